This is an optimization exercise on Yosys and OpenROAD, whose aim is small area, a short achievable clock period and few clock cycles, not a production implementation.
RTL that was checked went through simulation tests only; none was proved equivalent to the original.
The runs stand in the order in which they began. Some may have run side by side, so a run need not build on the results above it, and the first need not be the original design.
Not every run is shown, and edits may drop behaviour that the tests do not exercise.
Function not checked in runs 2 to 13: the RTL went through the layout flow alone.
The clock cells of runs 19 to 25 come from the design's own scripts or RTL, not from TritonCTS.
No driver is modelled on the clock port, so clock power and skew are understated where the tree is cut down; a real chip needs a root buffer or a tree.

$ cat design.v
package polar_encoder_pkg;
    localparam int NMAX     = 512;
    localparam int LOGN_MAX = 9;
    localparam logic [9:0] N_128 = 10'd128;
    localparam logic [9:0] N_256 = 10'd256;
    localparam logic [9:0] N_512 = 10'd512;
    localparam logic [1:0] ST_IDLE   = 2'd0;
    localparam logic [1:0] ST_LOAD   = 2'd1;
    localparam logic [1:0] ST_ENCODE = 2'd2;
    localparam logic [1:0] ST_OUTPUT = 2'd3;
    function automatic logic legal_n(input logic [9:0] n);
        legal_n = (n == N_128) || (n == N_256) || (n == N_512);
    endfunction
    function automatic logic [3:0] log2_n(input logic [9:0] n);
        if (n[9]) begin
            log2_n = 4'd9;
        end else if (n[8]) begin
            log2_n = 4'd8;
        end else begin
            log2_n = 4'd7;
        end
    endfunction
endpackage
import polar_encoder_pkg::*;
module reliability_LUT (
    input  logic [1:0] N_channel,
    input  logic [8:0] channel_index,
    output logic [8:0] reliability_index
);
    localparam logic [899:0] BINOM_TAB = {
        9'd1, 9'd9, 9'd36, 9'd84, 9'd126, 9'd126, 9'd84, 9'd36, 9'd9, 9'd1,
        9'd0, 9'd1, 9'd8, 9'd28, 9'd56, 9'd70, 9'd56, 9'd28, 9'd8, 9'd1,
        9'd0, 9'd0, 9'd1, 9'd7, 9'd21, 9'd35, 9'd35, 9'd21, 9'd7, 9'd1,
        9'd0, 9'd0, 9'd0, 9'd1, 9'd6, 9'd15, 9'd20, 9'd15, 9'd6, 9'd1,
        9'd0, 9'd0, 9'd0, 9'd0, 9'd1, 9'd5, 9'd10, 9'd10, 9'd5, 9'd1,
        9'd0, 9'd0, 9'd0, 9'd0, 9'd0, 9'd1, 9'd4, 9'd6, 9'd4, 9'd1,
        9'd0, 9'd0, 9'd0, 9'd0, 9'd0, 9'd0, 9'd1, 9'd3, 9'd3, 9'd1,
        9'd0, 9'd0, 9'd0, 9'd0, 9'd0, 9'd0, 9'd0, 9'd1, 9'd2, 9'd1,
        9'd0, 9'd0, 9'd0, 9'd0, 9'd0, 9'd0, 9'd0, 9'd0, 9'd1, 9'd1,
        9'd0, 9'd0, 9'd0, 9'd0, 9'd0, 9'd0, 9'd0, 9'd0, 9'd0, 9'd1
    };
    logic [3:0] n_log;
    logic [3:0] ones;
    logic [9:0] rank;
    always_comb begin
        case (N_channel)
            2'b00:   n_log = 4'd7;
            2'b01:   n_log = 4'd8;
            default: n_log = 4'd9;
        endcase
    end
    always_comb begin
        rank = '0;
        ones = '0;
        for (int p = 0; p < LOGN_MAX; p++) begin
            if ((p < n_log) && channel_index[p]) begin
                ones = ones + 4'd1;
                rank = rank + {1'b0, BINOM_TAB[9 * (10 * p + ones) +: 9]};
            end
        end
        for (int w = 0; w < LOGN_MAX; w++) begin
            if (w < ones) begin
                rank = rank + {1'b0, BINOM_TAB[9 * (10 * n_log + w) +: 9]};
            end
        end
    end
    assign reliability_index = rank[8:0];
endmodule
import polar_encoder_pkg::*;
module polar_encoder
(
    input  logic       clk,
    input  logic       rst_n,
    input  logic       start,
    input  logic [9:0] N,
    input  logic [7:0] K,
    input  logic       in_valid,
    input  logic       in_bit,
    output logic       in_ready,
    output logic       out_valid,
    output logic       out_bit,
    input  logic       out_ready,
    output logic       busy,
    output logic       out_last
);
    logic [1:0]      state_q, state_d;
    logic [9:0]      n_q, n_d;
    logic [7:0]      k_q, k_d;
    logic [8:0]      ch_idx_q, ch_idx_d;
    logic [3:0]      s_q, s_d;
    logic [8:0]      out_idx_q, out_idx_d;
    logic [NMAX-1:0] u_q, u_d;
    logic [8:0] rindex;
    logic [9:0] frozen_limit;
    logic [3:0] log_n;
    logic       frozen, start_ok, ch_last, ch_adv, last_stage, out_hs, out_end;
    reliability_LUT u_lut (
        .N_channel         (n_q[9:8]),
        .channel_index     (ch_idx_q),
        .reliability_index (rindex)
    );
    assign frozen_limit = n_q - {2'b00, k_q};
    assign frozen       = ({1'b0, rindex} < frozen_limit);
    assign start_ok     = start & polar_encoder_pkg::legal_n(N);
    assign ch_last      = ({1'b0, ch_idx_q} == (n_q - 10'd1));
    assign ch_adv       = (state_q == ST_LOAD) & (frozen | in_valid);
    assign log_n        = polar_encoder_pkg::log2_n(n_q);
    assign last_stage   = (s_q == (log_n - 4'd1));
    assign out_hs       = out_valid & out_ready;
    assign out_end      = out_hs & out_last;
    always_ff @(posedge clk or negedge rst_n) begin
        if (!rst_n) begin
            state_q <= ST_IDLE;
        end else begin
            state_q <= state_d;
        end
    end
    always_comb begin
        state_d = state_q;
        case (state_q)
            ST_IDLE:   if (start_ok)            state_d = ST_LOAD;
            ST_LOAD:   if (ch_adv && ch_last)   state_d = ST_ENCODE;
            ST_ENCODE: if (last_stage)          state_d = ST_OUTPUT;
            ST_OUTPUT: if (out_end)             state_d = ST_IDLE;
            default:                            state_d = ST_IDLE;
        endcase
    end
    always_comb begin
        in_ready    = (state_q == ST_LOAD) & ~frozen;
        out_valid   = (state_q == ST_OUTPUT);
        out_bit     = out_valid & u_q[out_idx_q];
        out_last    = out_valid & ({1'b0, out_idx_q} == (n_q - 10'd1));
        busy        = (state_q != ST_IDLE);
    end
    always_ff @(posedge clk or negedge rst_n) begin
        if (!rst_n) begin
            n_q       <= '0;
            k_q       <= '0;
            ch_idx_q  <= '0;
            s_q       <= '0;
            out_idx_q <= '0;
            u_q       <= '0;
        end else begin
            n_q       <= n_d;
            k_q       <= k_d;
            ch_idx_q  <= ch_idx_d;
            s_q       <= s_d;
            out_idx_q <= out_idx_d;
            u_q       <= u_d;
        end
    end
    always_comb begin
        n_d       = n_q;
        k_d       = k_q;
        ch_idx_d  = ch_idx_q;
        s_d       = s_q;
        out_idx_d = out_idx_q;
        u_d       = u_q;
        case (state_q)
            ST_IDLE: begin
                if (start_ok) begin
                    n_d      = N;
                    k_d      = K;
                    ch_idx_d = '0;
                end
            end
            ST_LOAD: begin
                if (ch_adv) begin
                    u_d[ch_idx_q] = frozen ? 1'b0 : in_bit;
                    ch_idx_d      = ch_idx_q + 9'd1;
                    if (ch_last) begin
                        s_d = '0;
                    end
                end
            end
            ST_ENCODE: begin
                for (int st = 0; st < LOGN_MAX; st++) begin
                    if (s_q == st) begin
                        for (int i = 0; i < NMAX; i++) begin
                            if ((i & (1 << st)) == 0) begin
                                u_d[i] = u_q[i] ^ u_q[i + (1 << st)];
                            end
                        end
                    end
                end
                s_d = s_q + 4'd1;
                if (last_stage) begin
                    out_idx_d = '0;
                end
            end
            ST_OUTPUT: begin
                if (out_end) begin
                    out_idx_d = '0;
                end else if (out_hs) begin
                    out_idx_d = out_idx_q + 9'd1;
                end
            end
            default: ;
        endcase
    end
endmodule
$ cat run.sh
#!/bin/bash
# synth_recipe.tcl (not shown) runs the flow's synth.tcl, then flattens the netlist and writes it again
# the make line also repeats each setting of config.mk as NAME=value (left out here)
make -C /OpenROAD-flow-scripts/flow DESIGN_CONFIG=/design/flow/config.mk WORK_HOME=/design/flow/orfs CLKGATE_MAP_FILE= SYNTH_SCRIPT=/design/flow/synth_recipe.tcl finish
$ cat config.mk
export PLATFORM = sky130hd
export DESIGN_NAME = polar_encoder
export DESIGN_NICKNAME = polar_encoder
export VERILOG_FILES = /design/flow/design.v
export SDC_FILE = /design/flow/constraint.sdc
export NUM_CORES = 8
export LEC_CHECK = 0
export CAP_MARGIN = 20
export CORE_MARGIN = 2
export CORE_UTILIZATION = 20
export PLACE_DENSITY = 0.35
export SLEW_MARGIN = 20
$ cat constraint.sdc
create_clock -name core_clock -period 30.0 [get_ports {clk}]
set_input_delay 6.0000 -clock core_clock [delete_from_list [all_inputs] [get_ports {clk}]]
set_output_delay 6.0000 -clock core_clock [all_outputs]
set_load 0.01 [all_outputs]
==> summary.txt, run 1 <==
----------------------------------------------------
[Hold path]
  Min-Delay Startpoint ... k_q[7]$_DFFE_PN0P_
  Classification of the worst-slack hold path ... reg -> reg

[Floorplan]
  Effective utilization at floorplan ... 0.201
  Total die area ... between 400,000 and 500,000 µm²
  # IOs ... 29
  Row cnt ... about 250
  Die height ... between 600 and 700 µm
  Placeable core area ... roughly 470,000 µm²
  Die extent in x ... around 700 µm

[Global route]
  Wire length of the first global-routing pass ... approximately 1,100,000 µm
  Initial antenna violation count ... 176
  Overall global routing resource usage ... 0.345
  Maximum number of pins on one net before global-route repair ... between 150 and 200
  Vias in the first global route ... 118,848
  GRT overflow ... 0

[Clock network]
  TritonCTS clock tree ... built
  Maximum buffer depth of the clock tree ... 3
  Clock slew at reported path FFs ... 0.05 ns
  H-tree Lvls ... 3
  Number of clock buffers inserted by TritonCTS ... between 80 and 90
  Clock sink count ... about 550
  Count of hold buffers inserted by post-cts repair ... 0
  Clock latency at the later pin of the worst-skew pair ... ~0.83 ns
  Root buffer cell ... sky130_fd_sc_hd__clkbuf_16

[Drt]
  Drt pass-1 iters ... 7
  Post-route antenna net violation count ... 0
  Total wire length after detailed routing ... just under 900,000 µm
  Via Count ... approximately 130k
  Vias per std cell ... about 6.5
  # DRC ... 0
  Number of DRC violations after detailed-routing iteration 0 ... about 23,000
  WL per Instance ... about 42 µm

[Logic synthesis]
  Commonest register cell after synthesis ... sky130_fd_sc_hd__dfrtp_1
  Fraction of the yosys area taken by sequential cells ... 0.147
  Synth warn ... 2
  Number of enable-type register cells in the synthesized netlist ... 0
  Synthesized area per cell ... 6.59 µm²
  Total standard cell area after synthesis ... around 94,000 µm²
  Count leader, synth ... sky130_fd_sc_hd__nand2_1
  Post-synthesis instance total ... 14,308
  Fraction of post-synthesis cell area in the top cell type by area ... 0.147
  Synth top area cells ... sky130_fd_sc_hd__dfrtp_1 (15%), sky130_fd_sc_hd__a21oi_1 (9.5%), sky130_fd_sc_hd__o21ai_0 (8.5%)
  Async set-reset flop share out of synthesis ... 1.00
  Yosys cell types ... about 110
  Number of synthesized register bits ... about 550
  Leading area contributor after synthesis ... sky130_fd_sc_hd__dfrtp_1
  Cell types with the highest counts after synthesis ... sky130_fd_sc_hd__nand2_1 (1,905), sky130_fd_sc_hd__a21oi_1 (1,789), sky130_fd_sc_hd__o21ai_0 (1,606)

[Worst setup path]
  CP dominant cell by count ... sky130_fd_sc_hd__xnor2_1
  Worst reg2reg startpoint ... n_q[8]$_DFFE_PN0P_
  Critical Path Slowest Stage Cell ... sky130_fd_sc_hd__fa_4
  Crit. End Element ... primary output
  Largest stage delay, worst path ... between 0.6 and 0.7 ns
  Data required time of the worst path ... between 20 and 25 ns
  Setup CP Type ... reg -> out
  Data arrival time of the worst path ... 22.88 ns
  Max FO, Critical Path ... 12
  Timing startpoint of the critical path ... n_q[8]$_DFFE_PN0P_
  Nature of the critical path startpoint ... flip-flop

[STA]
  Max-slew violation count ... 0
  Final worst path period need ... 28.88 ns
  Maximum frequency from static timing analysis ... about 0.035 GHz
  Aggregate negative setup slack ... 0 ns
  Total count of hold-check failures in the final report ... 0
  Headroom to the max-slew limit ... 0.0798
  Final Cycle Share ... 0.963
  Slew at the pin with the worst max-slew slack ... 1.38 ns
  Total of endpoints with negative setup slack in the final report ... 0
  Clock Skew ... 0.0753 ns

[Run]
  Maxcap violations ... 0

[Outcome]
  Result of the run ... no timing/DRC/antenna violations

[Layout]
  Final std cells w/o fill ... between 20,000 and 25,000
  Final net count ... roughly 15,000
  Fraction of layout instances using a drive strength above 1 ... 0.172
  Layout Area Growth over Synthesis ... 21.1%

[Placed design]
  Port buffer count ... 28
  Hpwl dp ... a little over 600,000 µm
  Placed cell count ... around 20,000
  Final RePlAce weighted congestion ... between 1 and 1.5

----------------------------------------------------
==> state kept, by name, summed over array words and instances (netlist names) <==
register,cells
n_q,10
k_q,8
state_q,2
s_q,4
out_idx_q,9
u_q,512
ch_idx_q,9
==> area by class of cell <==
type | count | area (µm²)
tap | 6223 | 7790
timing repair buffer | 1637 | 13200
inverter | 211 | 805
fill | 52846 | 356000
clock inverter | 20 | 230
antenna | 133 | 333
multi-input combinational | 11918 | 75300
sequential | 554 | 13900
clock buffer | 140 | 2700
==> critical path, delay by kind of cell, from the launching register on <==
family	cells	cell delay (ns)
adder cells (fa/ha/maj)	22	6.46
AO/OA/AOI/OAI	32	5.28
buffers and inverters	14	1.87
multiplexers	2	0.50
XOR/XNOR	19	3.39
AND/OR/NAND/NOR	23	4.16
flip-flops	1	0.40
==> routing by layer <==
metal  global-route usage  vias up  wire length, µm  share of wire
met2                0.466    11114           336000           0.39
met1                0.452    67052           356000           0.41
met4                0.213       94            64000          0.073
met5              0.00410        -              728        0.00084
met3                0.139     2850           114000           0.13
li1                     -    53698                -              -
==> cell families (layout without fill, tap and decap cells) <==
kind of cell,after synthesis,in the layout,synth area share
flops,554,554,0.147
simple gates,4552,4552,0.211
compound gates,6138,6138,0.407
mux,404,404,0.0696
buf+inv,1838,2008,0.0739
fa+ha+maj,283,283,0.0387
other cells,1,136,0.0000398
xor+xnor,538,538,0.0523
==> per-stage QoR <==
step	worst slack, ns	util	hold WS, ns	cell area [µm²]
4_1_cts	0.0200	0.240	0.558	113000
3_3_place_gp	-0.784	0.233	0.541	110000
2_1_floorplan	0.0487	-	0.485	94500
5_1_grt	-0.0738	0.242	0.571	114000
3_5_place_dp	-0.717	0.234	0.544	110000
6_report	1.12	0.243	0.552	114000
==> worst paths after layout <==
| check | slack, ns | to | depth (start not counted) |
|---|---|---|---|
| max reg2reg | 4.72 | u_q[461]$_DFFE_PN0P_ | 118 |
| min reg2reg | 0.55 | k_q[7]$_DFFE_PN0P_ | 2 |
| min | 0.55 | k_q[7]$_DFFE_PN0P_ | 2 |
| min in group asynchronous | 5.20 | u_q[15]$_DFFE_PN0P_ | 1 |
| max | 1.12 | in_ready | 112 |
| max in group asynchronous | 21.06 | u_q[354]$_DFFE_PN0P_ | 5 |
==> layout by cell type (no fill, tap or decap), types with 305 or more instances in the layout <==
cell type / instances
sky130_fd_sc_hd__nor3_1: 372
sky130_fd_sc_hd__nor2_1: 1147
sky130_fd_sc_hd__a211oi_1: 440
sky130_fd_sc_hd__o21ai_0: 1582
sky130_fd_sc_hd__a21oi_1: 1761
sky130_fd_sc_hd__a31oi_1: 305
sky130_fd_sc_hd__buf_4: 1536
sky130_fd_sc_hd__nand2_1: 1874
sky130_fd_sc_hd__dfrtp_1: 548
sky130_fd_sc_hd__nand3_1: 394
==> timing repair <==
item,CTS,global route
setup buffers,6,18
endpoints found under the setup margin,1,1
pin swaps,18,76
resized for setup,29,141
Testbench counts, summed over its fixed seeds: cycles 74,361.
Power of run 1 is not shown: the default activity estimate is doubtful for this run.
==> inputs of run 2 (changes only) <==
==> design.v (replaced) <==
package polar_encoder_pkg;
    localparam int NSLOT = 256;
endpackage
import polar_encoder_pkg::*;
module polar_encoder
(
    input  logic       clk,
    input  logic       rst_n,
    input  logic       start,
    input  logic [9:0] N,
    input  logic [7:0] K,
    input  logic       in_valid,
    input  logic       in_bit,
    output logic       in_ready,
    output logic       out_valid,
    output logic       out_bit,
    input  logic       out_ready,
    output logic       busy,
    output logic       out_last
);
    localparam logic [899:0] BINOM_TAB = {
        9'd1, 9'd9, 9'd36, 9'd84, 9'd126, 9'd126, 9'd84, 9'd36, 9'd9, 9'd1,
        9'd0, 9'd1, 9'd8, 9'd28, 9'd56, 9'd70, 9'd56, 9'd28, 9'd8, 9'd1,
        9'd0, 9'd0, 9'd1, 9'd7, 9'd21, 9'd35, 9'd35, 9'd21, 9'd7, 9'd1,
        9'd0, 9'd0, 9'd0, 9'd1, 9'd6, 9'd15, 9'd20, 9'd15, 9'd6, 9'd1,
        9'd0, 9'd0, 9'd0, 9'd0, 9'd1, 9'd5, 9'd10, 9'd10, 9'd5, 9'd1,
        9'd0, 9'd0, 9'd0, 9'd0, 9'd0, 9'd1, 9'd4, 9'd6, 9'd4, 9'd1,
        9'd0, 9'd0, 9'd0, 9'd0, 9'd0, 9'd0, 9'd1, 9'd3, 9'd3, 9'd1,
        9'd0, 9'd0, 9'd0, 9'd0, 9'd0, 9'd0, 9'd0, 9'd1, 9'd2, 9'd1,
        9'd0, 9'd0, 9'd0, 9'd0, 9'd0, 9'd0, 9'd0, 9'd0, 9'd1, 9'd1,
        9'd0, 9'd0, 9'd0, 9'd0, 9'd0, 9'd0, 9'd0, 9'd0, 9'd0, 9'd1
    };
    localparam logic [99:0] CUM7 = {
        10'd128, 10'd128, 10'd128, 10'd127, 10'd120,
        10'd99,  10'd64,  10'd29,  10'd8,   10'd1
    };
    localparam logic [99:0] CUM8 = {
        10'd256, 10'd256, 10'd255, 10'd247, 10'd219,
        10'd163, 10'd93,  10'd37,  10'd9,   10'd1
    };
    localparam logic [99:0] CUM9 = {
        10'd512, 10'd511, 10'd502, 10'd466, 10'd382,
        10'd256, 10'd130, 10'd46,  10'd10,  10'd1
    };
    logic       busy_q, in_ready_q, out_valid_q, out_bit_q, out_last_q;
    logic [2:0] nsel_q;           
    logic [7:0] rem_q;            
    logic       s1_q, s2_q, s3_q;  
    logic       par_q;            
    logic       v0_q, v1_q, v2_q, b0_q, b1_q, b2_q, l0_q, l1_q, l2_q;
    logic [3:0] w_q;
    logic [6:0] r_q;
    logic [8:0] ta_q;             
    logic [6:0] ra_q;
    logic [3:0] ka_q;
    logic [8:0] t_q;              
    logic [9:0] c_q;              
    logic       lt_q;             
    logic [8:0] jn_q;             
    logic [NSLOT-1:0] slot_q;
    logic start_acc, hs_in, hs_out, m512, m256, m128;
    assign m128 = nsel_q[0];
    assign m256 = nsel_q[1];
    assign m512 = nsel_q[2];
    assign start_acc = start & ~busy_q &
                       ((N == 10'd128) | (N == 10'd256) | (N == 10'd512));
    assign hs_in  = in_valid & in_ready_q;
    assign hs_out = out_valid_q & out_ready;
    assign busy      = busy_q;
    assign in_ready  = in_ready_q;
    assign out_valid = out_valid_q;
    assign out_bit   = out_bit_q;
    assign out_last  = out_last_q;
    logic [9:0] rr, cum_v, cum_prev;
    logic [3:0] w_d;
    logic [9:0] r_full;
    always_comb begin
        rr = (m512 ? 10'd512 : m256 ? 10'd256 : 10'd128) - {2'b00, rem_q};
        w_d      = '0;
        cum_prev = '0;
        for (int v = 0; v < 10; v++) begin
            cum_v = m512 ? CUM9[10 * v +: 10] : m256 ? CUM8[10 * v +: 10]
                                                     : CUM7[10 * v +: 10];
            if (cum_v <= rr) begin
                w_d      = w_d + 4'd1;
                cum_prev = cum_v;
            end
        end
        r_full = rr - cum_prev;
    end
    logic [8:0] ta_d, t_d;
    logic [6:0] ra_d, rb;
    logic [3:0] ka_d, kb;
    logic [8:0] bc;
    always_comb begin
        ta_d = '0;
        ra_d = r_q;
        ka_d = w_q;
        for (int p = 8; p >= 4; p--) begin
            bc = BINOM_TAB[9 * (10 * p + ka_d) +: 9];
            if ((m512 || (p < 8 && m256) || p < 7) && {2'b00, ra_d} >= bc) begin
                ta_d[p] = 1'b1;
                ra_d    = ra_d - bc[6:0];
                ka_d    = ka_d - 4'd1;
            end
        end
    end
    always_comb begin
        t_d = ta_q;
        rb  = ra_q;
        kb  = ka_q;
        for (int p = 3; p >= 0; p--) begin
            bc = BINOM_TAB[9 * (10 * p + kb) +: 9];
            if ({2'b00, rb} >= bc) begin
                t_d[p] = 1'b1;
                rb     = rb - bc[6:0];
                kb     = kb - 4'd1;
            end
        end
    end
    logic [9:0] heavy0;
    always_comb begin
        for (int i = 0; i < 10; i++) heavy0[i] = (i <= w_q);
    end
    logic [9:0] d, y;
    logic [3:0] m, pc, need, zc;
    always_comb begin
        m  = lt_q ? (w_q + 4'd1) : w_q;
        d  = c_q + 10'd1;
        pc = '0;
        for (int i = 0; i < 10; i++) pc = pc + {3'b000, d[i]};
        need = (m > pc) ? (m - pc) : 4'd0;
        zc = '0;
        for (int i = 0; i < 10; i++) begin
            y[i] = d[i] | (zc < need);
            zc   = zc + {3'b000, ~d[i]};
        end
    end
    logic [9:0] c_next;
    logic       lt_next;
    always_comb begin
        if (lt_q && (y >= {1'b0, t_q})) begin
            c_next  = {1'b0, t_q};
            lt_next = 1'b0;
        end else begin
            c_next  = y;
            lt_next = lt_q;
        end
    end
    logic [7:0] wslot;
    assign wslot = c_q[7:0] ^ {8{m512 & c_q[8]}};
    logic [15:0] sup_hi, sup_lo, dis_hi, dis_lo, a_hi, a_lo, b_hi, b_lo;
    logic [NSLOT-1:0] mask;
    logic xbit;
    always_comb begin
        for (int q = 0; q < 16; q++) begin
            sup_hi[q] = ((jn_q[7:4] & ~4'(q)) == 4'd0);
            sup_lo[q] = ((jn_q[3:0] & ~4'(q)) == 4'd0);
            dis_hi[q] = ((jn_q[7:4] & 4'(q)) == 4'd0);
            dis_lo[q] = ((jn_q[3:0] & 4'(q)) == 4'd0);
        end
        a_hi = sup_hi & {16{~jn_q[8]}};
        a_lo = sup_lo;
        b_hi = m512 ? dis_hi : sup_hi;
        b_lo = m512 ? dis_lo : sup_lo;
        for (int p = 0; p < NSLOT; p++) begin
            if ($countones(p) >= 5)
                mask[p] = a_hi[p / 16] & a_lo[p % 16];
            else
                mask[p] = b_hi[p / 16] & b_lo[p % 16];
        end
        xbit = ^(slot_q & mask);
    end
    always_ff @(posedge clk or negedge rst_n) begin
        if (!rst_n) begin
            busy_q      <= 1'b0;
            in_ready_q  <= 1'b0;
            out_valid_q <= 1'b0;
            s1_q        <= 1'b0;
            s2_q        <= 1'b0;
            s3_q        <= 1'b0;
            v0_q        <= 1'b0;
            v1_q        <= 1'b0;
            v2_q        <= 1'b0;
        end else begin
            s1_q <= start_acc;
            s2_q <= s1_q;
            s3_q <= s2_q;
            v0_q <= hs_in;
            v1_q <= v0_q;
            v2_q <= v1_q;
            if (!busy_q) begin
                busy_q     <= start_acc;
                in_ready_q <= start_acc & (K != 8'd0);
            end else begin
                if (hs_in && rem_q == 8'd1) in_ready_q <= 1'b0;
                if ((s1_q && rem_q == 8'd0) || (v2_q && l2_q)) begin
                    out_valid_q <= 1'b1;
                end else if (hs_out && out_last_q) begin
                    out_valid_q <= 1'b0;
                    busy_q      <= 1'b0;
                end
            end
        end
    end
    always_ff @(posedge clk) begin
        b0_q <= in_bit;
        b1_q <= b0_q;
        b2_q <= b1_q;
        l0_q <= (rem_q == 8'd1);
        l1_q <= l0_q;
        l2_q <= l1_q;
        if (!busy_q) begin
            nsel_q <= N[9:7];
            rem_q  <= K;
            par_q  <= 1'b0;
        end else begin
            if (hs_in) begin
                rem_q <= rem_q - 8'd1;
                par_q <= par_q ^ in_bit;
            end
        end
        if (s1_q) begin
            w_q <= w_d;
            r_q <= r_full[6:0];
        end
        if (s2_q) begin
            ta_q <= ta_d;
            ra_q <= ra_d;
            ka_q <= ka_d;
        end
        if (s3_q) begin
            t_q <= t_d;
            if (heavy0 < {1'b0, t_d}) begin
                c_q  <= heavy0;
                lt_q <= 1'b1;
            end else begin
                c_q  <= {1'b0, t_d};
                lt_q <= 1'b0;
            end
        end else if (v2_q) begin
            c_q  <= c_next;
            lt_q <= lt_next;
        end
        if ((s1_q && rem_q == 8'd0) || (v2_q && l2_q)) begin
            out_bit_q  <= par_q;
            out_last_q <= 1'b0;
            jn_q       <= 9'd1;
        end else if (hs_out) begin
            out_bit_q  <= xbit;
            out_last_q <= m512 ? (jn_q == 9'd511) :
                          m256 ? (jn_q == 9'd255) : (jn_q == 9'd127);
            jn_q       <= jn_q + 9'd1;
        end
    end
    always_ff @(posedge clk) begin
        for (int p = 0; p < NSLOT; p++) begin
            if (!busy_q)
                slot_q[p] <= 1'b0;
            else if (v2_q && wslot == 8'(p))
                slot_q[p] <= b2_q;
        end
    end
endmodule
==> run 2 against run 1 <==
Largest cell class unchanged. Final cell count is 75% lower. Global-route usage decreased by 21 points. Non-clock buffer count decreased by 1546. Clock skew is 0.045 ns lower. Sequential share of layout area rose by 12 points. Synthesized area shrank 72%. First-iteration DRC count down 93%. Utilization shrank 1.2 points. Fmax grew 90%.
==> summary.txt, run 2 <==
----------------------------------------------------
[Floorplan]
  Row cnt ... 133 (-47%)
  Placeable core area ... 131,000 µm² (-72%)
  Effective utilization at floorplan ... 0.202 (+0.00115)
  Total die area ... 135,000 µm² (-72%)
  # IOs ... 29 (unchanged)
  Die height ... 368 µm (-47%)
  Die extent in x ... 368 µm (-47%)

[Placed design]
  Port buffer count ... 28 (unchanged)
  Hpwl dp ... 61,400 µm (-90%)
  Final RePlAce weighted congestion ... 0.785 (-25%)

[Worst setup path]
  End of the worst register-to-register path ... ka_q[3]$_DFFE_PP_
  Setup CP Type ... reg -> reg
  Max FO, Critical Path ... 14 (+2)
  Critical Path Slowest Stage Cell ... sky130_fd_sc_hd__mux2i_1
  Setup slack of the most critical reg-to-reg path ... 14.80 ns (+10.08 ns)
  Data required time of the worst path ... 30.44 ns (+6.44 ns)
  Largest stage delay, worst path ... 0.84 ns (+0.16 ns)
  Nature of the critical path startpoint ... flip-flop
  CP dominant cell by count ... sky130_fd_sc_hd__ha_1
  Crit. End Element ... flip-flop
  Number of cells on the worst reg-to-reg path ... 58 (-51%)
  Worst reg2reg startpoint ... w_q[0]$_DFFE_PP_
  Data arrival time of the worst path ... 15.64 ns (-7.24 ns)

[Hold path]
  Classification of the worst-slack hold path ... reg -> reg
  Cell depth of the worst min-delay path ... 0 (-2)
  Min-Delay Startpoint ... b1_q$_DFF_P_
  End point of the most critical hold path ... b2_q$_DFF_P_

[Drt]
  # DRC ... 0 (unchanged)
  Via Count ... 23,648 (-82%)
  Number of DRC violations after detailed-routing iteration 0 ... 1,592 (-93%)
  Vias per std cell ... 4.51 (-30%)
  Post-route antenna net violation count ... 0 (unchanged)
  Drt pass-1 iters ... 6 (-1)
  Total wire length after detailed routing ... 92,700 µm (-89%)
  WL per Instance ... 17.7 µm (-58%)

[Logic synthesis]
  Synth warn ... 10 (+8)
  Fraction of post-synthesis cell area in the top cell type by area ... 0.206 (+0.0592)
  Cell types with the highest counts after synthesis ... sky130_fd_sc_hd__nand2_1 (748), sky130_fd_sc_hd__a21oi_1 (342), sky130_fd_sc_hd__nand3_1 (310)
  Commonest register cell after synthesis ... sky130_fd_sc_hd__dfxtp_1
  Synthesized area per cell ... 7.47 µm² (+13%)
  Synth top area cells ... sky130_fd_sc_hd__dfxtp_1 (21%), sky130_fd_sc_hd__nand2_1 (11%), sky130_fd_sc_hd__ha_1 (8.6%)
  Fraction of the yosys area taken by sequential cells ... 0.280 (+0.133)
  Number of enable-type register cells in the synthesized netlist ... 58 (+58)
  Leading area contributor after synthesis ... sky130_fd_sc_hd__dfxtp_1
  Async set-reset flop share out of synthesis ... 0.0265 (-0.974)
  Yosys cell types ... 103 (-9.6%)
  Count leader, synth ... sky130_fd_sc_hd__nand2_1
  Number of synthesized register bits ... 340 (-39%)
  Total standard cell area after synthesis ... 26,500 µm² (-72%)
  Post-synthesis instance total ... 3,548 (-75%)

[STA]
  Aggregate negative setup slack ... 0 ns (unchanged)
  Unrepaired setup endpoints after global routing ... false
  Total of endpoints with negative setup slack in the final report ... 0 (unchanged)
  Total count of hold-check failures in the final report ... 0 (unchanged)
  Post-Route Hold Slack ... 0.324 ns (-0.228 ns)
  Slew at the pin with the worst max-slew slack ... 1.04 ns (-0.344 ns)
  Final Cycle Share ... 0.507 (-0.456)
  Final worst path period need ... 15.20 ns (-13.68 ns)
  Maximum frequency from static timing analysis ... 0.0658 GHz (+90%)
  Headroom to the max-slew limit ... 0.309 (+0.230)
  Clock Skew ... 0.0306 ns (-0.0446 ns)
  Max-slew violation count ... 0 (unchanged)

[Global route]
  Wire length of the first global-routing pass ... 142,000 µm (-88%)
  GRT overflow ... 0 (unchanged)
  Initial antenna violation count ... 2 (-99%)
  Overall global routing resource usage ... 0.134 (-0.211)
  Maximum number of pins on one net before global-route repair ... 164 (-4.7%)
  Vias in the first global route ... 22,422 (-81%)

[Clock network]
  Number of clock buffers inserted by TritonCTS ... 46 (-48%)
  Setup fix buffers added after clock tree synthesis ... 0 (-6)
  Post-CTS sizing ... 0 (-100%)
  Count of hold buffers inserted by post-cts repair ... 0 (unchanged)
  Maximum buffer depth of the clock tree ... 3 (unchanged)
  H-tree Lvls ... 2 (-1)
  Clock latency at the later pin of the worst-skew pair ... 0.62 ns (-0.21 ns)
  Clock slew at reported path FFs ... 0.06 ns (about the same)
  Root buffer cell ... sky130_fd_sc_hd__clkbuf_16
  Clock sink count ... 340 (-39%)
  TritonCTS clock tree ... built

[Layout]
  Layout Area Growth over Synthesis ... 14.4%
  Flip-flop count of the largest register, all copies and words added ... 256 (-50%)
  Commonest non-fill, non-tap cells in the layout ... sky130_fd_sc_hd__nand2_1 (748), sky130_fd_sc_hd__a21oi_1 (342), sky130_fd_sc_hd__nand3_1 (310)
  Fillers ... 14,711 (-72%)
  Final net count ... 3,675 (-75%)
  Register containing the most flip-flops in the final layout ... slot_q
  Largest registers ... slot_q: 256 flops, c_q: 10 flops
  Diode count ... 0 (-100%)
  Commonest non-fill, non-tap cell in the layout ... sky130_fd_sc_hd__nand2_1
  Fraction of layout instances using a drive strength above 1 ... 0.0697 (-0.102)

[Outcome]
  Result of the run ... no timing/DRC/antenna violations

[Run]
  Maxcap violations ... 0 (unchanged)

----------------------------------------------------
run 2: cell count changes in the layout (fill, tap and decap cells not counted), sizes merged, moves of 167 or more:
| cell | previous run | this run |
|---|---|---|
| a211oi | 454 | 17 |
| o211ai | 204 | 23 |
| dfxtp | 0 | 273 |
| nand2 | 1906 | 748 |
| o22ai | 262 | 16 |
| nor3 | 385 | 46 |
| mux4 | 188 | 1 |
| and2 | 179 | 12 |
| nor2 | 1205 | 196 |
| a31oi | 311 | 16 |
| a21oi | 1789 | 342 |
| o21ai | 1619 | 99 |
| buf | 1609 | 63 |
| dfrtp | 554 | 9 |
run 2: kinds of logic (layout without fill, tap and decap cells):
logic type / after synthesis / after routing / share of synthesized area
and+or+nand+nor: 1594 / 1594 / 0.276
AOI/OAI and AO/OA: 669 / 669 / 0.154
buffers and inverters: 364 / 304 / 0.0527
DFF: 340 / 340 / 0.280
xor gates and xnor gates: 326 / 326 / 0.115
adders and majority gates: 197 / 197 / 0.0969
muxes: 58 / 58 / 0.0246
run 2: layout make-up:
class	instances	area, µm²	area share
clock buffer	62	1300	0.0429
clock inverter	20	264	0.00871
inverter	131	500	0.0165
multi-input combinational	2844	17800	0.588
sequential	340	7440	0.245
tap	1755	2200	0.0724
timing repair buffer	91	778	0.0257
run 2: per-layer routing:
layer,global-route usage,share of wire,vias to the layer above
met5,0,0,-
met4,0.0320,0.020,0
met3,0.0116,0.029,82
met2,0.220,0.45,376
met1,0.189,0.50,11262
li1,-,-,11928
run 2: metrics by stage:
step | util | instance area, µm² | setup slack (ns) | std cells
finish | 0.231 | 30300 | 14.80 | 5243
global route | 0.231 | 30300 | 13.32 | 5243
global placement | 0.219 | 28700 | 14.89 | 5159
CTS | 0.231 | 30300 | 14.69 | 5242
detailed placement | 0.219 | 28700 | 14.74 | 5160
floorplan | - | 26500 | 17.20 | 3548
run 2: how the worst max path moves through the flow:
stage / start / endpoint / slack [ns] / cells past startpoint
floorplan: w_q[0]$_DFFE_PP_ / ka_q[3]$_DFFE_PP_ / 17.20 / 62
global placement: w_q[1]$_DFFE_PP_ / ka_q[3]$_DFFE_PP_ / 14.89 / 59
detailed placement: w_q[0]$_DFFE_PP_ / ka_q[3]$_DFFE_PP_ / 14.74 / 58
CTS: w_q[1]$_DFFE_PP_ / ka_q[3]$_DFFE_PP_ / 14.69 / 58
global route: w_q[1]$_DFFE_PP_ / ra_q[5]$_DFFE_PP_ / 13.32 / 58
finish: w_q[0]$_DFFE_PP_ / ka_q[3]$_DFFE_PP_ / 14.80 / 58
run 2: worst max-delay path, delay by kind of cell, from the launching register on:
kind / cells / cell delay (ns)
and+or+nand+nor: 21 / 4.35
adders and majority gates: 6 / 1.66
AOI/OAI and AO/OA: 18 / 4.10
buffers and inverters: 6 / 0.74
xor gates and xnor gates: 3 / 1.78
DFF: 1 / 0.59
muxes: 4 / 1.80
Power of run 2 is not shown: the default activity estimate is doubtful for this run.
==> inputs of run 3 (changes only) <==
==> design.v (replaced) <==
package polar_encoder_pkg;
    localparam int NSLOT = 256;
endpackage
import polar_encoder_pkg::*;
module polar_encoder
(
    input  logic       clk,
    input  logic       rst_n,
    input  logic       start,
    input  logic [9:0] N,
    input  logic [7:0] K,
    input  logic       in_valid,
    input  logic       in_bit,
    output logic       in_ready,
    output logic       out_valid,
    output logic       out_bit,
    input  logic       out_ready,
    output logic       busy,
    output logic       out_last
);
    logic       busy_q, in_ready_q, out_valid_q, out_bit_q, out_last_q;
    logic       m512, m256;       
    logic       su_q;             
    logic       pha_q;            
    logic       init_q;           
    logic       par_q;            
    logic [7:0] q_q;
    logic [3:0] k_q;
    logic [3:0] p_q;
    logic [8:0] tn_q;             
    logic [3:0] w_q;
    logic [9:0] c_q;              
    logic       lt_q;             
    logic [8:0] jn_q;             
    logic [NSLOT-1:0] slot_q;
    logic start_acc, hs_in, hs_out, c_last, out_go;
    logic [8:0] nm1, t;
    assign start_acc = start & ~busy_q &
                       ((N == 10'd128) | (N == 10'd256) | (N == 10'd512));
    assign hs_in  = in_valid & in_ready_q;
    assign hs_out = out_valid_q & out_ready;
    assign nm1    = {m512, m512 | m256, 7'h7F};
    assign t      = ~tn_q & nm1;
    assign c_last = (c_q == {1'b0, nm1});
    assign out_go = hs_in & c_last;
    assign busy      = busy_q;
    assign in_ready  = in_ready_q;
    assign out_valid = out_valid_q;
    assign out_bit   = out_bit_q;
    assign out_last  = out_last_q;
    logic [6:0] binom;
    always_comb begin
        case ({p_q, k_q})
            {4'd1, 4'd1}: binom = 7'd1;
            {4'd2, 4'd1}: binom = 7'd2;
            {4'd2, 4'd2}: binom = 7'd1;
            {4'd3, 4'd1}: binom = 7'd3;
            {4'd3, 4'd2}: binom = 7'd3;
            {4'd3, 4'd3}: binom = 7'd1;
            {4'd4, 4'd1}: binom = 7'd4;
            {4'd4, 4'd2}: binom = 7'd6;
            {4'd4, 4'd3}: binom = 7'd4;
            {4'd4, 4'd4}: binom = 7'd1;
            {4'd5, 4'd1}: binom = 7'd5;
            {4'd5, 4'd2}: binom = 7'd10;
            {4'd5, 4'd3}: binom = 7'd10;
            {4'd5, 4'd4}: binom = 7'd5;
            {4'd5, 4'd5}: binom = 7'd1;
            {4'd6, 4'd1}: binom = 7'd6;
            {4'd6, 4'd2}: binom = 7'd15;
            {4'd6, 4'd3}: binom = 7'd20;
            {4'd6, 4'd4}: binom = 7'd15;
            {4'd6, 4'd5}: binom = 7'd6;
            {4'd6, 4'd6}: binom = 7'd1;
            {4'd7, 4'd1}: binom = 7'd7;
            {4'd7, 4'd2}: binom = 7'd21;
            {4'd7, 4'd3}: binom = 7'd35;
            {4'd7, 4'd4}: binom = 7'd35;
            {4'd7, 4'd5}: binom = 7'd21;
            {4'd7, 4'd6}: binom = 7'd7;
            {4'd7, 4'd7}: binom = 7'd1;
            {4'd8, 4'd1}: binom = 7'd8;
            {4'd8, 4'd2}: binom = 7'd28;
            {4'd8, 4'd3}: binom = 7'd56;
            {4'd8, 4'd4}: binom = 7'd70;
            {4'd8, 4'd5}: binom = 7'd56;
            {4'd8, 4'd6}: binom = 7'd28;
            {4'd8, 4'd7}: binom = 7'd8;
            {4'd8, 4'd8}: binom = 7'd1;
            {4'd9, 4'd1}: binom = 7'd9;
            {4'd9, 4'd2}: binom = 7'd36;
            {4'd9, 4'd3}: binom = 7'd84;
            {4'd9, 4'd4}: binom = 7'd126;
            {4'd9, 4'd5}: binom = 7'd126;
            {4'd9, 4'd6}: binom = 7'd84;
            {4'd9, 4'd7}: binom = 7'd36;
            {4'd9, 4'd8}: binom = 7'd9;
            {4'd9, 4'd9}: binom = 7'd1;
            default:      binom = (k_q == 4'd0) ? 7'd1 : 7'd0;
        endcase
    end
    logic gt;
    assign gt = (q_q > {1'b0, binom});
    logic [9:0] d, y, c_next;
    logic [3:0] m, pc, need;
    logic       lt_next;
    always_comb begin
        m  = w_q + {3'b000, lt_q};
        d  = c_q + 10'd1;
        pc = '0;
        for (int i = 0; i < 10; i++) pc = pc + {3'b000, d[i]};
        need = (m > pc) ? (m - pc) : 4'd0;
        for (int i = 0; i < 10; i++) y[i] = d[i] | (need > 4'(i));
        if (lt_q && (y >= {1'b0, t})) begin
            c_next  = {1'b0, t};
            lt_next = 1'b0;
        end else begin
            c_next  = y;
            lt_next = lt_q;
        end
    end
    logic [7:0]  wslot;
    logic [15:0] wr_hi, wr_lo;
    assign wslot = c_q[7:0] ^ {8{m512 & c_q[8]}};
    always_comb begin
        for (int q = 0; q < 16; q++) begin
            wr_hi[q] = (wslot[7:4] == 4'(q));
            wr_lo[q] = (wslot[3:0] == 4'(q)) & hs_in & in_bit;
        end
    end
    logic [15:0] sup_hi, sup_lo, a_hi, b_hi, b_lo;
    logic [15:0] row_a, row_b;
    logic xbit;
    always_comb begin
        for (int q = 0; q < 16; q++) begin
            sup_hi[q] = ((jn_q[7:4] & ~4'(q)) == 4'd0);
            sup_lo[q] = ((jn_q[3:0] & ~4'(q)) == 4'd0);
            b_hi[q]   = ((jn_q[7:4] & (m512 ? 4'(q) : ~4'(q))) == 4'd0);
            b_lo[q]   = ((jn_q[3:0] & (m512 ? 4'(q) : ~4'(q))) == 4'd0);
        end
        a_hi = sup_hi & {16{~jn_q[8]}};
        for (int h = 0; h < 16; h++) begin
            row_a[h] = 1'b0;
            row_b[h] = 1'b0;
            for (int l = 0; l < 16; l++) begin
                if ($countones(16 * h + l) >= 5)
                    row_a[h] = row_a[h] ^ (slot_q[16 * h + l] & sup_lo[l]);
                else
                    row_b[h] = row_b[h] ^ (slot_q[16 * h + l] & b_lo[l]);
            end
        end
        xbit = ^((row_a & a_hi) ^ (row_b & b_hi));
    end
    always_ff @(posedge clk or negedge rst_n) begin
        if (!rst_n) begin
            busy_q      <= 1'b0;
            in_ready_q  <= 1'b0;
            out_valid_q <= 1'b0;
            su_q        <= 1'b0;
            init_q      <= 1'b0;
        end else begin
            if (!busy_q) begin
                busy_q      <= start_acc;
                su_q        <= start_acc & (K != 8'd0);
                out_valid_q <= start_acc & (K == 8'd0);
            end else begin
                init_q <= su_q & ~pha_q & (p_q == 4'd0);
                if (su_q & ~pha_q & (p_q == 4'd0)) su_q <= 1'b0;
                if (init_q)      in_ready_q <= 1'b1;
                else if (out_go) in_ready_q <= 1'b0;
                if (out_go) begin
                    out_valid_q <= 1'b1;
                end else if (hs_out && out_last_q) begin
                    out_valid_q <= 1'b0;
                    busy_q      <= 1'b0;
                end
            end
        end
    end
    always_ff @(posedge clk) begin
        if (!busy_q) begin
            m512  <= N[9];
            m256  <= N[8];
            q_q   <= K;
            k_q   <= 4'd0;
            p_q   <= N[9] ? 4'd9 : N[8] ? 4'd8 : 4'd7;
            pha_q <= 1'b1;
            tn_q  <= '0;
            c_q   <= 10'h3FF;
            lt_q  <= 1'b1;
            par_q <= 1'b0;
            out_bit_q  <= 1'b0;
            out_last_q <= 1'b0;
            jn_q       <= 9'd1;
        end else begin
            if (su_q) begin
                if (pha_q) begin
                    if (gt) begin
                        q_q <= q_q - {1'b0, binom};
                        k_q <= k_q + 4'd1;
                    end else begin
                        pha_q <= 1'b0;
                        w_q   <= p_q - k_q;
                        p_q   <= p_q - 4'd1;
                    end
                end else begin
                    tn_q <= {tn_q[7:0], gt};
                    p_q  <= p_q - 4'd1;
                    if (gt) begin
                        q_q <= q_q - {1'b0, binom};
                        k_q <= k_q - 4'd1;
                    end
                end
            end
            if (init_q || hs_in) begin
                c_q  <= c_next;
                lt_q <= lt_next;
            end
            if (hs_in) par_q <= par_q ^ in_bit;
            if (out_go) begin
                out_bit_q <= par_q ^ in_bit;
            end else if (hs_out) begin
                out_bit_q  <= xbit;
                out_last_q <= (jn_q == nm1);
                jn_q       <= jn_q + 9'd1;
            end
        end
    end
    always_ff @(posedge clk) begin
        for (int h = 0; h < 16; h++) begin
            for (int l = 0; l < 16; l++) begin
                slot_q[16 * h + l] <= (slot_q[16 * h + l] & busy_q) |
                                      (wr_hi[h] & wr_lo[l]);
            end
        end
    end
endmodule
==> run 3 against run 2 <==
Clock skew is 0.026 ns higher. Highest routed layer unchanged. Critical path depth fell by 49. First-iteration DRC count fell by 40%.
==> summary.txt, run 3 <==
----------------------------------------------------
[Clock network]
  Count of hold buffers inserted by post-cts repair ... 0 (unchanged)
  Clock sink count ... 316 (-7.1%)
  Root buffer cell ... sky130_fd_sc_hd__clkbuf_16
  Post-CTS sizing ... 0 (unchanged)
  Maximum buffer depth of the clock tree ... 3 (unchanged)
  Clock latency at the later pin of the worst-skew pair ... 0.59 ns (-0.03 ns)
  Setup fix buffers added after clock tree synthesis ... 0 (unchanged)
  Clock slew at reported path FFs ... 0.06 ns (about the same)
  H-tree Lvls ... 2 (unchanged)
  TritonCTS clock tree ... built
  Number of clock buffers inserted by TritonCTS ... 42 (-8.7%)

[Global route]
  Wire length of the first global-routing pass ... 90,700 µm (-36%)
  Vias in the first global route ... 14,438 (-36%)
  GRT overflow ... 0 (unchanged)
  Overall global routing resource usage ... 0.136 (+0.00237)
  Maximum number of pins on one net before global-route repair ... 93 (-43%)
  Initial antenna violation count ... 1 (-1)

[Layout]
  Commonest non-fill, non-tap cells in the layout ... sky130_fd_sc_hd__nand2_1 (431), sky130_fd_sc_hd__o21ai_0 (326), sky130_fd_sc_hd__dfxtp_1 (289)
  Fillers ... 9,250 (-37%)
  Fraction of layout instances using a drive strength above 1 ... 0.0716 (+0.00189)
  Flip-flop count of the largest register, all copies and words added ... 256 (unchanged)
  Footprint of the multi-input gates ... 9740 µm² (-45%)
  Register containing the most flip-flops in the final layout ... slot_q
  Layout Area Growth over Synthesis ... 17.7%
  Final net count ... 2,189 (-40%)
  Largest registers ... slot_q: 256 flops, c_q: 10 flops
  Commonest non-fill, non-tap cell in the layout ... sky130_fd_sc_hd__nand2_1
  Utilization of the core after routing ... 0.239 (+0.00791)
  Area taken by flip-flops and latches ... 6540 µm² (-12%)

[STA]
  Total of endpoints with negative setup slack in the final report ... 0 (unchanged)
  Clock Skew ... 0.0566 ns (+0.0260 ns)
  Maximum frequency from static timing analysis ... 0.125 GHz (+89%)
  Slew at the pin with the worst max-slew slack ... 1.04 ns (+0.00318 ns)
  Final Cycle Share ... 0.268 (-0.239)
  Total count of hold-check failures in the final report ... 0 (unchanged)
  Aggregate negative setup slack ... 0 ns (unchanged)
  Unrepaired setup endpoints after global routing ... false
  Max-slew violation count ... 0 (unchanged)
  Crit path setup slack, layout ... 21.97 ns (+7.18 ns)
  Headroom to the max-slew limit ... 0.307 (-0.00212)
  Final worst path period need ... 8.03 ns (-7.18 ns)

[Logic synthesis]
  Number of synthesized register bits ... 316 (-7.1%)
  Count leader, synth ... sky130_fd_sc_hd__nand2_1
  Total standard cell area after synthesis ... 17,000 µm² (-36%)
  Post-synthesis instance total ... 2,137 (-40%)
  Leading area contributor after synthesis ... sky130_fd_sc_hd__dfxtp_1
  Synthesized area per cell ... 7.95 µm² (+6.4%)
  Cell types with the highest counts after synthesis ... sky130_fd_sc_hd__nand2_1 (432), sky130_fd_sc_hd__o21ai_0 (326), sky130_fd_sc_hd__dfxtp_1 (293)
  Async set-reset flop share out of synthesis ... 0.0158 (-0.0106)
  Number of enable-type register cells in the synthesized netlist ... 18 (-69%)
  Synth warn ... 1 (-9)
  Yosys cell types ... 69 (-33%)
  Synth top area cells ... sky130_fd_sc_hd__dfxtp_1 (35%), sky130_fd_sc_hd__o21ai_0 (9.6%), sky130_fd_sc_hd__nand2_1 (9.5%)
  Fraction of the yosys area taken by sequential cells ... 0.385 (+0.104)
  Fraction of post-synthesis cell area in the top cell type by area ... 0.345 (+0.139)
  Commonest register cell after synthesis ... sky130_fd_sc_hd__dfxtp_1

[Hold path]
  Classification of the worst-slack hold path ... reg -> reg
  Cell depth of the worst min-delay path ... 2 (+2)

[Floorplan]
  Die height ... 295 µm (-20%)
  Row cnt ... 106 (-20%)
  Effective utilization at floorplan ... 0.203 (+0.000941)
  # IOs ... 29 (unchanged)
  Total die area ... 87,300 µm² (-36%)
  Die extent in x ... 295 µm (-20%)
  Placeable core area ... 83,800 µm² (-36%)

[Outcome]
  Result of the run ... no timing/DRC/antenna violations

[Drt]
  Total wire length after detailed routing ... 59,400 µm (-36%)
  Drt pass-1 iters ... 5 (-1)
  # DRC ... 0 (unchanged)
  Number of DRC violations after detailed-routing iteration 0 ... 958 (-40%)
  Vias per std cell ... 4.48 (-0.77%)
  WL per Instance ... 18.1 µm (+2.2%)
  Post-route antenna net violation count ... 0 (unchanged)
  Via Count ... 14,711 (-38%)

[Worst setup path]
  Number of cells on the worst reg-to-reg path ... 33 (-43%)
  Nature of the critical path startpoint ... input port
  Data required time of the worst path ... 30.44 ns (about the same)
  Critical Path Slowest Stage Cell ... sky130_fd_sc_hd__or4_1
  Crit. End Element ... flip-flop
  Setup CP Type ... in -> reg
  CP dominant cell by count ... sky130_fd_sc_hd__and3_1
  Data arrival time of the worst path ... 8.46 ns (-7.18 ns)
  Largest stage delay, worst path ... 0.65 ns (-0.19 ns)
  Max FO, Critical Path ... 9 (-5)
  Cell breakdown of the critical path ... clkdlybuf4s50_1 > nand2_1 > or4_1 > and3_1 > and4_1 > and3_1 > nand3_1 > xor2_1 > nor2_1

[Run]
  Maxcap violations ... 0 (unchanged)

[Placed design]
  Post-Place Worst Slack ... 21.36 ns (+6.62 ns)
  Port buffer count ... 28 (unchanged)
  Hpwl dp ... 36,700 µm (-40%)
  Final RePlAce weighted congestion ... 0.767 (-2.4%)

----------------------------------------------------
run 3: changes by cell type after synthesis, moves of 21 or more:
cell,delta
sky130_fd_sc_hd__edfxtp_1,-40
sky130_fd_sc_hd__ha_1,-145
sky130_fd_sc_hd__nand2_1,-316
sky130_fd_sc_hd__nor2b_1,-25
sky130_fd_sc_hd__xor2_1,-24
sky130_fd_sc_hd__o21ai_0,+233
sky130_fd_sc_hd__mux2i_1,-21
sky130_fd_sc_hd__nor2_1,-80
sky130_fd_sc_hd__xnor2_1,-71
sky130_fd_sc_hd__nand3_1,-279
sky130_fd_sc_hd__a21oi_1,-248
sky130_fd_sc_hd__clkbuf_1,-105
sky130_fd_sc_hd__inv_1,-85
run 3: metrics by stage:
step                      std cells  instance area (µm²)  hold WS, ns
after floorplan                2137                17000        0.418
final                          3287                20000        0.449
after CTS                      3286                20000        0.452
after global routing           3286                20000        0.476
after global placement         3208                18500        0.429
after detailed placement       3208                18500        0.437
run 3: routing by layer:
layer | vias up | GRT usage | part of all wire
met5 | - | 0 | 0
met4 | 0 | 0.0360 | 0.020
met3 | 78 | 0.0188 | 0.036
met2 | 266 | 0.230 | 0.47
met1 | 7156 | 0.182 | 0.47
li1 | 7211 | - | -
run 3: area by class of cell:
class,instances,share of cell area
multi-input cells,1643,0.487
flip-flops and latches,316,0.327
well taps,1134,0.0710
clock buffers,60,0.0636
repair buffers,74,0.0319
clock inverters,18,0.0114
inverters,41,0.00770
diodes,1,0.000125
run 3: worst max-delay path, delay by kind of cell:
family / cells / cell delay, ns
xor gates and xnor gates: 1 / 0.17
and+or+nand+nor: 7 / 1.74
buffers and inverters: 1 / 0.55
run 3: cells by family after synthesis:
kind of cell / Yosys count / synth area share
fa+ha+maj: 47 / 0.0386
xor+xnor: 227 / 0.126
mux: 26 / 0.0164
flops: 316 / 0.385
compound gates: 562 / 0.186
simple gates: 781 / 0.206
buf+inv: 178 / 0.0423
run 3: final timing paths:
check                      slack, ns                  from                 endpoint
max                            21.97              in_valid     jn_q[7]$_SDFFE_PN0P_
min                             0.45  tn_q[8]$_SDFFE_PN0P_     tn_q[8]$_SDFFE_PN0P_
max reg2reg                    22.05   c_q[0]$_SDFFE_PN1N_      c_q[5]$_SDFFE_PN1N_
min reg2reg                     0.45  tn_q[8]$_SDFFE_PN0P_     tn_q[8]$_SDFFE_PN0P_
max in group asynchronous      24.10                 rst_n         busy_q$_DFF_PN0_
min in group asynchronous       5.66                 rst_n  out_valid_q$_DFFE_PN0P_
Power of run 3 is not shown: the default activity estimate is doubtful for this run.
==> inputs of run 4 (changes only) <==
--- a/design.v
+++ b/design.v
@@ -20,4 +20,6 @@
 );
     logic       busy_q, in_ready_q, out_valid_q, out_bit_q, out_last_q;
+    logic       busy_o;           
+    logic       v_q, b_q;         
     logic       m512, m256;       
     logic       su_q;             
@@ -29,10 +31,10 @@
     logic [3:0] p_q;
     logic [8:0] tn_q;             
-    logic [3:0] w_q;
     logic [9:0] c_q;              
     logic       lt_q;             
+    logic [3:0] f_q;              
     logic [8:0] jn_q;             
     logic [NSLOT-1:0] slot_q;
-    logic start_acc, hs_in, hs_out, c_last, out_go;
+    logic start_acc, hs_in, hs_out, c_last, out_go, last_tgt;
     logic [8:0] nm1, t;
     assign start_acc = start & ~busy_q &
@@ -43,6 +45,6 @@
     assign t      = ~tn_q & nm1;
     assign c_last = (c_q == {1'b0, nm1});
-    assign out_go = hs_in & c_last;
-    assign busy      = busy_q;
+    assign out_go = v_q & c_last;
+    assign busy      = busy_o;
     assign in_ready  = in_ready_q;
     assign out_valid = out_valid_q;
@@ -102,22 +104,25 @@
     logic gt;
     assign gt = (q_q > {1'b0, binom});
-    logic [9:0] d, y, c_next;
-    logic [3:0] m, pc, need;
+    logic [9:0] y, c_next;
+    logic [3:0] tz, need, fy, f_next;
     logic       lt_next;
     always_comb begin
-        m  = w_q + {3'b000, lt_q};
-        d  = c_q + 10'd1;
-        pc = '0;
-        for (int i = 0; i < 10; i++) pc = pc + {3'b000, d[i]};
-        need = (m > pc) ? (m - pc) : 4'd0;
-        for (int i = 0; i < 10; i++) y[i] = d[i] | (need > 4'(i));
+        tz = 4'd10;
+        for (int i = 9; i >= 0; i--) if (!c_q[i]) tz = 4'(i);
+        need = (tz > f_q) ? (tz - f_q) : 4'd0;
+        fy   = (f_q > tz) ? (f_q - tz + 4'd1) : 4'd1;
+        y    = c_q + 10'd1;
+        for (int i = 0; i < 10; i++) if (need > 4'(i)) y[i] = 1'b1;
         if (lt_q && (y >= {1'b0, t})) begin
             c_next  = {1'b0, t};
+            f_next  = 4'd1;
             lt_next = 1'b0;
         end else begin
             c_next  = y;
+            f_next  = fy;
             lt_next = lt_q;
         end
     end
+    assign last_tgt = ((v_q | init_q) ? c_next : c_q) == {1'b0, nm1};
     logic [7:0]  wslot;
     logic [15:0] wr_hi, wr_lo;
@@ -126,5 +131,5 @@
         for (int q = 0; q < 16; q++) begin
             wr_hi[q] = (wslot[7:4] == 4'(q));
-            wr_lo[q] = (wslot[3:0] == 4'(q)) & hs_in & in_bit;
+            wr_lo[q] = (wslot[3:0] == 4'(q)) & v_q & b_q;
         end
     end
@@ -157,9 +162,13 @@
             in_ready_q  <= 1'b0;
             out_valid_q <= 1'b0;
+            busy_o      <= 1'b0;
+            v_q         <= 1'b0;
             su_q        <= 1'b0;
             init_q      <= 1'b0;
         end else begin
+            v_q <= hs_in;
             if (!busy_q) begin
                 busy_q      <= start_acc;
+                busy_o      <= start_acc;
                 su_q        <= start_acc & (K != 8'd0);
                 out_valid_q <= start_acc & (K == 8'd0);
@@ -167,6 +176,6 @@
                 init_q <= su_q & ~pha_q & (p_q == 4'd0);
                 if (su_q & ~pha_q & (p_q == 4'd0)) su_q <= 1'b0;
-                if (init_q)      in_ready_q <= 1'b1;
-                else if (out_go) in_ready_q <= 1'b0;
+                if (su_q & ~pha_q & (p_q == 4'd0)) in_ready_q <= 1'b1;
+                else if (in_valid & last_tgt)      in_ready_q <= 1'b0;
                 if (out_go) begin
                     out_valid_q <= 1'b1;
@@ -174,4 +183,5 @@
                     out_valid_q <= 1'b0;
                     busy_q      <= 1'b0;
+                    busy_o      <= 1'b0;
                 end
             end
@@ -179,4 +189,5 @@
     end
     always_ff @(posedge clk) begin
+        b_q <= in_bit;
         if (!busy_q) begin
             m512  <= N[9];
@@ -201,5 +212,5 @@
                     end else begin
                         pha_q <= 1'b0;
-                        w_q   <= p_q - k_q;
+                        f_q   <= 4'd9 - p_q + k_q;
                         p_q   <= p_q - 4'd1;
                     end
@@ -213,12 +224,12 @@
                 end
             end
-            if (init_q || hs_in) begin
+            if (init_q || v_q) begin
                 c_q  <= c_next;
+                f_q  <= f_next;
                 lt_q <= lt_next;
             end
-            if (hs_in) par_q <= par_q ^ in_bit;
-            if (out_go) begin
-                out_bit_q <= par_q ^ in_bit;
-            end else if (hs_out) begin
+            if (v_q) par_q <= par_q ^ b_q;
+            if (out_go) out_bit_q <= par_q ^ b_q;
+            if (hs_out) begin
                 out_bit_q  <= xbit;
                 out_last_q <= (jn_q == nm1);
==> run 4 against run 3 <==
Global-route usage increased by 0.15 points. First-iteration DRC count increased by 2.8%. Via count decreased by 1.5%. Utilization decreased by 0.096 points. Wire length increased by 4.9%. Clock skew decreased by 0.031 ns. Final area increased by 1.7%. Die area increased by 2.1%. Critical path depth decreased by 8. Synthesized cell count decreased by 8.0%. Register-to-register slack improved by 1.6 ns.
==> summary.txt, run 4 <==
----------------------------------------------------
[STA]
  Clock Skew ... 0.0253 ns (-0.0313 ns)
  Max-slew violation count ... 0 (unchanged)
  Crit path setup slack, layout ... 22.47 ns (+0.491 ns)
  Slew at the pin with the worst max-slew slack ... 1.06 ns (+0.0248 ns)
  Maximum frequency from static timing analysis ... 0.133 GHz (+6.5%)
  Headroom to the max-slew limit ... 0.291 (-0.0166)
  Total count of hold-check failures in the final report ... 0 (unchanged)
  Total of endpoints with negative setup slack in the final report ... 0 (unchanged)
  Final Cycle Share ... 0.251 (-0.0164)
  Unrepaired setup endpoints after global routing ... false
  Final worst path period need ... 7.53 ns (-0.491 ns)
  Aggregate negative setup slack ... 0 ns (unchanged)
  Post-Route Hold Slack ... 0.455 ns (+0.00518 ns)

[Logic synthesis]
  Leading area contributor after synthesis ... sky130_fd_sc_hd__dfxtp_1
  Commonest register cell after synthesis ... sky130_fd_sc_hd__dfxtp_1
  Cell types with the highest counts after synthesis ... sky130_fd_sc_hd__dfxtp_1 (294), sky130_fd_sc_hd__a22o_1 (243), sky130_fd_sc_hd__nand2_1 (186)
  Count leader, synth ... sky130_fd_sc_hd__dfxtp_1
  Synthesized area per cell ... 8.83 µm² (+11%)
  Synth top area cells ... sky130_fd_sc_hd__dfxtp_1 (34%), sky130_fd_sc_hd__a22o_1 (12%), sky130_fd_sc_hd__xnor2_1 (7.1%)
  Number of synthesized register bits ... 319 (+0.95%)
  Fraction of the yosys area taken by sequential cells ... 0.381 (-0.00392)
  Number of enable-type register cells in the synthesized netlist ... 18 (unchanged)
  Synth warn ... 1 (unchanged)
  Post-synthesis instance total ... 1,965 (-8.0%)
  Total standard cell area after synthesis ... 17,300 µm² (+2.1%)
  Async set-reset flop share out of synthesis ... 0.0219 (+0.00612)
  Fraction of post-synthesis cell area in the top cell type by area ... 0.339 (-0.00600)
  Yosys cell types ... 73 (+5.8%)

[Floorplan]
  Die height ... 298 µm (+1.0%)
  Row cnt ... 107 (+0.94%)
  Total die area ... 89,100 µm² (+2.1%)
  # IOs ... 29 (unchanged)
  Placeable core area ... 85,500 µm² (+2.1%)
  Die extent in x ... 298 µm (+1.0%)
  Effective utilization at floorplan ... 0.203 (about the same)

[Placed design]
  Placed cell count ... 3,034 (-5.4%)
  Hpwl dp ... 37,700 µm (+2.6%)
  Final RePlAce weighted congestion ... 0.756 (-1.4%)
  Port buffer count ... 28 (unchanged)
  Post-Place Worst Slack ... 22.04 ns (+0.682 ns)

[Global route]
  GRT overflow ... 0 (unchanged)
  Maximum number of pins on one net before global-route repair ... 95 (+2.2%)
  Initial antenna violation count ... 1 (unchanged)
  Wire length of the first global-routing pass ... 93,100 µm (+2.7%)
  Overall global routing resource usage ... 0.138 (+0.00146)
  Vias in the first global route ... 14,000 (-3.0%)

[Drt]
  # DRC ... 0 (unchanged)
  Post-route antenna net violation count ... 0 (unchanged)
  Via Count ... 14,484 (-1.5%)
  Number of DRC violations after detailed-routing iteration 0 ... 985 (+2.8%)
  Total wire length after detailed routing ... 62,300 µm (+4.9%)
  Drt pass-1 iters ... 5 (unchanged)
  Vias per std cell ... 4.65 (+3.9%)
  WL per Instance ... 20.0 µm (+11%)

[Clock network]
  Root buffer cell ... sky130_fd_sc_hd__clkbuf_16
  Clock latency at the later pin of the worst-skew pair ... 0.58 ns (about the same)
  Post-CTS sizing ... 0 (unchanged)
  Setup fix buffers added after clock tree synthesis ... 0 (unchanged)
  Clock sink count ... 319 (+0.95%)
  H-tree Lvls ... 2 (unchanged)
  Number of clock buffers inserted by TritonCTS ... 43 (+2.4%)
  Maximum buffer depth of the clock tree ... 3 (unchanged)
  Clock slew at reported path FFs ... 0.06 ns (about the same)
  Count of hold buffers inserted by post-cts repair ... 0 (unchanged)
  TritonCTS clock tree ... built

[Layout]
  Final net count ... 2,003 (-8.5%)
  Largest registers ... slot_q: 256 flops, c_q: 10 flops
  Commonest non-fill, non-tap cells in the layout ... sky130_fd_sc_hd__dfxtp_1 (290), sky130_fd_sc_hd__a22o_1 (243), sky130_fd_sc_hd__nand2_1 (185)
  Footprint of the multi-input gates ... 10,100 µm² (+3.5%)
  Fillers ... 9,197 (-0.57%)
  Register containing the most flip-flops in the final layout ... slot_q
  Commonest non-fill, non-tap cell in the layout ... sky130_fd_sc_hd__dfxtp_1
  Final std cells w/o fill ... 3,116 (-5.2%)
  Fraction of layout instances using a drive strength above 1 ... 0.0797 (+0.00817)
  Flip-flop count of the largest register, all copies and words added ... 256 (unchanged)
  Area taken by flip-flops and latches ... 6610 µm² (+1.1%)
  Layout Area Growth over Synthesis ... 17.2%

[Worst setup path]
  Data required time of the worst path ... 24.00 ns (-6.44 ns)
  Largest stage delay, worst path ... 0.56 ns (-0.09 ns)
  Nature of the critical path startpoint ... flip-flop
  Crit. path cell count ... 1 (-8)
  Kind of cell with the highest combined delay on the critical path ... buffers and inverters
  Data arrival time of the worst path ... 1.53 ns (-6.93 ns)
  Number of cells on the worst reg-to-reg path ... 29 (-12%)
  Buf/Inv on CP ... 1 (unchanged)
  Cell breakdown of the critical path ... clkdlybuf4s50_1
  Crit. End Element ... primary output
  Max FO, Critical Path ... 4 (-5)
  Setup CP Type ... reg -> out
  Critical Path Slowest Stage Cell ... sky130_fd_sc_hd__clkdlybuf4s50_1

[Outcome]
  Result of the run ... no timing/DRC/antenna violations

[Hold path]
  Classification of the worst-slack hold path ... reg -> reg
  Cell depth of the worst min-delay path ... 2 (unchanged)

[Run]
  Maxcap violations ... 0 (unchanged)

----------------------------------------------------
-- run 4: cell types whose count changed in the layout (fill, tap and decap cells not counted), sizes merged, moves of 8 or more --
cell and change:
or3 +8, inv +8, nand2b +9, mux2i +9
xnor2 -43, a22o +242, clkbuf +11, nor2 +23
o21ai -225, nand2 -247
-- run 4: final timing paths --
kind                                               from                endpoint  slack, ns
worst max-delay path            out_valid_q$_DFFE_PN0P_               out_valid      22.47
worst min-delay path               tn_q[8]$_SDFFE_PN0P_    tn_q[8]$_SDFFE_PN0P_       0.45
worst max register to register      c_q[7]$_SDFFE_PN1N_  in_ready_q$_DFFE_PN0P_      23.64
worst min register to register     tn_q[8]$_SDFFE_PN0P_    tn_q[8]$_SDFFE_PN0P_       0.45
max in group asynchronous                         rst_n        busy_q$_DFF_PN0_      23.97
min in group asynchronous                         rst_n  in_ready_q$_DFFE_PN0P_       5.71
-- run 4: final cells by class --
cell class                      instances  share of cell area
Inverter                               52             0.00960
Clock buffer                           71              0.0666
Tap cell                             1144              0.0704
Antenna cell                            3            0.000369
Multi-Input combinational cell       1453               0.496
Sequential cell                       319               0.325
Clock inverter                          7             0.00265
Timing Repair Buffer                   67              0.0292
-- run 4: logic make-up after synthesis --
family	after synthesis	share of synthesized area
buffers and inverters	193	0.0447
adder cells (fa/ha/maj)	43	0.0332
multiplexers	33	0.0199
AND/OR/NAND/NOR	576	0.161
flip-flops	319	0.381
XOR/XNOR	183	0.101
AO/OA/AOI/OAI	618	0.260
-- run 4: stage by stage --
stage	util	instance area, µm²
2_1_floorplan	-	17300
3_3_place_gp	0.221	18900
3_5_place_dp	0.221	18900
4_1_cts	0.237	20300
5_1_grt	0.238	20300
6_report	0.238	20300
-- run 4: layer usage --
layer / part of all wire / up-vias / wire (µm) / GRT usage
met5: 0 / - / 0 / 0
met4: 0.018 / 0 / 1120 / 0.0300
met3: 0.041 / 66 / 2540 / 0.0233
met2: 0.44 / 300 / 27500 / 0.214
met1: 0.50 / 7104 / 31200 / 0.199
li1: - / 7014 / - / -
Power of run 4 is not shown: the default activity estimate is doubtful for this run.
==> inputs of run 5 (changes only) <==
--- a/config.mk
+++ b/config.mk
@@ -9,4 +9,6 @@
 export CORE_MARGIN = 2
 export CORE_UTILIZATION = 20
+export CTS_BUF_LIST = sky130_fd_sc_hd__clkbuf_8
+export CTS_CLUSTER_SIZE = 30
 export PLACE_DENSITY = 0.35
 export SLEW_MARGIN = 20
==> run 5 against run 4 <==
Still clean on timing, DRC and antenna. Final cell count grew 1.2%. Fmax down 0.99%. Hold slack got worse by 0.0026 ns. Critical path depth stayed put. Global-route usage grew 0.11 points. Final area down 0.50%. Die area stayed put. Setup slack worse by 0.075 ns. First-iteration DRC count rose by 2.4%. Synthesized area unchanged. Critical path type unchanged. Largest cell class unchanged.
==> summary.txt, run 5 <==
----------------------------------------------------
[Floorplan]
  Die height ... 298 µm (unchanged)
  Placeable core area ... 85,500 µm² (unchanged)
  Die extent in x ... 298 µm (unchanged)
  Row cnt ... 107 (unchanged)
  Effective utilization at floorplan ... 0.203 (unchanged)
  Total die area ... 89,100 µm² (unchanged)
  # IOs ... 29 (unchanged)

[Clock network]
  Clock sink count ... 319 (unchanged)
  Clock slew at reported path FFs ... 0.06 ns (about the same)
  Root buffer cell ... sky130_fd_sc_hd__clkbuf_8
  H-tree Lvls ... 3 (+1)
  Post-CTS sizing ... 0 (unchanged)
  Maximum buffer depth of the clock tree ... 3 (unchanged)
  Count of hold buffers inserted by post-cts repair ... 0 (unchanged)
  Setup fix buffers added after clock tree synthesis ... 0 (unchanged)
  Number of clock buffers inserted by TritonCTS ... 67 (+56%)
  TritonCTS clock tree ... built
  Clock latency at the later pin of the worst-skew pair ... 0.65 ns (+0.07 ns)

[Worst setup path]
  Setup slack of the most critical reg-to-reg path ... 23.63 ns (about the same)
  Data required time of the worst path ... 24.00 ns (about the same)
  Critical Path Slowest Stage Cell ... sky130_fd_sc_hd__clkdlybuf4s50_1
  Data arrival time of the worst path ... 1.61 ns (+0.08 ns)
  Largest stage delay, worst path ... 0.56 ns (about the same)
  End of the worst register-to-register path ... in_ready_q$_DFFE_PN0P_
  Kind of cell with the highest combined delay on the critical path ... buffers and inverters
  Max FO, Critical Path ... 4 (unchanged)
  Cell breakdown of the critical path ... clkdlybuf4s50_1
  Nature of the critical path startpoint ... flip-flop
  Setup CP Type ... reg -> out
  Crit. End Element ... primary output
  Buf/Inv on CP ... 1 (unchanged)
  Number of cells on the worst reg-to-reg path ... 29 (unchanged)
  Worst reg2reg startpoint ... c_q[7]$_SDFFE_PN1N_

[Layout]
  Largest registers ... slot_q: 256 flops, c_q: 10 flops
  Register containing the most flip-flops in the final layout ... slot_q
  Fraction of layout instances using a drive strength above 1 ... 0.0917 (+0.0120)
  Commonest non-fill, non-tap cells in the layout ... sky130_fd_sc_hd__dfxtp_1 (290), sky130_fd_sc_hd__a22o_1 (243), sky130_fd_sc_hd__nand2_1 (185)
  Layout Area Growth over Synthesis ... 16.6%
  Flip-flop count of the largest register, all copies and words added ... 256 (unchanged)
  Commonest non-fill, non-tap cell in the layout ... sky130_fd_sc_hd__dfxtp_1
  Fillers ... 9,249 (+0.57%)
  Final net count ... 2,026 (+1.1%)

[Drt]
  Post-route antenna net violation count ... 0 (unchanged)
  Number of DRC violations after detailed-routing iteration 0 ... 1,009 (+2.4%)
  Drt pass-1 iters ... 5 (unchanged)
  Total wire length after detailed routing ... 62,800 µm (+0.74%)
  WL per Instance ... 19.9 µm (-0.44%)
  Vias per std cell ... 4.64 (-0.19%)
  Via Count ... 14,628 (+0.99%)
  # DRC ... 0 (unchanged)

[Logic synthesis]
  Synthesized area per cell ... 8.83 µm² (unchanged)
  Number of synthesized register bits ... 319 (unchanged)
  Post-synthesis instance total ... 1,965 (unchanged)
  Synth warn ... 1 (unchanged)
  Total standard cell area after synthesis ... 17,300 µm² (unchanged)
  Number of enable-type register cells in the synthesized netlist ... 18 (unchanged)
  Commonest register cell after synthesis ... sky130_fd_sc_hd__dfxtp_1
  Synth top area cells ... sky130_fd_sc_hd__dfxtp_1 (34%), sky130_fd_sc_hd__a22o_1 (12%), sky130_fd_sc_hd__xnor2_1 (7.1%)
  Cell types with the highest counts after synthesis ... sky130_fd_sc_hd__dfxtp_1 (294), sky130_fd_sc_hd__a22o_1 (243), sky130_fd_sc_hd__nand2_1 (186)
  Yosys cell types ... 73 (unchanged)
  Count leader, synth ... sky130_fd_sc_hd__dfxtp_1
  Fraction of the yosys area taken by sequential cells ... 0.381 (unchanged)
  Async set-reset flop share out of synthesis ... 0.0219 (unchanged)
  Leading area contributor after synthesis ... sky130_fd_sc_hd__dfxtp_1
  Fraction of post-synthesis cell area in the top cell type by area ... 0.339 (unchanged)

[STA]
  Total of endpoints with negative setup slack in the final report ... 0 (unchanged)
  Maximum frequency from static timing analysis ... 0.131 GHz (-0.99%)
  Aggregate negative setup slack ... 0 ns (unchanged)
  Max-slew violation count ... 0 (unchanged)
  Unrepaired setup endpoints after global routing ... false
  Headroom to the max-slew limit ... 0.265 (-0.0257)
  Clock Skew ... 0.0290 ns (+0.00372 ns)
  Final Cycle Share ... 0.254 (+0.00251)
  Slew at the pin with the worst max-slew slack ... 1.10 ns (+0.0386 ns)
  Total count of hold-check failures in the final report ... 0 (unchanged)
  Final worst path period need ... 7.61 ns (+0.0753 ns)

[Placed design]
  Port buffer count ... 28 (unchanged)
  Final RePlAce weighted congestion ... 0.756 (unchanged)
  Hpwl dp ... 37,700 µm (unchanged)

[Hold path]
  Cell depth of the worst min-delay path ... 2 (unchanged)
  Min-Delay Startpoint ... tn_q[8]$_SDFFE_PN0P_
  Classification of the worst-slack hold path ... reg -> reg
  End point of the most critical hold path ... tn_q[8]$_SDFFE_PN0P_

[Global route]
  Vias in the first global route ... 14,256 (+1.8%)
  Initial antenna violation count ... 1 (unchanged)
  GRT overflow ... 0 (unchanged)
  Maximum number of pins on one net before global-route repair ... 95 (unchanged)
  Overall global routing resource usage ... 0.139 (+0.00107)
  Wire length of the first global-routing pass ... 93,500 µm (+0.38%)

[Run]
  Maxcap violations ... 0 (unchanged)

[Outcome]
  Result of the run ... no timing/DRC/antenna violations

----------------------------------------------------
==> run 5: per-layer routing <==
metal | share of wire | track usage | vias up
li1 | - | - | 7070
met1 | 0.49 | 0.196 | 7156
met2 | 0.44 | 0.214 | 315
met3 | 0.044 | 0.0272 | 87
met4 | 0.023 | 0.0384 | 0
met5 | 0 | 0 | -
==> run 5: cell families after synthesis <==
logic type               synth area share
AND/OR/NAND/NOR                     0.161
adder cells (fa/ha/maj)            0.0332
flip-flops                          0.381
AO/OA/AOI/OAI                       0.260
buffers and inverters              0.0447
XOR/XNOR                            0.101
multiplexers                       0.0199
==> run 5: cell type report <==
cell class / count / area [µm²] / share of cell area
multi-input cells: 1453 / 10100 / 0.498
well taps: 1144 / 1430 / 0.0708
repair buffers: 66 / 566 / 0.0280
inverters: 52 / 195 / 0.00965
clock inverters: 36 / 233 / 0.0115
diodes: 3 / 7.51 / 0.000371
clock buffers: 80 / 1100 / 0.0544
flip-flops and latches: 319 / 6610 / 0.327
==> run 5: how the worst max path moves through the flow <==
stage               depth (start not counted)                     from                 endpoint  slack, ns
finish                                      1  out_valid_q$_DFFE_PN0P_                out_valid      22.39
global route                                1  out_valid_q$_DFFE_PN0P_                out_valid      22.30
CTS                                         1  out_valid_q$_DFFE_PN0P_                out_valid      22.31
detailed placement                          5                     K[6]  out_valid_q$_DFFE_PN0P_      22.04
global placement                            5                     K[6]  out_valid_q$_DFFE_PN0P_      22.06
floorplan                                   6                out_ready     jn_q[6]$_SDFFE_PN0P_      22.88
==> run 5: stage by stage <==
| stage | utilization | instances | hold slack [ns] | instance area (µm²) | setup slack (ns) |
|---|---|---|---|---|---|
| after floorplan | - | 1965 | 0.431 | 17300 | 22.88 |
| after global placement | 0.221 | 3034 | 0.451 | 18900 | 22.06 |
| after detailed placement | 0.221 | 3034 | 0.453 | 18900 | 22.04 |
| after CTS | 0.236 | 3150 | 0.461 | 20200 | 22.31 |
| after global routing | 0.236 | 3151 | 0.479 | 20200 | 22.30 |
| final | 0.236 | 3153 | 0.452 | 20200 | 22.39 |
Power of run 5 is not shown: the default activity estimate is doubtful for this run.
==> inputs of run 6 (changes only) <==
--- a/config.mk
+++ b/config.mk
@@ -9,6 +9,5 @@
 export CORE_MARGIN = 2
 export CORE_UTILIZATION = 20
-export CTS_BUF_LIST = sky130_fd_sc_hd__clkbuf_8
-export CTS_CLUSTER_SIZE = 30
+export CTS_BUF_LIST = sky130_fd_sc_hd__clkbuf_4
 export PLACE_DENSITY = 0.35
 export SLEW_MARGIN = 20
==> run 6 against run 5 <==
First-iteration DRC count down 6.0%. Register-to-register slack about the same. Final area down 0.61%. Fmax down 2.1%. Still clean. Critical path type unchanged. Final cell count up 2.1%. Synthesized cell count unchanged. Largest cell class unchanged. Die area unchanged. Sequential share of layout area up 0.20 points. Synthesized area unchanged. Hold slack worse by 0.00068 ns. Utilization down 0.14 points. Non-clock buffer count unchanged.
==> summary.txt, run 6 <==
----------------------------------------------------
[Logic synthesis]
  Synth top area cells ... sky130_fd_sc_hd__dfxtp_1 (34%), sky130_fd_sc_hd__a22o_1 (12%), sky130_fd_sc_hd__xnor2_1 (7.1%)
  Number of synthesized register bits ... 319 (unchanged)
  Synth warn ... 1 (unchanged)
  Cell types with the highest counts after synthesis ... sky130_fd_sc_hd__dfxtp_1 (294), sky130_fd_sc_hd__a22o_1 (243), sky130_fd_sc_hd__nand2_1 (186)
  Number of enable-type register cells in the synthesized netlist ... 18 (unchanged)
  Post-synthesis instance total ... 1,965 (unchanged)
  Fraction of post-synthesis cell area in the top cell type by area ... 0.339 (unchanged)
  Commonest register cell after synthesis ... sky130_fd_sc_hd__dfxtp_1
  Count leader, synth ... sky130_fd_sc_hd__dfxtp_1
  Async set-reset flop share out of synthesis ... 0.0219 (unchanged)
  Synthesized area per cell ... 8.83 µm² (unchanged)
  Total standard cell area after synthesis ... 17,300 µm² (unchanged)
  Leading area contributor after synthesis ... sky130_fd_sc_hd__dfxtp_1
  Yosys cell types ... 73 (unchanged)
  Fraction of the yosys area taken by sequential cells ... 0.381 (unchanged)

[Placed design]
  Final RePlAce weighted congestion ... 0.756 (unchanged)
  Hpwl dp ... 37,700 µm (unchanged)
  Port buffer count ... 28 (unchanged)
  Area post-placement ... 18,900 µm² (unchanged)

[Clock network]
  H-tree Lvls ... 3 (unchanged)
  Clock latency at the later pin of the worst-skew pair ... 0.88 ns (+0.23 ns)
  Root buffer cell ... sky130_fd_sc_hd__clkbuf_4
  Count of hold buffers inserted by post-cts repair ... 0 (unchanged)
  Maximum buffer depth of the clock tree ... 3 (unchanged)
  TritonCTS clock tree ... built
  Number of clock buffers inserted by TritonCTS ... 102 (+52%)
  Setup fix buffers added after clock tree synthesis ... 0 (unchanged)
  Post-CTS sizing ... 0 (unchanged)
  Clock slew at reported path FFs ... 0.06 ns (about the same)
  Clock sink count ... 319 (unchanged)

[Drt]
  Post-route antenna net violation count ... 0 (unchanged)
  # DRC ... 0 (unchanged)
  WL per Instance ... 19.5 µm (-2.1%)
  M1 WL ... 30,600 µm (-1.3%)
  Number of DRC violations after detailed-routing iteration 0 ... 948 (-6.0%)
  Total wire length after detailed routing ... 62,800 µm (about the same)
  Metal3 WL ... 3250 µm (+19%)
  Met2 Routed Length ... 27,700 µm (+0.43%)
  Drt pass-1 iters ... 5 (unchanged)
  Vias per std cell ... 4.64 (about the same)
  Via Count ... 14,919 (+2.0%)
  Top Layer Used ... met4

[Floorplan]
  Die height ... 298 µm (unchanged)
  Placeable core area ... 85,500 µm² (unchanged)
  Row cnt ... 107 (unchanged)
  # IOs ... 29 (unchanged)
  Die extent in x ... 298 µm (unchanged)
  Effective utilization at floorplan ... 0.203 (unchanged)
  Total die area ... 89,100 µm² (unchanged)

[Global route]
  Initial antenna violation count ... 4 (+3)
  Wire length of the first global-routing pass ... 93,800 µm (+0.41%)
  GRT overflow ... 0 (unchanged)
  Maximum number of pins on one net before global-route repair ... 95 (unchanged)
  Overall global routing resource usage ... 0.139 (about the same)
  Vias in the first global route ... 14,602 (+2.4%)

[Worst setup path]
  Buf/Inv on CP ... 1 (unchanged)
  Data arrival time of the worst path ... 1.77 ns (+0.16 ns)
  Nature of the critical path startpoint ... flip-flop
  Largest stage delay, worst path ... 0.57 ns (about the same)
  Data required time of the worst path ... 24.00 ns (about the same)
  Critical Path Slowest Stage Cell ... sky130_fd_sc_hd__clkdlybuf4s50_1
  Cell breakdown of the critical path ... clkdlybuf4s50_1
  Kind of cell with the highest combined delay on the critical path ... buffers and inverters
  Setup CP Type ... reg -> out
  Crit. End Element ... primary output
  Max FO, Critical Path ... 2 (-2)

[STA]
  Clock Skew ... 0.0873 ns (+0.0583 ns)
  Unrepaired setup endpoints after global routing ... false
  Aggregate negative setup slack ... 0 ns (unchanged)
  Headroom to the max-slew limit ... 0.252 (-0.0130)
  Slew at the pin with the worst max-slew slack ... 1.12 ns (+0.0195 ns)
  Total count of hold-check failures in the final report ... 0 (unchanged)
  Final Cycle Share ... 0.259 (+0.00533)
  Maximum frequency from static timing analysis ... 0.129 GHz (-2.1%)
  Final worst path period need ... 7.77 ns (+0.160 ns)
  Total of endpoints with negative setup slack in the final report ... 0 (unchanged)
  Max-slew violation count ... 0 (unchanged)

[Run]
  Maxcap violations ... 0 (unchanged)

[Layout]
  Layout Area Growth over Synthesis ... 15.9%
  Commonest non-fill, non-tap cell in the layout ... sky130_fd_sc_hd__dfxtp_1
  Utilization of the core after routing ... 0.235 (-0.00145)
  Register containing the most flip-flops in the final layout ... slot_q
  Final instance area ... 20,100 µm² (-0.61%)
  Fillers ... 9,312 (+0.68%)
  Commonest non-fill, non-tap cells in the layout ... sky130_fd_sc_hd__dfxtp_1 (290), sky130_fd_sc_hd__a22o_1 (243), sky130_fd_sc_hd__nand2_1 (185)
  Flip-flop count of the largest register, all copies and words added ... 256 (unchanged)
  Fraction of layout instances using a drive strength above 1 ... 0.111 (+0.0197)
  Final net count ... 2,061 (+1.7%)
  Largest registers ... slot_q: 256 flops, c_q: 10 flops

[Outcome]
  Result of the run ... no timing/DRC/antenna violations

[Hold path]
  Classification of the worst-slack hold path ... reg -> reg

----------------------------------------------------
run 6: cell count changes in the layout (fill, tap and decap cells not counted), sizes merged:
cell / change
clkbuf: +50
clkinv: +37
inv: -26
diode: +6
bufinv: -1
clkinvlp: -1
run 6: through the flow:
step                      instances  hold WS [ns]  worst slack [ns]
after global placement         3034         0.451             22.06
after global routing           3216         0.479             22.08
after floorplan                1965         0.431             22.88
final                          3218         0.451             22.23
after detailed placement       3034         0.453             22.04
after CTS                      3209         0.462             22.12
run 6: final timing paths:
kind	startpoint	end	cells past startpoint	slack (ns)
setup reg to reg	c_q[7]$_SDFFE_PN1N_	in_ready_q$_DFFE_PN0P_	29	23.62
hold reg to reg	tn_q[8]$_SDFFE_PN0P_	tn_q[8]$_SDFFE_PN0P_	2	0.45
max in group asynchronous	rst_n	busy_q$_DFF_PN0_	1	24.21
setup / recovery	out_bit_q$_SDFFE_PN0P_	out_bit	1	22.23
min in group asynchronous	rst_n	in_ready_q$_DFFE_PN0P_	1	5.48
hold / removal	tn_q[8]$_SDFFE_PN0P_	tn_q[8]$_SDFFE_PN0P_	2	0.45
run 6: logic make-up (layout without fill, tap and decap cells):
logic type	after synthesis	count (layout)	synth area share
AND/OR/NAND/NOR	576	576	0.161
multiplexers	33	33	0.0199
adder cells (fa/ha/maj)	43	43	0.0332
flip-flops	319	319	0.381
AO/OA/AOI/OAI	618	618	0.260
XOR/XNOR	183	183	0.101
buffers and inverters	193	293	0.0447
other	0	9	0
run 6: per-layer routing:
| metal | vias up | GRT usage |
|---|---|---|
| li1 | 7205 | - |
| met1 | 7235 | 0.194 |
| met2 | 394 | 0.215 |
| met3 | 85 | 0.0296 |
| met4 | 0 | 0.0397 |
| met5 | - | 0 |
run 6: layout make-up:
type                       instances  area [µm²]  share of cell area
antenna                            9        22.5             0.00112
clock buffer                     130         976              0.0486
multi-input combinational       1453       10100               0.502
timing repair buffer              66         566              0.0281
tap                             1144        1430              0.0712
sequential                       319        6610               0.329
clock inverter                    45         219              0.0109
inverter                          52         195             0.00971
Power of run 6 is not shown: the default activity estimate is doubtful for this run.
==> inputs of run 7 (changes only) <==
--- a/design.v
+++ b/design.v
@@ -45,5 +45,5 @@
     assign t      = ~tn_q & nm1;
     assign c_last = (c_q == {1'b0, nm1});
-    assign out_go = v_q & c_last;
+    assign out_go = hs_in & last_tgt;
     assign busy      = busy_o;
     assign in_ready  = in_ready_q;
@@ -155,5 +155,5 @@
             end
         end
-        xbit = ^((row_a & a_hi) ^ (row_b & b_hi));
+        xbit = ^((row_a & a_hi) ^ (row_b & b_hi)) ^ (v_q & b_q);
     end
     always_ff @(posedge clk or negedge rst_n) begin
@@ -230,5 +230,5 @@
             end
             if (v_q) par_q <= par_q ^ b_q;
-            if (out_go) out_bit_q <= par_q ^ b_q;
+            if (out_go) out_bit_q <= par_q ^ (v_q & b_q) ^ in_bit;
             if (hs_out) begin
                 out_bit_q  <= xbit;
--- a/config.mk
+++ b/config.mk
@@ -8,6 +8,5 @@
 export CAP_MARGIN = 20
 export CORE_MARGIN = 2
-export CORE_UTILIZATION = 20
-export CTS_BUF_LIST = sky130_fd_sc_hd__clkbuf_4
-export PLACE_DENSITY = 0.35
+export CORE_UTILIZATION = 55
+export PLACE_DENSITY = 0.65
 export SLEW_MARGIN = 20
==> run 7 against run 6 <==
Clock-buffer cell count shrank 77. Critical path depth stayed put. Global-route usage grew 17 points. Highest routed layer unchanged.
==> summary.txt, run 7 <==
----------------------------------------------------
[Drt]
  Post-route antenna net violation count ... 0 (unchanged)
  # DRC ... 0 (unchanged)
  WL per Instance ... 20.2 µm (+3.4%)
  Vias per std cell ... 6.08 (+31%)
  Via Count ... 15,445 (+3.5%)
  Total wire length after detailed routing ... 51,200 µm (-18%)
  Drt pass-1 iters ... 6 (+1)
  Number of DRC violations after detailed-routing iteration 0 ... 1,396 (+47%)

[Placed design]
  Hpwl dp ... 33,100 µm (-12%)
  Port buffer count ... 28 (unchanged)
  Final RePlAce weighted congestion ... 0.924 (+22%)

[Layout]
  Commonest non-fill, non-tap cell in the layout ... sky130_fd_sc_hd__nand2_1
  Commonest non-fill, non-tap cells in the layout ... sky130_fd_sc_hd__nand2_1 (389), sky130_fd_sc_hd__dfxtp_1 (292), sky130_fd_sc_hd__o21ai_0 (266)
  Register containing the most flip-flops in the final layout ... slot_q
  Flip-flop count of the largest register, all copies and words added ... 256 (unchanged)
  Final net count ... 2,182 (+5.9%)
  Layout Area Growth over Synthesis ... 8.55%
  Largest registers ... slot_q: 256 flops, c_q: 10 flops
  Fraction of layout instances using a drive strength above 1 ... 0.0599 (-0.0515)
  Diode count ... 0 (-9)

[Global route]
  Initial antenna violation count ... 2 (-2)
  Maximum number of pins on one net before global-route repair ... 108 (+14%)
  Wire length of the first global-routing pass ... 80,600 µm (-14%)
  Vias in the first global route ... 14,262 (-2.3%)
  Overall global routing resource usage ... 0.306 (+0.167)
  GRT overflow ... 0 (unchanged)

[STA]
  Maximum frequency from static timing analysis ... 0.134 GHz (+4.2%)
  Aggregate negative setup slack ... 0 ns (unchanged)
  Final worst path period need ... 7.45 ns (-0.314 ns)
  Total of endpoints with negative setup slack in the final report ... 0 (unchanged)
  Max-slew violation count ... 0 (unchanged)
  Final Cycle Share ... 0.248 (-0.0105)
  Clock Skew ... 0.0151 ns (-0.0723 ns)
  Total count of hold-check failures in the final report ... 0 (unchanged)
  Slew at the pin with the worst max-slew slack ... 1.15 ns (+0.0232 ns)
  Unrepaired setup endpoints after global routing ... false
  Headroom to the max-slew limit ... 0.237 (-0.0155)

[Worst setup path]
  Nature of the critical path startpoint ... flip-flop
  Data arrival time of the worst path ... 1.45 ns (-0.32 ns)
  End of the worst register-to-register path ... out_bit_q$_SDFFE_PN0P_
  Setup slack of the most critical reg-to-reg path ... 23.43 ns (-0.19 ns)
  Setup CP Type ... reg -> out
  Data required time of the worst path ... 24.00 ns (about the same)
  Critical Path Slowest Stage Cell ... sky130_fd_sc_hd__clkdlybuf4s50_1
  Crit. End Element ... primary output
  Number of cells on the worst reg-to-reg path ... 23 (-21%)
  Worst reg2reg startpoint ... c_q[4]$_SDFFE_PN1N_
  Timing startpoint of the critical path ... out_valid_q$_DFFE_PN0P_
  Kind of cell with the highest combined delay on the critical path ... buffers and inverters
  Largest stage delay, worst path ... 0.56 ns (about the same)
  Buf/Inv on CP ... 1 (unchanged)
  Cell breakdown of the critical path ... clkdlybuf4s50_1
  Max FO, Critical Path ... 3 (+1)

[Logic synthesis]
  Synth warn ... 1 (unchanged)
  Multiplexer area fraction after synthesis ... 0.0194 (-0.000477)
  Number of synthesized register bits ... 319 (unchanged)
  Fraction of synthesized cell area in xor and xnor cells ... 0.112 (+0.0113)
  Async set-reset flop share out of synthesis ... 0.0219 (unchanged)
  Number of enable-type register cells in the synthesized netlist ... 18 (unchanged)
  Largest family of logic cells by synthesized area ... compound AO/OA/AOI/OAI gates
  Yosys cell types ... 90 (+23%)
  Leading area contributor after synthesis ... sky130_fd_sc_hd__dfxtp_1
  Simple logic cell fraction of the synthesized area ... 0.199 (+0.0383)
  Count leader, synth ... sky130_fd_sc_hd__nand2_1
  Total standard cell area after synthesis ... 17,600 µm² (+1.7%)
  Synth top area cells ... sky130_fd_sc_hd__dfxtp_1 (33%), sky130_fd_sc_hd__nand2_1 (8.3%), sky130_fd_sc_hd__xnor2_1 (8.2%)
  Post-synthesis share of cell area spent on full adders, half adders and majority gates ... 0.0319 (-0.00127)
  Compound-gate portion of the synthesized area ... 0.215 (-0.0442)
  Commonest register cell after synthesis ... sky130_fd_sc_hd__dfxtp_1
  Fraction of post-synthesis cell area in the top cell type by area ... 0.334 (-0.00571)
  Cell types with the highest counts after synthesis ... sky130_fd_sc_hd__nand2_1 (389), sky130_fd_sc_hd__dfxtp_1 (294), sky130_fd_sc_hd__o21ai_0 (266)
  Synthesized area per cell ... 8.12 µm² (-8.0%)
  Post-synthesis instance total ... 2,172 (+11%)
  Fraction of the yosys area taken by sequential cells ... 0.374 (-0.00640)

[Clock network]
  TritonCTS clock tree ... built
  H-tree Lvls ... 2 (-1)
  Setup fix buffers added after clock tree synthesis ... 0 (unchanged)
  Count of hold buffers inserted by post-cts repair ... 0 (unchanged)
  Clock slew at reported path FFs ... 0.06 ns (about the same)
  Number of clock buffers inserted by TritonCTS ... 36 (-65%)
  Root buffer cell ... sky130_fd_sc_hd__clkbuf_16
  Post-CTS sizing ... 0 (unchanged)
  Clock latency at the later pin of the worst-skew pair ... 0.53 ns (-0.35 ns)
  Clock sink count ... 319 (unchanged)
  Maximum buffer depth of the clock tree ... 3 (unchanged)

[Hold path]
  Min-Delay Startpoint ... slot_q[215]$_DFF_P_
  Classification of the worst-slack hold path ... reg -> reg
  Cell depth of the worst min-delay path ... 2 (unchanged)
  End point of the most critical hold path ... slot_q[215]$_DFF_P_

[Floorplan]
  # IOs ... 29 (unchanged)
  Row cnt ... 65 (-39%)
  Total die area ... 33,500 µm² (-62%)
  Effective utilization at floorplan ... 0.559 (+0.356)
  Placeable core area ... 31,600 µm² (-63%)
  Die height ... 183 µm (-39%)
  Die extent in x ... 183 µm (-39%)

[Outcome]
  Result of the run ... no timing/DRC/antenna violations

[Run]
  Maxcap violations ... 0 (unchanged)

----------------------------------------------------
run 7: worst reg2reg max path, delay by kind of cell, from the launching register on:
| kind | cells | cell delay [ns] |
|---|---|---|
| mux | 1 | 0.31 |
| fa+ha+maj | 2 | 0.63 |
| flops | 1 | 0.60 |
| simple gates | 5 | 1.26 |
| compound gates | 15 | 3.63 |
run 7: cell families (layout without fill, tap and decap cells):
| kind of cell | count (synthesis) | after routing |
|---|---|---|
| compound gates | 615 | 615 |
| xor+xnor | 205 | 205 |
| simple gates | 759 | 759 |
| fa+ha+maj | 42 | 42 |
| mux | 31 | 31 |
| buf+inv | 201 | 167 |
| flops | 319 | 319 |
run 7: metal layers:
| metal | vias to the layer above | GRT usage | share of wire |
|---|---|---|---|
| li1 | 7430 | - | - |
| met1 | 7364 | 0.420 | 0.45 |
| met2 | 557 | 0.495 | 0.45 |
| met3 | 94 | 0.0431 | 0.072 |
| met4 | 0 | 0.103 | 0.030 |
| met5 | - | 0 | 0 |
run 7: final cells by class:
type / instances / area [µm²]
Clock buffer: 53 / 1080
Clock inverter: 7 / 82.6
Fill cell: 2847 / 12400
Inverter: 55 / 206
Multi-Input combinational cell: 1652 / 10200
Sequential cell: 319 / 6610
Tap cell: 402 / 503
Timing Repair Buffer: 52 / 455
run 7: how the worst max path moves through the flow:
stage                     cells after the start  slack, ns                      end
after detailed placement                      6      22.24     jn_q[5]$_SDFFE_PN0P_
after global routing                          1      22.52                 in_ready
after floorplan                               5      22.82  out_valid_q$_DFFE_PN0P_
after CTS                                     1      22.53                out_valid
final                                         1      22.55                out_valid
after global placement                        6      22.26     jn_q[7]$_SDFFE_PN0P_
run 7: per-stage QoR:
step / instances / setup slack, ns / hold WS, ns / cell area (µm²) / utilization
6_report: 2540 / 22.55 / 0.449 / 19100 / 0.607
5_1_grt: 2540 / 22.52 / 0.469 / 19100 / 0.607
4_1_cts: 2537 / 22.53 / 0.452 / 19100 / 0.606
3_5_place_dp: 2477 / 22.24 / 0.437 / 18000 / 0.569
3_3_place_gp: 2476 / 22.26 / 0.430 / 18000 / 0.569
2_1_floorplan: 2172 / 22.82 / 0.420 / 17600 / -
Power of run 7 is not shown: the default activity estimate is doubtful for this run.
==> inputs of run 8 (changes only) <==
==> flow/run.sh (new file) <==
#!/bin/bash
# The standard layout, with plain buffers (instead of the delay cell that
# buffer_ports picks by default) on the input and output ports.
set -e
export BUFFER_PORTS_ARGS="-buffer_cell sky130_fd_sc_hd__buf_2"
bash standard.sh > standard.log 2>&1
==> standard.sh (new file) <==
#!/bin/bash
# synth_recipe.tcl (not shown) runs the flow's synth.tcl, then flattens the netlist and writes it again
# the make line also repeats each setting of config.mk as NAME=value (left out here)
make -C /OpenROAD-flow-scripts/flow DESIGN_CONFIG=/design/flow/config.mk WORK_HOME=/design/flow/orfs CLKGATE_MAP_FILE= SYNTH_SCRIPT=/design/flow/synth_recipe.tcl "${@:-finish}"
--- a/config.mk
+++ b/config.mk
@@ -8,5 +8,5 @@
 export CAP_MARGIN = 20
 export CORE_MARGIN = 2
-export CORE_UTILIZATION = 55
-export PLACE_DENSITY = 0.65
+export CORE_UTILIZATION = 20
+export PLACE_DENSITY = 0.35
 export SLEW_MARGIN = 20
removed: run.sh
==> run 8 against run 7 <==
Setup slack better by 0.34 ns. Critical path depth unchanged. Sequential cell count unchanged. Global-route usage down 17 points. Hold slack worse by 0.0014 ns. Synthesized cell count unchanged. Die area rose to 2.7 times the previous value. Synthesized area unchanged. Final cell count up 31%. Fmax up 4.8%. Via count down 1.5%.
==> summary.txt, run 8 <==
----------------------------------------------------
[Logic synthesis]
  Commonest register cell after synthesis ... sky130_fd_sc_hd__dfxtp_1
  Synth warn ... 1 (unchanged)
  Post-synthesis instance total ... 2,172 (unchanged)
  Cell types with the highest counts after synthesis ... sky130_fd_sc_hd__nand2_1 (389), sky130_fd_sc_hd__dfxtp_1 (294), sky130_fd_sc_hd__o21ai_0 (266)
  Leading area contributor after synthesis ... sky130_fd_sc_hd__dfxtp_1
  Largest family of logic cells by synthesized area ... compound AO/OA/AOI/OAI gates
  Synthesized area per cell ... 8.12 µm² (unchanged)
  Synth top area cells ... sky130_fd_sc_hd__dfxtp_1 (33%), sky130_fd_sc_hd__nand2_1 (8.3%), sky130_fd_sc_hd__xnor2_1 (8.2%)
  Async set-reset flop share out of synthesis ... 0.0219 (unchanged)
  Fraction of the yosys area taken by sequential cells ... 0.374 (unchanged)
  Fraction of post-synthesis cell area in the top cell type by area ... 0.334 (unchanged)
  Number of enable-type register cells in the synthesized netlist ... 18 (unchanged)
  Number of synthesized register bits ... 319 (unchanged)
  Yosys cell types ... 90 (unchanged)
  Simple logic cell fraction of the synthesized area ... 0.199 (unchanged)
  Fraction of synthesized cell area in xor and xnor cells ... 0.112 (unchanged)
  Multiplexer area fraction after synthesis ... 0.0194 (unchanged)
  Post-synthesis share of cell area spent on full adders, half adders and majority gates ... 0.0319 (unchanged)
  Count leader, synth ... sky130_fd_sc_hd__nand2_1
  Compound-gate portion of the synthesized area ... 0.215 (unchanged)
  Total standard cell area after synthesis ... 17,600 µm² (unchanged)

[STA]
  Clock Skew ... 0.0266 ns (+0.0116 ns)
  Final Cycle Share ... 0.237 (-0.0114)
  Max-slew violation count ... 0 (unchanged)
  Total count of hold-check failures in the final report ... 0 (unchanged)
  Slew at the pin with the worst max-slew slack ... 1.08 ns (-0.0633 ns)
  Final worst path period need ... 7.11 ns (-0.342 ns)
  Aggregate negative setup slack ... 0 ns (unchanged)
  Total of endpoints with negative setup slack in the final report ... 0 (unchanged)
  Crit path setup slack, layout ... 22.89 ns (+0.342 ns)
  Maximum frequency from static timing analysis ... 0.141 GHz (+4.8%)
  Unrepaired setup endpoints after global routing ... false
  Headroom to the max-slew limit ... 0.279 (+0.0422)

[Drt]
  Drt pass-1 iters ... 5 (-1)
  WL per Instance ... 19.0 µm (-5.8%)
  Vias per std cell ... 4.57 (-25%)
  Post-route antenna net violation count ... 0 (unchanged)
  Number of DRC violations after detailed-routing iteration 0 ... 1,144 (-18%)
  # DRC ... 0 (unchanged)
  Via Count ... 15,211 (-1.5%)
  Total wire length after detailed routing ... 63,300 µm (+24%)

[Worst setup path]
  Data arrival time of the worst path ... 1.11 ns (-0.34 ns)
  Cell breakdown of the critical path ... buf_2
  Critical Path Slowest Stage Cell ... sky130_fd_sc_hd__dfrtp_1
  Setup CP Type ... reg -> out
  Data required time of the worst path ... 24.00 ns (about the same)
  Crit. End Element ... primary output
  Max FO, Critical Path ... 3 (unchanged)
  Buf/Inv on CP ... 1 (unchanged)
  Largest stage delay, worst path ... 0.41 ns (-0.15 ns)
  Nature of the critical path startpoint ... flip-flop
  Kind of cell with the highest combined delay on the critical path ... flip-flops

[Layout]
  Layout Area Growth over Synthesis ... 15.3%
  Footprint of the multi-input gates ... 10,200 µm² (about the same)
  Register containing the most flip-flops in the final layout ... slot_q
  Final net count ... 2,211 (+1.3%)
  Fraction of layout instances using a drive strength above 1 ... 0.0874 (+0.0276)
  Utilization of the core after routing ... 0.234 (-0.373)
  Flip-flop count of the largest register, all copies and words added ... 256 (unchanged)
  Area taken by flip-flops and latches ... 6610 µm² (about the same)
  Commonest non-fill, non-tap cell in the layout ... sky130_fd_sc_hd__nand2_1
  Final instance area ... 20,300 µm² (+6.2%)
  Fillers ... 9,619 (+240%)
  Largest registers ... slot_q: 256 flops, c_q: 10 flops
  Commonest non-fill, non-tap cells in the layout ... sky130_fd_sc_hd__nand2_1 (389), sky130_fd_sc_hd__dfxtp_1 (290), sky130_fd_sc_hd__o21ai_0 (266)

[Floorplan]
  Row cnt ... 108 (+66%)
  Die height ... 301 µm (+64%)
  # IOs ... 29 (unchanged)
  Die extent in x ... 301 µm (+64%)
  Placeable core area ... 87,000 µm² (+180%)
  Total die area ... 90,600 µm² (+170%)
  Effective utilization at floorplan ... 0.203 (-0.356)

[Global route]
  Initial antenna violation count ... 0 (-2)
  GRT overflow ... 0 (unchanged)
  Maximum number of pins on one net before global-route repair ... 97 (-10%)
  Vias in the first global route ... 14,889 (+4.4%)
  Wire length of the first global-routing pass ... 95,400 µm (+18%)
  Overall global routing resource usage ... 0.138 (-0.167)

[Clock network]
  Number of clock buffers inserted by TritonCTS ... 40 (+11%)
  TritonCTS clock tree ... built
  Root buffer cell ... sky130_fd_sc_hd__clkbuf_16
  Maximum buffer depth of the clock tree ... 3 (unchanged)
  Setup fix buffers added after clock tree synthesis ... 0 (unchanged)
  Clock latency at the later pin of the worst-skew pair ... 0.58 ns (+0.05 ns)
  Clock sink count ... 319 (unchanged)
  Clock slew at reported path FFs ... 0.06 ns (about the same)
  Count of hold buffers inserted by post-cts repair ... 0 (unchanged)
  H-tree Lvls ... 2 (unchanged)
  Post-CTS sizing ... 0 (unchanged)

[Placed design]
  Area post-placement ... 19,000 µm² (+5.6%)
  Post-Place Worst Slack ... 22.51 ns (+0.270 ns)
  Hpwl dp ... 41,200 µm (+25%)
  Final RePlAce weighted congestion ... 0.796 (-14%)
  Port buffer count ... 28 (unchanged)

[Run]
  Maxcap violations ... 0 (unchanged)

[Outcome]
  Result of the run ... no timing/DRC/antenna violations

[Hold path]
  Classification of the worst-slack hold path ... reg -> reg

----------------------------------------------------
==> run 8: final cells by class <==
type	count	area share
Multi-Input combinational cell	1652	0.502
Timing Repair Buffer	77	0.0251
Clock buffer	57	0.0579
Sequential cell	319	0.325
Inverter	55	0.0102
Clock inverter	13	0.00806
Tap cell	1155	0.0711
Antenna cell	1	0.000123
==> run 8: kinds of logic (layout without fill, tap and decap cells) <==
group,Yosys count,after routing
DFF,319,319
other,0,1
buffers and inverters,201,202
and+or+nand+nor,759,759
muxes,31,31
adders and majority gates,42,42
xor gates and xnor gates,205,205
AOI/OAI and AO/OA,615,615
==> run 8: per-layer routing <==
layer	up-vias	global-route usage	share of wire	wire length (µm)
met2	303	0.235	0.47	30000
met1	7328	0.175	0.45	28300
met4	0	0.0550	0.037	2360
li1	7483	-	-	-
met5	-	0	0	0
met3	97	0.0212	0.040	2550
==> run 8: per-stage QoR <==
| step | hold WS, ns | cells |
|---|---|---|
| after detailed placement | 0.438 | 3255 |
| after global placement | 0.430 | 3251 |
| after floorplan | 0.420 | 2172 |
| final | 0.448 | 3329 |
| after CTS | 0.454 | 3325 |
| after global routing | 0.465 | 3328 |
==> run 8: final timing paths <==
check / startpoint / to / slack [ns] / cells past startpoint
worst max-delay path: in_ready_q$_DFFE_PN0P_ / in_ready / 22.89 / 1
worst min-delay path: slot_q[193]$_DFF_P_ / slot_q[193]$_DFF_P_ / 0.45 / 2
worst max register to register: c_q[4]$_SDFFE_PN1N_ / out_bit_q$_SDFFE_PN0P_ / 23.17 / 23
worst min register to register: slot_q[193]$_DFF_P_ / slot_q[193]$_DFF_P_ / 0.45 / 2
max in group asynchronous: rst_n / busy_q$_DFF_PN0_ / 24.54 / 1
min in group asynchronous: rst_n / in_ready_q$_DFFE_PN0P_ / 5.27 / 1
Power of run 8 is not shown: the default activity estimate is doubtful for this run.
==> inputs of run 9 (changes only) <==
--- a/design.v
+++ b/design.v
@@ -27,15 +27,14 @@
     logic       init_q;           
     logic       par_q;            
-    logic [7:0] q_q;
     logic [3:0] k_q;
     logic [3:0] p_q;
-    logic [8:0] tn_q;             
+    logic [8:0] t_q;              
     logic [9:0] c_q;              
     logic       lt_q;             
     logic [3:0] f_q;              
-    logic [8:0] jn_q;             
+    logic [8:0] qj_q;             
     logic [NSLOT-1:0] slot_q;
-    logic start_acc, hs_in, hs_out, c_last, out_go, last_tgt;
-    logic [8:0] nm1, t;
+    logic start_acc, hs_in, hs_out, out_go, last_tgt, k0;
+    logic [8:0] nm1;
     assign start_acc = start & ~busy_q &
                        ((N == 10'd128) | (N == 10'd256) | (N == 10'd512));
@@ -43,6 +42,4 @@
     assign hs_out = out_valid_q & out_ready;
     assign nm1    = {m512, m512 | m256, 7'h7F};
-    assign t      = ~tn_q & nm1;
-    assign c_last = (c_q == {1'b0, nm1});
     assign out_go = hs_in & last_tgt;
     assign busy      = busy_o;
@@ -103,5 +100,6 @@
     end
     logic gt;
-    assign gt = (q_q > {1'b0, binom});
+    assign gt = (qj_q[7:0] > {1'b0, binom});
+    assign k0 = su_q & pha_q & (qj_q[7:0] == 8'd0);
     logic [9:0] y, c_next;
     logic [3:0] tz, need, fy, f_next;
@@ -114,6 +112,6 @@
         y    = c_q + 10'd1;
         for (int i = 0; i < 10; i++) if (need > 4'(i)) y[i] = 1'b1;
-        if (lt_q && (y >= {1'b0, t})) begin
-            c_next  = {1'b0, t};
+        if (lt_q && (y >= {1'b0, t_q})) begin
+            c_next  = {1'b0, t_q};
             f_next  = 4'd1;
             lt_next = 1'b0;
@@ -139,10 +137,10 @@
     always_comb begin
         for (int q = 0; q < 16; q++) begin
-            sup_hi[q] = ((jn_q[7:4] & ~4'(q)) == 4'd0);
-            sup_lo[q] = ((jn_q[3:0] & ~4'(q)) == 4'd0);
-            b_hi[q]   = ((jn_q[7:4] & (m512 ? 4'(q) : ~4'(q))) == 4'd0);
-            b_lo[q]   = ((jn_q[3:0] & (m512 ? 4'(q) : ~4'(q))) == 4'd0);
-        end
-        a_hi = sup_hi & {16{~jn_q[8]}};
+            sup_hi[q] = ((qj_q[7:4] & ~4'(q)) == 4'd0);
+            sup_lo[q] = ((qj_q[3:0] & ~4'(q)) == 4'd0);
+            b_hi[q]   = ((qj_q[7:4] & (m512 ? 4'(q) : ~4'(q))) == 4'd0);
+            b_lo[q]   = ((qj_q[3:0] & (m512 ? 4'(q) : ~4'(q))) == 4'd0);
+        end
+        a_hi = sup_hi & {16{~qj_q[8]}};
         for (int h = 0; h < 16; h++) begin
             row_a[h] = 1'b0;
@@ -171,12 +169,11 @@
                 busy_q      <= start_acc;
                 busy_o      <= start_acc;
-                su_q        <= start_acc & (K != 8'd0);
-                out_valid_q <= start_acc & (K == 8'd0);
+                su_q        <= start_acc;
             end else begin
                 init_q <= su_q & ~pha_q & (p_q == 4'd0);
-                if (su_q & ~pha_q & (p_q == 4'd0)) su_q <= 1'b0;
+                if (k0 | (su_q & ~pha_q & (p_q == 4'd0))) su_q <= 1'b0;
                 if (su_q & ~pha_q & (p_q == 4'd0)) in_ready_q <= 1'b1;
                 else if (in_valid & last_tgt)      in_ready_q <= 1'b0;
-                if (out_go) begin
+                if (out_go | k0) begin
                     out_valid_q <= 1'b1;
                 end else if (hs_out && out_last_q) begin
@@ -193,9 +190,9 @@
             m512  <= N[9];
             m256  <= N[8];
-            q_q   <= K;
+            qj_q  <= {1'b0, K};
             k_q   <= 4'd0;
             p_q   <= N[9] ? 4'd9 : N[8] ? 4'd8 : 4'd7;
             pha_q <= 1'b1;
-            tn_q  <= '0;
+            t_q   <= '0;
             c_q   <= 10'h3FF;
             lt_q  <= 1'b1;
@@ -203,22 +200,21 @@
             out_bit_q  <= 1'b0;
             out_last_q <= 1'b0;
-            jn_q       <= 9'd1;
         end else begin
             if (su_q) begin
                 if (pha_q) begin
                     if (gt) begin
-                        q_q <= q_q - {1'b0, binom};
-                        k_q <= k_q + 4'd1;
+                        qj_q <= qj_q - {2'b00, binom};
+                        k_q  <= k_q + 4'd1;
                     end else begin
                         pha_q <= 1'b0;
-                        f_q   <= 4'd9 - p_q + k_q;
+                        f_q   <= k_q + {2'b00, ~m512 & ~m256, m256};
                         p_q   <= p_q - 4'd1;
                     end
                 end else begin
-                    tn_q <= {tn_q[7:0], gt};
-                    p_q  <= p_q - 4'd1;
+                    t_q <= {t_q[7:0], ~gt};
+                    p_q <= p_q - 4'd1;
                     if (gt) begin
-                        q_q <= q_q - {1'b0, binom};
-                        k_q <= k_q - 4'd1;
+                        qj_q <= qj_q - {2'b00, binom};
+                        k_q  <= k_q - 4'd1;
                     end
                 end
@@ -230,9 +226,12 @@
             end
             if (v_q) par_q <= par_q ^ b_q;
-            if (out_go) out_bit_q <= par_q ^ (v_q & b_q) ^ in_bit;
+            if (out_go | k0) begin
+                out_bit_q <= par_q ^ (v_q & b_q) ^ (in_bit & hs_in);
+                qj_q      <= 9'd1;
+            end
             if (hs_out) begin
                 out_bit_q  <= xbit;
-                out_last_q <= (jn_q == nm1);
-                jn_q       <= jn_q + 9'd1;
+                out_last_q <= (qj_q == nm1);
+                qj_q       <= qj_q + 9'd1;
             end
         end
==> run.sh (new file) <==
#!/bin/bash
# synth_recipe.tcl (not shown) runs the flow's synth.tcl, then flattens the netlist and writes it again
# the make line also repeats each setting of config.mk as NAME=value (left out here)
make -C /OpenROAD-flow-scripts/flow DESIGN_CONFIG=/design/flow/config.mk WORK_HOME=/design/flow/orfs CLKGATE_MAP_FILE= SYNTH_SCRIPT=/design/flow/synth_recipe.tcl finish
--- a/config.mk
+++ b/config.mk
@@ -8,5 +8,8 @@
 export CAP_MARGIN = 20
 export CORE_MARGIN = 2
-export CORE_UTILIZATION = 20
-export PLACE_DENSITY = 0.35
+export CORE_UTILIZATION = 55
+export CTS_BUF_LIST = sky130_fd_sc_hd__clkbuf_16
+export CTS_CLUSTER_DIAMETER = 80
+export CTS_CLUSTER_SIZE = 30
+export PLACE_DENSITY = 0.65
 export SLEW_MARGIN = 20
removed: flow/run.sh
removed: standard.sh
==> run 9 against run 8 <==
Still clean on timing, DRC and antenna. Synthesized area down 0.49%. Hold slack better by 0.012 ns. Wire length down 20%. Setup slack worse by 0.50 ns. Non-clock buffer count down 24. Clock skew down 0.0024 ns. Sequential share of layout area up 2.0 points. Fmax down 6.6%. Critical endpoint is now qj_q[4]$_DFFE_PP_. Largest cell class unchanged.
==> summary.txt, run 9 <==
----------------------------------------------------
[Logic synthesis]
  Post-synthesis instance total ... 2,185 (+0.60%)
  Number of enable-type register cells in the synthesized netlist ... 18 (unchanged)
  Leading area contributor after synthesis ... sky130_fd_sc_hd__dfxtp_1
  Number of synthesized register bits ... 311 (-2.5%)
  Fraction of the yosys area taken by sequential cells ... 0.367 (-0.00728)
  Synthesized area per cell ... 8.03 µm² (-1.1%)
  Cell types with the highest counts after synthesis ... sky130_fd_sc_hd__nand2_1 (383), sky130_fd_sc_hd__dfxtp_1 (286), sky130_fd_sc_hd__o21ai_0 (252)
  Synth warn ... 1 (unchanged)
  Async set-reset flop share out of synthesis ... 0.0225 (+0.000564)
  Commonest register cell after synthesis ... sky130_fd_sc_hd__dfxtp_1
  Synth top area cells ... sky130_fd_sc_hd__dfxtp_1 (33%), sky130_fd_sc_hd__nand2_1 (8.2%), sky130_fd_sc_hd__xnor2_1 (7.9%)
  Yosys cell types ... 79 (-12%)
  Fraction of post-synthesis cell area in the top cell type by area ... 0.326 (-0.00748)
  Count leader, synth ... sky130_fd_sc_hd__nand2_1
  Total standard cell area after synthesis ... 17,600 µm² (-0.49%)

[Worst setup path]
  End of the worst register-to-register path ... qj_q[4]$_DFFE_PP_
  Critical Path Slowest Stage Cell ... sky130_fd_sc_hd__clkdlybuf4s50_1
  Largest stage delay, worst path ... 0.47 ns (+0.06 ns)
  Max FO, Critical Path ... 9 (+6)
  Worst reg2reg startpoint ... c_q[4]$_SDFFE_PN1N_
  Nature of the critical path startpoint ... input port
  Setup CP Type ... in -> reg
  Number of cells on the worst reg-to-reg path ... 21 (-8.7%)
  Setup slack of the most critical reg-to-reg path ... 23.09 ns (-0.08 ns)
  Cell breakdown of the critical path ... clkdlybuf4s50_1 > and2_1 > o21ai_0 > a21oi_1 > nand4_1 > o21ai_2 > nor2_2 > nand3_1
  Crit. End Element ... flip-flop
  Data required time of the worst path ... 30.19 ns (+6.19 ns)
  Data arrival time of the worst path ... 7.80 ns (+6.69 ns)

[Global route]
  Overall global routing resource usage ... 0.301 (+0.162)
  GRT overflow ... 0 (unchanged)
  Initial antenna violation count ... 0 (unchanged)
  Wire length of the first global-routing pass ... 79,600 µm (-17%)
  Maximum number of pins on one net before global-route repair ... 194 (+100%)
  Vias in the first global route ... 14,328 (-3.8%)

[Layout]
  Final std cells w/o fill ... 2,524 (-24%)
  Commonest non-fill, non-tap cells in the layout ... sky130_fd_sc_hd__nand2_1 (383), sky130_fd_sc_hd__dfxtp_1 (286), sky130_fd_sc_hd__o21ai_0 (252)
  Layout Area Growth over Synthesis ... 6.28%
  Flip-flop count of the largest register, all copies and words added ... 256 (unchanged)
  Register containing the most flip-flops in the final layout ... slot_q
  Fraction of layout instances using a drive strength above 1 ... 0.0429 (-0.0446)
  Diode count ... 0 (-1)
  Final net count ... 2,174 (-1.7%)
  Commonest non-fill, non-tap cell in the layout ... sky130_fd_sc_hd__nand2_1
  Largest registers ... slot_q: 256 flops, c_q: 10 flops

[Floorplan]
  Effective utilization at floorplan ... 0.558 (+0.355)
  Total die area ... 33,400 µm² (-63%)
  Die height ... 183 µm (-39%)
  Die extent in x ... 183 µm (-39%)
  # IOs ... 29 (unchanged)
  Row cnt ... 65 (-40%)
  Placeable core area ... 31,500 µm² (-64%)

[STA]
  Final Cycle Share ... 0.254 (+0.0166)
  Final worst path period need ... 7.61 ns (+0.499 ns)
  Headroom to the max-slew limit ... 0.228 (-0.0504)
  Slew at the pin with the worst max-slew slack ... 1.15 ns (+0.0728 ns)
  Aggregate negative setup slack ... 0 ns (unchanged)
  Total count of hold-check failures in the final report ... 0 (unchanged)
  Unrepaired setup endpoints after global routing ... false
  Total of endpoints with negative setup slack in the final report ... 0 (unchanged)
  Max-slew violation count ... 0 (unchanged)
  Clock Skew ... 0.0243 ns (-0.00237 ns)
  Maximum frequency from static timing analysis ... 0.131 GHz (-6.6%)

[Drt]
  Post-route antenna net violation count ... 0 (unchanged)
  Vias per std cell ... 6.10 (+34%)
  Total wire length after detailed routing ... 50,500 µm (-20%)
  Drt pass-1 iters ... 5 (unchanged)
  Number of DRC violations after detailed-routing iteration 0 ... 1,399 (+22%)
  # DRC ... 0 (unchanged)
  Via Count ... 15,406 (+1.3%)
  WL per Instance ... 20.0 µm (+5.4%)

[Clock network]
  Setup fix buffers added after clock tree synthesis ... 0 (unchanged)
  Post-CTS sizing ... 0 (unchanged)
  Clock sink count ... 311 (-2.5%)
  TritonCTS clock tree ... built
  Number of clock buffers inserted by TritonCTS ... 19 (-53%)
  Root buffer cell ... sky130_fd_sc_hd__clkbuf_16
  Maximum buffer depth of the clock tree ... 3 (unchanged)
  Count of hold buffers inserted by post-cts repair ... 0 (unchanged)
  H-tree Lvls ... 1 (-1)
  Clock slew at reported path FFs ... 0.11 ns (+0.05 ns)
  Clock latency at the later pin of the worst-skew pair ... 0.54 ns (-0.04 ns)

[Hold path]
  End point of the most critical hold path ... slot_q[86]$_DFF_P_
  Classification of the worst-slack hold path ... reg -> reg
  Cell depth of the worst min-delay path ... 2 (unchanged)
  Min-Delay Startpoint ... slot_q[86]$_DFF_P_

[Run]
  Maxcap violations ... 0 (unchanged)

[Placed design]
  Port buffer count ... 28 (unchanged)
  Placed cell count ... 2,484 (-24%)
  Hpwl dp ... 31,900 µm (-23%)
  Final RePlAce weighted congestion ... 0.858 (+7.8%)

[Outcome]
  Result of the run ... no timing/DRC/antenna violations

----------------------------------------------------
run 9: changes by cell type after synthesis, sizes merged, moves of 9 or more:
cell,change
nor2,+28
nor2b,+21
o21ai,-16
mux2,-12
a21oi,-10
mux2i,+9
run 9: cell families (layout without fill, tap and decap cells):
logic type | Yosys count | after routing | synth area share
flops | 311 | 311 | 0.367
compound gates | 611 | 611 | 0.221
simple gates | 793 | 793 | 0.207
xor+xnor | 202 | 202 | 0.114
fa+ha+maj | 40 | 40 | 0.0307
buf+inv | 201 | 138 | 0.0451
mux | 27 | 27 | 0.0157
run 9: worst max path at each step:
| stage | from | to | depth (start not counted) |
|---|---|---|---|
| 4_1_cts | in_valid | qj_q[4]$_DFFE_PP_ | 8 |
| 2_1_floorplan | in_valid | qj_q[0]$_DFFE_PP_ | 7 |
| 3_5_place_dp | in_valid | qj_q[0]$_DFFE_PP_ | 8 |
| 5_1_grt | in_valid | qj_q[4]$_DFFE_PP_ | 8 |
| 6_report | in_valid | qj_q[4]$_DFFE_PP_ | 8 |
| 3_3_place_gp | in_valid | qj_q[2]$_DFFE_PP_ | 8 |
run 9: stage by stage:
step                      cell area, µm²  setup WS (ns)   util  hold WS, ns
after global placement             17900          21.87  0.569        0.430
after detailed placement           17900          21.85  0.569        0.437
after CTS                          18600          22.41  0.591        0.460
after global routing               18700          22.24  0.593        0.486
after floorplan                    17600          22.64      -        0.420
final                              18700          22.39  0.593        0.460
run 9: layer usage:
metal | GRT usage | part of all wire | up-vias
met5 | 0 | 0 | -
met1 | 0.404 | 0.43 | 7383
li1 | - | - | 7406
met4 | 0.0890 | 0.032 | 0
met2 | 0.513 | 0.47 | 514
met3 | 0.0303 | 0.060 | 103
run 9: area by class of cell:
cell class,count,area [µm²]
clock buffers,19,475
well taps,402,503
multi-input cells,1673,10300
repair buffers,53,480
clock inverters,14,226
fillers,2893,12800
inverters,52,195
flip-flops and latches,311,6440
run 9: worst max-delay path: cells and delay by family:
family                 cells  cell delay, ns
AOI/OAI and AO/OA          3            0.51
and+or+nand+nor            4            0.82
buffers and inverters      1            0.47
Power of run 9 is not shown: the default activity estimate is doubtful for this run.
==> inputs of run 10 (changes only) <==
--- a/config.mk
+++ b/config.mk
@@ -9,7 +9,7 @@
 export CORE_MARGIN = 2
 export CORE_UTILIZATION = 55
-export CTS_BUF_LIST = sky130_fd_sc_hd__clkbuf_16
-export CTS_CLUSTER_DIAMETER = 80
-export CTS_CLUSTER_SIZE = 30
+export CTS_BUF_LIST = sky130_fd_sc_hd__clkbuf_8
+export CTS_CLUSTER_DIAMETER = 60
+export CTS_CLUSTER_SIZE = 16
 export PLACE_DENSITY = 0.65
 export SLEW_MARGIN = 20
==> run 10 against run 9 <==
Still clean. Synthesized area stayed put. Final cell count rose by 0.79%. Setup slack lost 0.0037 ns. Critical path depth shrank 7. Sequential share of layout area barely moved. Clock skew fell by 0.0036 ns. Register-to-register slack is essentially flat. Wire length shrank 0.29%. Highest routed layer unchanged.
==> summary.txt, run 10 <==
----------------------------------------------------
[Outcome]
  Result of the run ... no timing/DRC/antenna violations

[Global route]
  Met3 GRT Util ... 0.0355 (+0.00519)
  Initial antenna violation count ... 0 (unchanged)
  Vias in the first global route ... 14,343 (+0.10%)
  Global-route layer with the greatest usage ... met2
  Fraction of met1 tracks used by global routing ... 0.403 (-0.000504)
  Overall global routing resource usage ... 0.301 (about the same)
  Wire length of the first global-routing pass ... 79,700 µm (about the same)
  Maximum number of pins on one net before global-route repair ... 194 (unchanged)
  Global-route met2 utilization ... 0.516 (+0.00259)
  GRT overflow ... 0 (unchanged)

[Worst setup path]
  Crit. End Element ... primary output
  Critical Path Slowest Stage Cell ... sky130_fd_sc_hd__clkdlybuf4s50_1
  Kind of cell with the highest combined delay on the critical path ... buffers and inverters
  Cell breakdown of the critical path ... clkdlybuf4s50_1
  Data arrival time of the worst path ... 1.62 ns (-6.18 ns)
  Nature of the critical path startpoint ... flip-flop
  Max FO, Critical Path ... 4 (-5)
  Buf/Inv on CP ... 1 (unchanged)
  Largest stage delay, worst path ... 0.58 ns (+0.11 ns)
  Setup CP Type ... reg -> out
  Data required time of the worst path ... 24.00 ns (-6.19 ns)

[STA]
  Slew at the pin with the worst max-slew slack ... 1.19 ns (+0.0339 ns)
  Final Cycle Share ... 0.254 (about the same)
  Aggregate negative setup slack ... 0 ns (unchanged)
  Max-slew violation count ... 0 (unchanged)
  Unrepaired setup endpoints after global routing ... false
  Headroom to the max-slew limit ... 0.206 (-0.0227)
  Maximum frequency from static timing analysis ... 0.131 GHz (about the same)
  Final worst path period need ... 7.62 ns (+0.00370 ns)
  Total of endpoints with negative setup slack in the final report ... 0 (unchanged)
  Crit path setup slack, layout ... 22.38 ns (-0.00370 ns)
  Total count of hold-check failures in the final report ... 0 (unchanged)
  Clock Skew ... 0.0207 ns (-0.00361 ns)

[Clock network]
  H-tree Lvls ... 1 (unchanged)
  Clock sink count ... 311 (unchanged)
  Maximum buffer depth of the clock tree ... 3 (unchanged)
  Setup fix buffers added after clock tree synthesis ... 0 (unchanged)
  Clock slew at reported path FFs ... 0.09 ns (-0.02 ns)
  Post-CTS sizing ... 0 (unchanged)
  Clock latency at the later pin of the worst-skew pair ... 0.62 ns (+0.08 ns)
  Count of hold buffers inserted by post-cts repair ... 0 (unchanged)
  Number of clock buffers inserted by TritonCTS ... 30 (+11)
  Root buffer cell ... sky130_fd_sc_hd__clkbuf_8
  TritonCTS clock tree ... built

[Logic synthesis]
  Commonest register cell after synthesis ... sky130_fd_sc_hd__dfxtp_1
  Fraction of post-synthesis cell area in the top cell type by area ... 0.326 (unchanged)
  Post-synthesis instance total ... 2,185 (unchanged)
  Async set-reset flop share out of synthesis ... 0.0225 (unchanged)
  Number of enable-type register cells in the synthesized netlist ... 18 (unchanged)
  Synth warn ... 1 (unchanged)
  Count leader, synth ... sky130_fd_sc_hd__nand2_1
  Yosys cell types ... 79 (unchanged)
  Synth top area cells ... sky130_fd_sc_hd__dfxtp_1 (33%), sky130_fd_sc_hd__nand2_1 (8.2%), sky130_fd_sc_hd__xnor2_1 (7.9%)
  Cell types with the highest counts after synthesis ... sky130_fd_sc_hd__nand2_1 (383), sky130_fd_sc_hd__dfxtp_1 (286), sky130_fd_sc_hd__o21ai_0 (252)
  Number of synthesized register bits ... 311 (unchanged)
  Fraction of the yosys area taken by sequential cells ... 0.367 (unchanged)
  Synthesized area per cell ... 8.03 µm² (unchanged)
  Leading area contributor after synthesis ... sky130_fd_sc_hd__dfxtp_1
  Total standard cell area after synthesis ... 17,600 µm² (unchanged)

[Drt]
  Drt pass-1 iters ... 6 (+1)
  Number of DRC violations after detailed-routing iteration 0 ... 1,378 (-1.5%)
  Post-route antenna net violation count ... 0 (unchanged)
  Vias per std cell ... 6.07 (-0.54%)
  Via Count ... 15,444 (+0.25%)
  Total wire length after detailed routing ... 50,400 µm (-0.29%)
  # DRC ... 0 (unchanged)
  WL per Instance ... 19.8 µm (-1.1%)

[Layout]
  Layout Area Growth over Synthesis ... 6.30% (about the same)
  Final instance area ... 18,700 µm² (about the same)
  Commonest non-fill, non-tap cell in the layout ... sky130_fd_sc_hd__nand2_1
  Final net count ... 2,185 (+0.51%)
  Register containing the most flip-flops in the final layout ... slot_q
  Commonest non-fill, non-tap cells in the layout ... sky130_fd_sc_hd__nand2_1 (383), sky130_fd_sc_hd__dfxtp_1 (286), sky130_fd_sc_hd__o21ai_0 (252)
  Diode count ... 0 (unchanged)
  Fraction of layout instances using a drive strength above 1 ... 0.0518 (+0.00894)
  Area taken by flip-flops and latches ... 6440 µm² (unchanged)
  Footprint of the multi-input gates ... 10,300 µm² (unchanged)
  Largest registers ... slot_q: 256 flops, c_q: 10 flops
  Flip-flop count of the largest register, all copies and words added ... 256 (unchanged)
  Fillers ... 2,916 (+0.80%)

[Floorplan]
  Row cnt ... 65 (unchanged)
  Placeable core area ... 31,500 µm² (unchanged)
  Die extent in x ... 183 µm (unchanged)
  Total die area ... 33,400 µm² (unchanged)
  Effective utilization at floorplan ... 0.558 (unchanged)
  Die height ... 183 µm (unchanged)
  # IOs ... 29 (unchanged)

[Run]
  Maxcap violations ... 0 (unchanged)

[Hold path]
  Classification of the worst-slack hold path ... reg -> reg

[Placed design]
  Area post-placement ... 17,900 µm² (unchanged)
  Post-Place Worst Slack ... 21.85 ns (unchanged)
  Port buffer count ... 28 (unchanged)
  Hpwl dp ... 31,900 µm (unchanged)
  Final RePlAce weighted congestion ... 0.858 (unchanged)

----------------------------------------------------
-- run 10: cell counts after synthesis --
Identical to the previous run, type by type.
-- run 10: kinds of logic after synthesis --
group / Yosys count / synth area share
adder cells (fa/ha/maj): 40 / 0.0307
XOR/XNOR: 202 / 0.114
multiplexers: 27 / 0.0157
AND/OR/NAND/NOR: 793 / 0.207
AO/OA/AOI/OAI: 611 / 0.221
flip-flops: 311 / 0.367
buffers and inverters: 201 / 0.0451
-- run 10: routing by layer --
layer,wire (µm),vias to the layer above
li1,-,7436
met1,21800,7409
met2,24100,504
met3,3150,95
met4,1320,0
met5,0,-
-- run 10: path summary, 6_finish.rpt --
check	startpoint	to	slack, ns	depth (start not counted)
worst min-delay path	slot_q[169]$_DFF_P_	slot_q[169]$_DFF_P_	0.46	2
worst max register to register	c_q[4]$_SDFFE_PN1N_	qj_q[6]$_DFFE_PP_	23.09	21
max in group asynchronous	rst_n	busy_q$_DFF_PN0_	24.09	1
worst min register to register	slot_q[169]$_DFF_P_	slot_q[169]$_DFF_P_	0.46	2
min in group asynchronous	rst_n	in_ready_q$_DFFE_PN0P_	5.64	1
worst max-delay path	out_last_q$_SDFFE_PN0P_	out_last	22.38	1
-- run 10: final cells by class --
| cell class | count | share of cell area |
|---|---|---|
| Clock buffer | 32 | 0.0236 |
| Clock inverter | 21 | 0.0142 |
| Inverter | 52 | 0.0105 |
| Multi-Input combinational cell | 1673 | 0.554 |
| Sequential cell | 311 | 0.345 |
| Tap cell | 402 | 0.0270 |
| Timing Repair Buffer | 53 | 0.0258 |
-- run 10: per-stage QoR --
step                       util  hold WS, ns  cells
final                     0.593        0.457   2544
after global routing      0.593        0.483   2544
after detailed placement  0.569        0.437   2484
after floorplan               -        0.420   2185
after CTS                 0.591        0.460   2537
after global placement    0.569        0.430   2484
Power of run 10 is not shown: the default activity estimate is doubtful for this run.
==> inputs of run 11 (changes only) <==
--- a/design.v
+++ b/design.v
@@ -20,5 +20,5 @@
 );
     logic       busy_q, in_ready_q, out_valid_q, out_bit_q, out_last_q;
-    logic       busy_o;           
+    logic       busy_o, in_ready_o, out_valid_o, out_last_o;
     logic       v_q, b_q;         
     logic       m512, m256;       
@@ -44,8 +44,8 @@
     assign out_go = hs_in & last_tgt;
     assign busy      = busy_o;
-    assign in_ready  = in_ready_q;
-    assign out_valid = out_valid_q;
+    assign in_ready  = in_ready_o;
+    assign out_valid = out_valid_o;
     assign out_bit   = out_bit_q;
-    assign out_last  = out_last_q;
+    assign out_last  = out_last_o;
     logic [6:0] binom;
     always_comb begin
@@ -161,4 +161,6 @@
             out_valid_q <= 1'b0;
             busy_o      <= 1'b0;
+            in_ready_o  <= 1'b0;
+            out_valid_o <= 1'b0;
             v_q         <= 1'b0;
             su_q        <= 1'b0;
@@ -170,13 +172,22 @@
                 busy_o      <= start_acc;
                 su_q        <= start_acc;
+                in_ready_q  <= 1'b0;
+                out_valid_q <= 1'b0;
             end else begin
                 init_q <= su_q & ~pha_q & (p_q == 4'd0);
                 if (k0 | (su_q & ~pha_q & (p_q == 4'd0))) su_q <= 1'b0;
-                if (su_q & ~pha_q & (p_q == 4'd0)) in_ready_q <= 1'b1;
-                else if (in_valid & last_tgt)      in_ready_q <= 1'b0;
+                if (su_q & ~pha_q & (p_q == 4'd0)) begin
+                    in_ready_q <= 1'b1;
+                    in_ready_o <= 1'b1;
+                end else if (in_valid & last_tgt) begin
+                    in_ready_q <= 1'b0;
+                    in_ready_o <= 1'b0;
+                end
                 if (out_go | k0) begin
                     out_valid_q <= 1'b1;
+                    out_valid_o <= 1'b1;
                 end else if (hs_out && out_last_q) begin
                     out_valid_q <= 1'b0;
+                    out_valid_o <= 1'b0;
                     busy_q      <= 1'b0;
                     busy_o      <= 1'b0;
@@ -226,11 +237,13 @@
             end
             if (v_q) par_q <= par_q ^ b_q;
-            if (out_go | k0) begin
-                out_bit_q <= par_q ^ (v_q & b_q) ^ (in_bit & hs_in);
-                qj_q      <= 9'd1;
-            end
+            if (init_q | k0) begin
+                qj_q       <= 9'd1;
+                out_last_o <= 1'b0;
+            end
+            if (out_go | k0) out_bit_q <= par_q ^ (v_q & b_q) ^ (in_bit & hs_in);
             if (hs_out) begin
                 out_bit_q  <= xbit;
                 out_last_q <= (qj_q == nm1);
+                out_last_o <= (qj_q == nm1);
                 qj_q       <= qj_q + 9'd1;
             end
==> flow/run.sh (new file) <==
#!/bin/bash
# The standard layout, with plain buffers (instead of the delay cell that
# buffer_ports picks by default) on the input and output ports.
set -e
export BUFFER_PORTS_ARGS="-buffer_cell sky130_fd_sc_hd__buf_2"
bash standard.sh > standard.log 2>&1
==> standard.sh (new file) <==
#!/bin/bash
# synth_recipe.tcl (not shown) runs the flow's synth.tcl, then flattens the netlist and writes it again
# the make line also repeats each setting of config.mk as NAME=value (left out here)
make -C /OpenROAD-flow-scripts/flow DESIGN_CONFIG=/design/flow/config.mk WORK_HOME=/design/flow/orfs CLKGATE_MAP_FILE= SYNTH_SCRIPT=/design/flow/synth_recipe.tcl "${@:-finish}"
removed: run.sh
==> run 11 against run 10 <==
Still clean on timing, DRC and antenna. Die area fell by 0.71%. Utilization shrank 0.77 points. Final area is 1.5% lower. Final cell count fell by 4.9%. Critical path depth unchanged. Sequential share of layout area grew 0.98 points. Register-to-register slack better by 0.49 ns. Hold slack better by 0.00081 ns. Fmax grew 6.2%. Setup slack improved by 0.44 ns. Non-clock buffer count increased by 9. Sequential cell count is 3 higher. Critical endpoint unchanged. Largest cell class unchanged. Highest routed layer unchanged.
==> summary.txt, run 11 <==
----------------------------------------------------
[Outcome]
  Result of the run ... no timing/DRC/antenna violations

[Logic synthesis]
  Synthesized area per cell ... 8.56 µm² (+6.5%)
  Count leader, synth ... sky130_fd_sc_hd__dfxtp_1
  Commonest register cell after synthesis ... sky130_fd_sc_hd__dfxtp_1
  Number of synthesized register bits ... 314 (+0.96%)
  Fraction of post-synthesis cell area in the top cell type by area ... 0.329 (+0.00237)
  Cell types with the highest counts after synthesis ... sky130_fd_sc_hd__dfxtp_1 (286), sky130_fd_sc_hd__nand2_1 (261), sky130_fd_sc_hd__a22o_1 (178)
  Yosys cell types ... 84 (+6.3%)
  Synth warn ... 1 (unchanged)
  Async set-reset flop share out of synthesis ... 0.0287 (+0.00615)
  Leading area contributor after synthesis ... sky130_fd_sc_hd__dfxtp_1
  Total standard cell area after synthesis ... 17,400 µm² (-0.72%)
  Post-synthesis instance total ... 2,036 (-6.8%)
  Fraction of the yosys area taken by sequential cells ... 0.374 (+0.00726)
  Synth top area cells ... sky130_fd_sc_hd__dfxtp_1 (33%), sky130_fd_sc_hd__a22o_1 (8.9%), sky130_fd_sc_hd__xnor2_1 (8.4%)
  Number of enable-type register cells in the synthesized netlist ... 19 (+1)

[Global route]
  Overall global routing resource usage ... 0.297 (-0.00341)
  GRT overflow ... 0 (unchanged)
  Wire length of the first global-routing pass ... 78,100 µm (-2.0%)
  Vias in the first global route ... 13,977 (-2.6%)
  Initial antenna violation count ... 0 (unchanged)
  Maximum number of pins on one net before global-route repair ... 263 (+36%)

[Drt]
  Drt pass-1 iters ... 6 (unchanged)
  Total wire length after detailed routing ... 49,700 µm (-1.4%)
  Post-route antenna net violation count ... 0 (unchanged)
  Via Count ... 14,797 (-4.2%)
  WL per Instance ... 20.5 µm (+3.6%)
  Vias per std cell ... 6.11 (+0.72%)
  Number of DRC violations after detailed-routing iteration 0 ... 1,251 (-9.2%)
  # DRC ... 0 (unchanged)

[Clock network]
  Root buffer cell ... sky130_fd_sc_hd__clkbuf_8
  Setup fix buffers added after clock tree synthesis ... 0 (unchanged)
  Number of clock buffers inserted by TritonCTS ... 29 (-3.3%)
  H-tree Lvls ... 1 (unchanged)
  TritonCTS clock tree ... built
  Count of hold buffers inserted by post-cts repair ... 0 (unchanged)
  Clock slew at reported path FFs ... 0.08 ns (about the same)
  Maximum buffer depth of the clock tree ... 3 (unchanged)
  Clock latency at the later pin of the worst-skew pair ... 0.62 ns (about the same)
  Clock sink count ... 314 (+0.96%)
  Post-CTS sizing ... 0 (unchanged)

[Worst setup path]
  Largest stage delay, worst path ... 0.41 ns (-0.17 ns)
  Critical Path Slowest Stage Cell ... sky130_fd_sc_hd__edfxtp_1
  Setup slack of the most critical reg-to-reg path ... 23.58 ns (+0.49 ns)
  Nature of the critical path startpoint ... flip-flop
  Data arrival time of the worst path ... 1.17 ns (-0.45 ns)
  Kind of cell with the highest combined delay on the critical path ... flip-flops
  Data required time of the worst path ... 24.00 ns (about the same)
  Setup CP Type ... reg -> out
  Max FO, Critical Path ... 1 (-3)
  Crit. End Element ... primary output
  Buf/Inv on CP ... 1 (unchanged)
  Cell breakdown of the critical path ... buf_2

[Floorplan]
  Effective utilization at floorplan ... 0.555 (-0.00258)
  Die extent in x ... 182 µm (-0.35%)
  Total die area ... 33,100 µm² (-0.71%)
  Placeable core area ... 31,400 µm² (-0.26%)
  Row cnt ... 65 (unchanged)
  Die height ... 182 µm (-0.35%)
  # IOs ... 29 (unchanged)

[Placed design]
  Final RePlAce weighted congestion ... 0.912 (+6.2%)
  Port buffer count ... 28 (unchanged)
  Post-Place Worst Slack ... 22.52 ns (+0.664 ns)
  Hpwl dp ... 32,000 µm (+0.35%)
  Placed cell count ... 2,367 (-4.7%)

[Layout]
  Diode count ... 0 (unchanged)
  Commonest non-fill, non-tap cell in the layout ... sky130_fd_sc_hd__dfxtp_1
  Fraction of layout instances using a drive strength above 1 ... 0.0684 (+0.0166)
  Flip-flop count of the largest register, all copies and words added ... 256 (unchanged)
  Layout Area Growth over Synthesis ... 5.41%
  Final net count ... 2,061 (-5.7%)
  Fillers ... 2,885 (-1.1%)
  Final std cells w/o fill ... 2,420 (-4.9%)
  Commonest non-fill, non-tap cells in the layout ... sky130_fd_sc_hd__dfxtp_1 (286), sky130_fd_sc_hd__nand2_1 (261), sky130_fd_sc_hd__a22o_1 (178)
  Largest registers ... slot_q: 256 flops, c_q: 10 flops
  Register containing the most flip-flops in the final layout ... slot_q

[STA]
  Maximum frequency from static timing analysis ... 0.139 GHz (+6.2%)
  Final Cycle Share ... 0.239 (-0.0148)
  Aggregate negative setup slack ... 0 ns (unchanged)
  Slew at the pin with the worst max-slew slack ... 1.26 ns (+0.0705 ns)
  Max-slew violation count ... 0 (unchanged)
  Total of endpoints with negative setup slack in the final report ... 0 (unchanged)
  Final worst path period need ... 7.17 ns (-0.445 ns)
  Total count of hold-check failures in the final report ... 0 (unchanged)
  Unrepaired setup endpoints after global routing ... false
  Crit path setup slack, layout ... 22.83 ns (+0.445 ns)
  Clock Skew ... 0.0197 ns (-0.000994 ns)
  Headroom to the max-slew limit ... 0.161 (-0.0451)

[Hold path]
  Classification of the worst-slack hold path ... reg -> reg

[Run]
  Maxcap violations ... 0 (unchanged)

----------------------------------------------------
==> run 11: cell count changes after synthesis, sizes merged, moves of 6 or more <==
| cell | before | now |
|---|---|---|
| xnor2 | 160 | 169 |
| a22o | 65 | 178 |
| nor2b | 90 | 75 |
| and3 | 4 | 12 |
| clkbuf | 114 | 96 |
| nor2 | 137 | 144 |
| o21ai | 256 | 142 |
| nor3b | 3 | 9 |
| o22ai | 51 | 32 |
| nor3 | 27 | 39 |
| xor2 | 27 | 36 |
| nand2 | 383 | 261 |
| or3 | 20 | 9 |
| a21oi | 86 | 79 |
==> run 11: stage by stage <==
step / hold WS (ns) / instance area, µm² / utilization
detailed placement: 0.437 / 17700 / 0.565
CTS: 0.462 / 18300 / 0.584
finish: 0.458 / 18400 / 0.585
floorplan: 0.418 / 17400 / -
global route: 0.485 / 18400 / 0.585
global placement: 0.430 / 17700 / 0.565
==> run 11: final timing paths <==
kind	from	to	depth (start not counted)
hold reg to reg	t_q[8]$_SDFFE_PN0P_	t_q[8]$_SDFFE_PN0P_	2
max in group asynchronous	rst_n	busy_q$_DFF_PN0_	1
setup / recovery	out_last_o$_SDFFCE_PN0P_	out_last	1
min in group asynchronous	rst_n	busy_q$_DFF_PN0_	1
setup reg to reg	c_q[7]$_SDFFE_PN1N_	out_bit_q$_SDFFE_PN0P_	31
hold / removal	t_q[8]$_SDFFE_PN0P_	t_q[8]$_SDFFE_PN0P_	2
==> run 11: cell families after synthesis <==
| family | Yosys count | share of synthesized area |
|---|---|---|
| flip-flops | 314 | 0.374 |
| XOR/XNOR | 218 | 0.120 |
| AO/OA/AOI/OAI | 579 | 0.232 |
| AND/OR/NAND/NOR | 675 | 0.181 |
| multiplexers | 24 | 0.0148 |
| buffers and inverters | 186 | 0.0460 |
| adder cells (fa/ha/maj) | 40 | 0.0309 |
==> run 11: layout make-up <==
cell class | count | area, µm² | share of cell area
clock buffers | 31 | 427 | 0.0232
repair buffers | 62 | 428 | 0.0233
clock inverters | 21 | 170 | 0.00926
well taps | 402 | 503 | 0.0274
flip-flops and latches | 314 | 6530 | 0.355
multi-input cells | 1536 | 10100 | 0.551
inverters | 54 | 203 | 0.0110
==> run 11: metal layers <==
metal  part of all wire  wire length (µm)  GRT usage
met1               0.44             22000      0.401
met2               0.46             23100      0.495
met3              0.058              2860     0.0345
met4              0.035              1730      0.104
met5                  0                 0          0
==> run 11: worst min-delay path: cells and delay by family, from the launching register on <==
family | cells | cell delay, ns
flops | 1 | 0.32
simple gates | 1 | 0.05
compound gates | 1 | 0.05
Power of run 11 is not shown: the default activity estimate is doubtful for this run.
==> inputs of run 12 (changes only) <==
==> run.sh (new file) <==
#!/bin/bash
# synth_recipe.tcl (not shown) runs the flow's synth.tcl, then flattens the netlist and writes it again
# the make line also repeats each setting of config.mk as NAME=value (left out here)
make -C /OpenROAD-flow-scripts/flow DESIGN_CONFIG=/design/flow/config.mk WORK_HOME=/design/flow/orfs CLKGATE_MAP_FILE= SYNTH_SCRIPT=/design/flow/synth_recipe.tcl finish
removed: flow/run.sh
removed: standard.sh
==> run 12 against run 11 <==
Still clean. Final cell count fell by 0.25%. Hold slack improved by 0.0044 ns. Clock-buffer cell count fell by 1. Die area did not move. Global-route usage rose by 0.28 points. Via count barely moved. Fmax fell by 4.6%. Sequential share of layout area fell by 0.22 points.
==> summary.txt, run 12 <==
----------------------------------------------------
[Outcome]
  Result of the run ... no timing/DRC/antenna violations

[Logic synthesis]
  Number of synthesized register bits ... 314 (unchanged)
  Compound-gate portion of the synthesized area ... 0.232 (unchanged)
  Count leader, synth ... sky130_fd_sc_hd__dfxtp_1
  Fraction of post-synthesis cell area in the top cell type by area ... 0.329 (unchanged)
  Multiplexer area fraction after synthesis ... 0.0148 (unchanged)
  Total standard cell area after synthesis ... 17,400 µm² (unchanged)
  Synth top area cells ... sky130_fd_sc_hd__dfxtp_1 (33%), sky130_fd_sc_hd__a22o_1 (8.9%), sky130_fd_sc_hd__xnor2_1 (8.4%)
  Number of enable-type register cells in the synthesized netlist ... 19 (unchanged)
  Post-synthesis instance total ... 2,036 (unchanged)
  Post-synthesis share of cell area spent on full adders, half adders and majority gates ... 0.0309 (unchanged)
  Simple logic cell fraction of the synthesized area ... 0.181 (unchanged)
  Async set-reset flop share out of synthesis ... 0.0287 (unchanged)
  Fraction of the yosys area taken by sequential cells ... 0.374 (unchanged)
  Fraction of synthesized cell area in xor and xnor cells ... 0.120 (unchanged)
  Yosys cell types ... 84 (unchanged)
  Synth warn ... 1 (unchanged)
  Largest family of logic cells by synthesized area ... compound AO/OA/AOI/OAI gates
  Leading area contributor after synthesis ... sky130_fd_sc_hd__dfxtp_1
  Synthesized area per cell ... 8.56 µm² (unchanged)
  Cell types with the highest counts after synthesis ... sky130_fd_sc_hd__dfxtp_1 (286), sky130_fd_sc_hd__nand2_1 (261), sky130_fd_sc_hd__a22o_1 (178)
  Commonest register cell after synthesis ... sky130_fd_sc_hd__dfxtp_1

[Drt]
  Drt pass-1 iters ... 5 (-1)
  Post-route antenna net violation count ... 0 (unchanged)
  Met2 Routed Length ... 23,900 µm (+3.5%)
  WL per Instance ... 20.7 µm (+1.0%)
  Metal3 WL ... 2490 µm (-13%)
  Top Layer Used ... met4
  M1 WL ... 22,600 µm (+3.0%)
  Vias per std cell ... 6.13 (+0.26%)
  Total wire length after detailed routing ... 50,100 µm (+0.79%)
  Number of DRC violations after detailed-routing iteration 0 ... 1,019 (-19%)
  # DRC ... 0 (unchanged)
  Via Count ... 14,798 (+0.0068%)

[Layout]
  Largest registers ... slot_q: 256 flops, c_q: 10 flops
  Commonest non-fill, non-tap cells in the layout ... sky130_fd_sc_hd__dfxtp_1 (286), sky130_fd_sc_hd__nand2_1 (261), sky130_fd_sc_hd__a22o_1 (178)
  Diode count ... 0 (unchanged)
  Final instance area ... 18,500 µm² (+0.61%)
  Register containing the most flip-flops in the final layout ... slot_q
  Final std cells w/o fill ... 2,414 (-0.25%)
  Commonest non-fill, non-tap cell in the layout ... sky130_fd_sc_hd__dfxtp_1
  Layout Area Growth over Synthesis ... 6.06%
  Final net count ... 2,058 (-0.15%)
  Flip-flop count of the largest register, all copies and words added ... 256 (unchanged)
  Fraction of layout instances using a drive strength above 1 ... 0.0537 (-0.0147)

[Worst setup path]
  Nature of the critical path startpoint ... flip-flop
  Timing startpoint of the critical path ... out_last_o$_SDFFCE_PN0P_
  Crit. End Element ... primary output
  Buf/Inv on CP ... 1 (unchanged)
  Data required time of the worst path ... 24.00 ns (about the same)
  Critical Path Slowest Stage Cell ... sky130_fd_sc_hd__clkdlybuf4s50_1
  Largest stage delay, worst path ... 0.57 ns (+0.16 ns)
  Data arrival time of the worst path ... 1.52 ns (+0.35 ns)
  Setup CP Type ... reg -> out
  Worst reg2reg startpoint ... c_q[7]$_SDFFE_PN1N_
  Cell breakdown of the critical path ... clkdlybuf4s50_1
  Max FO, Critical Path ... 1 (unchanged)
  Kind of cell with the highest combined delay on the critical path ... buffers and inverters

[Floorplan]
  Row cnt ... 65 (unchanged)
  Die extent in x ... 182 µm (unchanged)
  Effective utilization at floorplan ... 0.555 (unchanged)
  Placeable core area ... 31,400 µm² (unchanged)
  Die height ... 182 µm (unchanged)
  Total die area ... 33,100 µm² (unchanged)
  # IOs ... 29 (unchanged)

[Clock network]
  Maximum buffer depth of the clock tree ... 3 (unchanged)
  Setup fix buffers added after clock tree synthesis ... 0 (unchanged)
  H-tree Lvls ... 1 (unchanged)
  TritonCTS clock tree ... built
  Clock latency at the later pin of the worst-skew pair ... 0.61 ns (about the same)
  Root buffer cell ... sky130_fd_sc_hd__clkbuf_8
  Clock slew at reported path FFs ... 0.10 ns (+0.02 ns)
  Post-CTS sizing ... 0 (unchanged)
  Number of clock buffers inserted by TritonCTS ... 28 (-3.4%)
  Clock sink count ... 314 (unchanged)
  Count of hold buffers inserted by post-cts repair ... 0 (unchanged)

[Global route]
  GRT overflow ... 0 (unchanged)
  Vias in the first global route ... 14,026 (+0.35%)
  Initial antenna violation count ... 0 (unchanged)
  Maximum number of pins on one net before global-route repair ... 202 (-23%)
  Wire length of the first global-routing pass ... 79,100 µm (+1.3%)
  Overall global routing resource usage ... 0.300 (+0.00276)

[Placed design]
  Final RePlAce weighted congestion ... 0.869 (-4.7%)
  Placed cell count ... 2,366 (-0.042%)
  Port buffer count ... 28 (unchanged)
  Hpwl dp ... 32,600 µm (+2.0%)
  Area post-placement ... 17,900 µm² (+0.80%)

[STA]
  Final worst path period need ... 7.52 ns (+0.348 ns)
  Total of endpoints with negative setup slack in the final report ... 0 (unchanged)
  Headroom to the max-slew limit ... 0.249 (+0.0885)
  Aggregate negative setup slack ... 0 ns (unchanged)
  Total count of hold-check failures in the final report ... 0 (unchanged)
  Unrepaired setup endpoints after global routing ... false
  Clock Skew ... 0.0217 ns (+0.00204 ns)
  Maximum frequency from static timing analysis ... 0.133 GHz (-4.6%)
  Slew at the pin with the worst max-slew slack ... 1.13 ns (-0.133 ns)
  Max-slew violation count ... 0 (unchanged)
  Final Cycle Share ... 0.251 (+0.0116)

[Hold path]
  Classification of the worst-slack hold path ... reg -> reg
  Min-Delay Startpoint ... slot_q[165]$_DFF_P_

[Run]
  Maxcap violations ... 0 (unchanged)

----------------------------------------------------
-- run 12: routing by layer --
layer,GRT usage,vias up
li1,-,7088
met1,0.406,7245
met2,0.516,385
met3,0.0327,80
met4,0.0697,0
met5,0,-
-- run 12: final cells by class --
| cell class | count | area, µm² |
|---|---|---|
| fill | 2909 | 12900 |
| multi-input combinational | 1536 | 10100 |
| sequential | 314 | 6530 |
| clock inverter | 18 | 170 |
| timing repair buffer | 60 | 533 |
| tap | 402 | 503 |
| inverter | 54 | 203 |
| clock buffer | 30 | 413 |
-- run 12: per-stage QoR --
stage / util / setup WS (ns) / hold slack [ns]
floorplan: - / 22.79 / 0.418
global placement: 0.569 / 22.10 / 0.431
detailed placement: 0.570 / 22.04 / 0.439
CTS: 0.588 / 22.43 / 0.464
global route: 0.589 / 22.40 / 0.485
finish: 0.589 / 22.48 / 0.462
-- run 12: cell families (layout without fill, tap and decap cells) --
family | count (synthesis) | in the layout
AOI/OAI and AO/OA | 579 | 579
xor gates and xnor gates | 218 | 218
adders and majority gates | 40 | 40
buffers and inverters | 186 | 162
DFF | 314 | 314
muxes | 24 | 24
and+or+nand+nor | 675 | 675
-- run 12: worst paths after layout --
| kind | end | slack (ns) | depth (start not counted) |
|---|---|---|---|
| worst min-delay path | slot_q[165]$_DFF_P_ | 0.46 | 2 |
| worst min register to register | slot_q[165]$_DFF_P_ | 0.46 | 2 |
| max in group asynchronous | busy_q$_DFF_PN0_ | 23.97 | 1 |
| worst max register to register | out_bit_q$_SDFFE_PN0P_ | 23.66 | 31 |
| min in group asynchronous | out_valid_o$_DFFE_PN0P_ | 5.69 | 1 |
| worst max-delay path | out_last | 22.48 | 1 |
Power of run 12 is not shown: the default activity estimate is doubtful for this run.
==> inputs of run 13 (changes only) <==
--- a/design.v
+++ b/design.v
@@ -27,5 +27,5 @@
     logic       init_q;           
     logic       par_q;            
-    logic [3:0] k_q;
+    logic [3:0] j_q;              
     logic [3:0] p_q;
     logic [8:0] t_q;              
@@ -50,15 +50,21 @@
     logic [6:0] binom;
     always_comb begin
-        case ({p_q, k_q})
+        case ({p_q, j_q})
+            {4'd0, 4'd0}: binom = 7'd1;
+            {4'd1, 4'd0}: binom = 7'd1;
             {4'd1, 4'd1}: binom = 7'd1;
+            {4'd2, 4'd0}: binom = 7'd1;
             {4'd2, 4'd1}: binom = 7'd2;
             {4'd2, 4'd2}: binom = 7'd1;
+            {4'd3, 4'd0}: binom = 7'd1;
             {4'd3, 4'd1}: binom = 7'd3;
             {4'd3, 4'd2}: binom = 7'd3;
             {4'd3, 4'd3}: binom = 7'd1;
+            {4'd4, 4'd0}: binom = 7'd1;
             {4'd4, 4'd1}: binom = 7'd4;
             {4'd4, 4'd2}: binom = 7'd6;
             {4'd4, 4'd3}: binom = 7'd4;
             {4'd4, 4'd4}: binom = 7'd1;
+            {4'd5, 4'd0}: binom = 7'd1;
             {4'd5, 4'd1}: binom = 7'd5;
             {4'd5, 4'd2}: binom = 7'd10;
@@ -66,4 +72,5 @@
             {4'd5, 4'd4}: binom = 7'd5;
             {4'd5, 4'd5}: binom = 7'd1;
+            {4'd6, 4'd0}: binom = 7'd1;
             {4'd6, 4'd1}: binom = 7'd6;
             {4'd6, 4'd2}: binom = 7'd15;
@@ -72,4 +79,5 @@
             {4'd6, 4'd5}: binom = 7'd6;
             {4'd6, 4'd6}: binom = 7'd1;
+            {4'd7, 4'd0}: binom = 7'd1;
             {4'd7, 4'd1}: binom = 7'd7;
             {4'd7, 4'd2}: binom = 7'd21;
@@ -79,4 +87,5 @@
             {4'd7, 4'd6}: binom = 7'd7;
             {4'd7, 4'd7}: binom = 7'd1;
+            {4'd8, 4'd0}: binom = 7'd1;
             {4'd8, 4'd1}: binom = 7'd8;
             {4'd8, 4'd2}: binom = 7'd28;
@@ -87,4 +96,5 @@
             {4'd8, 4'd7}: binom = 7'd8;
             {4'd8, 4'd8}: binom = 7'd1;
+            {4'd9, 4'd0}: binom = 7'd1;
             {4'd9, 4'd1}: binom = 7'd9;
             {4'd9, 4'd2}: binom = 7'd36;
@@ -96,5 +106,5 @@
             {4'd9, 4'd8}: binom = 7'd9;
             {4'd9, 4'd9}: binom = 7'd1;
-            default:      binom = (k_q == 4'd0) ? 7'd1 : 7'd0;
+            default:      binom = 7'd0;
         endcase
     end
@@ -202,5 +212,5 @@
             m256  <= N[8];
             qj_q  <= {1'b0, K};
-            k_q   <= 4'd0;
+            j_q   <= N[9] ? 4'd9 : N[8] ? 4'd8 : 4'd7;
             p_q   <= N[9] ? 4'd9 : N[8] ? 4'd8 : 4'd7;
             pha_q <= 1'b1;
@@ -214,10 +224,10 @@
             if (su_q) begin
                 if (pha_q) begin
+                    j_q <= j_q - 4'd1;
                     if (gt) begin
                         qj_q <= qj_q - {2'b00, binom};
-                        k_q  <= k_q + 4'd1;
                     end else begin
                         pha_q <= 1'b0;
-                        f_q   <= k_q + {2'b00, ~m512 & ~m256, m256};
+                        f_q   <= 4'd9 - j_q;
                         p_q   <= p_q - 4'd1;
                     end
@@ -225,8 +235,6 @@
                     t_q <= {t_q[7:0], ~gt};
                     p_q <= p_q - 4'd1;
-                    if (gt) begin
-                        qj_q <= qj_q - {2'b00, binom};
-                        k_q  <= k_q - 4'd1;
-                    end
+                    if (gt) qj_q <= qj_q - {2'b00, binom};
+                    else    j_q  <= j_q - 4'd1;
                 end
             end
==> flow/run.sh (new file) <==
#!/bin/bash
# The standard layout, with plain buffers (instead of the delay cell that
# buffer_ports picks by default) on the input and output ports.
set -e
export BUFFER_PORTS_ARGS="-buffer_cell sky130_fd_sc_hd__buf_2"
bash standard.sh > standard.log 2>&1
==> standard.sh (new file) <==
#!/bin/bash
# synth_recipe.tcl (not shown) runs the flow's synth.tcl, then flattens the netlist and writes it again
# the make line also repeats each setting of config.mk as NAME=value (left out here)
make -C /OpenROAD-flow-scripts/flow DESIGN_CONFIG=/design/flow/config.mk WORK_HOME=/design/flow/orfs CLKGATE_MAP_FILE= SYNTH_SCRIPT=/design/flow/synth_recipe.tcl "${@:-finish}"
--- a/config.mk
+++ b/config.mk
@@ -9,7 +9,7 @@
 export CORE_MARGIN = 2
 export CORE_UTILIZATION = 55
-export CTS_BUF_LIST = sky130_fd_sc_hd__clkbuf_8
-export CTS_CLUSTER_DIAMETER = 60
-export CTS_CLUSTER_SIZE = 16
+export CTS_BUF_LIST = sky130_fd_sc_hd__clkbuf_16
+export CTS_CLUSTER_DIAMETER = 100
+export CTS_CLUSTER_SIZE = 24
 export PLACE_DENSITY = 0.65
 export SLEW_MARGIN = 20
removed: run.sh
==> run 13 against run 12 <==
Wire length is 1.5% higher. Still clean. Setup slack improved by 0.048 ns. Die area about the same. Critical endpoint is now qj_q[3]$_DFFE_PP_.
==> summary.txt, run 13 <==
----------------------------------------------------
[Outcome]
  Result of the run ... no timing/DRC/antenna violations

[Layout]
  Register containing the most flip-flops in the final layout ... slot_q
  Fraction of layout instances using a drive strength above 1 ... 0.0491 (-0.00462)
  Flip-flop count of the largest register, all copies and words added ... 256 (unchanged)
  Layout Area Growth over Synthesis ... 3.95%
  Footprint of the multi-input gates ... 10,000 µm² (-0.97%)
  Commonest non-fill, non-tap cells in the layout ... sky130_fd_sc_hd__nand2_1 (367), sky130_fd_sc_hd__dfxtp_1 (282), sky130_fd_sc_hd__o21ai_0 (261)
  Commonest non-fill, non-tap cell in the layout ... sky130_fd_sc_hd__nand2_1
  Final net count ... 2,125 (+3.3%)
  Fillers ... 2,937 (+0.96%)
  Largest registers ... slot_q: 256 flops, c_q: 10 flops
  Area taken by flip-flops and latches ... 6570 µm² (+0.61%)

[Placed design]
  Hpwl dp ... 32,500 µm (-0.30%)
  Final RePlAce weighted congestion ... 0.901 (+3.6%)
  Port buffer count ... 28 (unchanged)

[Clock network]
  Clock sink count ... 314 (unchanged)
  Clock latency at the later pin of the worst-skew pair ... 0.53 ns (-0.08 ns)
  Root buffer cell ... sky130_fd_sc_hd__clkbuf_16
  Clock slew at reported path FFs ... 0.10 ns (about the same)
  Count of hold buffers inserted by post-cts repair ... 0 (unchanged)
  H-tree Lvls ... 1 (unchanged)
  Number of clock buffers inserted by TritonCTS ... 17 (-39%)
  Maximum buffer depth of the clock tree ... 3 (unchanged)
  Setup fix buffers added after clock tree synthesis ... 0 (unchanged)
  Post-CTS sizing ... 0 (unchanged)
  TritonCTS clock tree ... built

[Hold path]
  Classification of the worst-slack hold path ... reg -> reg
  Min-Delay Startpoint ... slot_q[90]$_DFF_P_
  End point of the most critical hold path ... slot_q[90]$_DFF_P_
  Cell depth of the worst min-delay path ... 2 (unchanged)

[Logic synthesis]
  Total standard cell area after synthesis ... 17,400 µm² (about the same)
  Async set-reset flop share out of synthesis ... 0.0287 (unchanged)
  Commonest register cell after synthesis ... sky130_fd_sc_hd__dfxtp_1
  Yosys cell types ... 87 (+3.6%)
  Leading area contributor after synthesis ... sky130_fd_sc_hd__dfxtp_1
  Synthesized area per cell ... 8.16 µm² (-4.6%)
  Post-synthesis instance total ... 2,133 (+4.8%)
  Fraction of post-synthesis cell area in the top cell type by area ... 0.324 (-0.00429)
  Synth top area cells ... sky130_fd_sc_hd__dfxtp_1 (32%), sky130_fd_sc_hd__nand2_1 (7.9%), sky130_fd_sc_hd__o21ai_0 (7.5%)
  Cell types with the highest counts after synthesis ... sky130_fd_sc_hd__nand2_1 (368), sky130_fd_sc_hd__dfxtp_1 (282), sky130_fd_sc_hd__o21ai_0 (261)
  Number of synthesized register bits ... 314 (unchanged)
  Number of enable-type register cells in the synthesized netlist ... 23 (+4)
  Fraction of the yosys area taken by sequential cells ... 0.377 (+0.00265)
  Synth warn ... 1 (unchanged)
  Count leader, synth ... sky130_fd_sc_hd__nand2_1

[Global route]
  Wire length of the first global-routing pass ... 78,800 µm (-0.46%)
  Overall global routing resource usage ... 0.303 (+0.00259)
  Met3 GRT Util ... 0.0499 (+0.0172)
  Fraction of met1 tracks used by global routing ... 0.426 (+0.0200)
  GRT overflow ... 0 (unchanged)
  Global-route layer with the greatest usage ... met2
  Initial antenna violation count ... 1 (+1)
  Maximum number of pins on one net before global-route repair ... 216 (+6.9%)
  Vias in the first global route ... 13,796 (-1.6%)
  Global-route met2 utilization ... 0.482 (-0.0340)

[STA]
  Unrepaired setup endpoints after global routing ... false
  Max-slew violation count ... 0 (unchanged)
  Total count of hold-check failures in the final report ... 0 (unchanged)
  Maximum frequency from static timing analysis ... 0.134 GHz (+0.64%)
  Total of endpoints with negative setup slack in the final report ... 0 (unchanged)
  Aggregate negative setup slack ... 0 ns (unchanged)
  Final worst path period need ... 7.47 ns (-0.0481 ns)
  Slew at the pin with the worst max-slew slack ... 1.27 ns (+0.140 ns)
  Clock Skew ... 0.0242 ns (+0.00254 ns)
  Final Cycle Share ... 0.249 (-0.00160)
  Headroom to the max-slew limit ... 0.152 (-0.0967)

[Floorplan]
  Row cnt ... 65 (unchanged)
  Total die area ... 33,100 µm² (about the same)
  Effective utilization at floorplan ... 0.555 (about the same)
  # IOs ... 29 (unchanged)
  Placeable core area ... 31,400 µm² (unchanged)
  Die extent in x ... 182 µm (about the same)
  Die height ... 182 µm (about the same)

[Worst setup path]
  Data arrival time of the worst path ... 7.60 ns (+6.08 ns)
  Cell breakdown of the critical path ... buf_2 > and2_1 > nor3_2 > o211ai_1
  Crit. End Element ... flip-flop
  Setup slack of the most critical reg-to-reg path ... 23.44 ns (-0.22 ns)
  End of the worst register-to-register path ... busy_o$_DFFE_PN0P_
  Nature of the critical path startpoint ... input port
  Max FO, Critical Path ... 16 (+15)
  Critical Path Slowest Stage Cell ... sky130_fd_sc_hd__nor3_2
  Number of cells on the worst reg-to-reg path ... 22 (-29%)
  Largest stage delay, worst path ... 0.66 ns (+0.09 ns)
  Setup CP Type ... in -> reg
  Data required time of the worst path ... 30.13 ns (+6.13 ns)
  Worst reg2reg startpoint ... c_q[4]$_SDFFE_PN1N_

[Drt]
  Vias per std cell ... 6.13 (about the same)
  WL per Instance ... 20.6 µm (-0.51%)
  Post-route antenna net violation count ... 0 (unchanged)
  Drt pass-1 iters ... 5 (unchanged)
  Number of DRC violations after detailed-routing iteration 0 ... 1,499 (+47%)
  # DRC ... 0 (unchanged)
  Total wire length after detailed routing ... 50,800 µm (+1.5%)
  Via Count ... 15,095 (+2.0%)

[Run]
  Maxcap violations ... 0 (unchanged)

----------------------------------------------------
-- run 13: cell types whose count changed in the layout (fill, tap and decap cells not counted), sizes merged, moves of 18 or more --
cell,delta
nand3,-20
nor2,-18
a22o,-116
xnor2,-28
o21ai,+123
nand2,+107
clkdlybuf4s50,-28
-- run 13: layout make-up --
type,instances,share of cell area
Inverter,55,0.0114
Sequential cell,314,0.363
Clock inverter,5,0.00200
Antenna cell,1,0.000138
Clock buffer,17,0.0235
Timing Repair Buffer,51,0.0178
Tap cell,402,0.0278
Multi-Input combinational cell,1617,0.555
-- run 13: cells by family (layout without fill, tap and decap cells) --
group                    count (synthesis)  after routing  share of synthesized area
buffers and inverters                  202            128                     0.0475
AND/OR/NAND/NOR                        731            731                      0.192
other                                    0              1                          0
adder cells (fa/ha/maj)                 45             45                     0.0336
flip-flops                             314            314                      0.377
multiplexers                            28             28                     0.0178
XOR/XNOR                               191            191                      0.107
AO/OA/AOI/OAI                          622            622                      0.226
-- run 13: stage by stage --
step	hold slack (ns)	area (µm²)	util	setup slack, ns	cells
final	0.458	18100	0.576	22.53	2462
after global routing	0.482	18100	0.576	22.37	2461
after CTS	0.461	18100	0.575	22.54	2457
after detailed placement	0.437	17600	0.561	21.99	2435
after global placement	0.430	17600	0.561	21.54	2435
after floorplan	0.418	17400	-	22.55	2133
-- run 13: critical path: cells and delay by family --
family | cells | cell delay, ns
AO/OA/AOI/OAI | 1 | 0.52
buffers and inverters | 1 | 0.11
AND/OR/NAND/NOR | 2 | 0.97
-- run 13: worst max path at each step --
stage	start	to	slack, ns	cells past startpoint
after floorplan	out_ready	qj_q[0]$_DFFE_PP_	22.55	5
after global placement	out_ready	qj_q[5]$_DFFE_PP_	21.54	4
after detailed placement	out_ready	qj_q[1]$_DFFE_PP_	21.99	4
after CTS	out_ready	qj_q[1]$_DFFE_PP_	22.54	4
after global routing	out_ready	qj_q[3]$_DFFE_PP_	22.37	4
final	out_ready	qj_q[3]$_DFFE_PP_	22.53	4
-- run 13: metal layers --
layer  part of all wire  vias to the layer above
met4              0.029                        0
met5                  0                        -
met2               0.44                      522
li1                   -                     7233
met1               0.45                     7239
met3              0.076                      101
Power of run 13 is not shown: the default activity estimate is doubtful for this run.
==> inputs of run 14 (changes only) <==
--- a/design.v
+++ b/design.v
@@ -19,4 +19,7 @@
     output logic       out_last
 );
+    function automatic logic [3:0] u4(input int v);
+        u4 = v[3:0];
+    endfunction
     logic       busy_q, in_ready_q, out_valid_q, out_bit_q, out_last_q;
     logic       busy_o, in_ready_o, out_valid_o, out_last_o;
@@ -27,4 +30,5 @@
     logic       init_q;           
     logic       par_q;            
+    logic       tv_q, tb_q, tl_q, pact_q;
     logic [3:0] j_q;              
     logic [3:0] p_q;
@@ -35,5 +39,5 @@
     logic [8:0] qj_q;             
     logic [NSLOT-1:0] slot_q;
-    logic start_acc, hs_in, hs_out, out_go, last_tgt, k0;
+    logic start_acc, hs_in, hs_out, out_go, last_tgt, k0, prod;
     logic [8:0] nm1;
     assign start_acc = start & ~busy_q &
@@ -41,4 +45,5 @@
     assign hs_in  = in_valid & in_ready_q;
     assign hs_out = out_valid_q & out_ready;
+    assign prod   = pact_q & ~tv_q;
     assign nm1    = {m512, m512 | m256, 7'h7F};
     assign out_go = hs_in & last_tgt;
@@ -117,9 +122,9 @@
     always_comb begin
         tz = 4'd10;
-        for (int i = 9; i >= 0; i--) if (!c_q[i]) tz = 4'(i);
+        for (int i = 9; i >= 0; i--) if (!c_q[i]) tz = u4(i);
         need = (tz > f_q) ? (tz - f_q) : 4'd0;
         fy   = (f_q > tz) ? (f_q - tz + 4'd1) : 4'd1;
         y    = c_q + 10'd1;
-        for (int i = 0; i < 10; i++) if (need > 4'(i)) y[i] = 1'b1;
+        for (int i = 0; i < 10; i++) if (need > u4(i)) y[i] = 1'b1;
         if (lt_q && (y >= {1'b0, t_q})) begin
             c_next  = {1'b0, t_q};
@@ -132,5 +137,7 @@
         end
     end
-    assign last_tgt = ((v_q | init_q) ? c_next : c_q) == {1'b0, nm1};
+    assign last_tgt = init_q ? (t_q == nm1) :
+                      v_q    ? (c_q == {1'b0, nm1[8:1], 1'b0}) :
+                               (c_q == {1'b0, nm1});
     logic [7:0]  wslot;
     logic [15:0] wr_hi, wr_lo;
@@ -138,6 +145,6 @@
     always_comb begin
         for (int q = 0; q < 16; q++) begin
-            wr_hi[q] = (wslot[7:4] == 4'(q));
-            wr_lo[q] = (wslot[3:0] == 4'(q)) & v_q & b_q;
+            wr_hi[q] = (wslot[7:4] == u4(q));
+            wr_lo[q] = (wslot[3:0] == u4(q)) & v_q & b_q;
         end
     end
@@ -146,9 +153,10 @@
     logic xbit;
     always_comb begin
+        int wt;
         for (int q = 0; q < 16; q++) begin
-            sup_hi[q] = ((qj_q[7:4] & ~4'(q)) == 4'd0);
-            sup_lo[q] = ((qj_q[3:0] & ~4'(q)) == 4'd0);
-            b_hi[q]   = ((qj_q[7:4] & (m512 ? 4'(q) : ~4'(q))) == 4'd0);
-            b_lo[q]   = ((qj_q[3:0] & (m512 ? 4'(q) : ~4'(q))) == 4'd0);
+            sup_hi[q] = ((qj_q[7:4] & ~u4(q)) == 4'd0);
+            sup_lo[q] = ((qj_q[3:0] & ~u4(q)) == 4'd0);
+            b_hi[q]   = ((qj_q[7:4] & (m512 ? u4(q) : ~u4(q))) == 4'd0);
+            b_lo[q]   = ((qj_q[3:0] & (m512 ? u4(q) : ~u4(q))) == 4'd0);
         end
         a_hi = sup_hi & {16{~qj_q[8]}};
@@ -157,5 +165,7 @@
             row_b[h] = 1'b0;
             for (int l = 0; l < 16; l++) begin
-                if ($countones(16 * h + l) >= 5)
+                wt = 0;
+                for (int b = 0; b < 8; b++) wt = wt + (((16 * h + l) >> b) & 1);
+                if (wt >= 5)
                     row_a[h] = row_a[h] ^ (slot_q[16 * h + l] & sup_lo[l]);
                 else
@@ -174,4 +184,5 @@
             out_valid_o <= 1'b0;
             v_q         <= 1'b0;
+            tv_q        <= 1'b0;
             su_q        <= 1'b0;
             init_q      <= 1'b0;
@@ -184,5 +195,8 @@
                 in_ready_q  <= 1'b0;
                 out_valid_q <= 1'b0;
+                tv_q        <= 1'b0;
             end else begin
+                if (hs_out)    tv_q <= 1'b0;
+                else if (prod) tv_q <= 1'b1;
                 init_q <= su_q & ~pha_q & (p_q == 4'd0);
                 if (k0 | (su_q & ~pha_q & (p_q == 4'd0))) su_q <= 1'b0;
@@ -221,4 +235,5 @@
             out_bit_q  <= 1'b0;
             out_last_q <= 1'b0;
+            pact_q     <= 1'b0;
         end else begin
             if (su_q) begin
@@ -249,10 +264,18 @@
                 out_last_o <= 1'b0;
             end
-            if (out_go | k0) out_bit_q <= par_q ^ (v_q & b_q) ^ (in_bit & hs_in);
+            if (out_go | k0) begin
+                out_bit_q <= par_q ^ (v_q & b_q) ^ (in_bit & hs_in);
+                pact_q    <= 1'b1;
+            end
+            if (prod) begin
+                tb_q <= xbit;
+                tl_q <= (qj_q == nm1);
+                qj_q <= qj_q + 9'd1;
+                if (qj_q == nm1) pact_q <= 1'b0;
+            end
             if (hs_out) begin
-                out_bit_q  <= xbit;
-                out_last_q <= (qj_q == nm1);
-                out_last_o <= (qj_q == nm1);
-                qj_q       <= qj_q + 9'd1;
+                out_bit_q  <= tv_q ? tb_q : xbit;
+                out_last_q <= tv_q ? tl_q : (qj_q == nm1);
+                out_last_o <= tv_q ? tl_q : (qj_q == nm1);
             end
         end
==> run 14 against run 13 <==
Non-clock buffer count grew 20. Fmax grew 5.9%. Hold slack gained 0.026 ns. Clock-buffer cell count grew 1. Final area grew 1.4%. Utilization grew 0.66 points. Critical path type is now reg -> out. Register-to-register slack gained 0.31 ns. Largest cell class unchanged. Still clean. Die area grew 0.61%. Sequential share of layout area grew 0.068 points. Synthesized area grew 0.63%. Critical endpoint is now in_ready.
==> summary.txt, run 14 <==
----------------------------------------------------
[Outcome]
  Result of the run ... no timing/DRC/antenna violations

[Drt]
  Total wire length after detailed routing ... 48,000 µm (-5.5%)
  # DRC ... 0 (unchanged)
  Vias per std cell ... 6.14 (+0.15%)
  Post-route antenna net violation count ... 0 (unchanged)
  Number of DRC violations after detailed-routing iteration 0 ... 1,172 (-22%)
  WL per Instance ... 21.2 µm (+2.6%)
  Drt pass-1 iters ... 5 (unchanged)
  Via Count ... 13,933 (-7.7%)

[Layout]
  Commonest non-fill, non-tap cell in the layout ... sky130_fd_sc_hd__dfxtp_1
  Largest registers ... slot_q: 256 flops, c_q: 10 flops
  Layout Area Growth over Synthesis ... 4.76%
  Register containing the most flip-flops in the final layout ... slot_q
  Flip-flop count of the largest register, all copies and words added ... 256 (unchanged)
  Commonest non-fill, non-tap cells in the layout ... sky130_fd_sc_hd__dfxtp_1 (283), sky130_fd_sc_hd__a22o_1 (253), sky130_fd_sc_hd__nand2_1 (195)
  Final net count ... 1,938 (-8.8%)
  Final std cells w/o fill ... 2,269 (-7.8%)
  Fraction of layout instances using a drive strength above 1 ... 0.0718 (+0.0227)
  Diode count ... 0 (-1)

[STA]
  Final worst path period need ... 7.06 ns (-0.413 ns)
  Max-slew violation count ... 0 (unchanged)
  Post-Route Hold Slack ... 0.485 ns (+0.0263 ns)
  Aggregate negative setup slack ... 0 ns (unchanged)
  Clock Skew ... 0.0259 ns (+0.00166 ns)
  Total count of hold-check failures in the final report ... 0 (unchanged)
  Total of endpoints with negative setup slack in the final report ... 0 (unchanged)
  Final Cycle Share ... 0.235 (-0.0138)
  Slew at the pin with the worst max-slew slack ... 1.21 ns (-0.0541 ns)
  Unrepaired setup endpoints after global routing ... false
  Headroom to the max-slew limit ... 0.191 (+0.0392)
  Maximum frequency from static timing analysis ... 0.142 GHz (+5.9%)

[Logic synthesis]
  Number of synthesized register bits ... 318 (+1.3%)
  Synth warn ... 1 (unchanged)
  Total standard cell area after synthesis ... 17,500 µm² (+0.63%)
  Synthesized area per cell ... 9.15 µm² (+12%)
  Commonest register cell after synthesis ... sky130_fd_sc_hd__dfxtp_1
  Leading area contributor after synthesis ... sky130_fd_sc_hd__dfxtp_1
  Fraction of post-synthesis cell area in the top cell type by area ... 0.323 (-0.000872)
  Cell types with the highest counts after synthesis ... sky130_fd_sc_hd__dfxtp_1 (283), sky130_fd_sc_hd__a22o_1 (253), sky130_fd_sc_hd__nand2_1 (195)
  Number of enable-type register cells in the synthesized netlist ... 25 (+8.7%)
  Synth top area cells ... sky130_fd_sc_hd__dfxtp_1 (32%), sky130_fd_sc_hd__a22o_1 (13%), sky130_fd_sc_hd__xnor2_1 (8.9%)
  Yosys cell types ... 75 (-14%)
  Async set-reset flop share out of synthesis ... 0.0314 (+0.00278)
  Fraction of the yosys area taken by sequential cells ... 0.381 (+0.00366)
  Count leader, synth ... sky130_fd_sc_hd__dfxtp_1
  Post-synthesis instance total ... 1,915 (-10%)

[Floorplan]
  # IOs ... 29 (unchanged)
  Die extent in x ... 182 µm (+0.31%)
  Row cnt ... 65 (unchanged)
  Total die area ... 33,300 µm² (+0.61%)
  Effective utilization at floorplan ... 0.557 (+0.00203)
  Placeable core area ... 31,500 µm² (+0.26%)
  Die height ... 182 µm (+0.31%)

[Run]
  Maxcap violations ... 0 (unchanged)

[Clock network]
  Clock sink count ... 318 (+1.3%)
  Post-CTS sizing ... 0 (unchanged)
  TritonCTS clock tree ... built
  Count of hold buffers inserted by post-cts repair ... 0 (unchanged)
  Maximum buffer depth of the clock tree ... 3 (unchanged)
  H-tree Lvls ... 1 (unchanged)
  Clock slew at reported path FFs ... 0.11 ns (about the same)
  Setup fix buffers added after clock tree synthesis ... 0 (unchanged)
  Clock latency at the later pin of the worst-skew pair ... 0.53 ns (about the same)
  Number of clock buffers inserted by TritonCTS ... 17 (unchanged)
  Root buffer cell ... sky130_fd_sc_hd__clkbuf_16

[Worst setup path]
  Worst reg2reg startpoint ... c_q[7]$_SDFFE_PN1P_
  Critical Path Slowest Stage Cell ... sky130_fd_sc_hd__dfrtp_1
  Data required time of the worst path ... 24.00 ns (-6.13 ns)
  End of the worst register-to-register path ... f_q[0]$_DFFE_PP_
  Cell breakdown of the critical path ... buf_2
  Setup slack of the most critical reg-to-reg path ... 23.75 ns (+0.31 ns)
  Largest stage delay, worst path ... 0.39 ns (-0.27 ns)
  Crit. End Element ... primary output
  Max FO, Critical Path ... 2 (-14)
  Kind of cell with the highest combined delay on the critical path ... flip-flops
  Buf/Inv on CP ... 1 (unchanged)
  Data arrival time of the worst path ... 1.06 ns (-6.54 ns)
  Nature of the critical path startpoint ... flip-flop
  Number of cells on the worst reg-to-reg path ... 28 (+27%)
  Crit. path cell count ... 1 (-3)
  Setup CP Type ... reg -> out

[Hold path]
  End point of the most critical hold path ... slot_q[206]$_DFF_P_
  Cell depth of the worst min-delay path ... 1 (-1)
  Min-Delay Startpoint ... slot_q[206]$_DFF_P_
  Classification of the worst-slack hold path ... reg -> reg

[Global route]
  GRT overflow ... 0 (unchanged)
  Overall global routing resource usage ... 0.288 (-0.0144)
  Vias in the first global route ... 13,494 (-2.2%)
  Maximum number of pins on one net before global-route repair ... 252 (+17%)
  Wire length of the first global-routing pass ... 75,800 µm (-3.8%)
  Initial antenna violation count ... 0 (-1)

[Placed design]
  Final RePlAce weighted congestion ... 0.859 (-4.6%)
  Hpwl dp ... 31,700 µm (-2.5%)
  Port buffer count ... 28 (unchanged)
  Placed cell count ... 2,247 (-7.7%)

----------------------------------------------------
## run 14: cell types whose count changed after synthesis, sizes merged, moves of 11 or more
cell   previous run  this run
a22oi            28         6
or2               6        17
o211a            12         1
nor2b            83        50
xnor2           141       180
a21oi            86        62
o21ai           265       135
o22ai            47        23
nand2           368       195
a22o             62       253
and2             15         2
## run 14: cell families (layout without fill, tap and decap cells)
| group | Yosys count | count (layout) | synth area share |
|---|---|---|---|
| DFF | 318 | 318 | 0.381 |
| AOI/OAI and AO/OA | 562 | 562 | 0.231 |
| and+or+nand+nor | 513 | 513 | 0.144 |
| buffers and inverters | 191 | 143 | 0.0463 |
| xor gates and xnor gates | 241 | 241 | 0.137 |
| muxes | 40 | 40 | 0.0241 |
| adders and majority gates | 50 | 50 | 0.0370 |
## run 14: worst max-delay path by stage
stage,startpoint,to,slack [ns]
2_1_floorplan,in_valid,busy_o$_DFFE_PN0P_,23.23
3_3_place_gp,in_valid,busy_o$_DFFE_PN0P_,23.01
3_5_place_dp,in_valid,busy_o$_DFFE_PN0P_,22.96
4_1_cts,in_ready_o$_DFFE_PN0P_,in_ready,22.93
5_1_grt,in_ready_o$_DFFE_PN0P_,in_ready,22.90
6_report,in_ready_o$_DFFE_PN0P_,in_ready,22.94
## run 14: through the flow
step           worst slack [ns]   util  instance area, µm²
2_1_floorplan             23.23      -               17500
3_3_place_gp              23.01  0.568               17900
3_5_place_dp              22.96  0.568               17900
4_1_cts                   22.93  0.583               18400
5_1_grt                   22.90  0.583               18400
6_report                  22.94  0.583               18400
## run 14: final cells by class
cell class              count  area (µm²)
clock inverters             4        25.0
well taps                 402         503
fillers                  2809       13100
flip-flops and latches    318        6670
inverters                  50         188
multi-input cells        1406       10000
repair buffers             71         475
clock buffers              18         450
## run 14: worst reg2reg max path: cells and delay by family (launching register included)
| family | cells | cell delay (ns) |
|---|---|---|
| AO/OA/AOI/OAI | 15 | 2.68 |
| adder cells (fa/ha/maj) | 3 | 0.90 |
| buffers and inverters | 2 | 0.27 |
| flip-flops | 1 | 0.54 |
| AND/OR/NAND/NOR | 8 | 1.62 |
## run 14: metal layers
layer / part of all wire / vias up / wire (µm) / track usage
met5: 0 / - / 0 / 0
met2: 0.47 / 397 / 22500 / 0.481
met4: 0.045 / 0 / 2150 / 0.120
met3: 0.050 / 84 / 2380 / 0.0279
li1: - / 6686 / - / -
met1: 0.44 / 6766 / 21000 / 0.384
Testbench counts for the RTL of run 14, summed over its fixed seeds: cycles 51,710.
Power of run 14 is not shown: the default activity estimate is doubtful for this run.
==> inputs of run 15 (changes only) <==
--- a/config.mk
+++ b/config.mk
@@ -9,7 +9,7 @@
 export CORE_MARGIN = 2
 export CORE_UTILIZATION = 55
-export CTS_BUF_LIST = sky130_fd_sc_hd__clkbuf_16
-export CTS_CLUSTER_DIAMETER = 100
-export CTS_CLUSTER_SIZE = 24
+export CTS_BUF_LIST = sky130_fd_sc_hd__clkbuf_8
+export CTS_CLUSTER_DIAMETER = 60
+export CTS_CLUSTER_SIZE = 16
 export PLACE_DENSITY = 0.65
 export SLEW_MARGIN = 20
==> run 15 against run 14 <==
Still clean. Sequential cell count is the same. Setup slack lost 0.11 ns. Hold slack lost 0.0021 ns. Via count grew 1.1%. Critical path type unchanged.
==> summary.txt, run 15 <==
----------------------------------------------------
[Drt]
  Post-route antenna net violation count ... 0 (unchanged)
  # DRC ... 0 (unchanged)
  WL per Instance ... 21.0 µm (-0.86%)
  Drt pass-1 iters ... 5 (unchanged)
  Via Count ... 14,082 (+1.1%)
  Number of DRC violations after detailed-routing iteration 0 ... 1,181 (+0.77%)
  Vias per std cell ... 6.11 (-0.42%)
  Total wire length after detailed routing ... 48,300 µm (+0.62%)

[Worst setup path]
  Nature of the critical path startpoint ... flip-flop
  Buf/Inv on CP ... 1 (unchanged)
  Largest stage delay, worst path ... 0.40 ns (about the same)
  Crit. End Element ... primary output
  Kind of cell with the highest combined delay on the critical path ... flip-flops
  Data arrival time of the worst path ... 1.17 ns (+0.11 ns)
  Data required time of the worst path ... 24.00 ns (about the same)
  Setup CP Type ... reg -> out
  Max FO, Critical Path ... 2 (unchanged)
  Critical Path Slowest Stage Cell ... sky130_fd_sc_hd__dfrtp_1
  Cell breakdown of the critical path ... buf_2

[Logic synthesis]
  Cell types with the highest counts after synthesis ... sky130_fd_sc_hd__dfxtp_1 (283), sky130_fd_sc_hd__a22o_1 (253), sky130_fd_sc_hd__nand2_1 (195)
  Fraction of post-synthesis cell area in the top cell type by area ... 0.323 (unchanged)
  Number of enable-type register cells in the synthesized netlist ... 25 (unchanged)
  Post-synthesis share of cell area spent on full adders, half adders and majority gates ... 0.0370 (unchanged)
  Synthesized area per cell ... 9.15 µm² (unchanged)
  Commonest register cell after synthesis ... sky130_fd_sc_hd__dfxtp_1
  Fraction of synthesized cell area in xor and xnor cells ... 0.137 (unchanged)
  Post-synthesis instance total ... 1,915 (unchanged)
  Multiplexer area fraction after synthesis ... 0.0241 (unchanged)
  Count leader, synth ... sky130_fd_sc_hd__dfxtp_1
  Compound-gate portion of the synthesized area ... 0.231 (unchanged)
  Synth top area cells ... sky130_fd_sc_hd__dfxtp_1 (32%), sky130_fd_sc_hd__a22o_1 (13%), sky130_fd_sc_hd__xnor2_1 (8.9%)
  Fraction of the yosys area taken by sequential cells ... 0.381 (unchanged)
  Simple logic cell fraction of the synthesized area ... 0.144 (unchanged)
  Total standard cell area after synthesis ... 17,500 µm² (unchanged)
  Largest family of logic cells by synthesized area ... compound AO/OA/AOI/OAI gates
  Yosys cell types ... 75 (unchanged)
  Number of synthesized register bits ... 318 (unchanged)
  Synth warn ... 1 (unchanged)
  Leading area contributor after synthesis ... sky130_fd_sc_hd__dfxtp_1
  Async set-reset flop share out of synthesis ... 0.0314 (unchanged)

[Clock network]
  TritonCTS clock tree ... built
  Root buffer cell ... sky130_fd_sc_hd__clkbuf_8
  Number of clock buffers inserted by TritonCTS ... 31 (+14)
  Maximum buffer depth of the clock tree ... 3 (unchanged)
  Setup fix buffers added after clock tree synthesis ... 0 (unchanged)
  Post-CTS sizing ... 0 (unchanged)
  Clock slew at reported path FFs ... 0.10 ns (about the same)
  H-tree Lvls ... 1 (unchanged)
  Clock sink count ... 318 (unchanged)
  Clock latency at the later pin of the worst-skew pair ... 0.63 ns (+0.10 ns)
  Count of hold buffers inserted by post-cts repair ... 0 (unchanged)

[STA]
  Final worst path period need ... 7.17 ns (+0.114 ns)
  Maximum frequency from static timing analysis ... 0.139 GHz (-1.6%)
  Max-slew violation count ... 0 (unchanged)
  Unrepaired setup endpoints after global routing ... false
  Crit path setup slack, layout ... 22.83 ns (-0.114 ns)
  Headroom to the max-slew limit ... 0.224 (+0.0322)
  Clock Skew ... 0.0223 ns (-0.00357 ns)
  Aggregate negative setup slack ... 0 ns (unchanged)
  Final Cycle Share ... 0.239 (+0.00379)
  Total count of hold-check failures in the final report ... 0 (unchanged)
  Slew at the pin with the worst max-slew slack ... 1.16 ns (-0.0482 ns)
  Total of endpoints with negative setup slack in the final report ... 0 (unchanged)

[Floorplan]
  Placeable core area ... 31,500 µm² (unchanged)
  Row cnt ... 65 (unchanged)
  Effective utilization at floorplan ... 0.557 (unchanged)
  # IOs ... 29 (unchanged)
  Total die area ... 33,300 µm² (unchanged)
  Die extent in x ... 182 µm (unchanged)
  Die height ... 182 µm (unchanged)

[Layout]
  Commonest non-fill, non-tap cell in the layout ... sky130_fd_sc_hd__dfxtp_1
  Flip-flop count of the largest register, all copies and words added ... 256 (unchanged)
  Diode count ... 0 (unchanged)
  Final net count ... 1,952 (+0.72%)
  Largest registers ... slot_q: 256 flops, c_q: 10 flops
  Final std cells w/o fill ... 2,303 (+1.5%)
  Layout Area Growth over Synthesis ... 6.10%
  Fillers ... 2,804 (-0.18%)
  Register containing the most flip-flops in the final layout ... slot_q
  Fraction of layout instances using a drive strength above 1 ... 0.0868 (+0.0150)
  Commonest non-fill, non-tap cells in the layout ... sky130_fd_sc_hd__dfxtp_1 (283), sky130_fd_sc_hd__a22o_1 (253), sky130_fd_sc_hd__nand2_1 (195)
  Utilization of the core after routing ... 0.591 (+0.00743)

[Global route]
  GRT overflow ... 0 (unchanged)
  Initial antenna violation count ... 0 (unchanged)
  Wire length of the first global-routing pass ... 76,400 µm (+0.75%)
  Vias in the first global route ... 13,600 (+0.79%)
  Maximum number of pins on one net before global-route repair ... 252 (unchanged)
  Overall global routing resource usage ... 0.290 (+0.00201)

[Placed design]
  Post-Place Worst Slack ... 22.96 ns (unchanged)
  Hpwl dp ... 31,700 µm (unchanged)
  Port buffer count ... 28 (unchanged)
  Placed cell count ... 2,247 (unchanged)
  Final RePlAce weighted congestion ... 0.859 (unchanged)

[Outcome]
  Result of the run ... no timing/DRC/antenna violations

[Run]
  Maxcap violations ... 0 (unchanged)

[Hold path]
  Classification of the worst-slack hold path ... reg -> reg

----------------------------------------------------
==> run 15: cell counts after synthesis <==
No cell type changed its count.
==> run 15: per-stage QoR <==
stage	cell area, µm²	hold WS (ns)
after CTS	18600	0.485
after global placement	17900	0.458
after detailed placement	17900	0.462
after global routing	18600	0.493
final	18600	0.483
after floorplan	17500	0.448
==> run 15: path summary, 6_finish.rpt <==
path                                         start                      end  slack [ns]  cells past startpoint
max                        out_valid_o$_DFFE_PN0P_                out_valid       22.83                      1
min                            slot_q[185]$_DFF_P_      slot_q[185]$_DFF_P_        0.48                      1
max in group asynchronous                    rst_n         busy_q$_DFF_PN0_       24.58                      1
max reg2reg                    c_q[7]$_SDFFE_PN1P_         f_q[0]$_DFFE_PP_       23.75                     28
min reg2reg                    slot_q[185]$_DFF_P_      slot_q[185]$_DFF_P_        0.48                      1
min in group asynchronous                    rst_n  out_valid_o$_DFFE_PN0P_        5.21                      1
==> run 15: cells by family (layout without fill, tap and decap cells) <==
kind of cell | after synthesis | in the layout
buffers and inverters | 191 | 177
and+or+nand+nor | 513 | 513
DFF | 318 | 318
AOI/OAI and AO/OA | 562 | 562
adders and majority gates | 50 | 50
xor gates and xnor gates | 241 | 241
muxes | 40 | 40
==> run 15: layer usage <==
metal	vias to the layer above	global-route usage	routed length, µm	share of wire
met3	111	0.0297	2480	0.051
met5	-	0	0	0
met4	0	0.121	2240	0.046
li1	6743	-	-	-
met1	6779	0.387	21300	0.44
met2	449	0.482	22300	0.46
==> run 15: cell type report <==
type / count / area [µm²] / area share
Sequential cell: 318 / 6670 / 0.359
Timing Repair Buffer: 71 / 475 / 0.0256
Clock inverter: 23 / 255 / 0.0137
Inverter: 50 / 188 / 0.0101
Tap cell: 402 / 503 / 0.0271
Clock buffer: 33 / 454 / 0.0244
Multi-Input combinational cell: 1406 / 10000 / 0.540
Power of run 15 is not shown: the default activity estimate is doubtful for this run.
==> inputs of run 16 (changes only) <==
--- a/design.v
+++ b/design.v
@@ -149,9 +149,9 @@
         end
     end
-    logic [15:0] sup_hi, sup_lo, a_hi, b_hi, b_lo;
+    logic [15:0] sup_hi, sup_lo, b_hi, b_lo;
     logic [15:0] row_a, row_b;
-    logic xbit;
+    logic        x_a, x_b, xbit;
+    logic [NSLOT-1:0] slot_d;
     always_comb begin
-        int wt;
         for (int q = 0; q < 16; q++) begin
             sup_hi[q] = ((qj_q[7:4] & ~u4(q)) == 4'd0);
@@ -160,19 +160,866 @@
             b_lo[q]   = ((qj_q[3:0] & (m512 ? u4(q) : ~u4(q))) == 4'd0);
         end
-        a_hi = sup_hi & {16{~qj_q[8]}};
-        for (int h = 0; h < 16; h++) begin
-            row_a[h] = 1'b0;
-            row_b[h] = 1'b0;
-            for (int l = 0; l < 16; l++) begin
-                wt = 0;
-                for (int b = 0; b < 8; b++) wt = wt + (((16 * h + l) >> b) & 1);
-                if (wt >= 5)
-                    row_a[h] = row_a[h] ^ (slot_q[16 * h + l] & sup_lo[l]);
-                else
-                    row_b[h] = row_b[h] ^ (slot_q[16 * h + l] & b_lo[l]);
-            end
-        end
-        xbit = ^((row_a & a_hi) ^ (row_b & b_hi)) ^ (v_q & b_q);
     end
+    assign row_a[0] = 1'b0;
+    logic ax_1;
+    pe_ax2 u_ax_1 (.a0(slot_q[0]), .b0(b_lo[0]), .a1(slot_q[1]), .b1(b_lo[1]), .y(ax_1));
+    logic ax_2;
+    pe_ax2 u_ax_2 (.a0(slot_q[2]), .b0(b_lo[2]), .a1(slot_q[3]), .b1(b_lo[3]), .y(ax_2));
+    logic ax_3;
+    pe_ax2 u_ax_3 (.a0(slot_q[4]), .b0(b_lo[4]), .a1(slot_q[5]), .b1(b_lo[5]), .y(ax_3));
+    logic ax_4;
+    pe_ax2 u_ax_4 (.a0(slot_q[6]), .b0(b_lo[6]), .a1(slot_q[7]), .b1(b_lo[7]), .y(ax_4));
+    logic ax_5;
+    pe_ax2 u_ax_5 (.a0(slot_q[8]), .b0(b_lo[8]), .a1(slot_q[9]), .b1(b_lo[9]), .y(ax_5));
+    logic ax_6;
+    pe_ax2 u_ax_6 (.a0(slot_q[10]), .b0(b_lo[10]), .a1(slot_q[11]), .b1(b_lo[11]), .y(ax_6));
+    logic ax_7;
+    pe_ax2 u_ax_7 (.a0(slot_q[12]), .b0(b_lo[12]), .a1(slot_q[13]), .b1(b_lo[13]), .y(ax_7));
+    logic ax_8;
+    pe_ax2 u_ax_8 (.a0(slot_q[14]), .b0(b_lo[14]), .a1(slot_q[15]), .b1(b_lo[15]), .y(ax_8));
+    logic xx_9;
+    pe_x2 u_xx_9 (.a(ax_1), .b(ax_2), .y(xx_9));
+    logic xx_10;
+    pe_x2 u_xx_10 (.a(ax_3), .b(ax_4), .y(xx_10));
+    logic xx_11;
+    pe_x2 u_xx_11 (.a(ax_5), .b(ax_6), .y(xx_11));
+    logic xx_12;
+    pe_x2 u_xx_12 (.a(ax_7), .b(ax_8), .y(xx_12));
+    logic xx_13;
+    pe_x2 u_xx_13 (.a(xx_9), .b(xx_10), .y(xx_13));
+    logic xx_14;
+    pe_x2 u_xx_14 (.a(xx_11), .b(xx_12), .y(xx_14));
+    logic xx_15;
+    pe_x2 u_xx_15 (.a(xx_13), .b(xx_14), .y(xx_15));
+    assign row_b[0] = xx_15;
+    logic aa_16;
+    pe_a2 u_aa_16 (.a(slot_q[31]), .b(sup_lo[15]), .y(aa_16));
+    assign row_a[1] = aa_16;
+    logic ax_17;
+    pe_ax2 u_ax_17 (.a0(slot_q[16]), .b0(b_lo[0]), .a1(slot_q[17]), .b1(b_lo[1]), .y(ax_17));
+    logic ax_18;
+    pe_ax2 u_ax_18 (.a0(slot_q[18]), .b0(b_lo[2]), .a1(slot_q[19]), .b1(b_lo[3]), .y(ax_18));
+    logic ax_19;
+    pe_ax2 u_ax_19 (.a0(slot_q[20]), .b0(b_lo[4]), .a1(slot_q[21]), .b1(b_lo[5]), .y(ax_19));
+    logic ax_20;
+    pe_ax2 u_ax_20 (.a0(slot_q[22]), .b0(b_lo[6]), .a1(slot_q[23]), .b1(b_lo[7]), .y(ax_20));
+    logic ax_21;
+    pe_ax2 u_ax_21 (.a0(slot_q[24]), .b0(b_lo[8]), .a1(slot_q[25]), .b1(b_lo[9]), .y(ax_21));
+    logic ax_22;
+    pe_ax2 u_ax_22 (.a0(slot_q[26]), .b0(b_lo[10]), .a1(slot_q[27]), .b1(b_lo[11]), .y(ax_22));
+    logic ax_23;
+    pe_ax2 u_ax_23 (.a0(slot_q[28]), .b0(b_lo[12]), .a1(slot_q[29]), .b1(b_lo[13]), .y(ax_23));
+    logic aa_24;
+    pe_a2 u_aa_24 (.a(slot_q[30]), .b(b_lo[14]), .y(aa_24));
+    logic xx_25;
+    pe_x2 u_xx_25 (.a(ax_17), .b(ax_18), .y(xx_25));
+    logic xx_26;
+    pe_x2 u_xx_26 (.a(ax_19), .b(ax_20), .y(xx_26));
+    logic xx_27;
+    pe_x2 u_xx_27 (.a(ax_21), .b(ax_22), .y(xx_27));
+    logic xx_28;
+    pe_x2 u_xx_28 (.a(ax_23), .b(aa_24), .y(xx_28));
+    logic xx_29;
+    pe_x2 u_xx_29 (.a(xx_25), .b(xx_26), .y(xx_29));
+    logic xx_30;
+    pe_x2 u_xx_30 (.a(xx_27), .b(xx_28), .y(xx_30));
+    logic xx_31;
+    pe_x2 u_xx_31 (.a(xx_29), .b(xx_30), .y(xx_31));
+    assign row_b[1] = xx_31;
+    logic aa_32;
+    pe_a2 u_aa_32 (.a(slot_q[47]), .b(sup_lo[15]), .y(aa_32));
+    assign row_a[2] = aa_32;
+    logic ax_33;
+    pe_ax2 u_ax_33 (.a0(slot_q[32]), .b0(b_lo[0]), .a1(slot_q[33]), .b1(b_lo[1]), .y(ax_33));
+    logic ax_34;
+    pe_ax2 u_ax_34 (.a0(slot_q[34]), .b0(b_lo[2]), .a1(slot_q[35]), .b1(b_lo[3]), .y(ax_34));
+    logic ax_35;
+    pe_ax2 u_ax_35 (.a0(slot_q[36]), .b0(b_lo[4]), .a1(slot_q[37]), .b1(b_lo[5]), .y(ax_35));
+    logic ax_36;
+    pe_ax2 u_ax_36 (.a0(slot_q[38]), .b0(b_lo[6]), .a1(slot_q[39]), .b1(b_lo[7]), .y(ax_36));
+    logic ax_37;
+    pe_ax2 u_ax_37 (.a0(slot_q[40]), .b0(b_lo[8]), .a1(slot_q[41]), .b1(b_lo[9]), .y(ax_37));
+    logic ax_38;
+    pe_ax2 u_ax_38 (.a0(slot_q[42]), .b0(b_lo[10]), .a1(slot_q[43]), .b1(b_lo[11]), .y(ax_38));
+    logic ax_39;
+    pe_ax2 u_ax_39 (.a0(slot_q[44]), .b0(b_lo[12]), .a1(slot_q[45]), .b1(b_lo[13]), .y(ax_39));
+    logic aa_40;
+    pe_a2 u_aa_40 (.a(slot_q[46]), .b(b_lo[14]), .y(aa_40));
+    logic xx_41;
+    pe_x2 u_xx_41 (.a(ax_33), .b(ax_34), .y(xx_41));
+    logic xx_42;
+    pe_x2 u_xx_42 (.a(ax_35), .b(ax_36), .y(xx_42));
+    logic xx_43;
+    pe_x2 u_xx_43 (.a(ax_37), .b(ax_38), .y(xx_43));
+    logic xx_44;
+    pe_x2 u_xx_44 (.a(ax_39), .b(aa_40), .y(xx_44));
+    logic xx_45;
+    pe_x2 u_xx_45 (.a(xx_41), .b(xx_42), .y(xx_45));
+    logic xx_46;
+    pe_x2 u_xx_46 (.a(xx_43), .b(xx_44), .y(xx_46));
+    logic xx_47;
+    pe_x2 u_xx_47 (.a(xx_45), .b(xx_46), .y(xx_47));
+    assign row_b[2] = xx_47;
+    logic ax_48;
+    pe_ax2 u_ax_48 (.a0(slot_q[55]), .b0(sup_lo[7]), .a1(slot_q[59]), .b1(sup_lo[11]), .y(ax_48));
+    logic ax_49;
+    pe_ax2 u_ax_49 (.a0(slot_q[61]), .b0(sup_lo[13]), .a1(slot_q[62]), .b1(sup_lo[14]), .y(ax_49));
+    logic aa_50;
+    pe_a2 u_aa_50 (.a(slot_q[63]), .b(sup_lo[15]), .y(aa_50));
+    logic xx_51;
+    pe_x2 u_xx_51 (.a(ax_48), .b(ax_49), .y(xx_51));
+    logic xx_52;
+    pe_x2 u_xx_52 (.a(xx_51), .b(aa_50), .y(xx_52));
+    assign row_a[3] = xx_52;
+    logic ax_53;
+    pe_ax2 u_ax_53 (.a0(slot_q[48]), .b0(b_lo[0]), .a1(slot_q[49]), .b1(b_lo[1]), .y(ax_53));
+    logic ax_54;
+    pe_ax2 u_ax_54 (.a0(slot_q[50]), .b0(b_lo[2]), .a1(slot_q[51]), .b1(b_lo[3]), .y(ax_54));
+    logic ax_55;
+    pe_ax2 u_ax_55 (.a0(slot_q[52]), .b0(b_lo[4]), .a1(slot_q[53]), .b1(b_lo[5]), .y(ax_55));
+    logic ax_56;
+    pe_ax2 u_ax_56 (.a0(slot_q[54]), .b0(b_lo[6]), .a1(slot_q[56]), .b1(b_lo[8]), .y(ax_56));
+    logic ax_57;
+    pe_ax2 u_ax_57 (.a0(slot_q[57]), .b0(b_lo[9]), .a1(slot_q[58]), .b1(b_lo[10]), .y(ax_57));
+    logic aa_58;
+    pe_a2 u_aa_58 (.a(slot_q[60]), .b(b_lo[12]), .y(aa_58));
+    logic xx_59;
+    pe_x2 u_xx_59 (.a(ax_53), .b(ax_54), .y(xx_59));
+    logic xx_60;
+    pe_x2 u_xx_60 (.a(ax_55), .b(ax_56), .y(xx_60));
+    logic xx_61;
+    pe_x2 u_xx_61 (.a(ax_57), .b(aa_58), .y(xx_61));
+    logic xx_62;
+    pe_x2 u_xx_62 (.a(xx_59), .b(xx_60), .y(xx_62));
+    logic xx_63;
+    pe_x2 u_xx_63 (.a(xx_62), .b(xx_61), .y(xx_63));
+    assign row_b[3] = xx_63;
+    logic aa_64;
+    pe_a2 u_aa_64 (.a(slot_q[79]), .b(sup_lo[15]), .y(aa_64));
+    assign row_a[4] = aa_64;
+    logic ax_65;
+    pe_ax2 u_ax_65 (.a0(slot_q[64]), .b0(b_lo[0]), .a1(slot_q[65]), .b1(b_lo[1]), .y(ax_65));
+    logic ax_66;
+    pe_ax2 u_ax_66 (.a0(slot_q[66]), .b0(b_lo[2]), .a1(slot_q[67]), .b1(b_lo[3]), .y(ax_66));
+    logic ax_67;
+    pe_ax2 u_ax_67 (.a0(slot_q[68]), .b0(b_lo[4]), .a1(slot_q[69]), .b1(b_lo[5]), .y(ax_67));
+    logic ax_68;
+    pe_ax2 u_ax_68 (.a0(slot_q[70]), .b0(b_lo[6]), .a1(slot_q[71]), .b1(b_lo[7]), .y(ax_68));
+    logic ax_69;
+    pe_ax2 u_ax_69 (.a0(slot_q[72]), .b0(b_lo[8]), .a1(slot_q[73]), .b1(b_lo[9]), .y(ax_69));
+    logic ax_70;
+    pe_ax2 u_ax_70 (.a0(slot_q[74]), .b0(b_lo[10]), .a1(slot_q[75]), .b1(b_lo[11]), .y(ax_70));
+    logic ax_71;
+    pe_ax2 u_ax_71 (.a0(slot_q[76]), .b0(b_lo[12]), .a1(slot_q[77]), .b1(b_lo[13]), .y(ax_71));
+    logic aa_72;
+    pe_a2 u_aa_72 (.a(slot_q[78]), .b(b_lo[14]), .y(aa_72));
+    logic xx_73;
+    pe_x2 u_xx_73 (.a(ax_65), .b(ax_66), .y(xx_73));
+    logic xx_74;
+    pe_x2 u_xx_74 (.a(ax_67), .b(ax_68), .y(xx_74));
+    logic xx_75;
+    pe_x2 u_xx_75 (.a(ax_69), .b(ax_70), .y(xx_75));
+    logic xx_76;
+    pe_x2 u_xx_76 (.a(ax_71), .b(aa_72), .y(xx_76));
+    logic xx_77;
+    pe_x2 u_xx_77 (.a(xx_73), .b(xx_74), .y(xx_77));
+    logic xx_78;
+    pe_x2 u_xx_78 (.a(xx_75), .b(xx_76), .y(xx_78));
+    logic xx_79;
+    pe_x2 u_xx_79 (.a(xx_77), .b(xx_78), .y(xx_79));
+    assign row_b[4] = xx_79;
+    logic ax_80;
+    pe_ax2 u_ax_80 (.a0(slot_q[87]), .b0(sup_lo[7]), .a1(slot_q[91]), .b1(sup_lo[11]), .y(ax_80));
+    logic ax_81;
+    pe_ax2 u_ax_81 (.a0(slot_q[93]), .b0(sup_lo[13]), .a1(slot_q[94]), .b1(sup_lo[14]), .y(ax_81));
+    logic aa_82;
+    pe_a2 u_aa_82 (.a(slot_q[95]), .b(sup_lo[15]), .y(aa_82));
+    logic xx_83;
+    pe_x2 u_xx_83 (.a(ax_80), .b(ax_81), .y(xx_83));
+    logic xx_84;
+    pe_x2 u_xx_84 (.a(xx_83), .b(aa_82), .y(xx_84));
+    assign row_a[5] = xx_84;
+    logic ax_85;
+    pe_ax2 u_ax_85 (.a0(slot_q[80]), .b0(b_lo[0]), .a1(slot_q[81]), .b1(b_lo[1]), .y(ax_85));
+    logic ax_86;
+    pe_ax2 u_ax_86 (.a0(slot_q[82]), .b0(b_lo[2]), .a1(slot_q[83]), .b1(b_lo[3]), .y(ax_86));
+    logic ax_87;
+    pe_ax2 u_ax_87 (.a0(slot_q[84]), .b0(b_lo[4]), .a1(slot_q[85]), .b1(b_lo[5]), .y(ax_87));
+    logic ax_88;
+    pe_ax2 u_ax_88 (.a0(slot_q[86]), .b0(b_lo[6]), .a1(slot_q[88]), .b1(b_lo[8]), .y(ax_88));
+    logic ax_89;
+    pe_ax2 u_ax_89 (.a0(slot_q[89]), .b0(b_lo[9]), .a1(slot_q[90]), .b1(b_lo[10]), .y(ax_89));
+    logic aa_90;
+    pe_a2 u_aa_90 (.a(slot_q[92]), .b(b_lo[12]), .y(aa_90));
+    logic xx_91;
+    pe_x2 u_xx_91 (.a(ax_85), .b(ax_86), .y(xx_91));
+    logic xx_92;
+    pe_x2 u_xx_92 (.a(ax_87), .b(ax_88), .y(xx_92));
+    logic xx_93;
+    pe_x2 u_xx_93 (.a(ax_89), .b(aa_90), .y(xx_93));
+    logic xx_94;
+    pe_x2 u_xx_94 (.a(xx_91), .b(xx_92), .y(xx_94));
+    logic xx_95;
+    pe_x2 u_xx_95 (.a(xx_94), .b(xx_93), .y(xx_95));
+    assign row_b[5] = xx_95;
+    logic ax_96;
+    pe_ax2 u_ax_96 (.a0(slot_q[103]), .b0(sup_lo[7]), .a1(slot_q[107]), .b1(sup_lo[11]), .y(ax_96));
+    logic ax_97;
+    pe_ax2 u_ax_97 (.a0(slot_q[109]), .b0(sup_lo[13]), .a1(slot_q[110]), .b1(sup_lo[14]), .y(ax_97));
+    logic aa_98;
+    pe_a2 u_aa_98 (.a(slot_q[111]), .b(sup_lo[15]), .y(aa_98));
+    logic xx_99;
+    pe_x2 u_xx_99 (.a(ax_96), .b(ax_97), .y(xx_99));
+    logic xx_100;
+    pe_x2 u_xx_100 (.a(xx_99), .b(aa_98), .y(xx_100));
+    assign row_a[6] = xx_100;
+    logic ax_101;
+    pe_ax2 u_ax_101 (.a0(slot_q[96]), .b0(b_lo[0]), .a1(slot_q[97]), .b1(b_lo[1]), .y(ax_101));
+    logic ax_102;
+    pe_ax2 u_ax_102 (.a0(slot_q[98]), .b0(b_lo[2]), .a1(slot_q[99]), .b1(b_lo[3]), .y(ax_102));
+    logic ax_103;
+    pe_ax2 u_ax_103 (.a0(slot_q[100]), .b0(b_lo[4]), .a1(slot_q[101]), .b1(b_lo[5]), .y(ax_103));
+    logic ax_104;
+    pe_ax2 u_ax_104 (.a0(slot_q[102]), .b0(b_lo[6]), .a1(slot_q[104]), .b1(b_lo[8]), .y(ax_104));
+    logic ax_105;
+    pe_ax2 u_ax_105 (.a0(slot_q[105]), .b0(b_lo[9]), .a1(slot_q[106]), .b1(b_lo[10]), .y(ax_105));
+    logic aa_106;
+    pe_a2 u_aa_106 (.a(slot_q[108]), .b(b_lo[12]), .y(aa_106));
+    logic xx_107;
+    pe_x2 u_xx_107 (.a(ax_101), .b(ax_102), .y(xx_107));
+    logic xx_108;
+    pe_x2 u_xx_108 (.a(ax_103), .b(ax_104), .y(xx_108));
+    logic xx_109;
+    pe_x2 u_xx_109 (.a(ax_105), .b(aa_106), .y(xx_109));
+    logic xx_110;
+    pe_x2 u_xx_110 (.a(xx_107), .b(xx_108), .y(xx_110));
+    logic xx_111;
+    pe_x2 u_xx_111 (.a(xx_110), .b(xx_109), .y(xx_111));
+    assign row_b[6] = xx_111;
+    logic ax_112;
+    pe_ax2 u_ax_112 (.a0(slot_q[115]), .b0(sup_lo[3]), .a1(slot_q[117]), .b1(sup_lo[5]), .y(ax_112));
+    logic ax_113;
+    pe_ax2 u_ax_113 (.a0(slot_q[118]), .b0(sup_lo[6]), .a1(slot_q[119]), .b1(sup_lo[7]), .y(ax_113));
+    logic ax_114;
+    pe_ax2 u_ax_114 (.a0(slot_q[121]), .b0(sup_lo[9]), .a1(slot_q[122]), .b1(sup_lo[10]), .y(ax_114));
+    logic ax_115;
+    pe_ax2 u_ax_115 (.a0(slot_q[123]), .b0(sup_lo[11]), .a1(slot_q[124]), .b1(sup_lo[12]), .y(ax_115));
+    logic ax_116;
+    pe_ax2 u_ax_116 (.a0(slot_q[125]), .b0(sup_lo[13]), .a1(slot_q[126]), .b1(sup_lo[14]), .y(ax_116));
+    logic aa_117;
+    pe_a2 u_aa_117 (.a(slot_q[127]), .b(sup_lo[15]), .y(aa_117));
+    logic xx_118;
+    pe_x2 u_xx_118 (.a(ax_112), .b(ax_113), .y(xx_118));
+    logic xx_119;
+    pe_x2 u_xx_119 (.a(ax_114), .b(ax_115), .y(xx_119));
+    logic xx_120;
+    pe_x2 u_xx_120 (.a(ax_116), .b(aa_117), .y(xx_120));
+    logic xx_121;
+    pe_x2 u_xx_121 (.a(xx_118), .b(xx_119), .y(xx_121));
+    logic xx_122;
+    pe_x2 u_xx_122 (.a(xx_121), .b(xx_120), .y(xx_122));
+    assign row_a[7] = xx_122;
+    logic ax_123;
+    pe_ax2 u_ax_123 (.a0(slot_q[112]), .b0(b_lo[0]), .a1(slot_q[113]), .b1(b_lo[1]), .y(ax_123));
+    logic ax_124;
+    pe_ax2 u_ax_124 (.a0(slot_q[114]), .b0(b_lo[2]), .a1(slot_q[116]), .b1(b_lo[4]), .y(ax_124));
+    logic aa_125;
+    pe_a2 u_aa_125 (.a(slot_q[120]), .b(b_lo[8]), .y(aa_125));
+    logic xx_126;
+    pe_x2 u_xx_126 (.a(ax_123), .b(ax_124), .y(xx_126));
+    logic xx_127;
+    pe_x2 u_xx_127 (.a(xx_126), .b(aa_125), .y(xx_127));
+    assign row_b[7] = xx_127;
+    logic aa_128;
+    pe_a2 u_aa_128 (.a(slot_q[143]), .b(sup_lo[15]), .y(aa_128));
+    assign row_a[8] = aa_128;
+    logic ax_129;
+    pe_ax2 u_ax_129 (.a0(slot_q[128]), .b0(b_lo[0]), .a1(slot_q[129]), .b1(b_lo[1]), .y(ax_129));
+    logic ax_130;
+    pe_ax2 u_ax_130 (.a0(slot_q[130]), .b0(b_lo[2]), .a1(slot_q[131]), .b1(b_lo[3]), .y(ax_130));
+    logic ax_131;
+    pe_ax2 u_ax_131 (.a0(slot_q[132]), .b0(b_lo[4]), .a1(slot_q[133]), .b1(b_lo[5]), .y(ax_131));
+    logic ax_132;
+    pe_ax2 u_ax_132 (.a0(slot_q[134]), .b0(b_lo[6]), .a1(slot_q[135]), .b1(b_lo[7]), .y(ax_132));
+    logic ax_133;
+    pe_ax2 u_ax_133 (.a0(slot_q[136]), .b0(b_lo[8]), .a1(slot_q[137]), .b1(b_lo[9]), .y(ax_133));
+    logic ax_134;
+    pe_ax2 u_ax_134 (.a0(slot_q[138]), .b0(b_lo[10]), .a1(slot_q[139]), .b1(b_lo[11]), .y(ax_134));
+    logic ax_135;
+    pe_ax2 u_ax_135 (.a0(slot_q[140]), .b0(b_lo[12]), .a1(slot_q[141]), .b1(b_lo[13]), .y(ax_135));
+    logic aa_136;
+    pe_a2 u_aa_136 (.a(slot_q[142]), .b(b_lo[14]), .y(aa_136));
+    logic xx_137;
+    pe_x2 u_xx_137 (.a(ax_129), .b(ax_130), .y(xx_137));
+    logic xx_138;
+    pe_x2 u_xx_138 (.a(ax_131), .b(ax_132), .y(xx_138));
+    logic xx_139;
+    pe_x2 u_xx_139 (.a(ax_133), .b(ax_134), .y(xx_139));
+    logic xx_140;
+    pe_x2 u_xx_140 (.a(ax_135), .b(aa_136), .y(xx_140));
+    logic xx_141;
+    pe_x2 u_xx_141 (.a(xx_137), .b(xx_138), .y(xx_141));
+    logic xx_142;
+    pe_x2 u_xx_142 (.a(xx_139), .b(xx_140), .y(xx_142));
+    logic xx_143;
+    pe_x2 u_xx_143 (.a(xx_141), .b(xx_142), .y(xx_143));
+    assign row_b[8] = xx_143;
+    logic ax_144;
+    pe_ax2 u_ax_144 (.a0(slot_q[151]), .b0(sup_lo[7]), .a1(slot_q[155]), .b1(sup_lo[11]), .y(ax_144));
+    logic ax_145;
+    pe_ax2 u_ax_145 (.a0(slot_q[157]), .b0(sup_lo[13]), .a1(slot_q[158]), .b1(sup_lo[14]), .y(ax_145));
+    logic aa_146;
+    pe_a2 u_aa_146 (.a(slot_q[159]), .b(sup_lo[15]), .y(aa_146));
+    logic xx_147;
+    pe_x2 u_xx_147 (.a(ax_144), .b(ax_145), .y(xx_147));
+    logic xx_148;
+    pe_x2 u_xx_148 (.a(xx_147), .b(aa_146), .y(xx_148));
+    assign row_a[9] = xx_148;
+    logic ax_149;
+    pe_ax2 u_ax_149 (.a0(slot_q[144]), .b0(b_lo[0]), .a1(slot_q[145]), .b1(b_lo[1]), .y(ax_149));
+    logic ax_150;
+    pe_ax2 u_ax_150 (.a0(slot_q[146]), .b0(b_lo[2]), .a1(slot_q[147]), .b1(b_lo[3]), .y(ax_150));
+    logic ax_151;
+    pe_ax2 u_ax_151 (.a0(slot_q[148]), .b0(b_lo[4]), .a1(slot_q[149]), .b1(b_lo[5]), .y(ax_151));
+    logic ax_152;
+    pe_ax2 u_ax_152 (.a0(slot_q[150]), .b0(b_lo[6]), .a1(slot_q[152]), .b1(b_lo[8]), .y(ax_152));
+    logic ax_153;
+    pe_ax2 u_ax_153 (.a0(slot_q[153]), .b0(b_lo[9]), .a1(slot_q[154]), .b1(b_lo[10]), .y(ax_153));
+    logic aa_154;
+    pe_a2 u_aa_154 (.a(slot_q[156]), .b(b_lo[12]), .y(aa_154));
+    logic xx_155;
+    pe_x2 u_xx_155 (.a(ax_149), .b(ax_150), .y(xx_155));
+    logic xx_156;
+    pe_x2 u_xx_156 (.a(ax_151), .b(ax_152), .y(xx_156));
+    logic xx_157;
+    pe_x2 u_xx_157 (.a(ax_153), .b(aa_154), .y(xx_157));
+    logic xx_158;
+    pe_x2 u_xx_158 (.a(xx_155), .b(xx_156), .y(xx_158));
+    logic xx_159;
+    pe_x2 u_xx_159 (.a(xx_158), .b(xx_157), .y(xx_159));
+    assign row_b[9] = xx_159;
+    logic ax_160;
+    pe_ax2 u_ax_160 (.a0(slot_q[167]), .b0(sup_lo[7]), .a1(slot_q[171]), .b1(sup_lo[11]), .y(ax_160));
+    logic ax_161;
+    pe_ax2 u_ax_161 (.a0(slot_q[173]), .b0(sup_lo[13]), .a1(slot_q[174]), .b1(sup_lo[14]), .y(ax_161));
+    logic aa_162;
+    pe_a2 u_aa_162 (.a(slot_q[175]), .b(sup_lo[15]), .y(aa_162));
+    logic xx_163;
+    pe_x2 u_xx_163 (.a(ax_160), .b(ax_161), .y(xx_163));
+    logic xx_164;
+    pe_x2 u_xx_164 (.a(xx_163), .b(aa_162), .y(xx_164));
+    assign row_a[10] = xx_164;
+    logic ax_165;
+    pe_ax2 u_ax_165 (.a0(slot_q[160]), .b0(b_lo[0]), .a1(slot_q[161]), .b1(b_lo[1]), .y(ax_165));
+    logic ax_166;
+    pe_ax2 u_ax_166 (.a0(slot_q[162]), .b0(b_lo[2]), .a1(slot_q[163]), .b1(b_lo[3]), .y(ax_166));
+    logic ax_167;
+    pe_ax2 u_ax_167 (.a0(slot_q[164]), .b0(b_lo[4]), .a1(slot_q[165]), .b1(b_lo[5]), .y(ax_167));
+    logic ax_168;
+    pe_ax2 u_ax_168 (.a0(slot_q[166]), .b0(b_lo[6]), .a1(slot_q[168]), .b1(b_lo[8]), .y(ax_168));
+    logic ax_169;
+    pe_ax2 u_ax_169 (.a0(slot_q[169]), .b0(b_lo[9]), .a1(slot_q[170]), .b1(b_lo[10]), .y(ax_169));
+    logic aa_170;
+    pe_a2 u_aa_170 (.a(slot_q[172]), .b(b_lo[12]), .y(aa_170));
+    logic xx_171;
+    pe_x2 u_xx_171 (.a(ax_165), .b(ax_166), .y(xx_171));
+    logic xx_172;
+    pe_x2 u_xx_172 (.a(ax_167), .b(ax_168), .y(xx_172));
+    logic xx_173;
+    pe_x2 u_xx_173 (.a(ax_169), .b(aa_170), .y(xx_173));
+    logic xx_174;
+    pe_x2 u_xx_174 (.a(xx_171), .b(xx_172), .y(xx_174));
+    logic xx_175;
+    pe_x2 u_xx_175 (.a(xx_174), .b(xx_173), .y(xx_175));
+    assign row_b[10] = xx_175;
+    logic ax_176;
+    pe_ax2 u_ax_176 (.a0(slot_q[179]), .b0(sup_lo[3]), .a1(slot_q[181]), .b1(sup_lo[5]), .y(ax_176));
+    logic ax_177;
+    pe_ax2 u_ax_177 (.a0(slot_q[182]), .b0(sup_lo[6]), .a1(slot_q[183]), .b1(sup_lo[7]), .y(ax_177));
+    logic ax_178;
+    pe_ax2 u_ax_178 (.a0(slot_q[185]), .b0(sup_lo[9]), .a1(slot_q[186]), .b1(sup_lo[10]), .y(ax_178));
+    logic ax_179;
+    pe_ax2 u_ax_179 (.a0(slot_q[187]), .b0(sup_lo[11]), .a1(slot_q[188]), .b1(sup_lo[12]), .y(ax_179));
+    logic ax_180;
+    pe_ax2 u_ax_180 (.a0(slot_q[189]), .b0(sup_lo[13]), .a1(slot_q[190]), .b1(sup_lo[14]), .y(ax_180));
+    logic aa_181;
+    pe_a2 u_aa_181 (.a(slot_q[191]), .b(sup_lo[15]), .y(aa_181));
+    logic xx_182;
+    pe_x2 u_xx_182 (.a(ax_176), .b(ax_177), .y(xx_182));
+    logic xx_183;
+    pe_x2 u_xx_183 (.a(ax_178), .b(ax_179), .y(xx_183));
+    logic xx_184;
+    pe_x2 u_xx_184 (.a(ax_180), .b(aa_181), .y(xx_184));
+    logic xx_185;
+    pe_x2 u_xx_185 (.a(xx_182), .b(xx_183), .y(xx_185));
+    logic xx_186;
+    pe_x2 u_xx_186 (.a(xx_185), .b(xx_184), .y(xx_186));
+    assign row_a[11] = xx_186;
+    logic ax_187;
+    pe_ax2 u_ax_187 (.a0(slot_q[176]), .b0(b_lo[0]), .a1(slot_q[177]), .b1(b_lo[1]), .y(ax_187));
+    logic ax_188;
+    pe_ax2 u_ax_188 (.a0(slot_q[178]), .b0(b_lo[2]), .a1(slot_q[180]), .b1(b_lo[4]), .y(ax_188));
+    logic aa_189;
+    pe_a2 u_aa_189 (.a(slot_q[184]), .b(b_lo[8]), .y(aa_189));
+    logic xx_190;
+    pe_x2 u_xx_190 (.a(ax_187), .b(ax_188), .y(xx_190));
+    logic xx_191;
+    pe_x2 u_xx_191 (.a(xx_190), .b(aa_189), .y(xx_191));
+    assign row_b[11] = xx_191;
+    logic ax_192;
+    pe_ax2 u_ax_192 (.a0(slot_q[199]), .b0(sup_lo[7]), .a1(slot_q[203]), .b1(sup_lo[11]), .y(ax_192));
+    logic ax_193;
+    pe_ax2 u_ax_193 (.a0(slot_q[205]), .b0(sup_lo[13]), .a1(slot_q[206]), .b1(sup_lo[14]), .y(ax_193));
+    logic aa_194;
+    pe_a2 u_aa_194 (.a(slot_q[207]), .b(sup_lo[15]), .y(aa_194));
+    logic xx_195;
+    pe_x2 u_xx_195 (.a(ax_192), .b(ax_193), .y(xx_195));
+    logic xx_196;
+    pe_x2 u_xx_196 (.a(xx_195), .b(aa_194), .y(xx_196));
+    assign row_a[12] = xx_196;
+    logic ax_197;
+    pe_ax2 u_ax_197 (.a0(slot_q[192]), .b0(b_lo[0]), .a1(slot_q[193]), .b1(b_lo[1]), .y(ax_197));
+    logic ax_198;
+    pe_ax2 u_ax_198 (.a0(slot_q[194]), .b0(b_lo[2]), .a1(slot_q[195]), .b1(b_lo[3]), .y(ax_198));
+    logic ax_199;
+    pe_ax2 u_ax_199 (.a0(slot_q[196]), .b0(b_lo[4]), .a1(slot_q[197]), .b1(b_lo[5]), .y(ax_199));
+    logic ax_200;
+    pe_ax2 u_ax_200 (.a0(slot_q[198]), .b0(b_lo[6]), .a1(slot_q[200]), .b1(b_lo[8]), .y(ax_200));
+    logic ax_201;
+    pe_ax2 u_ax_201 (.a0(slot_q[201]), .b0(b_lo[9]), .a1(slot_q[202]), .b1(b_lo[10]), .y(ax_201));
+    logic aa_202;
+    pe_a2 u_aa_202 (.a(slot_q[204]), .b(b_lo[12]), .y(aa_202));
+    logic xx_203;
+    pe_x2 u_xx_203 (.a(ax_197), .b(ax_198), .y(xx_203));
+    logic xx_204;
+    pe_x2 u_xx_204 (.a(ax_199), .b(ax_200), .y(xx_204));
+    logic xx_205;
+    pe_x2 u_xx_205 (.a(ax_201), .b(aa_202), .y(xx_205));
+    logic xx_206;
+    pe_x2 u_xx_206 (.a(xx_203), .b(xx_204), .y(xx_206));
+    logic xx_207;
+    pe_x2 u_xx_207 (.a(xx_206), .b(xx_205), .y(xx_207));
+    assign row_b[12] = xx_207;
+    logic ax_208;
+    pe_ax2 u_ax_208 (.a0(slot_q[211]), .b0(sup_lo[3]), .a1(slot_q[213]), .b1(sup_lo[5]), .y(ax_208));
+    logic ax_209;
+    pe_ax2 u_ax_209 (.a0(slot_q[214]), .b0(sup_lo[6]), .a1(slot_q[215]), .b1(sup_lo[7]), .y(ax_209));
+    logic ax_210;
+    pe_ax2 u_ax_210 (.a0(slot_q[217]), .b0(sup_lo[9]), .a1(slot_q[218]), .b1(sup_lo[10]), .y(ax_210));
+    logic ax_211;
+    pe_ax2 u_ax_211 (.a0(slot_q[219]), .b0(sup_lo[11]), .a1(slot_q[220]), .b1(sup_lo[12]), .y(ax_211));
+    logic ax_212;
+    pe_ax2 u_ax_212 (.a0(slot_q[221]), .b0(sup_lo[13]), .a1(slot_q[222]), .b1(sup_lo[14]), .y(ax_212));
+    logic aa_213;
+    pe_a2 u_aa_213 (.a(slot_q[223]), .b(sup_lo[15]), .y(aa_213));
+    logic xx_214;
+    pe_x2 u_xx_214 (.a(ax_208), .b(ax_209), .y(xx_214));
+    logic xx_215;
+    pe_x2 u_xx_215 (.a(ax_210), .b(ax_211), .y(xx_215));
+    logic xx_216;
+    pe_x2 u_xx_216 (.a(ax_212), .b(aa_213), .y(xx_216));
+    logic xx_217;
+    pe_x2 u_xx_217 (.a(xx_214), .b(xx_215), .y(xx_217));
+    logic xx_218;
+    pe_x2 u_xx_218 (.a(xx_217), .b(xx_216), .y(xx_218));
+    assign row_a[13] = xx_218;
+    logic ax_219;
+    pe_ax2 u_ax_219 (.a0(slot_q[208]), .b0(b_lo[0]), .a1(slot_q[209]), .b1(b_lo[1]), .y(ax_219));
+    logic ax_220;
+    pe_ax2 u_ax_220 (.a0(slot_q[210]), .b0(b_lo[2]), .a1(slot_q[212]), .b1(b_lo[4]), .y(ax_220));
+    logic aa_221;
+    pe_a2 u_aa_221 (.a(slot_q[216]), .b(b_lo[8]), .y(aa_221));
+    logic xx_222;
+    pe_x2 u_xx_222 (.a(ax_219), .b(ax_220), .y(xx_222));
+    logic xx_223;
+    pe_x2 u_xx_223 (.a(xx_222), .b(aa_221), .y(xx_223));
+    assign row_b[13] = xx_223;
+    logic ax_224;
+    pe_ax2 u_ax_224 (.a0(slot_q[227]), .b0(sup_lo[3]), .a1(slot_q[229]), .b1(sup_lo[5]), .y(ax_224));
+    logic ax_225;
+    pe_ax2 u_ax_225 (.a0(slot_q[230]), .b0(sup_lo[6]), .a1(slot_q[231]), .b1(sup_lo[7]), .y(ax_225));
+    logic ax_226;
+    pe_ax2 u_ax_226 (.a0(slot_q[233]), .b0(sup_lo[9]), .a1(slot_q[234]), .b1(sup_lo[10]), .y(ax_226));
+    logic ax_227;
+    pe_ax2 u_ax_227 (.a0(slot_q[235]), .b0(sup_lo[11]), .a1(slot_q[236]), .b1(sup_lo[12]), .y(ax_227));
+    logic ax_228;
+    pe_ax2 u_ax_228 (.a0(slot_q[237]), .b0(sup_lo[13]), .a1(slot_q[238]), .b1(sup_lo[14]), .y(ax_228));
+    logic aa_229;
+    pe_a2 u_aa_229 (.a(slot_q[239]), .b(sup_lo[15]), .y(aa_229));
+    logic xx_230;
+    pe_x2 u_xx_230 (.a(ax_224), .b(ax_225), .y(xx_230));
+    logic xx_231;
+    pe_x2 u_xx_231 (.a(ax_226), .b(ax_227), .y(xx_231));
+    logic xx_232;
+    pe_x2 u_xx_232 (.a(ax_228), .b(aa_229), .y(xx_232));
+    logic xx_233;
+    pe_x2 u_xx_233 (.a(xx_230), .b(xx_231), .y(xx_233));
+    logic xx_234;
+    pe_x2 u_xx_234 (.a(xx_233), .b(xx_232), .y(xx_234));
+    assign row_a[14] = xx_234;
+    logic ax_235;
+    pe_ax2 u_ax_235 (.a0(slot_q[224]), .b0(b_lo[0]), .a1(slot_q[225]), .b1(b_lo[1]), .y(ax_235));
+    logic ax_236;
+    pe_ax2 u_ax_236 (.a0(slot_q[226]), .b0(b_lo[2]), .a1(slot_q[228]), .b1(b_lo[4]), .y(ax_236));
+    logic aa_237;
+    pe_a2 u_aa_237 (.a(slot_q[232]), .b(b_lo[8]), .y(aa_237));
+    logic xx_238;
+    pe_x2 u_xx_238 (.a(ax_235), .b(ax_236), .y(xx_238));
+    logic xx_239;
+    pe_x2 u_xx_239 (.a(xx_238), .b(aa_237), .y(xx_239));
+    assign row_b[14] = xx_239;
+    logic ax_240;
+    pe_ax2 u_ax_240 (.a0(slot_q[241]), .b0(sup_lo[1]), .a1(slot_q[242]), .b1(sup_lo[2]), .y(ax_240));
+    logic ax_241;
+    pe_ax2 u_ax_241 (.a0(slot_q[243]), .b0(sup_lo[3]), .a1(slot_q[244]), .b1(sup_lo[4]), .y(ax_241));
+    logic ax_242;
+    pe_ax2 u_ax_242 (.a0(slot_q[245]), .b0(sup_lo[5]), .a1(slot_q[246]), .b1(sup_lo[6]), .y(ax_242));
+    logic ax_243;
+    pe_ax2 u_ax_243 (.a0(slot_q[247]), .b0(sup_lo[7]), .a1(slot_q[248]), .b1(sup_lo[8]), .y(ax_243));
+    logic ax_244;
+    pe_ax2 u_ax_244 (.a0(slot_q[249]), .b0(sup_lo[9]), .a1(slot_q[250]), .b1(sup_lo[10]), .y(ax_244));
+    logic ax_245;
+    pe_ax2 u_ax_245 (.a0(slot_q[251]), .b0(sup_lo[11]), .a1(slot_q[252]), .b1(sup_lo[12]), .y(ax_245));
+    logic ax_246;
+    pe_ax2 u_ax_246 (.a0(slot_q[253]), .b0(sup_lo[13]), .a1(slot_q[254]), .b1(sup_lo[14]), .y(ax_246));
+    logic aa_247;
+    pe_a2 u_aa_247 (.a(slot_q[255]), .b(sup_lo[15]), .y(aa_247));
+    logic xx_248;
+    pe_x2 u_xx_248 (.a(ax_240), .b(ax_241), .y(xx_248));
+    logic xx_249;
+    pe_x2 u_xx_249 (.a(ax_242), .b(ax_243), .y(xx_249));
+    logic xx_250;
+    pe_x2 u_xx_250 (.a(ax_244), .b(ax_245), .y(xx_250));
+    logic xx_251;
+    pe_x2 u_xx_251 (.a(ax_246), .b(aa_247), .y(xx_251));
+    logic xx_252;
+    pe_x2 u_xx_252 (.a(xx_248), .b(xx_249), .y(xx_252));
+    logic xx_253;
+    pe_x2 u_xx_253 (.a(xx_250), .b(xx_251), .y(xx_253));
+    logic xx_254;
+    pe_x2 u_xx_254 (.a(xx_252), .b(xx_253), .y(xx_254));
+    assign row_a[15] = xx_254;
+    logic aa_255;
+    pe_a2 u_aa_255 (.a(slot_q[240]), .b(b_lo[0]), .y(aa_255));
+    assign row_b[15] = aa_255;
+    logic ax_256;
+    pe_ax2 u_ax_256 (.a0(row_a[1]), .b0(sup_hi[1]), .a1(row_a[2]), .b1(sup_hi[2]), .y(ax_256));
+    logic ax_257;
+    pe_ax2 u_ax_257 (.a0(row_a[3]), .b0(sup_hi[3]), .a1(row_a[4]), .b1(sup_hi[4]), .y(ax_257));
+    logic ax_258;
+    pe_ax2 u_ax_258 (.a0(row_a[5]), .b0(sup_hi[5]), .a1(row_a[6]), .b1(sup_hi[6]), .y(ax_258));
+    logic ax_259;
+    pe_ax2 u_ax_259 (.a0(row_a[7]), .b0(sup_hi[7]), .a1(row_a[8]), .b1(sup_hi[8]), .y(ax_259));
+    logic ax_260;
+    pe_ax2 u_ax_260 (.a0(row_a[9]), .b0(sup_hi[9]), .a1(row_a[10]), .b1(sup_hi[10]), .y(ax_260));
+    logic ax_261;
+    pe_ax2 u_ax_261 (.a0(row_a[11]), .b0(sup_hi[11]), .a1(row_a[12]), .b1(sup_hi[12]), .y(ax_261));
+    logic ax_262;
+    pe_ax2 u_ax_262 (.a0(row_a[13]), .b0(sup_hi[13]), .a1(row_a[14]), .b1(sup_hi[14]), .y(ax_262));
+    logic aa_263;
+    pe_a2 u_aa_263 (.a(row_a[15]), .b(sup_hi[15]), .y(aa_263));
+    logic xx_264;
+    pe_x2 u_xx_264 (.a(ax_256), .b(ax_257), .y(xx_264));
+    logic xx_265;
+    pe_x2 u_xx_265 (.a(ax_258), .b(ax_259), .y(xx_265));
+    logic xx_266;
+    pe_x2 u_xx_266 (.a(ax_260), .b(ax_261), .y(xx_266));
+    logic xx_267;
+    pe_x2 u_xx_267 (.a(ax_262), .b(aa_263), .y(xx_267));
+    logic xx_268;
+    pe_x2 u_xx_268 (.a(xx_264), .b(xx_265), .y(xx_268));
+    logic xx_269;
+    pe_x2 u_xx_269 (.a(xx_266), .b(xx_267), .y(xx_269));
+    logic xx_270;
+    pe_x2 u_xx_270 (.a(xx_268), .b(xx_269), .y(xx_270));
+    assign x_a = xx_270;
+    logic ax_271;
+    pe_ax2 u_ax_271 (.a0(row_b[0]), .b0(b_hi[0]), .a1(row_b[1]), .b1(b_hi[1]), .y(ax_271));
+    logic ax_272;
+    pe_ax2 u_ax_272 (.a0(row_b[2]), .b0(b_hi[2]), .a1(row_b[3]), .b1(b_hi[3]), .y(ax_272));
+    logic ax_273;
+    pe_ax2 u_ax_273 (.a0(row_b[4]), .b0(b_hi[4]), .a1(row_b[5]), .b1(b_hi[5]), .y(ax_273));
+    logic ax_274;
+    pe_ax2 u_ax_274 (.a0(row_b[6]), .b0(b_hi[6]), .a1(row_b[7]), .b1(b_hi[7]), .y(ax_274));
+    logic ax_275;
+    pe_ax2 u_ax_275 (.a0(row_b[8]), .b0(b_hi[8]), .a1(row_b[9]), .b1(b_hi[9]), .y(ax_275));
+    logic ax_276;
+    pe_ax2 u_ax_276 (.a0(row_b[10]), .b0(b_hi[10]), .a1(row_b[11]), .b1(b_hi[11]), .y(ax_276));
+    logic ax_277;
+    pe_ax2 u_ax_277 (.a0(row_b[12]), .b0(b_hi[12]), .a1(row_b[13]), .b1(b_hi[13]), .y(ax_277));
+    logic ax_278;
+    pe_ax2 u_ax_278 (.a0(row_b[14]), .b0(b_hi[14]), .a1(row_b[15]), .b1(b_hi[15]), .y(ax_278));
+    logic xx_279;
+    pe_x2 u_xx_279 (.a(ax_271), .b(ax_272), .y(xx_279));
+    logic xx_280;
+    pe_x2 u_xx_280 (.a(ax_273), .b(ax_274), .y(xx_280));
+    logic xx_281;
+    pe_x2 u_xx_281 (.a(ax_275), .b(ax_276), .y(xx_281));
+    logic xx_282;
+    pe_x2 u_xx_282 (.a(ax_277), .b(ax_278), .y(xx_282));
+    logic xx_283;
+    pe_x2 u_xx_283 (.a(xx_279), .b(xx_280), .y(xx_283));
+    logic xx_284;
+    pe_x2 u_xx_284 (.a(xx_281), .b(xx_282), .y(xx_284));
+    logic xx_285;
+    pe_x2 u_xx_285 (.a(xx_283), .b(xx_284), .y(xx_285));
+    assign x_b = xx_285;
+    pe_sw u_sw0 (.s(slot_q[0]), .keep(busy_q), .hi(wr_hi[0]), .lo(wr_lo[0]), .d(slot_d[0]));
+    pe_sw u_sw1 (.s(slot_q[1]), .keep(busy_q), .hi(wr_hi[0]), .lo(wr_lo[1]), .d(slot_d[1]));
+    pe_sw u_sw2 (.s(slot_q[2]), .keep(busy_q), .hi(wr_hi[0]), .lo(wr_lo[2]), .d(slot_d[2]));
+    pe_sw u_sw3 (.s(slot_q[3]), .keep(busy_q), .hi(wr_hi[0]), .lo(wr_lo[3]), .d(slot_d[3]));
+    pe_sw u_sw4 (.s(slot_q[4]), .keep(busy_q), .hi(wr_hi[0]), .lo(wr_lo[4]), .d(slot_d[4]));
+    pe_sw u_sw5 (.s(slot_q[5]), .keep(busy_q), .hi(wr_hi[0]), .lo(wr_lo[5]), .d(slot_d[5]));
+    pe_sw u_sw6 (.s(slot_q[6]), .keep(busy_q), .hi(wr_hi[0]), .lo(wr_lo[6]), .d(slot_d[6]));
+    pe_sw u_sw7 (.s(slot_q[7]), .keep(busy_q), .hi(wr_hi[0]), .lo(wr_lo[7]), .d(slot_d[7]));
+    pe_sw u_sw8 (.s(slot_q[8]), .keep(busy_q), .hi(wr_hi[0]), .lo(wr_lo[8]), .d(slot_d[8]));
+    pe_sw u_sw9 (.s(slot_q[9]), .keep(busy_q), .hi(wr_hi[0]), .lo(wr_lo[9]), .d(slot_d[9]));
+    pe_sw u_sw10 (.s(slot_q[10]), .keep(busy_q), .hi(wr_hi[0]), .lo(wr_lo[10]), .d(slot_d[10]));
+    pe_sw u_sw11 (.s(slot_q[11]), .keep(busy_q), .hi(wr_hi[0]), .lo(wr_lo[11]), .d(slot_d[11]));
+    pe_sw u_sw12 (.s(slot_q[12]), .keep(busy_q), .hi(wr_hi[0]), .lo(wr_lo[12]), .d(slot_d[12]));
+    pe_sw u_sw13 (.s(slot_q[13]), .keep(busy_q), .hi(wr_hi[0]), .lo(wr_lo[13]), .d(slot_d[13]));
+    pe_sw u_sw14 (.s(slot_q[14]), .keep(busy_q), .hi(wr_hi[0]), .lo(wr_lo[14]), .d(slot_d[14]));
+    pe_sw u_sw15 (.s(slot_q[15]), .keep(busy_q), .hi(wr_hi[0]), .lo(wr_lo[15]), .d(slot_d[15]));
+    pe_sw u_sw16 (.s(slot_q[16]), .keep(busy_q), .hi(wr_hi[1]), .lo(wr_lo[0]), .d(slot_d[16]));
+    pe_sw u_sw17 (.s(slot_q[17]), .keep(busy_q), .hi(wr_hi[1]), .lo(wr_lo[1]), .d(slot_d[17]));
+    pe_sw u_sw18 (.s(slot_q[18]), .keep(busy_q), .hi(wr_hi[1]), .lo(wr_lo[2]), .d(slot_d[18]));
+    pe_sw u_sw19 (.s(slot_q[19]), .keep(busy_q), .hi(wr_hi[1]), .lo(wr_lo[3]), .d(slot_d[19]));
+    pe_sw u_sw20 (.s(slot_q[20]), .keep(busy_q), .hi(wr_hi[1]), .lo(wr_lo[4]), .d(slot_d[20]));
+    pe_sw u_sw21 (.s(slot_q[21]), .keep(busy_q), .hi(wr_hi[1]), .lo(wr_lo[5]), .d(slot_d[21]));
+    pe_sw u_sw22 (.s(slot_q[22]), .keep(busy_q), .hi(wr_hi[1]), .lo(wr_lo[6]), .d(slot_d[22]));
+    pe_sw u_sw23 (.s(slot_q[23]), .keep(busy_q), .hi(wr_hi[1]), .lo(wr_lo[7]), .d(slot_d[23]));
+    pe_sw u_sw24 (.s(slot_q[24]), .keep(busy_q), .hi(wr_hi[1]), .lo(wr_lo[8]), .d(slot_d[24]));
+    pe_sw u_sw25 (.s(slot_q[25]), .keep(busy_q), .hi(wr_hi[1]), .lo(wr_lo[9]), .d(slot_d[25]));
+    pe_sw u_sw26 (.s(slot_q[26]), .keep(busy_q), .hi(wr_hi[1]), .lo(wr_lo[10]), .d(slot_d[26]));
+    pe_sw u_sw27 (.s(slot_q[27]), .keep(busy_q), .hi(wr_hi[1]), .lo(wr_lo[11]), .d(slot_d[27]));
+    pe_sw u_sw28 (.s(slot_q[28]), .keep(busy_q), .hi(wr_hi[1]), .lo(wr_lo[12]), .d(slot_d[28]));
+    pe_sw u_sw29 (.s(slot_q[29]), .keep(busy_q), .hi(wr_hi[1]), .lo(wr_lo[13]), .d(slot_d[29]));
+    pe_sw u_sw30 (.s(slot_q[30]), .keep(busy_q), .hi(wr_hi[1]), .lo(wr_lo[14]), .d(slot_d[30]));
+    pe_sw u_sw31 (.s(slot_q[31]), .keep(busy_q), .hi(wr_hi[1]), .lo(wr_lo[15]), .d(slot_d[31]));
+    pe_sw u_sw32 (.s(slot_q[32]), .keep(busy_q), .hi(wr_hi[2]), .lo(wr_lo[0]), .d(slot_d[32]));
+    pe_sw u_sw33 (.s(slot_q[33]), .keep(busy_q), .hi(wr_hi[2]), .lo(wr_lo[1]), .d(slot_d[33]));
+    pe_sw u_sw34 (.s(slot_q[34]), .keep(busy_q), .hi(wr_hi[2]), .lo(wr_lo[2]), .d(slot_d[34]));
+    pe_sw u_sw35 (.s(slot_q[35]), .keep(busy_q), .hi(wr_hi[2]), .lo(wr_lo[3]), .d(slot_d[35]));
+    pe_sw u_sw36 (.s(slot_q[36]), .keep(busy_q), .hi(wr_hi[2]), .lo(wr_lo[4]), .d(slot_d[36]));
+    pe_sw u_sw37 (.s(slot_q[37]), .keep(busy_q), .hi(wr_hi[2]), .lo(wr_lo[5]), .d(slot_d[37]));
+    pe_sw u_sw38 (.s(slot_q[38]), .keep(busy_q), .hi(wr_hi[2]), .lo(wr_lo[6]), .d(slot_d[38]));
+    pe_sw u_sw39 (.s(slot_q[39]), .keep(busy_q), .hi(wr_hi[2]), .lo(wr_lo[7]), .d(slot_d[39]));
+    pe_sw u_sw40 (.s(slot_q[40]), .keep(busy_q), .hi(wr_hi[2]), .lo(wr_lo[8]), .d(slot_d[40]));
+    pe_sw u_sw41 (.s(slot_q[41]), .keep(busy_q), .hi(wr_hi[2]), .lo(wr_lo[9]), .d(slot_d[41]));
+    pe_sw u_sw42 (.s(slot_q[42]), .keep(busy_q), .hi(wr_hi[2]), .lo(wr_lo[10]), .d(slot_d[42]));
+    pe_sw u_sw43 (.s(slot_q[43]), .keep(busy_q), .hi(wr_hi[2]), .lo(wr_lo[11]), .d(slot_d[43]));
+    pe_sw u_sw44 (.s(slot_q[44]), .keep(busy_q), .hi(wr_hi[2]), .lo(wr_lo[12]), .d(slot_d[44]));
+    pe_sw u_sw45 (.s(slot_q[45]), .keep(busy_q), .hi(wr_hi[2]), .lo(wr_lo[13]), .d(slot_d[45]));
+    pe_sw u_sw46 (.s(slot_q[46]), .keep(busy_q), .hi(wr_hi[2]), .lo(wr_lo[14]), .d(slot_d[46]));
+    pe_sw u_sw47 (.s(slot_q[47]), .keep(busy_q), .hi(wr_hi[2]), .lo(wr_lo[15]), .d(slot_d[47]));
+    pe_sw u_sw48 (.s(slot_q[48]), .keep(busy_q), .hi(wr_hi[3]), .lo(wr_lo[0]), .d(slot_d[48]));
+    pe_sw u_sw49 (.s(slot_q[49]), .keep(busy_q), .hi(wr_hi[3]), .lo(wr_lo[1]), .d(slot_d[49]));
+    pe_sw u_sw50 (.s(slot_q[50]), .keep(busy_q), .hi(wr_hi[3]), .lo(wr_lo[2]), .d(slot_d[50]));
+    pe_sw u_sw51 (.s(slot_q[51]), .keep(busy_q), .hi(wr_hi[3]), .lo(wr_lo[3]), .d(slot_d[51]));
+    pe_sw u_sw52 (.s(slot_q[52]), .keep(busy_q), .hi(wr_hi[3]), .lo(wr_lo[4]), .d(slot_d[52]));
+    pe_sw u_sw53 (.s(slot_q[53]), .keep(busy_q), .hi(wr_hi[3]), .lo(wr_lo[5]), .d(slot_d[53]));
+    pe_sw u_sw54 (.s(slot_q[54]), .keep(busy_q), .hi(wr_hi[3]), .lo(wr_lo[6]), .d(slot_d[54]));
+    pe_sw u_sw55 (.s(slot_q[55]), .keep(busy_q), .hi(wr_hi[3]), .lo(wr_lo[7]), .d(slot_d[55]));
+    pe_sw u_sw56 (.s(slot_q[56]), .keep(busy_q), .hi(wr_hi[3]), .lo(wr_lo[8]), .d(slot_d[56]));
+    pe_sw u_sw57 (.s(slot_q[57]), .keep(busy_q), .hi(wr_hi[3]), .lo(wr_lo[9]), .d(slot_d[57]));
+    pe_sw u_sw58 (.s(slot_q[58]), .keep(busy_q), .hi(wr_hi[3]), .lo(wr_lo[10]), .d(slot_d[58]));
+    pe_sw u_sw59 (.s(slot_q[59]), .keep(busy_q), .hi(wr_hi[3]), .lo(wr_lo[11]), .d(slot_d[59]));
+    pe_sw u_sw60 (.s(slot_q[60]), .keep(busy_q), .hi(wr_hi[3]), .lo(wr_lo[12]), .d(slot_d[60]));
+    pe_sw u_sw61 (.s(slot_q[61]), .keep(busy_q), .hi(wr_hi[3]), .lo(wr_lo[13]), .d(slot_d[61]));
+    pe_sw u_sw62 (.s(slot_q[62]), .keep(busy_q), .hi(wr_hi[3]), .lo(wr_lo[14]), .d(slot_d[62]));
+    pe_sw u_sw63 (.s(slot_q[63]), .keep(busy_q), .hi(wr_hi[3]), .lo(wr_lo[15]), .d(slot_d[63]));
+    pe_sw u_sw64 (.s(slot_q[64]), .keep(busy_q), .hi(wr_hi[4]), .lo(wr_lo[0]), .d(slot_d[64]));
+    pe_sw u_sw65 (.s(slot_q[65]), .keep(busy_q), .hi(wr_hi[4]), .lo(wr_lo[1]), .d(slot_d[65]));
+    pe_sw u_sw66 (.s(slot_q[66]), .keep(busy_q), .hi(wr_hi[4]), .lo(wr_lo[2]), .d(slot_d[66]));
+    pe_sw u_sw67 (.s(slot_q[67]), .keep(busy_q), .hi(wr_hi[4]), .lo(wr_lo[3]), .d(slot_d[67]));
+    pe_sw u_sw68 (.s(slot_q[68]), .keep(busy_q), .hi(wr_hi[4]), .lo(wr_lo[4]), .d(slot_d[68]));
+    pe_sw u_sw69 (.s(slot_q[69]), .keep(busy_q), .hi(wr_hi[4]), .lo(wr_lo[5]), .d(slot_d[69]));
+    pe_sw u_sw70 (.s(slot_q[70]), .keep(busy_q), .hi(wr_hi[4]), .lo(wr_lo[6]), .d(slot_d[70]));
+    pe_sw u_sw71 (.s(slot_q[71]), .keep(busy_q), .hi(wr_hi[4]), .lo(wr_lo[7]), .d(slot_d[71]));
+    pe_sw u_sw72 (.s(slot_q[72]), .keep(busy_q), .hi(wr_hi[4]), .lo(wr_lo[8]), .d(slot_d[72]));
+    pe_sw u_sw73 (.s(slot_q[73]), .keep(busy_q), .hi(wr_hi[4]), .lo(wr_lo[9]), .d(slot_d[73]));
+    pe_sw u_sw74 (.s(slot_q[74]), .keep(busy_q), .hi(wr_hi[4]), .lo(wr_lo[10]), .d(slot_d[74]));
+    pe_sw u_sw75 (.s(slot_q[75]), .keep(busy_q), .hi(wr_hi[4]), .lo(wr_lo[11]), .d(slot_d[75]));
+    pe_sw u_sw76 (.s(slot_q[76]), .keep(busy_q), .hi(wr_hi[4]), .lo(wr_lo[12]), .d(slot_d[76]));
+    pe_sw u_sw77 (.s(slot_q[77]), .keep(busy_q), .hi(wr_hi[4]), .lo(wr_lo[13]), .d(slot_d[77]));
+    pe_sw u_sw78 (.s(slot_q[78]), .keep(busy_q), .hi(wr_hi[4]), .lo(wr_lo[14]), .d(slot_d[78]));
+    pe_sw u_sw79 (.s(slot_q[79]), .keep(busy_q), .hi(wr_hi[4]), .lo(wr_lo[15]), .d(slot_d[79]));
+    pe_sw u_sw80 (.s(slot_q[80]), .keep(busy_q), .hi(wr_hi[5]), .lo(wr_lo[0]), .d(slot_d[80]));
+    pe_sw u_sw81 (.s(slot_q[81]), .keep(busy_q), .hi(wr_hi[5]), .lo(wr_lo[1]), .d(slot_d[81]));
+    pe_sw u_sw82 (.s(slot_q[82]), .keep(busy_q), .hi(wr_hi[5]), .lo(wr_lo[2]), .d(slot_d[82]));
+    pe_sw u_sw83 (.s(slot_q[83]), .keep(busy_q), .hi(wr_hi[5]), .lo(wr_lo[3]), .d(slot_d[83]));
+    pe_sw u_sw84 (.s(slot_q[84]), .keep(busy_q), .hi(wr_hi[5]), .lo(wr_lo[4]), .d(slot_d[84]));
+    pe_sw u_sw85 (.s(slot_q[85]), .keep(busy_q), .hi(wr_hi[5]), .lo(wr_lo[5]), .d(slot_d[85]));
+    pe_sw u_sw86 (.s(slot_q[86]), .keep(busy_q), .hi(wr_hi[5]), .lo(wr_lo[6]), .d(slot_d[86]));
+    pe_sw u_sw87 (.s(slot_q[87]), .keep(busy_q), .hi(wr_hi[5]), .lo(wr_lo[7]), .d(slot_d[87]));
+    pe_sw u_sw88 (.s(slot_q[88]), .keep(busy_q), .hi(wr_hi[5]), .lo(wr_lo[8]), .d(slot_d[88]));
+    pe_sw u_sw89 (.s(slot_q[89]), .keep(busy_q), .hi(wr_hi[5]), .lo(wr_lo[9]), .d(slot_d[89]));
+    pe_sw u_sw90 (.s(slot_q[90]), .keep(busy_q), .hi(wr_hi[5]), .lo(wr_lo[10]), .d(slot_d[90]));
+    pe_sw u_sw91 (.s(slot_q[91]), .keep(busy_q), .hi(wr_hi[5]), .lo(wr_lo[11]), .d(slot_d[91]));
+    pe_sw u_sw92 (.s(slot_q[92]), .keep(busy_q), .hi(wr_hi[5]), .lo(wr_lo[12]), .d(slot_d[92]));
+    pe_sw u_sw93 (.s(slot_q[93]), .keep(busy_q), .hi(wr_hi[5]), .lo(wr_lo[13]), .d(slot_d[93]));
+    pe_sw u_sw94 (.s(slot_q[94]), .keep(busy_q), .hi(wr_hi[5]), .lo(wr_lo[14]), .d(slot_d[94]));
+    pe_sw u_sw95 (.s(slot_q[95]), .keep(busy_q), .hi(wr_hi[5]), .lo(wr_lo[15]), .d(slot_d[95]));
+    pe_sw u_sw96 (.s(slot_q[96]), .keep(busy_q), .hi(wr_hi[6]), .lo(wr_lo[0]), .d(slot_d[96]));
+    pe_sw u_sw97 (.s(slot_q[97]), .keep(busy_q), .hi(wr_hi[6]), .lo(wr_lo[1]), .d(slot_d[97]));
+    pe_sw u_sw98 (.s(slot_q[98]), .keep(busy_q), .hi(wr_hi[6]), .lo(wr_lo[2]), .d(slot_d[98]));
+    pe_sw u_sw99 (.s(slot_q[99]), .keep(busy_q), .hi(wr_hi[6]), .lo(wr_lo[3]), .d(slot_d[99]));
+    pe_sw u_sw100 (.s(slot_q[100]), .keep(busy_q), .hi(wr_hi[6]), .lo(wr_lo[4]), .d(slot_d[100]));
+    pe_sw u_sw101 (.s(slot_q[101]), .keep(busy_q), .hi(wr_hi[6]), .lo(wr_lo[5]), .d(slot_d[101]));
+    pe_sw u_sw102 (.s(slot_q[102]), .keep(busy_q), .hi(wr_hi[6]), .lo(wr_lo[6]), .d(slot_d[102]));
+    pe_sw u_sw103 (.s(slot_q[103]), .keep(busy_q), .hi(wr_hi[6]), .lo(wr_lo[7]), .d(slot_d[103]));
+    pe_sw u_sw104 (.s(slot_q[104]), .keep(busy_q), .hi(wr_hi[6]), .lo(wr_lo[8]), .d(slot_d[104]));
+    pe_sw u_sw105 (.s(slot_q[105]), .keep(busy_q), .hi(wr_hi[6]), .lo(wr_lo[9]), .d(slot_d[105]));
+    pe_sw u_sw106 (.s(slot_q[106]), .keep(busy_q), .hi(wr_hi[6]), .lo(wr_lo[10]), .d(slot_d[106]));
+    pe_sw u_sw107 (.s(slot_q[107]), .keep(busy_q), .hi(wr_hi[6]), .lo(wr_lo[11]), .d(slot_d[107]));
+    pe_sw u_sw108 (.s(slot_q[108]), .keep(busy_q), .hi(wr_hi[6]), .lo(wr_lo[12]), .d(slot_d[108]));
+    pe_sw u_sw109 (.s(slot_q[109]), .keep(busy_q), .hi(wr_hi[6]), .lo(wr_lo[13]), .d(slot_d[109]));
+    pe_sw u_sw110 (.s(slot_q[110]), .keep(busy_q), .hi(wr_hi[6]), .lo(wr_lo[14]), .d(slot_d[110]));
+    pe_sw u_sw111 (.s(slot_q[111]), .keep(busy_q), .hi(wr_hi[6]), .lo(wr_lo[15]), .d(slot_d[111]));
+    pe_sw u_sw112 (.s(slot_q[112]), .keep(busy_q), .hi(wr_hi[7]), .lo(wr_lo[0]), .d(slot_d[112]));
+    pe_sw u_sw113 (.s(slot_q[113]), .keep(busy_q), .hi(wr_hi[7]), .lo(wr_lo[1]), .d(slot_d[113]));
+    pe_sw u_sw114 (.s(slot_q[114]), .keep(busy_q), .hi(wr_hi[7]), .lo(wr_lo[2]), .d(slot_d[114]));
+    pe_sw u_sw115 (.s(slot_q[115]), .keep(busy_q), .hi(wr_hi[7]), .lo(wr_lo[3]), .d(slot_d[115]));
+    pe_sw u_sw116 (.s(slot_q[116]), .keep(busy_q), .hi(wr_hi[7]), .lo(wr_lo[4]), .d(slot_d[116]));
+    pe_sw u_sw117 (.s(slot_q[117]), .keep(busy_q), .hi(wr_hi[7]), .lo(wr_lo[5]), .d(slot_d[117]));
+    pe_sw u_sw118 (.s(slot_q[118]), .keep(busy_q), .hi(wr_hi[7]), .lo(wr_lo[6]), .d(slot_d[118]));
+    pe_sw u_sw119 (.s(slot_q[119]), .keep(busy_q), .hi(wr_hi[7]), .lo(wr_lo[7]), .d(slot_d[119]));
+    pe_sw u_sw120 (.s(slot_q[120]), .keep(busy_q), .hi(wr_hi[7]), .lo(wr_lo[8]), .d(slot_d[120]));
+    pe_sw u_sw121 (.s(slot_q[121]), .keep(busy_q), .hi(wr_hi[7]), .lo(wr_lo[9]), .d(slot_d[121]));
+    pe_sw u_sw122 (.s(slot_q[122]), .keep(busy_q), .hi(wr_hi[7]), .lo(wr_lo[10]), .d(slot_d[122]));
+    pe_sw u_sw123 (.s(slot_q[123]), .keep(busy_q), .hi(wr_hi[7]), .lo(wr_lo[11]), .d(slot_d[123]));
+    pe_sw u_sw124 (.s(slot_q[124]), .keep(busy_q), .hi(wr_hi[7]), .lo(wr_lo[12]), .d(slot_d[124]));
+    pe_sw u_sw125 (.s(slot_q[125]), .keep(busy_q), .hi(wr_hi[7]), .lo(wr_lo[13]), .d(slot_d[125]));
+    pe_sw u_sw126 (.s(slot_q[126]), .keep(busy_q), .hi(wr_hi[7]), .lo(wr_lo[14]), .d(slot_d[126]));
+    pe_sw u_sw127 (.s(slot_q[127]), .keep(busy_q), .hi(wr_hi[7]), .lo(wr_lo[15]), .d(slot_d[127]));
+    pe_sw u_sw128 (.s(slot_q[128]), .keep(busy_q), .hi(wr_hi[8]), .lo(wr_lo[0]), .d(slot_d[128]));
+    pe_sw u_sw129 (.s(slot_q[129]), .keep(busy_q), .hi(wr_hi[8]), .lo(wr_lo[1]), .d(slot_d[129]));
+    pe_sw u_sw130 (.s(slot_q[130]), .keep(busy_q), .hi(wr_hi[8]), .lo(wr_lo[2]), .d(slot_d[130]));
+    pe_sw u_sw131 (.s(slot_q[131]), .keep(busy_q), .hi(wr_hi[8]), .lo(wr_lo[3]), .d(slot_d[131]));
+    pe_sw u_sw132 (.s(slot_q[132]), .keep(busy_q), .hi(wr_hi[8]), .lo(wr_lo[4]), .d(slot_d[132]));
+    pe_sw u_sw133 (.s(slot_q[133]), .keep(busy_q), .hi(wr_hi[8]), .lo(wr_lo[5]), .d(slot_d[133]));
+    pe_sw u_sw134 (.s(slot_q[134]), .keep(busy_q), .hi(wr_hi[8]), .lo(wr_lo[6]), .d(slot_d[134]));
+    pe_sw u_sw135 (.s(slot_q[135]), .keep(busy_q), .hi(wr_hi[8]), .lo(wr_lo[7]), .d(slot_d[135]));
+    pe_sw u_sw136 (.s(slot_q[136]), .keep(busy_q), .hi(wr_hi[8]), .lo(wr_lo[8]), .d(slot_d[136]));
+    pe_sw u_sw137 (.s(slot_q[137]), .keep(busy_q), .hi(wr_hi[8]), .lo(wr_lo[9]), .d(slot_d[137]));
+    pe_sw u_sw138 (.s(slot_q[138]), .keep(busy_q), .hi(wr_hi[8]), .lo(wr_lo[10]), .d(slot_d[138]));
+    pe_sw u_sw139 (.s(slot_q[139]), .keep(busy_q), .hi(wr_hi[8]), .lo(wr_lo[11]), .d(slot_d[139]));
+    pe_sw u_sw140 (.s(slot_q[140]), .keep(busy_q), .hi(wr_hi[8]), .lo(wr_lo[12]), .d(slot_d[140]));
+    pe_sw u_sw141 (.s(slot_q[141]), .keep(busy_q), .hi(wr_hi[8]), .lo(wr_lo[13]), .d(slot_d[141]));
+    pe_sw u_sw142 (.s(slot_q[142]), .keep(busy_q), .hi(wr_hi[8]), .lo(wr_lo[14]), .d(slot_d[142]));
+    pe_sw u_sw143 (.s(slot_q[143]), .keep(busy_q), .hi(wr_hi[8]), .lo(wr_lo[15]), .d(slot_d[143]));
+    pe_sw u_sw144 (.s(slot_q[144]), .keep(busy_q), .hi(wr_hi[9]), .lo(wr_lo[0]), .d(slot_d[144]));
+    pe_sw u_sw145 (.s(slot_q[145]), .keep(busy_q), .hi(wr_hi[9]), .lo(wr_lo[1]), .d(slot_d[145]));
+    pe_sw u_sw146 (.s(slot_q[146]), .keep(busy_q), .hi(wr_hi[9]), .lo(wr_lo[2]), .d(slot_d[146]));
+    pe_sw u_sw147 (.s(slot_q[147]), .keep(busy_q), .hi(wr_hi[9]), .lo(wr_lo[3]), .d(slot_d[147]));
+    pe_sw u_sw148 (.s(slot_q[148]), .keep(busy_q), .hi(wr_hi[9]), .lo(wr_lo[4]), .d(slot_d[148]));
+    pe_sw u_sw149 (.s(slot_q[149]), .keep(busy_q), .hi(wr_hi[9]), .lo(wr_lo[5]), .d(slot_d[149]));
+    pe_sw u_sw150 (.s(slot_q[150]), .keep(busy_q), .hi(wr_hi[9]), .lo(wr_lo[6]), .d(slot_d[150]));
+    pe_sw u_sw151 (.s(slot_q[151]), .keep(busy_q), .hi(wr_hi[9]), .lo(wr_lo[7]), .d(slot_d[151]));
+    pe_sw u_sw152 (.s(slot_q[152]), .keep(busy_q), .hi(wr_hi[9]), .lo(wr_lo[8]), .d(slot_d[152]));
+    pe_sw u_sw153 (.s(slot_q[153]), .keep(busy_q), .hi(wr_hi[9]), .lo(wr_lo[9]), .d(slot_d[153]));
+    pe_sw u_sw154 (.s(slot_q[154]), .keep(busy_q), .hi(wr_hi[9]), .lo(wr_lo[10]), .d(slot_d[154]));
+    pe_sw u_sw155 (.s(slot_q[155]), .keep(busy_q), .hi(wr_hi[9]), .lo(wr_lo[11]), .d(slot_d[155]));
+    pe_sw u_sw156 (.s(slot_q[156]), .keep(busy_q), .hi(wr_hi[9]), .lo(wr_lo[12]), .d(slot_d[156]));
+    pe_sw u_sw157 (.s(slot_q[157]), .keep(busy_q), .hi(wr_hi[9]), .lo(wr_lo[13]), .d(slot_d[157]));
+    pe_sw u_sw158 (.s(slot_q[158]), .keep(busy_q), .hi(wr_hi[9]), .lo(wr_lo[14]), .d(slot_d[158]));
+    pe_sw u_sw159 (.s(slot_q[159]), .keep(busy_q), .hi(wr_hi[9]), .lo(wr_lo[15]), .d(slot_d[159]));
+    pe_sw u_sw160 (.s(slot_q[160]), .keep(busy_q), .hi(wr_hi[10]), .lo(wr_lo[0]), .d(slot_d[160]));
+    pe_sw u_sw161 (.s(slot_q[161]), .keep(busy_q), .hi(wr_hi[10]), .lo(wr_lo[1]), .d(slot_d[161]));
+    pe_sw u_sw162 (.s(slot_q[162]), .keep(busy_q), .hi(wr_hi[10]), .lo(wr_lo[2]), .d(slot_d[162]));
+    pe_sw u_sw163 (.s(slot_q[163]), .keep(busy_q), .hi(wr_hi[10]), .lo(wr_lo[3]), .d(slot_d[163]));
+    pe_sw u_sw164 (.s(slot_q[164]), .keep(busy_q), .hi(wr_hi[10]), .lo(wr_lo[4]), .d(slot_d[164]));
+    pe_sw u_sw165 (.s(slot_q[165]), .keep(busy_q), .hi(wr_hi[10]), .lo(wr_lo[5]), .d(slot_d[165]));
+    pe_sw u_sw166 (.s(slot_q[166]), .keep(busy_q), .hi(wr_hi[10]), .lo(wr_lo[6]), .d(slot_d[166]));
+    pe_sw u_sw167 (.s(slot_q[167]), .keep(busy_q), .hi(wr_hi[10]), .lo(wr_lo[7]), .d(slot_d[167]));
+    pe_sw u_sw168 (.s(slot_q[168]), .keep(busy_q), .hi(wr_hi[10]), .lo(wr_lo[8]), .d(slot_d[168]));
+    pe_sw u_sw169 (.s(slot_q[169]), .keep(busy_q), .hi(wr_hi[10]), .lo(wr_lo[9]), .d(slot_d[169]));
+    pe_sw u_sw170 (.s(slot_q[170]), .keep(busy_q), .hi(wr_hi[10]), .lo(wr_lo[10]), .d(slot_d[170]));
+    pe_sw u_sw171 (.s(slot_q[171]), .keep(busy_q), .hi(wr_hi[10]), .lo(wr_lo[11]), .d(slot_d[171]));
+    pe_sw u_sw172 (.s(slot_q[172]), .keep(busy_q), .hi(wr_hi[10]), .lo(wr_lo[12]), .d(slot_d[172]));
+    pe_sw u_sw173 (.s(slot_q[173]), .keep(busy_q), .hi(wr_hi[10]), .lo(wr_lo[13]), .d(slot_d[173]));
+    pe_sw u_sw174 (.s(slot_q[174]), .keep(busy_q), .hi(wr_hi[10]), .lo(wr_lo[14]), .d(slot_d[174]));
+    pe_sw u_sw175 (.s(slot_q[175]), .keep(busy_q), .hi(wr_hi[10]), .lo(wr_lo[15]), .d(slot_d[175]));
+    pe_sw u_sw176 (.s(slot_q[176]), .keep(busy_q), .hi(wr_hi[11]), .lo(wr_lo[0]), .d(slot_d[176]));
+    pe_sw u_sw177 (.s(slot_q[177]), .keep(busy_q), .hi(wr_hi[11]), .lo(wr_lo[1]), .d(slot_d[177]));
+    pe_sw u_sw178 (.s(slot_q[178]), .keep(busy_q), .hi(wr_hi[11]), .lo(wr_lo[2]), .d(slot_d[178]));
+    pe_sw u_sw179 (.s(slot_q[179]), .keep(busy_q), .hi(wr_hi[11]), .lo(wr_lo[3]), .d(slot_d[179]));
+    pe_sw u_sw180 (.s(slot_q[180]), .keep(busy_q), .hi(wr_hi[11]), .lo(wr_lo[4]), .d(slot_d[180]));
+    pe_sw u_sw181 (.s(slot_q[181]), .keep(busy_q), .hi(wr_hi[11]), .lo(wr_lo[5]), .d(slot_d[181]));
+    pe_sw u_sw182 (.s(slot_q[182]), .keep(busy_q), .hi(wr_hi[11]), .lo(wr_lo[6]), .d(slot_d[182]));
+    pe_sw u_sw183 (.s(slot_q[183]), .keep(busy_q), .hi(wr_hi[11]), .lo(wr_lo[7]), .d(slot_d[183]));
+    pe_sw u_sw184 (.s(slot_q[184]), .keep(busy_q), .hi(wr_hi[11]), .lo(wr_lo[8]), .d(slot_d[184]));
+    pe_sw u_sw185 (.s(slot_q[185]), .keep(busy_q), .hi(wr_hi[11]), .lo(wr_lo[9]), .d(slot_d[185]));
+    pe_sw u_sw186 (.s(slot_q[186]), .keep(busy_q), .hi(wr_hi[11]), .lo(wr_lo[10]), .d(slot_d[186]));
+    pe_sw u_sw187 (.s(slot_q[187]), .keep(busy_q), .hi(wr_hi[11]), .lo(wr_lo[11]), .d(slot_d[187]));
+    pe_sw u_sw188 (.s(slot_q[188]), .keep(busy_q), .hi(wr_hi[11]), .lo(wr_lo[12]), .d(slot_d[188]));
+    pe_sw u_sw189 (.s(slot_q[189]), .keep(busy_q), .hi(wr_hi[11]), .lo(wr_lo[13]), .d(slot_d[189]));
+    pe_sw u_sw190 (.s(slot_q[190]), .keep(busy_q), .hi(wr_hi[11]), .lo(wr_lo[14]), .d(slot_d[190]));
+    pe_sw u_sw191 (.s(slot_q[191]), .keep(busy_q), .hi(wr_hi[11]), .lo(wr_lo[15]), .d(slot_d[191]));
+    pe_sw u_sw192 (.s(slot_q[192]), .keep(busy_q), .hi(wr_hi[12]), .lo(wr_lo[0]), .d(slot_d[192]));
+    pe_sw u_sw193 (.s(slot_q[193]), .keep(busy_q), .hi(wr_hi[12]), .lo(wr_lo[1]), .d(slot_d[193]));
+    pe_sw u_sw194 (.s(slot_q[194]), .keep(busy_q), .hi(wr_hi[12]), .lo(wr_lo[2]), .d(slot_d[194]));
+    pe_sw u_sw195 (.s(slot_q[195]), .keep(busy_q), .hi(wr_hi[12]), .lo(wr_lo[3]), .d(slot_d[195]));
+    pe_sw u_sw196 (.s(slot_q[196]), .keep(busy_q), .hi(wr_hi[12]), .lo(wr_lo[4]), .d(slot_d[196]));
+    pe_sw u_sw197 (.s(slot_q[197]), .keep(busy_q), .hi(wr_hi[12]), .lo(wr_lo[5]), .d(slot_d[197]));
+    pe_sw u_sw198 (.s(slot_q[198]), .keep(busy_q), .hi(wr_hi[12]), .lo(wr_lo[6]), .d(slot_d[198]));
+    pe_sw u_sw199 (.s(slot_q[199]), .keep(busy_q), .hi(wr_hi[12]), .lo(wr_lo[7]), .d(slot_d[199]));
+    pe_sw u_sw200 (.s(slot_q[200]), .keep(busy_q), .hi(wr_hi[12]), .lo(wr_lo[8]), .d(slot_d[200]));
+    pe_sw u_sw201 (.s(slot_q[201]), .keep(busy_q), .hi(wr_hi[12]), .lo(wr_lo[9]), .d(slot_d[201]));
+    pe_sw u_sw202 (.s(slot_q[202]), .keep(busy_q), .hi(wr_hi[12]), .lo(wr_lo[10]), .d(slot_d[202]));
+    pe_sw u_sw203 (.s(slot_q[203]), .keep(busy_q), .hi(wr_hi[12]), .lo(wr_lo[11]), .d(slot_d[203]));
+    pe_sw u_sw204 (.s(slot_q[204]), .keep(busy_q), .hi(wr_hi[12]), .lo(wr_lo[12]), .d(slot_d[204]));
+    pe_sw u_sw205 (.s(slot_q[205]), .keep(busy_q), .hi(wr_hi[12]), .lo(wr_lo[13]), .d(slot_d[205]));
+    pe_sw u_sw206 (.s(slot_q[206]), .keep(busy_q), .hi(wr_hi[12]), .lo(wr_lo[14]), .d(slot_d[206]));
+    pe_sw u_sw207 (.s(slot_q[207]), .keep(busy_q), .hi(wr_hi[12]), .lo(wr_lo[15]), .d(slot_d[207]));
+    pe_sw u_sw208 (.s(slot_q[208]), .keep(busy_q), .hi(wr_hi[13]), .lo(wr_lo[0]), .d(slot_d[208]));
+    pe_sw u_sw209 (.s(slot_q[209]), .keep(busy_q), .hi(wr_hi[13]), .lo(wr_lo[1]), .d(slot_d[209]));
+    pe_sw u_sw210 (.s(slot_q[210]), .keep(busy_q), .hi(wr_hi[13]), .lo(wr_lo[2]), .d(slot_d[210]));
+    pe_sw u_sw211 (.s(slot_q[211]), .keep(busy_q), .hi(wr_hi[13]), .lo(wr_lo[3]), .d(slot_d[211]));
+    pe_sw u_sw212 (.s(slot_q[212]), .keep(busy_q), .hi(wr_hi[13]), .lo(wr_lo[4]), .d(slot_d[212]));
+    pe_sw u_sw213 (.s(slot_q[213]), .keep(busy_q), .hi(wr_hi[13]), .lo(wr_lo[5]), .d(slot_d[213]));
+    pe_sw u_sw214 (.s(slot_q[214]), .keep(busy_q), .hi(wr_hi[13]), .lo(wr_lo[6]), .d(slot_d[214]));
+    pe_sw u_sw215 (.s(slot_q[215]), .keep(busy_q), .hi(wr_hi[13]), .lo(wr_lo[7]), .d(slot_d[215]));
+    pe_sw u_sw216 (.s(slot_q[216]), .keep(busy_q), .hi(wr_hi[13]), .lo(wr_lo[8]), .d(slot_d[216]));
+    pe_sw u_sw217 (.s(slot_q[217]), .keep(busy_q), .hi(wr_hi[13]), .lo(wr_lo[9]), .d(slot_d[217]));
+    pe_sw u_sw218 (.s(slot_q[218]), .keep(busy_q), .hi(wr_hi[13]), .lo(wr_lo[10]), .d(slot_d[218]));
+    pe_sw u_sw219 (.s(slot_q[219]), .keep(busy_q), .hi(wr_hi[13]), .lo(wr_lo[11]), .d(slot_d[219]));
+    pe_sw u_sw220 (.s(slot_q[220]), .keep(busy_q), .hi(wr_hi[13]), .lo(wr_lo[12]), .d(slot_d[220]));
+    pe_sw u_sw221 (.s(slot_q[221]), .keep(busy_q), .hi(wr_hi[13]), .lo(wr_lo[13]), .d(slot_d[221]));
+    pe_sw u_sw222 (.s(slot_q[222]), .keep(busy_q), .hi(wr_hi[13]), .lo(wr_lo[14]), .d(slot_d[222]));
+    pe_sw u_sw223 (.s(slot_q[223]), .keep(busy_q), .hi(wr_hi[13]), .lo(wr_lo[15]), .d(slot_d[223]));
+    pe_sw u_sw224 (.s(slot_q[224]), .keep(busy_q), .hi(wr_hi[14]), .lo(wr_lo[0]), .d(slot_d[224]));
+    pe_sw u_sw225 (.s(slot_q[225]), .keep(busy_q), .hi(wr_hi[14]), .lo(wr_lo[1]), .d(slot_d[225]));
+    pe_sw u_sw226 (.s(slot_q[226]), .keep(busy_q), .hi(wr_hi[14]), .lo(wr_lo[2]), .d(slot_d[226]));
+    pe_sw u_sw227 (.s(slot_q[227]), .keep(busy_q), .hi(wr_hi[14]), .lo(wr_lo[3]), .d(slot_d[227]));
+    pe_sw u_sw228 (.s(slot_q[228]), .keep(busy_q), .hi(wr_hi[14]), .lo(wr_lo[4]), .d(slot_d[228]));
+    pe_sw u_sw229 (.s(slot_q[229]), .keep(busy_q), .hi(wr_hi[14]), .lo(wr_lo[5]), .d(slot_d[229]));
+    pe_sw u_sw230 (.s(slot_q[230]), .keep(busy_q), .hi(wr_hi[14]), .lo(wr_lo[6]), .d(slot_d[230]));
+    pe_sw u_sw231 (.s(slot_q[231]), .keep(busy_q), .hi(wr_hi[14]), .lo(wr_lo[7]), .d(slot_d[231]));
+    pe_sw u_sw232 (.s(slot_q[232]), .keep(busy_q), .hi(wr_hi[14]), .lo(wr_lo[8]), .d(slot_d[232]));
+    pe_sw u_sw233 (.s(slot_q[233]), .keep(busy_q), .hi(wr_hi[14]), .lo(wr_lo[9]), .d(slot_d[233]));
+    pe_sw u_sw234 (.s(slot_q[234]), .keep(busy_q), .hi(wr_hi[14]), .lo(wr_lo[10]), .d(slot_d[234]));
+    pe_sw u_sw235 (.s(slot_q[235]), .keep(busy_q), .hi(wr_hi[14]), .lo(wr_lo[11]), .d(slot_d[235]));
+    pe_sw u_sw236 (.s(slot_q[236]), .keep(busy_q), .hi(wr_hi[14]), .lo(wr_lo[12]), .d(slot_d[236]));
+    pe_sw u_sw237 (.s(slot_q[237]), .keep(busy_q), .hi(wr_hi[14]), .lo(wr_lo[13]), .d(slot_d[237]));
+    pe_sw u_sw238 (.s(slot_q[238]), .keep(busy_q), .hi(wr_hi[14]), .lo(wr_lo[14]), .d(slot_d[238]));
+    pe_sw u_sw239 (.s(slot_q[239]), .keep(busy_q), .hi(wr_hi[14]), .lo(wr_lo[15]), .d(slot_d[239]));
+    pe_sw u_sw240 (.s(slot_q[240]), .keep(busy_q), .hi(wr_hi[15]), .lo(wr_lo[0]), .d(slot_d[240]));
+    pe_sw u_sw241 (.s(slot_q[241]), .keep(busy_q), .hi(wr_hi[15]), .lo(wr_lo[1]), .d(slot_d[241]));
+    pe_sw u_sw242 (.s(slot_q[242]), .keep(busy_q), .hi(wr_hi[15]), .lo(wr_lo[2]), .d(slot_d[242]));
+    pe_sw u_sw243 (.s(slot_q[243]), .keep(busy_q), .hi(wr_hi[15]), .lo(wr_lo[3]), .d(slot_d[243]));
+    pe_sw u_sw244 (.s(slot_q[244]), .keep(busy_q), .hi(wr_hi[15]), .lo(wr_lo[4]), .d(slot_d[244]));
+    pe_sw u_sw245 (.s(slot_q[245]), .keep(busy_q), .hi(wr_hi[15]), .lo(wr_lo[5]), .d(slot_d[245]));
+    pe_sw u_sw246 (.s(slot_q[246]), .keep(busy_q), .hi(wr_hi[15]), .lo(wr_lo[6]), .d(slot_d[246]));
+    pe_sw u_sw247 (.s(slot_q[247]), .keep(busy_q), .hi(wr_hi[15]), .lo(wr_lo[7]), .d(slot_d[247]));
+    pe_sw u_sw248 (.s(slot_q[248]), .keep(busy_q), .hi(wr_hi[15]), .lo(wr_lo[8]), .d(slot_d[248]));
+    pe_sw u_sw249 (.s(slot_q[249]), .keep(busy_q), .hi(wr_hi[15]), .lo(wr_lo[9]), .d(slot_d[249]));
+    pe_sw u_sw250 (.s(slot_q[250]), .keep(busy_q), .hi(wr_hi[15]), .lo(wr_lo[10]), .d(slot_d[250]));
+    pe_sw u_sw251 (.s(slot_q[251]), .keep(busy_q), .hi(wr_hi[15]), .lo(wr_lo[11]), .d(slot_d[251]));
+    pe_sw u_sw252 (.s(slot_q[252]), .keep(busy_q), .hi(wr_hi[15]), .lo(wr_lo[12]), .d(slot_d[252]));
+    pe_sw u_sw253 (.s(slot_q[253]), .keep(busy_q), .hi(wr_hi[15]), .lo(wr_lo[13]), .d(slot_d[253]));
+    pe_sw u_sw254 (.s(slot_q[254]), .keep(busy_q), .hi(wr_hi[15]), .lo(wr_lo[14]), .d(slot_d[254]));
+    pe_sw u_sw255 (.s(slot_q[255]), .keep(busy_q), .hi(wr_hi[15]), .lo(wr_lo[15]), .d(slot_d[255]));
+    assign xbit = (x_a & ~qj_q[8]) ^ x_b ^ (v_q & b_q);
     always_ff @(posedge clk or negedge rst_n) begin
         if (!rst_n) begin
@@ -282,10 +1129,17 @@
     end
     always_ff @(posedge clk) begin
-        for (int h = 0; h < 16; h++) begin
-            for (int l = 0; l < 16; l++) begin
-                slot_q[16 * h + l] <= (slot_q[16 * h + l] & busy_q) |
-                                      (wr_hi[h] & wr_lo[l]);
-            end
-        end
+        slot_q <= slot_d;
     end
 endmodule
+module pe_ax2 (input logic a0, b0, a1, b1, output logic y);
+    assign y = (a0 & b0) ^ (a1 & b1);
+endmodule
+module pe_a2 (input logic a, b, output logic y);
+    assign y = a & b;
+endmodule
+module pe_x2 (input logic a, b, output logic y);
+    assign y = a ^ b;
+endmodule
+module pe_sw (input logic s, keep, hi, lo, output logic d);
+    assign d = (s & keep) | (hi & lo);
+endmodule
--- a/config.mk
+++ b/config.mk
@@ -9,7 +9,8 @@
 export CORE_MARGIN = 2
 export CORE_UTILIZATION = 55
-export CTS_BUF_LIST = sky130_fd_sc_hd__clkbuf_8
-export CTS_CLUSTER_DIAMETER = 60
-export CTS_CLUSTER_SIZE = 16
+export CTS_BUF_LIST = sky130_fd_sc_hd__clkbuf_16
+export CTS_CLUSTER_DIAMETER = 100
+export CTS_CLUSTER_SIZE = 24
 export PLACE_DENSITY = 0.65
 export SLEW_MARGIN = 20
+export SYNTH_HIERARCHICAL = 1
==> run 16 against run 15 <==
Still clean on timing, DRC and antenna. Fmax grew 1.8%. Global-route usage down 1.0 points. Setup slack gained 0.13 ns. Final cell count decreased by 3.1%. Sequential cell count unchanged. Synthesized area shrank 6.0%. Die area is 5.9% lower. Sequential share of layout area increased by 1.8 points. Wire length shrank 9.1%. Highest routed layer unchanged.
==> summary.txt, run 16 <==
----------------------------------------------------
[Outcome]
  Result of the run ... no timing/DRC/antenna violations

[Drt]
  Post-route antenna net violation count ... 0 (unchanged)
  # DRC ... 0 (unchanged)
  Total wire length after detailed routing ... 43,900 µm (-9.1%)
  Drt pass-1 iters ... 8 (+3)
  Number of DRC violations after detailed-routing iteration 0 ... 1,068 (-9.6%)
  WL per Instance ... 19.7 µm (-6.2%)
  Vias per std cell ... 5.85 (-4.4%)
  Via Count ... 13,051 (-7.3%)

[Placed design]
  Final RePlAce weighted congestion ... 0.899 (+4.6%)
  Hpwl dp ... 29,500 µm (-6.9%)
  Port buffer count ... 28 (unchanged)

[Logic synthesis]
  Synth warn ... 7 (+6)
  Compound-gate portion of the synthesized area ... 0.209 (-0.0224)
  Fraction of the yosys area taken by sequential cells ... 0.405 (+0.0243)
  Simple logic cell fraction of the synthesized area ... 0.151 (+0.00731)
  Commonest register cell after synthesis ... sky130_fd_sc_hd__dfxtp_1
  Number of enable-type register cells in the synthesized netlist ... 25 (unchanged)
  Synth top area cells ... sky130_fd_sc_hd__dfxtp_1 (34%), sky130_fd_sc_hd__xor2_1 (14%), sky130_fd_sc_hd__a22o_1 (14%)
  Fraction of synthesized cell area in xor and xnor cells ... 0.151 (+0.0138)
  Number of synthesized register bits ... 318 (unchanged)
  Count leader, synth ... sky130_fd_sc_hd__nand2_1
  Total standard cell area after synthesis ... 16,500 µm² (-6.0%)
  Post-synthesis instance total ... 1,799 (-6.1%)
  Leading area contributor after synthesis ... sky130_fd_sc_hd__dfxtp_1
  Cell types with the highest counts after synthesis ... sky130_fd_sc_hd__nand2_1 (339), sky130_fd_sc_hd__dfxtp_1 (283), sky130_fd_sc_hd__xor2_1 (261)
  Yosys cell types ... 71 (-5.3%)
  Fraction of post-synthesis cell area in the top cell type by area ... 0.344 (+0.0207)
  Multiplexer area fraction after synthesis ... 0.0230 (-0.00112)
  Largest family of logic cells by synthesized area ... compound AO/OA/AOI/OAI gates
  Synthesized area per cell ... 9.15 µm² (about the same)
  Post-synthesis share of cell area spent on full adders, half adders and majority gates ... 0.0378 (+0.000847)
  Async set-reset flop share out of synthesis ... 0.0314 (unchanged)

[Layout]
  Commonest non-fill, non-tap cell in the layout ... sky130_fd_sc_hd__nand2_1
  Fillers ... 2,671 (-4.7%)
  Footprint of the multi-input gates ... 9510 µm² (-5.3%)
  Fraction of layout instances using a drive strength above 1 ... 0.0711 (-0.0157)
  Final net count ... 1,910 (-2.2%)
  Register containing the most flip-flops in the final layout ... slot_q
  Area taken by flip-flops and latches ... 6670 µm² (unchanged)
  Layout Area Growth over Synthesis ... 7.39%
  Commonest non-fill, non-tap cells in the layout ... sky130_fd_sc_hd__nand2_1 (339), sky130_fd_sc_hd__dfxtp_1 (283), sky130_fd_sc_hd__xor2_1 (261)
  Diode count ... 0 (unchanged)
  Flip-flop count of the largest register, all copies and words added ... 256 (unchanged)
  Largest registers ... slot_q: 256 flops, c_q: 10 flops

[Worst setup path]
  Largest stage delay, worst path ... 0.38 ns (-0.02 ns)
  Buf/Inv on CP ... 1 (unchanged)
  Nature of the critical path startpoint ... flip-flop
  Max FO, Critical Path ... 1 (-1)
  Crit. End Element ... primary output
  Critical Path Slowest Stage Cell ... sky130_fd_sc_hd__edfxtp_1
  Cell breakdown of the critical path ... buf_2
  Setup CP Type ... reg -> out
  Data required time of the worst path ... 24.00 ns (about the same)
  Data arrival time of the worst path ... 1.05 ns (-0.12 ns)
  Kind of cell with the highest combined delay on the critical path ... flip-flops

[Global route]
  Met3 GRT Util ... 0.0264 (-0.00332)
  Wire length of the first global-routing pass ... 69,400 µm (-9.1%)
  Initial antenna violation count ... 0 (unchanged)
  Global-route met2 utilization ... 0.469 (-0.0126)
  Overall global routing resource usage ... 0.280 (-0.0100)
  Vias in the first global route ... 12,157 (-11%)
  Global-route layer with the greatest usage ... met2
  Fraction of met1 tracks used by global routing ... 0.388 (+0.000770)
  GRT overflow ... 0 (unchanged)
  Maximum number of pins on one net before global-route repair ... 112 (-56%)

[STA]
  Unrepaired setup endpoints after global routing ... false
  Maximum frequency from static timing analysis ... 0.142 GHz (+1.8%)
  Max-slew violation count ... 0 (unchanged)
  Final worst path period need ... 7.05 ns (-0.125 ns)
  Headroom to the max-slew limit ... 0.295 (+0.0713)
  Aggregate negative setup slack ... 0 ns (unchanged)
  Total of endpoints with negative setup slack in the final report ... 0 (unchanged)
  Slew at the pin with the worst max-slew slack ... 1.06 ns (-0.108 ns)
  Clock Skew ... 0.0175 ns (-0.00480 ns)
  Total count of hold-check failures in the final report ... 0 (unchanged)
  Final Cycle Share ... 0.235 (-0.00417)

[Floorplan]
  Die extent in x ... 177 µm (-3.0%)
  Effective utilization at floorplan ... 0.557 (about the same)
  Placeable core area ... 29,600 µm² (-6.1%)
  # IOs ... 29 (unchanged)
  Total die area ... 31,300 µm² (-5.9%)
  Row cnt ... 63 (-3.1%)
  Die height ... 177 µm (-3.0%)

[Clock network]
  Count of hold buffers inserted by post-cts repair ... 0 (unchanged)
  TritonCTS clock tree ... built
  H-tree Lvls ... 1 (unchanged)
  Clock sink count ... 318 (unchanged)
  Clock latency at the later pin of the worst-skew pair ... 0.53 ns (-0.10 ns)
  Maximum buffer depth of the clock tree ... 3 (unchanged)
  Root buffer cell ... sky130_fd_sc_hd__clkbuf_16
  Setup fix buffers added after clock tree synthesis ... 0 (unchanged)
  Clock slew at reported path FFs ... 0.10 ns (about the same)
  Number of clock buffers inserted by TritonCTS ... 17 (-45%)
  Post-CTS sizing ... 0 (unchanged)

[Run]
  Maxcap violations ... 0 (unchanged)

[Hold path]
  Classification of the worst-slack hold path ... reg -> reg

----------------------------------------------------
run 16: changes by cell type in the layout (fill, tap and decap cells not counted), moves of 37 or more:
cell                      change
sky130_fd_sc_hd__xor2_1     +220
sky130_fd_sc_hd__xnor2_1    -157
sky130_fd_sc_hd__nand2_1    +144
sky130_fd_sc_hd__o21ai_0     -61
sky130_fd_sc_hd__nor2_1      -52
sky130_fd_sc_hd__nor2b_1     -37
run 16: final cells by class:
class,count,area share
Timing Repair Buffer,56,0.0200
Sequential cell,318,0.377
Clock buffer,18,0.0255
Clock inverter,5,0.00198
Tap cell,390,0.0276
Inverter,46,0.00977
Multi-Input combinational cell,1399,0.538
run 16: cells by family (layout without fill, tap and decap cells):
logic type                 Yosys count  in the layout
AOI/OAI and AO/OA                  450            450
DFF                                318            318
and+or+nand+nor                    568            568
buffers and inverters               97            125
xor gates and xnor gates           283            283
other                                1             16
muxes                               34             34
adders and majority gates           48             48
run 16: final timing paths:
path | start | to | slack (ns) | cells past startpoint
setup / recovery | out_last_o$_SDFFCE_PN0P_ | out_last | 22.95 | 1
hold / removal | slot_q[92]$_DFF_P_ | slot_q[92]$_DFF_P_ | 0.49 | 1
setup reg to reg | qj_q[2]$_DFFE_PP_ | out_bit_q$_SDFFE_PN0P_ | 24.80 | 17
hold reg to reg | slot_q[92]$_DFF_P_ | slot_q[92]$_DFF_P_ | 0.49 | 1
max in group asynchronous | rst_n | busy_q$_DFF_PN0_ | 24.46 | 1
min in group asynchronous | rst_n | in_ready_q$_DFFE_PN0P_ | 5.32 | 1
run 16: metrics by stage:
| stage | hold slack, ns | std cells | instance area, µm² | setup slack (ns) | utilization |
|---|---|---|---|---|---|
| 5_1_grt | 0.502 | 2232 | 17700 | 22.91 | 0.598 |
| 3_3_place_gp | 0.458 | 2209 | 17200 | 23.01 | 0.582 |
| 4_1_cts | 0.488 | 2232 | 17700 | 22.93 | 0.598 |
| 6_report | 0.485 | 2232 | 17700 | 22.95 | 0.598 |
| 2_1_floorplan | 0.446 | 1814 | 16500 | 23.21 | - |
| 3_5_place_dp | 0.463 | 2209 | 17200 | 22.95 | 0.582 |
run 16: routing by layer:
layer	wire, µm	up-vias
li1	-	6394
met1	20000	6259
met2	20900	332
met3	1960	66
met4	1090	0
met5	0	-
run 16: Yosys stat by module (local to each module, per instance):
module	cell area (µm²)	flip-flops and latches	cells	copies in the design
polar_encoder	10800	318	1002	1
pe_ax2	16.3	0	3	128
pe_a2	6.26	0	1	31
pe_sw	8.76	0	1	256
pe_x2	8.76	0	1	126
Testbench counts for the RTL of run 16, summed over its fixed seeds: cycles 51,710.
Power of run 16 is not shown: the default activity estimate is doubtful for this run.
==> inputs of run 17 (changes only) <==
--- a/config.mk
+++ b/config.mk
@@ -8,9 +8,9 @@
 export CAP_MARGIN = 20
 export CORE_MARGIN = 2
-export CORE_UTILIZATION = 55
+export CORE_UTILIZATION = 70
 export CTS_BUF_LIST = sky130_fd_sc_hd__clkbuf_16
 export CTS_CLUSTER_DIAMETER = 100
 export CTS_CLUSTER_SIZE = 24
-export PLACE_DENSITY = 0.65
+export PLACE_DENSITY = 0.75
 export SLEW_MARGIN = 20
 export SYNTH_HIERARCHICAL = 1
==> run 17 against run 16 <==
Synthesized cell count unchanged. First-iteration DRC count rose by 9.1%. Global-route usage grew 6.2 points. Critical path depth unchanged. Final area shrank 0.50%.
==> summary.txt, run 17 <==
----------------------------------------------------
[Outcome]
  Result of the run ... no timing/DRC/antenna violations

[Layout]
  Final std cells w/o fill ... 2,165 (-3.0%)
  Diode count ... 0 (unchanged)
  Flip-flop count of the largest register, all copies and words added ... 256 (unchanged)
  Register containing the most flip-flops in the final layout ... slot_q
  Commonest non-fill, non-tap cells in the layout ... sky130_fd_sc_hd__nand2_1 (339), sky130_fd_sc_hd__dfxtp_1 (283), sky130_fd_sc_hd__xor2_1 (261)
  Utilization of the core after routing ... 0.756 (+0.158)
  Fraction of layout instances using a drive strength above 1 ... 0.0699 (-0.00124)
  Final net count ... 1,915 (+0.26%)
  Final instance area ... 17,600 µm² (-0.50%)
  Largest registers ... slot_q: 256 flops, c_q: 10 flops
  Fillers ... 1,754 (-34%)
  Commonest non-fill, non-tap cell in the layout ... sky130_fd_sc_hd__nand2_1
  Layout Area Growth over Synthesis ... 6.85%

[Clock network]
  H-tree Lvls ... 1 (unchanged)
  Number of clock buffers inserted by TritonCTS ... 17 (unchanged)
  Setup fix buffers added after clock tree synthesis ... 0 (unchanged)
  TritonCTS clock tree ... built
  Clock latency at the later pin of the worst-skew pair ... 0.52 ns (about the same)
  Root buffer cell ... sky130_fd_sc_hd__clkbuf_16
  Count of hold buffers inserted by post-cts repair ... 0 (unchanged)
  Maximum buffer depth of the clock tree ... 3 (unchanged)
  Post-CTS sizing ... 0 (unchanged)
  Clock sink count ... 318 (unchanged)
  Clock slew at reported path FFs ... 0.10 ns (about the same)

[Run]
  Maxcap violations ... 0 (unchanged)

[STA]
  Final worst path period need ... 7.05 ns (+0.00740 ns)
  Max-slew violation count ... 0 (unchanged)
  Clock Skew ... 0.0222 ns (+0.00464 ns)
  Aggregate negative setup slack ... 0 ns (unchanged)
  Headroom to the max-slew limit ... 0.280 (-0.0153)
  Slew at the pin with the worst max-slew slack ... 1.08 ns (+0.0230 ns)
  Final Cycle Share ... 0.235 (+0.000247)
  Total of endpoints with negative setup slack in the final report ... 0 (unchanged)
  Unrepaired setup endpoints after global routing ... false
  Maximum frequency from static timing analysis ... 0.142 GHz (-0.10%)
  Total count of hold-check failures in the final report ... 0 (unchanged)

[Floorplan]
  Row cnt ... 56 (-11%)
  Total die area ... 24,800 µm² (-21%)
  Die height ... 157 µm (-11%)
  Placeable core area ... 23,300 µm² (-21%)
  # IOs ... 29 (unchanged)
  Die extent in x ... 157 µm (-11%)
  Effective utilization at floorplan ... 0.708 (+0.151)

[Placed design]
  Final RePlAce weighted congestion ... 0.911 (+1.4%)
  Hpwl dp ... 28,900 µm (-2.0%)
  Placed cell count ... 2,143 (-3.0%)
  Port buffer count ... 28 (unchanged)
  Area post-placement ... 17,100 µm² (-0.43%)

[Logic synthesis]
  Count leader, synth ... sky130_fd_sc_hd__nand2_1
  Fraction of the yosys area taken by sequential cells ... 0.405 (unchanged)
  Simple logic cell fraction of the synthesized area ... 0.151 (unchanged)
  Fraction of synthesized cell area in xor and xnor cells ... 0.151 (unchanged)
  Largest family of logic cells by synthesized area ... compound AO/OA/AOI/OAI gates
  Synth warn ... 7 (unchanged)
  Commonest register cell after synthesis ... sky130_fd_sc_hd__dfxtp_1
  Fraction of post-synthesis cell area in the top cell type by area ... 0.344 (unchanged)
  Multiplexer area fraction after synthesis ... 0.0230 (unchanged)
  Synthesized area per cell ... 9.15 µm² (unchanged)
  Post-synthesis instance total ... 1,799 (unchanged)
  Post-synthesis share of cell area spent on full adders, half adders and majority gates ... 0.0378 (unchanged)
  Cell types with the highest counts after synthesis ... sky130_fd_sc_hd__nand2_1 (339), sky130_fd_sc_hd__dfxtp_1 (283), sky130_fd_sc_hd__xor2_1 (261)
  Compound-gate portion of the synthesized area ... 0.209 (unchanged)
  Leading area contributor after synthesis ... sky130_fd_sc_hd__dfxtp_1
  Number of synthesized register bits ... 318 (unchanged)
  Yosys cell types ... 71 (unchanged)
  Total standard cell area after synthesis ... 16,500 µm² (unchanged)
  Synth top area cells ... sky130_fd_sc_hd__dfxtp_1 (34%), sky130_fd_sc_hd__xor2_1 (14%), sky130_fd_sc_hd__a22o_1 (14%)
  Async set-reset flop share out of synthesis ... 0.0314 (unchanged)
  Number of enable-type register cells in the synthesized netlist ... 25 (unchanged)

[Global route]
  Vias in the first global route ... 12,598 (+3.6%)
  Wire length of the first global-routing pass ... 67,100 µm (-3.3%)
  Overall global routing resource usage ... 0.343 (+0.0623)
  GRT overflow ... 0 (unchanged)
  Initial antenna violation count ... 0 (unchanged)
  Maximum number of pins on one net before global-route repair ... 119 (+6.3%)

[Worst setup path]
  Setup CP Type ... reg -> out
  Crit. End Element ... primary output
  Max FO, Critical Path ... 2 (+1)
  Nature of the critical path startpoint ... flip-flop
  Critical Path Slowest Stage Cell ... sky130_fd_sc_hd__dfrtp_1
  Data arrival time of the worst path ... 1.05 ns (about the same)
  Data required time of the worst path ... 24.00 ns (about the same)
  Buf/Inv on CP ... 1 (unchanged)
  Largest stage delay, worst path ... 0.39 ns (about the same)
  Cell breakdown of the critical path ... buf_2
  Kind of cell with the highest combined delay on the critical path ... flip-flops

[Drt]
  WL per Instance ... 19.8 µm (+0.63%)
  Vias per std cell ... 6.19 (+5.9%)
  Total wire length after detailed routing ... 42,900 µm (-2.4%)
  Post-route antenna net violation count ... 0 (unchanged)
  # DRC ... 0 (unchanged)
  Number of DRC violations after detailed-routing iteration 0 ... 1,165 (+9.1%)
  Drt pass-1 iters ... 5 (-3)
  Via Count ... 13,409 (+2.7%)

[Hold path]
  Classification of the worst-slack hold path ... reg -> reg

----------------------------------------------------
[run 17: metrics by stage]
stage / setup slack (ns) / hold WS [ns]
6_report: 22.95 / 0.486
5_1_grt: 22.91 / 0.499
4_1_cts: 22.93 / 0.487
3_5_place_dp: 22.99 / 0.464
3_3_place_gp: 23.02 / 0.458
2_1_floorplan: 23.21 / 0.446
[run 17: path summary, 6_finish.rpt]
kind,from,end,slack [ns],cells past startpoint
min in group asynchronous,rst_n,v_q$_DFF_PN0_,5.32,1
hold reg to reg,slot_q[60]$_DFF_P_,slot_q[60]$_DFF_P_,0.49,1
setup / recovery,in_ready_o$_DFFE_PN0P_,in_ready,22.95,1
hold / removal,slot_q[60]$_DFF_P_,slot_q[60]$_DFF_P_,0.49,1
max in group asynchronous,rst_n,busy_q$_DFF_PN0_,24.46,1
setup reg to reg,c_q[5]$_SDFFE_PN1P_,c_q[2]$_SDFFE_PN1P_,24.90,17
[run 17: logic make-up (layout without fill, tap and decap cells)]
group | Yosys count | after routing
buffers and inverters | 97 | 129
AND/OR/NAND/NOR | 568 | 568
other | 1 | 16
multiplexers | 34 | 34
adder cells (fa/ha/maj) | 48 | 48
XOR/XNOR | 283 | 283
flip-flops | 318 | 318
AO/OA/AOI/OAI | 450 | 450
[run 17: final cells by class]
class,instances,area (µm²),area share
inverter,46,173,0.00981
clock inverter,5,40.0,0.00228
tap,319,399,0.0227
multi-input combinational,1399,9490,0.540
clock buffer,17,425,0.0242
timing repair buffer,61,392,0.0223
sequential,318,6670,0.379
[run 17: layer usage]
metal  track usage  up-vias  share of wire
met2         0.564      481           0.47
met5             0        -              0
met1         0.456     6418           0.43
li1              -     6401              -
met3        0.0427      109          0.062
met4         0.144        0          0.042
[run 17: per-module statistics from Yosys (local to each module, per instance)]
module         cell area, µm²  cells  copies in the design
polar_encoder           10800   1002                     1
pe_ax2                   16.3      3                   128
pe_sw                    8.76      1                   256
pe_x2                    8.76      1                   126
pe_a2                    6.26      1                    31
Power of run 17 is not shown: the default activity estimate is doubtful for this run.
==> inputs of run 18 (changes only) <==
--- a/config.mk
+++ b/config.mk
@@ -8,9 +8,9 @@
 export CAP_MARGIN = 20
 export CORE_MARGIN = 2
-export CORE_UTILIZATION = 70
+export CORE_UTILIZATION = 55
 export CTS_BUF_LIST = sky130_fd_sc_hd__clkbuf_16
-export CTS_CLUSTER_DIAMETER = 100
-export CTS_CLUSTER_SIZE = 24
-export PLACE_DENSITY = 0.75
+export CTS_CLUSTER_DIAMETER = 150
+export CTS_CLUSTER_SIZE = 20
+export PLACE_DENSITY = 0.65
 export SLEW_MARGIN = 20
 export SYNTH_HIERARCHICAL = 1
==> run 18 against run 17 <==
Still clean. Non-clock buffer count fell by 5. Fmax increased by 0.15%. Register-to-register slack got worse by 0.04 ns. Hold slack lost 0.0040 ns. Global-route usage fell by 6.1 points. Final cell count increased by 3.2%. Via count fell by 2.5%. First-iteration DRC count down 4.0%. Largest cell class unchanged.
==> summary.txt, run 18 <==
----------------------------------------------------
[Hold path]
  End point of the most critical hold path ... slot_q[92]$_DFF_P_
  Cell depth of the worst min-delay path ... 1 (unchanged)
  Min-Delay Startpoint ... slot_q[92]$_DFF_P_
  Classification of the worst-slack hold path ... reg -> reg

[Logic synthesis]
  Commonest register cell after synthesis ... sky130_fd_sc_hd__dfxtp_1
  Synth warn ... 7 (unchanged)
  Yosys cell types ... 71 (unchanged)
  Fraction of the yosys area taken by sequential cells ... 0.405 (unchanged)
  Fraction of post-synthesis cell area in the top cell type by area ... 0.344 (unchanged)
  Leading area contributor after synthesis ... sky130_fd_sc_hd__dfxtp_1
  Count leader, synth ... sky130_fd_sc_hd__nand2_1
  Synthesized area per cell ... 9.15 µm² (unchanged)
  Cell types with the highest counts after synthesis ... sky130_fd_sc_hd__nand2_1 (339), sky130_fd_sc_hd__dfxtp_1 (283), sky130_fd_sc_hd__xor2_1 (261)
  Total standard cell area after synthesis ... 16,500 µm² (unchanged)
  Number of synthesized register bits ... 318 (unchanged)
  Post-synthesis instance total ... 1,799 (unchanged)
  Async set-reset flop share out of synthesis ... 0.0314 (unchanged)
  Number of enable-type register cells in the synthesized netlist ... 25 (unchanged)
  Synth top area cells ... sky130_fd_sc_hd__dfxtp_1 (34%), sky130_fd_sc_hd__xor2_1 (14%), sky130_fd_sc_hd__a22o_1 (14%)

[Outcome]
  Result of the run ... no timing/DRC/antenna violations

[Global route]
  Initial antenna violation count ... 0 (unchanged)
  Maximum number of pins on one net before global-route repair ... 112 (-5.9%)
  Fraction of met1 tracks used by global routing ... 0.387 (-0.0687)
  Global-route layer with the greatest usage ... met2
  Met3 GRT Util ... 0.0268 (-0.0158)
  Global-route met2 utilization ... 0.471 (-0.0927)
  GRT overflow ... 0 (unchanged)
  Overall global routing resource usage ... 0.282 (-0.0609)
  Vias in the first global route ... 12,283 (-2.5%)
  Wire length of the first global-routing pass ... 69,700 µm (+3.8%)

[Drt]
  Number of DRC violations after detailed-routing iteration 0 ... 1,118 (-4.0%)
  Total wire length after detailed routing ... 43,900 µm (+2.5%)
  Drt pass-1 iters ... 5 (unchanged)
  WL per Instance ... 19.7 µm (-0.69%)
  Via Count ... 13,074 (-2.5%)
  # DRC ... 0 (unchanged)
  Post-route antenna net violation count ... 0 (unchanged)
  Vias per std cell ... 5.85 (-5.5%)

[Worst setup path]
  Critical Path Slowest Stage Cell ... sky130_fd_sc_hd__dfrtp_1
  Crit. End Element ... primary output
  Number of cells on the worst reg-to-reg path ... 17 (unchanged)
  Data arrival time of the worst path ... 1.04 ns (about the same)
  Data required time of the worst path ... 24.00 ns (about the same)
  Worst reg2reg startpoint ... qj_q[2]$_DFFE_PP_
  Largest stage delay, worst path ... 0.39 ns (about the same)
  Setup slack of the most critical reg-to-reg path ... 24.86 ns (-0.04 ns)
  Setup CP Type ... reg -> out
  Buf/Inv on CP ... 1 (unchanged)
  Kind of cell with the highest combined delay on the critical path ... flip-flops
  Cell breakdown of the critical path ... buf_2
  Max FO, Critical Path ... 2 (unchanged)
  End of the worst register-to-register path ... out_bit_q$_SDFFE_PN0P_
  Nature of the critical path startpoint ... flip-flop

[Layout]
  Fraction of layout instances using a drive strength above 1 ... 0.0705 (+0.000618)
  Commonest non-fill, non-tap cells in the layout ... sky130_fd_sc_hd__nand2_1 (339), sky130_fd_sc_hd__dfxtp_1 (283), sky130_fd_sc_hd__xor2_1 (261)
  Footprint of the multi-input gates ... 9510 µm² (+0.17%)
  Flip-flop count of the largest register, all copies and words added ... 256 (unchanged)
  Fillers ... 2,676 (+53%)
  Final net count ... 1,912 (-0.16%)
  Register containing the most flip-flops in the final layout ... slot_q
  Diode count ... 0 (unchanged)
  Layout Area Growth over Synthesis ... 7.49%
  Area taken by flip-flops and latches ... 6670 µm² (unchanged)
  Final instance area ... 17,700 µm² (+0.60%)
  Commonest non-fill, non-tap cell in the layout ... sky130_fd_sc_hd__nand2_1
  Largest registers ... slot_q: 256 flops, c_q: 10 flops

[Clock network]
  Clock slew at reported path FFs ... 0.08 ns (-0.02 ns)
  Count of hold buffers inserted by post-cts repair ... 0 (unchanged)
  H-tree Lvls ... 1 (unchanged)
  Setup fix buffers added after clock tree synthesis ... 0 (unchanged)
  TritonCTS clock tree ... built
  Clock sink count ... 318 (unchanged)
  Root buffer cell ... sky130_fd_sc_hd__clkbuf_16
  Maximum buffer depth of the clock tree ... 3 (unchanged)
  Clock latency at the later pin of the worst-skew pair ... 0.53 ns (about the same)
  Post-CTS sizing ... 0 (unchanged)
  Number of clock buffers inserted by TritonCTS ... 19 (+2)

[Placed design]
  Hpwl dp ... 29,500 µm (+2.1%)
  Port buffer count ... 28 (unchanged)
  Final RePlAce weighted congestion ... 0.899 (-1.3%)
  Area post-placement ... 17,200 µm² (+0.43%)

[STA]
  Clock Skew ... 0.0194 ns (-0.00274 ns)
  Aggregate negative setup slack ... 0 ns (unchanged)
  Unrepaired setup endpoints after global routing ... false
  Slew at the pin with the worst max-slew slack ... 1.05 ns (-0.0258 ns)
  Final worst path period need ... 7.04 ns (-0.0105 ns)
  Total of endpoints with negative setup slack in the final report ... 0 (unchanged)
  Maximum frequency from static timing analysis ... 0.142 GHz (+0.15%)
  Max-slew violation count ... 0 (unchanged)
  Final Cycle Share ... 0.235 (-0.000350)
  Total count of hold-check failures in the final report ... 0 (unchanged)
  Headroom to the max-slew limit ... 0.297 (+0.0172)

[Run]
  Maxcap violations ... 0 (unchanged)

[Floorplan]
  Effective utilization at floorplan ... 0.557 (-0.151)
  Total die area ... 31,300 µm² (+27%)
  Placeable core area ... 29,600 µm² (+27%)
  Die height ... 177 µm (+12%)
  Die extent in x ... 177 µm (+12%)
  # IOs ... 29 (unchanged)
  Row cnt ... 63 (+13%)

----------------------------------------------------
## run 18: cell count changes in the layout (fill, tap and decap cells not counted), moves of 2 or more
cell,before,now
sky130_fd_sc_hd__nor2_2,6,10
sky130_fd_sc_hd__nor2_1,76,72
sky130_fd_sc_hd__clkbuf_16,17,19
sky130_fd_sc_hd__buf_4,32,27
## run 18: logic make-up (layout without fill, tap and decap cells)
kind of cell               Yosys count  count (layout)  synth area share
and+or+nand+nor                    568             568             0.151
AOI/OAI and AO/OA                  450             450             0.209
DFF                                318             318             0.405
xor gates and xnor gates           283             283             0.151
buffers and inverters               97             127            0.0232
adders and majority gates           48              48            0.0378
muxes                               34              34            0.0229
other                                1              16          0.000228
## run 18: through the flow
step	instances	setup WS [ns]	util	hold slack, ns
after detailed placement	2209	22.95	0.582	0.463
after floorplan	1814	23.21	-	0.446
final	2234	22.96	0.599	0.482
after global routing	2234	22.91	0.599	0.499
after global placement	2209	23.01	0.582	0.458
after CTS	2234	22.93	0.599	0.485
## run 18: final cells by class
type                       count  share of cell area
sequential                   318               0.377
multi-input combinational   1399               0.537
inverter                      46             0.00976
timing repair buffer          56              0.0200
tap                          390              0.0276
clock inverter                 6             0.00156
clock buffer                  19              0.0269
## run 18: worst max-delay path by stage
stage,startpoint,end,cells after the start
6_report,out_valid_o$_DFFE_PN0P_,out_valid,1
5_1_grt,out_valid_o$_DFFE_PN0P_,out_valid,1
4_1_cts,out_last_o$_SDFFCE_PN0P_,out_last,1
3_5_place_dp,in_valid,busy_q$_DFF_PN0_,5
3_3_place_gp,in_valid,busy_q$_DFF_PN0_,5
2_1_floorplan,in_valid,busy_q$_DFF_PN0_,4
## run 18: per-layer routing
metal  share of wire  up-vias
li1                -     6397
met4           0.027        0
met5               0        -
met2            0.47      345
met3           0.047       67
met1            0.45     6265
## run 18: Yosys stat by module (local to each module, per instance)
module	flip-flops and latches	times used	cells inside	area (µm²)
pe_x2	0	126	1	8.76
pe_ax2	0	128	3	16.3
polar_encoder	318	1	1002	10800
pe_sw	0	256	1	8.76
pe_a2	0	31	1	6.26
Power of run 18 is not shown: the default activity estimate is doubtful for this run.
==> inputs of run 19 (changes only) <==
==> flow/run.sh (replaced) <==
#!/bin/bash
# The standard layout with two changes:
#  - plain buffers (buf_2) on the ports, instead of the delay cell that
#    buffer_ports picks by default;
#  - a two-level clock tree built by flow/cts.tcl in place of TritonCTS.
set -e
export BUFFER_PORTS_ARGS="-buffer_cell sky130_fd_sc_hd__buf_2"
bash standard.sh place > standard_place.log 2>&1
export FLOW_RES=$PWD/orfs/results/sky130hd/polar_encoder/base
mkdir -p orfs/logs/sky130hd/polar_encoder/base
openroad -no_init -exit flow/cts.tcl > cts.log 2>&1
cp cts.log orfs/logs/sky130hd/polar_encoder/base/4_1_cts.log
bash standard.sh > standard.log 2>&1
==> flow/cts.tcl (new file) <==
# Clock tree for this design, in place of TritonCTS: the clock port drives
# four root clkbuf_16s, each driving the clkbuf_16s of about four of the 16
# flip-flop clusters (k-means on the flip-flops' locations). Two buffer
# levels give a lower insertion delay than TritonCTS's three.
set plat $::env(FLOW_HOME)/platforms/sky130hd
set res $::env(FLOW_RES)
read_liberty $plat/lib/sky130_fd_sc_hd__tt_025C_1v80.lib
read_db $res/3_place.odb
read_sdc $res/3_place.sdc
source $plat/setRC.tcl
source [file dirname [info script]]/mcts.tcl
mcts_build 16 sky130_fd_sc_hd__clkbuf_16 sky130_fd_sc_hd__clkbuf_16 4
set_propagated_clock [all_clocks]
detailed_placement
check_placement -verbose
estimate_parasitics -placement
report_clock_skew
report_checks -path_delay max -group_path_count 5 -format full_clock_expanded
report_check_types -max_slew -max_capacitance -violators
write_db $res/4_1_cts.odb
write_sdc -no_timestamp $res/4_cts.sdc
==> flow/mcts.tcl (new file) <==
# Manual two-level clock tree: root clkbuf near the die centre driving one
# clkbuf per cluster of flip-flops (k-means on clock pin locations).
# Manual two-level clock tree: see cts.tcl.
proc mcts_build { nclus bufname rootname {nroot 1} } {
  set db [ord::get_db]
  set block [ord::get_db_block]
  set clknet [$block findNet clk]
  set sinks {}
  foreach it [$clknet getITerms] {
    set inst [$it getInst]
    set bb [$inst getBBox]
    lappend sinks [list $it [expr {([$bb xMin]+[$bb xMax])/2}] [expr {([$bb yMin]+[$bb yMax])/2}]]
  }
  set n [llength $sinks]
  # k-means init: spread along sorted order
  set sorted [lsort -real -index 1 $sinks]
  set cents {}
  for {set k 0} {$k < $nclus} {incr k} {
    set s [lindex $sorted [expr {int(($k + 0.5) * $n / $nclus)}]]
    lappend cents [list [lindex $s 1] [lindex $s 2]]
  }
  for {set iter 0} {$iter < 40} {incr iter} {
    set sx {}; set sy {}; set sc {}
    for {set k 0} {$k < $nclus} {incr k} { lappend sx 0.0; lappend sy 0.0; lappend sc 0 }
    set assign {}
    foreach s $sinks {
      set best -1; set bd 1e30
      for {set k 0} {$k < $nclus} {incr k} {
        set c [lindex $cents $k]
        set d [expr {abs([lindex $s 1]-[lindex $c 0]) + abs([lindex $s 2]-[lindex $c 1])}]
        if {$d < $bd} { set bd $d; set best $k }
      }
      lappend assign $best
      lset sx $best [expr {[lindex $sx $best] + [lindex $s 1]}]
      lset sy $best [expr {[lindex $sy $best] + [lindex $s 2]}]
      lset sc $best [expr {[lindex $sc $best] + 1}]
    }
    for {set k 0} {$k < $nclus} {incr k} {
      if {[lindex $sc $k] > 0} {
        lset cents $k [list [expr {[lindex $sx $k]/[lindex $sc $k]}] [expr {[lindex $sy $k]/[lindex $sc $k]}]]
      }
    }
  }
  set m [$db findMaster $bufname]
  set rm [$db findMaster $rootname]
  # group the cluster centres into nroot groups (k-means)
  set rc {}
  set sc [lsort -real -index 0 $cents]
  for {set r 0} {$r < $nroot} {incr r} { lappend rc [lindex $sc [expr {int(($r + 0.5) * $nclus / $nroot)}]] }
  for {set iter 0} {$iter < 30} {incr iter} {
    set rass {}
    set ax {}; set ay {}; set an {}
    for {set r 0} {$r < $nroot} {incr r} { lappend ax 0.0; lappend ay 0.0; lappend an 0 }
    foreach c $cents {
      set best 0; set bd 1e30
      for {set r 0} {$r < $nroot} {incr r} {
        set d [expr {abs([lindex $c 0]-[lindex $rc $r 0]) + abs([lindex $c 1]-[lindex $rc $r 1])}]
        if {$d < $bd} { set bd $d; set best $r }
      }
      lappend rass $best
      lset ax $best [expr {[lindex $ax $best] + [lindex $c 0]}]
      lset ay $best [expr {[lindex $ay $best] + [lindex $c 1]}]
      lset an $best [expr {[lindex $an $best] + 1}]
    }
    for {set r 0} {$r < $nroot} {incr r} {
      if {[lindex $an $r] > 0} { lset rc $r [list [expr {[lindex $ax $r]/[lindex $an $r]}] [expr {[lindex $ay $r]/[lindex $an $r]}]] }
    }
  }
  set rootnets {}
  for {set r 0} {$r < $nroot} {incr r} {
    set root [odb::dbInst_create $block $rm clkroot_buf_$r]
    $root setLocation [expr {int([lindex $rc $r 0])}] [expr {int([lindex $rc $r 1])}]
    $root setPlacementStatus PLACED
    set rn [odb::dbNet_create $block clkroot_net_$r]
    $rn setSigType CLOCK
    [$root findITerm X] connect $rn
    lappend rootnets $rn
    lappend roots $root
  }
  set leafnets {}
  for {set k 0} {$k < $nclus} {incr k} {
    set c [lindex $cents $k]
    set b [odb::dbInst_create $block $m clkleaf_buf_$k]
    $b setLocation [expr {int([lindex $c 0])}] [expr {int([lindex $c 1])}]
    $b setPlacementStatus PLACED
    set ln [odb::dbNet_create $block clkleaf_net_$k]
    $ln setSigType CLOCK
    [$b findITerm A] connect [lindex $rootnets [lindex $rass $k]]
    [$b findITerm X] connect $ln
    lappend leafnets $ln
  }
  set i 0
  foreach s $sinks {
    set it [lindex $s 0]
    $it disconnect
    $it connect [lindex $leafnets [lindex $assign $i]]
    incr i
  }
  foreach root $roots { [$root findITerm A] connect $clknet }
  global_connect
}
--- a/config.mk
+++ b/config.mk
@@ -10,6 +10,6 @@
 export CORE_UTILIZATION = 55
 export CTS_BUF_LIST = sky130_fd_sc_hd__clkbuf_16
-export CTS_CLUSTER_DIAMETER = 150
-export CTS_CLUSTER_SIZE = 20
+export CTS_CLUSTER_DIAMETER = 100
+export CTS_CLUSTER_SIZE = 24
 export PLACE_DENSITY = 0.65
 export SLEW_MARGIN = 20
==> run 19 against run 18 <==
Still clean on timing, DRC and antenna. Final cell count fell by 0.22%. Via count shrank 0.35%. Hold slack is essentially flat. Global-route usage shrank 0.41 points. Synthesized cell count unchanged. Synthesized area stayed put. Setup slack better by 0.21 ns. Fmax rose by 3.0%. Die area did not move. Utilization hardly changed. Critical endpoint is now in_ready.
==> summary.txt, run 19 <==
----------------------------------------------------
[Outcome]
  Result of the run ... no timing/DRC/antenna violations

[Logic synthesis]
  Async set-reset flop share out of synthesis ... 0.0314 (unchanged)
  Synth top area cells ... sky130_fd_sc_hd__dfxtp_1 (34%), sky130_fd_sc_hd__xor2_1 (14%), sky130_fd_sc_hd__a22o_1 (14%)
  Fraction of the yosys area taken by sequential cells ... 0.405 (unchanged)
  Number of synthesized register bits ... 318 (unchanged)
  Fraction of post-synthesis cell area in the top cell type by area ... 0.344 (unchanged)
  Post-synthesis instance total ... 1,799 (unchanged)
  Count leader, synth ... sky130_fd_sc_hd__nand2_1
  Cell types with the highest counts after synthesis ... sky130_fd_sc_hd__nand2_1 (339), sky130_fd_sc_hd__dfxtp_1 (283), sky130_fd_sc_hd__xor2_1 (261)
  Number of enable-type register cells in the synthesized netlist ... 25 (unchanged)
  Yosys cell types ... 71 (unchanged)
  Synthesized area per cell ... 9.15 µm² (unchanged)
  Leading area contributor after synthesis ... sky130_fd_sc_hd__dfxtp_1
  Synth warn ... 7 (unchanged)
  Commonest register cell after synthesis ... sky130_fd_sc_hd__dfxtp_1
  Total standard cell area after synthesis ... 16,500 µm² (unchanged)

[Worst setup path]
  Max FO, Critical Path ... 2 (unchanged)
  Worst reg2reg startpoint ... qj_q[3]$_DFFE_PP_
  Nature of the critical path startpoint ... flip-flop
  Buf/Inv on CP ... 1 (unchanged)
  Crit. End Element ... primary output
  Data arrival time of the worst path ... 0.84 ns (-0.20 ns)
  Largest stage delay, worst path ... 0.38 ns (about the same)
  Setup CP Type ... reg -> out
  Cell breakdown of the critical path ... buf_2
  Kind of cell with the highest combined delay on the critical path ... flip-flops
  Timing startpoint of the critical path ... in_ready_o$_DFFE_PN0P_
  Critical Path Slowest Stage Cell ... sky130_fd_sc_hd__dfrtp_1
  Data required time of the worst path ... 24.00 ns (about the same)

[Hold path]
  Classification of the worst-slack hold path ... reg -> reg
  Min-Delay Startpoint ... slot_q[63]$_DFF_P_

[Placed design]
  Placed cell count ... 2,209 (unchanged)
  Final RePlAce weighted congestion ... 0.899 (unchanged)
  Port buffer count ... 28 (unchanged)
  Hpwl dp ... 29,500 µm (unchanged)

[Floorplan]
  Placeable core area ... 29,600 µm² (unchanged)
  Effective utilization at floorplan ... 0.557 (unchanged)
  # IOs ... 29 (unchanged)
  Row cnt ... 63 (unchanged)
  Die height ... 177 µm (unchanged)
  Die extent in x ... 177 µm (unchanged)
  Total die area ... 31,300 µm² (unchanged)

[Clock network]
  Clock latency at the later pin of the worst-skew pair ... 0.36 ns (-0.17 ns)
  Clock slew at reported path FFs ... 0.10 ns (+0.02 ns)

[Global route]
  Initial antenna violation count ... 0 (unchanged)
  Maximum number of pins on one net before global-route repair ... 112 (unchanged)
  Wire length of the first global-routing pass ... 69,500 µm (-0.18%)
  Vias in the first global route ... 12,328 (+0.37%)
  GRT overflow ... 0 (unchanged)
  Overall global routing resource usage ... 0.277 (-0.00413)

[STA]
  Unrepaired setup endpoints after global routing ... false
  Aggregate negative setup slack ... 0 ns (unchanged)
  Final worst path period need ... 6.84 ns (-0.208 ns)
  Max-slew violation count ... 0 (unchanged)
  Maximum frequency from static timing analysis ... 0.146 GHz (+3.0%)
  Total of endpoints with negative setup slack in the final report ... 0 (unchanged)
  Total count of hold-check failures in the final report ... 0 (unchanged)
  Headroom to the max-slew limit ... 0.307 (+0.00984)
  Post-Route Hold Slack ... 0.482 ns (+0.000180 ns)
  Final Cycle Share ... 0.228 (-0.00692)
  Clock Skew ... 0.0723 ns (+0.0529 ns)
  Slew at the pin with the worst max-slew slack ... 1.04 ns (-0.0136 ns)

[Layout]
  Largest registers ... slot_q: 256 flops, c_q: 10 flops
  Final net count ... 1,913 (+0.052%)
  Commonest non-fill, non-tap cell in the layout ... sky130_fd_sc_hd__nand2_1
  Final std cells w/o fill ... 2,229 (-0.22%)
  Register containing the most flip-flops in the final layout ... slot_q
  Fraction of layout instances using a drive strength above 1 ... 0.0707 (+0.000192)
  Diode count ... 0 (unchanged)
  Flip-flop count of the largest register, all copies and words added ... 256 (unchanged)
  Commonest non-fill, non-tap cells in the layout ... sky130_fd_sc_hd__nand2_1 (339), sky130_fd_sc_hd__dfxtp_1 (283), sky130_fd_sc_hd__xor2_1 (261)
  Layout Area Growth over Synthesis ... 7.48% (about the same)

[Drt]
  Post-route antenna net violation count ... 0 (unchanged)
  WL per Instance ... 19.6 µm (-0.15%)
  Via Count ... 13,028 (-0.35%)
  Drt pass-1 iters ... 5 (unchanged)
  Total wire length after detailed routing ... 43,700 µm (-0.37%)
  # DRC ... 0 (unchanged)
  Vias per std cell ... 5.84 (-0.13%)
  Number of DRC violations after detailed-routing iteration 0 ... 1,103 (-1.3%)

[Run]
  Maxcap violations ... 0 (unchanged)

----------------------------------------------------
==> run 19: cell counts after synthesis <==
Identical to the previous run, type by type.
==> run 19: cell type report <==
type / instances / area (µm²)
timing repair buffer: 56 / 354
fill: 2650 / 11900
multi-input combinational: 1399 / 9510
tap: 390 / 488
buffer: 20 / 500
sequential: 318 / 6670
inverter: 46 / 173
==> run 19: final timing paths <==
check | slack (ns) | cells after the start | end
max | 23.16 | 1 | in_ready
min | 0.48 | 1 | slot_q[63]$_DFF_P_
max reg2reg | 24.80 | 17 | out_bit_q$_SDFFE_PN0P_
min reg2reg | 0.48 | 1 | slot_q[63]$_DFF_P_
max in group asynchronous | 24.26 | 1 | busy_q$_DFF_PN0_
min in group asynchronous | 5.53 | 1 | init_q$_DFFE_PN0P_
==> run 19: per-module statistics from Yosys (local to each module, per instance) <==
module	area, µm²	times used
polar_encoder	10800	1
pe_ax2	16.3	128
pe_a2	6.26	31
pe_x2	8.76	126
pe_sw	8.76	256
==> run 19: logic make-up (layout without fill, tap and decap cells) <==
logic type      count (synthesis)  in the layout  share of synthesized area
compound gates                450            450                      0.209
xor+xnor                      283            283                      0.151
fa+ha+maj                      48             48                     0.0378
buf+inv                        97            122                     0.0232
flops                         318            318                      0.405
mux                            34             34                     0.0229
other cells                     1             16                   0.000228
simple gates                  568            568                      0.151
==> run 19: layer usage <==
metal / share of wire / vias up / routed length (µm) / GRT usage
li1: - / 6390 / - / -
met1: 0.46 / 6259 / 19900 / 0.385
met2: 0.47 / 304 / 20700 / 0.472
met3: 0.043 / 75 / 1890 / 0.0152
met4: 0.027 / 0 / 1200 / 0.0716
met5: 0 / - / 0 / 0
==> run 19: metrics by stage <==
step / utilization / cell area [µm²] / setup WS (ns)
global route: 0.599 / 17700 / 23.13
floorplan: - / 16500 / 23.21
global placement: 0.582 / 17200 / 23.01
detailed placement: 0.582 / 17200 / 22.95
finish: 0.599 / 17700 / 23.16
Power of run 19 is not shown: the default activity estimate is doubtful for this run.
==> inputs of run 20 (changes only) <==
--- a/design.v
+++ b/design.v
@@ -1039,5 +1039,5 @@
                 busy_q      <= start_acc;
                 busy_o      <= start_acc;
-                su_q        <= start_acc;
+                su_q        <= 1'b1;          
                 in_ready_q  <= 1'b0;
                 out_valid_q <= 1'b0;
@@ -1058,5 +1058,6 @@
                     out_valid_q <= 1'b1;
                     out_valid_o <= 1'b1;
-                end else if (hs_out && out_last_q) begin
+                end
+                if (hs_out && out_last_q) begin
                     out_valid_q <= 1'b0;
                     out_valid_o <= 1'b0;
==> run 20 against run 19 <==
Fmax down 0.33%. Via count about the same. Final area down 0.13%. Critical path depth unchanged. Synthesized area about the same. Largest cell class unchanged.
==> summary.txt, run 20 <==
----------------------------------------------------
[Outcome]
  Result of the run ... no timing/DRC/antenna violations

[Worst setup path]
  Buf/Inv on CP ... 1 (unchanged)
  Max FO, Critical Path ... 2 (unchanged)
  Setup slack of the most critical reg-to-reg path ... 24.55 ns (-0.25 ns)
  Kind of cell with the highest combined delay on the critical path ... flip-flops
  End of the worst register-to-register path ... c_q[0]$_SDFFE_PN1P_
  Nature of the critical path startpoint ... flip-flop
  Setup CP Type ... reg -> out
  Data arrival time of the worst path ... 0.86 ns (+0.02 ns)
  Crit. End Element ... primary output
  Cell breakdown of the critical path ... buf_2
  Data required time of the worst path ... 24.00 ns (about the same)
  Critical Path Slowest Stage Cell ... sky130_fd_sc_hd__dfrtp_1
  Largest stage delay, worst path ... 0.40 ns (+0.02 ns)
  Worst reg2reg startpoint ... c_q[7]$_SDFFE_PN1P_
  Number of cells on the worst reg-to-reg path ... 20 (+3)

[Logic synthesis]
  Yosys cell types ... 67 (-5.6%)
  Count leader, synth ... sky130_fd_sc_hd__nand2_1
  Leading area contributor after synthesis ... sky130_fd_sc_hd__dfxtp_1
  Largest family of logic cells by synthesized area ... compound AO/OA/AOI/OAI gates
  Synth warn ... 7 (unchanged)
  Cell types with the highest counts after synthesis ... sky130_fd_sc_hd__nand2_1 (348), sky130_fd_sc_hd__dfxtp_1 (283), sky130_fd_sc_hd__xor2_1 (264)
  Synthesized area per cell ... 9.16 µm² (+0.13%)
  Async set-reset flop share out of synthesis ... 0.0314 (unchanged)
  Fraction of post-synthesis cell area in the top cell type by area ... 0.344 (about the same)
  Compound-gate portion of the synthesized area ... 0.205 (-0.00399)
  Multiplexer area fraction after synthesis ... 0.0230 (+0.0000970)
  Number of synthesized register bits ... 318 (unchanged)
  Simple logic cell fraction of the synthesized area ... 0.154 (+0.00318)
  Fraction of the yosys area taken by sequential cells ... 0.405 (about the same)
  Commonest register cell after synthesis ... sky130_fd_sc_hd__dfxtp_1
  Fraction of synthesized cell area in xor and xnor cells ... 0.152 (+0.00120)
  Post-synthesis share of cell area spent on full adders, half adders and majority gates ... 0.0379 (about the same)
  Synth top area cells ... sky130_fd_sc_hd__dfxtp_1 (34%), sky130_fd_sc_hd__xor2_1 (14%), sky130_fd_sc_hd__a22o_1 (14%)
  Post-synthesis instance total ... 1,795 (-0.22%)
  Total standard cell area after synthesis ... 16,400 µm² (about the same)
  Number of enable-type register cells in the synthesized netlist ... 25 (unchanged)

[STA]
  Clock Skew ... 0.0810 ns (+0.00870 ns)
  Unrepaired setup endpoints after global routing ... false
  Post-Route Hold Slack ... 0.481 ns (-0.000889 ns)
  Max-slew violation count ... 0 (unchanged)
  Total count of hold-check failures in the final report ... 0 (unchanged)
  Final worst path period need ... 6.86 ns (+0.0228 ns)
  Maximum frequency from static timing analysis ... 0.146 GHz (-0.33%)
  Headroom to the max-slew limit ... 0.263 (-0.0441)
  Total of endpoints with negative setup slack in the final report ... 0 (unchanged)
  Final Cycle Share ... 0.229 (+0.000760)
  Slew at the pin with the worst max-slew slack ... 1.11 ns (+0.0649 ns)
  Aggregate negative setup slack ... 0 ns (unchanged)

[Drt]
  # DRC ... 0 (unchanged)
  Via Count ... 13,019 (-0.069%)
  Number of DRC violations after detailed-routing iteration 0 ... 1,132 (+2.6%)
  Vias per std cell ... 5.86 (+0.29%)
  Post-route antenna net violation count ... 0 (unchanged)
  WL per Instance ... 19.8 µm (+0.97%)
  Drt pass-1 iters ... 6 (+1)
  Total wire length after detailed routing ... 44,000 µm (+0.61%)

[Global route]
  Vias in the first global route ... 12,337 (+0.073%)
  Initial antenna violation count ... 0 (unchanged)
  Overall global routing resource usage ... 0.279 (+0.00158)
  Maximum number of pins on one net before global-route repair ... 106 (-5.4%)
  GRT overflow ... 0 (unchanged)
  Wire length of the first global-routing pass ... 69,600 µm (about the same)

[Hold path]
  Cell depth of the worst min-delay path ... 1 (unchanged)
  Min-Delay Startpoint ... slot_q[255]$_DFF_P_
  End point of the most critical hold path ... slot_q[255]$_DFF_P_
  Classification of the worst-slack hold path ... reg -> reg

[Layout]
  Largest registers ... slot_q: 256 flops, c_q: 10 flops
  Register containing the most flip-flops in the final layout ... slot_q
  Final net count ... 1,905 (-0.42%)
  Utilization of the core after routing ... 0.598 (-0.000805)
  Fraction of layout instances using a drive strength above 1 ... 0.0688 (-0.00188)
  Commonest non-fill, non-tap cell in the layout ... sky130_fd_sc_hd__nand2_1
  Diode count ... 0 (unchanged)
  Layout Area Growth over Synthesis ... 7.43% (about the same)
  Commonest non-fill, non-tap cells in the layout ... sky130_fd_sc_hd__nand2_1 (348), sky130_fd_sc_hd__dfxtp_1 (283), sky130_fd_sc_hd__xor2_1 (264)
  Fillers ... 2,656 (+0.23%)
  Flip-flop count of the largest register, all copies and words added ... 256 (unchanged)

[Floorplan]
  Row cnt ... 63 (unchanged)
  Die extent in x ... 177 µm (about the same)
  Placeable core area ... 29,600 µm² (unchanged)
  Effective utilization at floorplan ... 0.556 (about the same)
  Die height ... 177 µm (about the same)
  # IOs ... 29 (unchanged)
  Total die area ... 31,300 µm² (about the same)

[Placed design]
  Final RePlAce weighted congestion ... 0.858 (-4.6%)
  Hpwl dp ... 29,500 µm (-0.20%)
  Port buffer count ... 28 (unchanged)

[Clock network]
  Clock slew at reported path FFs ... 0.08 ns (-0.02 ns)
  Clock latency at the later pin of the worst-skew pair ... 0.34 ns (-0.02 ns)

[Run]
  Maxcap violations ... 0 (unchanged)

----------------------------------------------------
[run 20: changes by cell type after synthesis, sizes merged, moves of 4 or more]
cell and delta:
o21ai -10, a21oi -9, nand2 +9, o211ai +9, buf -6, nor3 -6
a221oi +4, clkbuf +4, nand4 +4
[run 20: per-module statistics from Yosys (local to each module, per instance)]
module / area [µm²] / copies in the design
pe_a2: 6.26 / 31
polar_encoder: 10800 / 1
pe_ax2: 16.3 / 128
pe_x2: 8.76 / 126
pe_sw: 8.76 / 256
[run 20: final cells by class]
class / count / area (µm²) / share of cell area
timing repair buffer: 50 / 313 / 0.0177
multi-input combinational: 1397 / 9530 / 0.539
buffer: 20 / 500 / 0.0283
inverter: 46 / 173 / 0.00977
sequential: 318 / 6670 / 0.377
tap: 390 / 488 / 0.0276
[run 20: cell families after synthesis]
kind of cell,Yosys count
and+or+nand+nor,578
AOI/OAI and AO/OA,436
other,1
xor gates and xnor gates,285
muxes,34
DFF,318
buffers and inverters,95
adders and majority gates,48
[run 20: how the worst max path moves through the flow]
stage / startpoint / endpoint / slack (ns) / depth (start not counted)
2_1_floorplan: in_valid / out_bit_q$_SDFFE_PN0P_ / 23.30 / 5
3_3_place_gp: in_valid / out_bit_q$_SDFFE_PN0P_ / 23.11 / 6
3_5_place_dp: in_valid / out_valid_o$_DFFE_PN0P_ / 23.06 / 6
5_1_grt: out_valid_o$_DFFE_PN0P_ / out_valid / 23.12 / 1
6_report: out_valid_o$_DFFE_PN0P_ / out_valid / 23.14 / 1
[run 20: per-layer routing]
| metal | wire length (µm) | GRT usage | vias up |
|---|---|---|---|
| li1 | - | - | 6363 |
| met4 | 1400 | 0.0782 | 0 |
| met5 | 0 | 0 | - |
| met2 | 20300 | 0.467 | 283 |
| met1 | 20300 | 0.382 | 6306 |
| met3 | 2040 | 0.0284 | 67 |
[run 20: stage by stage]
| step | setup slack (ns) | area [µm²] | std cells |
|---|---|---|---|
| after floorplan | 23.30 | 16500 | 1810 |
| after global routing | 23.12 | 17700 | 2221 |
| after global placement | 23.11 | 17200 | 2200 |
| after detailed placement | 23.06 | 17200 | 2200 |
| final | 23.14 | 17700 | 2221 |
Testbench counts for the RTL of run 20, summed over its fixed seeds: cycles 51,710.
Power of run 20 is not shown: the default activity estimate is doubtful for this run.
==> inputs of run 21 (changes only) <==
--- a/flow/cts.tcl
+++ b/flow/cts.tcl
@@ -10,5 +10,5 @@
 source $plat/setRC.tcl
 source [file dirname [info script]]/mcts.tcl
-mcts_build 16 sky130_fd_sc_hd__clkbuf_16 sky130_fd_sc_hd__clkbuf_16 4
+mcts_build 20 sky130_fd_sc_hd__clkbuf_16 sky130_fd_sc_hd__clkbuf_16 4
 set_propagated_clock [all_clocks]
 detailed_placement
==> run 21 against run 20 <==
Sequential share of layout area is 0.20 points lower. Highest routed layer unchanged. Final area rose by 0.54%. Wire length decreased by 0.13%. First-iteration DRC count shrank 3.5%. Die area did not move. Fmax barely moved. Register-to-register slack improved by 0.04 ns. Utilization grew 0.32 points. Synthesized area stayed put. Clock skew fell by 0.035 ns.
==> summary.txt, run 21 <==
----------------------------------------------------
[STA]
  Clock Skew ... 0.0461 ns (-0.0349 ns)
  Unrepaired setup endpoints after global routing ... false
  Max-slew violation count ... 0 (unchanged)
  Final worst path period need ... 6.86 ns (-0.00270 ns)
  Slew at the pin with the worst max-slew slack ... 1.11 ns (+0.00403 ns)
  Final Cycle Share ... 0.229 (about the same)
  Total count of hold-check failures in the final report ... 0 (unchanged)
  Maximum frequency from static timing analysis ... 0.146 GHz (about the same)
  Headroom to the max-slew limit ... 0.260 (-0.00269)
  Total of endpoints with negative setup slack in the final report ... 0 (unchanged)
  Aggregate negative setup slack ... 0 ns (unchanged)
  Crit path setup slack, layout ... 23.14 ns (+0.00270 ns)

[Layout]
  Fraction of layout instances using a drive strength above 1 ... 0.0703 (+0.00152)
  Register containing the most flip-flops in the final layout ... slot_q
  Largest registers ... slot_q: 256 flops, c_q: 10 flops
  Commonest non-fill, non-tap cells in the layout ... sky130_fd_sc_hd__nand2_1 (348), sky130_fd_sc_hd__dfxtp_1 (283), sky130_fd_sc_hd__xor2_1 (264)
  Final std cells w/o fill ... 2,225 (+0.18%)
  Layout Area Growth over Synthesis ... 8.01%
  Area taken by flip-flops and latches ... 6670 µm² (unchanged)
  Final net count ... 1,908 (+0.16%)
  Footprint of the multi-input gates ... 9540 µm² (about the same)
  Fillers ... 2,673 (+0.64%)
  Commonest non-fill, non-tap cell in the layout ... sky130_fd_sc_hd__nand2_1
  Flip-flop count of the largest register, all copies and words added ... 256 (unchanged)
  Final instance area ... 17,800 µm² (+0.54%)

[Drt]
  WL per Instance ... 19.8 µm (-0.31%)
  Drt pass-1 iters ... 5 (-1)
  Vias per std cell ... 5.84 (-0.43%)
  # DRC ... 0 (unchanged)
  Post-route antenna net violation count ... 0 (unchanged)
  Total wire length after detailed routing ... 44,000 µm (-0.13%)
  Number of DRC violations after detailed-routing iteration 0 ... 1,092 (-3.5%)
  Via Count ... 12,987 (-0.25%)

[Floorplan]
  Row cnt ... 63 (unchanged)
  Placeable core area ... 29,600 µm² (unchanged)
  Die height ... 177 µm (unchanged)
  Effective utilization at floorplan ... 0.556 (unchanged)
  # IOs ... 29 (unchanged)
  Die extent in x ... 177 µm (unchanged)
  Total die area ... 31,300 µm² (unchanged)

[Worst setup path]
  Nature of the critical path startpoint ... flip-flop
  Kind of cell with the highest combined delay on the critical path ... flip-flops
  Data arrival time of the worst path ... 0.86 ns (about the same)
  Buf/Inv on CP ... 1 (unchanged)
  Critical Path Slowest Stage Cell ... sky130_fd_sc_hd__dfrtp_1
  Largest stage delay, worst path ... 0.38 ns (-0.02 ns)
  Setup CP Type ... reg -> out
  Data required time of the worst path ... 24.00 ns (about the same)
  Cell breakdown of the critical path ... buf_2
  Crit. End Element ... primary output
  Max FO, Critical Path ... 2 (unchanged)

[Placed design]
  Port buffer count ... 28 (unchanged)
  Post-Place Worst Slack ... 23.06 ns (unchanged)
  Final RePlAce weighted congestion ... 0.858 (unchanged)
  Placed cell count ... 2,200 (unchanged)
  Area post-placement ... 17,200 µm² (unchanged)
  Hpwl dp ... 29,500 µm (unchanged)

[Logic synthesis]
  Leading area contributor after synthesis ... sky130_fd_sc_hd__dfxtp_1
  Commonest register cell after synthesis ... sky130_fd_sc_hd__dfxtp_1
  Total standard cell area after synthesis ... 16,400 µm² (unchanged)
  Number of enable-type register cells in the synthesized netlist ... 25 (unchanged)
  Async set-reset flop share out of synthesis ... 0.0314 (unchanged)
  Cell types with the highest counts after synthesis ... sky130_fd_sc_hd__nand2_1 (348), sky130_fd_sc_hd__dfxtp_1 (283), sky130_fd_sc_hd__xor2_1 (264)
  Synth top area cells ... sky130_fd_sc_hd__dfxtp_1 (34%), sky130_fd_sc_hd__xor2_1 (14%), sky130_fd_sc_hd__a22o_1 (14%)
  Fraction of the yosys area taken by sequential cells ... 0.405 (unchanged)
  Count leader, synth ... sky130_fd_sc_hd__nand2_1
  Post-synthesis instance total ... 1,795 (unchanged)
  Synthesized area per cell ... 9.16 µm² (unchanged)
  Yosys cell types ... 67 (unchanged)
  Synth warn ... 7 (unchanged)
  Fraction of post-synthesis cell area in the top cell type by area ... 0.344 (unchanged)
  Number of synthesized register bits ... 318 (unchanged)

[Outcome]
  Result of the run ... no timing/DRC/antenna violations

[Global route]
  Initial antenna violation count ... 0 (unchanged)
  Wire length of the first global-routing pass ... 70,000 µm (+0.51%)
  Global-route layer with the greatest usage ... met2
  Overall global routing resource usage ... 0.280 (+0.000657)
  Fraction of met1 tracks used by global routing ... 0.383 (+0.000594)
  Maximum number of pins on one net before global-route repair ... 106 (unchanged)
  GRT overflow ... 0 (unchanged)
  Vias in the first global route ... 12,466 (+1.0%)
  Met3 GRT Util ... 0.0311 (+0.00279)
  Global-route met2 utilization ... 0.467 (about the same)

[Clock network]
  Clock slew at reported path FFs ... 0.07 ns (about the same)
  Clock latency at the later pin of the worst-skew pair ... 0.34 ns (about the same)

[Hold path]
  Classification of the worst-slack hold path ... reg -> reg

[Run]
  Maxcap violations ... 0 (unchanged)

----------------------------------------------------
-- run 21: final timing paths --
kind	startpoint	endpoint	slack (ns)	cells after the start
max	out_valid_o$_DFFE_PN0P_	out_valid	23.14	1
min in group asynchronous	rst_n	out_valid_o$_DFFE_PN0P_	5.52	1
max in group asynchronous	rst_n	busy_q$_DFF_PN0_	24.24	1
min reg2reg	out_last_q$_SDFFE_PN0P_	out_valid_o$_DFFE_PN0P_	0.46	1
min	out_last_q$_SDFFE_PN0P_	out_valid_o$_DFFE_PN0P_	0.46	1
max reg2reg	j_q[1]$_DFFE_PP_	qj_q[6]$_DFFE_PP_	24.59	15
-- run 21: area by class of cell --
| cell class | count | area share |
|---|---|---|
| flip-flops and latches | 318 | 0.375 |
| multi-input cells | 1397 | 0.537 |
| diodes | 1 | 0.000141 |
| well taps | 390 | 0.0275 |
| repair buffers | 49 | 0.0168 |
| plain buffers | 24 | 0.0338 |
| inverters | 46 | 0.00972 |
-- run 21: Yosys stat by module (local to each module, per instance) --
module         flip-flops and latches  cell area, µm²  times used
pe_sw                               0            8.76         256
pe_a2                               0            6.26          31
pe_ax2                              0            16.3         128
pe_x2                               0            8.76         126
polar_encoder                     318           10800           1
-- run 21: routing by layer --
metal / share of wire / routed length, µm
met5: 0 / 0
met2: 0.46 / 20300
met4: 0.031 / 1350
met3: 0.049 / 2150
met1: 0.46 / 20200
-- run 21: kinds of logic (layout without fill, tap and decap cells) --
group           count (synthesis)  after routing  synth area share
mux                            34             34            0.0230
other cells                     1             17          0.000228
fa+ha+maj                      48             48            0.0379
simple gates                  578            578             0.154
flops                         318            318             0.405
xor+xnor                      285            285             0.152
compound gates                436            436             0.205
buf+inv                        95            119            0.0223
-- run 21: per-stage QoR --
step / hold WS (ns) / util
after floorplan: 0.434 / -
after global placement: 0.454 / 0.580
after detailed placement: 0.463 / 0.580
after global routing: 0.490 / 0.601
final: 0.463 / 0.601
Power of run 21 is not shown: the default activity estimate is doubtful for this run.
==> inputs of run 22 (changes only) <==
--- a/design.v
+++ b/design.v
@@ -23,5 +23,5 @@
     endfunction
     logic       busy_q, in_ready_q, out_valid_q, out_bit_q, out_last_q;
-    logic       busy_o, in_ready_o, out_valid_o, out_last_o;
+    logic       busy_o, out_valid_o;
     logic       v_q, b_q;         
     logic       m512, m256;       
@@ -49,8 +49,8 @@
     assign out_go = hs_in & last_tgt;
     assign busy      = busy_o;
-    assign in_ready  = in_ready_o;
+    assign in_ready  = in_ready_q;
     assign out_valid = out_valid_o;
     assign out_bit   = out_bit_q;
-    assign out_last  = out_last_o;
+    assign out_last  = out_last_q;
     logic [6:0] binom;
     always_comb begin
@@ -1028,5 +1028,4 @@
             out_valid_q <= 1'b0;
             busy_o      <= 1'b0;
-            in_ready_o  <= 1'b0;
             out_valid_o <= 1'b0;
             v_q         <= 1'b0;
@@ -1048,11 +1047,6 @@
                 init_q <= su_q & ~pha_q & (p_q == 4'd0);
                 if (k0 | (su_q & ~pha_q & (p_q == 4'd0))) su_q <= 1'b0;
-                if (su_q & ~pha_q & (p_q == 4'd0)) begin
-                    in_ready_q <= 1'b1;
-                    in_ready_o <= 1'b1;
-                end else if (in_valid & last_tgt) begin
-                    in_ready_q <= 1'b0;
-                    in_ready_o <= 1'b0;
-                end
+                if (su_q & ~pha_q & (p_q == 4'd0)) in_ready_q <= 1'b1;
+                else if (in_valid & last_tgt)      in_ready_q <= 1'b0;
                 if (out_go | k0) begin
                     out_valid_q <= 1'b1;
@@ -1108,8 +1102,5 @@
             end
             if (v_q) par_q <= par_q ^ b_q;
-            if (init_q | k0) begin
-                qj_q       <= 9'd1;
-                out_last_o <= 1'b0;
-            end
+            if (init_q | k0) qj_q <= 9'd1;
             if (out_go | k0) begin
                 out_bit_q <= par_q ^ (v_q & b_q) ^ (in_bit & hs_in);
@@ -1125,5 +1116,4 @@
                 out_bit_q  <= tv_q ? tb_q : xbit;
                 out_last_q <= tv_q ? tl_q : (qj_q == nm1);
-                out_last_o <= tv_q ? tl_q : (qj_q == nm1);
             end
         end
--- a/flow/cts.tcl
+++ b/flow/cts.tcl
@@ -10,5 +10,5 @@
 source $plat/setRC.tcl
 source [file dirname [info script]]/mcts.tcl
-mcts_build 20 sky130_fd_sc_hd__clkbuf_16 sky130_fd_sc_hd__clkbuf_16 4
+mcts_build 16 sky130_fd_sc_hd__clkbuf_16 sky130_fd_sc_hd__clkbuf_16 4
 set_propagated_clock [all_clocks]
 detailed_placement
==> run 22 against run 21 <==
Clock skew increased by 0.022 ns. Critical path type unchanged. Global-route usage fell by 0.54 points. Final cell count shrank 0.18%. Utilization is 0.30 points lower. Sequential share of layout area about the same. Register-to-register slack better by 0.29 ns. Via count is 1.5% higher. Still clean on timing, DRC and antenna. Final area fell by 0.76%.
==> summary.txt, run 22 <==
----------------------------------------------------
[STA]
  Total of endpoints with negative setup slack in the final report ... 0 (unchanged)
  Clock Skew ... 0.0679 ns (+0.0218 ns)
  Headroom to the max-slew limit ... 0.218 (-0.0418)
  Aggregate negative setup slack ... 0 ns (unchanged)
  Max-slew violation count ... 0 (unchanged)
  Final worst path period need ... 6.85 ns (-0.00880 ns)
  Maximum frequency from static timing analysis ... 0.146 GHz (+0.13%)
  Crit path setup slack, layout ... 23.15 ns (+0.00880 ns)
  Total count of hold-check failures in the final report ... 0 (unchanged)
  Unrepaired setup endpoints after global routing ... false
  Slew at the pin with the worst max-slew slack ... 1.17 ns (+0.0639 ns)
  Post-Route Hold Slack ... 0.480 ns (+0.0162 ns)
  Final Cycle Share ... 0.228 (-0.000293)

[Layout]
  Flip-flop count of the largest register, all copies and words added ... 256 (unchanged)
  Layout Area Growth over Synthesis ... 7.56%
  Commonest non-fill, non-tap cells in the layout ... sky130_fd_sc_hd__nand2_1 (334), sky130_fd_sc_hd__dfxtp_1 (283), sky130_fd_sc_hd__xor2_1 (260)
  Diode count ... 0 (-1)
  Fillers ... 2,643 (-1.1%)
  Footprint of the multi-input gates ... 9520 µm² (-0.20%)
  Area taken by flip-flops and latches ... 6620 µm² (-0.83%)
  Register containing the most flip-flops in the final layout ... slot_q
  Commonest non-fill, non-tap cell in the layout ... sky130_fd_sc_hd__nand2_1
  Largest registers ... slot_q: 256 flops, c_q: 10 flops
  Final net count ... 1,905 (-0.16%)
  Fraction of layout instances using a drive strength above 1 ... 0.0699 (-0.000431)

[Worst setup path]
  Setup CP Type ... reg -> out
  Crit. End Element ... primary output
  Worst setup path endpoint ... in_ready
  Data arrival time of the worst path ... 0.85 ns (about the same)
  Largest stage delay, worst path ... 0.40 ns (+0.02 ns)
  Cell breakdown of the critical path ... buf_2
  Number of cells on the worst reg-to-reg path ... 16 (+1)
  Data required time of the worst path ... 24.00 ns (about the same)
  Timing startpoint of the critical path ... in_ready_q$_DFFE_PN0P_
  End of the worst register-to-register path ... c_q[4]$_SDFFE_PN1P_
  Crit. path cell count ... 1 (unchanged)
  Buf/Inv on CP ... 1 (unchanged)
  Worst reg2reg startpoint ... c_q[5]$_SDFFE_PN1P_
  Kind of cell with the highest combined delay on the critical path ... flip-flops
  Max FO, Critical Path ... 3 (+1)
  Critical Path Slowest Stage Cell ... sky130_fd_sc_hd__dfrtp_1
  Setup slack of the most critical reg-to-reg path ... 24.88 ns (+0.29 ns)
  Nature of the critical path startpoint ... flip-flop

[Floorplan]
  Die height ... 177 µm (-0.17%)
  Total die area ... 31,200 µm² (-0.33%)
  Row cnt ... 63 (unchanged)
  Die extent in x ... 177 µm (-0.17%)
  Effective utilization at floorplan ... 0.556 (about the same)
  Placeable core area ... 29,500 µm² (-0.27%)
  # IOs ... 29 (unchanged)

[Global route]
  Wire length of the first global-routing pass ... 68,600 µm (-1.9%)
  Maximum number of pins on one net before global-route repair ... 89 (-16%)
  Initial antenna violation count ... 0 (unchanged)
  Overall global routing resource usage ... 0.274 (-0.00539)
  GRT overflow ... 0 (unchanged)
  Vias in the first global route ... 12,162 (-2.4%)

[Drt]
  # DRC ... 0 (unchanged)
  WL per Instance ... 19.7 µm (about the same)
  Post-route antenna net violation count ... 0 (unchanged)
  Number of DRC violations after detailed-routing iteration 0 ... 998 (-8.6%)
  Via Count ... 13,178 (+1.5%)
  Drt pass-1 iters ... 5 (unchanged)
  Total wire length after detailed routing ... 43,800 µm (-0.25%)
  Vias per std cell ... 5.93 (+1.7%)

[Placed design]
  Hpwl dp ... 29,300 µm (-0.58%)
  Post-Place Worst Slack ... 23.10 ns (+0.0381 ns)
  Final RePlAce weighted congestion ... 0.879 (+2.5%)
  Port buffer count ... 28 (unchanged)

[Run]
  Maxcap violations ... 0 (unchanged)

[Logic synthesis]
  Number of synthesized register bits ... 316 (-0.63%)
  Post-synthesis share of cell area spent on full adders, half adders and majority gates ... 0.0380 (+0.000130)
  Total standard cell area after synthesis ... 16,400 µm² (-0.34%)
  Synthesized area per cell ... 9.13 µm² (-0.34%)
  Largest family of logic cells by synthesized area ... compound AO/OA/AOI/OAI gates
  Fraction of post-synthesis cell area in the top cell type by area ... 0.346 (+0.00118)
  Synth top area cells ... sky130_fd_sc_hd__dfxtp_1 (35%), sky130_fd_sc_hd__xor2_1 (14%), sky130_fd_sc_hd__a22o_1 (14%)
  Leading area contributor after synthesis ... sky130_fd_sc_hd__dfxtp_1
  Commonest register cell after synthesis ... sky130_fd_sc_hd__dfxtp_1
  Fraction of synthesized cell area in xor and xnor cells ... 0.152 (about the same)
  Compound-gate portion of the synthesized area ... 0.208 (+0.00292)
  Post-synthesis instance total ... 1,795 (unchanged)
  Simple logic cell fraction of the synthesized area ... 0.152 (-0.00245)
  Number of enable-type register cells in the synthesized netlist ... 24 (-4.0%)
  Synth warn ... 7 (unchanged)
  Async set-reset flop share out of synthesis ... 0.0285 (-0.00297)
  Count leader, synth ... sky130_fd_sc_hd__nand2_1
  Multiplexer area fraction after synthesis ... 0.0230 (about the same)
  Fraction of the yosys area taken by sequential cells ... 0.403 (-0.00197)
  Yosys cell types ... 75 (+12%)
  Cell types with the highest counts after synthesis ... sky130_fd_sc_hd__nand2_1 (334), sky130_fd_sc_hd__dfxtp_1 (283), sky130_fd_sc_hd__xor2_1 (260)

[Hold path]
  Classification of the worst-slack hold path ... reg -> reg

[Clock network]
  Clock slew at reported path FFs ... 0.08 ns (about the same)
  Clock latency at the later pin of the worst-skew pair ... 0.35 ns (about the same)

[Outcome]
  Result of the run ... no timing/DRC/antenna violations

----------------------------------------------------
## run 22: final cells by class
class	instances	share of cell area
Buffer	20	0.0284
Inverter	47	0.0100
Multi-Input combinational cell	1394	0.540
Sequential cell	316	0.375
Tap cell	390	0.0277
Timing Repair Buffer	54	0.0190
## run 22: how the worst min path moves through the flow
stage          slack, ns                start                  end  cells after the start
3_5_place_dp        0.46  slot_q[111]$_DFF_P_  slot_q[111]$_DFF_P_                      1
2_1_floorplan       0.45    pact_q$_SDFF_PN0_    pact_q$_SDFF_PN0_                      1
5_1_grt             0.50  slot_q[223]$_DFF_P_  slot_q[223]$_DFF_P_                      1
3_3_place_gp        0.46  slot_q[184]$_DFF_P_  slot_q[184]$_DFF_P_                      1
6_report            0.48  slot_q[156]$_DFF_P_  slot_q[156]$_DFF_P_                      1
## run 22: per-layer routing
| layer | global-route usage | up-vias | wire length [µm] |
|---|---|---|---|
| li1 | - | 6362 | - |
| met1 | 0.397 | 6406 | 20600 |
| met2 | 0.449 | 345 | 20100 |
| met3 | 0.0137 | 65 | 1880 |
| met4 | 0.0723 | 0 | 1250 |
| met5 | 0 | - | 0 |
## run 22: logic make-up after synthesis
kind of cell / after synthesis
other: 1
AND/OR/NAND/NOR: 566
XOR/XNOR: 283
flip-flops: 316
adder cells (fa/ha/maj): 48
AO/OA/AOI/OAI: 447
multiplexers: 34
buffers and inverters: 100
## run 22: stage by stage
| step | util | instances | cell area [µm²] |
|---|---|---|---|
| 6_report | 0.598 | 2221 | 17600 |
| 5_1_grt | 0.598 | 2221 | 17600 |
| 3_5_place_dp | 0.581 | 2201 | 17100 |
| 3_3_place_gp | 0.581 | 2201 | 17100 |
| 2_1_floorplan | - | 1810 | 16400 |
## run 22: modules after synthesis, one instance, submodules excluded
module	cells	cell area, µm²	flip-flops and latches	copies in the design
pe_x2	1	8.76	0	126
pe_a2	1	6.26	0	31
pe_ax2	3	16.3	0	128
polar_encoder	998	10800	316	1
pe_sw	1	8.76	0	256
Testbench counts for the RTL of run 22, summed over its fixed seeds: cycles 51,710.
Power of run 22 is not shown: the default activity estimate is doubtful for this run.
==> inputs of run 23 (changes only) <==
--- a/design.v
+++ b/design.v
@@ -34,5 +34,5 @@
     logic [3:0] p_q;
     logic [8:0] t_q;              
-    logic [9:0] c_q;              
+    logic [8:0] c_q;              
     logic       lt_q;             
     logic [3:0] f_q;              
@@ -117,16 +117,16 @@
     assign gt = (qj_q[7:0] > {1'b0, binom});
     assign k0 = su_q & pha_q & (qj_q[7:0] == 8'd0);
-    logic [9:0] y, c_next;
+    logic [8:0] y, c_next;
     logic [3:0] tz, need, fy, f_next;
     logic       lt_next;
     always_comb begin
-        tz = 4'd10;
-        for (int i = 9; i >= 0; i--) if (!c_q[i]) tz = u4(i);
+        tz = 4'd9;
+        for (int i = 8; i >= 0; i--) if (!c_q[i]) tz = u4(i);
         need = (tz > f_q) ? (tz - f_q) : 4'd0;
         fy   = (f_q > tz) ? (f_q - tz + 4'd1) : 4'd1;
-        y    = c_q + 10'd1;
-        for (int i = 0; i < 10; i++) if (need > u4(i)) y[i] = 1'b1;
-        if (lt_q && (y >= {1'b0, t_q})) begin
-            c_next  = {1'b0, t_q};
+        y    = c_q + 9'd1;
+        for (int i = 0; i < 9; i++) if (need > u4(i)) y[i] = 1'b1;
+        if (lt_q && (y >= t_q)) begin
+            c_next  = t_q;
             f_next  = 4'd1;
             lt_next = 1'b0;
@@ -138,6 +138,6 @@
     end
     assign last_tgt = init_q ? (t_q == nm1) :
-                      v_q    ? (c_q == {1'b0, nm1[8:1], 1'b0}) :
-                               (c_q == {1'b0, nm1});
+                      v_q    ? (c_q == {nm1[8:1], 1'b0}) :
+                               (c_q == nm1);
     logic [7:0]  wslot;
     logic [15:0] wr_hi, wr_lo;
@@ -1072,5 +1072,5 @@
             pha_q <= 1'b1;
             t_q   <= '0;
-            c_q   <= 10'h3FF;
+            c_q   <= 9'h1FF;
             lt_q  <= 1'b1;
             par_q <= 1'b0;
@@ -1086,5 +1086,5 @@
                     end else begin
                         pha_q <= 1'b0;
-                        f_q   <= 4'd9 - j_q;
+                        f_q   <= (j_q > 4'd8) ? 4'd0 : 4'd8 - j_q;
                         p_q   <= p_q - 4'd1;
                     end
==> run 23 against run 22 <==
Critical endpoint unchanged. Critical path depth unchanged. Largest cell class unchanged. Synthesized cell count decreased by 1.8%. Register-to-register slack improved by 0.06 ns. Utilization increased by 0.67 points. Die area decreased by 1.3%. First-iteration DRC count decreased by 9.8%. Final area decreased by 1.0%. Synthesized area decreased by 1.3%.
==> summary.txt, run 23 <==
----------------------------------------------------
[Outcome]
  Result of the run ... no timing/DRC/antenna violations

[Logic synthesis]
  Async set-reset flop share out of synthesis ... 0.0286 (+0.0000904)
  Cell types with the highest counts after synthesis ... sky130_fd_sc_hd__nand2_1 (339), sky130_fd_sc_hd__dfxtp_1 (282), sky130_fd_sc_hd__xor2_1 (265)
  Fraction of post-synthesis cell area in the top cell type by area ... 0.349 (+0.00333)
  Number of enable-type register cells in the synthesized netlist ... 24 (unchanged)
  Synth warn ... 7 (unchanged)
  Number of synthesized register bits ... 315 (-0.32%)
  Yosys cell types ... 74 (-1.3%)
  Fraction of the yosys area taken by sequential cells ... 0.407 (+0.00410)
  Commonest register cell after synthesis ... sky130_fd_sc_hd__dfxtp_1
  Total standard cell area after synthesis ... 16,200 µm² (-1.3%)
  Synth top area cells ... sky130_fd_sc_hd__dfxtp_1 (35%), sky130_fd_sc_hd__xor2_1 (14%), sky130_fd_sc_hd__a22o_1 (14%)
  Post-synthesis instance total ... 1,762 (-1.8%)
  Count leader, synth ... sky130_fd_sc_hd__nand2_1
  Synthesized area per cell ... 9.18 µm² (+0.54%)
  Leading area contributor after synthesis ... sky130_fd_sc_hd__dfxtp_1

[Run]
  Maxcap violations ... 0 (unchanged)

[STA]
  Max-slew violation count ... 0 (unchanged)
  Final worst path period need ... 6.89 ns (+0.0419 ns)
  Unrepaired setup endpoints after global routing ... false
  Headroom to the max-slew limit ... 0.243 (+0.0250)
  Slew at the pin with the worst max-slew slack ... 1.14 ns (-0.0375 ns)
  Maximum frequency from static timing analysis ... 0.145 GHz (-0.61%)
  Aggregate negative setup slack ... 0 ns (unchanged)
  Clock Skew ... 0.0458 ns (-0.0221 ns)
  Total of endpoints with negative setup slack in the final report ... 0 (unchanged)
  Total count of hold-check failures in the final report ... 0 (unchanged)
  Final Cycle Share ... 0.230 (+0.00140)

[Clock network]
  Clock latency at the later pin of the worst-skew pair ... 0.33 ns (-0.02 ns)
  Clock slew at reported path FFs ... 0.09 ns (about the same)

[Worst setup path]
  Cell breakdown of the critical path ... buf_2
  Crit. End Element ... primary output
  Nature of the critical path startpoint ... flip-flop
  Buf/Inv on CP ... 1 (unchanged)
  Largest stage delay, worst path ... 0.40 ns (about the same)
  Max FO, Critical Path ... 3 (unchanged)
  Setup slack of the most critical reg-to-reg path ... 24.94 ns (+0.06 ns)
  Setup CP Type ... reg -> out
  Data required time of the worst path ... 24.00 ns (about the same)
  Critical Path Slowest Stage Cell ... sky130_fd_sc_hd__dfrtp_1
  Kind of cell with the highest combined delay on the critical path ... flip-flops
  Data arrival time of the worst path ... 0.89 ns (+0.04 ns)

[Layout]
  Fraction of layout instances using a drive strength above 1 ... 0.0702 (+0.000259)
  Register containing the most flip-flops in the final layout ... slot_q
  Flip-flop count of the largest register, all copies and words added ... 256 (unchanged)
  Commonest non-fill, non-tap cell in the layout ... sky130_fd_sc_hd__nand2_1
  Utilization of the core after routing ... 0.605 (+0.00667)
  Diode count ... 0 (unchanged)
  Fillers ... 2,594 (-1.9%)
  Layout Area Growth over Synthesis ... 7.86%
  Commonest non-fill, non-tap cells in the layout ... sky130_fd_sc_hd__nand2_1 (339), sky130_fd_sc_hd__dfxtp_1 (282), sky130_fd_sc_hd__xor2_1 (265)
  Final net count ... 1,878 (-1.4%)

[Global route]
  Overall global routing resource usage ... 0.281 (+0.00693)
  Vias in the first global route ... 12,471 (+2.5%)
  Met3 GRT Util ... 0.0154 (+0.00162)
  Maximum number of pins on one net before global-route repair ... 107 (+20%)
  Initial antenna violation count ... 0 (unchanged)
  Global-route layer with the greatest usage ... met2
  Wire length of the first global-routing pass ... 69,700 µm (+1.5%)
  Global-route met2 utilization ... 0.474 (+0.0249)
  Fraction of met1 tracks used by global routing ... 0.406 (+0.00906)
  GRT overflow ... 0 (unchanged)

[Drt]
  Post-route antenna net violation count ... 0 (unchanged)
  Number of DRC violations after detailed-routing iteration 0 ... 900 (-9.8%)
  Via Count ... 12,864 (-2.4%)
  Drt pass-1 iters ... 5 (unchanged)
  # DRC ... 0 (unchanged)
  WL per Instance ... 19.9 µm (+0.99%)
  Total wire length after detailed routing ... 43,700 µm (-0.24%)
  Vias per std cell ... 5.86 (-1.2%)

[Placed design]
  Final RePlAce weighted congestion ... 0.914 (+4.0%)
  Hpwl dp ... 29,900 µm (+1.9%)
  Port buffer count ... 28 (unchanged)

[Floorplan]
  Total die area ... 30,800 µm² (-1.3%)
  Die extent in x ... 176 µm (-0.64%)
  # IOs ... 29 (unchanged)
  Placeable core area ... 28,900 µm² (-2.1%)
  Die height ... 176 µm (-0.64%)
  Row cnt ... 62 (-1.6%)
  Effective utilization at floorplan ... 0.561 (+0.00459)

[Hold path]
  Classification of the worst-slack hold path ... reg -> reg

----------------------------------------------------
run 23: path summary, 6_finish.rpt:
| kind | startpoint | endpoint | cells past startpoint |
|---|---|---|---|
| max | in_ready_q$_DFFE_PN0P_ | in_ready | 1 |
| max in group asynchronous | rst_n | busy_q$_DFF_PN0_ | 1 |
| max reg2reg | qj_q[3]$_DFFE_PP_ | out_bit_q$_SDFFE_PN0P_ | 18 |
| min | pact_q$_SDFF_PN0_ | pact_q$_SDFF_PN0_ | 1 |
| min reg2reg | pact_q$_SDFF_PN0_ | pact_q$_SDFF_PN0_ | 1 |
| min in group asynchronous | rst_n | v_q$_DFF_PN0_ | 1 |
run 23: cell families after synthesis:
logic type,count (synthesis),synth area share
mux,26,0.0176
other cells,1,0.000232
compound gates,440,0.211
fa+ha+maj,42,0.0339
flops,315,0.407
buf+inv,94,0.0225
xor+xnor,286,0.155
simple gates,558,0.152
run 23: cell type report:
cell class                      instances  area (µm²)  share of cell area
Multi-Input combinational cell       1368        9320               0.534
Sequential cell                       315        6600               0.378
Buffer                                 20         500              0.0287
Tap cell                              384         480              0.0275
Timing Repair Buffer                   57         370              0.0212
Inverter                               50         188              0.0108
run 23: per-stage QoR:
step | hold slack [ns] | area [µm²] | setup WS, ns | cells
after global placement | 0.458 | 16900 | 23.03 | 2173
after floorplan | 0.447 | 16200 | 23.23 | 1777
after detailed placement | 0.465 | 16900 | 23.02 | 2173
after global routing | 0.500 | 17500 | 23.08 | 2194
final | 0.479 | 17500 | 23.11 | 2194
run 23: per-module statistics from Yosys (local to each module, per instance):
module / flip-flops and latches / area [µm²] / copies in the design
polar_encoder: 315 / 10600 / 1
pe_ax2: 0 / 16.3 / 128
pe_sw: 0 / 8.76 / 256
pe_x2: 0 / 8.76 / 126
pe_a2: 0 / 6.26 / 31
run 23: per-layer routing:
layer | part of all wire | vias to the layer above | routed length (µm)
li1 | - | 6271 | -
met3 | 0.038 | 60 | 1660
met2 | 0.47 | 242 | 20400
met4 | 0.019 | 0 | 852
met1 | 0.48 | 6291 | 20800
met5 | 0 | - | 0
Testbench counts for the RTL of run 23, summed over its fixed seeds: cycles 51,710.
Power of run 23 is not shown: the default activity estimate is doubtful for this run.
==> inputs of run 24 (changes only) <==
--- a/design.v
+++ b/design.v
@@ -23,5 +23,5 @@
     endfunction
     logic       busy_q, in_ready_q, out_valid_q, out_bit_q, out_last_q;
-    logic       busy_o, out_valid_o;
+    logic       busy_o, in_ready_o, out_valid_o;
     logic       v_q, b_q;         
     logic       m512, m256;       
@@ -49,5 +49,5 @@
     assign out_go = hs_in & last_tgt;
     assign busy      = busy_o;
-    assign in_ready  = in_ready_q;
+    assign in_ready  = in_ready_o;
     assign out_valid = out_valid_o;
     assign out_bit   = out_bit_q;
@@ -1028,4 +1028,5 @@
             out_valid_q <= 1'b0;
             busy_o      <= 1'b0;
+            in_ready_o  <= 1'b0;
             out_valid_o <= 1'b0;
             v_q         <= 1'b0;
@@ -1047,6 +1048,11 @@
                 init_q <= su_q & ~pha_q & (p_q == 4'd0);
                 if (k0 | (su_q & ~pha_q & (p_q == 4'd0))) su_q <= 1'b0;
-                if (su_q & ~pha_q & (p_q == 4'd0)) in_ready_q <= 1'b1;
-                else if (in_valid & last_tgt)      in_ready_q <= 1'b0;
+                if (su_q & ~pha_q & (p_q == 4'd0)) begin
+                    in_ready_q <= 1'b1;
+                    in_ready_o <= 1'b1;
+                end else if (in_valid & last_tgt) begin
+                    in_ready_q <= 1'b0;
+                    in_ready_o <= 1'b0;
+                end
                 if (out_go | k0) begin
                     out_valid_q <= 1'b1;
==> run 24 against run 23 <==
Sequential cell count up 1. Hold slack better by 0.00071 ns. Synthesized cell count unchanged. Critical endpoint is now out_bit_q$_SDFFE_PN0P_. Largest cell class unchanged. First-iteration DRC count up 21%. Clock skew up 0.0096 ns. Synthesized area up 0.46%. Register-to-register slack worse by 0.06 ns. Die area up 0.45%. Sequential share of layout area up 0.065 points. Setup slack better by 0.0050 ns. Final area up 0.21%. Still clean.
==> summary.txt, run 24 <==
----------------------------------------------------
[Logic synthesis]
  Synth top area cells ... sky130_fd_sc_hd__dfxtp_1 (35%), sky130_fd_sc_hd__xor2_1 (14%), sky130_fd_sc_hd__a22o_1 (14%)
  Count leader, synth ... sky130_fd_sc_hd__nand2_1
  Fraction of synthesized cell area in xor and xnor cells ... 0.153 (-0.00178)
  Simple logic cell fraction of the synthesized area ... 0.151 (-0.00139)
  Largest family of logic cells by synthesized area ... compound AO/OA/AOI/OAI gates
  Synth warn ... 7 (unchanged)
  Commonest register cell after synthesis ... sky130_fd_sc_hd__dfxtp_1
  Number of enable-type register cells in the synthesized netlist ... 24 (unchanged)
  Total standard cell area after synthesis ... 16,300 µm² (+0.46%)
  Fraction of the yosys area taken by sequential cells ... 0.407 (about the same)
  Post-synthesis share of cell area spent on full adders, half adders and majority gates ... 0.0345 (+0.000616)
  Fraction of post-synthesis cell area in the top cell type by area ... 0.347 (-0.00158)
  Leading area contributor after synthesis ... sky130_fd_sc_hd__dfxtp_1
  Number of synthesized register bits ... 316 (+0.32%)
  Compound-gate portion of the synthesized area ... 0.214 (+0.00266)
  Multiplexer area fraction after synthesis ... 0.0183 (+0.000767)
  Synthesized area per cell ... 9.22 µm² (+0.46%)
  Yosys cell types ... 70 (-5.4%)
  Cell types with the highest counts after synthesis ... sky130_fd_sc_hd__nand2_1 (322), sky130_fd_sc_hd__dfxtp_1 (282), sky130_fd_sc_hd__xor2_1 (263)
  Async set-reset flop share out of synthesis ... 0.0316 (+0.00307)
  Post-synthesis instance total ... 1,762 (unchanged)

[Placed design]
  Hpwl dp ... 29,400 µm (-1.7%)
  Area post-placement ... 17,000 µm² (+0.30%)
  Final RePlAce weighted congestion ... 0.909 (-0.58%)
  Port buffer count ... 28 (unchanged)
  Placed cell count ... 2,167 (-0.28%)

[STA]
  Clock Skew ... 0.0554 ns (+0.00962 ns)
  Headroom to the max-slew limit ... 0.200 (-0.0427)
  Total of endpoints with negative setup slack in the final report ... 0 (unchanged)
  Total count of hold-check failures in the final report ... 0 (unchanged)
  Aggregate negative setup slack ... 0 ns (unchanged)
  Final Cycle Share ... 0.229 (about the same)
  Maximum frequency from static timing analysis ... 0.145 GHz (about the same)
  Slew at the pin with the worst max-slew slack ... 1.20 ns (+0.0627 ns)
  Max-slew violation count ... 0 (unchanged)
  Final worst path period need ... 6.88 ns (-0.00500 ns)
  Unrepaired setup endpoints after global routing ... false

[Worst setup path]
  Setup CP Type ... in -> reg
  Buf/Inv on CP ... 1 (unchanged)
  Cell breakdown of the critical path ... buf_2 > and2_1 > a31oi_1 > a21boi_1 > mux2i_1 > a21oi_1
  Data required time of the worst path ... 30.23 ns (+6.23 ns)
  Crit. End Element ... flip-flop
  Setup slack of the most critical reg-to-reg path ... 24.88 ns (-0.06 ns)
  Kind of cell with the highest combined delay on the critical path ... compound AO/OA/AOI/OAI gates
  Crit. path cell count ... 6 (+5)
  Number of cells on the worst reg-to-reg path ... 20 (+2)
  Max FO, Critical Path ... 4 (+1)
  Timing startpoint of the critical path ... in_valid
  End of the worst register-to-register path ... f_q[0]$_DFFE_PP_
  Data arrival time of the worst path ... 7.12 ns (+6.23 ns)
  Critical Path Slowest Stage Cell ... sky130_fd_sc_hd__a21boi_1
  Nature of the critical path startpoint ... input port
  Worst setup path endpoint ... out_bit_q$_SDFFE_PN0P_
  Largest stage delay, worst path ... 0.35 ns (-0.05 ns)
  Worst reg2reg startpoint ... c_q[7]$_SDFFE_PN1P_

[Clock network]
  Clock latency at the later pin of the worst-skew pair ... 0.33 ns (about the same)
  Clock slew at reported path FFs ... 0.10 ns (about the same)

[Layout]
  Final instance area ... 17,500 µm² (+0.21%)
  Fraction of layout instances using a drive strength above 1 ... 0.0699 (-0.000282)
  Fillers ... 2,594 (unchanged)
  Final std cells w/o fill ... 2,187 (-0.32%)
  Layout Area Growth over Synthesis ... 7.60%
  Diode count ... 0 (unchanged)
  Flip-flop count of the largest register, all copies and words added ... 256 (unchanged)
  Register containing the most flip-flops in the final layout ... slot_q
  Commonest non-fill, non-tap cells in the layout ... sky130_fd_sc_hd__nand2_1 (322), sky130_fd_sc_hd__dfxtp_1 (282), sky130_fd_sc_hd__xor2_1 (263)
  Final net count ... 1,872 (-0.32%)
  Commonest non-fill, non-tap cell in the layout ... sky130_fd_sc_hd__nand2_1

[Drt]
  Post-route antenna net violation count ... 0 (unchanged)
  Via Count ... 13,088 (+1.7%)
  Vias per std cell ... 5.98 (+2.1%)
  Drt pass-1 iters ... 6 (+1)
  Number of DRC violations after detailed-routing iteration 0 ... 1,085 (+21%)
  WL per Instance ... 20.0 µm (+0.15%)
  # DRC ... 0 (unchanged)
  Total wire length after detailed routing ... 43,700 µm (-0.16%)

[Hold path]
  Cell depth of the worst min-delay path ... 1 (unchanged)
  Classification of the worst-slack hold path ... reg -> reg
  Min-Delay Startpoint ... slot_q[207]$_DFF_P_

[Floorplan]
  Die extent in x ... 176 µm (+0.22%)
  Effective utilization at floorplan ... 0.562 (+0.00105)
  # IOs ... 29 (unchanged)
  Row cnt ... 62 (unchanged)
  Total die area ... 30,900 µm² (+0.45%)
  Die height ... 176 µm (+0.22%)
  Placeable core area ... 28,900 µm² (+0.27%)

[Outcome]
  Result of the run ... no timing/DRC/antenna violations

[Global route]
  Overall global routing resource usage ... 0.276 (-0.00514)
  Vias in the first global route ... 12,311 (-1.3%)
  Maximum number of pins on one net before global-route repair ... 90 (-16%)
  Initial antenna violation count ... 0 (unchanged)
  Wire length of the first global-routing pass ... 68,800 µm (-1.3%)
  GRT overflow ... 0 (unchanged)

[Run]
  Maxcap violations ... 0 (unchanged)

----------------------------------------------------
==> run 24: changes by cell type in the layout (fill, tap and decap cells not counted), moves of 5 or more <==
| cell | before | now |
|---|---|---|
| sky130_fd_sc_hd__nand2_1 | 339 | 322 |
| sky130_fd_sc_hd__o221a_2 | 0 | 5 |
| sky130_fd_sc_hd__nand4_1 | 8 | 15 |
| sky130_fd_sc_hd__a21oi_1 | 45 | 40 |
| sky130_fd_sc_hd__and3_1 | 10 | 2 |
| sky130_fd_sc_hd__o22ai_1 | 23 | 18 |
| sky130_fd_sc_hd__nor2_1 | 68 | 73 |
==> run 24: final cells by class <==
cell class / count / area [µm²] / area share
inverters: 46 / 173 / 0.00987
flip-flops and latches: 316 / 6620 / 0.379
repair buffers: 53 / 328 / 0.0187
multi-input cells: 1368 / 9390 / 0.537
well taps: 384 / 480 / 0.0275
plain buffers: 20 / 500 / 0.0286
==> run 24: kinds of logic after synthesis <==
| group | Yosys count |
|---|---|
| XOR/XNOR | 284 |
| AO/OA/AOI/OAI | 443 |
| other | 1 |
| adder cells (fa/ha/maj) | 43 |
| AND/OR/NAND/NOR | 555 |
| buffers and inverters | 93 |
| multiplexers | 27 |
| flip-flops | 316 |
==> run 24: how the worst min path moves through the flow <==
| stage | slack (ns) | end |
|---|---|---|
| finish | 0.48 | slot_q[207]$_DFF_P_ |
| global route | 0.49 | slot_q[184]$_DFF_P_ |
| floorplan | 0.45 | slot_q[108]$_DFF_P_ |
| detailed placement | 0.46 | slot_q[207]$_DFF_P_ |
| global placement | 0.46 | slot_q[216]$_DFF_P_ |
==> run 24: metrics by stage <==
step / hold slack, ns / utilization / worst slack, ns
global placement: 0.458 / 0.587 / 22.81
floorplan: 0.448 / - / 23.04
detailed placement: 0.463 / 0.587 / 22.81
global route: 0.493 / 0.604 / 23.04
finish: 0.479 / 0.604 / 23.12
==> run 24: Yosys stat by module (local to each module, per instance) <==
| module | times used | cell area (µm²) | flops+latches |
|---|---|---|---|
| pe_a2 | 31 | 6.26 | 0 |
| pe_sw | 256 | 8.76 | 0 |
| polar_encoder | 1 | 10600 | 316 |
| pe_ax2 | 128 | 16.3 | 0 |
| pe_x2 | 126 | 8.76 | 0 |
==> run 24: layer usage <==
metal  global-route usage  routed length, µm  vias to the layer above  share of wire
li1                     -                  -                     6306              -
met1                0.379              19800                     6382           0.45
met2                0.475              20800                      334           0.48
met3               0.0162               1780                       66          0.041
met4               0.0699               1220                        0          0.028
met5                    0                  0                        -              0
Testbench counts for the RTL of run 24, summed over its fixed seeds: cycles 51,710.
Power of run 24 is not shown: the default activity estimate is doubtful for this run.
==> inputs of run 25 (changes only) <==
--- a/design.v
+++ b/design.v
@@ -1081,5 +1081,4 @@
             lt_q  <= 1'b1;
             par_q <= 1'b0;
-            out_bit_q  <= 1'b0;
             out_last_q <= 1'b0;
             pact_q     <= 1'b0;
@@ -1109,8 +1108,6 @@
             if (v_q) par_q <= par_q ^ b_q;
             if (init_q | k0) qj_q <= 9'd1;
-            if (out_go | k0) begin
-                out_bit_q <= par_q ^ (v_q & b_q) ^ (in_bit & hs_in);
-                pact_q    <= 1'b1;
-            end
+            if (!out_valid_q) out_bit_q <= par_q ^ (v_q & b_q) ^ (in_bit & in_ready_q);
+            if (out_go | k0) pact_q <= 1'b1;
             if (prod) begin
                 tb_q <= xbit;
==> run 25 against run 24 <==
Highest routed layer unchanged. Sequential share of layout area shrank 0.22 points. Largest cell class unchanged. Final cell count grew 1.4%. Wire length grew 0.53%. Utilization shrank 0.68 points. Hold slack gained 0.0016 ns. Global-route usage grew 0.37 points.
==> summary.txt, run 25 <==
----------------------------------------------------
[STA]
  Unrepaired setup endpoints after global routing ... false
  Final Cycle Share ... 0.229 (-0.000730)
  Total of endpoints with negative setup slack in the final report ... 0 (unchanged)
  Max-slew violation count ... 0 (unchanged)
  Aggregate negative setup slack ... 0 ns (unchanged)
  Total count of hold-check failures in the final report ... 0 (unchanged)
  Slew at the pin with the worst max-slew slack ... 1.19 ns (-0.00775 ns)
  Clock Skew ... 0.0588 ns (+0.00337 ns)
  Headroom to the max-slew limit ... 0.206 (+0.00603)
  Final worst path period need ... 6.86 ns (-0.0219 ns)
  Maximum frequency from static timing analysis ... 0.146 GHz (+0.32%)

[Layout]
  Fraction of layout instances using a drive strength above 1 ... 0.0695 (-0.000371)
  Diode count ... 0 (unchanged)
  Fillers ... 2,603 (+0.35%)
  Commonest non-fill, non-tap cells in the layout ... sky130_fd_sc_hd__nand2_1 (344), sky130_fd_sc_hd__dfxtp_1 (281), sky130_fd_sc_hd__xor2_1 (261)
  Register containing the most flip-flops in the final layout ... slot_q
  Commonest non-fill, non-tap cell in the layout ... sky130_fd_sc_hd__nand2_1
  Final net count ... 1,896 (+1.3%)
  Flip-flop count of the largest register, all copies and words added ... 256 (unchanged)
  Layout Area Growth over Synthesis ... 7.55% (about the same)

[Floorplan]
  Effective utilization at floorplan ... 0.556 (-0.00607)
  Die height ... 177 µm (+0.38%)
  Placeable core area ... 29,500 µm² (+1.9%)
  Die extent in x ... 177 µm (+0.38%)
  # IOs ... 29 (unchanged)
  Row cnt ... 63 (+1.6%)
  Total die area ... 31,200 µm² (+0.76%)

[Logic synthesis]
  Multiplexer area fraction after synthesis ... 0.0204 (+0.00207)
  Fraction of post-synthesis cell area in the top cell type by area ... 0.343 (-0.00393)
  Leading area contributor after synthesis ... sky130_fd_sc_hd__dfxtp_1
  Async set-reset flop share out of synthesis ... 0.0316 (unchanged)
  Largest family of logic cells by synthesized area ... compound AO/OA/AOI/OAI gates
  Number of enable-type register cells in the synthesized netlist ... 25 (+4.2%)
  Cell types with the highest counts after synthesis ... sky130_fd_sc_hd__nand2_1 (344), sky130_fd_sc_hd__dfxtp_1 (281), sky130_fd_sc_hd__xor2_1 (261)
  Yosys cell types ... 78 (+11%)
  Fraction of synthesized cell area in xor and xnor cells ... 0.152 (-0.00127)
  Post-synthesis share of cell area spent on full adders, half adders and majority gates ... 0.0342 (-0.000269)
  Compound-gate portion of the synthesized area ... 0.210 (-0.00342)
  Post-synthesis instance total ... 1,790 (+1.6%)
  Synth top area cells ... sky130_fd_sc_hd__dfxtp_1 (34%), sky130_fd_sc_hd__xor2_1 (14%), sky130_fd_sc_hd__a22o_1 (14%)
  Commonest register cell after synthesis ... sky130_fd_sc_hd__dfxtp_1
  Synth warn ... 7 (unchanged)
  Number of synthesized register bits ... 316 (unchanged)
  Count leader, synth ... sky130_fd_sc_hd__nand2_1
  Fraction of the yosys area taken by sequential cells ... 0.405 (-0.00256)
  Simple logic cell fraction of the synthesized area ... 0.155 (+0.00371)
  Synthesized area per cell ... 9.15 µm² (-0.79%)
  Total standard cell area after synthesis ... 16,400 µm² (+0.79%)

[Worst setup path]
  Worst setup path endpoint ... out_last
  Largest stage delay, worst path ... 0.39 ns (+0.04 ns)
  Setup slack of the most critical reg-to-reg path ... 24.95 ns (+0.07 ns)
  Kind of cell with the highest combined delay on the critical path ... flip-flops
  Buf/Inv on CP ... 1 (unchanged)
  Timing startpoint of the critical path ... out_last_q$_SDFFE_PN0P_
  Critical Path Slowest Stage Cell ... sky130_fd_sc_hd__dfxtp_1
  Nature of the critical path startpoint ... flip-flop
  Setup CP Type ... reg -> out
  Worst reg2reg startpoint ... qj_q[2]$_DFFE_PP_
  Crit. path cell count ... 1 (-5)
  Data arrival time of the worst path ... 0.86 ns (-6.26 ns)
  Max FO, Critical Path ... 4 (unchanged)
  Data required time of the worst path ... 24.00 ns (-6.23 ns)
  End of the worst register-to-register path ... out_bit_q$_DFFE_PP_
  Number of cells on the worst reg-to-reg path ... 16 (-20%)
  Cell breakdown of the critical path ... buf_2
  Crit. End Element ... primary output

[Placed design]
  Port buffer count ... 28 (unchanged)
  Final RePlAce weighted congestion ... 0.886 (-2.5%)
  Hpwl dp ... 29,300 µm (-0.17%)

[Hold path]
  Classification of the worst-slack hold path ... reg -> reg

[Outcome]
  Result of the run ... no timing/DRC/antenna violations

[Drt]
  Post-route antenna net violation count ... 0 (unchanged)
  Number of DRC violations after detailed-routing iteration 0 ... 1,043 (-3.9%)
  WL per Instance ... 19.8 µm (-0.83%)
  Drt pass-1 iters ... 5 (-1)
  Via Count ... 13,135 (+0.36%)
  # DRC ... 0 (unchanged)
  Vias per std cell ... 5.92 (-1.0%)
  Total wire length after detailed routing ... 43,900 µm (+0.53%)

[Global route]
  Vias in the first global route ... 12,487 (+1.4%)
  Overall global routing resource usage ... 0.280 (+0.00373)
  Maximum number of pins on one net before global-route repair ... 229 (+150%)
  Wire length of the first global-routing pass ... 69,700 µm (+1.4%)
  GRT overflow ... 0 (unchanged)
  Initial antenna violation count ... 0 (unchanged)

[Clock network]
  Clock latency at the later pin of the worst-skew pair ... 0.34 ns (about the same)
  Clock slew at reported path FFs ... 0.10 ns (about the same)

[Run]
  Maxcap violations ... 0 (unchanged)

----------------------------------------------------
[run 25: cell types whose count changed after synthesis, moves of 5 or more]
cell,delta
sky130_fd_sc_hd__o221a_2,-5
sky130_fd_sc_hd__o31ai_1,+5
sky130_fd_sc_hd__nand2_1,+22
sky130_fd_sc_hd__mux2i_1,+7
sky130_fd_sc_hd__nor2_1,+11
sky130_fd_sc_hd__o211ai_1,+8
sky130_fd_sc_hd__clkbuf_1,-6
[run 25: layout make-up]
class / instances / area (µm²) / area share
repair buffers: 51 / 325 / 0.0185
flip-flops and latches: 316 / 6630 / 0.376
multi-input cells: 1393 / 9500 / 0.539
inverters: 47 / 176 / 0.0100
plain buffers: 20 / 500 / 0.0284
well taps: 390 / 488 / 0.0277
[run 25: per-module statistics from Yosys, one instance, submodules excluded]
module	flip-flops and latches	area [µm²]	cells inside
polar_encoder	316	10800	993
pe_ax2	0	16.3	3
pe_sw	0	8.76	1
pe_x2	0	8.76	1
pe_a2	0	6.26	1
[run 25: layer usage]
layer,global-route usage,part of all wire,routed length (µm)
met1,0.387,0.46,20400
met2,0.458,0.45,20000
met3,0.0297,0.047,2070
met4,0.0933,0.034,1510
met5,0,0,0
[run 25: cells by family after synthesis]
group | Yosys count
other cells | 1
compound gates | 439
simple gates | 581
fa+ha+maj | 43
mux | 31
flops | 316
buf+inv | 96
xor+xnor | 283
[run 25: metrics by stage]
step	cell area [µm²]	setup slack [ns]	utilization	std cells	hold slack [ns]
floorplan	16400	23.29	-	1805	0.446
global placement	17100	23.18	0.580	2197	0.458
detailed placement	17100	23.11	0.580	2197	0.463
global route	17600	23.10	0.598	2217	0.502
finish	17600	23.14	0.598	2217	0.481
[run 25: worst min-delay path by stage]
| stage | to | slack [ns] | startpoint | cells after the start |
|---|---|---|---|---|
| after floorplan | pha_q$_SDFFE_PN1P_ | 0.45 | pha_q$_SDFFE_PN1P_ | 2 |
| after global placement | slot_q[120]$_DFF_P_ | 0.46 | slot_q[120]$_DFF_P_ | 1 |
| after detailed placement | slot_q[191]$_DFF_P_ | 0.46 | slot_q[191]$_DFF_P_ | 1 |
| after global routing | slot_q[89]$_DFF_P_ | 0.50 | slot_q[89]$_DFF_P_ | 1 |
| final | pha_q$_SDFFE_PN1P_ | 0.48 | pha_q$_SDFFE_PN1P_ | 2 |
Testbench counts for the RTL of run 25, summed over its fixed seeds: cycles 51,710.
Power of run 25 is not shown: the default activity estimate is doubtful for this run.

## port drivers added, routing unchanged
How much do the figures lean on ideal ports? The routed layouts below were timed once more, with nothing changed but the port constraints.
Step 1 assumes that a clkbuf_16 drives the clock port and a buf_2 every other input.
Step 2 adds t to the input delays and takes it off the output delays; t is the mean of the earliest and latest rising clock arrival at the registers after step 1. Input paths then give back, and output paths get back, about the clock's delay inside the block.
a / b / c = ideal ports / drivers / drivers and shift; a / b = the first two.
run | t, ns | setup WS [ns] | hold slack, ns | worst setup path at the end
run 1 | 0.933 | 1.121 / 0.982 / 1.915 | 0.552 / 0.552 / 0.552 | register to output
run 2 | 0.665 | 14.797 / 14.797 / 14.797 | 0.324 / 0.324 / 0.324 | register to register
run 3 | 0.623 | 21.975 / 22.007 / 21.385 | 0.449 / 0.449 / 0.449 | input to register
run 4 | 0.631 | 22.466 / 22.404 / 22.165 | 0.455 / 0.455 / 0.455 | input to register
run 5 | 0.699 | 22.391 / 22.332 / 22.138 | 0.452 / 0.452 / 0.452 | input to register
run 6 | 0.900 | 22.231 / 22.174 / 22.109 | 0.451 / 0.451 / 0.451 | input to register
run 7 | 0.575 | 22.545 / 22.494 / 22.161 | 0.449 / 0.449 / 0.449 | input to register
run 8 | 0.619 | 22.887 / 22.830 / 22.475 | 0.448 / 0.448 / 0.448 | input to register
run 9 | 0.587 | 22.388 / 22.399 / 21.832 | 0.460 / 0.460 / 0.460 | input to register
run 10 | 0.656 | 22.384 / 22.335 / 21.806 | 0.457 / 0.457 / 0.457 | input to register
run 11 | 0.657 | 22.829 / 22.779 / 22.500 | 0.458 / 0.458 / 0.458 | input to register
run 12 | 0.645 | 22.480 / 22.432 / 22.025 | 0.462 / 0.462 / 0.462 | input to register
run 13 | 0.566 | 22.529 / 22.558 / 21.993 | 0.458 / 0.458 / 0.458 | input to register
run 14 | 0.571 | 22.942 / 22.885 / 22.996 | 0.485 / 0.485 / 0.485 | input to register
run 15 | 0.673 | 22.828 / 22.776 / 23.007 | 0.483 / 0.483 / 0.483 | input to register
run 16 | 0.572 | 22.953 / 22.898 / 22.966 | 0.485 / 0.485 / 0.485 | input to register
run 17 | 0.558 | 22.946 / 22.898 / 22.991 | 0.486 / 0.486 / 0.486 | input to register
run 18 | 0.578 | 22.956 / 22.901 / 22.959 | 0.482 / 0.482 / 0.482 | input to register
run 19 | 0.411 | 23.164 / 23.073 / 22.963 | 0.482 / 0.482 / 0.482 | input to register
run 20 | 0.418 | 23.141 / 23.023 / 23.066 | 0.481 / 0.481 / 0.481 | input to register
run 21 | 0.423 | 23.144 / 23.034 / 23.040 | 0.463 / 0.463 / 0.463 | input to register
run 22 | 0.425 | 23.152 / 23.045 / 23.095 | 0.480 / 0.480 / 0.480 | input to register
run 23 | 0.408 | 23.110 / 23.014 / 22.947 | 0.479 / 0.479 / 0.479 | input to register
run 24 | 0.407 | 23.116 / 23.028 / 22.789 | 0.479 / 0.479 / 0.479 | input to register
run 25 | 0.416 | 23.137 / 23.029 / 23.096 | 0.481 / 0.481 / 0.481 | input to register
After both steps every run listed still meets setup and hold. The setup slack of run 3, which loses most, moves by +0.032 ns with the drivers and by -0.590 ns with both steps.
